This design comes from an exercise in tuning for small area and a short achievable clock period on the open sky130 flow, not from production work.
At most, simulation tests tie the RTL to the original design; equivalence was not proved.
The runs stand in the order in which they began. Some may have run side by side, so a run need not build on the results above it, and the first need not be the original design.
Some runs may be left out. An edit can pass the tests and still lose a function that they never use.
For runs 2 to 5, 7 to 11, 13, 17, 18, 22 to 25, 28 and 36, only the layout was checked, not whether the RTL still works.

`flow/design.v`:
```
package fpu_pkg;
	typedef struct packed {
		logic                   sign;
		logic [8-1:0]  exp;
		logic [23-1:0] frac;
	} float_fields_t;
	typedef union packed {
		logic [32-1:0] word;
		float_fields_t          f;
	} float_t;
	typedef enum logic [1:0] {
		op_add = 2'b00,
		op_sub = 2'b01,
		op_rsv = 2'b10,
		op_mul = 2'b11
	} fpu_op_t;
endpackage
module fpu_special_case (
	input  fpu_pkg::float_t i_a,
	input  fpu_pkg::float_t i_b,
	input  logic            i_is_mul,
	output logic            o_hit,
	output fpu_pkg::float_t o_value
);
	localparam logic [8-1:0] exp_ones = 255;
	localparam logic [32-2:0] inf_mag = {exp_ones, {23{1'b0}}};
	logic   a_zero;
	logic   a_inf;
	logic   a_nan;
	logic   b_zero;
	logic   b_inf;
	logic   b_nan;
	logic   sign_x;
	fpu_pkg::float_t zero_val;
	fpu_pkg::float_t inf_val;
	assign a_zero = (i_a.word[32-2:0] == '0);
	assign a_inf  = (i_a.word[32-2:0] == inf_mag);
	assign a_nan  = (i_a.word[32-2:0] > inf_mag);
	assign b_zero = (i_b.word[32-2:0] == '0);
	assign b_inf  = (i_b.word[32-2:0] == inf_mag);
	assign b_nan  = (i_b.word[32-2:0] > inf_mag);
	assign sign_x        = i_a.f.sign ^ i_b.f.sign;
	assign zero_val.word = {sign_x, {(32-1){1'b0}}};
	assign inf_val.word  = {sign_x, inf_mag};
	always_comb begin
		o_hit   = 1'b1;
		o_value = i_a;
		if (i_is_mul) begin
			if (a_nan) begin
				o_value = i_a;
			end else if (b_nan) begin
				o_value = i_b;
			end else if (a_zero || b_zero) begin
				o_value = zero_val;
			end else if (a_inf || b_inf) begin
				o_value = inf_val;
			end else begin
				o_hit = 1'b0;
			end
		end else begin
			if (a_nan || b_zero) begin
				o_value = i_a;
			end else if (b_nan || a_zero) begin
				o_value = i_b;
			end else if (a_inf) begin
				o_value = i_a;
			end else if (b_inf) begin
				o_value = i_b;
			end else begin
				o_hit = 1'b0;
			end
		end
	end
endmodule
module fpu_add_round (
	input  logic                i_sign,
	input  logic [8:0] i_exp,
	input  logic [27:0] i_mant,
	output fpu_pkg::float_t     o_sum
);
	logic [4:0]             lead;
	logic [4:0]             shift;
	logic [27:0]    norm;
	logic [8:0]    norm_exp;
	logic                   inc;
	logic [24:0]   rounded;
	logic [8:0]    res_exp;
	logic [23-1:0] res_frac;
	fpu_pkg::float_t                 packed_sum;
	always_comb begin
		lead = '0;
		for (int i = 0; i < 27; i++) begin
			if (i_mant[i]) begin
				lead = 5'(i);
			end
		end
	end
	assign shift    = 5'(27 - 1) - lead;
	assign norm     = i_mant << shift;
	assign norm_exp = i_exp - {{(8-4){1'b0}}, shift};
	assign inc     = norm[2] & (norm[1] | norm[0] | norm[3]);
	assign rounded = norm[27:3] + {{24{1'b0}}, inc};
	always_comb begin
		if (rounded[24]) begin
			res_frac = rounded[24-1:1];
			res_exp  = norm_exp + 1'b1;
		end else begin
			res_frac = rounded[23-1:0];
			res_exp  = norm_exp;
		end
	end
	always_comb begin
		if (i_mant == '0) begin
			packed_sum = '0;
		end else begin
			packed_sum.f.sign = i_sign;
			packed_sum.f.exp  = res_exp[8-1:0];
			packed_sum.f.frac = res_frac;
		end
	end
	assign o_sum = packed_sum;
endmodule
module fpu_adder (
	input  fpu_pkg::float_t     i_a,
	input  fpu_pkg::float_t     i_b,
	output logic                o_sign,
	output logic [8:0] o_exp,
	output logic [27:0] o_mant,
	output fpu_pkg::float_t     o_sum
);
	localparam logic [8-1:0] exp_sub = 1;
	localparam int wide_w = 24 + 27 - 1;
	logic                   a_big;
	fpu_pkg::float_t                 big_op;
	fpu_pkg::float_t                 small_op;
	logic [8-1:0]  big_exp;
	logic [8-1:0]  small_exp;
	logic [24-1:0] big_mant;
	logic [24-1:0] small_mant;
	logic [8-1:0]  diff;
	logic [wide_w-1:0]      wide;
	logic [27-1:0]  big_ext;
	logic [27-1:0]  small_ext;
	logic [27:0]    raw;
	assign a_big    = (i_a.word[32-2:0] >= i_b.word[32-2:0]);
	assign big_op   = a_big ? i_a : i_b;
	assign small_op = a_big ? i_b : i_a;
	assign big_exp    = (big_op.f.exp == '0) ? exp_sub : big_op.f.exp;
	assign small_exp  = (small_op.f.exp == '0) ? exp_sub : small_op.f.exp;
	assign big_mant   = {|big_op.f.exp, big_op.f.frac};
	assign small_mant = {|small_op.f.exp, small_op.f.frac};
	assign diff    = big_exp - small_exp;
	assign big_ext = {big_mant, 3'b000};
	always_comb begin
		wide = {small_mant, {(27-1){1'b0}}} >> diff;
		if (diff > (27 - 1)) begin
			small_ext = {{(27-1){1'b0}}, |small_mant};
		end else begin
			small_ext = {wide[wide_w-1 -: 27-1], |wide[24-1:0]};
		end
	end
	always_comb begin
		if (big_op.f.sign == small_op.f.sign) begin
			raw = {1'b0, big_ext} + {1'b0, small_ext};
		end else begin
			raw = {1'b0, big_ext} - {1'b0, small_ext};
		end
	end
	always_comb begin
		if (raw[27]) begin
			o_mant = {1'b0, raw[27:2], raw[1] | raw[0]};
			o_exp  = {1'b0, big_exp} + 1'b1;
		end else begin
			o_mant = raw;
			o_exp  = {1'b0, big_exp};
		end
	end
	assign o_sign = big_op.f.sign;
	fpu_add_round u_round (
		.i_sign (o_sign),
		.i_exp  (o_exp),
		.i_mant (o_mant),
		.o_sum  (o_sum)
	);
endmodule
module fpu_multiplier (
	input  fpu_pkg::float_t i_a,
	input  fpu_pkg::float_t i_b,
	output fpu_pkg::float_t o_product
);
	localparam int prod_w = 2 * 24;
	localparam logic [8-1:0] exp_sub = 1;
	localparam logic [8+1:0] bias = 127;
	logic [8-1:0]  a_exp;
	logic [8-1:0]  b_exp;
	logic [24-1:0] a_mant;
	logic [24-1:0] b_mant;
	logic [prod_w-1:0]      product;
	logic [8+1:0]  exp_sum;
	logic [5:0]             lead;
	logic [5:0]             lshift;
	logic [prod_w-1:0]      norm;
	logic [8+1:0]  res_exp;
	fpu_pkg::float_t                 res;
	assign a_exp  = (i_a.f.exp == '0) ? exp_sub : i_a.f.exp;
	assign b_exp  = (i_b.f.exp == '0) ? exp_sub : i_b.f.exp;
	assign a_mant = {|i_a.f.exp, i_a.f.frac};
	assign b_mant = {|i_b.f.exp, i_b.f.frac};
	assign product = a_mant * b_mant;
	assign exp_sum = {2'b00, a_exp} + {2'b00, b_exp} - bias;
	always_comb begin
		lead = '0;
		for (int i = 0; i < prod_w; i++) begin
			if (product[i]) begin
				lead = 6'(i);
			end
		end
	end
	assign lshift = 6'(prod_w - 2) - lead;
	always_comb begin
		if (product[prod_w-1]) begin
			norm    = product >> 1;
			res_exp = exp_sum + 1'b1;
		end else begin
			norm    = product << lshift;
			res_exp = exp_sum - {{(8-4){1'b0}}, lshift};
		end
	end
	always_comb begin
		res.f.sign = i_a.f.sign ^ i_b.f.sign;
		res.f.exp  = res_exp[8-1:0];
		res.f.frac = norm[prod_w-3 -: 23];
	end
	assign o_product = res;
endmodule
module fpu_top (
	input  logic             clk,
	input  logic             i_rst_n,
	input  logic [1:0]       i_op,
	input  logic [31:0]      i_a,
	input  logic [31:0]      i_b,
	output logic [31:0]      o_result
);
	fpu_pkg::float_t a_w;
	fpu_pkg::float_t b_w;
	logic   is_sub;
	logic   is_mul;
	fpu_pkg::float_t eff_b;
	logic   sc_hit;
	fpu_pkg::float_t sc_value;
	fpu_pkg::float_t sum;
	fpu_pkg::float_t product;
	fpu_pkg::float_t next_result;
	assign a_w.word = i_a;
	assign b_w.word = i_b;
	assign is_sub = (i_op == fpu_pkg::op_sub);
	assign is_mul = (i_op == fpu_pkg::op_mul);
	always_comb begin
		eff_b        = b_w;
		eff_b.f.sign = b_w.f.sign ^ is_sub;
	end
	fpu_special_case u_special (
		.i_a      (a_w),
		.i_b      (eff_b),
		.i_is_mul (is_mul),
		.o_hit    (sc_hit),
		.o_value  (sc_value)
	);
	fpu_adder u_adder (
		.i_a    (a_w),
		.i_b    (eff_b),
		.o_sign (),
		.o_exp  (),
		.o_mant (),
		.o_sum  (sum)
	);
	fpu_multiplier u_mult (
		.i_a       (a_w),
		.i_b       (b_w),
		.o_product (product)
	);
	always_comb begin
		case (i_op)
			fpu_pkg::op_rsv:  next_result.word = 32'h7FC0_0000;
			fpu_pkg::op_mul:  next_result = sc_hit ? sc_value : product;
			default: next_result = sc_hit ? sc_value : sum;
		endcase
	end
	always_ff @(posedge clk or negedge i_rst_n) begin
		if (!i_rst_n) begin
			o_result <= '0;
		end else begin
			o_result <= next_result.word;
		end
	end
endmodule
```
`flow/run.sh`:
```
#!/bin/bash
# synth_recipe.tcl (not shown) runs the flow's synth.tcl, then flattens the netlist and writes it again
# the make line also repeats each setting of config.mk as NAME=value (left out here)
make -C /OpenROAD-flow-scripts/flow DESIGN_CONFIG=/design/flow/config.mk WORK_HOME=/design/flow/orfs CLKGATE_MAP_FILE= SYNTH_SCRIPT=/design/flow/synth_recipe.tcl finish
```
`flow/config.mk`:
```
export PLATFORM = sky130hd
export DESIGN_NAME = fpu_top
export DESIGN_NICKNAME = fpu_top
export VERILOG_FILES = /design/flow/design.v
export SDC_FILE = /design/flow/constraint.sdc
export NUM_CORES = 4
export LEC_CHECK = 0
export CAP_MARGIN = 20
export CORE_MARGIN = 2
export CORE_UTILIZATION = 40
export SLEW_MARGIN = 20
```
`flow/constraint.sdc`:
```
create_clock -name core_clock -period 17.0 [get_ports {clk}]
set_input_delay 3.4000 -clock core_clock [delete_from_list [all_inputs] [get_ports {clk}]]
set_output_delay 3.4000 -clock core_clock [all_outputs]
set_load 0.01 [all_outputs]
```
==> results of run 1 <==
-- worst max path at each step --
stage / start / endpoint / slack [ps] / cells after the start
2_1_floorplan: i_b[16] / o_result[30] / 10 / 68
3_3_place_gp: i_b[25] / o_result[29] / -510 / 66
3_5_place_dp: i_b[25] / o_result[29] / -620 / 68
4_1_cts: i_b[25] / o_result[29] / 1 / 67
5_1_grt: i_b[23] / o_result[29] / -40 / 63
6_report: i_a[23] / o_result[29] / 320 / 62
-- logic make-up after synthesis --
family	count (synthesis)	synth area share
flops	32	0.0211
simple gates	1680	0.215
mux	242	0.0748
fa+ha+maj	805	0.362
xor+xnor	129	0.0298
compound gates	1077	0.194
buf+inv	1015	0.104
-- layer usage --
layer	vias up	routed length [um]
met1	20300	74900
met3	357	15900
li1	18200	-
met2	2048	77800
met5	-	27
met4	4	8170
-- cell type report --
cell class                 instances  area (um^2)  area share
inverter                         674         2530      0.0539
clock buffer                       6          129     0.00274
sequential                        32          801      0.0170
timing repair buffer             983         7750       0.165
clock inverter                     2         35.0    0.000745
multi-input combinational       3935        34200       0.727
tap                             1254         1570      0.0334
antenna                            2         5.00    0.000106
-- cells in the final DEF, fill, tap and decap left out, types with 53 or more instances in the layout --
cell             count
mux2i_1            160
o21ai_0            192
ha_1               300
inv_1              654
nand3_1            113
nand2_1            614
clkdlybuf4s50_1     67
a21oi_1            255
nor2_1             310
fa_1               485
buf_4              864
xnor2_1             87
and2_1             245
nor3_1              80
a21o_1              53
-- metrics by stage --
stage	instance area, um^2	hold WS, ps	cells	utilization
2_1_floorplan	38300	3100	4980	-
6_report	47000	3550	6888	0.502
4_1_cts	46300	3560	6858	0.494
5_1_grt	47000	3580	6887	0.502
3_3_place_gp	45900	3860	6842	0.491
3_5_place_dp	45900	3860	6842	0.491
-- what timing repair did --
action	in CTS	in global routing
setup endpoints to repair	31	31
setup buffers	8	28
gates cloned	0	2
pin swaps	7	75
gates resized for setup	23	153
==> impl_metrics.yaml, run 1 <==
synthesis:
  syn_inst: 4980
  yosysTopAreaCell: "fa_1"
  synth_seq_cells: 32
  synthTopCellsByArea: "fa_1 26%, ha_1 10%, inv_1 6.6%"
  yosysUniqueCellTypes: 116
  syn_area_per_cell_um2: 7.61
  synthArstFlopShare: 1.00
  synth_common_cells: "669 x inv_1, 618 x nand2_1, 487 x fa_1, 320 x nor2_1, 318 x ha_1"
  ys.flop_type: "dfrtp_1"
  yosysMostFrequentCell: "inv_1"
  yosysWarnings: 5
  syn-num-nets: 5853
  synth_top_area_frac: 0.257
  synth.yosys.seq_area_share: 0.0211
  synth_edf_count: 0
  synth_area_um2: 37900
cells_and_area:
  max_flop_register: "o_result"
  fill_cells: 9480
  area_delta_synth_final_pct: 24.0
  drive_gt1_frac: 0.215
  fin_nets: 6504
  largest_reg_flops: 32
  top_regs: "o_result: 32 flops"
min_path:
  hp-class: "in2async"
die:
  dieArea_um2: 97300
  io_pins: 100
  num_rows: 112
  die_w_um: 312
  dieHeight_um: 312
  initial_core_util: 0.405
  core-area_um2: 93600
global_routing:
  antenna_found_initial: 9
  gr-max-usage-layer: "met2"
  grt_pass1_vias: 40000
  grt_max_degree: 45
  grt-ovfl-total: 0
  grt_pass1_wl_um: 263000
  grtUsageTotal: 0.358
  grt_use_met1: 0.500
  grt.met2_usage: 0.559
  grt_util_met3: 0.0546
clock_network:
  clock_tree.buffer_depth: 2
  tritoncts: "done"
  holdBufCountCts: 0
  cts_made_buffers: 5
  clock_sinks: 32
  path_clk_slew_ps: 70
  cts_max_level: 2
  clockRootBuffer: "clkbuf_16"
drt:
  detail-route-antenna-nets: 0
  drt_wl_total_um: 177000
  viasPerCell: 5.94
  drt_iter0_drc: 4136
  drtPass1Iterations: 5
  drc_errors: 0
  num_vias: 40900
  wl_per_cell_um: 25.7
placed_design:
  gp_congestion: 1.02
  pre_cts_ws_ps: -618
  port_buffers: 99
  dp_hpwl_um: 140000
sta:
  slew_viol_final: 0
  hold_viol: 0
  fin_setup_tns_ps: 0
  period_share: 0.981
  worstMarginPinSlew_ps: 1150
  max_slew_margin: 0.230
  setup_viol: 0
  fmax_mhz: 59.9
  min_period_ps: 16680
  setup_ws_ps: 318
worst_setup_path:
  critical_path_buf_inv_count: 14
  crit_arrival_ps: 16870
  criticalPathCategory: "in2reg"
  cp_slowest_cell: "or4_4"
  cp-start-kind: "primary input"
  crit_path_frequent_cell: "buf_4"
  worstPathRequired_ps: 17190
  cpLargestDelayFamily: "compound AO/OA/AOI/OAI gates"
  path_max_fanout: 8
  critical-path-max-stage-delay_ps: 530
  cp-end-kind: "flip-flop"
run:
  cap_violations: 0
outcome:
  outcome: "finished clean"
Power of run 1 is left out: the tool's default activity adds up to more than one toggle a clock period on the data nets, which glitch-free logic cannot reach.
==> run 2: changes to the inputs <==
==> flow/design.v (replaced) <==
package fpu_pkg;
	typedef struct packed {
		logic                   sign;
		logic [8-1:0]  exp;
		logic [23-1:0] frac;
	} float_fields_t;
	typedef union packed {
		logic [32-1:0] word;
		float_fields_t          f;
	} float_t;
	typedef enum logic [1:0] {
		op_add = 2'b00,
		op_sub = 2'b01,
		op_rsv = 2'b10,
		op_mul = 2'b11
	} fpu_op_t;
endpackage
module fpu_special_case (
	input  fpu_pkg::float_t i_a,
	input  fpu_pkg::float_t i_b,
	input  logic            i_is_mul,
	output logic            o_hit,
	output fpu_pkg::float_t o_value
);
	localparam logic [8-1:0] exp_ones = 255;
	localparam logic [32-2:0] inf_mag = {exp_ones, {23{1'b0}}};
	logic   a_zero;
	logic   a_inf;
	logic   a_nan;
	logic   b_zero;
	logic   b_inf;
	logic   b_nan;
	logic   sign_x;
	fpu_pkg::float_t zero_val;
	fpu_pkg::float_t inf_val;
	assign a_zero = (i_a.word[32-2:0] == '0);
	assign a_inf  = (i_a.word[32-2:0] == inf_mag);
	assign a_nan  = (i_a.word[32-2:0] > inf_mag);
	assign b_zero = (i_b.word[32-2:0] == '0);
	assign b_inf  = (i_b.word[32-2:0] == inf_mag);
	assign b_nan  = (i_b.word[32-2:0] > inf_mag);
	assign sign_x        = i_a.f.sign ^ i_b.f.sign;
	assign zero_val.word = {sign_x, {(32-1){1'b0}}};
	assign inf_val.word  = {sign_x, inf_mag};
	always_comb begin
		o_hit   = 1'b1;
		o_value = i_a;
		if (i_is_mul) begin
			if (a_nan) begin
				o_value = i_a;
			end else if (b_nan) begin
				o_value = i_b;
			end else if (a_zero || b_zero) begin
				o_value = zero_val;
			end else if (a_inf || b_inf) begin
				o_value = inf_val;
			end else begin
				o_hit = 1'b0;
			end
		end else begin
			if (a_nan || b_zero) begin
				o_value = i_a;
			end else if (b_nan || a_zero) begin
				o_value = i_b;
			end else if (a_inf) begin
				o_value = i_a;
			end else if (b_inf) begin
				o_value = i_b;
			end else begin
				o_hit = 1'b0;
			end
		end
	end
endmodule
module fpu_add_far (
	input  logic            i_sign,
	input  logic [7:0]      i_exp,
	input  logic [23:0]     i_big_mant,
	input  logic [23:0]     i_small_mant,
	input  logic [4:0]      i_small_tz,
	input  logic [7:0]      i_diff,
	input  logic            i_sub,
	output fpu_pkg::float_t o_sum
);
	logic [25:0] shifted;
	logic        sticky;
	logic [26:0] small_ext;
	logic [27:0] raw;
	logic [23:0] mant;
	logic        guard;
	logic        rest;
	logic        inc;
	logic [24:0] rounded;
	logic [7:0]  exp_adj;
	assign shifted   = (i_diff > 8'd25) ? 26'd0 : ({i_small_mant, 2'b00} >> i_diff[4:0]);
	assign sticky    = ({3'b0, i_small_tz} + 8'd3 <= i_diff);
	assign small_ext = {shifted, sticky};
	assign raw = i_sub ? ({1'b0, i_big_mant, 3'b000} - {1'b0, small_ext})
	                   : ({1'b0, i_big_mant, 3'b000} + {1'b0, small_ext});
	always_comb begin
		if (raw[27]) begin
			mant    = raw[27:4];
			guard   = raw[3];
			rest    = |raw[2:0];
			exp_adj = i_exp + 8'd1;
		end else if (raw[26]) begin
			mant    = raw[26:3];
			guard   = raw[2];
			rest    = |raw[1:0];
			exp_adj = i_exp;
		end else begin
			mant    = raw[25:2];
			guard   = raw[1];
			rest    = raw[0];
			exp_adj = i_exp - 8'd1;
		end
	end
	assign inc     = guard & (rest | mant[0]);
	assign rounded = {1'b0, mant} + {24'b0, inc};
	assign o_sum.f.sign = i_sign;
	assign o_sum.f.exp  = exp_adj + {7'b0, rounded[24]};
	assign o_sum.f.frac = rounded[22:0];
endmodule
module fpu_add_near (
	input  logic            i_sign,
	input  logic [7:0]      i_exp,
	input  logic [23:0]     i_big_mant,
	input  logic [23:0]     i_small_mant,
	input  logic            i_diff,
	input  logic            i_sub,
	output fpu_pkg::float_t o_sum
);
	logic [25:0] op_b;
	logic [25:0] raw;
	logic [4:0]  lz;
	logic [25:0] norm;
	logic [22:0] frac_r;
	assign op_b = i_diff ? {2'b00, i_small_mant} : {1'b0, i_small_mant, 1'b0};
	assign raw  = i_sub ? ({1'b0, i_big_mant, 1'b0} - op_b) : ({1'b0, i_big_mant, 1'b0} + op_b);
	always_comb begin
		lz = '0;
		for (int i = 0; i < 26; i++) begin
			if (raw[i]) begin
				lz = 5'(25 - i);
			end
		end
	end
	assign norm = raw << lz;
	assign frac_r = raw[23:1] + {22'b0, raw[0] & raw[1]};
	always_comb begin
		if (raw == '0) begin
			o_sum.word = '0;
		end else begin
			o_sum.f.sign = i_sign;
			o_sum.f.exp  = i_exp + 8'd1 - {3'b0, lz};
			o_sum.f.frac = (raw[25:24] == 2'b01) ? frac_r : norm[24:2];
		end
	end
endmodule
module fpu_tzc24 (
	input  logic [23:0] i_v,
	output logic [4:0]  o_cnt
);
	always_comb begin
		o_cnt = 5'd24;
		for (int i = 23; i >= 0; i--) begin
			if (i_v[i]) begin
				o_cnt = 5'(i);
			end
		end
	end
endmodule
module fpu_adder (
	input  fpu_pkg::float_t i_a,
	input  fpu_pkg::float_t i_b,
	output fpu_pkg::float_t o_sum
);
	logic        a_big;
	logic [7:0]  a_exp;
	logic [7:0]  b_exp;
	logic [23:0] a_mant;
	logic [23:0] b_mant;
	logic [4:0]  a_tz;
	logic [4:0]  b_tz;
	logic [8:0]  d_ab;
	logic [8:0]  d_ba;
	logic [7:0]  diff;
	logic [7:0]  big_exp;
	logic [23:0] big_mant;
	logic [23:0] small_mant;
	logic [4:0]  small_tz;
	logic        big_sign;
	logic        big_subn;
	logic        eff_sub;
	logic        near;
	fpu_pkg::float_t far_sum;
	fpu_pkg::float_t near_sum;
	assign a_exp  = i_a.f.exp | {7'b0, ~|i_a.f.exp};
	assign b_exp  = i_b.f.exp | {7'b0, ~|i_b.f.exp};
	assign a_mant = {|i_a.f.exp, i_a.f.frac};
	assign b_mant = {|i_b.f.exp, i_b.f.frac};
	assign a_big = (i_a.word[30:0] >= i_b.word[30:0]);
	assign d_ab = {1'b0, a_exp} - {1'b0, b_exp};
	assign d_ba = {1'b0, b_exp} - {1'b0, a_exp};
	assign diff = d_ab[8] ? d_ba[7:0] : d_ab[7:0];
	fpu_tzc24 u_tza (.i_v(a_mant), .o_cnt(a_tz));
	fpu_tzc24 u_tzb (.i_v(b_mant), .o_cnt(b_tz));
	assign big_exp    = a_big ? a_exp : b_exp;
	assign big_mant   = a_big ? a_mant : b_mant;
	assign small_mant = a_big ? b_mant : a_mant;
	assign small_tz   = a_big ? b_tz : a_tz;
	assign big_sign   = a_big ? i_a.f.sign : i_b.f.sign;
	assign big_subn   = ~big_mant[23];
	assign eff_sub    = i_a.f.sign ^ i_b.f.sign;
	assign near = (diff[7:1] == 7'd0) & (eff_sub | big_subn);
	fpu_add_far u_far (
		.i_sign       (big_sign),
		.i_exp        (big_exp),
		.i_big_mant   (big_mant),
		.i_small_mant (small_mant),
		.i_small_tz   (small_tz),
		.i_diff       (diff),
		.i_sub        (eff_sub),
		.o_sum        (far_sum)
	);
	fpu_add_near u_near (
		.i_sign       (big_sign),
		.i_exp        (big_exp),
		.i_big_mant   (big_mant),
		.i_small_mant (small_mant),
		.i_diff       (diff[0]),
		.i_sub        (eff_sub),
		.o_sum        (near_sum)
	);
	assign o_sum = near ? near_sum : far_sum;
endmodule
module fpu_lzc24 (
	input  logic [23:0] i_v,
	output logic [4:0]  o_cnt
);
	always_comb begin
		o_cnt = '0;
		for (int i = 0; i < 24; i++) begin
			if (i_v[i]) begin
				o_cnt = 5'(23 - i);
			end
		end
	end
endmodule
module fpu_multiplier (
	input  fpu_pkg::float_t i_a,
	input  fpu_pkg::float_t i_b,
	output fpu_pkg::float_t o_product
);
	logic [23:0] a_mant;
	logic [23:0] b_mant;
	logic [4:0]  a_lz;
	logic [4:0]  b_lz;
	logic [5:0]  shift;
	logic [47:0] row0;
	logic [47:0] row1;
	logic [47:0] product;
	logic [47:0] norm;
	logic [7:0]  exp_base;
	assign a_mant = {|i_a.f.exp, i_a.f.frac};
	assign b_mant = {|i_b.f.exp, i_b.f.frac};
	fpu_lzc24 u_lza (.i_v(a_mant), .o_cnt(a_lz));
	fpu_lzc24 u_lzb (.i_v(b_mant), .o_cnt(b_lz));
	assign shift = {1'b0, a_lz} + {1'b0, b_lz};
	fpu_mul_tree u_tree (
		.i_a    (a_mant),
		.i_b    (b_mant),
		.o_row0 (row0),
		.o_row1 (row1)
	);
	assign product = row0 + row1;
	assign norm    = product << shift;
	assign exp_base = (i_a.f.exp | {7'b0, ~|i_a.f.exp}) + (i_b.f.exp | {7'b0, ~|i_b.f.exp})
	                  - 8'(127) - {2'b0, shift};
	always_comb begin
		o_product.f.sign = i_a.f.sign ^ i_b.f.sign;
		if (norm[47]) begin
			o_product.f.exp  = exp_base + 8'd1;
			o_product.f.frac = norm[46:24];
		end else begin
			o_product.f.exp  = exp_base;
			o_product.f.frac = norm[45:23];
		end
	end
endmodule
module fpu_mul_tree (
	input  logic [23:0] i_a,
	input  logic [23:0] i_b,
	output logic [47:0] o_row0,
	output logic [47:0] o_row1
);
	logic [24:0] b_ext;
	logic [24:0] a_x1;
	logic [24:0] a_x2;
	logic [11:0] one;
	logic [11:0] two;
	logic [11:0] neg;
	logic [11:0] nneg;
	logic [24:0] x0;
	logic [24:0] x1;
	logic [24:0] x2;
	logic [24:0] x3;
	logic [24:0] x4;
	logic [24:0] x5;
	logic [24:0] x6;
	logic [24:0] x7;
	logic [24:0] x8;
	logic [24:0] x9;
	logic [24:0] x10;
	logic [24:0] x11;
	logic [23:0] top;
	logic t1, t2, t3, t4, t5, t6, t7, t8, t9, t10, t11, t12, t13, t14, t15, t16, t17, t18, t19, t20, t21, t22, t23, t24, t25, t26, t27, t28, t29, t30, t31, t32, t33, t34, t35, t36, t37, t38, t39, t40, t41, t42, t43, t44, t45, t46, t47, t48, t49, t50, t51, t52, t53, t54, t55, t56, t57, t58, t59, t60, t61, t62, t63, t64, t65, t66, t67, t68, t69, t70, t71, t72, t73, t74, t75, t76, t77, t78, t79, t80, t81, t82, t83, t84, t85, t86, t87, t88, t89, t90, t91, t92, t93, t94, t95, t96, t97, t98, t99, t100, t101, t102, t103, t104, t105, t106, t107, t108, t109, t110, t111, t112, t113, t114, t115, t116, t117, t118, t119, t120, t121, t122, t123, t124, t125, t126, t127, t128, t129, t130, t131, t132, t133, t134, t135, t136, t137, t138, t139, t140, t141, t142, t143, t144, t145, t146, t147, t148, t149, t150, t151, t152, t153, t154, t155, t156, t157, t158, t159, t160, t161, t162, t163, t164, t165, t166, t167, t168, t169, t170, t171, t172, t173, t174, t175, t176, t177, t178, t179, t180, t181, t182, t183, t184, t185, t186, t187, t188, t189, t190, t191, t192, t193, t194, t195, t196, t197, t198, t199, t200, t201, t202, t203, t204, t205, t206, t207, t208, t209, t210, t211, t212, t213, t214, t215, t216, t217, t218, t219, t220, t221, t222, t223, t224, t225, t226, t227, t228, t229, t230, t231, t232, t233, t234, t235, t236, t237, t238, t239, t240, t241, t242, t243, t244, t245, t246, t247, t248, t249, t250, t251, t252, t253, t254, t255, t256, t257, t258, t259, t260, t261, t262, t263, t264, t265, t266, t267, t268, t269, t270, t271, t272, t273, t274, t275, t276, t277, t278, t279, t280, t281, t282, t283, t284, t285, t286, t287, t288, t289, t290, t291, t292, t293, t294, t295, t296, t297, t298, t299, t300, t301, t302, t303, t304, t305, t306, t307, t308, t309, t310, t311, t312, t313, t314, t315, t316, t317, t318, t319, t320, t321, t322, t323, t324, t325, t326, t327, t328, t329, t330, t331, t332, t333, t334, t335, t336, t337, t338, t339, t340, t341, t342, t343, t344, t345, t346, t347, t348, t349, t350, t351, t352, t353, t354, t355, t356, t357, t358, t359, t360, t361, t362, t363, t364, t365, t366, t367, t368, t369, t370, t371, t372, t373, t374, t375, t376, t377, t378, t379, t380, t381, t382, t383, t384, t385, t386, t387, t388, t389, t390, t391, t392, t393, t394, t395, t396, t397, t398, t399, t400, t401, t402, t403, t404, t405, t406, t407, t408, t409, t410, t411, t412, t413, t414, t415, t416, t417, t418, t419, t420, t421, t422, t423, t424, t425, t426, t427, t428, t429, t430, t431, t432, t433, t434, t435, t436, t437, t438, t439, t440, t441, t442, t443, t444, t445, t446, t447, t448, t449, t450, t451, t452, t453, t454, t455, t456, t457, t458, t459, t460, t461, t462, t463, t464, t465, t466, t467, t468, t469, t470, t471, t472, t473, t474, t475, t476, t477, t478, t479, t480, t481, t482, t483, t484, t485, t486, t487, t488, t489, t490, t491, t492, t493, t494, t495, t496, t497, t498, t499, t500, t501, t502, t503, t504, t505, t506, t507, t508, t509, t510, t511, t512, t513, t514, t515, t516, t517, t518, t519, t520, t521, t522, t523, t524, t525, t526, t527, t528, t529, t530, t531, t532, t533, t534, t535, t536, t537, t538, t539, t540, t541, t542, t543, t544, t545, t546, t547, t548, t549, t550, t551, t552, t553, t554, t555, t556, t557, t558, t559, t560, t561, t562, t563, t564, t565, t566, t567, t568, t569, t570, t571, t572, t573, t574, t575, t576, t577, t578, t579, t580, t581, t582, t583, t584, t585, t586, t587, t588, t589, t590, t591, t592;
	assign b_ext = {i_b, 1'b0};
	assign a_x1  = {1'b0, i_a};
	assign a_x2  = {i_a, 1'b0};
	assign one[0]  = b_ext[1] ^ b_ext[0];
	assign two[0]  = (b_ext[2] & ~b_ext[1] & ~b_ext[0]) | (~b_ext[2] & b_ext[1] & b_ext[0]);
	assign neg[0]  = b_ext[2];
	assign nneg[0] = ~b_ext[2];
	assign x0 = ((a_x1 & {25{one[0]}}) | (a_x2 & {25{two[0]}})) ^ {25{neg[0]}};
	assign one[1]  = b_ext[3] ^ b_ext[2];
	assign two[1]  = (b_ext[4] & ~b_ext[3] & ~b_ext[2]) | (~b_ext[4] & b_ext[3] & b_ext[2]);
	assign neg[1]  = b_ext[4];
	assign nneg[1] = ~b_ext[4];
	assign x1 = ((a_x1 & {25{one[1]}}) | (a_x2 & {25{two[1]}})) ^ {25{neg[1]}};
	assign one[2]  = b_ext[5] ^ b_ext[4];
	assign two[2]  = (b_ext[6] & ~b_ext[5] & ~b_ext[4]) | (~b_ext[6] & b_ext[5] & b_ext[4]);
	assign neg[2]  = b_ext[6];
	assign nneg[2] = ~b_ext[6];
	assign x2 = ((a_x1 & {25{one[2]}}) | (a_x2 & {25{two[2]}})) ^ {25{neg[2]}};
	assign one[3]  = b_ext[7] ^ b_ext[6];
	assign two[3]  = (b_ext[8] & ~b_ext[7] & ~b_ext[6]) | (~b_ext[8] & b_ext[7] & b_ext[6]);
	assign neg[3]  = b_ext[8];
	assign nneg[3] = ~b_ext[8];
	assign x3 = ((a_x1 & {25{one[3]}}) | (a_x2 & {25{two[3]}})) ^ {25{neg[3]}};
	assign one[4]  = b_ext[9] ^ b_ext[8];
	assign two[4]  = (b_ext[10] & ~b_ext[9] & ~b_ext[8]) | (~b_ext[10] & b_ext[9] & b_ext[8]);
	assign neg[4]  = b_ext[10];
	assign nneg[4] = ~b_ext[10];
	assign x4 = ((a_x1 & {25{one[4]}}) | (a_x2 & {25{two[4]}})) ^ {25{neg[4]}};
	assign one[5]  = b_ext[11] ^ b_ext[10];
	assign two[5]  = (b_ext[12] & ~b_ext[11] & ~b_ext[10]) | (~b_ext[12] & b_ext[11] & b_ext[10]);
	assign neg[5]  = b_ext[12];
	assign nneg[5] = ~b_ext[12];
	assign x5 = ((a_x1 & {25{one[5]}}) | (a_x2 & {25{two[5]}})) ^ {25{neg[5]}};
	assign one[6]  = b_ext[13] ^ b_ext[12];
	assign two[6]  = (b_ext[14] & ~b_ext[13] & ~b_ext[12]) | (~b_ext[14] & b_ext[13] & b_ext[12]);
	assign neg[6]  = b_ext[14];
	assign nneg[6] = ~b_ext[14];
	assign x6 = ((a_x1 & {25{one[6]}}) | (a_x2 & {25{two[6]}})) ^ {25{neg[6]}};
	assign one[7]  = b_ext[15] ^ b_ext[14];
	assign two[7]  = (b_ext[16] & ~b_ext[15] & ~b_ext[14]) | (~b_ext[16] & b_ext[15] & b_ext[14]);
	assign neg[7]  = b_ext[16];
	assign nneg[7] = ~b_ext[16];
	assign x7 = ((a_x1 & {25{one[7]}}) | (a_x2 & {25{two[7]}})) ^ {25{neg[7]}};
	assign one[8]  = b_ext[17] ^ b_ext[16];
	assign two[8]  = (b_ext[18] & ~b_ext[17] & ~b_ext[16]) | (~b_ext[18] & b_ext[17] & b_ext[16]);
	assign neg[8]  = b_ext[18];
	assign nneg[8] = ~b_ext[18];
	assign x8 = ((a_x1 & {25{one[8]}}) | (a_x2 & {25{two[8]}})) ^ {25{neg[8]}};
	assign one[9]  = b_ext[19] ^ b_ext[18];
	assign two[9]  = (b_ext[20] & ~b_ext[19] & ~b_ext[18]) | (~b_ext[20] & b_ext[19] & b_ext[18]);
	assign neg[9]  = b_ext[20];
	assign nneg[9] = ~b_ext[20];
	assign x9 = ((a_x1 & {25{one[9]}}) | (a_x2 & {25{two[9]}})) ^ {25{neg[9]}};
	assign one[10]  = b_ext[21] ^ b_ext[20];
	assign two[10]  = (b_ext[22] & ~b_ext[21] & ~b_ext[20]) | (~b_ext[22] & b_ext[21] & b_ext[20]);
	assign neg[10]  = b_ext[22];
	assign nneg[10] = ~b_ext[22];
	assign x10 = ((a_x1 & {25{one[10]}}) | (a_x2 & {25{two[10]}})) ^ {25{neg[10]}};
	assign one[11]  = b_ext[23] ^ b_ext[22];
	assign two[11]  = (b_ext[24] & ~b_ext[23] & ~b_ext[22]) | (~b_ext[24] & b_ext[23] & b_ext[22]);
	assign neg[11]  = b_ext[24];
	assign nneg[11] = ~b_ext[24];
	assign x11 = ((a_x1 & {25{one[11]}}) | (a_x2 & {25{two[11]}})) ^ {25{neg[11]}};
	assign top = i_a & {24{i_b[23]}};
	assign {t2, t1} = x0[16] + x1[14];
	assign {t4, t3} = x0[17] + x1[15];
	assign {t6, t5} = x0[18] + x1[16] + x2[14];
	assign {t8, t7} = x3[12] + x4[10];
	assign {t10, t9} = x0[19] + x1[17] + x2[15];
	assign {t12, t11} = x3[13] + x4[11];
	assign {t14, t13} = x0[20] + x1[18] + x2[16];
	assign {t16, t15} = x3[14] + x4[12] + x5[10];
	assign {t18, t17} = x6[8] + x7[6];
	assign {t20, t19} = x0[21] + x1[19] + x2[17];
	assign {t22, t21} = x3[15] + x4[13] + x5[11];
	assign {t24, t23} = x6[9] + x7[7];
	assign {t26, t25} = x0[22] + x1[20] + x2[18];
	assign {t28, t27} = x3[16] + x4[14] + x5[12];
	assign {t30, t29} = x6[10] + x7[8] + x8[6];
	assign {t32, t31} = x9[4] + x10[2];
	assign {t34, t33} = x0[23] + x1[21] + x2[19];
	assign {t36, t35} = x3[17] + x4[15] + x5[13];
	assign {t38, t37} = x6[11] + x7[9] + x8[7];
	assign {t40, t39} = x9[5] + x10[3];
	assign {t42, t41} = x0[24] + x1[22] + x2[20];
	assign {t44, t43} = x3[18] + x4[16] + x5[14];
	assign {t46, t45} = x6[12] + x7[10] + x8[8];
	assign {t48, t47} = x9[6] + x10[4] + x11[2];
	assign {t50, t49} = x1[23] + x2[21] + x3[19];
	assign {t52, t51} = x4[17] + x5[15] + x6[13];
	assign {t54, t53} = x7[11] + x8[9] + x9[7];
	assign {t56, t55} = x10[5] + x11[3] + top[1];
	assign {t58, t57} = x1[24] + x2[22] + x3[20];
	assign {t60, t59} = x4[18] + x5[16] + x6[14];
	assign {t62, t61} = x7[12] + x8[10] + x9[8];
	assign {t64, t63} = x10[6] + x11[4] + top[2];
	assign {t66, t65} = nneg[1] + x2[23] + x3[21];
	assign {t68, t67} = x4[19] + x5[17] + x6[15];
	assign {t70, t69} = x7[13] + x8[11] + x9[9];
	assign {t72, t71} = x10[7] + x11[5] + top[3];
	assign {t74, t73} = 1'b1 + x2[24] + x3[22];
	assign {t76, t75} = x4[20] + x5[18] + x6[16];
	assign {t78, t77} = x7[14] + x8[12] + x9[10];
	assign {t80, t79} = x10[8] + x11[6];
	assign {t82, t81} = nneg[2] + x3[23] + x4[21];
	assign {t84, t83} = x5[19] + x6[17] + x7[15];
	assign {t86, t85} = x8[13] + x9[11] + x10[9];
	assign {t88, t87} = 1'b1 + x3[24] + x4[22];
	assign {t90, t89} = x5[20] + x6[18] + x7[16];
	assign {t92, t91} = x8[14] + x9[12];
	assign {t94, t93} = nneg[3] + x4[23] + x5[21];
	assign {t96, t95} = x6[19] + x7[17] + x8[15];
	assign {t98, t97} = 1'b1 + x4[24] + x5[22];
	assign {t100, t99} = x6[20] + x7[18];
	assign {t102, t101} = nneg[4] + x5[23] + x6[21];
	assign {t104, t103} = 1'b1 + x5[24];
	assign {t106, t105} = x0[10] + x1[8];
	assign {t108, t107} = x0[11] + x1[9];
	assign {t110, t109} = x0[12] + x1[10] + x2[8];
	assign {t112, t111} = x3[6] + x4[4];
	assign {t114, t113} = x0[13] + x1[11] + x2[9];
	assign {t116, t115} = x3[7] + x4[5];
	assign {t118, t117} = x0[14] + x1[12] + x2[10];
	assign {t120, t119} = x3[8] + x4[6] + x5[4];
	assign {t122, t121} = x6[2] + x7[0];
	assign {t124, t123} = x0[15] + x1[13] + x2[11];
	assign {t126, t125} = x3[9] + x4[7] + x5[5];
	assign {t128, t127} = x6[3] + x7[1];
	assign {t130, t129} = t1 + x2[12] + x3[10];
	assign {t132, t131} = x4[8] + x5[6] + x6[4];
	assign {t134, t133} = x7[2] + x8[0] + neg[8];
	assign {t136, t135} = t2 + t3 + x2[13];
	assign {t138, t137} = x3[11] + x4[9] + x5[7];
	assign {t140, t139} = x6[5] + x7[3] + x8[1];
	assign {t142, t141} = t4 + t5 + t7;
	assign {t144, t143} = x5[8] + x6[6] + x7[4];
	assign {t146, t145} = x8[2] + x9[0] + neg[9];
	assign {t148, t147} = t6 + t8 + t9;
	assign {t150, t149} = t11 + x5[9] + x6[7];
	assign {t152, t151} = x7[5] + x8[3] + x9[1];
	assign {t154, t153} = t10 + t12 + t13;
	assign {t156, t155} = t15 + t17 + x8[4];
	assign {t158, t157} = x9[2] + x10[0] + neg[10];
	assign {t160, t159} = t14 + t16 + t18;
	assign {t162, t161} = t19 + t21 + t23;
	assign {t164, t163} = x8[5] + x9[3] + x10[1];
	assign {t166, t165} = t20 + t22 + t24;
	assign {t168, t167} = t25 + t27 + t29;
	assign {t170, t169} = t31 + x11[0] + neg[11];
	assign {t172, t171} = t26 + t28 + t30;
	assign {t174, t173} = t32 + t33 + t35;
	assign {t176, t175} = t37 + t39 + x11[1];
	assign {t178, t177} = t34 + t36 + t38;
	assign {t180, t179} = t40 + t41 + t43;
	assign {t182, t181} = t45 + t47 + top[0];
	assign {t184, t183} = t42 + t44 + t46;
	assign {t186, t185} = t48 + t49 + t51;
	assign {t188, t187} = t53 + t55 + neg[0];
	assign {t190, t189} = t50 + t52 + t54;
	assign {t192, t191} = t56 + t57 + t59;
	assign {t194, t193} = t61 + t63 + neg[0];
	assign {t196, t195} = t58 + t60 + t62;
	assign {t198, t197} = t64 + t65 + t67;
	assign {t200, t199} = t69 + t71 + nneg[0];
	assign {t202, t201} = t66 + t68 + t70;
	assign {t204, t203} = t72 + t73 + t75;
	assign {t206, t205} = t77 + t79 + top[4];
	assign {t208, t207} = t74 + t76 + t78;
	assign {t210, t209} = t80 + t81 + t83;
	assign {t212, t211} = t85 + x11[7] + top[5];
	assign {t214, t213} = t82 + t84 + t86;
	assign {t216, t215} = t87 + t89 + t91;
	assign {t218, t217} = x10[10] + x11[8] + top[6];
	assign {t220, t219} = t88 + t90 + t92;
	assign {t222, t221} = t93 + t95 + x9[13];
	assign {t224, t223} = x10[11] + x11[9] + top[7];
	assign {t226, t225} = t94 + t96 + t97;
	assign {t228, t227} = t99 + x8[16] + x9[14];
	assign {t230, t229} = x10[12] + x11[10] + top[8];
	assign {t232, t231} = t98 + t100 + t101;
	assign {t234, t233} = x7[19] + x8[17] + x9[15];
	assign {t236, t235} = x10[13] + x11[11] + top[9];
	assign {t238, t237} = t102 + t103 + x6[22];
	assign {t240, t239} = x7[20] + x8[18] + x9[16];
	assign {t242, t241} = x10[14] + x11[12] + top[10];
	assign {t244, t243} = t104 + nneg[5] + x6[23];
	assign {t246, t245} = x7[21] + x8[19] + x9[17];
	assign {t248, t247} = x10[15] + x11[13] + top[11];
	assign {t250, t249} = 1'b1 + x6[24] + x7[22];
	assign {t252, t251} = x8[20] + x9[18] + x10[16];
	assign {t254, t253} = x11[14] + top[12];
	assign {t256, t255} = nneg[6] + x7[23] + x8[21];
	assign {t258, t257} = x9[19] + x10[17] + x11[15];
	assign {t260, t259} = 1'b1 + x7[24] + x8[22];
	assign {t262, t261} = x9[20] + x10[18];
	assign {t264, t263} = nneg[7] + x8[23] + x9[21];
	assign {t266, t265} = 1'b1 + x8[24];
	assign {t268, t267} = x0[6] + x1[4];
	assign {t270, t269} = x0[7] + x1[5];
	assign {t272, t271} = x0[8] + x1[6] + x2[4];
	assign {t274, t273} = x3[2] + x4[0];
	assign {t276, t275} = x0[9] + x1[7] + x2[5];
	assign {t278, t277} = x3[3] + x4[1];
	assign {t280, t279} = t105 + x2[6] + x3[4];
	assign {t282, t281} = x4[2] + x5[0] + neg[5];
	assign {t284, t283} = t106 + t107 + x2[7];
	assign {t286, t285} = x3[5] + x4[3] + x5[1];
	assign {t288, t287} = t108 + t109 + t111;
	assign {t290, t289} = x5[2] + x6[0] + neg[6];
	assign {t292, t291} = t110 + t112 + t113;
	assign {t294, t293} = t115 + x5[3] + x6[1];
	assign {t296, t295} = t114 + t116 + t117;
	assign {t298, t297} = t119 + t121 + neg[7];
	assign {t300, t299} = t118 + t120 + t122;
	assign {t302, t301} = t123 + t125 + t127;
	assign {t304, t303} = t124 + t126 + t128;
	assign {t306, t305} = t129 + t131 + t133;
	assign {t308, t307} = t130 + t132 + t134;
	assign {t310, t309} = t135 + t137 + t139;
	assign {t312, t311} = t136 + t138 + t140;
	assign {t314, t313} = t141 + t143 + t145;
	assign {t316, t315} = t142 + t144 + t146;
	assign {t318, t317} = t147 + t149 + t151;
	assign {t320, t319} = t148 + t150 + t152;
	assign {t322, t321} = t153 + t155 + t157;
	assign {t324, t323} = t154 + t156 + t158;
	assign {t326, t325} = t159 + t161 + t163;
	assign {t328, t327} = t160 + t162 + t164;
	assign {t330, t329} = t165 + t167 + t169;
	assign {t332, t331} = t166 + t168 + t170;
	assign {t334, t333} = t171 + t173 + t175;
	assign {t336, t335} = t172 + t174 + t176;
	assign {t338, t337} = t177 + t179 + t181;
	assign {t340, t339} = t178 + t180 + t182;
	assign {t342, t341} = t183 + t185 + t187;
	assign {t344, t343} = t184 + t186 + t188;
	assign {t346, t345} = t189 + t191 + t193;
	assign {t348, t347} = t190 + t192 + t194;
	assign {t350, t349} = t195 + t197 + t199;
	assign {t352, t351} = t196 + t198 + t200;
	assign {t354, t353} = t201 + t203 + t205;
	assign {t356, t355} = t202 + t204 + t206;
	assign {t358, t357} = t207 + t209 + t211;
	assign {t360, t359} = t208 + t210 + t212;
	assign {t362, t361} = t213 + t215 + t217;
	assign {t364, t363} = t214 + t216 + t218;
	assign {t366, t365} = t219 + t221 + t223;
	assign {t368, t367} = t220 + t222 + t224;
	assign {t370, t369} = t225 + t227 + t229;
	assign {t372, t371} = t226 + t228 + t230;
	assign {t374, t373} = t231 + t233 + t235;
	assign {t376, t375} = t232 + t234 + t236;
	assign {t378, t377} = t237 + t239 + t241;
	assign {t380, t379} = t238 + t240 + t242;
	assign {t382, t381} = t243 + t245 + t247;
	assign {t384, t383} = t244 + t246 + t248;
	assign {t386, t385} = t249 + t251 + t253;
	assign {t388, t387} = t250 + t252 + t254;
	assign {t390, t389} = t255 + t257 + top[13];
	assign {t392, t391} = t256 + t258 + t259;
	assign {t394, t393} = t261 + x11[16] + top[14];
	assign {t396, t395} = t260 + t262 + t263;
	assign {t398, t397} = x10[19] + x11[17] + top[15];
	assign {t400, t399} = t264 + t265 + x9[22];
	assign {t402, t401} = x10[20] + x11[18] + top[16];
	assign {t404, t403} = t266 + nneg[8] + x9[23];
	assign {t406, t405} = x10[21] + x11[19] + top[17];
	assign {t408, t407} = 1'b1 + x9[24] + x10[22];
	assign {t410, t409} = x11[20] + top[18];
	assign {t412, t411} = nneg[9] + x10[23] + x11[21];
	assign {t414, t413} = 1'b1 + x10[24];
	assign {t416, t415} = x0[4] + x1[2];
	assign {t418, t417} = x0[5] + x1[3];
	assign {t420, t419} = t267 + x2[2] + x3[0];
	assign {t422, t421} = t268 + t269 + x2[3];
	assign {t424, t423} = t270 + t271 + t273;
	assign {t426, t425} = t272 + t274 + t275;
	assign {t428, t427} = t276 + t278 + t279;
	assign {t430, t429} = t280 + t282 + t283;
	assign {t432, t431} = t284 + t286 + t287;
	assign {t434, t433} = t288 + t290 + t291;
	assign {t436, t435} = t292 + t294 + t295;
	assign {t438, t437} = t296 + t298 + t299;
	assign {t440, t439} = t300 + t302 + t303;
	assign {t442, t441} = t304 + t306 + t307;
	assign {t444, t443} = t308 + t310 + t311;
	assign {t446, t445} = t312 + t314 + t315;
	assign {t448, t447} = t316 + t318 + t319;
	assign {t450, t449} = t320 + t322 + t323;
	assign {t452, t451} = t324 + t326 + t327;
	assign {t454, t453} = t328 + t330 + t331;
	assign {t456, t455} = t332 + t334 + t335;
	assign {t458, t457} = t336 + t338 + t339;
	assign {t460, t459} = t340 + t342 + t343;
	assign {t462, t461} = t344 + t346 + t347;
	assign {t464, t463} = t348 + t350 + t351;
	assign {t466, t465} = t352 + t354 + t355;
	assign {t468, t467} = t356 + t358 + t359;
	assign {t470, t469} = t360 + t362 + t363;
	assign {t472, t471} = t364 + t366 + t367;
	assign {t474, t473} = t368 + t370 + t371;
	assign {t476, t475} = t372 + t374 + t375;
	assign {t478, t477} = t376 + t378 + t379;
	assign {t480, t479} = t380 + t382 + t383;
	assign {t482, t481} = t384 + t386 + t387;
	assign {t484, t483} = t388 + t390 + t391;
	assign {t486, t485} = t392 + t394 + t395;
	assign {t488, t487} = t396 + t398 + t399;
	assign {t490, t489} = t400 + t402 + t403;
	assign {t492, t491} = t404 + t406 + t407;
	assign {t494, t493} = t408 + t410 + t411;
	assign {t496, t495} = t412 + t413 + x11[22];
	assign {t498, t497} = t414 + nneg[10] + x11[23];
	assign {t500, t499} = 1'b1 + x11[24];
	assign {t502, t501} = x0[2] + x1[0];
	assign {t504, t503} = x0[3] + x1[1];
	assign {t506, t505} = t415 + x2[0] + neg[2];
	assign {t508, t507} = t416 + t417 + x2[1];
	assign {t510, t509} = t418 + t419 + neg[3];
	assign {t512, t511} = t420 + t421 + x3[1];
	assign {t514, t513} = t422 + t423 + neg[4];
	assign {t516, t515} = t424 + t425 + t277;
	assign {t518, t517} = t426 + t427 + t281;
	assign {t520, t519} = t428 + t429 + t285;
	assign {t522, t521} = t430 + t431 + t289;
	assign {t524, t523} = t432 + t433 + t293;
	assign {t526, t525} = t434 + t435 + t297;
	assign {t528, t527} = t436 + t437 + t301;
	assign {t530, t529} = t438 + t439 + t305;
	assign {t532, t531} = t440 + t441 + t309;
	assign {t534, t533} = t442 + t443 + t313;
	assign {t536, t535} = t444 + t445 + t317;
	assign {t538, t537} = t446 + t447 + t321;
	assign {t540, t539} = t448 + t449 + t325;
	assign {t542, t541} = t450 + t451 + t329;
	assign {t544, t543} = t452 + t453 + t333;
	assign {t546, t545} = t454 + t455 + t337;
	assign {t548, t547} = t456 + t457 + t341;
	assign {t550, t549} = t458 + t459 + t345;
	assign {t552, t551} = t460 + t461 + t349;
	assign {t554, t553} = t462 + t463 + t353;
	assign {t556, t555} = t464 + t465 + t357;
	assign {t558, t557} = t466 + t467 + t361;
	assign {t560, t559} = t468 + t469 + t365;
	assign {t562, t561} = t470 + t471 + t369;
	assign {t564, t563} = t472 + t473 + t373;
	assign {t566, t565} = t474 + t475 + t377;
	assign {t568, t567} = t476 + t477 + t381;
	assign {t570, t569} = t478 + t479 + t385;
	assign {t572, t571} = t480 + t481 + t389;
	assign {t574, t573} = t482 + t483 + t393;
	assign {t576, t575} = t484 + t485 + t397;
	assign {t578, t577} = t486 + t487 + t401;
	assign {t580, t579} = t488 + t489 + t405;
	assign {t582, t581} = t490 + t491 + t409;
	assign {t584, t583} = t492 + t493 + top[19];
	assign {t586, t585} = t494 + t495 + top[20];
	assign {t588, t587} = t496 + t497 + top[21];
	assign {t590, t589} = t498 + t499 + top[22];
	assign {t592, t591} = t500 + nneg[11] + top[23];
	assign o_row0[0] = x0[0];
	assign o_row1[0] = neg[0];
	assign o_row0[1] = x0[1];
	assign o_row1[1] = 1'b0;
	assign o_row0[2] = t501;
	assign o_row1[2] = neg[1];
	assign o_row0[3] = t502;
	assign o_row1[3] = t503;
	assign o_row0[4] = t504;
	assign o_row1[4] = t505;
	assign o_row0[5] = t506;
	assign o_row1[5] = t507;
	assign o_row0[6] = t508;
	assign o_row1[6] = t509;
	assign o_row0[7] = t510;
	assign o_row1[7] = t511;
	assign o_row0[8] = t512;
	assign o_row1[8] = t513;
	assign o_row0[9] = t514;
	assign o_row1[9] = t515;
	assign o_row0[10] = t516;
	assign o_row1[10] = t517;
	assign o_row0[11] = t518;
	assign o_row1[11] = t519;
	assign o_row0[12] = t520;
	assign o_row1[12] = t521;
	assign o_row0[13] = t522;
	assign o_row1[13] = t523;
	assign o_row0[14] = t524;
	assign o_row1[14] = t525;
	assign o_row0[15] = t526;
	assign o_row1[15] = t527;
	assign o_row0[16] = t528;
	assign o_row1[16] = t529;
	assign o_row0[17] = t530;
	assign o_row1[17] = t531;
	assign o_row0[18] = t532;
	assign o_row1[18] = t533;
	assign o_row0[19] = t534;
	assign o_row1[19] = t535;
	assign o_row0[20] = t536;
	assign o_row1[20] = t537;
	assign o_row0[21] = t538;
	assign o_row1[21] = t539;
	assign o_row0[22] = t540;
	assign o_row1[22] = t541;
	assign o_row0[23] = t542;
	assign o_row1[23] = t543;
	assign o_row0[24] = t544;
	assign o_row1[24] = t545;
	assign o_row0[25] = t546;
	assign o_row1[25] = t547;
	assign o_row0[26] = t548;
	assign o_row1[26] = t549;
	assign o_row0[27] = t550;
	assign o_row1[27] = t551;
	assign o_row0[28] = t552;
	assign o_row1[28] = t553;
	assign o_row0[29] = t554;
	assign o_row1[29] = t555;
	assign o_row0[30] = t556;
	assign o_row1[30] = t557;
	assign o_row0[31] = t558;
	assign o_row1[31] = t559;
	assign o_row0[32] = t560;
	assign o_row1[32] = t561;
	assign o_row0[33] = t562;
	assign o_row1[33] = t563;
	assign o_row0[34] = t564;
	assign o_row1[34] = t565;
	assign o_row0[35] = t566;
	assign o_row1[35] = t567;
	assign o_row0[36] = t568;
	assign o_row1[36] = t569;
	assign o_row0[37] = t570;
	assign o_row1[37] = t571;
	assign o_row0[38] = t572;
	assign o_row1[38] = t573;
	assign o_row0[39] = t574;
	assign o_row1[39] = t575;
	assign o_row0[40] = t576;
	assign o_row1[40] = t577;
	assign o_row0[41] = t578;
	assign o_row1[41] = t579;
	assign o_row0[42] = t580;
	assign o_row1[42] = t581;
	assign o_row0[43] = t582;
	assign o_row1[43] = t583;
	assign o_row0[44] = t584;
	assign o_row1[44] = t585;
	assign o_row0[45] = t586;
	assign o_row1[45] = t587;
	assign o_row0[46] = t588;
	assign o_row1[46] = t589;
	assign o_row0[47] = t590;
	assign o_row1[47] = t591;
endmodule
module fpu_top (
	input  logic             clk,
	input  logic             i_rst_n,
	input  logic [1:0]       i_op,
	input  logic [31:0]      i_a,
	input  logic [31:0]      i_b,
	output logic [31:0]      o_result
);
	fpu_pkg::float_t a_w;
	fpu_pkg::float_t b_w;
	logic   is_sub;
	logic   is_mul;
	fpu_pkg::float_t eff_b;
	logic   sc_hit;
	fpu_pkg::float_t sc_value;
	fpu_pkg::float_t sum;
	fpu_pkg::float_t product;
	fpu_pkg::float_t next_result;
	assign a_w.word = i_a;
	assign b_w.word = i_b;
	assign is_sub = (i_op == fpu_pkg::op_sub);
	assign is_mul = (i_op == fpu_pkg::op_mul);
	always_comb begin
		eff_b        = b_w;
		eff_b.f.sign = b_w.f.sign ^ is_sub;
	end
	fpu_special_case u_special (
		.i_a      (a_w),
		.i_b      (eff_b),
		.i_is_mul (is_mul),
		.o_hit    (sc_hit),
		.o_value  (sc_value)
	);
	fpu_adder u_adder (
		.i_a   (a_w),
		.i_b   (eff_b),
		.o_sum (sum)
	);
	fpu_multiplier u_mult (
		.i_a       (a_w),
		.i_b       (b_w),
		.o_product (product)
	);
	always_comb begin
		case (i_op)
			fpu_pkg::op_rsv:  next_result.word = 32'h7FC0_0000;
			fpu_pkg::op_mul:  next_result = sc_hit ? sc_value : product;
			default: next_result = sc_hit ? sc_value : sum;
		endcase
	end
	always_ff @(posedge clk or negedge i_rst_n) begin
		if (!i_rst_n) begin
			o_result <= '0;
		end else begin
			o_result <= next_result.word;
		end
	end
endmodule
--- a/flow/config.mk
+++ b/flow/config.mk
@@ -6,4 +6,5 @@
 export NUM_CORES = 4
 export LEC_CHECK = 0
+export ABC_AREA = 1
 export CAP_MARGIN = 20
 export CORE_MARGIN = 2
==> run 2 against run 1 <==
Effect of this change: first-iteration DRC count decreased by 7.6%; core utilization decreased by 7.1 points; hold slack got worse by 14 ps; critical endpoint unchanged; highest routed layer unchanged; flip-flop and latch count unchanged; cell area decreased by 23%; sequential share of layout area increased by 0.52 points; worst setup slack improved by 2200 ps; count of clock-buffer cells in the layout decreased by 1; die area decreased by 11%; global-route usage increased by 0.067 points; critical path depth increased by 3.
==> impl_metrics.yaml, run 2 <==
synthesis:
  synth_top_area_frac: 0.154
  syn_inst: 5545
  synthTopCellsByArea: "fa_1 15%, nand2_1 14%, xor2_1 9.8%"
  synth.yosys.seq_area_share: 0.0236
  ys.flop_type: "dfrtp_1"
  synth_area_um2: 33900
  yosysWarnings: 7
  synth_seq_cells: 32
  synthArstFlopShare: 1.00
  yosysTopAreaCell: "fa_1"
  syn_area_per_cell_um2: 6.11
  yosysMostFrequentCell: "nand2_1"
  synth_edf_count: 0
  synth_common_cells: "1237 x nand2_1, 717 x inv_1, 424 x nor2_1, 379 x xor2_1, 375 x o21ai_0"
  yosysUniqueCellTypes: 77
  syn-num-nets: 6128
cells_and_area:
  area_delta_synth_final_pct: 6.49
  drive_gt1_frac: 0.0563
  max_flop_register: "o_result"
  fill_cells: 9125
  final_common_cell: "nand2_1"
  largest_reg_flops: 32
  antennaDiodeCount: 0
  layout_common_cells: "1237 x nand2_1, 717 x inv_1, 422 x nor2_1"
  fin_util: 0.431
  top_regs: "o_result: 32 flops"
  fin_nets: 6038
worst_setup_path:
  worstPathRequired_ps: 17210
  cp-end-kind: "flip-flop"
  cp-start-kind: "primary input"
  critical-path-max-stage-delay_ps: 750
  crit_path_frequent_cell: "nand2_1"
  criticalPathCategory: "in2reg"
  path_max_fanout: 31
  crit_arrival_ps: 14690
  cp_slowest_cell: "clkdlybuf4s50_1"
outcome:
  outcome: "finished clean"
global_routing:
  grtUsageTotal: 0.359
  antenna_found_initial: 2
  grt-ovfl-total: 0
  grt_pass1_wl_um: 236000
  grt_pass1_vias: 37300
  grt_max_degree: 119
clock_network:
  post-cts-setup-buffer-count: 0
  post_cts.resized_instances: 0
  clock_sinks: 32
  cts_made_buffers: 5
  cts_max_level: 2
  tritoncts: "done"
  path_clk_slew_ps: 60
  holdBufCountCts: 0
  clock_tree.buffer_depth: 2
  clockRootBuffer: "clkbuf_16"
sta:
  period_share: 0.852
  setup_viol: 0
  max_slew_margin: 0.214
  hold_viol: 0
  slew_viol_final: 0
  min_period_ps: 14490
  fin_setup_tns_ps: 0
  fmax_mhz: 69.0
  worstMarginPinSlew_ps: 1170
  rsz0062_at_grt: "no"
placed_design:
  dp_hpwl_um: 122000
  gp_congestion: 0.987
  port_buffers: 99
min_path:
  hp-class: "in2async"
run:
  cap_violations: 0
die:
  io_pins: 100
  num_rows: 106
  die_w_um: 295
  core-area_um2: 83700
  initial_core_util: 0.405
  dieHeight_um: 295
  dieArea_um2: 87000
drt:
  viasPerCell: 5.87
  detail-route-antenna-nets: 0
  drt_wl_total_um: 159000
  num_vias: 38700
  drc_errors: 0
  wl_per_cell_um: 24.1
  drtPass1Iterations: 6
  drt_iter0_drc: 3823
[run 2: through the flow]
step                      setup slack [ps]  std cells  area [um^2]  hold slack, ps
final                                 2510       6590        36100            3530
after floorplan                       5260       5545        33900            3100
after global routing                  1330       6590        36100            3570
after CTS                             2640       6590        36100            3550
after global placement                2330       6582        35900            3830
after detailed placement              2410       6582        35900            3840
[run 2: cell type report]
type	instances	area (um^2)	share of cell area
flip-flops and latches	32	801	0.0222
repair buffers	226	1940	0.0538
clock inverters	3	42.5	0.00118
inverters	788	2960	0.0822
well taps	1134	1420	0.0393
clock buffers	5	125	0.00347
multi-input cells	4402	28800	0.798
[run 2: worst paths after layout]
check / end / slack, ps / depth (start not counted) / from
worst max-delay path: o_result[29] / 2510 / 65 / i_a[24]
worst min-delay path: o_result[6] / 3530 / 2 / i_rst_n
max in group asynchronous: o_result[31] / 13160 / 2 / i_rst_n
min in group core_clock: o_result[27] / 4040 / 3 / i_a[27]
[run 2: per-layer routing]
layer | routed length [um] | track usage | vias up | part of all wire
li1 | - | - | 18000 | -
met1 | 61900 | 0.441 | 18000 | 0.39
met2 | 70400 | 0.578 | 2065 | 0.44
met3 | 13500 | 0.0592 | 584 | 0.085
met4 | 12800 | 0.241 | 2 | 0.081
met5 | 8 | 0 | - | 0.000050
[run 2: worst max-delay path: cells and delay by family]
kind | cells | cell delay (ps)
AO/OA/AOI/OAI | 9 | 1410
XOR/XNOR | 1 | 750
adder cells (fa/ha/maj) | 6 | 1810
buffers and inverters | 6 | 1500
AND/OR/NAND/NOR | 43 | 5760
[run 2: kinds of logic (layout without fill, tap and decap cells)]
group                      after synthesis  in the layout  synth area share
AOI/OAI and AO/OA                     1288           1288             0.222
xor gates and xnor gates               409            409             0.107
adders and majority gates              515            515             0.248
buffers and inverters                 1111           1022             0.128
DFF                                     32             32            0.0236
muxes                                    6              6           0.00181
other                                    1              1          0.000111
and+or+nand+nor                       2183           2183             0.270
Power of run 2 is left out for the same reason.
==> run 3: changes to the inputs <==
--- a/flow/config.mk
+++ b/flow/config.mk
@@ -10,3 +10,4 @@
 export CORE_MARGIN = 2
 export CORE_UTILIZATION = 40
+export SETUP_SLACK_MARGIN = 5
 export SLEW_MARGIN = 20
==> run 3 against run 2 <==
Effect of this change: still clean; first-iteration DRC count increased by 5.3%; hold slack gained 1.8 ps; sequential share of layout area shrank 0.14 points; via count rose by 3.4%; non-clock buffer count up 142; highest routed layer unchanged.
==> impl_metrics.yaml, run 3 <==
outcome:
  outcome: "finished clean"
worst_setup_path:
  cp-end-kind: "flip-flop"
  crit_path_frequent_cell: "nand2_1"
  crit_arrival_ps: 11980
  critical-path-max-stage-delay_ps: 1090
  cp_slowest_cell: "o21ai_0"
  worstPathRequired_ps: 17150
  path_max_fanout: 59
  criticalPathCategory: "in2reg"
  cp-start-kind: "primary input"
cells_and_area:
  max_flop_register: "o_result"
  area_delta_synth_final_pct: 13.8
  layout_common_cells: "1221 x nand2_1, 686 x inv_1, 403 x nor2_1"
  top_regs: "o_result: 32 flops"
  drive_gt1_frac: 0.119
  final_common_cell: "nand2_1"
  largest_reg_flops: 32
  fin_nets: 6192
synthesis:
  syn_inst: 5545
  yosysWarnings: 7
  synthTopCellsByArea: "fa_1 15%, nand2_1 14%, xor2_1 9.8%"
  synth_top_area_frac: 0.154
  synth_mux_area_frac: 0.00181
  ys.flop_type: "dfrtp_1"
  yosysUniqueCellTypes: 77
  synth-adder-area-share: 0.248
  syn_area_per_cell_um2: 6.11
  synth_simple_gate_area_frac: 0.270
  synth_xor_area_frac: 0.107
  synth_edf_count: 0
  synth_area_um2: 33900
  syn-num-nets: 6128
  synth.yosys.seq_area_share: 0.0236
  synth_compound_area_frac: 0.222
  synth_common_cells: "1237 x nand2_1, 717 x inv_1, 424 x nor2_1, 379 x xor2_1, 375 x o21ai_0"
  yosysTopAreaCell: "fa_1"
  yosysMostFrequentCell: "nand2_1"
  synthArstFlopShare: 1.00
  synth_seq_cells: 32
  synth_comb_area_leader: "simple AND/OR/NAND/NOR gates"
sta:
  max_slew_margin: 0.183
  slew_viol_final: 0
  fin_setup_tns_ps: 0
  period_share: 0.696
  fmax_mhz: 84.5
  worstMarginPinSlew_ps: 1210
  hold_viol: 0
  setup_viol: 0
  rsz0062_at_grt: "no"
  min_period_ps: 11830
clock_network:
  clock_sinks: 32
  clock_tree.buffer_depth: 2
  path_clk_slew_ps: 60
  clockRootBuffer: "clkbuf_16"
  cts_made_buffers: 5
  tritoncts: "done"
  cts_max_level: 2
global_routing:
  grt_pass1_wl_um: 241000
  grt_pass1_vias: 38000
  grtUsageTotal: 0.367
  grt_max_degree: 60
  antenna_found_initial: 5
  grt-ovfl-total: 0
drt:
  wl_per_cell_um: 24.4
  drc_errors: 0
  drtPass1Iterations: 6
  num_vias: 40000
  viasPerCell: 5.93
  detail-route-antenna-nets: 0
  drt_iter0_drc: 4026
  drt_wl_total_um: 165000
placed_design:
  gp_congestion: 0.987
  dp_hpwl_um: 122000
  port_buffers: 99
die:
  dieArea_um2: 87000
  io_pins: 100
  die_w_um: 295
  initial_core_util: 0.405
  num_rows: 106
  dieHeight_um: 295
  core-area_um2: 83700
run:
  cap_violations: 0
min_path:
  hp-class: "in2async"
[run 3: changes by cell type in the layout (fill, tap and decap cells not counted), sizes merged, moves of 2 or more]
| cell | change |
|---|---|
| inv | -6 |
| clkdlybuf4s50 | -57 |
| nand2 | +8 |
| diode | +2 |
| clkbuf | +31 |
| bufbuf | +2 |
| buf | +142 |
| clkinvlp | +9 |
| dlygate4sd2 | +9 |
| dlymetal6s2s | +14 |
[run 3: final cells by class]
cell class | count | area (um^2)
antenna | 2 | 5.00
clock buffer | 5 | 125
clock inverter | 3 | 42.5
fill | 8961 | 45100
inverter | 788 | 3040
multi-input combinational | 4411 | 29800
sequential | 32 | 801
tap | 1134 | 1420
timing repair buffer | 368 | 3290
timing repair inverter | 3 | 17.5
[run 3: metal layers]
metal / vias up / part of all wire / track usage
met2: 2334 / 0.44 / 0.589
met3: 673 / 0.090 / 0.0605
met4: 2 / 0.087 / 0.250
met5: - / 0.000049 / 0
li1: 18300 / - / -
met1: 18700 / 0.38 / 0.451
[run 3: through the flow]
step	area (um^2)	setup slack [ps]	cells	hold slack (ps)	utilization
3_3_place_gp	35900	2330	6582	3830	0.429
3_5_place_dp	35900	2410	6582	3840	0.429
2_1_floorplan	33900	5260	5545	3100	-
4_1_cts	37000	5000	6649	3550	0.442
5_1_grt	38500	4910	6744	3570	0.461
6_report	38500	5170	6746	3540	0.461
[run 3: worst paths after layout]
kind	startpoint	to	slack (ps)	cells after the start
min	i_rst_n	o_result[9]	3540	2
max in group asynchronous	i_rst_n	o_result[31]	13160	2
max	i_b[22]	o_result[29]	5170	41
min in group core_clock	i_a[27]	o_result[27]	3610	3
[run 3: what timing repair did]
item                                    4_1_cts  5_1_grt
hold buffers                                  0        0
setup buffers                                47       89
pin swaps                                    18       70
gates resized for setup                     192      315
endpoints found under the setup margin       31       31
gates cloned                                 12        6
[run 3: kinds of logic after synthesis]
kind of cell             count (synthesis)
multiplexers                             6
XOR/XNOR                               409
buffers and inverters                 1111
AO/OA/AOI/OAI                         1288
adder cells (fa/ha/maj)                515
flip-flops                              32
other                                    1
AND/OR/NAND/NOR                       2183
[run 3: critical path: cells and delay by family]
kind	cells	cell delay, ps
adder cells (fa/ha/maj)	4	1510
AO/OA/AOI/OAI	10	2870
XOR/XNOR	1	170
AND/OR/NAND/NOR	21	2950
buffers and inverters	5	1010
Power of run 3 is left out for the same reason.
==> run 4: changes to the inputs <==
--- a/flow/config.mk
+++ b/flow/config.mk
@@ -6,5 +6,4 @@
 export NUM_CORES = 4
 export LEC_CHECK = 0
-export ABC_AREA = 1
 export CAP_MARGIN = 20
 export CORE_MARGIN = 2
==> run 4 against run 3 <==
Effect of this change: still clean; first-iteration DRC count is 80% higher; area after synthesis rose by 19%; hold slack got worse by 17 ps; sequential share of layout area is 0.42 points lower; routed wire length up 36%; largest cell class unchanged.
==> impl_metrics.yaml, run 4 <==
outcome:
  outcome: "finished clean"
die:
  io_pins: 100
  dieArea_um2: 104000
  initial_core_util: 0.404
  dieHeight_um: 322
  die_w_um: 322
  core-area_um2: 100000
  num_rows: 116
sta:
  min_period_ps: 12030
  fin_setup_tns_ps: 0
  period_share: 0.707
  rsz0062_at_grt: "yes"
  hold_viol: 0
  slew_viol_final: 0
  hold_slack_ps: 3520
  worstMarginPinSlew_ps: 1230
  setup_viol: 0
  max_slew_margin: 0.179
  fmax_mhz: 83.2
worst_setup_path:
  cp-start-kind: "primary input"
  criticalPathCategory: "in2reg"
  cp-end-kind: "flip-flop"
  worstPathRequired_ps: 17150
  critical-path-max-stage-delay_ps: 490
  cp_slowest_cell: "clkdlybuf4s50_1"
  crit_arrival_ps: 12170
  path_max_fanout: 11
clock_network:
  cts_made_buffers: 5
  cts_max_level: 2
  clock_tree.buffer_depth: 2
  tritoncts: "done"
  path_clk_slew_ps: 50
  clock_sinks: 32
  clockRootBuffer: "clkbuf_16"
  holdBufCountCts: 0
cells_and_area:
  fin_nets: 6556
  area_delta_synth_final_pct: 19.5
  top_regs: "o_result: 32 flops"
  drive_gt1_frac: 0.190
  max_flop_register: "o_result"
  fin_util: 0.483
  layout_common_cells: "568 x a21oi_1, 553 x nor2_1, 437 x nand2_1"
  largest_reg_flops: 32
  final_common_cell: "a21oi_1"
drt:
  wl_per_cell_um: 30.6
  drt_iter0_drc: 7251
  drc_errors: 0
  drt_wl_total_um: 223000
  viasPerCell: 7.00
  drtPass1Iterations: 9
  num_vias: 51000
  detail-route-antenna-nets: 0
synthesis:
  synth_mux_area_frac: 0.0687
  synth-adder-area-share: 0.209
  synth_common_cells: "616 x a21oi_1, 593 x nor2_1, 463 x nand2_1, 460 x clkbuf_1, 446 x o21ai_0"
  yosysTopAreaCell: "fa_1"
  syn_area_per_cell_um2: 6.76
  yosysWarnings: 7
  synthTopCellsByArea: "fa_1 13%, ha_1 7.9%, a21oi_1 7.6%"
  synth_compound_area_frac: 0.372
  synthArstFlopShare: 1.00
  yosysMostFrequentCell: "a21oi_1"
  syn-num-nets: 6567
  synth_simple_gate_area_frac: 0.192
  synth.yosys.seq_area_share: 0.0198
  ys.flop_type: "dfrtp_1"
  synth_seq_cells: 32
  synth_xor_area_frac: 0.0411
  synth_area_um2: 40500
  synth_edf_count: 0
  synth_comb_area_leader: "compound AO/OA/AOI/OAI gates"
  yosysUniqueCellTypes: 109
  synth_top_area_frac: 0.129
  syn_inst: 5984
global_routing:
  grt_pass1_wl_um: 320000
  grt-ovfl-total: 0
  grt_max_degree: 71
  grtUsageTotal: 0.406
  antenna_found_initial: 10
  grt_pass1_vias: 46900
placed_design:
  port_buffers: 99
  dp_hpwl_um: 157000
  gp_congestion: 1.03
min_path:
  hp-class: "in2async"
run:
  cap_violations: 0
## run 4: cell count changes after synthesis, moves of 127 or more
cell      change
a22oi_1     +218
a221oi_1    +143
inv_1       -318
nand2_1     -774
clkbuf_1    +247
mux2i_1     +161
o22ai_1     -127
nand3_1     -241
a21oi_1     +310
nor2_1      +169
xor2_1      -309
## run 4: area by class of cell
type / instances / area (um^2)
diodes: 13 / 32.5
clock buffers: 8 / 146
fillers: 10100 / 51800
inverters: 422 / 1690
multi-input cells: 4946 / 38800
flip-flops and latches: 32 / 801
well taps: 1298 / 1620
repair buffers: 566 / 5260
## run 4: worst paths after layout
| kind | startpoint | endpoint | slack (ps) |
|---|---|---|---|
| max | i_b[14] | o_result[26] | 4970 |
| min | i_rst_n | o_result[5] | 3520 |
| max in group asynchronous | i_rst_n | o_result[8] | 13200 |
| min in group core_clock | i_op[1] | o_result[31] | 4140 |
## run 4: cell families (layout without fill, tap and decap cells)
logic type / count (synthesis) / after routing
buf+inv: 1025 / 996
other cells: 1 / 14
compound gates: 2300 / 2306
simple gates: 1681 / 1694
fa+ha+maj: 519 / 519
flops: 32 / 32
xor+xnor: 188 / 188
mux: 238 / 238
## run 4: metal layers
| metal | track usage | share of wire |
|---|---|---|
| met1 | 0.517 | 0.37 |
| met2 | 0.627 | 0.42 |
| met3 | 0.0926 | 0.12 |
| met4 | 0.238 | 0.083 |
| met5 | 0 | 0.00059 |
## run 4: what timing repair did
| action | 4_1_cts | 5_1_grt |
|---|---|---|
| pin swaps | 83 | 144 |
| gates resized for setup | 474 | 377 |
| endpoints found under the setup margin | 32 | 31 |
| setup buffers | 140 | 102 |
| gates cloned | 27 | 12 |
| endpoints found under the hold margin | 0 | 0 |
## run 4: per-stage QoR
stage	cell area [um^2]	worst slack (ps)	instances
finish	48300	4970	7285
global route	48300	4640	7277
CTS	45900	4990	7157
detailed placement	42400	1760	6982
global placement	42400	1770	6982
floorplan	40800	4890	5984
## run 4: worst max-delay path: cells and delay by family
family,cells,cell delay (ps)
compound gates,18,3340
simple gates,13,2510
buf+inv,8,1270
fa+ha+maj,4,870
mux,3,560
xor+xnor,1,160
Power of run 4 is left out for the same reason.
==> run 5: changes to the inputs <==
--- a/flow/design.v
+++ b/flow/design.v
@@ -16,4 +16,72 @@
 	} fpu_op_t;
 endpackage
+module fpu_pfx_add #(
+	parameter int W = 32
+) (
+	input  logic [W-1:0] i_a,
+	input  logic [W-1:0] i_b,
+	input  logic         i_ci,
+	output logic [W-1:0] o_sum,
+	output logic         o_co
+);
+	localparam int L = $clog2(W + 1);
+	logic [W:0] g [L+1];
+	logic [W:0] p [L+1];
+	always_comb begin
+		g[0][0] = i_ci;
+		p[0][0] = 1'b0;
+		for (int i = 0; i < W; i++) begin
+			g[0][i+1] = i_a[i] & i_b[i];
+			p[0][i+1] = i_a[i] ^ i_b[i];
+		end
+		for (int l = 0; l < L; l++) begin
+			for (int i = 0; i <= W; i++) begin
+				if ((i >> l) & 1) begin
+					g[l+1][i] = g[l][i] | (p[l][i] & g[l][((i >> l) << l) - 1]);
+					p[l+1][i] = p[l][i] & p[l][((i >> l) << l) - 1];
+				end else begin
+					g[l+1][i] = g[l][i];
+					p[l+1][i] = p[l][i];
+				end
+			end
+		end
+		for (int i = 0; i < W; i++) begin
+			o_sum[i] = p[0][i+1] ^ g[L][i];
+		end
+		o_co = g[L][W];
+	end
+endmodule
+module fpu_lzc32 (
+	input  logic [31:0] i_v,
+	output logic [4:0]  o_cnt
+);
+	logic [15:0]      v1;
+	logic [15:0]      c1;
+	logic [7:0]       v2;
+	logic [7:0][1:0]  c2;
+	logic [3:0]       v3;
+	logic [3:0][2:0]  c3;
+	logic [1:0]       v4;
+	logic [1:0][3:0]  c4;
+	always_comb begin
+		for (int j = 0; j < 16; j++) begin
+			v1[j] = i_v[2*j+1] | i_v[2*j];
+			c1[j] = ~i_v[2*j+1];
+		end
+		for (int j = 0; j < 8; j++) begin
+			v2[j] = v1[2*j+1] | v1[2*j];
+			c2[j] = v1[2*j+1] ? {1'b0, c1[2*j+1]} : {1'b1, c1[2*j]};
+		end
+		for (int j = 0; j < 4; j++) begin
+			v3[j] = v2[2*j+1] | v2[2*j];
+			c3[j] = v2[2*j+1] ? {1'b0, c2[2*j+1]} : {1'b1, c2[2*j]};
+		end
+		for (int j = 0; j < 2; j++) begin
+			v4[j] = v3[2*j+1] | v3[2*j];
+			c4[j] = v3[2*j+1] ? {1'b0, c3[2*j+1]} : {1'b1, c3[2*j]};
+		end
+		o_cnt = v4[1] ? {1'b0, c4[1]} : {1'b1, c4[0]};
+	end
+endmodule
 module fpu_special_case (
 	input  fpu_pkg::float_t i_a,
@@ -34,10 +102,18 @@
 	fpu_pkg::float_t zero_val;
 	fpu_pkg::float_t inf_val;
-	assign a_zero = (i_a.word[32-2:0] == '0);
-	assign a_inf  = (i_a.word[32-2:0] == inf_mag);
-	assign a_nan  = (i_a.word[32-2:0] > inf_mag);
-	assign b_zero = (i_b.word[32-2:0] == '0);
-	assign b_inf  = (i_b.word[32-2:0] == inf_mag);
-	assign b_nan  = (i_b.word[32-2:0] > inf_mag);
+	logic   a_emax;
+	logic   a_f0;
+	logic   b_emax;
+	logic   b_f0;
+	assign a_emax = &i_a.f.exp;
+	assign a_f0   = ~|i_a.f.frac;
+	assign b_emax = &i_b.f.exp;
+	assign b_f0   = ~|i_b.f.frac;
+	assign a_zero = ~|i_a.f.exp & a_f0;
+	assign a_inf  = a_emax & a_f0;
+	assign a_nan  = a_emax & ~a_f0;
+	assign b_zero = ~|i_b.f.exp & b_f0;
+	assign b_inf  = b_emax & b_f0;
+	assign b_nan  = b_emax & ~b_f0;
 	assign sign_x        = i_a.f.sign ^ i_b.f.sign;
 	assign zero_val.word = {sign_x, {(32-1){1'b0}}};
@@ -92,83 +168,126 @@
 	logic        inc;
 	logic [24:0] rounded;
-	logic [7:0]  exp_adj;
+	logic [7:0]  exp_m1;
+	logic [7:0]  exp_p1;
+	logic [7:0]  exp_p2;
+	logic [1:0]  exp_sel;
 	assign shifted   = (i_diff > 8'd25) ? 26'd0 : ({i_small_mant, 2'b00} >> i_diff[4:0]);
 	assign sticky    = ({3'b0, i_small_tz} + 8'd3 <= i_diff);
 	assign small_ext = {shifted, sticky};
-	assign raw = i_sub ? ({1'b0, i_big_mant, 3'b000} - {1'b0, small_ext})
-	                   : ({1'b0, i_big_mant, 3'b000} + {1'b0, small_ext});
+	logic raw_co;
+	fpu_pfx_add #(.W(28)) u_add (
+		.i_a   ({1'b0, i_big_mant, 3'b000}),
+		.i_b   ({1'b0, small_ext} ^ {28{i_sub}}),
+		.i_ci  (i_sub),
+		.o_sum (raw),
+		.o_co  (raw_co)
+	);
 	always_comb begin
 		if (raw[27]) begin
-			mant    = raw[27:4];
-			guard   = raw[3];
-			rest    = |raw[2:0];
-			exp_adj = i_exp + 8'd1;
+			mant  = raw[27:4];
+			guard = raw[3];
+			rest  = |raw[2:0];
 		end else if (raw[26]) begin
-			mant    = raw[26:3];
-			guard   = raw[2];
-			rest    = |raw[1:0];
-			exp_adj = i_exp;
+			mant  = raw[26:3];
+			guard = raw[2];
+			rest  = |raw[1:0];
 		end else begin
-			mant    = raw[25:2];
-			guard   = raw[1];
-			rest    = raw[0];
-			exp_adj = i_exp - 8'd1;
+			mant  = raw[25:2];
+			guard = raw[1];
+			rest  = raw[0];
 		end
 	end
 	assign inc     = guard & (rest | mant[0]);
-	assign rounded = {1'b0, mant} + {24'b0, inc};
+	logic rnd_co;
+	fpu_pfx_add #(.W(25)) u_rnd (
+		.i_a   ({1'b0, mant}),
+		.i_b   (25'd0),
+		.i_ci  (inc),
+		.o_sum (rounded),
+		.o_co  (rnd_co)
+	);
+	assign exp_m1  = i_exp - 8'd1;
+	assign exp_p1  = i_exp + 8'd1;
+	assign exp_p2  = i_exp + 8'd2;
+	assign exp_sel = raw[27] ? 2'd2 : (raw[26] ? 2'd1 : 2'd0);
+	always_comb begin
+		case ({exp_sel, rounded[24]})
+			3'b000:  o_sum.f.exp = exp_m1;
+			3'b001:  o_sum.f.exp = i_exp;
+			3'b010:  o_sum.f.exp = i_exp;
+			3'b011:  o_sum.f.exp = exp_p1;
+			3'b100:  o_sum.f.exp = exp_p1;
+			default: o_sum.f.exp = exp_p2;
+		endcase
+	end
 	assign o_sum.f.sign = i_sign;
-	assign o_sum.f.exp  = exp_adj + {7'b0, rounded[24]};
 	assign o_sum.f.frac = rounded[22:0];
 endmodule
 module fpu_add_near (
-	input  logic            i_sign,
-	input  logic [7:0]      i_exp,
-	input  logic [23:0]     i_big_mant,
-	input  logic [23:0]     i_small_mant,
-	input  logic            i_diff,
+	input  logic            i_a_sign,
+	input  logic            i_b_sign,
+	input  logic [7:0]      i_a_exp,
+	input  logic [7:0]      i_b_exp,
+	input  logic [23:0]     i_a_mant,
+	input  logic [23:0]     i_b_mant,
+	input  logic            i_a_big,
 	input  logic            i_sub,
 	output fpu_pkg::float_t o_sum
 );
-	logic [25:0] op_b;
+	logic        d1;
+	logic [25:0] a_op;
+	logic [25:0] b_op;
+	logic [25:0] a_sh;
+	logic [25:0] b_sh;
+	logic [25:0] raw_ab;
+	logic [25:0] raw_ba;
 	logic [25:0] raw;
+	logic [7:0]  big_exp_p1;
 	logic [4:0]  lz;
 	logic [25:0] norm;
 	logic [22:0] frac_r;
-	assign op_b = i_diff ? {2'b00, i_small_mant} : {1'b0, i_small_mant, 1'b0};
-	assign raw  = i_sub ? ({1'b0, i_big_mant, 1'b0} - op_b) : ({1'b0, i_big_mant, 1'b0} + op_b);
-	always_comb begin
-		lz = '0;
-		for (int i = 0; i < 26; i++) begin
-			if (raw[i]) begin
-				lz = 5'(25 - i);
-			end
-		end
-	end
+	assign d1   = i_a_exp[0] ^ i_b_exp[0];
+	assign a_op = {1'b0, i_a_mant, 1'b0};
+	assign b_op = {1'b0, i_b_mant, 1'b0};
+	assign a_sh = d1 ? {2'b00, i_a_mant} : a_op;
+	assign b_sh = d1 ? {2'b00, i_b_mant} : b_op;
+	logic co_ab;
+	logic co_ba;
+	fpu_pfx_add #(.W(26)) u_ab (
+		.i_a   (a_op),
+		.i_b   (b_sh ^ {26{i_sub}}),
+		.i_ci  (i_sub),
+		.o_sum (raw_ab),
+		.o_co  (co_ab)
+	);
+	fpu_pfx_add #(.W(26)) u_ba (
+		.i_a   (b_op),
+		.i_b   (a_sh ^ {26{i_sub}}),
+		.i_ci  (i_sub),
+		.o_sum (raw_ba),
+		.o_co  (co_ba)
+	);
+	assign raw    = i_a_big ? raw_ab : raw_ba;
+	assign big_exp_p1 = (i_a_big ? i_a_exp : i_b_exp) + 8'd1;
+	fpu_lzc32 u_lzc (.i_v({raw, 6'b0}), .o_cnt(lz));
 	assign norm = raw << lz;
-	assign frac_r = raw[23:1] + {22'b0, raw[0] & raw[1]};
+	logic fr_co;
+	fpu_pfx_add #(.W(23)) u_rnd (
+		.i_a   (raw[23:1]),
+		.i_b   (23'd0),
+		.i_ci  (raw[0] & raw[1]),
+		.o_sum (frac_r),
+		.o_co  (fr_co)
+	);
 	always_comb begin
 		if (raw == '0) begin
 			o_sum.word = '0;
 		end else begin
-			o_sum.f.sign = i_sign;
-			o_sum.f.exp  = i_exp + 8'd1 - {3'b0, lz};
+			o_sum.f.sign = i_a_big ? i_a_sign : i_b_sign;
+			o_sum.f.exp  = big_exp_p1 - {3'b0, lz};
 			o_sum.f.frac = (raw[25:24] == 2'b01) ? frac_r : norm[24:2];
 		end
 	end
 endmodule
-module fpu_tzc24 (
-	input  logic [23:0] i_v,
-	output logic [4:0]  o_cnt
-);
-	always_comb begin
-		o_cnt = 5'd24;
-		for (int i = 23; i >= 0; i--) begin
-			if (i_v[i]) begin
-				o_cnt = 5'(i);
-			end
-		end
-	end
-endmodule
 module fpu_adder (
 	input  fpu_pkg::float_t i_a,
@@ -181,15 +300,12 @@
 	logic [23:0] a_mant;
 	logic [23:0] b_mant;
+	logic [23:0] a_rev;
+	logic [23:0] b_rev;
 	logic [4:0]  a_tz;
 	logic [4:0]  b_tz;
 	logic [8:0]  d_ab;
 	logic [8:0]  d_ba;
+	logic        a_ge;
 	logic [7:0]  diff;
-	logic [7:0]  big_exp;
-	logic [23:0] big_mant;
-	logic [23:0] small_mant;
-	logic [4:0]  small_tz;
-	logic        big_sign;
-	logic        big_subn;
 	logic        eff_sub;
 	logic        near;
@@ -200,24 +316,32 @@
 	assign a_mant = {|i_a.f.exp, i_a.f.frac};
 	assign b_mant = {|i_b.f.exp, i_b.f.frac};
-	assign a_big = (i_a.word[30:0] >= i_b.word[30:0]);
+	logic [30:0] cmp_sum;
+	fpu_pfx_add #(.W(31)) u_cmp (
+		.i_a   (i_a.word[30:0]),
+		.i_b   (~i_b.word[30:0]),
+		.i_ci  (1'b1),
+		.o_sum (cmp_sum),
+		.o_co  (a_big)
+	);
 	assign d_ab = {1'b0, a_exp} - {1'b0, b_exp};
 	assign d_ba = {1'b0, b_exp} - {1'b0, a_exp};
-	assign diff = d_ab[8] ? d_ba[7:0] : d_ab[7:0];
-	fpu_tzc24 u_tza (.i_v(a_mant), .o_cnt(a_tz));
-	fpu_tzc24 u_tzb (.i_v(b_mant), .o_cnt(b_tz));
-	assign big_exp    = a_big ? a_exp : b_exp;
-	assign big_mant   = a_big ? a_mant : b_mant;
-	assign small_mant = a_big ? b_mant : a_mant;
-	assign small_tz   = a_big ? b_tz : a_tz;
-	assign big_sign   = a_big ? i_a.f.sign : i_b.f.sign;
-	assign big_subn   = ~big_mant[23];
-	assign eff_sub    = i_a.f.sign ^ i_b.f.sign;
-	assign near = (diff[7:1] == 7'd0) & (eff_sub | big_subn);
+	assign a_ge = ~d_ab[8];
+	assign diff = a_ge ? d_ab[7:0] : d_ba[7:0];
+	always_comb begin
+		for (int i = 0; i < 24; i++) begin
+			a_rev[i] = a_mant[23-i];
+			b_rev[i] = b_mant[23-i];
+		end
+	end
+	fpu_lzc32 u_tza (.i_v({a_rev, 8'hff}), .o_cnt(a_tz));
+	fpu_lzc32 u_tzb (.i_v({b_rev, 8'hff}), .o_cnt(b_tz));
+	assign eff_sub = i_a.f.sign ^ i_b.f.sign;
+	assign near = (diff[7:1] == 7'd0) & (eff_sub | ~(a_mant[23] | b_mant[23]));
 	fpu_add_far u_far (
-		.i_sign       (big_sign),
-		.i_exp        (big_exp),
-		.i_big_mant   (big_mant),
-		.i_small_mant (small_mant),
-		.i_small_tz   (small_tz),
+		.i_sign       (a_ge ? i_a.f.sign : i_b.f.sign),
+		.i_exp        (a_ge ? a_exp : b_exp),
+		.i_big_mant   (a_ge ? a_mant : b_mant),
+		.i_small_mant (a_ge ? b_mant : a_mant),
+		.i_small_tz   (a_ge ? b_tz : a_tz),
 		.i_diff       (diff),
 		.i_sub        (eff_sub),
@@ -225,27 +349,16 @@
 	);
 	fpu_add_near u_near (
-		.i_sign       (big_sign),
-		.i_exp        (big_exp),
-		.i_big_mant   (big_mant),
-		.i_small_mant (small_mant),
-		.i_diff       (diff[0]),
-		.i_sub        (eff_sub),
-		.o_sum        (near_sum)
+		.i_a_sign (i_a.f.sign),
+		.i_b_sign (i_b.f.sign),
+		.i_a_exp  (a_exp),
+		.i_b_exp  (b_exp),
+		.i_a_mant (a_mant),
+		.i_b_mant (b_mant),
+		.i_a_big  (a_big),
+		.i_sub    (eff_sub),
+		.o_sum    (near_sum)
 	);
 	assign o_sum = near ? near_sum : far_sum;
 endmodule
-module fpu_lzc24 (
-	input  logic [23:0] i_v,
-	output logic [4:0]  o_cnt
-);
-	always_comb begin
-		o_cnt = '0;
-		for (int i = 0; i < 24; i++) begin
-			if (i_v[i]) begin
-				o_cnt = 5'(23 - i);
-			end
-		end
-	end
-endmodule
 module fpu_multiplier (
 	input  fpu_pkg::float_t i_a,
@@ -265,6 +378,6 @@
 	assign a_mant = {|i_a.f.exp, i_a.f.frac};
 	assign b_mant = {|i_b.f.exp, i_b.f.frac};
-	fpu_lzc24 u_lza (.i_v(a_mant), .o_cnt(a_lz));
-	fpu_lzc24 u_lzb (.i_v(b_mant), .o_cnt(b_lz));
+	fpu_lzc32 u_lza (.i_v({a_mant, 8'hff}), .o_cnt(a_lz));
+	fpu_lzc32 u_lzb (.i_v({b_mant, 8'hff}), .o_cnt(b_lz));
 	assign shift = {1'b0, a_lz} + {1'b0, b_lz};
 	fpu_mul_tree u_tree (
@@ -274,5 +387,12 @@
 		.o_row1 (row1)
 	);
-	assign product = row0 + row1;
+	logic prod_co;
+	fpu_pfx_add #(.W(48)) u_cpa (
+		.i_a   (row0),
+		.i_b   (row1),
+		.i_ci  (1'b0),
+		.o_sum (product),
+		.o_co  (prod_co)
+	);
 	assign norm    = product << shift;
 	assign exp_base = (i_a.f.exp | {7'b0, ~|i_a.f.exp}) + (i_b.f.exp | {7'b0, ~|i_b.f.exp})
--- a/flow/config.mk
+++ b/flow/config.mk
@@ -6,4 +6,5 @@
 export NUM_CORES = 4
 export LEC_CHECK = 0
+export ABC_AREA = 1
 export CAP_MARGIN = 20
 export CORE_MARGIN = 2
==> run 5 against run 4 <==
Effect of this change: worst setup slack improved by 330 ps; cell area decreased by 22%; core utilization decreased by 2.7 points; first-iteration DRC count decreased by 25%; via count decreased by 22%; flip-flop and latch count unchanged; final cell count decreased by 10%; critical path depth decreased by 14; sequential share of layout area increased by 0.48 points; non-clock buffer count decreased by 253.
==> impl_metrics.yaml, run 5 <==
placed_design:
  dp_hpwl_um: 114000
  pre_cts_ws_ps: 2380
  gp_congestion: 1.05
  dpl_cell_area_um2: 35300
  port_buffers: 99
synthesis:
  ys.flop_type: "dfrtp_1"
  synth_area_um2: 33400
  synth_comb_area_leader: "simple AND/OR/NAND/NOR gates"
  synthArstFlopShare: 1.00
  yosysMostFrequentCell: "nand2_1"
  synth.yosys.seq_area_share: 0.0240
  synth_edf_count: 0
  synth_xor_area_frac: 0.119
  synth_common_cells: "1380 x nand2_1, 634 x inv_1, 539 x nand3_1, 401 x xor2_1, 345 x o21ai_0"
  synth-adder-area-share: 0.254
  yosysTopAreaCell: "fa_1"
  synth_mux_area_frac: 0.00240
  synthTopCellsByArea: "fa_1 16%, nand2_1 16%, xor2_1 11%"
  syn-num-nets: 6024
  synth_simple_gate_area_frac: 0.304
  synth_seq_cells: 32
  syn_area_per_cell_um2: 6.13
  yosysWarnings: 27
  synth_compound_area_frac: 0.180
  synth_top_area_frac: 0.164
  yosysUniqueCellTypes: 63
  syn_inst: 5441
clock_network:
  clock_tree.buffer_depth: 2
  tritoncts: "done"
  cts_made_buffers: 5
  clockRootBuffer: "clkbuf_16"
  path_clk_slew_ps: 70
  clock_sinks: 32
  cts_max_level: 2
global_routing:
  grtUsageTotal: 0.359
  grt-ovfl-total: 0
  grt_max_degree: 79
  grt_pass1_wl_um: 233000
  grt_pass1_vias: 36100
  antenna_found_initial: 11
sta:
  slew_viol_final: 0
  setup_viol: 0
  worstMarginPinSlew_ps: 1270
  setup_ws_ps: 5300
  max_slew_margin: 0.145
  rsz0062_at_grt: "yes"
  fin_setup_tns_ps: 0
  fmax_mhz: 85.5
  period_share: 0.688
  hold_viol: 0
  min_period_ps: 11700
die:
  dieHeight_um: 293
  dieArea_um2: 85800
  io_pins: 100
  die_w_um: 293
  initial_core_util: 0.405
  core-area_um2: 82400
  num_rows: 105
cells_and_area:
  fin_area_um2: 37500
  fin_nets: 6036
  fin_util: 0.455
  final_common_cell: "nand2_1"
  top_regs: "o_result: 32 flops"
  layout_common_cells: "1356 x nand2_1, 611 x inv_1, 535 x nand3_1"
  largest_reg_flops: 32
  fill_cells: 8637
  multi_input_area_um2: 29600
  max_flop_register: "o_result"
  layout.area.seq_um2: 801
  drive_gt1_frac: 0.0858
  area_delta_synth_final_pct: 12.4
drt:
  drc_errors: 0
  num_vias: 39600
  wl_per_cell_um: 24.5
  viasPerCell: 6.06
  drt_wl_total_um: 160000
  detail-route-antenna-nets: 0
  drtPass1Iterations: 9
  drt_iter0_drc: 5417
worst_setup_path:
  cpLargestDelayFamily: "adder cells"
  criticalPathCategory: "in2reg"
  crit_path_frequent_cell: "fa_1"
  startpoint: "i_a[4]"
  worstPathRequired_ps: 17150
  path_max_fanout: 26
  crit_arrival_ps: 11840
  critical-path-max-stage-delay_ps: 960
  cp_slowest_cell: "clkdlybuf4s50_1"
  critical_path_buf_inv_count: 6
  cp-end-kind: "flip-flop"
  cp-start-kind: "primary input"
run:
  cap_violations: 0
min_path:
  hp-class: "in2async"
outcome:
  outcome: "finished clean"
[run 5: changes by cell type in the layout (fill, tap and decap cells not counted), sizes merged, moves of 101 or more]
cell / delta
nand2: +940
nand3: +444
buf: -284
nor3: -101
a211oi: -130
o22ai: +121
nor2: -263
a22oi: -217
xor2: +330
a221oi: -138
a21oi: -409
mux2i: -159
inv: +244
[run 5: cell families (layout without fill, tap and decap cells)]
kind of cell | after synthesis | count (layout)
DFF | 32 | 32
AOI/OAI and AO/OA | 1032 | 1035
buffers and inverters | 1004 | 1003
adders and majority gates | 515 | 515
muxes | 8 | 8
other | 1 | 3
xor gates and xnor gates | 453 | 453
and+or+nand+nor | 2396 | 2407
[run 5: final cells by class]
| type | count | area share |
|---|---|---|
| multi-input cells | 4419 | 0.789 |
| repair buffers | 313 | 0.0769 |
| inverters | 676 | 0.0709 |
| well taps | 1070 | 0.0357 |
| flip-flops and latches | 32 | 0.0213 |
| clock buffers | 5 | 0.00334 |
| repair inverters | 6 | 0.00123 |
| clock inverters | 3 | 0.00113 |
| diodes | 2 | 0.000133 |
[run 5: what timing repair did]
item	CTS	global route
setup buffers	37	63
setup endpoints to repair	31	31
gates resized for setup	135	154
pin swaps	15	36
gates cloned	16	8
hold buffers	0	0
[run 5: path summary, 6_finish.rpt]
check                          endpoint  slack [ps]  cells after the start
min in group core_clock    o_result[24]        3620                      5
max in group asynchronous  o_result[25]       13150                      2
min                        o_result[10]        3530                      2
max                        o_result[11]        5300                     33
[run 5: routing by layer]
metal	routed length, um	vias to the layer above	track usage
li1	-	18000	-
met3	23200	533	0.107
met2	62100	2726	0.499
met1	66200	18300	0.510
met4	8510	12	0.148
met5	69	-	0
[run 5: through the flow]
stage	cells	hold slack (ps)
finish	6526	3530
global route	6525	3590
CTS	6453	3540
detailed placement	6392	3840
global placement	6392	3840
floorplan	5441	3100
Power of run 5 is left out for the same reason.
==> run 6: changes to the inputs <==
--- a/flow/design.v
+++ b/flow/design.v
@@ -25,5 +25,5 @@
 	output logic         o_co
 );
-	localparam int L = $clog2(W + 1);
+	localparam int L = (W >= 32) ? 6 : (W >= 16) ? 5 : (W >= 8) ? 4 : (W >= 4) ? 3 : (W >= 2) ? 2 : 1;
 	logic [W:0] g [L+1];
 	logic [W:0] p [L+1];
==> run 6 against run 5 <==
Effect of this change: worst setup slack stayed put; die area is the same; flip-flop and latch count unchanged; non-clock buffer count did not move; first-iteration DRC count is the same; area after synthesis unchanged; count of clock-buffer cells in the layout unchanged; critical path depth unchanged; maximum frequency did not move; synthesized cell count unchanged; global-route usage is the same; core utilization stayed put; critical endpoint unchanged; largest cell class unchanged.
==> impl_metrics.yaml, run 6 <==
synthesis:
  yosysWarnings: 27
  synth_area_um2: 33400
  yosysTopAreaCell: "fa_1"
  syn_area_per_cell_um2: 6.13
  syn_inst: 5441
  synth_top_area_frac: 0.164
  yosysMostFrequentCell: "nand2_1"
  yosysUniqueCellTypes: 63
  synth_seq_cells: 32
  ys.flop_type: "dfrtp_1"
  synth_common_cells: "1380 x nand2_1, 634 x inv_1, 539 x nand3_1, 401 x xor2_1, 345 x o21ai_0"
  synth_edf_count: 0
  syn-num-nets: 6024
  synth.yosys.seq_area_share: 0.0240
  synthArstFlopShare: 1.00
  synthTopCellsByArea: "fa_1 16%, nand2_1 16%, xor2_1 11%"
worst_setup_path:
  cp-start-kind: "primary input"
  cp-end-kind: "flip-flop"
  criticalPathCategory: "in2reg"
  crit_path_frequent_cell: "fa_1"
  cpLargestDelayFamily: "adder cells"
  worstPathRequired_ps: 17150
  cp_slowest_cell: "clkdlybuf4s50_1"
  critical_path_buf_inv_count: 6
  critical-path-max-stage-delay_ps: 960
  crit_arrival_ps: 11840
  path_max_fanout: 26
sta:
  min_period_ps: 11700
  worstMarginPinSlew_ps: 1270
  fin_setup_tns_ps: 0
  rsz0062_at_grt: "yes"
  period_share: 0.688
  fmax_mhz: 85.5
  hold_viol: 0
  max_slew_margin: 0.145
  setup_viol: 0
  hold_slack_ps: 3530
  slew_viol_final: 0
  setup_ws_ps: 5300
drt:
  num_vias: 39600
  drc_errors: 0
  drt_iter0_drc: 5417
  drtPass1Iterations: 9
  viasPerCell: 6.06
  detail-route-antenna-nets: 0
  wl_per_cell_um: 24.5
  drt_wl_total_um: 160000
global_routing:
  grt-ovfl-total: 0
  grt_pass1_vias: 36100
  grt_max_degree: 79
  antenna_found_initial: 11
  grt_pass1_wl_um: 233000
  grtUsageTotal: 0.359
cells_and_area:
  fill_cells: 8637
  final_common_cell: "nand2_1"
  max_flop_register: "o_result"
  layout_common_cells: "1356 x nand2_1, 611 x inv_1, 535 x nand3_1"
  fin_area_um2: 37500
  drive_gt1_frac: 0.0858
  largest_reg_flops: 32
  area_delta_synth_final_pct: 12.4
  top_regs: "o_result: 32 flops"
  fin_nets: 6036
run:
  cap_violations: 0
die:
  initial_core_util: 0.405
  core-area_um2: 82400
  die_w_um: 293
  io_pins: 100
  dieHeight_um: 293
  num_rows: 105
  dieArea_um2: 85800
placed_design:
  dp_hpwl_um: 114000
  pre_cts_ws_ps: 2380
  gp_congestion: 1.05
  port_buffers: 99
  dpl_cell_area_um2: 35300
clock_network:
  clockRootBuffer: "clkbuf_16"
  clock_tree.buffer_depth: 2
  holdBufCountCts: 0
  cts_made_buffers: 5
  tritoncts: "done"
  path_clk_slew_ps: 70
  cts_max_level: 2
  clock_sinks: 32
min_path:
  hp-class: "in2async"
outcome:
  outcome: "finished clean"
-- run 6: per-layer routing --
layer  global-route usage  up-vias  routed length, um
li1                     -    18000                  -
met1                0.510    18300              66200
met2                0.499     2726              62100
met3                0.107      533              23200
met4                0.148       12               8510
met5                    0        -                 69
-- run 6: final cells by class --
class / count / area [um^2] / area share
Clock inverter: 3 / 42.5 / 0.00113
Timing Repair inverter: 6 / 46.3 / 0.00123
Tap cell: 1070 / 1340 / 0.0357
Sequential cell: 32 / 801 / 0.0213
Multi-Input combinational cell: 4419 / 29600 / 0.789
Timing Repair Buffer: 313 / 2880 / 0.0769
Clock buffer: 5 / 125 / 0.00334
Inverter: 676 / 2660 / 0.0709
Antenna cell: 2 / 5.00 / 0.000133
-- run 6: worst max-delay path by stage --
stage,to,cells after the start,startpoint
after floorplan,o_result[30],59,i_b[30]
after global placement,o_result[27],61,i_b[24]
after detailed placement,o_result[27],63,i_b[24]
after CTS,o_result[27],65,i_b[27]
after global routing,o_result[27],64,i_b[28]
final,o_result[11],33,i_a[4]
-- run 6: what timing repair did --
item	CTS	global route
setup endpoints to repair	31	31
pin swaps	15	36
hold endpoints to repair	0	0
setup buffers	37	63
gates resized for setup	135	154
cloned	16	8
-- run 6: cells by family after synthesis --
family | after synthesis | share of synthesized area
simple gates | 2396 | 0.304
compound gates | 1032 | 0.180
buf+inv | 1004 | 0.116
fa+ha+maj | 515 | 0.254
xor+xnor | 453 | 0.119
flops | 32 | 0.0240
mux | 8 | 0.00240
other cells | 1 | 0.000112
-- run 6: per-stage QoR --
stage,util,instances
2_1_floorplan,-,5441
3_3_place_gp,0.428,6392
3_5_place_dp,0.428,6392
4_1_cts,0.443,6453
5_1_grt,0.455,6525
6_report,0.455,6526
Power of run 6 is left out for the same reason.
==> run 7: changes to the inputs <==
--- a/flow/design.v
+++ b/flow/design.v
@@ -207,7 +207,8 @@
 		.o_co  (rnd_co)
 	);
-	assign exp_m1  = i_exp - 8'd1;
-	assign exp_p1  = i_exp + 8'd1;
-	assign exp_p2  = i_exp + 8'd2;
+	logic [2:0] e_co;
+	fpu_pfx_add #(.W(8)) u_em1 (.i_a(i_exp), .i_b(8'hff), .i_ci(1'b0), .o_sum(exp_m1), .o_co(e_co[0]));
+	fpu_pfx_add #(.W(8)) u_ep1 (.i_a(i_exp), .i_b(8'h00), .i_ci(1'b1), .o_sum(exp_p1), .o_co(e_co[1]));
+	fpu_pfx_add #(.W(8)) u_ep2 (.i_a(i_exp), .i_b(8'h01), .i_ci(1'b1), .o_sum(exp_p2), .o_co(e_co[2]));
 	assign exp_sel = raw[27] ? 2'd2 : (raw[26] ? 2'd1 : 2'd0);
 	always_comb begin
@@ -269,7 +270,14 @@
 	);
 	assign raw    = i_a_big ? raw_ab : raw_ba;
-	assign big_exp_p1 = (i_a_big ? i_a_exp : i_b_exp) + 8'd1;
+	logic [7:0] a_exp_p1;
+	logic [7:0] b_exp_p1;
+	logic [2:0] e_co;
+	logic [7:0] exp_n;
+	fpu_pfx_add #(.W(8)) u_ap1 (.i_a(i_a_exp), .i_b(8'h00), .i_ci(1'b1), .o_sum(a_exp_p1), .o_co(e_co[0]));
+	fpu_pfx_add #(.W(8)) u_bp1 (.i_a(i_b_exp), .i_b(8'h00), .i_ci(1'b1), .o_sum(b_exp_p1), .o_co(e_co[1]));
+	assign big_exp_p1 = i_a_big ? a_exp_p1 : b_exp_p1;
 	fpu_lzc32 u_lzc (.i_v({raw, 6'b0}), .o_cnt(lz));
 	assign norm = raw << lz;
+	fpu_pfx_add #(.W(8)) u_exp (.i_a(big_exp_p1), .i_b({3'b111, ~lz}), .i_ci(1'b1), .o_sum(exp_n), .o_co(e_co[2]));
 	logic fr_co;
 	fpu_pfx_add #(.W(23)) u_rnd (
@@ -285,5 +293,5 @@
 		end else begin
 			o_sum.f.sign = i_a_big ? i_a_sign : i_b_sign;
-			o_sum.f.exp  = big_exp_p1 - {3'b0, lz};
+			o_sum.f.exp  = exp_n;
 			o_sum.f.frac = (raw[25:24] == 2'b01) ? frac_r : norm[24:2];
 		end
@@ -324,6 +332,20 @@
 		.o_co  (a_big)
 	);
-	assign d_ab = {1'b0, a_exp} - {1'b0, b_exp};
-	assign d_ba = {1'b0, b_exp} - {1'b0, a_exp};
+	logic co_dab;
+	logic co_dba;
+	fpu_pfx_add #(.W(9)) u_dab (
+		.i_a   ({1'b0, a_exp}),
+		.i_b   ({1'b1, ~b_exp}),
+		.i_ci  (1'b1),
+		.o_sum (d_ab),
+		.o_co  (co_dab)
+	);
+	fpu_pfx_add #(.W(9)) u_dba (
+		.i_a   ({1'b0, b_exp}),
+		.i_b   ({1'b1, ~a_exp}),
+		.i_ci  (1'b1),
+		.o_sum (d_ba),
+		.o_co  (co_dba)
+	);
 	assign a_ge = ~d_ab[8];
 	assign diff = a_ge ? d_ab[7:0] : d_ba[7:0];
@@ -398,8 +420,11 @@
 	assign exp_base = (i_a.f.exp | {7'b0, ~|i_a.f.exp}) + (i_b.f.exp | {7'b0, ~|i_b.f.exp})
 	                  - 8'(127) - {2'b0, shift};
+	logic [7:0] exp_p1;
+	logic       e_co;
+	fpu_pfx_add #(.W(8)) u_ep1 (.i_a(exp_base), .i_b(8'h00), .i_ci(1'b1), .o_sum(exp_p1), .o_co(e_co));
 	always_comb begin
 		o_product.f.sign = i_a.f.sign ^ i_b.f.sign;
 		if (norm[47]) begin
-			o_product.f.exp  = exp_base + 8'd1;
+			o_product.f.exp  = exp_p1;
 			o_product.f.frac = norm[46:24];
 		end else begin
==> run 7 against run 6 <==
Effect of this change: synthesized cell count decreased by 1.7%; still clean; maximum frequency increased by 0.81%; worst setup slack improved by 95 ps; routed wire length decreased by 0.15%; first-iteration DRC count decreased by 4.9%; largest cell class unchanged; non-clock buffer count unchanged; highest routed layer unchanged; critical endpoint unchanged; global-route usage decreased by 0.74 points; cell area decreased by 1.0%.
==> impl_metrics.yaml, run 7 <==
min_path:
  hp-class: "in2async"
clock_network:
  holdBufCountCts: 0
  clockRootBuffer: "clkbuf_16"
  cts_made_buffers: 5
  clock_tree.buffer_depth: 2
  path_clk_slew_ps: 60
  cts_max_level: 2
  tritoncts: "done"
  clock_sinks: 32
placed_design:
  dpl_cell_area_um2: 35200
  dp_hpwl_um: 118000
  port_buffers: 99
  pre_cts_ws_ps: 2900
  gp_congestion: 1.03
sta:
  fin_setup_tns_ps: 0
  slew_viol_final: 0
  max_slew_margin: 0.140
  setup_viol: 0
  period_share: 0.682
  hold_viol: 0
  fmax_mhz: 86.2
  hold_slack_ps: 3190
  setup_ws_ps: 5400
  rsz0062_at_grt: "yes"
  min_period_ps: 11600
  worstMarginPinSlew_ps: 1280
cells_and_area:
  multi_input_area_um2: 29200
  layout_common_cells: "1135 x nand2_1, 636 x inv_1, 590 x nand3_1"
  fin_nets: 5935
  final_common_cell: "nand2_1"
  layout.area.seq_um2: 801
  fill_cells: 8796
  largest_reg_flops: 32
  area_delta_synth_final_pct: 11.3
  fin_area_um2: 37100
  max_flop_register: "o_result"
  drive_gt1_frac: 0.0852
  top_regs: "o_result: 32 flops"
die:
  dieHeight_um: 293
  core-area_um2: 82400
  initial_core_util: 0.405
  io_pins: 100
  dieArea_um2: 85700
  num_rows: 105
  die_w_um: 293
global_routing:
  grt_pass1_vias: 35300
  grtUsageTotal: 0.351
  antenna_found_initial: 7
  grt-ovfl-total: 0
  grt_pass1_wl_um: 229000
  grt_max_degree: 86
synthesis:
  ys.flop_type: "dfrtp_1"
  syn_inst: 5349
  synth_comb_area_leader: "simple AND/OR/NAND/NOR gates"
  synth_simple_gate_area_frac: 0.293
  synthArstFlopShare: 1.00
  yosysUniqueCellTypes: 70
  synth_area_um2: 33400
  synth_top_area_frac: 0.166
  yosysMostFrequentCell: "nand2_1"
  synthTopCellsByArea: "fa_1 17%, nand2_1 13%, xor2_1 11%"
  synth_mux_area_frac: 0.00180
  synth_edf_count: 0
  synth_seq_cells: 32
  yosysTopAreaCell: "fa_1"
  yosysWarnings: 33
  synth.yosys.seq_area_share: 0.0240
  syn_area_per_cell_um2: 6.24
  syn-num-nets: 5935
  synth_xor_area_frac: 0.120
  synth_common_cells: "1150 x nand2_1, 650 x inv_1, 596 x nand3_1, 409 x xor2_1, 356 x nor2_1"
  synth-adder-area-share: 0.257
  synth_compound_area_frac: 0.182
run:
  cap_violations: 0
drt:
  viasPerCell: 6.04
  drt_iter0_drc: 5149
  wl_per_cell_um: 24.9
  drt_wl_total_um: 160000
  detail-route-antenna-nets: 0
  drtPass1Iterations: 6
  drc_errors: 0
  num_vias: 38800
worst_setup_path:
  cp-start-kind: "primary input"
  worstPathRequired_ps: 17110
  crit_path_frequent_cell: "fa_1"
  critical-path-max-stage-delay_ps: 910
  cp_slowest_cell: "clkdlybuf4s50_1"
  criticalPathCategory: "in2reg"
  path_max_fanout: 9
  cp-end-kind: "flip-flop"
  crit_arrival_ps: 11720
outcome:
  outcome: "finished clean"
-- run 7: worst max path at each step --
| stage | from | to | slack (ps) | depth (start not counted) |
|---|---|---|---|---|
| floorplan | i_a[27] | o_result[27] | 6140 | 65 |
| global placement | i_b[24] | o_result[27] | 3050 | 55 |
| detailed placement | i_b[25] | o_result[27] | 2900 | 55 |
| CTS | i_a[30] | o_result[27] | 4980 | 63 |
| global route | i_b[28] | o_result[27] | 4950 | 68 |
| finish | i_a[18] | o_result[11] | 5400 | 34 |
-- run 7: repair_timing --
action | in CTS | in global routing
cloned | 7 | 15
resized for setup | 80 | 162
pin swaps | 10 | 34
setup endpoints to repair | 31 | 31
setup buffers | 34 | 56
-- run 7: cell families after synthesis --
logic type / count (synthesis)
and+or+nand+nor: 2266
AOI/OAI and AO/OA: 1040
buffers and inverters: 1028
adders and majority gates: 518
xor gates and xnor gates: 458
DFF: 32
muxes: 6
other: 1
-- run 7: layout make-up --
class | count | share of cell area
clock buffers | 6 | 0.00347
flip-flops and latches | 32 | 0.0216
repair inverters | 4 | 0.000876
repair buffers | 313 | 0.0790
well taps | 1070 | 0.0361
clock inverters | 1 | 0.000135
multi-input cells | 4300 | 0.786
diodes | 4 | 0.000270
inverters | 693 | 0.0723
-- run 7: routing by layer --
metal / global-route usage / up-vias / share of wire
met1: 0.502 / 18200 / 0.42
li1: - / 17700 / -
met2: 0.506 / 2491 / 0.40
met5: 0 / - / 0.00020
met3: 0.0985 / 422 / 0.13
met4: 0.111 / 6 / 0.042
-- run 7: critical path: cells and delay by family --
family	cells	cell delay, ps
fa+ha+maj	7	3320
compound gates	8	1790
buf+inv	7	1690
xor+xnor	2	280
simple gates	10	1200
-- run 7: per-stage QoR --
| step | utilization | instances |
|---|---|---|
| finish | 0.451 | 6423 |
| global route | 0.451 | 6419 |
| CTS | 0.436 | 6348 |
| detailed placement | 0.427 | 6300 |
| global placement | 0.427 | 6300 |
| floorplan | - | 5349 |
Power of run 7 is left out for the same reason.
==> run 8: changes to the inputs <==
--- a/flow/design.v
+++ b/flow/design.v
@@ -88,9 +88,11 @@
 	input  fpu_pkg::float_t i_b,
 	input  logic            i_is_mul,
-	output logic            o_hit,
-	output fpu_pkg::float_t o_value
+	input  logic            i_is_rsv,
+	output logic            o_sel_a,
+	output logic            o_sel_b,
+	output logic            o_sel_zero,
+	output logic            o_sel_inf,
+	output logic            o_sel_arith
 );
-	localparam logic [8-1:0] exp_ones = 255;
-	localparam logic [32-2:0] inf_mag = {exp_ones, {23{1'b0}}};
 	logic   a_zero;
 	logic   a_inf;
@@ -99,11 +101,12 @@
 	logic   b_inf;
 	logic   b_nan;
-	logic   sign_x;
-	fpu_pkg::float_t zero_val;
-	fpu_pkg::float_t inf_val;
 	logic   a_emax;
 	logic   a_f0;
 	logic   b_emax;
 	logic   b_f0;
+	logic   add_a;
+	logic   add_b;
+	logic   mul_z;
+	logic   mul_i;
 	assign a_emax = &i_a.f.exp;
 	assign a_f0   = ~|i_a.f.frac;
@@ -116,34 +119,25 @@
 	assign b_inf  = b_emax & b_f0;
 	assign b_nan  = b_emax & ~b_f0;
-	assign sign_x        = i_a.f.sign ^ i_b.f.sign;
-	assign zero_val.word = {sign_x, {(32-1){1'b0}}};
-	assign inf_val.word  = {sign_x, inf_mag};
+	assign add_a = (a_nan | b_zero) | (~(b_nan | a_zero) & a_inf);
+	assign add_b = ~(a_nan | b_zero) & ((b_nan | a_zero) | (~a_inf & b_inf));
+	assign mul_z = ~a_nan & ~b_nan & (a_zero | b_zero);
+	assign mul_i = ~a_nan & ~b_nan & ~(a_zero | b_zero) & (a_inf | b_inf);
 	always_comb begin
-		o_hit   = 1'b1;
-		o_value = i_a;
-		if (i_is_mul) begin
-			if (a_nan) begin
-				o_value = i_a;
-			end else if (b_nan) begin
-				o_value = i_b;
-			end else if (a_zero || b_zero) begin
-				o_value = zero_val;
-			end else if (a_inf || b_inf) begin
-				o_value = inf_val;
-			end else begin
-				o_hit = 1'b0;
-			end
+		o_sel_a     = 1'b0;
+		o_sel_b     = 1'b0;
+		o_sel_zero  = 1'b0;
+		o_sel_inf   = 1'b0;
+		o_sel_arith = 1'b0;
+		if (i_is_rsv) begin
+		end else if (i_is_mul) begin
+			o_sel_a     = a_nan;
+			o_sel_b     = ~a_nan & b_nan;
+			o_sel_zero  = mul_z;
+			o_sel_inf   = mul_i;
+			o_sel_arith = ~(a_nan | b_nan | a_zero | b_zero | a_inf | b_inf);
 		end else begin
-			if (a_nan || b_zero) begin
-				o_value = i_a;
-			end else if (b_nan || a_zero) begin
-				o_value = i_b;
-			end else if (a_inf) begin
-				o_value = i_a;
-			end else if (b_inf) begin
-				o_value = i_b;
-			end else begin
-				o_hit = 1'b0;
-			end
+			o_sel_a     = add_a;
+			o_sel_b     = add_b;
+			o_sel_arith = ~(add_a | add_b);
 		end
 	end
@@ -301,5 +295,7 @@
 	input  fpu_pkg::float_t i_a,
 	input  fpu_pkg::float_t i_b,
-	output fpu_pkg::float_t o_sum
+	output logic            o_near,
+	output fpu_pkg::float_t o_near_sum,
+	output fpu_pkg::float_t o_far_sum
 );
 	logic        a_big;
@@ -381,5 +377,7 @@
 		.o_sum    (near_sum)
 	);
-	assign o_sum = near ? near_sum : far_sum;
+	assign o_near     = near;
+	assign o_near_sum = near_sum;
+	assign o_far_sum  = far_sum;
 endmodule
 module fpu_multiplier (
@@ -930,14 +928,26 @@
 	logic   is_sub;
 	logic   is_mul;
+	logic   is_rsv;
 	fpu_pkg::float_t eff_b;
-	logic   sc_hit;
-	fpu_pkg::float_t sc_value;
-	fpu_pkg::float_t sum;
+	logic   sel_a;
+	logic   sel_b;
+	logic   sel_zero;
+	logic   sel_inf;
+	logic   sel_arith;
+	fpu_pkg::float_t near_sum;
+	fpu_pkg::float_t far_sum;
+	logic   near;
 	fpu_pkg::float_t product;
-	fpu_pkg::float_t next_result;
+	logic   sel_near;
+	logic   sel_far;
+	logic   sel_prod;
+	logic   sign_x;
+	logic [31:0] early;
+	logic [31:0] next_result;
 	assign a_w.word = i_a;
 	assign b_w.word = i_b;
 	assign is_sub = (i_op == fpu_pkg::op_sub);
 	assign is_mul = (i_op == fpu_pkg::op_mul);
+	assign is_rsv = (i_op == fpu_pkg::op_rsv);
 	always_comb begin
 		eff_b        = b_w;
@@ -945,14 +955,20 @@
 	end
 	fpu_special_case u_special (
-		.i_a      (a_w),
-		.i_b      (eff_b),
-		.i_is_mul (is_mul),
-		.o_hit    (sc_hit),
-		.o_value  (sc_value)
+		.i_a        (a_w),
+		.i_b        (eff_b),
+		.i_is_mul   (is_mul),
+		.i_is_rsv   (is_rsv),
+		.o_sel_a    (sel_a),
+		.o_sel_b    (sel_b),
+		.o_sel_zero (sel_zero),
+		.o_sel_inf  (sel_inf),
+		.o_sel_arith(sel_arith)
 	);
 	fpu_adder u_adder (
-		.i_a   (a_w),
-		.i_b   (eff_b),
-		.o_sum (sum)
+		.i_a        (a_w),
+		.i_b        (eff_b),
+		.o_near     (near),
+		.o_near_sum (near_sum),
+		.o_far_sum  (far_sum)
 	);
 	fpu_multiplier u_mult (
@@ -961,16 +977,21 @@
 		.o_product (product)
 	);
-	always_comb begin
-		case (i_op)
-			fpu_pkg::op_rsv:  next_result.word = 32'h7FC0_0000;
-			fpu_pkg::op_mul:  next_result = sc_hit ? sc_value : product;
-			default: next_result = sc_hit ? sc_value : sum;
-		endcase
-	end
+	assign sign_x   = i_a[31] ^ i_b[31];
+	assign sel_prod = sel_arith & is_mul;
+	assign sel_near = sel_arith & ~is_mul & near;
+	assign sel_far  = sel_arith & ~is_mul & ~near;
+	assign early[31]    = (i_a[31] & sel_a) | (eff_b.f.sign & sel_b) | (sign_x & (sel_zero | sel_inf));
+	assign early[30:23] = (i_a[30:23] & {8{sel_a}}) | (i_b[30:23] & {8{sel_b}}) | {8{sel_inf | is_rsv}};
+	assign early[22]    = (i_a[22] & sel_a) | (i_b[22] & sel_b) | is_rsv;
+	assign early[21:0]  = (i_a[21:0] & {22{sel_a}}) | (i_b[21:0] & {22{sel_b}});
+	assign next_result = early
+	                   | (near_sum.word & {32{sel_near}})
+	                   | (far_sum.word & {32{sel_far}})
+	                   | (product.word & {32{sel_prod}});
 	always_ff @(posedge clk or negedge i_rst_n) begin
 		if (!i_rst_n) begin
 			o_result <= '0;
 		end else begin
-			o_result <= next_result.word;
+			o_result <= next_result;
 		end
 	end
==> run 8 against run 7 <==
Effect of this change: still clean; worst setup slack got worse by 72 ps; hold slack better by 55 ps; via count down 3.3%; first-iteration DRC count is 1.5% lower; core utilization shrank 1.1 points; sequential share of layout area is 0.072 points higher.
==> impl_metrics.yaml, run 8 <==
outcome:
  outcome: "finished clean"
drt:
  detail-route-antenna-nets: 0
  drtPass1Iterations: 7
  wl_per_cell_um: 24.8
  drc_errors: 0
  drt_wl_total_um: 156000
  drt_iter0_drc: 5073
  viasPerCell: 5.98
  num_vias: 37500
cells_and_area:
  antennaDiodeCount: 0
  final_common_cell: "nand2_1"
  layout_common_cells: "1183 x nand2_1, 629 x inv_1, 627 x nand3_1"
  fin_util: 0.440
  max_flop_register: "o_result"
  area_delta_synth_final_pct: 9.49
  fill_cells: 8803
  largest_reg_flops: 32
  top_regs: "o_result: 32 flops"
  fin_nets: 5796
  drive_gt1_frac: 0.0762
sta:
  fmax_mhz: 85.7
  hold_viol: 0
  period_share: 0.687
  rsz0062_at_grt: "no"
  max_slew_margin: 0.140
  fin_setup_tns_ps: 0
  min_period_ps: 11670
  setup_viol: 0
  worstMarginPinSlew_ps: 1280
  slew_viol_final: 0
synthesis:
  yosysWarnings: 33
  synthArstFlopShare: 1.00
  ys.flop_type: "dfrtp_1"
  yosysTopAreaCell: "fa_1"
  synthTopCellsByArea: "fa_1 17%, nand2_1 14%, xor2_1 11%"
  synth_area_um2: 32800
  synth_seq_cells: 32
  syn_inst: 5224
  yosysMostFrequentCell: "nand2_1"
  synth.yosys.seq_area_share: 0.0244
  syn_area_per_cell_um2: 6.28
  synth_top_area_frac: 0.169
  synth_common_cells: "1195 x nand2_1, 635 x inv_1, 627 x nand3_1, 399 x xor2_1, 296 x o22ai_1"
  syn-num-nets: 5810
  synth_edf_count: 0
  yosysUniqueCellTypes: 68
die:
  dieArea_um2: 84400
  io_pins: 100
  die_w_um: 290
  num_rows: 105
  dieHeight_um: 290
  initial_core_util: 0.402
  core-area_um2: 81700
global_routing:
  antenna_found_initial: 5
  grt_max_degree: 81
  grt_pass1_wl_um: 227000
  grtUsageTotal: 0.353
  grt-ovfl-total: 0
  grt_pass1_vias: 34700
worst_setup_path:
  cp-end-kind: "flip-flop"
  cp-endpoint: "o_result[30]"
  crit_arrival_ps: 11860
  worstPathRequired_ps: 17190
  critical-path-max-stage-delay_ps: 1050
  path_max_fanout: 50
  criticalPathCategory: "in2reg"
  crit_path_frequent_cell: "nand2_1"
  cp-start-kind: "primary input"
  startpoint: "i_b[17]"
  cp_slowest_cell: "o21ai_0"
clock_network:
  cts_max_level: 2
  clock_tree.buffer_depth: 2
  cts_made_buffers: 5
  holdBufCountCts: 0
  clockRootBuffer: "clkbuf_16"
  path_clk_slew_ps: 60
  tritoncts: "done"
  clock_sinks: 32
placed_design:
  port_buffers: 99
  gp_congestion: 1.02
  dp_hpwl_um: 119000
min_path:
  hp-class: "in2async"
run:
  cap_violations: 0
## run 8: changes by cell type in the layout (fill, tap and decap cells not counted), moves of 13 or more
cell | before | now
nand3_1 | 590 | 627
dlymetal6s2s_1 | 17 | 4
buf_6 | 19 | 4
a21oi_1 | 213 | 172
nor2_1 | 337 | 278
o21ai_0 | 319 | 245
nand2_1 | 1135 | 1183
## run 8: critical path: cells and delay by family
kind	cells	cell delay [ps]
AND/OR/NAND/NOR	14	1740
adder cells (fa/ha/maj)	2	480
XOR/XNOR	1	150
buffers and inverters	8	3150
AO/OA/AOI/OAI	9	2820
## run 8: worst min path at each step
stage	endpoint	depth (start not counted)	slack [ps]
after floorplan	o_result[0]	0	3100
after global placement	o_result[16]	1	3580
after detailed placement	o_result[16]	1	3580
after CTS	o_result[15]	1	3270
after global routing	o_result[24]	1	3300
final	o_result[16]	1	3240
## run 8: cells by family after synthesis
logic type               Yosys count  share of synthesized area
AO/OA/AOI/OAI                    922                      0.165
XOR/XNOR                         449                      0.120
adder cells (fa/ha/maj)          518                      0.261
buffers and inverters            983                      0.118
flip-flops                        32                     0.0244
multiplexers                       5                    0.00153
other                              1                   0.000114
AND/OR/NAND/NOR                 2314                      0.309
## run 8: through the flow
stage          cells  hold slack (ps)  cell area [um^2]  worst slack (ps)
3_5_place_dp    6216             3580             34900              2770
5_1_grt         6280             3300             35900              4990
6_report        6280             3240             35900              5330
3_3_place_gp    6216             3580             34900              2720
4_1_cts         6233             3270             35300              4930
2_1_floorplan   5224             3100             32800              6120
## run 8: area by class of cell
class,count,area [um^2],share of cell area
Multi-Input combinational cell,4213,28600,0.796
Inverter,677,2620,0.0730
Timing Repair Buffer,279,2420,0.0673
Tap cell,1070,1340,0.0373
Sequential cell,32,801,0.0223
Clock buffer,6,129,0.00359
Timing Repair inverter,2,16.3,0.000453
Clock inverter,1,5.00,0.000139
## run 8: metal layers
layer  global-route usage  share of wire  vias to the layer above
met2                0.513           0.41                     2359
met5                    0       0.000077                        -
met1                0.512           0.43                    17600
met4                0.123          0.043                        2
met3               0.0776           0.12                      368
li1                     -              -                    17200
## run 8: what timing repair did
action / 4_1_cts / 5_1_grt
resized for setup: 71 / 115
setup endpoints to repair: 31 / 31
setup buffers: 9 / 41
pin swaps: 5 / 16
gates cloned: 1 / 6
Power of run 8 is left out for the same reason.
==> run 9: changes to the inputs <==
==> flow/flow/run.sh (new file) <==
#!/bin/bash
set -euo pipefail
bash standard.sh SETUP_SLACK_MARGIN=8 finish > flow_make.log 2>&1
==> flow/standard.sh (new file) <==
#!/bin/bash
# synth_recipe.tcl (not shown) runs the flow's synth.tcl, then flattens the netlist and writes it again
# the make line also repeats each setting of config.mk as NAME=value (left out here)
make -C /OpenROAD-flow-scripts/flow DESIGN_CONFIG=/design/flow/config.mk WORK_HOME=/design/flow/orfs CLKGATE_MAP_FILE= SYNTH_SCRIPT=/design/flow/synth_recipe.tcl "${@:-finish}"
--- a/flow/config.mk
+++ b/flow/config.mk
@@ -10,4 +10,3 @@
 export CORE_MARGIN = 2
 export CORE_UTILIZATION = 40
-export SETUP_SLACK_MARGIN = 5
 export SLEW_MARGIN = 20
removed: flow/run.sh
==> run 9 against run 8 <==
Effect of this change: flip-flop and latch count stayed put; critical endpoint is now o_result[27]; highest routed layer unchanged; final cell count is 7.1% higher; worst setup slack better by 1100 ps; routed wire length is 13% higher; still clean; critical path depth is 27 higher; largest cell class unchanged; via count is 11% higher; synthesized cell count stayed put; global-route usage is 4.1 points higher; maximum frequency is 11% higher.
==> impl_metrics.yaml, run 9 <==
cells_and_area:
  top_regs: "o_result: 32 flops"
  largest_reg_flops: 32
  fin_area_um2: 43800
  layout.area.seq_um2: 801
  area_delta_synth_final_pct: 33.3
  multi_input_area_um2: 31100
  fin_nets: 6239
  final_common_cell: "nand2_1"
  drive_gt1_frac: 0.229
  layout_common_cells: "1074 x nand2_1, 580 x inv_1, 562 x nand3_1"
  fill_cells: 7874
  max_flop_register: "o_result"
  layout.cells.non_filler: 6729
drt:
  detail-route-antenna-nets: 0
  num_vias: 41600
  wl_per_cell_um: 26.0
  drt_iter0_drc: 6083
  drtPass1Iterations: 7
  viasPerCell: 6.18
  drt_wl_total_um: 175000
  drc_errors: 0
clock_network:
  clock_sinks: 32
  clock_tree.buffer_depth: 2
  cts_max_level: 2
  holdBufCountCts: 0
  cts_made_buffers: 5
  clockRootBuffer: "clkbuf_16"
  tritoncts: "done"
  path_clk_slew_ps: 60
worst_setup_path:
  cp-start-kind: "primary input"
  criticalPathCategory: "in2reg"
  cp-end-kind: "flip-flop"
  cp_slowest_cell: "fa_4"
  crit_arrival_ps: 10740
  path_max_fanout: 8
  crit_path_frequent_cell: "buf_4"
  worstPathRequired_ps: 17180
  critical-path-max-stage-delay_ps: 540
die:
  io_pins: 100
  dieArea_um2: 84400
  num_rows: 105
  core-area_um2: 81700
  dieHeight_um: 290
  initial_core_util: 0.402
  die_w_um: 290
synthesis:
  ys.flop_type: "dfrtp_1"
  synth_top_area_frac: 0.169
  synth_common_cells: "1195 x nand2_1, 635 x inv_1, 627 x nand3_1, 399 x xor2_1, 296 x o22ai_1"
  synth_area_um2: 32800
  yosysMostFrequentCell: "nand2_1"
  syn-num-nets: 5810
  synth.yosys.seq_area_share: 0.0244
  synth_edf_count: 0
  synthArstFlopShare: 1.00
  synthTopCellsByArea: "fa_1 17%, nand2_1 14%, xor2_1 11%"
  yosysUniqueCellTypes: 68
  syn_area_per_cell_um2: 6.28
  yosysWarnings: 33
  synth_seq_cells: 32
  syn_inst: 5224
  yosysTopAreaCell: "fa_1"
sta:
  max_slew_margin: 0.190
  fmax_mhz: 94.7
  worstMarginPinSlew_ps: 1200
  setup_viol: 0
  min_period_ps: 10560
  hold_viol: 0
  period_share: 0.621
  fin_setup_tns_ps: 0
  slew_viol_final: 0
  rsz0062_at_grt: "yes"
  setup_ws_ps: 6440
outcome:
  outcome: "finished clean"
run:
  cap_violations: 0
global_routing:
  grtUsageTotal: 0.394
  antenna_found_initial: 10
  grt-ovfl-total: 0
  grt_pass1_vias: 38800
  grt_pass1_wl_um: 252000
  grt_max_degree: 58
placed_design:
  dp_hpwl_um: 112000
  place_inst: 6201
  port_buffers: 99
  dpl_cell_area_um2: 34900
  gp_congestion: 1.00
  pre_cts_ws_ps: 3160
min_path:
  hp-class: "in2async"
run 9: cell counts after synthesis:
Identical to the previous run, type by type.
run 9: repair_timing:
action	in CTS	in global routing
resized for setup	919	275
setup buffers	378	80
gates cloned	53	4
hold endpoints to repair	0	0
endpoints found under the setup margin	32	32
pin swaps	232	161
run 9: worst paths after layout:
check | start | to | slack, ps | cells after the start
max in group asynchronous | i_rst_n | o_result[15] | 13250 | 1
setup / recovery | i_a[28] | o_result[27] | 6440 | 61
hold / removal | i_rst_n | o_result[24] | 3190 | 1
min in group core_clock | i_a[27] | o_result[27] | 3530 | 5
run 9: area by class of cell:
cell class / instances / area share
multi-input cells: 4224 / 0.711
repair buffers: 702 / 0.170
well taps: 1070 / 0.0306
diodes: 5 / 0.000286
inverters: 677 / 0.0632
repair inverters: 11 / 0.00257
clock inverters: 2 / 0.000801
clock buffers: 6 / 0.00295
flip-flops and latches: 32 / 0.0183
run 9: cell families (layout without fill, tap and decap cells):
logic type	count (synthesis)	after routing	share of synthesized area
AOI/OAI and AO/OA	922	922	0.165
DFF	32	32	0.0244
other	1	6	0.000114
and+or+nand+nor	2314	2329	0.309
buffers and inverters	983	1398	0.118
xor gates and xnor gates	449	449	0.120
muxes	5	5	0.00153
adders and majority gates	518	518	0.261
run 9: layer usage:
metal  wire length [um]  vias to the layer above  GRT usage
met1              67300                    19400      0.528
met2              69700                     3258      0.559
met4              11700                        6      0.203
li1                   -                    18100          -
met3              26500                      761      0.133
met5                 40                        -          0
run 9: through the flow:
stage                     hold WS (ps)  utilization
after global routing              3260        0.535
after CTS                         3250        0.514
after floorplan                   3100            -
final                             3190        0.535
after global placement            3560        0.427
after detailed placement          3560        0.427
run 9: worst max-delay path: cells and delay by family:
kind | cells | cell delay (ps)
buffers and inverters | 24 | 2930
AND/OR/NAND/NOR | 25 | 2040
AO/OA/AOI/OAI | 5 | 460
XOR/XNOR | 3 | 540
adder cells (fa/ha/maj) | 4 | 1320
Power of run 9 is left out for the same reason.
==> run 10: changes to the inputs <==
--- a/flow/design.v
+++ b/flow/design.v
@@ -231,41 +231,29 @@
 );
 	logic        d1;
-	logic [25:0] a_op;
-	logic [25:0] b_op;
-	logic [25:0] a_sh;
-	logic [25:0] b_sh;
-	logic [25:0] raw_ab;
-	logic [25:0] raw_ba;
+	logic [23:0] big_mant;
+	logic [23:0] small_mant;
+	logic [25:0] small_sh;
 	logic [25:0] raw;
+	logic        raw_co;
+	logic [7:0]  a_exp_p1;
+	logic [7:0]  b_exp_p1;
 	logic [7:0]  big_exp_p1;
+	logic [2:0]  e_co;
+	logic [7:0]  exp_n;
 	logic [4:0]  lz;
 	logic [25:0] norm;
 	logic [22:0] frac_r;
-	assign d1   = i_a_exp[0] ^ i_b_exp[0];
-	assign a_op = {1'b0, i_a_mant, 1'b0};
-	assign b_op = {1'b0, i_b_mant, 1'b0};
-	assign a_sh = d1 ? {2'b00, i_a_mant} : a_op;
-	assign b_sh = d1 ? {2'b00, i_b_mant} : b_op;
-	logic co_ab;
-	logic co_ba;
-	fpu_pfx_add #(.W(26)) u_ab (
-		.i_a   (a_op),
-		.i_b   (b_sh ^ {26{i_sub}}),
+	logic        fr_co;
+	assign d1         = i_a_exp[0] ^ i_b_exp[0];
+	assign big_mant   = i_a_big ? i_a_mant : i_b_mant;
+	assign small_mant = i_a_big ? i_b_mant : i_a_mant;
+	assign small_sh   = d1 ? {2'b00, small_mant} : {1'b0, small_mant, 1'b0};
+	fpu_pfx_add #(.W(26)) u_sub (
+		.i_a   ({1'b0, big_mant, 1'b0}),
+		.i_b   (small_sh ^ {26{i_sub}}),
 		.i_ci  (i_sub),
-		.o_sum (raw_ab),
-		.o_co  (co_ab)
+		.o_sum (raw),
+		.o_co  (raw_co)
 	);
-	fpu_pfx_add #(.W(26)) u_ba (
-		.i_a   (b_op),
-		.i_b   (a_sh ^ {26{i_sub}}),
-		.i_ci  (i_sub),
-		.o_sum (raw_ba),
-		.o_co  (co_ba)
-	);
-	assign raw    = i_a_big ? raw_ab : raw_ba;
-	logic [7:0] a_exp_p1;
-	logic [7:0] b_exp_p1;
-	logic [2:0] e_co;
-	logic [7:0] exp_n;
 	fpu_pfx_add #(.W(8)) u_ap1 (.i_a(i_a_exp), .i_b(8'h00), .i_ci(1'b1), .o_sum(a_exp_p1), .o_co(e_co[0]));
 	fpu_pfx_add #(.W(8)) u_bp1 (.i_a(i_b_exp), .i_b(8'h00), .i_ci(1'b1), .o_sum(b_exp_p1), .o_co(e_co[1]));
@@ -274,5 +262,4 @@
 	assign norm = raw << lz;
 	fpu_pfx_add #(.W(8)) u_exp (.i_a(big_exp_p1), .i_b({3'b111, ~lz}), .i_ci(1'b1), .o_sum(exp_n), .o_co(e_co[2]));
-	logic fr_co;
 	fpu_pfx_add #(.W(23)) u_rnd (
 		.i_a   (raw[23:1]),
==> flow/run.sh (new file) <==
#!/bin/bash
# synth_recipe.tcl (not shown) runs the flow's synth.tcl, then flattens the netlist and writes it again
# the make line also repeats each setting of config.mk as NAME=value (left out here)
make -C /OpenROAD-flow-scripts/flow DESIGN_CONFIG=/design/flow/config.mk WORK_HOME=/design/flow/orfs CLKGATE_MAP_FILE= SYNTH_SCRIPT=/design/flow/synth_recipe.tcl finish
--- a/flow/config.mk
+++ b/flow/config.mk
@@ -10,3 +10,4 @@
 export CORE_MARGIN = 2
 export CORE_UTILIZATION = 40
+export SETUP_SLACK_MARGIN = 5
 export SLEW_MARGIN = 20
removed: flow/flow/run.sh
removed: flow/standard.sh
==> run 10 against run 9 <==
Effect of this change: critical path depth down 25; routed wire length down 19%; hold slack better by 22 ps; core utilization down 8.9 points; via count down 14%; critical path type unchanged.
==> impl_metrics.yaml, run 10 <==
clock_network:
  clockRootBuffer: "clkbuf_16"
  clock_tree.buffer_depth: 2
  clock_sinks: 32
  holdBufCountCts: 0
  cts_made_buffers: 5
  tritoncts: "done"
  path_clk_slew_ps: 60
  cts_max_level: 2
die:
  core-area_um2: 77100
  die_w_um: 283
  num_rows: 102
  io_pins: 100
  dieArea_um2: 79800
  dieHeight_um: 283
  initial_core_util: 0.403
worst_setup_path:
  cp-endpoint: "o_result[18]"
  startpoint: "i_a[7]"
  worstPathRequired_ps: 17140
  cp-end-kind: "flip-flop"
  crit_arrival_ps: 11860
  crit_path_frequent_cell: "fa_1"
  critical-path-max-stage-delay_ps: 670
  cp_slowest_cell: "clkdlybuf4s50_1"
  cp-start-kind: "primary input"
  criticalPathCategory: "in2reg"
  path_max_fanout: 26
drt:
  viasPerCell: 5.96
  drt_iter0_drc: 4440
  drc_errors: 0
  wl_per_cell_um: 23.8
  detail-route-antenna-nets: 0
  num_vias: 35600
  drt_wl_total_um: 142000
  drtPass1Iterations: 8
cells_and_area:
  area_delta_synth_final_pct: 11.0
  largest_reg_flops: 32
  top_regs: "o_result: 32 flops"
  antennaDiodeCount: 0
  final_common_cell: "nand2_1"
  fill_cells: 8330
  fin_nets: 5491
  drive_gt1_frac: 0.0807
  max_flop_register: "o_result"
  layout_common_cells: "1046 x nand2_1, 616 x nand3_1, 606 x inv_1"
  fin_area_um2: 34400
synthesis:
  synthArstFlopShare: 1.00
  synthTopCellsByArea: "fa_1 18%, nand2_1 13%, xor2_1 11%"
  syn_area_per_cell_um2: 6.28
  synth.yosys.seq_area_share: 0.0258
  yosysMostFrequentCell: "nand2_1"
  yosysWarnings: 33
  yosysUniqueCellTypes: 65
  syn_inst: 4941
  syn-num-nets: 5498
  synth_area_um2: 31000
  synth_seq_cells: 32
  ys.flop_type: "dfrtp_1"
  synth_edf_count: 0
  synth_common_cells: "1059 x nand2_1, 619 x nand3_1, 617 x inv_1, 381 x xor2_1, 291 x nor2_1"
  synth_top_area_frac: 0.176
  yosysTopAreaCell: "fa_1"
sta:
  setup_viol: 0
  worstMarginPinSlew_ps: 1150
  fmax_mhz: 85.4
  rsz0062_at_grt: "yes"
  min_period_ps: 11720
  period_share: 0.689
  fin_setup_tns_ps: 0
  slew_viol_final: 0
  hold_viol: 0
  max_slew_margin: 0.233
  setup_ws_ps: 5280
global_routing:
  grtUsageTotal: 0.344
  grt_pass1_vias: 33100
  antenna_found_initial: 0
  grt-ovfl-total: 0
  grt_pass1_wl_um: 207000
  grt_max_degree: 68
placed_design:
  dpl_cell_area_um2: 33000
  dp_hpwl_um: 104000
  gp_congestion: 1.03
  pre_cts_ws_ps: 2990
  port_buffers: 99
outcome:
  outcome: "finished clean"
min_path:
  hp-class: "in2async"
run:
  cap_violations: 0
-- run 10: cell count changes after synthesis, moves of 14 or more --
| cell | change |
|---|---|
| o211ai_1 | -14 |
| xor2_1 | -18 |
| inv_1 | -18 |
| ha_1 | -25 |
| nand2_1 | -136 |
| o21ai_0 | +20 |
| a21oi_1 | -29 |
| xnor2_1 | -18 |
| buf_4 | -16 |
-- run 10: stage by stage --
stage          std cells  hold WS, ps   util
6_report            5974         3220  0.447
3_5_place_dp        5885         3580  0.428
2_1_floorplan       4941         3100      -
4_1_cts             5925         3270  0.437
5_1_grt             5974         3290  0.447
3_3_place_gp        5885         3580  0.428
-- run 10: repair_timing --
action,4_1_cts,5_1_grt
gates resized for setup,69,120
setup buffers,27,38
gates cloned,6,11
pin swaps,4,23
setup endpoints to repair,31,31
endpoints found under the hold margin,0,0
-- run 10: how the worst min path moves through the flow --
stage | end | slack (ps)
5_1_grt | o_result[23] | 3290
2_1_floorplan | o_result[0] | 3100
3_5_place_dp | o_result[18] | 3580
4_1_cts | o_result[16] | 3270
3_3_place_gp | o_result[18] | 3580
6_report | o_result[23] | 3220
-- run 10: cell families after synthesis --
group           after synthesis  share of synthesized area
xor+xnor                    414                      0.117
buf+inv                     962                      0.120
compound gates              873                      0.165
mux                           9                    0.00290
fa+ha+maj                   489                      0.263
other cells                   1                   0.000121
flops                        32                     0.0258
simple gates               2161                      0.305
-- run 10: worst max-delay path, delay by kind of cell --
family                     cells  cell delay [ps]
AOI/OAI and AO/OA             10             1930
xor gates and xnor gates       2              400
adders and majority gates      7             3190
buffers and inverters          5             1670
and+or+nand+nor               12             1240
-- run 10: final cells by class --
type	count	area, um^2	share of cell area
Inverter	660	2580	0.0749
Clock buffer	7	153	0.00443
Tap cell	1040	1300	0.0378
Sequential cell	32	801	0.0232
Timing Repair inverter	2	15.0	0.000436
Timing Repair Buffer	274	2500	0.0727
Multi-Input combinational cell	3959	27100	0.787
-- run 10: layer usage --
| metal | wire length [um] | vias up | GRT usage |
|---|---|---|---|
| li1 | - | 16300 | - |
| met1 | 59400 | 16500 | 0.482 |
| met2 | 56400 | 2406 | 0.489 |
| met3 | 19600 | 406 | 0.110 |
| met4 | 6780 | 2 | 0.125 |
| met5 | 30 | - | 0 |
Power of run 10 is left out for the same reason.
==> run 11: changes to the inputs <==
--- a/flow/config.mk
+++ b/flow/config.mk
@@ -10,4 +10,4 @@
 export CORE_MARGIN = 2
 export CORE_UTILIZATION = 40
-export SETUP_SLACK_MARGIN = 5
+export SETUP_SLACK_MARGIN = 4
 export SLEW_MARGIN = 20
==> run 11 against run 10 <==
Effect of this change: still clean; core utilization down 1.1 points; hold slack got worse by 1.1 ps; count of clock-buffer cells in the layout unchanged; sequential share of layout area grew 0.060 points; via count down 1.3%; die area unchanged; critical path depth up 1; first-iteration DRC count is 1.4% lower; routed wire length is 1.7% lower; global-route usage shrank 0.39 points; final cell count shrank 0.89%; flip-flop and latch count stayed put; largest cell class unchanged.
==> impl_metrics.yaml, run 11 <==
synthesis:
  synth_seq_cells: 32
  synth_top_area_frac: 0.176
  synth_area_um2: 31000
  synth.yosys.seq_area_share: 0.0258
  synth_edf_count: 0
  synth_common_cells: "1059 x nand2_1, 619 x nand3_1, 617 x inv_1, 381 x xor2_1, 291 x nor2_1"
  syn_area_per_cell_um2: 6.28
  synth_simple_gate_area_frac: 0.305
  yosysMostFrequentCell: "nand2_1"
  syn_inst: 4941
  syn-num-nets: 5498
  synthTopCellsByArea: "fa_1 18%, nand2_1 13%, xor2_1 11%"
  synth_xor_area_frac: 0.117
  synth-adder-area-share: 0.263
  synthArstFlopShare: 1.00
  ys.flop_type: "dfrtp_1"
  yosysTopAreaCell: "fa_1"
  synth_mux_area_frac: 0.00290
  yosysWarnings: 33
  synth_comb_area_leader: "simple AND/OR/NAND/NOR gates"
  yosysUniqueCellTypes: 65
  synth_compound_area_frac: 0.165
global_routing:
  grt_pass1_vias: 32800
  antenna_found_initial: 2
  gr-max-usage-layer: "met2"
  grt_use_met1: 0.478
  grt-ovfl-total: 0
  grtUsageTotal: 0.340
  grt.met2_usage: 0.484
  grt_pass1_wl_um: 205000
  grt_max_degree: 68
  grt_util_met3: 0.107
cells_and_area:
  final_common_cell: "nand2_1"
  top_regs: "o_result: 32 flops"
  area_delta_synth_final_pct: 8.17
  fin_util: 0.436
  layout_common_cells: "1054 x nand2_1, 619 x nand3_1, 610 x inv_1"
  layout.area.seq_um2: 801
  multi_input_area_um2: 26800
  max_flop_register: "o_result"
  fin_nets: 5437
  drive_gt1_frac: 0.0611
  largest_reg_flops: 32
  fill_cells: 8376
placed_design:
  port_buffers: 99
  dp_hpwl_um: 104000
  gp_congestion: 1.03
sta:
  rsz0062_at_grt: "no"
  max_slew_margin: 0.243
  setup_viol: 0
  fmax_mhz: 79.3
  min_period_ps: 12610
  fin_setup_tns_ps: 0
  worstMarginPinSlew_ps: 1140
  slew_viol_final: 0
  period_share: 0.742
  hold_viol: 0
worst_setup_path:
  cp_slowest_cell: "fa_1"
  startpoint: "i_b[7]"
  criticalPathCategory: "in2reg"
  cp-end-kind: "flip-flop"
  crit_path_frequent_cell: "nand3_1"
  cp-start-kind: "primary input"
  path_max_fanout: 28
  crit_arrival_ps: 12740
  worstPathRequired_ps: 17130
  critical-path-max-stage-delay_ps: 580
min_path:
  hp-class: "in2async"
drt:
  drt_wl_total_um: 140000
  drt_iter0_drc: 4380
  detail-route-antenna-nets: 0
  wl_per_cell_um: 23.6
  drtPass1Iterations: 7
  drc_errors: 0
  viasPerCell: 5.94
  num_vias: 35200
die:
  initial_core_util: 0.403
  dieHeight_um: 283
  die_w_um: 283
  num_rows: 102
  core-area_um2: 77100
  dieArea_um2: 79800
  io_pins: 100
clock_network:
  path_clk_slew_ps: 60
  clock_sinks: 32
  holdBufCountCts: 0
  cts_made_buffers: 5
  clock_tree.buffer_depth: 2
  clockRootBuffer: "clkbuf_16"
  cts_max_level: 2
  tritoncts: "done"
outcome:
  outcome: "finished clean"
run:
  cap_violations: 0
==> run 11: cell families after synthesis <==
kind of cell | Yosys count
other | 1
flip-flops | 32
buffers and inverters | 962
AO/OA/AOI/OAI | 873
AND/OR/NAND/NOR | 2161
multiplexers | 9
XOR/XNOR | 414
adder cells (fa/ha/maj) | 489
==> run 11: cell type report <==
class / instances / area share
repair buffers: 227 / 0.0595
well taps: 1040 / 0.0388
clock buffers: 7 / 0.00455
repair inverters: 2 / 0.000373
diodes: 1 / 0.0000745
multi-input cells: 3952 / 0.798
flip-flops and latches: 32 / 0.0238
inverters: 660 / 0.0754
==> run 11: what timing repair did <==
item | 4_1_cts | 5_1_grt
resized for setup | 13 | 54
gates cloned | 2 | 5
setup buffers | 4 | 17
hold endpoints to repair | 0 | 0
setup endpoints to repair | 31 | 31
pin swaps | 1 | 6
==> run 11: per-stage QoR <==
step / setup WS (ps) / cell area (um^2) / instances / hold WS (ps)
2_1_floorplan: 5900 / 31000 / 4941 / 3100
3_3_place_gp: 3120 / 33000 / 5885 / 3580
3_5_place_dp: 2990 / 33000 / 5885 / 3580
4_1_cts: 4040 / 33300 / 5898 / 3270
5_1_grt: 3990 / 33600 / 5920 / 3290
6_report: 4390 / 33600 / 5921 / 3220
==> run 11: worst max-delay path, delay by kind of cell <==
family,cells,cell delay [ps]
AOI/OAI and AO/OA,5,1450
xor gates and xnor gates,1,120
adders and majority gates,6,2840
buffers and inverters,7,2120
and+or+nand+nor,18,2800
==> run 11: metal layers <==
metal / routed length (um) / vias up / share of wire
met3: 19200 / 387 / 0.14
li1: - / 16200 / -
met4: 6110 / 2 / 0.044
met1: 58800 / 16300 / 0.42
met5: 49 / - / 0.00035
met2: 55700 / 2303 / 0.40
==> run 11: how the worst max path moves through the flow <==
stage / slack (ps) / to
after detailed placement: 2990 / o_result[27]
after floorplan: 5900 / o_result[30]
after CTS: 4040 / o_result[9]
final: 4390 / o_result[9]
after global placement: 3120 / o_result[27]
after global routing: 3990 / o_result[27]
Power of run 11 is left out for the same reason.
==> run 12: changes to the inputs <==
--- a/flow/design.v
+++ b/flow/design.v
@@ -228,4 +228,7 @@
 	input  logic            i_a_big,
 	input  logic            i_sub,
+	output logic [25:0]     o_raw,
+	output logic [4:0]      o_lz,
+	input  logic [24:2]     i_norm,
 	output fpu_pkg::float_t o_sum
 );
@@ -242,5 +245,5 @@
 	logic [7:0]  exp_n;
 	logic [4:0]  lz;
-	logic [25:0] norm;
+	logic [24:2] norm;
 	logic [22:0] frac_r;
 	logic        fr_co;
@@ -260,5 +263,7 @@
 	assign big_exp_p1 = i_a_big ? a_exp_p1 : b_exp_p1;
 	fpu_lzc32 u_lzc (.i_v({raw, 6'b0}), .o_cnt(lz));
-	assign norm = raw << lz;
+	assign o_raw = raw;
+	assign o_lz  = lz;
+	assign norm  = i_norm;
 	fpu_pfx_add #(.W(8)) u_exp (.i_a(big_exp_p1), .i_b({3'b111, ~lz}), .i_ci(1'b1), .o_sum(exp_n), .o_co(e_co[2]));
 	fpu_pfx_add #(.W(23)) u_rnd (
@@ -282,4 +287,7 @@
 	input  fpu_pkg::float_t i_a,
 	input  fpu_pkg::float_t i_b,
+	output logic [25:0]     o_near_raw,
+	output logic [4:0]      o_near_lz,
+	input  logic [24:2]     i_near_norm,
 	output logic            o_near,
 	output fpu_pkg::float_t o_near_sum,
@@ -362,4 +370,7 @@
 		.i_a_big  (a_big),
 		.i_sub    (eff_sub),
+		.o_raw    (o_near_raw),
+		.o_lz     (o_near_lz),
+		.i_norm   (i_near_norm),
 		.o_sum    (near_sum)
 	);
@@ -371,4 +382,7 @@
 	input  fpu_pkg::float_t i_a,
 	input  fpu_pkg::float_t i_b,
+	output logic [47:0]     o_raw,
+	output logic [5:0]      o_shift,
+	input  logic [47:23]    i_norm,
 	output fpu_pkg::float_t o_product
 );
@@ -381,5 +395,5 @@
 	logic [47:0] row1;
 	logic [47:0] product;
-	logic [47:0] norm;
+	logic [47:23] norm;
 	logic [7:0]  exp_base;
 	assign a_mant = {|i_a.f.exp, i_a.f.frac};
@@ -402,5 +416,7 @@
 		.o_co  (prod_co)
 	);
-	assign norm    = product << shift;
+	assign o_raw   = product;
+	assign o_shift = shift;
+	assign norm    = i_norm;
 	assign exp_base = (i_a.f.exp | {7'b0, ~|i_a.f.exp}) + (i_b.f.exp | {7'b0, ~|i_b.f.exp})
 	                  - 8'(127) - {2'b0, shift};
@@ -932,4 +948,11 @@
 	logic [31:0] early;
 	logic [31:0] next_result;
+	logic [25:0] near_raw;
+	logic [4:0]  near_lz;
+	logic [47:0] prod_raw;
+	logic [5:0]  prod_shift;
+	logic [47:0] sh_in;
+	logic [5:0]  sh_amt;
+	logic [47:0] sh_out;
 	assign a_w.word = i_a;
 	assign b_w.word = i_b;
@@ -955,4 +978,7 @@
 		.i_a        (a_w),
 		.i_b        (eff_b),
+		.o_near_raw (near_raw),
+		.o_near_lz  (near_lz),
+		.i_near_norm(sh_out[46:24]),
 		.o_near     (near),
 		.o_near_sum (near_sum),
@@ -962,6 +988,12 @@
 		.i_a       (a_w),
 		.i_b       (b_w),
+		.o_raw     (prod_raw),
+		.o_shift   (prod_shift),
+		.i_norm    (sh_out[47:23]),
 		.o_product (product)
 	);
+	assign sh_in  = is_mul ? prod_raw : {near_raw, 22'b0};
+	assign sh_amt = is_mul ? prod_shift : {1'b0, near_lz};
+	assign sh_out = sh_in << sh_amt;
 	assign sign_x   = i_a[31] ^ i_b[31];
 	assign sel_prod = sel_arith & is_mul;
--- a/flow/config.mk
+++ b/flow/config.mk
@@ -10,4 +10,4 @@
 export CORE_MARGIN = 2
 export CORE_UTILIZATION = 40
-export SETUP_SLACK_MARGIN = 4
+export SETUP_SLACK_MARGIN = 5
 export SLEW_MARGIN = 20
==> run 12 against run 11 <==
Effect of this change: still clean on timing, DRC and antenna; global-route usage down 0.48 points; core utilization up 0.92 points; maximum frequency up 8.6%.
==> impl_metrics.yaml, run 12 <==
drt:
  drtPass1Iterations: 6
  viasPerCell: 5.90
  drc_errors: 0
  drt_wl_total_um: 137000
  detail-route-antenna-nets: 0
  wl_per_cell_um: 23.4
  drt_iter0_drc: 4215
  num_vias: 34700
sta:
  period_share: 0.683
  setup_viol: 0
  max_slew_margin: 0.326
  min_period_ps: 11610
  fin_setup_tns_ps: 0
  slew_viol_final: 0
  worstMarginPinSlew_ps: 1000
  fmax_mhz: 86.1
  rsz0062_at_grt: "yes"
  hold_viol: 0
global_routing:
  grt_pass1_vias: 32400
  antenna_found_initial: 9
  grt-ovfl-total: 0
  grt_max_degree: 113
  grt_pass1_wl_um: 202000
  grtUsageTotal: 0.335
placed_design:
  place_inst: 5799
  gp_congestion: 1.01
  port_buffers: 99
  dp_hpwl_um: 101000
synthesis:
  synth_seq_cells: 32
  synth_area_um2: 30800
  synthTopCellsByArea: "fa_1 18%, nand2_1 14%, xor2_1 10%"
  synthArstFlopShare: 1.00
  yosysUniqueCellTypes: 70
  yosysWarnings: 33
  ys.flop_type: "dfrtp_1"
  synth_edf_count: 0
  syn_area_per_cell_um2: 6.32
  yosysMostFrequentCell: "nand2_1"
  syn-num-nets: 5429
  synth_top_area_frac: 0.178
  synth_common_cells: "1109 x nand2_1, 586 x inv_1, 513 x nand3_1, 365 x xor2_1, 320 x nor2_1"
  syn_inst: 4872
  synth.yosys.seq_area_share: 0.0260
  yosysTopAreaCell: "fa_1"
cells_and_area:
  layout.cells.non_filler: 5874
  final_common_cell: "nand2_1"
  largest_reg_flops: 32
  fin_nets: 5398
  area_delta_synth_final_pct: 9.97
  layout_common_cells: "1101 x nand2_1, 577 x inv_1, 507 x nand3_1"
  max_flop_register: "o_result"
  top_regs: "o_result: 32 flops"
  drive_gt1_frac: 0.0781
clock_network:
  cts_made_buffers: 5
  path_clk_slew_ps: 50
  cts_max_level: 2
  clockRootBuffer: "clkbuf_16"
  tritoncts: "done"
  clock_sinks: 32
  clock_tree.buffer_depth: 2
  holdBufCountCts: 0
worst_setup_path:
  critical_path_buf_inv_count: 10
  cpLargestDelayFamily: "adder cells"
  crit_path_frequent_cell: "nand3_1"
  crit_arrival_ps: 11700
  cp-end-kind: "flip-flop"
  path_max_fanout: 31
  cp-start-kind: "primary input"
  criticalPathCategory: "in2reg"
  critical-path-max-stage-delay_ps: 900
  cp_slowest_cell: "clkdlybuf4s50_1"
  worstPathRequired_ps: 17090
die:
  initial_core_util: 0.404
  die_w_um: 281
  num_rows: 101
  dieArea_um2: 79200
  dieHeight_um: 281
  core-area_um2: 76100
  io_pins: 100
outcome:
  outcome: "finished clean"
min_path:
  hp-class: "in2async"
run:
  cap_violations: 0
## run 12: cell count changes in the layout (fill, tap and decap cells not counted), sizes merged, moves of 17 or more
cell	delta
nand3	-98
nand2	+67
a21oi	+41
o21ai	-38
nor2	+30
inv	-26
nand4	-18
xor2	-17
## run 12: metrics by stage
stage / utilization / hold WS [ps] / setup WS (ps) / area [um^2]
floorplan: - / 3100 / 5950 / 30800
global placement: 0.427 / 3850 / 3190 / 32500
detailed placement: 0.427 / 3850 / 3130 / 32500
CTS: 0.434 / 3560 / 5020 / 33000
global route: 0.445 / 3580 / 4970 / 33800
finish: 0.445 / 3530 / 5390 / 33800
## run 12: final timing paths
check | to | slack [ps] | depth (start not counted) | startpoint
worst max-delay path | o_result[9] | 5390 | 37 | i_a[21]
worst min-delay path | o_result[9] | 3530 | 2 | i_rst_n
max in group asynchronous | o_result[6] | 13150 | 2 | i_rst_n
min in group core_clock | o_result[25] | 3670 | 5 | i_b[25]
## run 12: kinds of logic after synthesis
logic type | after synthesis | synth area share
adders and majority gates | 489 | 0.265
and+or+nand+nor | 2137 | 0.305
xor gates and xnor gates | 390 | 0.111
DFF | 32 | 0.0260
AOI/OAI and AO/OA | 893 | 0.172
other | 1 | 0.000122
buffers and inverters | 928 | 0.120
muxes | 2 | 0.000732
## run 12: area by class of cell
type,instances,area (um^2)
inverters,634,2490
clock buffers,6,129
flip-flops and latches,32,801
well taps,1030,1290
fillers,8243,42200
repair buffers,246,2380
clock inverters,2,35.0
diodes,2,5.00
repair inverters,3,20.0
multi-input cells,3919,26700
## run 12: repair_timing
action / CTS / global route
setup endpoints to repair: 31 / 31
gates cloned: 5 / 12
setup buffers: 13 / 35
resized for setup: 81 / 128
pin swaps: 2 / 21
## run 12: metal layers
layer,track usage,vias up,part of all wire
li1,-,16000,-
met1,0.460,16300,0.41
met2,0.509,2052,0.42
met3,0.0617,377,0.11
met4,0.158,6,0.056
met5,0,-,0.00033
Power of run 12 is not shown: the default activity estimate is doubtful for this run.
==> run 13: changes to the inputs <==
==> flow/design.v: back to that of run 10 <==
==> flow/flow/run.sh (new file) <==
#!/bin/bash
# The standard layout (standard.sh, unchanged synthesis), with the port buffers
# that placement inserts on every input and output made sky130_fd_sc_hd__buf_4 instead
# of the delay cell buffer_ports picks by itself. make's output goes to flow_make.log;
# ORFS keeps each step's own log under orfs/logs.
set -euo pipefail
bash standard.sh "BUFFER_PORTS_ARGS=-buffer_cell sky130_fd_sc_hd__buf_4" finish > flow_make.log 2>&1
==> flow/standard.sh (new file) <==
#!/bin/bash
# synth_recipe.tcl (not shown) runs the flow's synth.tcl, then flattens the netlist and writes it again
# the make line also repeats each setting of config.mk as NAME=value (left out here)
make -C /OpenROAD-flow-scripts/flow DESIGN_CONFIG=/design/flow/config.mk WORK_HOME=/design/flow/orfs CLKGATE_MAP_FILE= SYNTH_SCRIPT=/design/flow/synth_recipe.tcl "${@:-finish}"
removed: flow/run.sh
==> run 13 against run 12 <==
Effect of this change: via count up 2.4%; flip-flop and latch count unchanged; hold slack worse by 480 ps; critical path depth down 3; global-route usage up 1.2 points; maximum frequency up 0.21%; worst setup slack better by 24 ps; synthesized cell count up 1.4%; core utilization down 1.0 points; die area up 0.87%; critical path type unchanged.
==> impl_metrics.yaml, run 13 <==
drt:
  drtPass1Iterations: 9
  drc_errors: 0
  num_vias: 35500
  detail-route-antenna-nets: 0
  drt_wl_total_um: 145000
  wl_per_cell_um: 24.5
  viasPerCell: 6.01
  drt_iter0_drc: 4718
clock_network:
  path_clk_slew_ps: 70
  holdBufCountCts: 0
  tritoncts: "done"
  cts_max_level: 2
  clock_tree.buffer_depth: 2
  clock_sinks: 32
  clockRootBuffer: "clkbuf_16"
  cts_made_buffers: 5
synthesis:
  synthTopCellsByArea: "fa_1 18%, nand2_1 13%, xor2_1 11%"
  yosysMostFrequentCell: "nand2_1"
  syn_area_per_cell_um2: 6.28
  yosysWarnings: 33
  synth.yosys.seq_area_share: 0.0258
  yosysTopAreaCell: "fa_1"
  yosysUniqueCellTypes: 65
  synth_top_area_frac: 0.176
  ys.flop_type: "dfrtp_1"
  synth_edf_count: 0
  synth_common_cells: "1059 x nand2_1, 619 x nand3_1, 617 x inv_1, 381 x xor2_1, 291 x nor2_1"
  synth_area_um2: 31000
  synth_seq_cells: 32
  syn_inst: 4941
  syn-num-nets: 5498
  synthArstFlopShare: 1.00
die:
  die_w_um: 283
  io_pins: 100
  dieArea_um2: 79800
  num_rows: 102
  core-area_um2: 77100
  dieHeight_um: 283
  initial_core_util: 0.403
run:
  cap_violations: 0
placed_design:
  port_buffers: 99
  dp_hpwl_um: 105000
  gp_congestion: 0.993
sta:
  fmax_mhz: 86.3
  max_slew_margin: 0.237
  fin_setup_tns_ps: 0
  setup_viol: 0
  hold_viol: 0
  min_period_ps: 11590
  period_share: 0.682
  rsz0062_at_grt: "yes"
  hold_slack_ps: 3050
  worstMarginPinSlew_ps: 1140
  slew_viol_final: 0
outcome:
  outcome: "finished clean"
cells_and_area:
  drive_gt1_frac: 0.0811
  max_flop_register: "o_result"
  largest_reg_flops: 32
  top_regs: "o_result: 32 flops"
  fin_nets: 5424
  layout_common_cells: "1053 x nand2_1, 617 x nand3_1, 610 x inv_1"
  antennaDiodeCount: 0
  final_common_cell: "nand2_1"
  area_delta_synth_final_pct: 7.97
global_routing:
  grt_use_met1: 0.494
  grt-ovfl-total: 0
  grt_max_degree: 90
  gr-max-usage-layer: "met2"
  antenna_found_initial: 2
  grt_pass1_vias: 32800
  grtUsageTotal: 0.348
  grt_util_met3: 0.103
  grt.met2_usage: 0.497
  grt_pass1_wl_um: 209000
worst_setup_path:
  crit_arrival_ps: 11820
  worstPathRequired_ps: 17230
  cp-end-kind: "flip-flop"
  cp_slowest_cell: "a21oi_2"
  startpoint: "i_b[11]"
  cp-start-kind: "primary input"
  criticalPathCategory: "in2reg"
  critical-path-max-stage-delay_ps: 870
  crit_path_frequent_cell: "nand3_1"
  path_max_fanout: 31
min_path:
  hp-class: "in2async"
==> run 13: final timing paths <==
check	endpoint	slack, ps	cells after the start
max	o_result[4]	5410	34
min	o_result[5]	3050	1
max in group asynchronous	o_result[6]	13550	1
min in group core_clock	o_result[26]	3580	5
==> run 13: layout make-up <==
| type | count | area [um^2] |
|---|---|---|
| clock buffers | 5 | 125 |
| clock inverters | 3 | 18.8 |
| fillers | 8302 | 43600 |
| inverters | 660 | 2540 |
| multi-input cells | 3955 | 27000 |
| flip-flops and latches | 32 | 801 |
| well taps | 1040 | 1300 |
| repair buffers | 211 | 1750 |
| repair inverters | 2 | 16.3 |
==> run 13: through the flow <==
stage	worst slack [ps]	area (um^2)	util	cells
finish	5410	33500	0.435	5908
global route	4950	33500	0.435	5908
CTS	5020	32800	0.426	5870
detailed placement	3680	32600	0.422	5857
global placement	3860	32600	0.422	5857
floorplan	5900	31000	-	4941
==> run 13: metal layers <==
| layer | vias up | wire length (um) |
|---|---|---|
| met5 | - | 27 |
| met4 | 4 | 6160 |
| met3 | 401 | 19500 |
| met2 | 2392 | 58000 |
| met1 | 16600 | 61100 |
| li1 | 16200 | - |
==> run 13: critical path: cells and delay by family <==
family / cells / cell delay, ps
adder cells (fa/ha/maj): 6 / 2660
AO/OA/AOI/OAI: 6 / 2160
AND/OR/NAND/NOR: 16 / 2150
buffers and inverters: 5 / 1200
XOR/XNOR: 1 / 210
==> run 13: repair_timing <==
item                                    in CTS  in global routing
cloned                                       1                 10
setup buffers                                4                 28
endpoints found under the setup margin      31                 31
gates resized for setup                     23                 89
pin swaps                                    1                 14
==> run 13: logic make-up after synthesis <==
kind of cell,synth area share
and+or+nand+nor,0.305
other,0.000121
AOI/OAI and AO/OA,0.165
xor gates and xnor gates,0.117
adders and majority gates,0.263
muxes,0.00290
buffers and inverters,0.120
DFF,0.0258
Power of run 13 is not shown: default switching activity piles up to over one toggle a cycle in this logic, so the estimate is an artifact.
==> run 14: changes to the inputs <==
==> flow/design.v: back to that of run 12 <==
==> flow/flow/run.sh (replaced) <==
#!/bin/bash
# The standard layout (standard.sh, unchanged synthesis), with the port buffers
# that placement inserts on every input and output made sky130_fd_sc_hd__buf_4 instead
# of the delay cell buffer_ports picks by itself, and timing repair aiming for 6 ns of
# setup slack. make's output goes to flow_make.log;
# ORFS keeps each step's own log under orfs/logs.
set -euo pipefail
bash standard.sh SETUP_SLACK_MARGIN=6 "BUFFER_PORTS_ARGS=-buffer_cell sky130_fd_sc_hd__buf_4" finish > flow_make.log 2>&1
--- a/flow/config.mk
+++ b/flow/config.mk
@@ -10,4 +10,3 @@
 export CORE_MARGIN = 2
 export CORE_UTILIZATION = 40
-export SETUP_SLACK_MARGIN = 5
 export SLEW_MARGIN = 20
==> run 14 against run 13 <==
Effect of this change: still clean; count of clock-buffer cells in the layout stayed put; worst setup slack better by 880 ps; first-iteration DRC count is 8.1% lower; maximum frequency is 8.2% higher; area after synthesis is 0.88% lower; hold slack better by 10 ps; sequential share of layout area is 0.12 points lower; critical path depth is 19 higher; die area is 0.87% lower; final cell count is 0.69% higher; routed wire length is 1.8% lower.
==> impl_metrics.yaml, run 14 <==
outcome:
  outcome: "finished clean"
cells_and_area:
  fin_nets: 5473
  multi_input_area_um2: 27500
  layout_common_cells: "1072 x nand2_1, 572 x inv_1, 490 x nand3_1"
  layout.area.seq_um2: 801
  drive_gt1_frac: 0.138
  area_delta_synth_final_pct: 14.9
  largest_reg_flops: 32
  max_flop_register: "o_result"
  top_regs: "o_result: 32 flops"
  fill_cells: 8062
  final_common_cell: "nand2_1"
synthesis:
  yosysUniqueCellTypes: 70
  synth-adder-area-share: 0.265
  syn_inst: 4872
  synth_comb_area_leader: "simple AND/OR/NAND/NOR gates"
  synth_xor_area_frac: 0.111
  synthArstFlopShare: 1.00
  synth_simple_gate_area_frac: 0.305
  synth_area_um2: 30800
  synth_common_cells: "1109 x nand2_1, 586 x inv_1, 513 x nand3_1, 365 x xor2_1, 320 x nor2_1"
  synth_compound_area_frac: 0.172
  yosysMostFrequentCell: "nand2_1"
  syn-num-nets: 5429
  syn_area_per_cell_um2: 6.32
  synth.yosys.seq_area_share: 0.0260
  yosysTopAreaCell: "fa_1"
  synth_top_area_frac: 0.178
  yosysWarnings: 33
  synth_mux_area_frac: 0.000732
  synth_seq_cells: 32
  synth_edf_count: 0
  synthTopCellsByArea: "fa_1 18%, nand2_1 14%, xor2_1 10%"
  ys.flop_type: "dfrtp_1"
clock_network:
  tritoncts: "done"
  clock_sinks: 32
  cts_max_level: 2
  clockRootBuffer: "clkbuf_16"
  cts_made_buffers: 5
  path_clk_slew_ps: 60
  holdBufCountCts: 0
  clock_tree.buffer_depth: 2
worst_setup_path:
  cp-end-kind: "flip-flop"
  criticalPathCategory: "in2reg"
  crit_path_frequent_cell: "nand2_1"
  startpoint: "i_a[27]"
  worstPathRequired_ps: 17160
  critical-path-max-stage-delay_ps: 590
  path_max_fanout: 10
  crit_arrival_ps: 10880
  cp-start-kind: "primary input"
  cp_slowest_cell: "fa_4"
global_routing:
  grt_max_degree: 113
  grt-ovfl-total: 0
  grt_pass1_vias: 32900
  grtUsageTotal: 0.343
  antenna_found_initial: 7
  grt_pass1_wl_um: 206000
sta:
  setup_viol: 0
  fin_setup_tns_ps: 0
  rsz0062_at_grt: "no"
  fmax_mhz: 93.3
  worstMarginPinSlew_ps: 1150
  hold_viol: 0
  period_share: 0.630
  min_period_ps: 10710
  slew_viol_final: 0
  max_slew_margin: 0.226
drt:
  wl_per_cell_um: 23.9
  drt_iter0_drc: 4336
  met3_length_um: 16300
  wl_met1_um: 57000
  topRoutingLayerUsed: "met5"
  detail-route-antenna-nets: 0
  drtPass1Iterations: 7
  num_vias: 35600
  met2_length_um: 60000
  drc_errors: 0
  drt_wl_total_um: 142000
  viasPerCell: 5.98
die:
  dieArea_um2: 79200
  dieHeight_um: 281
  io_pins: 100
  num_rows: 101
  die_w_um: 281
  core-area_um2: 76100
  initial_core_util: 0.404
run:
  cap_violations: 0
placed_design:
  port_buffers: 99
  gp_congestion: 0.987
  dp_hpwl_um: 102000
min_path:
  hp-class: "in2async"
==> run 14: critical path: cells and delay by family <==
kind	cells	cell delay [ps]
xor gates and xnor gates	2	390
AOI/OAI and AO/OA	10	1490
and+or+nand+nor	29	3060
adders and majority gates	4	1470
buffers and inverters	8	1020
==> run 14: repair_timing <==
action,in CTS,in global routing
pin swaps,20,92
cloned,13,19
setup buffers,37,87
endpoints found under the setup margin,31,31
resized for setup,136,299
==> run 14: through the flow <==
stage	instances	setup slack (ps)	util	cell area (um^2)	hold WS (ps)
after floorplan	4872	6090	-	30800	3100
after global placement	5783	3970	0.422	32100	3370
after detailed placement	5783	3990	0.422	32100	3380
after CTS	5841	5970	0.437	33200	3080
after global routing	5947	5810	0.465	35400	3100
final	5949	6290	0.465	35400	3060
==> run 14: cell type report <==
class                      count  area share
multi-input combinational   3921       0.777
timing repair buffer         319      0.0872
inverter                     634      0.0721
tap                         1030      0.0365
sequential                    32      0.0226
clock buffer                   5     0.00354
timing repair inverter         3    0.000743
clock inverter                 3    0.000672
antenna                        2    0.000142
==> run 14: layer usage <==
layer  vias up  track usage
met4         4        0.162
met2      2256        0.526
met5         -            0
met1     16700        0.465
li1      16100            -
met3       478       0.0634
==> run 14: cell families (layout without fill, tap and decap cells) <==
family	count (synthesis)	after routing
simple gates	2137	2146
buf+inv	928	964
compound gates	893	893
fa+ha+maj	489	489
xor+xnor	390	390
flops	32	32
mux	2	2
other cells	1	3
==> run 14: worst max-delay path by stage <==
stage,end,slack [ps],cells past startpoint
floorplan,o_result[26],6090,41
global placement,o_result[26],3970,49
detailed placement,o_result[26],3990,50
CTS,o_result[26],5970,39
global route,o_result[27],5810,60
finish,o_result[16],6290,53
Power of run 14 is not shown: the default activity estimate is doubtful for this run.
==> run 15: changes to the inputs <==
==> flow/flow/run.sh (replaced) <==
#!/bin/bash
# The standard layout (standard.sh, unchanged synthesis), with the port buffers
# that placement inserts on every input and output made sky130_fd_sc_hd__buf_4 instead
# of the delay cell buffer_ports picks by itself. make's output goes to flow_make.log;
# ORFS keeps each step's own log under orfs/logs.
set -euo pipefail
bash standard.sh "BUFFER_PORTS_ARGS=-buffer_cell sky130_fd_sc_hd__buf_4" finish > flow_make.log 2>&1
--- a/flow/config.mk
+++ b/flow/config.mk
@@ -10,3 +10,4 @@
 export CORE_MARGIN = 2
 export CORE_UTILIZATION = 40
+export SETUP_SLACK_MARGIN = 5
 export SLEW_MARGIN = 20
==> run 15 against run 14 <==
Effect of this change: still clean on timing, DRC and antenna; cell area decreased by 7.3%; routed wire length is 3.8% lower; final cell count fell by 2.2%; sequential share of layout area increased by 0.18 points; highest routed layer unchanged.
==> impl_metrics.yaml, run 15 <==
clock_network:
  clock_tree.buffer_depth: 2
  tritoncts: "done"
  clockRootBuffer: "clkbuf_16"
  cts_made_buffers: 5
  clock_sinks: 32
  path_clk_slew_ps: 60
  cts_max_level: 2
die:
  dieArea_um2: 79200
  initial_core_util: 0.404
  dieHeight_um: 281
  die_w_um: 281
  io_pins: 100
  core-area_um2: 76100
  num_rows: 101
sta:
  slew_viol_final: 0
  fmax_mhz: 86.7
  rsz0062_at_grt: "no"
  fin_setup_tns_ps: 0
  setup_viol: 0
  period_share: 0.679
  hold_viol: 0
  worstMarginPinSlew_ps: 1050
  min_period_ps: 11540
  max_slew_margin: 0.293
placed_design:
  dp_hpwl_um: 103000
  gp_congestion: 1.02
  port_buffers: 99
synthesis:
  yosysWarnings: 33
  syn_inst: 4872
  yosysMostFrequentCell: "nand2_1"
  synth_top_area_frac: 0.178
  synth_seq_cells: 32
  synth_common_cells: "1109 x nand2_1, 586 x inv_1, 513 x nand3_1, 365 x xor2_1, 320 x nor2_1"
  yosysTopAreaCell: "fa_1"
  synth_edf_count: 0
  ys.flop_type: "dfrtp_1"
  syn-num-nets: 5429
  synthArstFlopShare: 1.00
  synthTopCellsByArea: "fa_1 18%, nand2_1 14%, xor2_1 10%"
  synth.yosys.seq_area_share: 0.0260
  synth_area_um2: 30800
  yosysUniqueCellTypes: 70
  syn_area_per_cell_um2: 6.32
cells_and_area:
  layout_common_cells: "1106 x nand2_1, 582 x inv_1, 510 x nand3_1"
  max_flop_register: "o_result"
  top_regs: "o_result: 32 flops"
  multi_input_area_um2: 26500
  layout.area.seq_um2: 801
  largest_reg_flops: 32
  area_delta_synth_final_pct: 6.57
  fin_nets: 5341
  fill_cells: 8272
  final_common_cell: "nand2_1"
  drive_gt1_frac: 0.0794
drt:
  viasPerCell: 5.96
  detail-route-antenna-nets: 0
  drt_wl_total_um: 137000
  drc_errors: 0
  drt_iter0_drc: 4345
  drtPass1Iterations: 8
  num_vias: 34700
  wl_per_cell_um: 23.5
global_routing:
  grt_pass1_wl_um: 202000
  antenna_found_initial: 6
  grt_pass1_vias: 32200
  grt-ovfl-total: 0
  grt_max_degree: 113
  grtUsageTotal: 0.335
worst_setup_path:
  worstPathRequired_ps: 17150
  cp_slowest_cell: "fa_1"
  path_max_fanout: 31
  criticalPathCategory: "in2reg"
  crit_arrival_ps: 11690
  crit_path_frequent_cell: "nand3_1"
  cp-start-kind: "primary input"
  cp-end-kind: "flip-flop"
  critical-path-max-stage-delay_ps: 510
run:
  cap_violations: 0
min_path:
  hp-class: "in2async"
outcome:
  outcome: "finished clean"
-- run 15: critical path, delay by kind of cell --
kind	cells	cell delay, ps
xor+xnor	2	420
simple gates	13	1630
buf+inv	10	1500
fa+ha+maj	7	3180
compound gates	7	1490
-- run 15: cells by family after synthesis --
family / synth area share
AO/OA/AOI/OAI: 0.172
XOR/XNOR: 0.111
adder cells (fa/ha/maj): 0.265
buffers and inverters: 0.120
flip-flops: 0.0260
multiplexers: 0.000732
other: 0.000122
AND/OR/NAND/NOR: 0.305
-- run 15: layout make-up --
cell class | instances | area share
Timing Repair inverter | 4 | 0.000801
Tap cell | 1030 | 0.0393
Clock inverter | 1 | 0.000229
Timing Repair Buffer | 194 | 0.0470
Clock buffer | 7 | 0.00435
Inverter | 634 | 0.0753
Antenna cell | 2 | 0.000153
Sequential cell | 32 | 0.0244
Multi-Input combinational cell | 3913 | 0.808
-- run 15: metal layers --
metal	vias up	track usage	share of wire
li1	15800	-	-
met2	2056	0.524	0.44
met5	-	0	0.00043
met4	8	0.138	0.046
met3	370	0.0597	0.11
met1	16400	0.455	0.41
-- run 15: worst max path at each step --
stage | startpoint | endpoint | slack (ps) | cells after the start
floorplan | i_b[5] | o_result[26] | 5950 | 41
global placement | i_b[13] | o_result[26] | 4100 | 45
detailed placement | i_b[13] | o_result[26] | 4000 | 45
CTS | i_b[26] | o_result[27] | 5000 | 54
global route | i_b[5] | o_result[14] | 4970 | 40
finish | i_b[1] | o_result[21] | 5460 | 39
-- run 15: timing repair --
item,CTS,global route
setup endpoints to repair,31,31
hold buffers,0,0
resized for setup,17,81
setup buffers,5,13
hold endpoints to repair,0,0
cloned,2,4
pin swaps,0,8
-- run 15: stage by stage --
| step | setup slack (ps) | util | hold WS, ps | cell area (um^2) | instances |
|---|---|---|---|---|---|
| floorplan | 5950 | - | 3100 | 30800 | 4872 |
| global placement | 4100 | 0.422 | 3380 | 32100 | 5783 |
| detailed placement | 4000 | 0.422 | 3370 | 32100 | 5783 |
| CTS | 5000 | 0.425 | 3080 | 32300 | 5798 |
| global route | 4970 | 0.431 | 3100 | 32800 | 5815 |
| finish | 5460 | 0.431 | 3070 | 32800 | 5817 |
Power of run 15 is not shown: the default activity estimate is doubtful for this run.
==> run 16: changes to the inputs <==
==> flow/flow/run.sh (replaced) <==
#!/bin/bash
# The standard layout (standard.sh with its unchanged synthesis) with two changes:
#  - the port buffers that placement puts on every input and output are
#    sky130_fd_sc_hd__buf_4 instead of the delay cell buffer_ports picks by itself;
#  - between synthesis and floorplan, flow/fixfa2.py removes inverters around the full
#    adders by choosing each adder's polarity (a full adder is self-dual); the netlist's
#    function is unchanged.
# Each tool's output goes to a log of its own here; ORFS keeps its step logs in orfs/logs.
set -euo pipefail
ARGS=("BUFFER_PORTS_ARGS=-buffer_cell sky130_fd_sc_hd__buf_4")
bash standard.sh "${ARGS[@]}" synth > flow_synth.log 2>&1
R=orfs/results/${FLOW_PLATFORM:-sky130hd}/fpu_top/base
cp "$R/1_2_yosys.v" "$R/1_2_yosys_std.v"
python3 flow/fixfa2.py "$R/1_2_yosys_std.v" "$R/1_2_yosys.v" > flow_fixfa.log 2>&1
touch "$R/1_2_yosys.v"
bash standard.sh "${ARGS[@]}" finish > flow_make.log 2>&1
==> flow/flow/fixfa2.py (new file) <==
#!/usr/bin/env python3
"""Remove inverters around full adders in a Yosys gate netlist.

A full adder is self-dual: FA(~a, ~b, ~c) = (~sum, ~cout). Yosys's adder extraction
leaves inverters between many sky130 fa cells; choosing for each fa cell whether it
works on true or complemented signals can make most of them unnecessary. This picks
those choices by local search to minimise the number of inverters, then rewrites the
netlist: the function at every port and register is unchanged.

usage: fixfa2.py in.v out.v
"""
import random
import re
import sys
from collections import defaultdict

INV = "sky130_fd_sc_hd__inv_2"
OUTS = {"X", "Y", "SUM", "COUT", "Q", "Q_N", "HI", "LO"}
FA_IN = ("A", "B", "CIN")
FA_OUT = ("SUM", "COUT")

src = open(sys.argv[1]).read()
m = re.search(r"\n\s*module\s+(\S+)\s*\(", src)
head_end = src.index(";", m.end()) + 1
end = src.rindex("endmodule")
body = src[head_end:end]

cell_re = re.compile(r"\n(\s*)((?:\(\*[^\n]*\*\)\s*)*)(sky130_fd_sc_hd__\w+)\s+(\S+)\s*\((.*?)\);", re.S)
pin_re = re.compile(r"\.(\w+)\(\s*(.*?)\s*\)\s*(?:,|$)", re.S)

cells = {}
pieces = []
pos = 0
for cm in cell_re.finditer(body):
    pieces.append(body[pos:cm.start()])
    pos = cm.end()
    typ, name, pins = cm.group(3), cm.group(4), cm.group(5)
    cells[name] = [typ, dict((p, n.strip()) for p, n in pin_re.findall(pins))]
pieces.append(body[pos:])
rest_text = "".join(pieces)

is_inv = lambda n: cells[n][0].startswith("sky130_fd_sc_hd__inv_")
is_fa = lambda n: cells[n][0].startswith("sky130_fd_sc_hd__fa_")

# nets referenced outside cell instances: ports and assigns keep their function
ports = set()
for d in re.findall(r"\b(?:input|output|inout)\b[^;]*;", src):
    ports.update(re.findall(r"\\?[A-Za-z_][\w$\[\]]*", d.split(None, 1)[1] if False else d))
ext_text = re.sub(r"\bwire\b[^;]*;", "", rest_text)
ext = set(re.findall(r"\\\S+|[A-Za-z_][\w$]*(?:\[\d+\])?", ext_text))
for d in re.findall(r"\b(?:input|output|inout)\s+(?:\[[^\]]*\]\s*)?(\S+?)\s*;", src):
    ext.add(d)


def expand(net):
    return net


drv = {}
for name, (typ, pm) in cells.items():
    for p, n in pm.items():
        if p in OUTS:
            drv[n] = (name, p)


def base(net):
    par = 0
    seen = 0
    while net in drv and is_inv(drv[net][0]) and seen < 50:
        net = cells[drv[net][0]][1]["A"]
        par ^= 1
        seen += 1
    return net, par


def ext_used(net):
    b = net.split("[")[0]
    return net in ext or b in ext


# consumers of each root: (cell, pin, parity); inverters only count through their loads
cons = defaultdict(list)
fixed_roots = set()
for name, (typ, pm) in cells.items():
    if is_inv(name):
        continue
    for p, n in pm.items():
        if p in OUTS:
            continue
        r, par = base(n)
        cons[r].append((name, p, par))
# nets used outside cells: their chain must stay as it is
for name, (typ, pm) in cells.items():
    if is_inv(name):
        y = pm["Y"]
        if ext_used(y):
            r, par = base(y)
            fixed_roots.add(r)
for n in list(drv):
    if ext_used(n):
        fixed_roots.add(base(n)[0])

fa_names = [n for n in cells if is_fa(n)]
ha_names = [n for n in cells if cells[n][0] == "sky130_fd_sc_hd__ha_1"]
flip = dict((n, 0) for n in fa_names + ha_names)
free = set(ha_names)
for n in fa_names:
    pm = cells[n][1]
    if all(pm[p] not in fixed_roots for p in FA_OUT):
        free.add(n)


HA_IN = ("A", "B")


def in_pins(c):
    return FA_IN if is_fa(c) else HA_IN


def root_phys(r):
    d = drv.get(r)
    if d and d[0] in flip and is_fa(d[0]) and d[1] in FA_OUT:
        return flip[d[0]]
    return 0


def root_cost(r):
    if r in fixed_roots:
        return 0
    ph = root_phys(r)
    for (c, p, par) in cons[r]:
        need = par ^ (flip[c] if (c in flip and p in in_pins(c)) else 0)
        if need != ph:
            return 1
    return 0


fa_roots = {}
for n in fa_names:
    pm = cells[n][1]
    rs = set(pm[p] for p in FA_OUT)
    rs.update(base(pm[p])[0] for p in FA_IN)
    fa_roots[n] = rs
for n in ha_names:
    pm = cells[n][1]
    fa_roots[n] = set(base(pm[p])[0] for p in HA_IN)

roots = set(cons) | set(drv)
cost = sum(root_cost(r) for r in roots if r not in fixed_roots)
before = cost


def delta(n):
    rs = fa_roots[n]
    b = sum(root_cost(r) for r in rs)
    flip[n] ^= 1
    a = sum(root_cost(r) for r in rs)
    flip[n] ^= 1
    return a - b


rng = random.Random(1)
order = sorted(free)
for it in range(60):
    rng.shuffle(order)
    improved = False
    for n in order:
        d = delta(n)
        if d < 0 or (d == 0 and rng.random() < 0.3 and it < 40):
            flip[n] ^= 1
            cost += d
            if d < 0:
                improved = True
    if not improved and it >= 40:
        break
cost = sum(root_cost(r) for r in roots if r not in fixed_roots)

# rebuild: drop every inverter that is not on a fixed chain, then add one per root that
# needs its complement
keep_inv = set()
for name in cells:
    if is_inv(name):
        r, par = base(cells[name][1]["Y"])
        if r in fixed_roots:
            keep_inv.add(name)
new_cells = {}
for name, (typ, pm) in cells.items():
    if is_inv(name) and name not in keep_inv:
        continue
    new_cells[name] = [typ, dict(pm)]

new_wires = []
compl = {}


def complement_of(r):
    if r not in compl:
        w = f"_fixfa_n{len(compl)}_"
        new_wires.append(w)
        new_cells[f"_fixfa_inv{len(compl)}_"] = [INV, {"A": r, "Y": w}]
        compl[r] = w
    return compl[r]


for name, (typ, pm) in list(new_cells.items()):
    if name in keep_inv or name.startswith("_fixfa_inv"):
        continue
    for p, n in list(pm.items()):
        if p in OUTS:
            continue
        r, par = base(n)
        if r in fixed_roots:
            continue
        need = par ^ (flip[name] if (name in flip and p in in_pins(name)) else 0)
        pm[p] = r if need == root_phys(r) else complement_of(r)

# a flipped half adder takes complemented inputs: sum = xor, carry = nor
for name in ha_names:
    if flip[name] and name in new_cells:
        typ, pm = new_cells.pop(name)
        new_cells[name + "_x"] = ["sky130_fd_sc_hd__xor2_1", {"A": pm["A"], "B": pm["B"], "X": pm["SUM"]}]
        new_cells[name + "_c"] = ["sky130_fd_sc_hd__nor2_1", {"A": pm["A"], "B": pm["B"], "Y": pm["COUT"]}]

out = [src[:head_end], "\n"]
out += [f"  wire {w};\n" for w in new_wires]
out.append(rest_text.rstrip() + "\n")
for name, (typ, pm) in new_cells.items():
    pins = ",\n".join(f"    .{p}({n}{' ' if n.startswith(chr(92)) else ''})" for p, n in pm.items())
    out.append(f"  {typ} {name} (\n{pins}\n  );\n")
out.append(src[end:])
open(sys.argv[2], "w").write("".join(out))
ninv0 = sum(1 for n in cells if is_inv(n))
ninv1 = sum(1 for n in new_cells if new_cells[n][0].startswith("sky130_fd_sc_hd__inv_"))
print(f"fixfa2: {sum(flip[n] for n in fa_names)} of {len(fa_names)} full adders and "
      f"{sum(flip[n] for n in ha_names)} of {len(ha_names)} half adders flipped; "
      f"inverters {ninv0} -> {ninv1}", file=sys.stderr)
==> run 16 against run 15 <==
Effect of this change: via count is 2.1% lower; count of clock-buffer cells in the layout decreased by 2; final cell count down 3.1%; die area fell by 1.8%; flip-flop and latch count did not move; worst setup slack gained 5.2 ps.
==> impl_metrics.yaml, run 16 <==
outcome:
  outcome: "finished clean"
clock_network:
  path_clk_slew_ps: 60
  cts_max_level: 2
  clock_tree.buffer_depth: 2
  clock_sinks: 32
  clockRootBuffer: "clkbuf_16"
  cts_made_buffers: 5
  tritoncts: "done"
synthesis:
  syn_area_per_cell_um2: 6.31
  synth_area_um2: 30200
  syn_inst: 4787
  yosysWarnings: 33
  syn-num-nets: 5288
sta:
  min_period_ps: 11530
  period_share: 0.678
  worstMarginPinSlew_ps: 1140
  rsz0062_at_grt: "no"
  fmax_mhz: 86.7
  fin_setup_tns_ps: 0
  max_slew_margin: 0.240
  hold_viol: 0
  setup_viol: 0
  slew_viol_final: 0
drt:
  drt_wl_total_um: 133000
  drtPass1Iterations: 7
  viasPerCell: 6.02
  drt_iter0_drc: 4210
  wl_per_cell_um: 23.6
  num_vias: 33900
  drc_errors: 0
  detail-route-antenna-nets: 0
cells_and_area:
  max_flop_register: "o_result"
  largest_reg_flops: 32
  fill_cells: 8018
  final_common_cell: "nand2_1"
  area_delta_synth_final_pct: 6.06
  drive_gt1_frac: 0.172
  top_regs: "o_result: 32 flops"
  fin_nets: 5167
  layout_common_cells: "1105 x nand2_1, 512 x nand3_1, 465 x inv_2"
worst_setup_path:
  cp_num_cells: 41
  cp_slowest_cell: "fa_1"
  worstPathRequired_ps: 17170
  crit_arrival_ps: 11710
  cp-end-kind: "flip-flop"
  criticalPathCategory: "in2reg"
  path_max_fanout: 31
  critical_path_buf_inv_count: 5
  cp-start-kind: "primary input"
  cp-endpoint: "o_result[26]"
  critical-path-max-stage-delay_ps: 540
  startpoint: "i_b[13]"
  cpLargestDelayFamily: "simple AND/OR/NAND/NOR gates"
placed_design:
  port_buffers: 99
  gp_congestion: 1.02
  dp_hpwl_um: 101000
die:
  core-area_um2: 74600
  die_w_um: 279
  dieHeight_um: 279
  initial_core_util: 0.405
  dieArea_um2: 77700
  io_pins: 100
  num_rows: 100
global_routing:
  grt_pass1_wl_um: 199000
  antenna_found_initial: 5
  grtUsageTotal: 0.333
  grt-ovfl-total: 0
  grt_pass1_vias: 31800
  grt_max_degree: 113
min_path:
  hp-class: "in2async"
run:
  cap_violations: 0
==> run 16: changes by cell type in the layout (fill, tap and decap cells not counted), moves of 4 or more <==
cell and delta:
nand3_2 -5, xor2_1 +48, inv_2 +446, inv_1 -582, buf_6 +5, inv_4 +4, ha_1 -56, buf_4 -34
clkinvlp_4 -5, nor2_1 +55
==> run 16: worst min path at each step <==
stage | from | end | depth (start not counted)
after floorplan | i_rst_n | o_result[0] | 0
after global placement | i_rst_n | o_result[30] | 1
after detailed placement | i_rst_n | o_result[4] | 1
after CTS | i_rst_n | o_result[31] | 1
after global routing | i_rst_n | o_result[30] | 1
final | i_rst_n | o_result[29] | 1
==> run 16: final cells by class <==
type	instances	area, um^2	share of cell area
timing repair buffer	163	1340	0.0417
antenna	1	2.50	0.0000781
clock buffer	5	125	0.00391
clock inverter	3	46.3	0.00144
multi-input combinational	3966	26600	0.829
inverter	498	1950	0.0608
tap	969	1210	0.0378
sequential	32	801	0.0250
==> run 16: per-stage QoR <==
| stage | cells | util | hold WS [ps] | worst slack, ps | cell area [um^2] |
|---|---|---|---|---|---|
| after floorplan | 4787 | - | 3100 | 6130 | 30200 |
| after global placement | 5619 | 0.420 | 3370 | 4060 | 31400 |
| after detailed placement | 5619 | 0.420 | 3380 | 4030 | 31400 |
| after CTS | 5627 | 0.423 | 3080 | 5010 | 31600 |
| after global routing | 5636 | 0.430 | 3100 | 4990 | 32000 |
| final | 5637 | 0.430 | 3070 | 5470 | 32000 |
==> run 16: per-layer routing <==
layer	vias up	wire length, um	global-route usage
met1	15900	55600	0.460
met5	-	52	0
met2	2041	56300	0.514
met4	6	6460	0.126
met3	372	14700	0.0621
li1	15600	-	-
==> run 16: what timing repair did <==
| action | 4_1_cts | 5_1_grt |
|---|---|---|
| hold buffers | 0 | 0 |
| resized for setup | 16 | 107 |
| pin swaps | 0 | 6 |
| setup buffers | 0 | 6 |
| cloned | 0 | 3 |
| setup endpoints to repair | 31 | 31 |
Power of run 16 is not shown: the default activity estimate is doubtful for this run.
==> run 17: changes to the inputs <==
--- a/flow/design.v
+++ b/flow/design.v
@@ -315,12 +315,14 @@
 	assign a_mant = {|i_a.f.exp, i_a.f.frac};
 	assign b_mant = {|i_b.f.exp, i_b.f.frac};
-	logic [30:0] cmp_sum;
-	fpu_pfx_add #(.W(31)) u_cmp (
-		.i_a   (i_a.word[30:0]),
-		.i_b   (~i_b.word[30:0]),
+	logic [23:0] cmp_sum;
+	logic        a_mge;
+	fpu_pfx_add #(.W(24)) u_cmp (
+		.i_a   (a_mant),
+		.i_b   (~b_mant),
 		.i_ci  (1'b1),
 		.o_sum (cmp_sum),
-		.o_co  (a_big)
+		.o_co  (a_mge)
 	);
+	assign a_big = (a_exp[0] ^ b_exp[0]) ? a_ge : a_mge;
 	logic co_dab;
 	logic co_dba;
==> run 17 against run 16 <==
Effect of this change: still clean on timing, DRC and antenna; synthesized cell count fell by 1.3%; final cell count shrank 0.67%; hold slack better by 11 ps; flip-flop and latch count is the same; via count is 0.40% higher; area after synthesis decreased by 0.94%; global-route usage up 0.89 points; worst setup slack improved by 27 ps; largest cell class unchanged.
==> impl_metrics.yaml, run 17 <==
clock_network:
  cts_max_level: 2
  clock_tree.buffer_depth: 2
  clock_sinks: 32
  clockRootBuffer: "clkbuf_16"
  holdBufCountCts: 0
  path_clk_slew_ps: 60
  tritoncts: "done"
  cts_made_buffers: 5
cells_and_area:
  largest_reg_flops: 32
  final_common_cell: "nand2_1"
  fin_nets: 5126
  multi_input_area_um2: 26500
  layout_common_cells: "1015 x nand2_1, 577 x nand3_1, 454 x inv_2"
  area_delta_synth_final_pct: 7.13
  max_flop_register: "o_result"
  fill_cells: 7911
  layout.area.seq_um2: 801
  drive_gt1_frac: 0.177
  fin_area_um2: 32100
  antennaDiodeCount: 0
  top_regs: "o_result: 32 flops"
global_routing:
  grtUsageTotal: 0.342
  grt_max_degree: 62
  grt_pass1_vias: 31700
  grt-ovfl-total: 0
  grt_pass1_wl_um: 202000
  antenna_found_initial: 5
drt:
  wl_per_cell_um: 24.5
  drtPass1Iterations: 6
  num_vias: 34100
  drt_wl_total_um: 137000
  drc_errors: 0
  drt_iter0_drc: 4491
  viasPerCell: 6.09
  detail-route-antenna-nets: 0
worst_setup_path:
  cp_slowest_cell: "fa_1"
  cp-start-kind: "primary input"
  crit_arrival_ps: 11670
  crit_path_frequent_cell: "fa_1"
  path_max_fanout: 27
  cp-end-kind: "flip-flop"
  critical_path_buf_inv_count: 5
  worstPathRequired_ps: 17160
  critical-path-max-stage-delay_ps: 550
  cpLargestDelayFamily: "adder cells"
  criticalPathCategory: "in2reg"
synthesis:
  syn_area_per_cell_um2: 6.34
  synth_area_um2: 29900
  yosysWarnings: 33
  syn_inst: 4723
  syn-num-nets: 5220
min_path:
  hp-class: "in2async"
run:
  cap_violations: 0
placed_design:
  pre_cts_ws_ps: 3040
  dp_hpwl_um: 101000
  port_buffers: 99
  dpl_cell_area_um2: 31100
  gp_congestion: 1.01
sta:
  period_share: 0.677
  fin_setup_tns_ps: 0
  slew_viol_final: 0
  setup_viol: 0
  hold_viol: 0
  setup_ws_ps: 5490
  fmax_mhz: 86.9
  min_period_ps: 11510
  rsz0062_at_grt: "yes"
  max_slew_margin: 0.291
  worstMarginPinSlew_ps: 1040
die:
  core-area_um2: 74200
  num_rows: 100
  die_w_um: 278
  dieHeight_um: 278
  io_pins: 100
  initial_core_util: 0.403
  dieArea_um2: 77000
outcome:
  outcome: "finished clean"
-- run 17: layer usage --
metal	global-route usage	wire length, um	up-vias
met5	0	0	-
met4	0.135	6700	0
met3	0.0715	15900	379
met2	0.516	57800	2160
met1	0.474	57000	16000
li1	-	-	15600
-- run 17: layout make-up --
| cell class | instances | area share |
|---|---|---|
| flip-flops and latches | 32 | 0.0250 |
| repair buffers | 196 | 0.0499 |
| clock buffers | 6 | 0.00402 |
| clock inverters | 2 | 0.00109 |
| well taps | 969 | 0.0378 |
| inverters | 471 | 0.0565 |
| multi-input cells | 3923 | 0.826 |
-- run 17: per-stage QoR --
stage | hold slack [ps] | util | cells
floorplan | 3100 | - | 4723
global route | 3100 | 0.432 | 5599
CTS | 3090 | 0.424 | 5562
global placement | 3380 | 0.419 | 5552
finish | 3080 | 0.432 | 5599
detailed placement | 3380 | 0.419 | 5552
-- run 17: final timing paths --
| kind | from | to | cells after the start |
|---|---|---|---|
| max | i_b[7] | o_result[26] | 37 |
| min | i_rst_n | o_result[21] | 1 |
| max in group asynchronous | i_rst_n | o_result[16] | 1 |
| min in group core_clock | i_b[24] | o_result[24] | 4 |
-- run 17: what timing repair did --
| item | 4_1_cts | 5_1_grt |
|---|---|---|
| gates cloned | 0 | 8 |
| endpoints found under the setup margin | 31 | 31 |
| resized for setup | 33 | 83 |
| pin swaps | 2 | 14 |
| setup buffers | 2 | 29 |
| hold endpoints to repair | 0 | 0 |
Power of run 17 is not shown: the default activity estimate is doubtful for this run.
==> run 18: changes to the inputs <==
==> flow/flow/run.sh (replaced) <==
#!/bin/bash
# The standard layout (standard.sh with its unchanged synthesis) with three changes:
#  - between synthesis and floorplan, flow/fixfa2.py removes inverters around the full
#    adders by choosing each adder's polarity (a full adder is self-dual);
#  - then flow/resyn.tcl maps the plain logic again with an area-only ABC mapping
#    (flow/area.abc), keeping adders, flip-flops and their names;
#  - the port buffers that placement puts on every input and output are
#    sky130_fd_sc_hd__buf_4 instead of the delay cell buffer_ports picks by itself.
# The netlist's function is unchanged. Each tool's output goes to a log of its own here;
# ORFS keeps its step logs in orfs/logs.
set -euo pipefail
ARGS=("BUFFER_PORTS_ARGS=-buffer_cell sky130_fd_sc_hd__buf_4")
bash standard.sh "${ARGS[@]}" synth > flow_synth.log 2>&1
P=${FLOW_PLATFORM:-sky130hd}
R=orfs/results/$P/fpu_top/base
cp "$R/1_2_yosys.v" "$R/1_2_yosys_std.v"
python3 flow/fixfa2.py "$R/1_2_yosys_std.v" "$R/1_2_yosys_fa.v" > flow_fixfa.log 2>&1
# the platform's don't-use cells (as ORFS's synthesis passes them to ABC)
DONT_USE=$(cat flow/dont_use.txt)
RESYN_LIB="$FLOW_HOME/platforms/$P/lib/sky130_fd_sc_hd__tt_025C_1v80.lib" \
RESYN_IN="$R/1_2_yosys_fa.v" RESYN_OUT="$R/1_2_yosys.v" RESYN_TOP="${FLOW_TOP:-fpu_top}" \
RESYN_SCRIPT="$PWD/flow/area.abc" RESYN_DONT_USE="$DONT_USE" \
  yosys -c flow/resyn.tcl > flow_resyn.log 2>&1
touch "$R/1_2_yosys.v"
bash standard.sh "${ARGS[@]}" finish > flow_make.log 2>&1
==> flow/flow/area.abc (new file) <==
strash
dch
map -a
topo
stime -c
buffer -c
upsize -c
dnsize -c
==> flow/flow/dont_use.txt (new file) <==
sky130_fd_sc_hd__lpflow_bleeder_1
sky130_fd_sc_hd__lpflow_clkbufkapwr_1
sky130_fd_sc_hd__lpflow_clkbufkapwr_16
sky130_fd_sc_hd__lpflow_clkbufkapwr_2
sky130_fd_sc_hd__lpflow_clkbufkapwr_4
sky130_fd_sc_hd__lpflow_clkbufkapwr_8
sky130_fd_sc_hd__lpflow_clkinvkapwr_1
sky130_fd_sc_hd__lpflow_clkinvkapwr_16
sky130_fd_sc_hd__lpflow_clkinvkapwr_2
sky130_fd_sc_hd__lpflow_clkinvkapwr_4
sky130_fd_sc_hd__lpflow_clkinvkapwr_8
sky130_fd_sc_hd__lpflow_decapkapwr_12
sky130_fd_sc_hd__lpflow_decapkapwr_3
sky130_fd_sc_hd__lpflow_decapkapwr_4
sky130_fd_sc_hd__lpflow_decapkapwr_6
sky130_fd_sc_hd__lpflow_decapkapwr_8
sky130_fd_sc_hd__lpflow_inputiso0n_1
sky130_fd_sc_hd__lpflow_inputiso0p_1
sky130_fd_sc_hd__lpflow_inputiso1n_1
sky130_fd_sc_hd__lpflow_inputiso1p_1
sky130_fd_sc_hd__lpflow_inputisolatch_1
sky130_fd_sc_hd__lpflow_isobufsrc_1
sky130_fd_sc_hd__lpflow_isobufsrc_16
sky130_fd_sc_hd__lpflow_isobufsrc_2
sky130_fd_sc_hd__lpflow_isobufsrc_4
sky130_fd_sc_hd__lpflow_isobufsrc_8
sky130_fd_sc_hd__lpflow_isobufsrckapwr_16
sky130_fd_sc_hd__lpflow_lsbuf_lh_hl_isowell_tap_1
sky130_fd_sc_hd__lpflow_lsbuf_lh_hl_isowell_tap_2
sky130_fd_sc_hd__lpflow_lsbuf_lh_hl_isowell_tap_4
sky130_fd_sc_hd__lpflow_lsbuf_lh_isowell_4
sky130_fd_sc_hd__lpflow_lsbuf_lh_isowell_tap_1
sky130_fd_sc_hd__lpflow_lsbuf_lh_isowell_tap_2
sky130_fd_sc_hd__lpflow_lsbuf_lh_isowell_tap_4
sky130_fd_sc_hd__probe_p_8
sky130_fd_sc_hd__probec_p_8
==> flow/flow/resyn.tcl (new file) <==
# Re-map the synthesized netlist's plain logic with an area-only ABC mapping. Full and
# half adders, flip-flops and tie cells are kept as they are (blackboxes); every other
# cell is read back as its liberty function, flattened and mapped again.
set lib $::env(RESYN_LIB)
yosys read_liberty -ignore_miss_func -ignore_miss_dir -ignore_miss_data_latch $lib
foreach c {fa_1 fa_2 fa_4 ha_1 ha_2 ha_4 dfrtp_1 dfrtp_2 dfrtp_4 conb_1} {
  yosys blackbox sky130_fd_sc_hd__$c
}
yosys read_verilog $::env(RESYN_IN)
yosys hierarchy -top $::env(RESYN_TOP)
yosys flatten
yosys opt_clean
set dont_use {}
foreach c $::env(RESYN_DONT_USE) { lappend dont_use -dont_use $c }
yosys abc -script $::env(RESYN_SCRIPT) -liberty $lib {*}$dont_use
yosys opt_clean -purge
yosys stat -liberty $lib
yosys write_verilog -noattr -nohex -nodec $::env(RESYN_OUT)
==> run 18 against run 17 <==
Effect of this change: cell area rose by 6.9%; critical path depth rose by 36; global-route usage rose by 2.8 points.
==> impl_metrics.yaml, run 18 <==
clock_network:
  clock_sinks: 32
  cts_max_level: 2
  path_clk_slew_ps: 60
  clock_tree.buffer_depth: 2
  cts_made_buffers: 5
  clockRootBuffer: "clkbuf_16"
  holdBufCountCts: 0
  tritoncts: "done"
synthesis:
  synth_area_um2: 27800
  yosysWarnings: 33
  syn-num-nets: 4779
  syn_area_per_cell_um2: 6.50
  syn_inst: 4282
global_routing:
  antenna_found_initial: 6
  grt_pass1_vias: 31500
  grt_pass1_wl_um: 200000
  grt-ovfl-total: 0
  grt_max_degree: 57
  grtUsageTotal: 0.370
sta:
  worstMarginPinSlew_ps: 1150
  fin_setup_tns_ps: 0
  setup_ws_ps: 4530
  setup_viol: 0
  hold_viol: 0
  period_share: 0.733
  min_period_ps: 12470
  fmax_mhz: 80.2
  slew_viol_final: 0
  max_slew_margin: 0.228
  rsz0062_at_grt: "yes"
cells_and_area:
  largest_reg_flops: 32
  multi_input_area_um2: 26000
  fill_cells: 6921
  area_delta_synth_final_pct: 23.1
  layout.cells.non_filler: 5431
  layout.area.seq_um2: 801
  fin_area_um2: 34300
  final_common_cell: "nand2_1"
  top_regs: "o_result: 32 flops"
  fin_nets: 4994
  layout_common_cells: "615 x nand2_1, 495 x nor2_1, 441 x inv_1"
  drive_gt1_frac: 0.202
  max_flop_register: "o_result"
worst_setup_path:
  cpLargestDelayFamily: "simple AND/OR/NAND/NOR gates"
  crit_path_frequent_cell: "nand2_1"
  critical-path-max-stage-delay_ps: 530
  path_max_fanout: 17
  crit_arrival_ps: 12580
  criticalPathCategory: "in2reg"
  cp-end-kind: "flip-flop"
  cp-start-kind: "primary input"
  worstPathRequired_ps: 17120
  critical_path_buf_inv_count: 19
  cp_slowest_cell: "fa_4"
  startpoint: "i_a[29]"
drt:
  num_vias: 34000
  topRoutingLayerUsed: "met5"
  drt_wl_total_um: 138000
  met2_length_um: 57000
  wl_met1_um: 53200
  drtPass1Iterations: 10
  met3_length_um: 20000
  drc_errors: 0
  drt_iter0_drc: 4635
  viasPerCell: 6.26
  wl_per_cell_um: 25.5
  detail-route-antenna-nets: 0
placed_design:
  gp_congestion: 1.05
  dpl_cell_area_um2: 29600
  dp_hpwl_um: 94000
  place_inst: 5136
  pre_cts_ws_ps: 1490
  port_buffers: 99
die:
  core-area_um2: 68700
  num_rows: 96
  dieHeight_um: 268
  initial_core_util: 0.405
  die_w_um: 268
  io_pins: 100
  dieArea_um2: 71700
min_path:
  hp-class: "in2async"
outcome:
  outcome: "finished clean"
run:
  cap_violations: 0
==> run 18: changes by cell type in the layout (fill, tap and decap cells not counted), sizes merged, moves of 27 or more <==
cell,delta
o21ai,+233
nand3,-475
buf,+248
xor2,-42
nand2,-419
a21oi,+44
inv,+30
o22ai,+27
nor2,+154
==> run 18: worst max path at each step <==
stage                    to  slack [ps]  cells after the start
2_1_floorplan  o_result[25]        4750                     75
3_3_place_gp   o_result[25]        1690                     70
3_5_place_dp   o_result[25]        1490                     69
4_1_cts        o_result[30]        4690                     79
5_1_grt        o_result[28]        3940                     73
6_report        o_result[0]        4530                     73
==> run 18: per-layer routing <==
metal  global-route usage  vias up
li1                     -    14800
met1                0.497    16000
met5                    0        -
met2                0.553     2565
met4                0.153        8
met3                0.108      611
==> run 18: stage by stage <==
stage          utilization  hold slack, ps
6_report             0.499            3070
5_1_grt              0.499            3100
4_1_cts              0.471            3080
3_5_place_dp         0.430            3370
3_3_place_gp         0.430            3380
2_1_floorplan            -            3100
==> run 18: area by class of cell <==
class,instances,share of cell area
multi-input combinational,3490,0.758
timing repair inverter,5,0.00124
clock inverter,2,0.00102
timing repair buffer,454,0.119
clock buffer,6,0.00376
antenna,2,0.000146
inverter,509,0.0600
sequential,32,0.0234
tap,931,0.0340
==> run 18: timing repair <==
item	in CTS	in global routing
resized for setup	293	280
cloned	18	8
setup endpoints to repair	32	32
pin swaps	132	127
setup buffers	172	87
Power of run 18 is not shown: the default activity estimate is doubtful for this run.
==> run 19: changes to the inputs <==
--- a/flow/design.v
+++ b/flow/design.v
@@ -315,14 +315,12 @@
 	assign a_mant = {|i_a.f.exp, i_a.f.frac};
 	assign b_mant = {|i_b.f.exp, i_b.f.frac};
-	logic [23:0] cmp_sum;
-	logic        a_mge;
-	fpu_pfx_add #(.W(24)) u_cmp (
-		.i_a   (a_mant),
-		.i_b   (~b_mant),
+	logic [30:0] cmp_sum;
+	fpu_pfx_add #(.W(31)) u_cmp (
+		.i_a   (i_a.word[30:0]),
+		.i_b   (~i_b.word[30:0]),
 		.i_ci  (1'b1),
 		.o_sum (cmp_sum),
-		.o_co  (a_mge)
+		.o_co  (a_big)
 	);
-	assign a_big = (a_exp[0] ^ b_exp[0]) ? a_ge : a_mge;
 	logic co_dab;
 	logic co_dba;
==> flow/flow/run.sh (replaced) <==
#!/bin/bash
# The standard layout (standard.sh with its unchanged synthesis) with two changes:
#  - the port buffers that placement puts on every input and output are
#    sky130_fd_sc_hd__buf_4 instead of the delay cell buffer_ports picks by itself;
#  - between synthesis and floorplan, flow/fixfa2.py removes inverters around the full
#    adders by choosing each adder's polarity (a full adder is self-dual); the netlist's
#    function is unchanged.
# Each tool's output goes to a log of its own here; ORFS keeps its step logs in orfs/logs.
set -euo pipefail
ARGS=("BUFFER_PORTS_ARGS=-buffer_cell sky130_fd_sc_hd__buf_4")
bash standard.sh "${ARGS[@]}" synth > flow_synth.log 2>&1
R=orfs/results/${FLOW_PLATFORM:-sky130hd}/fpu_top/base
cp "$R/1_2_yosys.v" "$R/1_2_yosys_std.v"
python3 flow/fixfa2.py "$R/1_2_yosys_std.v" "$R/1_2_yosys.v" > flow_fixfa.log 2>&1
touch "$R/1_2_yosys.v"
bash standard.sh "${ARGS[@]}" finish > flow_make.log 2>&1
--- a/flow/config.mk
+++ b/flow/config.mk
@@ -9,5 +9,6 @@
 export CAP_MARGIN = 20
 export CORE_MARGIN = 2
-export CORE_UTILIZATION = 40
+export CORE_UTILIZATION = 55
+export PLACE_DENSITY = 0.72
 export SETUP_SLACK_MARGIN = 5
 export SLEW_MARGIN = 20
removed: flow/flow/area.abc
removed: flow/flow/dont_use.txt
removed: flow/flow/resyn.tcl
==> run 19 against run 18 <==
Effect of this change: final cell count fell by 0.88%; worst setup slack improved by 830 ps; cell area fell by 7.4%; critical path depth fell by 37; die area fell by 21%; synthesized cell count rose by 12%; hold slack got worse by 14 ps; first-iteration DRC count rose by 6.7%; flip-flop and latch count did not move; core utilization rose by 8.9 points; via count rose by 2.1%; still clean.
==> impl_metrics.yaml, run 19 <==
synthesis:
  synth_area_um2: 30200
  syn_inst: 4787
  syn_area_per_cell_um2: 6.31
  yosysWarnings: 33
  syn-num-nets: 5288
min_path:
  hp-class: "in2async"
placed_design:
  gp_congestion: 1.04
  port_buffers: 99
  dpl_cell_area_um2: 31000
  dp_hpwl_um: 97900
cells_and_area:
  layout_common_cells: "1103 x nand2_1, 511 x nand3_1, 465 x inv_2"
  fin_area_um2: 31700
  layout.area.seq_um2: 801
  area_delta_synth_final_pct: 5.09
  fin_nets: 5185
  max_flop_register: "o_result"
  multi_input_area_um2: 26500
  fill_cells: 5507
  final_common_cell: "nand2_1"
  largest_reg_flops: 32
  top_regs: "o_result: 32 flops"
  drive_gt1_frac: 0.174
global_routing:
  grt_util_met3: 0.117
  grt_use_met1: 0.625
  grtUsageTotal: 0.447
  antenna_found_initial: 4
  grt_max_degree: 80
  grt_pass1_wl_um: 194000
  gr-max-usage-layer: "met2"
  grt-ovfl-total: 0
  grt.met2_usage: 0.649
  grt_pass1_vias: 31400
sta:
  max_slew_margin: 0.307
  fin_setup_tns_ps: 0
  rsz0062_at_grt: "no"
  hold_slack_ps: 3050
  worstMarginPinSlew_ps: 1040
  min_period_ps: 11640
  hold_viol: 0
  slew_viol_final: 0
  period_share: 0.685
  fmax_mhz: 85.9
  setup_viol: 0
die:
  dieHeight_um: 238
  io_pins: 100
  core-area_um2: 54000
  dieArea_um2: 56800
  initial_core_util: 0.559
  die_w_um: 238
  num_rows: 85
drt:
  drt_wl_total_um: 130000
  detail-route-antenna-nets: 0
  drt_iter0_drc: 4946
  drtPass1Iterations: 9
  num_vias: 34700
  drc_errors: 0
  wl_per_cell_um: 24.2
  viasPerCell: 6.45
worst_setup_path:
  cp-start-kind: "primary input"
  cp_slowest_cell: "fa_1"
  path_max_fanout: 31
  criticalPathCategory: "in2reg"
  crit_arrival_ps: 11810
  crit_path_frequent_cell: "nand3_1"
  critical-path-max-stage-delay_ps: 610
  worstPathRequired_ps: 17170
  cp-end-kind: "flip-flop"
clock_network:
  cts_max_level: 2
  tritoncts: "done"
  holdBufCountCts: 0
  path_clk_slew_ps: 60
  clock_tree.buffer_depth: 2
  clockRootBuffer: "clkbuf_16"
  clock_sinks: 32
  cts_made_buffers: 5
outcome:
  outcome: "finished clean"
run:
  cap_violations: 0
## run 19: worst max-delay path: cells and delay by family
family          cells  cell delay [ps]
compound gates      4             1560
buf+inv             6             1290
simple gates       20             2720
xor+xnor            1              510
fa+ha+maj           5             2290
## run 19: timing repair
item | in CTS | in global routing
cloned | 0 | 3
pin swaps | 0 | 8
setup buffers | 0 | 23
resized for setup | 22 | 77
endpoints found under the setup margin | 31 | 31
## run 19: area by class of cell
cell class	count	area share
clock buffers	5	0.00394
inverters	498	0.0610
diodes	2	0.000158
well taps	696	0.0274
clock inverters	3	0.00134
repair buffers	182	0.0456
flip-flops and latches	32	0.0252
multi-input cells	3965	0.835
## run 19: how the worst max path moves through the flow
stage                        from  depth (start not counted)           end
after global placement     i_b[0]                         34  o_result[26]
after global routing       i_b[5]                         51  o_result[27]
after CTS                 i_b[26]                         60  o_result[27]
after detailed placement   i_b[0]                         34  o_result[26]
after floorplan            i_b[5]                         38  o_result[26]
final                     i_a[26]                         36  o_result[26]
## run 19: stage by stage
step | worst slack (ps) | utilization | instances
after global placement | 3870 | 0.574 | 5347
final | 5360 | 0.588 | 5383
after detailed placement | 3690 | 0.574 | 5347
after floorplan | 6130 | - | 4787
after global routing | 4980 | 0.588 | 5382
after CTS | 5040 | 0.579 | 5355
## run 19: routing by layer
metal  vias to the layer above  part of all wire
met5                         -           0.00028
met4                         2             0.056
met3                       495              0.15
met2                      2670              0.40
met1                     15900              0.39
li1                      15700                 -
Power of run 19 is not shown: the default activity estimate is doubtful for this run.
==> run 20: changes to the inputs <==
--- a/flow/flow/run.sh
+++ b/flow/flow/run.sh
@@ -2,5 +2,5 @@
 # The standard layout (standard.sh with its unchanged synthesis) with two changes:
 #  - the port buffers that placement puts on every input and output are
-#    sky130_fd_sc_hd__buf_4 instead of the delay cell buffer_ports picks by itself;
+#    sky130_fd_sc_hd__buf_2 instead of the delay cell buffer_ports picks by itself;
 #  - between synthesis and floorplan, flow/fixfa2.py removes inverters around the full
 #    adders by choosing each adder's polarity (a full adder is self-dual); the netlist's
@@ -8,5 +8,5 @@
 # Each tool's output goes to a log of its own here; ORFS keeps its step logs in orfs/logs.
 set -euo pipefail
-ARGS=("BUFFER_PORTS_ARGS=-buffer_cell sky130_fd_sc_hd__buf_4")
+ARGS=("BUFFER_PORTS_ARGS=-buffer_cell sky130_fd_sc_hd__buf_2")
 bash standard.sh "${ARGS[@]}" synth > flow_synth.log 2>&1
 R=orfs/results/${FLOW_PLATFORM:-sky130hd}/fpu_top/base
--- a/flow/config.mk
+++ b/flow/config.mk
@@ -9,6 +9,5 @@
 export CAP_MARGIN = 20
 export CORE_MARGIN = 2
-export CORE_UTILIZATION = 55
-export PLACE_DENSITY = 0.72
+export CORE_UTILIZATION = 40
 export SETUP_SLACK_MARGIN = 5
 export SLEW_MARGIN = 20
==> run 20 against run 19 <==
Effect of this change: still clean; non-clock buffer count decreased by 7; synthesized cell count unchanged; flip-flop and latch count unchanged; routed wire length increased by 2.5%; worst setup slack improved by 160 ps; die area increased by 37%; critical path depth increased by 4; count of clock-buffer cells in the layout unchanged; hold slack improved by 140 ps; area after synthesis unchanged; largest cell class unchanged; highest routed layer unchanged.
==> impl_metrics.yaml, run 20 <==
drt:
  drtPass1Iterations: 8
  drc_errors: 0
  drt_wl_total_um: 134000
  viasPerCell: 6.00
  wl_per_cell_um: 23.7
  num_vias: 33900
  drt_iter0_drc: 4053
  detail-route-antenna-nets: 0
die:
  num_rows: 100
  dieHeight_um: 279
  die_w_um: 279
  initial_core_util: 0.405
  dieArea_um2: 77700
  io_pins: 100
  core-area_um2: 74600
worst_setup_path:
  path_max_fanout: 34
  critical-path-max-stage-delay_ps: 660
  worstPathRequired_ps: 17160
  crit_path_frequent_cell: "nand2_1"
  criticalPathCategory: "in2reg"
  cp_slowest_cell: "fa_1"
  crit_arrival_ps: 11640
  cp-end-kind: "flip-flop"
  cp-start-kind: "primary input"
clock_network:
  path_clk_slew_ps: 60
  holdBufCountCts: 0
  clock_sinks: 32
  cts_made_buffers: 5
  tritoncts: "done"
  clockRootBuffer: "clkbuf_16"
  clock_tree.buffer_depth: 2
  cts_max_level: 2
cells_and_area:
  drive_gt1_frac: 0.175
  top_regs: "o_result: 32 flops"
  fin_nets: 5180
  final_common_cell: "nand2_1"
  largest_reg_flops: 32
  layout_common_cells: "1105 x nand2_1, 509 x nand3_1, 466 x inv_2"
  max_flop_register: "o_result"
  area_delta_synth_final_pct: 5.67
sta:
  setup_viol: 0
  period_share: 0.675
  slew_viol_final: 0
  worstMarginPinSlew_ps: 1110
  fin_setup_tns_ps: 0
  rsz0062_at_grt: "yes"
  max_slew_margin: 0.249
  min_period_ps: 11480
  hold_viol: 0
  fmax_mhz: 87.1
synthesis:
  syn_inst: 4787
  syn_area_per_cell_um2: 6.31
  synth_area_um2: 30200
  yosysWarnings: 33
  syn-num-nets: 5288
global_routing:
  antenna_found_initial: 7
  grt_max_degree: 113
  grt_pass1_vias: 31400
  grt-ovfl-total: 0
  grt_pass1_wl_um: 198000
  grtUsageTotal: 0.332
min_path:
  hp-class: "in2async"
placed_design:
  gp_congestion: 0.980
  dp_hpwl_um: 101000
  port_buffers: 99
run:
  cap_violations: 0
outcome:
  outcome: "finished clean"
## run 20: cell types whose count changed in the layout (fill, tap and decap cells not counted), moves of 3 or more
| cell | change |
|---|---|
| nor2_2 | +4 |
| clkbuf_4 | +3 |
| o21ai_0 | +4 |
| o21ai_1 | -4 |
| buf_2 | +91 |
| clkinv_8 | +3 |
| nor2_1 | -3 |
| buf_4 | -104 |
## run 20: final cells by class
class | count | area, um^2
fill | 7992 | 42700
multi-input combinational | 3966 | 26600
inverter | 498 | 1950
tap | 969 | 1210
timing repair buffer | 175 | 1180
sequential | 32 | 801
clock buffer | 5 | 125
clock inverter | 3 | 42.5
timing repair inverter | 1 | 8.76
antenna | 2 | 5.00
## run 20: routing by layer
layer  track usage  up-vias  share of wire
met5             0        -        0.00043
met4         0.116        8          0.042
met2         0.516     1966           0.43
met1         0.462    15900           0.42
met3        0.0606      307           0.11
li1              -    15700              -
## run 20: how the worst max path moves through the flow
stage | to | cells past startpoint | from
2_1_floorplan | o_result[26] | 38 | i_b[5]
3_3_place_gp | o_result[26] | 49 | i_b[1]
3_5_place_dp | o_result[26] | 49 | i_b[1]
4_1_cts | o_result[27] | 58 | i_a[26]
5_1_grt | o_result[4] | 51 | i_b[1]
6_report | o_result[23] | 40 | i_b[26]
## run 20: what timing repair did
item,in CTS,in global routing
endpoints found under the setup margin,31,31
gates cloned,0,6
setup buffers,0,14
gates resized for setup,22,102
pin swaps,0,8
## run 20: critical path: cells and delay by family
| family | cells | cell delay (ps) |
|---|---|---|
| compound gates | 5 | 720 |
| fa+ha+maj | 5 | 2580 |
| simple gates | 23 | 3260 |
| buf+inv | 5 | 1080 |
| xor+xnor | 2 | 480 |
## run 20: metrics by stage
step | setup WS [ps] | hold WS [ps] | std cells | util | cell area, um^2
6_report | 5520 | 3200 | 5651 | 0.428 | 31900
5_1_grt | 4960 | 3270 | 5649 | 0.428 | 31900
4_1_cts | 5010 | 3230 | 5629 | 0.420 | 31400
3_5_place_dp | 3320 | 3520 | 5621 | 0.417 | 31100
3_3_place_gp | 3500 | 3520 | 5621 | 0.417 | 31100
2_1_floorplan | 6130 | 3100 | 4787 | - | 30200
Power of run 20 is not shown: the default activity estimate is doubtful for this run.
==> run 21: changes to the inputs <==
--- a/flow/flow/run.sh
+++ b/flow/flow/run.sh
@@ -2,5 +2,5 @@
 # The standard layout (standard.sh with its unchanged synthesis) with two changes:
 #  - the port buffers that placement puts on every input and output are
-#    sky130_fd_sc_hd__buf_2 instead of the delay cell buffer_ports picks by itself;
+#    sky130_fd_sc_hd__buf_4 instead of the delay cell buffer_ports picks by itself;
 #  - between synthesis and floorplan, flow/fixfa2.py removes inverters around the full
 #    adders by choosing each adder's polarity (a full adder is self-dual); the netlist's
@@ -8,5 +8,5 @@
 # Each tool's output goes to a log of its own here; ORFS keeps its step logs in orfs/logs.
 set -euo pipefail
-ARGS=("BUFFER_PORTS_ARGS=-buffer_cell sky130_fd_sc_hd__buf_2")
+ARGS=("SETUP_SLACK_MARGIN=5.5" "BUFFER_PORTS_ARGS=-buffer_cell sky130_fd_sc_hd__buf_4")
 bash standard.sh "${ARGS[@]}" synth > flow_synth.log 2>&1
 R=orfs/results/${FLOW_PLATFORM:-sky130hd}/fpu_top/base
--- a/flow/config.mk
+++ b/flow/config.mk
@@ -10,4 +10,3 @@
 export CORE_MARGIN = 2
 export CORE_UTILIZATION = 40
-export SETUP_SLACK_MARGIN = 5
 export SLEW_MARGIN = 20
==> run 21 against run 20 <==
Effect of this change: still clean on timing, DRC and antenna; area after synthesis did not move; critical path depth increased by 3; final cell count grew 0.35%; cell area increased by 2.5%; non-clock buffer count rose by 18; routed wire length is 1.1% higher; maximum frequency increased by 2.8%; die area unchanged; critical path type unchanged.
==> impl_metrics.yaml, run 21 <==
placed_design:
  dp_hpwl_um: 101000
  port_buffers: 99
  gp_congestion: 1.02
die:
  dieHeight_um: 279
  io_pins: 100
  die_w_um: 279
  core-area_um2: 74600
  num_rows: 100
  dieArea_um2: 77700
  initial_core_util: 0.405
worst_setup_path:
  crit_arrival_ps: 11330
  cp-start-kind: "primary input"
  path_max_fanout: 28
  cp_slowest_cell: "fa_1"
  crit_path_frequent_cell: "nand2_1"
  criticalPathCategory: "in2reg"
  worstPathRequired_ps: 17160
  critical-path-max-stage-delay_ps: 450
  cp-end-kind: "flip-flop"
cells_and_area:
  largest_reg_flops: 32
  fill_cells: 7970
  final_common_cell: "nand2_1"
  area_delta_synth_final_pct: 8.30
  drive_gt1_frac: 0.185
  top_regs: "o_result: 32 flops"
  max_flop_register: "o_result"
  layout.area.seq_um2: 801
  layout_common_cells: "1095 x nand2_1, 510 x nand3_1, 459 x inv_2"
  fin_nets: 5200
  multi_input_area_um2: 26800
drt:
  num_vias: 34100
  viasPerCell: 6.01
  drt_iter0_drc: 3851
  drt_wl_total_um: 135000
  drtPass1Iterations: 6
  detail-route-antenna-nets: 0
  wl_per_cell_um: 23.8
  drc_errors: 0
synthesis:
  syn-num-nets: 5288
  synth_area_um2: 30200
  yosysWarnings: 33
  syn_area_per_cell_um2: 6.31
  syn_inst: 4787
clock_network:
  cts_max_level: 2
  clock_tree.buffer_depth: 2
  path_clk_slew_ps: 60
  cts_made_buffers: 5
  clock_sinks: 32
  tritoncts: "done"
  clockRootBuffer: "clkbuf_16"
sta:
  fmax_mhz: 89.5
  rsz0062_at_grt: "yes"
  worstMarginPinSlew_ps: 1110
  min_period_ps: 11170
  slew_viol_final: 0
  hold_viol: 0
  max_slew_margin: 0.259
  fin_setup_tns_ps: 0
  setup_viol: 0
  period_share: 0.657
outcome:
  outcome: "finished clean"
min_path:
  hp-class: "in2async"
run:
  cap_violations: 0
global_routing:
  grt-ovfl-total: 0
  grt_pass1_vias: 31900
  grtUsageTotal: 0.334
  grt_pass1_wl_um: 200000
  grt_max_degree: 113
  antenna_found_initial: 5
run 21: worst paths after layout:
check | startpoint | slack (ps) | cells past startpoint | endpoint
setup / recovery | i_b[9] | 5830 | 43 | o_result[30]
hold / removal | i_rst_n | 3060 | 1 | o_result[29]
max in group asynchronous | i_rst_n | 13630 | 1 | o_result[16]
min in group core_clock | i_b[24] | 3570 | 5 | o_result[24]
run 21: final cells by class:
cell class / instances / area share
multi-input cells: 3969 / 0.819
inverters: 498 / 0.0610
repair buffers: 193 / 0.0527
well taps: 969 / 0.0371
flip-flops and latches: 32 / 0.0245
clock buffers: 5 / 0.00382
clock inverters: 3 / 0.00142
diodes: 2 / 0.000153
run 21: critical path: cells and delay by family:
family | cells | cell delay [ps]
fa+ha+maj | 4 | 1520
xor+xnor | 3 | 540
compound gates | 14 | 3030
buf+inv | 7 | 1060
simple gates | 15 | 1760
run 21: per-layer routing:
metal | GRT usage | up-vias | share of wire | wire, um
met1 | 0.463 | 16000 | 0.41 | 56000
li1 | - | 15700 | - | -
met2 | 0.513 | 2028 | 0.42 | 57400
met3 | 0.0616 | 369 | 0.11 | 14900
met4 | 0.132 | 6 | 0.051 | 6840
met5 | 0 | - | 0.00041 | 55
run 21: repair_timing:
item	CTS	global route
pin swaps	3	15
endpoints found under the setup margin	31	31
resized for setup	56	156
hold buffers	0	0
setup buffers	2	27
cloned	2	11
run 21: per-stage QoR:
step                 util  setup WS, ps  hold WS, ps  cells  area [um^2]
finish              0.439          5830         3060   5671        32700
global route        0.439          5440         3100   5669        32700
CTS                 0.426          5500         3080   5631        31800
detailed placement  0.420          4030         3380   5619        31400
global placement    0.420          4060         3370   5619        31400
floorplan               -          6130         3100   4787        30200
Power of run 21 is not shown: the default activity estimate is doubtful for this run.
==> run 22: changes to the inputs <==
--- a/flow/design.v
+++ b/flow/design.v
@@ -148,5 +148,4 @@
 	input  logic [23:0]     i_big_mant,
 	input  logic [23:0]     i_small_mant,
-	input  logic [4:0]      i_small_tz,
 	input  logic [7:0]      i_diff,
 	input  logic            i_sub,
@@ -155,4 +154,5 @@
 	logic [25:0] shifted;
 	logic        sticky;
+	logic [23:0] low_mask;
 	logic [26:0] small_ext;
 	logic [27:0] raw;
@@ -167,5 +167,10 @@
 	logic [1:0]  exp_sel;
 	assign shifted   = (i_diff > 8'd25) ? 26'd0 : ({i_small_mant, 2'b00} >> i_diff[4:0]);
-	assign sticky    = ({3'b0, i_small_tz} + 8'd3 <= i_diff);
+	always_comb begin
+		for (int j = 0; j < 24; j++) begin
+			low_mask[j] = (i_diff >= 8'(j + 3));
+		end
+	end
+	assign sticky    = |(i_small_mant & low_mask);
 	assign small_ext = {shifted, sticky};
 	logic raw_co;
@@ -299,8 +304,4 @@
 	logic [23:0] a_mant;
 	logic [23:0] b_mant;
-	logic [23:0] a_rev;
-	logic [23:0] b_rev;
-	logic [4:0]  a_tz;
-	logic [4:0]  b_tz;
 	logic [8:0]  d_ab;
 	logic [8:0]  d_ba;
@@ -341,12 +342,4 @@
 	assign a_ge = ~d_ab[8];
 	assign diff = a_ge ? d_ab[7:0] : d_ba[7:0];
-	always_comb begin
-		for (int i = 0; i < 24; i++) begin
-			a_rev[i] = a_mant[23-i];
-			b_rev[i] = b_mant[23-i];
-		end
-	end
-	fpu_lzc32 u_tza (.i_v({a_rev, 8'hff}), .o_cnt(a_tz));
-	fpu_lzc32 u_tzb (.i_v({b_rev, 8'hff}), .o_cnt(b_tz));
 	assign eff_sub = i_a.f.sign ^ i_b.f.sign;
 	assign near = (diff[7:1] == 7'd0) & (eff_sub | ~(a_mant[23] | b_mant[23]));
@@ -356,5 +349,4 @@
 		.i_big_mant   (a_ge ? a_mant : b_mant),
 		.i_small_mant (a_ge ? b_mant : a_mant),
-		.i_small_tz   (a_ge ? b_tz : a_tz),
 		.i_diff       (diff),
 		.i_sub        (eff_sub),
==> flow/flow/run.sh (replaced) <==
#!/bin/bash
set -euo pipefail
ARGS=("SETUP_SLACK_MARGIN=6" "BUFFER_PORTS_ARGS=-buffer_cell sky130_fd_sc_hd__buf_2")
bash standard.sh "${ARGS[@]}" synth > flow_synth.log 2>&1
R=orfs/results/${FLOW_PLATFORM:-sky130hd}/fpu_top/base
cp "$R/1_2_yosys.v" "$R/1_2_yosys_std.v"
python3 flow/fixfa2.py "$R/1_2_yosys_std.v" "$R/1_2_yosys.v" > flow_fixfa.log 2>&1
touch "$R/1_2_yosys.v"
bash standard.sh "${ARGS[@]}" finish > flow_make.log 2>&1
==> run 22 against run 21 <==
Effect of this change: still clean; worst setup slack gained 440 ps; first-iteration DRC count grew 24%; cell area grew 6.0%; hold slack improved by 120 ps; core utilization up 2.8 points; non-clock buffer count rose by 128; global-route usage increased by 1.7 points; routed wire length is 5.9% higher; final cell count rose by 2.5%; synthesized cell count about the same; highest routed layer is now met4.
==> impl_metrics.yaml, run 22 <==
outcome:
  outcome: "finished clean"
cells_and_area:
  fin_nets: 5329
  max_flop_register: "o_result"
  area_delta_synth_final_pct: 15.7
  layout.area.seq_um2: 801
  final_common_cell: "nand2_1"
  drive_gt1_frac: 0.225
  multi_input_area_um2: 27600
  fill_cells: 7946
  largest_reg_flops: 32
  top_regs: "o_result: 32 flops"
  layout_common_cells: "1126 x nand2_1, 491 x nand3_1, 423 x inv_2"
synthesis:
  synth_area_um2: 30000
  yosysWarnings: 32
  syn_area_per_cell_um2: 6.26
  syn-num-nets: 5276
  syn_inst: 4789
drt:
  wl_met1_um: 58600
  num_vias: 35600
  viasPerCell: 6.12
  drt_wl_total_um: 143000
  detail-route-antenna-nets: 0
  met2_length_um: 59900
  topRoutingLayerUsed: "met4"
  wl_per_cell_um: 24.6
  drtPass1Iterations: 6
  drc_errors: 0
  met3_length_um: 17700
  drt_iter0_drc: 4766
die:
  io_pins: 100
  dieHeight_um: 278
  dieArea_um2: 77200
  initial_core_util: 0.403
  core-area_um2: 74300
  num_rows: 100
  die_w_um: 278
sta:
  rsz0062_at_grt: "yes"
  max_slew_margin: 0.291
  fmax_mhz: 93.2
  fin_setup_tns_ps: 0
  slew_viol_final: 0
  period_share: 0.631
  setup_ws_ps: 6270
  worstMarginPinSlew_ps: 1050
  setup_viol: 0
  min_period_ps: 10730
  hold_viol: 0
worst_setup_path:
  path_max_fanout: 27
  cp_slowest_cell: "fa_2"
  worstPathRequired_ps: 17210
  criticalPathCategory: "in2reg"
  crit_arrival_ps: 10940
  cp-start-kind: "primary input"
  cp-end-kind: "flip-flop"
  critical-path-max-stage-delay_ps: 590
clock_network:
  clock_tree.buffer_depth: 2
  cts_made_buffers: 5
  clock_sinks: 32
  clockRootBuffer: "clkbuf_16"
  tritoncts: "done"
  cts_max_level: 2
  path_clk_slew_ps: 60
global_routing:
  grt_pass1_vias: 32600
  antenna_found_initial: 4
  grt-ovfl-total: 0
  grt_pass1_wl_um: 208000
  grtUsageTotal: 0.351
  grt_max_degree: 73
placed_design:
  gp_congestion: 1.02
  port_buffers: 99
  dp_hpwl_um: 103000
  pre_cts_ws_ps: 3500
run:
  cap_violations: 0
min_path:
  hp-class: "in2async"
run 22: stage by stage:
step / utilization / cell area, um^2 / hold slack, ps / cells
detailed placement: 0.418 / 31000 / 3530 / 5635
finish: 0.467 / 34700 / 3190 / 5814
CTS: 0.436 / 32400 / 3230 / 5696
global route: 0.467 / 34700 / 3270 / 5812
global placement: 0.418 / 31000 / 3520 / 5635
floorplan: - / 30000 / 3100 / 4789
run 22: repair_timing:
action                                  4_1_cts  5_1_grt
hold buffers                                  0        0
gates cloned                                 13       18
endpoints found under the setup margin       31       31
setup buffers                                40       98
gates resized for setup                     160      332
pin swaps                                    26       75
run 22: final timing paths:
path / startpoint / slack [ps] / endpoint
min in group core_clock: i_a[28] / 3680 / o_result[28]
worst max-delay path: i_b[0] / 6270 / o_result[24]
max in group asynchronous: i_rst_n / 13330 / o_result[15]
worst min-delay path: i_rst_n / 3190 / o_result[30]
run 22: cell type report:
type,instances,share of cell area
timing repair buffer,321,0.0843
inverter,474,0.0582
multi-input combinational,4005,0.794
antenna,2,0.000144
timing repair inverter,3,0.000722
sequential,32,0.0231
clock inverter,3,0.000541
clock buffer,5,0.00361
tap,969,0.0350
run 22: metal layers:
layer | track usage | vias up
met5 | 0 | -
met4 | 0.138 | 0
met3 | 0.0852 | 442
met2 | 0.521 | 2355
met1 | 0.488 | 16700
li1 | - | 16100
run 22: worst max-delay path, delay by kind of cell:
| kind | cells | cell delay [ps] |
|---|---|---|
| AO/OA/AOI/OAI | 3 | 410 |
| XOR/XNOR | 2 | 530 |
| adder cells (fa/ha/maj) | 5 | 2570 |
| buffers and inverters | 5 | 1060 |
| AND/OR/NAND/NOR | 21 | 2890 |
Power of run 22 is not shown: the default activity estimate is doubtful for this run.
==> run 23: changes to the inputs <==
--- a/flow/flow/run.sh
+++ b/flow/flow/run.sh
@@ -1,5 +1,5 @@
 #!/bin/bash
 set -euo pipefail
-ARGS=("SETUP_SLACK_MARGIN=6" "BUFFER_PORTS_ARGS=-buffer_cell sky130_fd_sc_hd__buf_2")
+ARGS=("SETUP_SLACK_MARGIN=5.5" "BUFFER_PORTS_ARGS=-buffer_cell sky130_fd_sc_hd__buf_2")
 bash standard.sh "${ARGS[@]}" synth > flow_synth.log 2>&1
 R=orfs/results/${FLOW_PLATFORM:-sky130hd}/fpu_top/base
==> run 23 against run 22 <==
Effect of this change: still clean on timing, DRC and antenna; cell area fell by 5.4%; maximum frequency fell by 3.8%; via count fell by 2.0%; die area did not move; count of clock-buffer cells in the layout did not move; hold slack improved by 3.5 ps; critical path type unchanged.
==> impl_metrics.yaml, run 23 <==
clock_network:
  cts_made_buffers: 5
  clock_sinks: 32
  holdBufCountCts: 0
  clockRootBuffer: "clkbuf_16"
  clock_tree.buffer_depth: 2
  path_clk_slew_ps: 60
  tritoncts: "done"
  cts_max_level: 2
sta:
  worstMarginPinSlew_ps: 1240
  fmax_mhz: 89.6
  fin_setup_tns_ps: 0
  slew_viol_final: 0
  hold_viol: 0
  rsz0062_at_grt: "yes"
  period_share: 0.656
  setup_viol: 0
  max_slew_margin: 0.167
  min_period_ps: 11160
die:
  dieArea_um2: 77200
  initial_core_util: 0.403
  io_pins: 100
  die_w_um: 278
  dieHeight_um: 278
  num_rows: 100
  core-area_um2: 74300
global_routing:
  grt_pass1_vias: 32100
  grt_max_degree: 73
  grt_pass1_wl_um: 204000
  grt-ovfl-total: 0
  grtUsageTotal: 0.344
  antenna_found_initial: 6
drt:
  wl_per_cell_um: 24.2
  drt_wl_total_um: 139000
  num_vias: 34900
  detail-route-antenna-nets: 0
  drt_iter0_drc: 4681
  met2_length_um: 58200
  drc_errors: 0
  wl_met1_um: 57800
  topRoutingLayerUsed: "met5"
  viasPerCell: 6.10
  met3_length_um: 16700
  drtPass1Iterations: 8
outcome:
  outcome: "finished clean"
run:
  cap_violations: 0
cells_and_area:
  drive_gt1_frac: 0.184
  fin_nets: 5232
  top_regs: "o_result: 32 flops"
  layout_common_cells: "1154 x nand2_1, 501 x nand3_1, 430 x inv_2"
  max_flop_register: "o_result"
  largest_reg_flops: 32
  fill_cells: 8119
  area_delta_synth_final_pct: 9.41
  final_common_cell: "nand2_1"
worst_setup_path:
  crit_arrival_ps: 11300
  cp-start-kind: "primary input"
  path_max_fanout: 24
  worstPathRequired_ps: 17140
  cp-end-kind: "flip-flop"
  critical-path-max-stage-delay_ps: 520
  cp_slowest_cell: "fa_1"
  criticalPathCategory: "in2reg"
synthesis:
  syn_inst: 4789
  syn-num-nets: 5276
  yosysWarnings: 32
  synth_area_um2: 30000
  syn_area_per_cell_um2: 6.26
placed_design:
  dp_hpwl_um: 103000
  gp_congestion: 1.02
  port_buffers: 99
min_path:
  hp-class: "in2async"
run 23: changes by cell type in the layout (fill, tap and decap cells not counted), sizes merged:
cell	before	now
buf	296	217
bufbuf	6	1
bufinv	4	1
clkbuf	24	15
clkinv	25	21
inv	449	454
nand2	1206	1204
run 23: critical path, delay by kind of cell:
family                   cells  cell delay [ps]
AO/OA/AOI/OAI                8             1170
AND/OR/NAND/NOR             15             1910
buffers and inverters        5             1240
XOR/XNOR                     3              690
adder cells (fa/ha/maj)      6             2840
run 23: final cells by class:
| cell class | instances | area, um^2 | share of cell area |
|---|---|---|---|
| multi-input cells | 4003 | 26900 | 0.820 |
| repair buffers | 228 | 1820 | 0.0554 |
| diodes | 2 | 5.00 | 0.000153 |
| repair inverters | 1 | 8.76 | 0.000267 |
| clock buffers | 5 | 125 | 0.00381 |
| well taps | 969 | 1210 | 0.0370 |
| flip-flops and latches | 32 | 801 | 0.0244 |
| clock inverters | 3 | 18.8 | 0.000572 |
| inverters | 474 | 1910 | 0.0583 |
run 23: final timing paths:
kind,to,startpoint,cells past startpoint,slack [ps]
min in group core_clock,o_result[23],i_a[23],4,3670
min,o_result[30],i_rst_n,1,3190
max,o_result[29],i_a[21],37,5840
max in group asynchronous,o_result[15],i_rst_n,1,13320
run 23: metal layers:
metal | up-vias | global-route usage
met3 | 383 | 0.0854
met5 | - | 0
met1 | 16400 | 0.480
li1 | 15900 | -
met4 | 2 | 0.123
met2 | 2206 | 0.510
run 23: stage by stage:
stage | area (um^2) | util | hold slack [ps] | worst slack (ps) | std cells
finish | 32800 | 0.441 | 3190 | 5840 | 5717
global route | 32800 | 0.441 | 3270 | 5380 | 5715
CTS | 31600 | 0.425 | 3230 | 5460 | 5658
detailed placement | 31000 | 0.418 | 3530 | 3500 | 5635
global placement | 31000 | 0.418 | 3520 | 3650 | 5635
floorplan | 30000 | - | 3100 | 6050 | 4789
run 23: timing repair:
item                       4_1_cts  5_1_grt
resized for setup               76      163
gates cloned                     2       14
pin swaps                        7       31
setup buffers                   13       43
setup endpoints to repair       31       31
hold endpoints to repair         0        0
Power of run 23 is not shown: the default activity estimate is doubtful for this run.
==> run 24: changes to the inputs <==
--- a/flow/config.mk
+++ b/flow/config.mk
@@ -10,3 +10,4 @@
 export CORE_MARGIN = 2
 export CORE_UTILIZATION = 40
+export GPL_ROUTABILITY_DRIVEN = 0
 export SLEW_MARGIN = 20
==> run 24 against run 23 <==
Effect of this change: maximum frequency down 0.58%; routed wire length down 2.0%; final cell count up 0.10%; hold slack better by 8.8 ps; critical path depth up 21; first-iteration DRC count up 6.4%; cell area about the same; global-route usage down 1.5 points; critical endpoint is now o_result[15]; largest cell class unchanged; highest routed layer unchanged.
==> impl_metrics.yaml, run 24 <==
worst_setup_path:
  cp_slowest_cell: "fa_4"
  crit_path_frequent_cell: "nand2_1"
  path_max_fanout: 14
  worstPathRequired_ps: 17160
  cp-end-kind: "flip-flop"
  crit_arrival_ps: 11380
  critical-path-max-stage-delay_ps: 540
  criticalPathCategory: "in2reg"
  cp-start-kind: "primary input"
run:
  cap_violations: 0
outcome:
  outcome: "finished clean"
die:
  num_rows: 100
  dieHeight_um: 278
  io_pins: 100
  die_w_um: 278
  dieArea_um2: 77200
  core-area_um2: 74300
  initial_core_util: 0.403
cells_and_area:
  layout.cells.non_filler: 5723
  fin_area_um2: 32800
  fin_nets: 5237
  largest_reg_flops: 32
  top_regs: "o_result: 32 flops"
  fin_util: 0.441
  drive_gt1_frac: 0.184
  max_flop_register: "o_result"
  layout_common_cells: "1152 x nand2_1, 499 x nand3_1, 433 x inv_2"
  final_common_cell: "nand2_1"
  area_delta_synth_final_pct: 9.33
sta:
  rsz0062_at_grt: "yes"
  fin_setup_tns_ps: 0
  slew_viol_final: 0
  fmax_mhz: 89.1
  max_slew_margin: 0.301
  worstMarginPinSlew_ps: 1050
  setup_viol: 0
  min_period_ps: 11220
  hold_viol: 0
  period_share: 0.660
placed_design:
  dpl_cell_area_um2: 31000
  port_buffers: 99
  dp_hpwl_um: 99100
  place_inst: 5627
clock_network:
  path_clk_slew_ps: 60
  clock_tree.buffer_depth: 2
  clock_sinks: 32
  clockRootBuffer: "clkbuf_16"
  cts_made_buffers: 5
  tritoncts: "done"
  holdBufCountCts: 0
  cts_max_level: 2
global_routing:
  grtUsageTotal: 0.328
  grt_pass1_vias: 31700
  grt-ovfl-total: 0
  antenna_found_initial: 5
  grt_pass1_wl_um: 196000
  grt_max_degree: 68
synthesis:
  synth_area_um2: 30000
  syn-num-nets: 5276
  syn_area_per_cell_um2: 6.26
  yosysWarnings: 32
  syn_inst: 4789
min_path:
  hp-class: "in2async"
drt:
  drt_iter0_drc: 4980
  drc_errors: 0
  detail-route-antenna-nets: 0
  drt_wl_total_um: 136000
  viasPerCell: 6.12
  drtPass1Iterations: 8
  wl_per_cell_um: 23.7
  num_vias: 35000
## run 24: worst max-delay path by stage
stage	slack, ps	depth (start not counted)	startpoint	end
final	5780	58	i_b[24]	o_result[15]
after global routing	5370	63	i_a[28]	o_result[27]
after CTS	5490	63	i_a[26]	o_result[27]
after detailed placement	3530	60	i_b[24]	o_result[27]
after global placement	3760	60	i_b[24]	o_result[27]
after floorplan	6050	62	i_a[26]	o_result[27]
## run 24: area by class of cell
type / count / area, um^2
Timing Repair Buffer: 235 / 1940
Tap cell: 969 / 1210
Fill cell: 7963 / 41500
Clock inverter: 3 / 18.8
Antenna cell: 3 / 7.51
Clock buffer: 5 / 125
Inverter: 474 / 1910
Timing Repair inverter: 1 / 3.75
Sequential cell: 32 / 801
Multi-Input combinational cell: 4001 / 26800
## run 24: stage by stage
step	setup slack, ps	hold WS [ps]
CTS	5490	3250
floorplan	6050	3100
finish	5780	3200
global placement	3760	3530
global route	5370	3260
detailed placement	3530	3540
## run 24: layer usage
metal | vias up | GRT usage | wire length [um]
met2 | 2368 | 0.493 | 56800
met5 | - | 0 | 25
met3 | 471 | 0.0737 | 17500
met4 | 4 | 0.133 | 6930
li1 | 15900 | - | -
met1 | 16300 | 0.454 | 54600
## run 24: worst max-delay path, delay by kind of cell
family	cells	cell delay [ps]
AND/OR/NAND/NOR	35	3620
AO/OA/AOI/OAI	9	1670
XOR/XNOR	1	140
buffers and inverters	10	1410
adder cells (fa/ha/maj)	3	1080
## run 24: repair_timing
action                                  4_1_cts  5_1_grt
setup buffers                                 8       60
gates resized for setup                      62      170
pin swaps                                     8       35
cloned                                        3       14
endpoints found under the setup margin       31       31
Power of run 24 is not shown: the default activity estimate is doubtful for this run.
==> run 25: changes to the inputs <==
--- a/flow/flow/run.sh
+++ b/flow/flow/run.sh
@@ -1,5 +1,5 @@
 #!/bin/bash
 set -euo pipefail
-ARGS=("SETUP_SLACK_MARGIN=5.5" "BUFFER_PORTS_ARGS=-buffer_cell sky130_fd_sc_hd__buf_2")
+ARGS=("SETUP_SLACK_MARGIN=5.5" "BUFFER_PORTS_ARGS=-buffer_cell sky130_fd_sc_hd__buf_4")
 bash standard.sh "${ARGS[@]}" synth > flow_synth.log 2>&1
 R=orfs/results/${FLOW_PLATFORM:-sky130hd}/fpu_top/base
--- a/flow/config.mk
+++ b/flow/config.mk
@@ -10,4 +10,3 @@
 export CORE_MARGIN = 2
 export CORE_UTILIZATION = 40
-export GPL_ROUTABILITY_DRIVEN = 0
 export SLEW_MARGIN = 20
==> run 25 against run 24 <==
Effect of this change: still clean; final cell count fell by 0.21%; hold slack got worse by 130 ps; first-iteration DRC count shrank 9.7%; flip-flop and latch count unchanged; critical path depth down 21; routed wire length increased by 2.8%; core utilization is 0.16 points higher; die area did not move.
==> impl_metrics.yaml, run 25 <==
outcome:
  outcome: "finished clean"
synthesis:
  syn_inst: 4789
  yosysWarnings: 32
  syn-num-nets: 5276
  syn_area_per_cell_um2: 6.26
  synth_area_um2: 30000
sta:
  fmax_mhz: 89.7
  slew_viol_final: 0
  hold_viol: 0
  max_slew_margin: 0.226
  min_period_ps: 11150
  fin_setup_tns_ps: 0
  rsz0062_at_grt: "yes"
  setup_viol: 0
  hold_slack_ps: 3060
  period_share: 0.656
  worstMarginPinSlew_ps: 1150
worst_setup_path:
  startpoint: "i_a[12]"
  criticalPathCategory: "in2reg"
  path_max_fanout: 31
  cp-end-kind: "flip-flop"
  crit_arrival_ps: 11280
  worstPathRequired_ps: 17140
  cp-start-kind: "primary input"
  critical-path-max-stage-delay_ps: 530
  cp_slowest_cell: "fa_1"
placed_design:
  port_buffers: 99
  gp_congestion: 1.00
  dp_hpwl_um: 104000
die:
  core-area_um2: 74300
  dieArea_um2: 77200
  die_w_um: 278
  io_pins: 100
  num_rows: 100
  initial_core_util: 0.403
  dieHeight_um: 278
global_routing:
  grtUsageTotal: 0.344
  grt_max_degree: 68
  antenna_found_initial: 4
  grt_pass1_vias: 31700
  grt_pass1_wl_um: 204000
  grt-ovfl-total: 0
drt:
  num_vias: 34600
  viasPerCell: 6.05
  drtPass1Iterations: 6
  drt_iter0_drc: 4499
  drt_wl_total_um: 140000
  drc_errors: 0
  detail-route-antenna-nets: 0
  wl_per_cell_um: 24.5
cells_and_area:
  fin_nets: 5228
  area_delta_synth_final_pct: 9.74
  max_flop_register: "o_result"
  layout_common_cells: "1150 x nand2_1, 500 x nand3_1, 435 x inv_2"
  top_regs: "o_result: 32 flops"
  final_common_cell: "nand2_1"
  fill_cells: 7957
  largest_reg_flops: 32
  antennaDiodeCount: 0
  drive_gt1_frac: 0.183
clock_network:
  holdBufCountCts: 0
  cts_max_level: 2
  path_clk_slew_ps: 60
  clock_tree.buffer_depth: 2
  cts_made_buffers: 5
  tritoncts: "done"
  clock_sinks: 32
  clockRootBuffer: "clkbuf_16"
run:
  cap_violations: 0
min_path:
  hp-class: "in2async"
run 25: worst max-delay path: cells and delay by family:
kind            cells  cell delay [ps]
xor+xnor            3              690
compound gates      7             1190
simple gates       16             1870
fa+ha+maj           6             2770
buf+inv             5             1290
run 25: metrics by stage:
stage | area [um^2] | setup slack (ps) | instances | utilization
floorplan | 30000 | 6050 | 4789 | -
global placement | 31200 | 3650 | 5627 | 0.420
detailed placement | 31200 | 3650 | 5627 | 0.420
CTS | 31700 | 5500 | 5643 | 0.426
global route | 32900 | 5340 | 5711 | 0.443
finish | 32900 | 5850 | 5711 | 0.443
run 25: final timing paths:
kind	endpoint	cells past startpoint
max	o_result[9]	37
min	o_result[28]	1
max in group asynchronous	o_result[0]	1
min in group core_clock	o_result[27]	5
run 25: area by class of cell:
type | count | area, um^2 | share of cell area
multi-input combinational | 4003 | 26800 | 0.815
timing repair buffer | 223 | 1990 | 0.0606
inverter | 474 | 1880 | 0.0573
tap | 969 | 1210 | 0.0369
sequential | 32 | 801 | 0.0243
clock buffer | 5 | 125 | 0.00380
clock inverter | 3 | 42.5 | 0.00129
timing repair inverter | 2 | 15.0 | 0.000456
run 25: repair_timing:
item / in CTS / in global routing
setup endpoints to repair: 31 / 31
setup buffers: 4 / 55
gates cloned: 4 / 13
pin swaps: 5 / 32
gates resized for setup: 55 / 139
run 25: routing by layer:
metal / routed length [um] / vias up / track usage
met5: 27 / - / 0
met4: 5850 / 4 / 0.112
met3: 16800 / 384 / 0.0728
met2: 58400 / 2176 / 0.514
met1: 58500 / 16200 / 0.491
li1: - / 15900 / -
Power of run 25 is not shown: the default activity estimate is doubtful for this run.
==> run 26: changes to the inputs <==
--- a/flow/design.v
+++ b/flow/design.v
@@ -37,5 +37,8 @@
 		for (int l = 0; l < L; l++) begin
 			for (int i = 0; i <= W; i++) begin
-				if ((i >> l) & 1) begin
+				if (l == 0 && i > 0) begin
+					g[1][i] = g[0][i] | (p[0][i] & g[0][i-1]);
+					p[1][i] = p[0][i] & p[0][i-1];
+				end else if ((i >> l) & 1) begin
 					g[l+1][i] = g[l][i] | (p[l][i] & g[l][((i >> l) << l) - 1]);
 					p[l+1][i] = p[l][i] & p[l][((i >> l) << l) - 1];
--- a/flow/flow/run.sh
+++ b/flow/flow/run.sh
@@ -1,5 +1,5 @@
 #!/bin/bash
 set -euo pipefail
-ARGS=("SETUP_SLACK_MARGIN=5.5" "BUFFER_PORTS_ARGS=-buffer_cell sky130_fd_sc_hd__buf_4")
+ARGS=("SETUP_SLACK_MARGIN=5.5" "BUFFER_PORTS_ARGS=-buffer_cell sky130_fd_sc_hd__buf_2")
 bash standard.sh "${ARGS[@]}" synth > flow_synth.log 2>&1
 R=orfs/results/${FLOW_PLATFORM:-sky130hd}/fpu_top/base
==> run 26 against run 25 <==
Effect of this change: count of clock-buffer cells in the layout unchanged; flip-flop and latch count stayed put; core utilization decreased by 0.93 points; hold slack better by 160 ps; die area decreased by 0.20%; area after synthesis down 0.20%; routed wire length up 0.48%; global-route usage up 0.57 points; via count rose by 0.97%; cell area is 2.3% lower.
==> impl_metrics.yaml, run 26 <==
global_routing:
  grt_pass1_wl_um: 207000
  grt_pass1_vias: 32700
  grtUsageTotal: 0.350
  grt_max_degree: 96
  antenna_found_initial: 5
  grt-ovfl-total: 0
sta:
  setup_viol: 0
  hold_viol: 0
  slew_viol_final: 0
  fmax_mhz: 89.3
  period_share: 0.658
  min_period_ps: 11190
  rsz0062_at_grt: "no"
  worstMarginPinSlew_ps: 1090
  fin_setup_tns_ps: 0
  hold_slack_ps: 3230
  max_slew_margin: 0.257
clock_network:
  cts_made_buffers: 5
  holdBufCountCts: 0
  clock_sinks: 32
  cts_max_level: 2
  clock_tree.buffer_depth: 2
  clockRootBuffer: "clkbuf_16"
  tritoncts: "done"
  path_clk_slew_ps: 70
worst_setup_path:
  cp-endpoint: "o_result[19]"
  critical-path-max-stage-delay_ps: 550
  startpoint: "i_b[17]"
  path_max_fanout: 26
  cp-end-kind: "flip-flop"
  cp-start-kind: "primary input"
  cp_slowest_cell: "nor2_1"
  crit_path_frequent_cell: "nand3_1"
  worstPathRequired_ps: 17170
  crit_arrival_ps: 11370
  criticalPathCategory: "in2reg"
synthesis:
  synth_area_um2: 29900
  syn-num-nets: 5300
  syn_area_per_cell_um2: 6.19
  yosysWarnings: 32
  syn_inst: 4831
outcome:
  outcome: "finished clean"
drt:
  num_vias: 34900
  wl_per_cell_um: 24.6
  topRoutingLayerUsed: "met5"
  detail-route-antenna-nets: 0
  drt_iter0_drc: 4957
  drt_wl_total_um: 140000
  drtPass1Iterations: 6
  wl_met1_um: 58600
  viasPerCell: 6.12
  met3_length_um: 18000
  met2_length_um: 57800
  drc_errors: 0
cells_and_area:
  fin_util: 0.433
  drive_gt1_frac: 0.182
  largest_reg_flops: 32
  layout_common_cells: "1077 x nand2_1, 599 x nand3_1, 477 x inv_2"
  layout.area.seq_um2: 801
  area_delta_synth_final_pct: 7.47
  multi_input_area_um2: 26500
  fill_cells: 8049
  max_flop_register: "o_result"
  top_regs: "o_result: 32 flops"
  fin_area_um2: 32200
  fin_nets: 5203
  final_common_cell: "nand2_1"
placed_design:
  port_buffers: 99
  gp_congestion: 1.00
  dpl_cell_area_um2: 30900
  dp_hpwl_um: 101000
die:
  io_pins: 100
  die_w_um: 277
  core-area_um2: 74200
  num_rows: 100
  initial_core_util: 0.403
  dieHeight_um: 277
  dieArea_um2: 77000
run:
  cap_violations: 0
min_path:
  hp-class: "in2async"
## run 26: worst min-delay path by stage
stage,endpoint,cells after the start
after floorplan,o_result[0],0
after global placement,o_result[31],1
after detailed placement,o_result[23],1
after CTS,o_result[30],1
after global routing,o_result[30],1
final,o_result[30],1
## run 26: through the flow
step | worst slack (ps) | cells
2_1_floorplan | 6450 | 4831
3_3_place_gp | 3050 | 5656
3_5_place_dp | 3150 | 5656
4_1_cts | 5500 | 5679
5_1_grt | 5480 | 5704
6_report | 5810 | 5705
## run 26: worst max-delay path: cells and delay by family
kind | cells | cell delay (ps)
adder cells (fa/ha/maj) | 5 | 2440
buffers and inverters | 4 | 880
AO/OA/AOI/OAI | 7 | 1600
XOR/XNOR | 2 | 580
AND/OR/NAND/NOR | 15 | 2410
## run 26: cell type report
type / instances / area share
well taps: 969 / 0.0377
clock buffers: 5 / 0.00389
diodes: 1 / 0.0000778
inverters: 517 / 0.0635
flip-flops and latches: 32 / 0.0249
clock inverters: 3 / 0.00144
multi-input cells: 3996 / 0.825
repair buffers: 182 / 0.0432
## run 26: timing repair
item,CTS,global route
endpoints found under the setup margin,31,31
setup buffers,9,17
cloned,6,8
resized for setup,74,127
pin swaps,5,11
## run 26: per-layer routing
layer	vias up	GRT usage
met2	2286	0.517
met1	16200	0.497
met3	429	0.0793
met5	-	0
met4	10	0.123
li1	16000	-
Power of run 26 is not shown: the default activity estimate is doubtful for this run.
==> run 27: changes to the inputs <==
--- a/flow/flow/run.sh
+++ b/flow/flow/run.sh
@@ -1,5 +1,5 @@
 #!/bin/bash
 set -euo pipefail
-ARGS=("SETUP_SLACK_MARGIN=5.5" "BUFFER_PORTS_ARGS=-buffer_cell sky130_fd_sc_hd__buf_2")
+ARGS=("SETUP_SLACK_MARGIN=6.5" "BUFFER_PORTS_ARGS=-buffer_cell sky130_fd_sc_hd__buf_2")
 bash standard.sh "${ARGS[@]}" synth > flow_synth.log 2>&1
 R=orfs/results/${FLOW_PLATFORM:-sky130hd}/fpu_top/base
==> run 27 against run 26 <==
Effect of this change: non-clock buffer count increased by 184; die area stayed put; count of clock-buffer cells in the layout unchanged; final cell count rose by 3.6%; maximum frequency grew 6.9%; via count up 6.0%; area after synthesis did not move; worst setup slack better by 720 ps; sequential share of layout area down 0.30 points; still clean; critical endpoint is now o_result[8]; flip-flop and latch count unchanged.
==> impl_metrics.yaml, run 27 <==
worst_setup_path:
  path_max_fanout: 27
  critical_path_buf_inv_count: 9
  cp_slowest_cell: "fa_1"
  worstPathRequired_ps: 17190
  critical-path-max-stage-delay_ps: 570
  startpoint: "i_a[11]"
  cpLargestDelayFamily: "adder cells"
  cp-start-kind: "primary input"
  crit_path_frequent_cell: "nand3_1"
  criticalPathCategory: "in2reg"
  cp-end-kind: "flip-flop"
  crit_arrival_ps: 10660
sta:
  hold_slack_ps: 3220
  hold_viol: 0
  rsz0062_at_grt: "yes"
  fmax_mhz: 95.5
  min_period_ps: 10470
  setup_ws_ps: 6530
  setup_viol: 0
  slew_viol_final: 0
  max_slew_margin: 0.254
  period_share: 0.616
  worstMarginPinSlew_ps: 1120
  fin_setup_tns_ps: 0
die:
  dieArea_um2: 77000
  initial_core_util: 0.403
  num_rows: 100
  core-area_um2: 74200
  io_pins: 100
  dieHeight_um: 277
  die_w_um: 277
drt:
  drc_errors: 0
  detail-route-antenna-nets: 0
  num_vias: 37000
  drt_iter0_drc: 5174
  drt_wl_total_um: 150000
  drtPass1Iterations: 6
  viasPerCell: 6.26
  wl_per_cell_um: 25.4
synthesis:
  syn-num-nets: 5300
  syn_inst: 4831
  yosysWarnings: 32
  synth_area_um2: 29900
  syn_area_per_cell_um2: 6.19
clock_network:
  clock_sinks: 32
  clockRootBuffer: "clkbuf_16"
  tritoncts: "done"
  holdBufCountCts: 0
  path_clk_slew_ps: 70
  clock_tree.buffer_depth: 2
  cts_made_buffers: 5
  cts_max_level: 2
cells_and_area:
  fin_area_um2: 36600
  layout_common_cells: "1005 x nand2_1, 530 x nand3_1, 458 x inv_2"
  drive_gt1_frac: 0.275
  fin_nets: 5409
  final_common_cell: "nand2_1"
  largest_reg_flops: 32
  max_flop_register: "o_result"
  top_regs: "o_result: 32 flops"
  area_delta_synth_final_pct: 22.4
min_path:
  hp-class: "in2async"
placed_design:
  dp_hpwl_um: 100000
  dpl_cell_area_um2: 30900
  port_buffers: 99
  gp_congestion: 1.01
  pre_cts_ws_ps: 3190
global_routing:
  antenna_found_initial: 7
  grt_pass1_vias: 33500
  grt-ovfl-total: 0
  grt_max_degree: 58
  grt_pass1_wl_um: 210000
  grtUsageTotal: 0.355
outcome:
  outcome: "finished clean"
run:
  cap_violations: 0
## run 27: repair_timing
item / in CTS / in global routing
gates cloned: 20 / 32
endpoints found under the setup margin: 32 / 31
gates resized for setup: 275 / 530
pin swaps: 39 / 154
setup buffers: 54 / 137
## run 27: layer usage
| layer | wire [um] | track usage | vias to the layer above |
|---|---|---|---|
| li1 | - | - | 16400 |
| met1 | 59000 | 0.488 | 17300 |
| met2 | 61500 | 0.524 | 2756 |
| met3 | 21500 | 0.0980 | 586 |
| met4 | 8050 | 0.139 | 8 |
| met5 | 147 | 0 | - |
## run 27: worst paths after layout
path / end / slack (ps) / cells after the start
worst max-delay path: o_result[8] / 6530 / 37
worst min-delay path: o_result[31] / 3220 / 1
max in group asynchronous: o_result[9] / 13220 / 1
min in group core_clock: o_result[30] / 3530 / 5
## run 27: layout make-up
cell class	count	area, um^2
Clock buffer	5	125
Timing Repair Buffer	366	3570
Tap cell	969	1210
Fill cell	7565	37600
Multi-Input combinational cell	4007	28500
Clock inverter	3	18.8
Timing Repair inverter	11	104
Antenna cell	3	7.51
Inverter	517	2250
Sequential cell	32	801
## run 27: stage by stage
| step | cells | util |
|---|---|---|
| 2_1_floorplan | 4831 | - |
| 6_report | 5913 | 0.494 |
| 3_3_place_gp | 5658 | 0.416 |
| 3_5_place_dp | 5659 | 0.416 |
| 4_1_cts | 5741 | 0.443 |
| 5_1_grt | 5910 | 0.493 |
Power of run 27 is not shown: default switching activity piles up to over one toggle a cycle in this logic, so the estimate is an artifact.
==> run 28: changes to the inputs <==
--- a/flow/design.v
+++ b/flow/design.v
@@ -380,5 +380,7 @@
 	output logic [5:0]      o_shift,
 	input  logic [47:23]    i_norm,
-	output fpu_pkg::float_t o_product
+	output logic            o_top,
+	output logic [31:0]     o_product_hi,
+	output logic [31:0]     o_product_lo
 );
 	logic [23:0] a_mant;
@@ -419,14 +421,7 @@
 	logic       e_co;
 	fpu_pfx_add #(.W(8)) u_ep1 (.i_a(exp_base), .i_b(8'h00), .i_ci(1'b1), .o_sum(exp_p1), .o_co(e_co));
-	always_comb begin
-		o_product.f.sign = i_a.f.sign ^ i_b.f.sign;
-		if (norm[47]) begin
-			o_product.f.exp  = exp_p1;
-			o_product.f.frac = norm[46:24];
-		end else begin
-			o_product.f.exp  = exp_base;
-			o_product.f.frac = norm[45:23];
-		end
-	end
+	assign o_top = norm[47];
+	assign o_product_hi = {i_a.f.sign ^ i_b.f.sign, exp_p1, norm[46:24]};
+	assign o_product_lo = {i_a.f.sign ^ i_b.f.sign, exp_base, norm[45:23]};
 endmodule
 module fpu_mul_tree (
@@ -936,5 +931,7 @@
 	fpu_pkg::float_t far_sum;
 	logic   near;
-	fpu_pkg::float_t product;
+	logic   prod_top;
+	logic [31:0] product_hi;
+	logic [31:0] product_lo;
 	logic   sel_near;
 	logic   sel_far;
@@ -986,5 +983,7 @@
 		.o_shift   (prod_shift),
 		.i_norm    (sh_out[47:23]),
-		.o_product (product)
+		.o_top        (prod_top),
+		.o_product_hi (product_hi),
+		.o_product_lo (product_lo)
 	);
 	assign sh_in  = is_mul ? prod_raw : {near_raw, 22'b0};
@@ -1002,5 +1001,6 @@
 	                   | (near_sum.word & {32{sel_near}})
 	                   | (far_sum.word & {32{sel_far}})
-	                   | (product.word & {32{sel_prod}});
+	                   | (product_hi & {32{sel_prod & prod_top}})
+	                   | (product_lo & {32{sel_prod & ~prod_top}});
 	always_ff @(posedge clk or negedge i_rst_n) begin
 		if (!i_rst_n) begin
--- a/flow/flow/run.sh
+++ b/flow/flow/run.sh
@@ -1,5 +1,5 @@
 #!/bin/bash
 set -euo pipefail
-ARGS=("SETUP_SLACK_MARGIN=6.5" "BUFFER_PORTS_ARGS=-buffer_cell sky130_fd_sc_hd__buf_2")
+ARGS=("SETUP_SLACK_MARGIN=6" "BUFFER_PORTS_ARGS=-buffer_cell sky130_fd_sc_hd__buf_2")
 bash standard.sh "${ARGS[@]}" synth > flow_synth.log 2>&1
 R=orfs/results/${FLOW_PLATFORM:-sky130hd}/fpu_top/base
==> run 28 against run 27 <==
Effect of this change: synthesized cell count down 0.29%; still clean; critical path depth up 2; highest routed layer unchanged; final cell count down 2.4%.
==> impl_metrics.yaml, run 28 <==
global_routing:
  grt_pass1_vias: 32600
  grtUsageTotal: 0.352
  antenna_found_initial: 4
  grt_pass1_wl_um: 207000
  grt-ovfl-total: 0
  grt_max_degree: 62
die:
  core-area_um2: 74100
  num_rows: 100
  dieHeight_um: 277
  die_w_um: 277
  io_pins: 100
  initial_core_util: 0.402
  dieArea_um2: 76600
drt:
  drt_wl_total_um: 143000
  detail-route-antenna-nets: 0
  drt_iter0_drc: 4495
  viasPerCell: 6.15
  drtPass1Iterations: 7
  num_vias: 35500
  drc_errors: 0
  wl_per_cell_um: 24.7
synthesis:
  synth_area_um2: 29800
  yosysWarnings: 31
  syn_inst: 4817
  syn_area_per_cell_um2: 6.18
  syn-num-nets: 5289
cells_and_area:
  area_delta_synth_final_pct: 12.2
  fill_cells: 7958
  fin_util: 0.451
  top_regs: "o_result: 32 flops"
  max_flop_register: "o_result"
  final_common_cell: "nand2_1"
  layout_common_cells: "1032 x nand2_1, 499 x nand3_1, 494 x inv_2"
  largest_reg_flops: 32
  multi_input_area_um2: 26900
  drive_gt1_frac: 0.208
  fin_area_um2: 33400
  fin_nets: 5272
  layout.area.seq_um2: 801
sta:
  slew_viol_final: 0
  fin_setup_tns_ps: 0
  max_slew_margin: 0.396
  min_period_ps: 10720
  setup_viol: 0
  hold_slack_ps: 3190
  fmax_mhz: 93.3
  rsz0062_at_grt: "no"
  period_share: 0.630
  hold_viol: 0
  worstMarginPinSlew_ps: 902
worst_setup_path:
  criticalPathCategory: "in2reg"
  cp-start-kind: "primary input"
  cp-end-kind: "flip-flop"
  path_max_fanout: 17
  crit_arrival_ps: 10880
  cp_slowest_cell: "fa_2"
  critical-path-max-stage-delay_ps: 630
  worstPathRequired_ps: 17160
placed_design:
  port_buffers: 99
  dp_hpwl_um: 102000
  gp_congestion: 1.02
  dpl_cell_area_um2: 30900
clock_network:
  clock_sinks: 32
  clockRootBuffer: "clkbuf_16"
  cts_max_level: 2
  cts_made_buffers: 5
  path_clk_slew_ps: 60
  clock_tree.buffer_depth: 2
  tritoncts: "done"
outcome:
  outcome: "finished clean"
run:
  cap_violations: 0
min_path:
  hp-class: "in2async"
[run 28: cell count changes in the layout (fill, tap and decap cells not counted), sizes merged, moves of 24 or more]
cell   change
nand3     -94
buf      -113
nor2      +36
nand2     -39
nor3      +31
inv       +24
[run 28: cell type report]
cell class,count,area share
antenna,3,0.000225
inverter,544,0.0650
tap,969,0.0363
clock buffer,5,0.00374
sequential,32,0.0240
timing repair buffer,246,0.0653
clock inverter,3,0.00127
multi-input combinational,3971,0.804
[run 28: repair_timing]
item                                    4_1_cts  5_1_grt
setup buffers                                14       51
hold buffers                                  0        0
pin swaps                                     7       42
gates cloned                                  8       13
resized for setup                           127      238
endpoints found under the setup margin       32       31
hold endpoints to repair                      0        0
[run 28: worst max-delay path by stage]
| stage | from | endpoint | slack, ps | cells after the start |
|---|---|---|---|---|
| 6_report | i_b[24] | o_result[29] | 6280 | 39 |
| 5_1_grt | i_a[29] | o_result[30] | 5900 | 53 |
| 4_1_cts | i_b[1] | o_result[13] | 5990 | 37 |
| 3_5_place_dp | i_b[3] | o_result[13] | 3430 | 52 |
| 3_3_place_gp | i_b[17] | o_result[13] | 2910 | 47 |
| 2_1_floorplan | i_b[1] | o_result[30] | 6050 | 56 |
[run 28: critical path: cells and delay by family]
kind	cells	cell delay [ps]
simple gates	20	2740
xor+xnor	2	400
buf+inv	8	990
fa+ha+maj	5	2560
compound gates	4	720
[run 28: layer usage]
layer,up-vias,part of all wire,global-route usage
met5,-,0.00021,0
met4,4,0.050,0.149
met3,417,0.13,0.0903
met2,2399,0.41,0.512
met1,16700,0.41,0.490
li1,16000,-,-
[run 28: through the flow]
step           instances  worst slack (ps)
6_report            5773              6280
5_1_grt             5771              5900
3_5_place_dp        5676              3430
2_1_floorplan       4817              6050
4_1_cts             5706              5990
3_3_place_gp        5676              2910
Power of run 28 is not shown: the default activity estimate is doubtful for this run.
==> run 29: changes to the inputs <==
--- a/flow/design.v
+++ b/flow/design.v
@@ -380,7 +380,5 @@
 	output logic [5:0]      o_shift,
 	input  logic [47:23]    i_norm,
-	output logic            o_top,
-	output logic [31:0]     o_product_hi,
-	output logic [31:0]     o_product_lo
+	output fpu_pkg::float_t o_product
 );
 	logic [23:0] a_mant;
@@ -421,7 +419,14 @@
 	logic       e_co;
 	fpu_pfx_add #(.W(8)) u_ep1 (.i_a(exp_base), .i_b(8'h00), .i_ci(1'b1), .o_sum(exp_p1), .o_co(e_co));
-	assign o_top = norm[47];
-	assign o_product_hi = {i_a.f.sign ^ i_b.f.sign, exp_p1, norm[46:24]};
-	assign o_product_lo = {i_a.f.sign ^ i_b.f.sign, exp_base, norm[45:23]};
+	always_comb begin
+		o_product.f.sign = i_a.f.sign ^ i_b.f.sign;
+		if (norm[47]) begin
+			o_product.f.exp  = exp_p1;
+			o_product.f.frac = norm[46:24];
+		end else begin
+			o_product.f.exp  = exp_base;
+			o_product.f.frac = norm[45:23];
+		end
+	end
 endmodule
 module fpu_mul_tree (
@@ -931,7 +936,5 @@
 	fpu_pkg::float_t far_sum;
 	logic   near;
-	logic   prod_top;
-	logic [31:0] product_hi;
-	logic [31:0] product_lo;
+	fpu_pkg::float_t product;
 	logic   sel_near;
 	logic   sel_far;
@@ -983,7 +986,5 @@
 		.o_shift   (prod_shift),
 		.i_norm    (sh_out[47:23]),
-		.o_top        (prod_top),
-		.o_product_hi (product_hi),
-		.o_product_lo (product_lo)
+		.o_product (product)
 	);
 	assign sh_in  = is_mul ? prod_raw : {near_raw, 22'b0};
@@ -1001,6 +1002,5 @@
 	                   | (near_sum.word & {32{sel_near}})
 	                   | (far_sum.word & {32{sel_far}})
-	                   | (product_hi & {32{sel_prod & prod_top}})
-	                   | (product_lo & {32{sel_prod & ~prod_top}});
+	                   | (product.word & {32{sel_prod}});
 	always_ff @(posedge clk or negedge i_rst_n) begin
 		if (!i_rst_n) begin
==> run 29 against run 28 <==
Effect of this change: still clean on timing, DRC and antenna; flip-flop and latch count did not move; worst setup slack worse by 47 ps; routed wire length is 0.14% higher; critical path type unchanged; largest cell class unchanged.
==> impl_metrics.yaml, run 29 <==
worst_setup_path:
  critical_path_buf_inv_count: 6
  worstPathRequired_ps: 17170
  cp_slowest_cell: "fa_1"
  startpoint: "i_a[14]"
  path_max_fanout: 26
  cpLargestDelayFamily: "adder cells"
  crit_path_frequent_cell: "nand3_1"
  critical-path-max-stage-delay_ps: 630
  cp-start-kind: "primary input"
  criticalPathCategory: "in2reg"
  cp-end-kind: "flip-flop"
  crit_arrival_ps: 10930
sta:
  hold_viol: 0
  setup_ws_ps: 6240
  min_period_ps: 10760
  worstMarginPinSlew_ps: 1110
  fmax_mhz: 92.9
  setup_viol: 0
  slew_viol_final: 0
  period_share: 0.633
  rsz0062_at_grt: "yes"
  max_slew_margin: 0.244
  fin_setup_tns_ps: 0
cells_and_area:
  area_delta_synth_final_pct: 11.1
  top_regs: "o_result: 32 flops"
  layout.cells.non_filler: 5750
  layout_common_cells: "1067 x nand2_1, 584 x nand3_1, 468 x inv_2"
  fin_nets: 5248
  largest_reg_flops: 32
  drive_gt1_frac: 0.204
  final_common_cell: "nand2_1"
  max_flop_register: "o_result"
placed_design:
  gp_congestion: 1.00
  dp_hpwl_um: 101000
  place_inst: 5656
  port_buffers: 99
  pre_cts_ws_ps: 3150
global_routing:
  antenna_found_initial: 4
  grt_pass1_wl_um: 209000
  grt_pass1_vias: 32900
  grt_max_degree: 96
  grt-ovfl-total: 0
  grtUsageTotal: 0.353
drt:
  drt_wl_total_um: 143000
  drc_errors: 0
  wl_per_cell_um: 24.9
  drtPass1Iterations: 6
  num_vias: 35400
  detail-route-antenna-nets: 0
  viasPerCell: 6.16
  drt_iter0_drc: 5125
die:
  core-area_um2: 74200
  io_pins: 100
  die_w_um: 277
  initial_core_util: 0.403
  dieArea_um2: 77000
  dieHeight_um: 277
  num_rows: 100
clock_network:
  holdBufCountCts: 0
  clock_sinks: 32
  clockRootBuffer: "clkbuf_16"
  tritoncts: "done"
  cts_max_level: 2
  clock_tree.buffer_depth: 2
  cts_made_buffers: 5
  path_clk_slew_ps: 70
synthesis:
  syn_area_per_cell_um2: 6.19
  yosysWarnings: 32
  syn_inst: 4831
  syn-num-nets: 5300
  synth_area_um2: 29900
run:
  cap_violations: 0
outcome:
  outcome: "finished clean"
min_path:
  hp-class: "in2async"
-- run 29: layer usage --
| layer | GRT usage | wire (um) |
|---|---|---|
| met2 | 0.521 | 58600 |
| met3 | 0.0873 | 18900 |
| met1 | 0.496 | 59200 |
| met5 | 0 | 26 |
| met4 | 0.128 | 6260 |
-- run 29: timing repair --
action,in CTS,in global routing
gates resized for setup,150,220
setup buffers,23,40
endpoints found under the setup margin,32,31
gates cloned,11,11
pin swaps,9,38
-- run 29: cell type report --
cell class              instances  area [um^2]
flip-flops and latches         32          801
clock inverters                 3         46.3
diodes                          1         2.50
clock buffers                   5          125
repair buffers                224         1880
well taps                     969         1210
inverters                     517         2120
fillers                      7952        41000
multi-input cells            3999        27000
-- run 29: stage by stage --
step / cell area [um^2] / hold slack, ps / utilization
finish: 33200 / 3230 / 0.448
global route: 33200 / 3290 / 0.448
CTS: 31900 / 3250 / 0.430
detailed placement: 30900 / 3550 / 0.416
global placement: 30900 / 3560 / 0.416
floorplan: 29900 / 3100 / -
-- run 29: how the worst max path moves through the flow --
stage	to	slack [ps]	depth (start not counted)
after floorplan	o_result[11]	6450	55
after global placement	o_result[21]	3050	46
after detailed placement	o_result[20]	3150	46
after CTS	o_result[26]	6000	52
after global routing	o_result[28]	5930	52
final	o_result[13]	6240	34
Power of run 29 is not shown: the default activity estimate is doubtful for this run.
==> run 30: changes to the inputs <==
--- a/flow/flow/run.sh
+++ b/flow/flow/run.sh
@@ -1,5 +1,5 @@
 #!/bin/bash
 set -euo pipefail
-ARGS=("SETUP_SLACK_MARGIN=6" "BUFFER_PORTS_ARGS=-buffer_cell sky130_fd_sc_hd__buf_2")
+ARGS=("SETUP_SLACK_MARGIN=6" "RECOVER_POWER=50" "BUFFER_PORTS_ARGS=-buffer_cell sky130_fd_sc_hd__buf_2")
 bash standard.sh "${ARGS[@]}" synth > flow_synth.log 2>&1
 R=orfs/results/${FLOW_PLATFORM:-sky130hd}/fpu_top/base
==> run 30 against run 29 <==
Effect of this change: the layout now fails its checks (max-capacitance violations, max-slew violations); worst setup slack improved by 16 ps; non-clock buffer count stayed put; critical endpoint unchanged; largest cell class unchanged; cell area about the same; global-route usage unchanged; routed wire length about the same; maximum frequency up 0.15%; via count fell by 0.16%; flip-flop and latch count unchanged; core utilization is essentially flat; critical path depth rose by 2; synthesized cell count stayed put.
==> impl_metrics.yaml, run 30 <==
outcome:
  outcome: "failed layout checks"
  so_faults: "max-capacitance violations, max-slew violations"
clock_network:
  holdBufCountCts: 0
  clock_sinks: 32
  cts_made_buffers: 5
  clock_tree.buffer_depth: 2
  cts_max_level: 2
  path_clk_slew_ps: 70
  clockRootBuffer: "clkbuf_16"
  tritoncts: "done"
cells_and_area:
  top_regs: "o_result: 32 flops"
  layout.area.seq_um2: 801
  fin_nets: 5248
  drive_gt1_frac: 0.201
  max_flop_register: "o_result"
  layout_common_cells: "1067 x nand2_1, 584 x nand3_1, 468 x inv_2"
  multi_input_area_um2: 27000
  fill_cells: 7959
  largest_reg_flops: 32
  area_delta_synth_final_pct: 11.0
  final_common_cell: "nand2_1"
worst_setup_path:
  worstPathRequired_ps: 17170
  path_max_fanout: 26
  cp-start-kind: "primary input"
  startpoint: "i_a[14]"
  criticalPathCategory: "in2reg"
  crit_path_frequent_cell: "nand3_1"
  cp_slowest_cell: "fa_1"
  crit_arrival_ps: 10910
  critical-path-max-stage-delay_ps: 630
  cp-end-kind: "flip-flop"
global_routing:
  grt_pass1_vias: 32900
  antenna_found_initial: 4
  grt_max_degree: 96
  grtUsageTotal: 0.353
  grt_pass1_wl_um: 209000
  grt-ovfl-total: 0
placed_design:
  gp_congestion: 1.00
  dp_hpwl_um: 101000
  port_buffers: 99
sta:
  fin_setup_tns_ps: 0
  max_slew_margin: -0.412
  worstMarginPinSlew_ps: 2120
  rsz0062_at_grt: "yes"
  setup_viol: 0
  fmax_mhz: 93.1
  hold_slack_ps: 3610
  min_period_ps: 10750
  slew_viol_final: 33
  hold_viol: 0
  period_share: 0.632
die:
  die_w_um: 277
  io_pins: 100
  num_rows: 100
  dieHeight_um: 277
  initial_core_util: 0.403
  core-area_um2: 74200
  dieArea_um2: 77000
synthesis:
  syn-num-nets: 5300
  syn_inst: 4831
  synth_area_um2: 29900
  syn_area_per_cell_um2: 6.19
  yosysWarnings: 32
drt:
  viasPerCell: 6.15
  drt_iter0_drc: 4909
  drt_wl_total_um: 143000
  drc_errors: 0
  drtPass1Iterations: 6
  detail-route-antenna-nets: 0
  num_vias: 35400
  wl_per_cell_um: 24.9
min_path:
  hp-class: "in2reg"
  hp-start: "i_b[30]"
run:
  cap_violations: 1
## run 30: metal layers
layer  global-route usage  wire [um]
met1                0.496      59200
met2                0.521      58600
met3               0.0873      19000
met4                0.128       6200
met5                    0         39
## run 30: timing repair
item	in CTS	in global routing
setup endpoints to repair	32	31
setup buffers	23	40
cloned	11	11
pin swaps	9	38
gates resized for setup	150	220
## run 30: worst max-delay path: cells and delay by family
kind                     cells  cell delay, ps
adder cells (fa/ha/maj)      5            2570
AND/OR/NAND/NOR             16            1820
AO/OA/AOI/OAI                7            1430
buffers and inverters        6            1250
XOR/XNOR                     2             390
## run 30: path summary, 6_finish.rpt
check / cells past startpoint / endpoint
worst max-delay path: 36 / o_result[13]
worst min-delay path: 5 / o_result[30]
max in group asynchronous: 1 / o_result[29]
min in group asynchronous: 1 / o_result[30]
## run 30: stage by stage
stage / setup WS [ps] / instances / util / area (um^2)
after floorplan: 6450 / 4831 / - / 29900
after global placement: 3050 / 5656 / 0.416 / 30900
after detailed placement: 3150 / 5656 / 0.416 / 30900
after CTS: 6000 / 5698 / 0.430 / 31900
after global routing: 5930 / 5749 / 0.448 / 33200
final: 6250 / 5751 / 0.448 / 33200
## run 30: final cells by class
cell class	instances	area share
diodes	2	0.000151
inverters	517	0.0637
multi-input cells	3999	0.814
clock buffers	5	0.00377
flip-flops and latches	32	0.0241
well taps	969	0.0365
repair buffers	224	0.0561
clock inverters	3	0.00139
Power of run 30 is not shown: the default activity estimate is doubtful for this run.
==> run 31: changes to the inputs <==
--- a/flow/flow/run.sh
+++ b/flow/flow/run.sh
@@ -1,5 +1,5 @@
 #!/bin/bash
 set -euo pipefail
-ARGS=("SETUP_SLACK_MARGIN=6" "RECOVER_POWER=50" "BUFFER_PORTS_ARGS=-buffer_cell sky130_fd_sc_hd__buf_2")
+ARGS=("SETUP_SLACK_MARGIN=5.75" "BUFFER_PORTS_ARGS=-buffer_cell sky130_fd_sc_hd__buf_2")
 bash standard.sh "${ARGS[@]}" synth > flow_synth.log 2>&1
 R=orfs/results/${FLOW_PLATFORM:-sky130hd}/fpu_top/base
==> run 31 against run 30 <==
Effect of this change: the run now finishes clean; maximum frequency is 1.9% lower; count of clock-buffer cells in the layout stayed put; via count is 0.79% lower; cell area is 1.6% lower; synthesized cell count stayed put; non-clock buffer count is 18 lower; flip-flop and latch count stayed put; global-route usage is 0.14 points lower; critical path depth is 5 higher; critical path type unchanged.
==> impl_metrics.yaml, run 31 <==
worst_setup_path:
  worstPathRequired_ps: 17170
  crit_path_frequent_cell: "nand3_1"
  cp_slowest_cell: "fa_1"
  criticalPathCategory: "in2reg"
  cp-start-kind: "primary input"
  critical-path-max-stage-delay_ps: 560
  crit_arrival_ps: 11120
  path_max_fanout: 26
  cp-end-kind: "flip-flop"
drt:
  detail-route-antenna-nets: 0
  drt_iter0_drc: 4882
  viasPerCell: 6.12
  drtPass1Iterations: 7
  num_vias: 35100
  wl_per_cell_um: 24.7
  drt_wl_total_um: 141000
  drc_errors: 0
clock_network:
  cts_max_level: 2
  clockRootBuffer: "clkbuf_16"
  cts_made_buffers: 5
  holdBufCountCts: 0
  tritoncts: "done"
  clock_tree.buffer_depth: 2
  path_clk_slew_ps: 70
  clock_sinks: 32
synthesis:
  syn_area_per_cell_um2: 6.19
  syn-num-nets: 5300
  yosysWarnings: 32
  synth_area_um2: 29900
  syn_inst: 4831
die:
  core-area_um2: 74200
  initial_core_util: 0.403
  io_pins: 100
  die_w_um: 277
  dieArea_um2: 77000
  dieHeight_um: 277
  num_rows: 100
cells_and_area:
  max_flop_register: "o_result"
  final_common_cell: "nand2_1"
  layout_common_cells: "1072 x nand2_1, 592 x nand3_1, 475 x inv_2"
  fin_nets: 5230
  area_delta_synth_final_pct: 9.20
  top_regs: "o_result: 32 flops"
  largest_reg_flops: 32
  drive_gt1_frac: 0.194
  fin_util: 0.440
run:
  cap_violations: 0
min_path:
  hp-class: "in2async"
sta:
  hold_viol: 0
  period_share: 0.644
  max_slew_margin: 0.251
  fin_setup_tns_ps: 0
  fmax_mhz: 91.3
  rsz0062_at_grt: "yes"
  slew_viol_final: 0
  worstMarginPinSlew_ps: 1100
  min_period_ps: 10950
  setup_viol: 0
  hold_slack_ps: 3220
placed_design:
  gp_congestion: 1.00
  port_buffers: 99
  dp_hpwl_um: 101000
global_routing:
  grt-ovfl-total: 0
  grt_max_degree: 96
  grt_pass1_wl_um: 208000
  grt_pass1_vias: 32800
  antenna_found_initial: 3
  grtUsageTotal: 0.352
outcome:
  outcome: "finished clean"
## run 31: layer usage
metal | up-vias | part of all wire | global-route usage
li1 | 16000 | - | -
met1 | 16300 | 0.42 | 0.498
met2 | 2324 | 0.41 | 0.519
met3 | 412 | 0.13 | 0.0805
met4 | 4 | 0.043 | 0.125
met5 | - | 0.00018 | 0
## run 31: how the worst max path moves through the flow
stage / start / end / slack, ps / cells after the start
floorplan: i_b[5] / o_result[11] / 6450 / 55
global placement: i_b[21] / o_result[21] / 3050 / 46
detailed placement: i_b[21] / o_result[20] / 3150 / 46
CTS: i_b[24] / o_result[20] / 5740 / 41
global route: i_b[2] / o_result[20] / 5700 / 50
finish: i_b[27] / o_result[19] / 6050 / 41
## run 31: cell type report
| cell class | count | area [um^2] |
|---|---|---|
| repair buffers | 206 | 1640 |
| fillers | 8015 | 41500 |
| multi-input cells | 3999 | 26800 |
| clock buffers | 5 | 125 |
| flip-flops and latches | 32 | 801 |
| well taps | 969 | 1210 |
| clock inverters | 3 | 46.3 |
| diodes | 1 | 2.50 |
| inverters | 517 | 2060 |
## run 31: critical path, delay by kind of cell
kind	cells	cell delay, ps
XOR/XNOR	2	430
adder cells (fa/ha/maj)	5	2440
AND/OR/NAND/NOR	20	2970
AO/OA/AOI/OAI	3	470
buffers and inverters	11	1330
## run 31: what timing repair did
action,in CTS,in global routing
cloned,8,11
endpoints found under the setup margin,31,31
setup buffers,18,30
pin swaps,7,18
gates resized for setup,111,167
## run 31: metrics by stage
stage                     cells  area, um^2  setup WS (ps)
after floorplan            4831       29900           6450
after global placement     5656       30900           3050
after detailed placement   5656       30900           3150
after CTS                  5690       31700           5740
after global routing       5731       32700           5700
final                      5732       32700           6050
Power of run 31 is not shown: the default activity estimate is doubtful for this run.
==> run 32: changes to the inputs <==
--- a/flow/flow/run.sh
+++ b/flow/flow/run.sh
@@ -1,5 +1,5 @@
 #!/bin/bash
 set -euo pipefail
-ARGS=("SETUP_SLACK_MARGIN=5.75" "BUFFER_PORTS_ARGS=-buffer_cell sky130_fd_sc_hd__buf_2")
+ARGS=("SETUP_SLACK_MARGIN=6.25" "BUFFER_PORTS_ARGS=-buffer_cell sky130_fd_sc_hd__buf_2")
 bash standard.sh "${ARGS[@]}" synth > flow_synth.log 2>&1
 R=orfs/results/${FLOW_PLATFORM:-sky130hd}/fpu_top/base
==> run 32 against run 31 <==
Effect of this change: flip-flop and latch count stayed put; non-clock buffer count is 98 higher; via count is 2.6% higher; first-iteration DRC count is 4.5% higher; synthesized cell count stayed put; sequential share of layout area is 0.16 points lower; routed wire length is 3.8% higher; critical path depth is 1 higher; critical endpoint is now o_result[1]; largest cell class unchanged.
==> impl_metrics.yaml, run 32 <==
outcome:
  outcome: "finished clean"
worst_setup_path:
  crit_path_frequent_cell: "nand3_1"
  path_max_fanout: 8
  criticalPathCategory: "in2reg"
  critical-path-max-stage-delay_ps: 620
  startpoint: "i_b[30]"
  cp_num_cells: 42
  critical_path_buf_inv_count: 12
  crit_arrival_ps: 10730
  cpLargestDelayFamily: "simple AND/OR/NAND/NOR gates"
  cp-end-kind: "flip-flop"
  cp_slowest_cell: "fa_1"
  cp-endpoint: "o_result[1]"
  worstPathRequired_ps: 17130
  cp-start-kind: "primary input"
sta:
  slew_viol_final: 0
  hold_viol: 0
  setup_viol: 0
  fin_setup_tns_ps: 0
  min_period_ps: 10590
  hold_slack_ps: 3230
  max_slew_margin: 0.162
  rsz0062_at_grt: "no"
  fmax_mhz: 94.4
  period_share: 0.623
  worstMarginPinSlew_ps: 1260
die:
  num_rows: 100
  dieHeight_um: 277
  dieArea_um2: 77000
  io_pins: 100
  die_w_um: 277
  initial_core_util: 0.403
  core-area_um2: 74200
clock_network:
  cts_made_buffers: 5
  clock_sinks: 32
  clock_tree.buffer_depth: 2
  cts_max_level: 2
  tritoncts: "done"
  clockRootBuffer: "clkbuf_16"
  path_clk_slew_ps: 70
synthesis:
  syn_inst: 4831
  syn_area_per_cell_um2: 6.19
  syn-num-nets: 5300
  yosysWarnings: 32
  synth_area_um2: 29900
placed_design:
  port_buffers: 99
  gp_congestion: 1.00
  dp_hpwl_um: 101000
drt:
  drtPass1Iterations: 10
  drc_errors: 0
  drt_wl_total_um: 147000
  detail-route-antenna-nets: 0
  wl_per_cell_um: 25.1
  num_vias: 36000
  viasPerCell: 6.17
  drt_iter0_drc: 5100
global_routing:
  antenna_found_initial: 4
  grt-ovfl-total: 0
  grt_pass1_wl_um: 210000
  grt_pass1_vias: 33100
  grt_max_degree: 69
  grtUsageTotal: 0.355
cells_and_area:
  max_flop_register: "o_result"
  final_common_cell: "nand2_1"
  fill_cells: 7762
  layout.area.seq_um2: 801
  drive_gt1_frac: 0.240
  layout_common_cells: "1046 x nand2_1, 567 x nand3_1, 457 x inv_2"
  fin_nets: 5335
  top_regs: "o_result: 32 flops"
  area_delta_synth_final_pct: 17.1
  largest_reg_flops: 32
  multi_input_area_um2: 27800
min_path:
  hp-class: "in2async"
run:
  cap_violations: 0
==> run 32: cell type report <==
type                            instances  share of cell area
Timing Repair inverter                  4             0.00107
Multi-Input combinational cell       4002               0.792
Timing Repair Buffer                  304              0.0803
Inverter                              517              0.0638
Clock buffer                            5             0.00357
Sequential cell                        32              0.0229
Tap cell                              969              0.0346
Antenna cell                            1           0.0000714
Clock inverter                          3             0.00132
==> run 32: timing repair <==
action	4_1_cts	5_1_grt
cloned	13	24
setup buffers	31	104
pin swaps	13	109
hold buffers	0	0
endpoints found under the setup margin	32	31
resized for setup	197	423
==> run 32: per-layer routing <==
layer,GRT usage,share of wire,wire length (um)
met1,0.495,0.40,59000
met2,0.522,0.41,60200
met3,0.0937,0.14,20600
met4,0.132,0.046,6800
met5,0,0.00090,132
==> run 32: worst min-delay path by stage <==
stage                     startpoint           end  depth (start not counted)
after CTS                    i_rst_n  o_result[30]                          1
after detailed placement     i_rst_n  o_result[23]                          1
after global placement       i_rst_n  o_result[31]                          1
final                        i_rst_n  o_result[30]                          1
after floorplan              i_rst_n   o_result[0]                          0
after global routing         i_rst_n  o_result[23]                          1
==> run 32: stage by stage <==
step | cell area, um^2 | std cells | setup WS (ps) | utilization
after floorplan | 29900 | 4831 | 6450 | -
after global placement | 30900 | 5656 | 3050 | 0.416
after detailed placement | 30900 | 5656 | 3150 | 0.416
after CTS | 32200 | 5708 | 6250 | 0.434
after global routing | 35000 | 5836 | 6140 | 0.472
final | 35000 | 5837 | 6410 | 0.472
Power of run 32 is left out: the tool's default activity adds up to more than one toggle a clock period on the data nets, which glitch-free logic cannot reach.
==> run 33: changes to the inputs <==
--- a/flow/design.v
+++ b/flow/design.v
@@ -153,4 +153,6 @@
 	input  logic [7:0]      i_diff,
 	input  logic            i_sub,
+	output logic [27:0]     o_raw,
+	output logic [7:0]      o_exp_p1,
 	output fpu_pkg::float_t o_sum
 );
@@ -224,76 +226,13 @@
 		endcase
 	end
+	assign o_raw        = raw;
+	assign o_exp_p1     = exp_p1;
 	assign o_sum.f.sign = i_sign;
 	assign o_sum.f.frac = rounded[22:0];
 endmodule
-module fpu_add_near (
-	input  logic            i_a_sign,
-	input  logic            i_b_sign,
-	input  logic [7:0]      i_a_exp,
-	input  logic [7:0]      i_b_exp,
-	input  logic [23:0]     i_a_mant,
-	input  logic [23:0]     i_b_mant,
-	input  logic            i_a_big,
-	input  logic            i_sub,
-	output logic [25:0]     o_raw,
-	output logic [4:0]      o_lz,
-	input  logic [24:2]     i_norm,
-	output fpu_pkg::float_t o_sum
-);
-	logic        d1;
-	logic [23:0] big_mant;
-	logic [23:0] small_mant;
-	logic [25:0] small_sh;
-	logic [25:0] raw;
-	logic        raw_co;
-	logic [7:0]  a_exp_p1;
-	logic [7:0]  b_exp_p1;
-	logic [7:0]  big_exp_p1;
-	logic [2:0]  e_co;
-	logic [7:0]  exp_n;
-	logic [4:0]  lz;
-	logic [24:2] norm;
-	logic [22:0] frac_r;
-	logic        fr_co;
-	assign d1         = i_a_exp[0] ^ i_b_exp[0];
-	assign big_mant   = i_a_big ? i_a_mant : i_b_mant;
-	assign small_mant = i_a_big ? i_b_mant : i_a_mant;
-	assign small_sh   = d1 ? {2'b00, small_mant} : {1'b0, small_mant, 1'b0};
-	fpu_pfx_add #(.W(26)) u_sub (
-		.i_a   ({1'b0, big_mant, 1'b0}),
-		.i_b   (small_sh ^ {26{i_sub}}),
-		.i_ci  (i_sub),
-		.o_sum (raw),
-		.o_co  (raw_co)
-	);
-	fpu_pfx_add #(.W(8)) u_ap1 (.i_a(i_a_exp), .i_b(8'h00), .i_ci(1'b1), .o_sum(a_exp_p1), .o_co(e_co[0]));
-	fpu_pfx_add #(.W(8)) u_bp1 (.i_a(i_b_exp), .i_b(8'h00), .i_ci(1'b1), .o_sum(b_exp_p1), .o_co(e_co[1]));
-	assign big_exp_p1 = i_a_big ? a_exp_p1 : b_exp_p1;
-	fpu_lzc32 u_lzc (.i_v({raw, 6'b0}), .o_cnt(lz));
-	assign o_raw = raw;
-	assign o_lz  = lz;
-	assign norm  = i_norm;
-	fpu_pfx_add #(.W(8)) u_exp (.i_a(big_exp_p1), .i_b({3'b111, ~lz}), .i_ci(1'b1), .o_sum(exp_n), .o_co(e_co[2]));
-	fpu_pfx_add #(.W(23)) u_rnd (
-		.i_a   (raw[23:1]),
-		.i_b   (23'd0),
-		.i_ci  (raw[0] & raw[1]),
-		.o_sum (frac_r),
-		.o_co  (fr_co)
-	);
-	always_comb begin
-		if (raw == '0) begin
-			o_sum.word = '0;
-		end else begin
-			o_sum.f.sign = i_a_big ? i_a_sign : i_b_sign;
-			o_sum.f.exp  = exp_n;
-			o_sum.f.frac = (raw[25:24] == 2'b01) ? frac_r : norm[24:2];
-		end
-	end
-endmodule
 module fpu_adder (
 	input  fpu_pkg::float_t i_a,
 	input  fpu_pkg::float_t i_b,
-	output logic [25:0]     o_near_raw,
+	output logic [27:0]     o_near_raw,
 	output logic [4:0]      o_near_lz,
 	input  logic [24:2]     i_near_norm,
@@ -309,5 +248,11 @@
 	logic [8:0]  d_ab;
 	logic [8:0]  d_ba;
-	logic        a_ge;
+	logic        big_sign;
+	logic [7:0]  big_exp;
+	logic [7:0]  big_exp_p1;
+	logic [27:0] raw;
+	logic [4:0]  lz;
+	logic [7:0]  exp_n;
+	logic        e_co;
 	logic [7:0]  diff;
 	logic        eff_sub;
@@ -343,31 +288,33 @@
 		.o_co  (co_dba)
 	);
-	assign a_ge = ~d_ab[8];
-	assign diff = a_ge ? d_ab[7:0] : d_ba[7:0];
+	assign diff = a_big ? d_ab[7:0] : d_ba[7:0];
 	assign eff_sub = i_a.f.sign ^ i_b.f.sign;
-	assign near = (diff[7:1] == 7'd0) & (eff_sub | ~(a_mant[23] | b_mant[23]));
 	fpu_add_far u_far (
-		.i_sign       (a_ge ? i_a.f.sign : i_b.f.sign),
-		.i_exp        (a_ge ? a_exp : b_exp),
-		.i_big_mant   (a_ge ? a_mant : b_mant),
-		.i_small_mant (a_ge ? b_mant : a_mant),
+		.i_sign       (big_sign),
+		.i_exp        (big_exp),
+		.i_big_mant   (a_big ? a_mant : b_mant),
+		.i_small_mant (a_big ? b_mant : a_mant),
 		.i_diff       (diff),
 		.i_sub        (eff_sub),
+		.o_raw        (raw),
+		.o_exp_p1     (big_exp_p1),
 		.o_sum        (far_sum)
 	);
-	fpu_add_near u_near (
-		.i_a_sign (i_a.f.sign),
-		.i_b_sign (i_b.f.sign),
-		.i_a_exp  (a_exp),
-		.i_b_exp  (b_exp),
-		.i_a_mant (a_mant),
-		.i_b_mant (b_mant),
-		.i_a_big  (a_big),
-		.i_sub    (eff_sub),
-		.o_raw    (o_near_raw),
-		.o_lz     (o_near_lz),
-		.i_norm   (i_near_norm),
-		.o_sum    (near_sum)
-	);
+	assign big_sign = a_big ? i_a.f.sign : i_b.f.sign;
+	assign big_exp  = a_big ? a_exp : b_exp;
+	assign near = ~|raw[27:25];
+	fpu_lzc32 u_lzc (.i_v({raw, 4'b0}), .o_cnt(lz));
+	fpu_pfx_add #(.W(8)) u_exp (.i_a(big_exp_p1), .i_b({3'b111, ~lz}), .i_ci(1'b1), .o_sum(exp_n), .o_co(e_co));
+	always_comb begin
+		if (raw == '0) begin
+			near_sum.word = '0;
+		end else begin
+			near_sum.f.sign = big_sign;
+			near_sum.f.exp  = exp_n;
+			near_sum.f.frac = i_near_norm;
+		end
+	end
+	assign o_near_raw = raw;
+	assign o_near_lz  = lz;
 	assign o_near     = near;
 	assign o_near_sum = near_sum;
@@ -943,5 +890,5 @@
 	logic [31:0] early;
 	logic [31:0] next_result;
-	logic [25:0] near_raw;
+	logic [27:0] near_raw;
 	logic [4:0]  near_lz;
 	logic [47:0] prod_raw;
@@ -988,5 +935,5 @@
 		.o_product (product)
 	);
-	assign sh_in  = is_mul ? prod_raw : {near_raw, 22'b0};
+	assign sh_in  = is_mul ? prod_raw : {near_raw, 20'b0};
 	assign sh_amt = is_mul ? prod_shift : {1'b0, near_lz};
 	assign sh_out = sh_in << sh_amt;
--- a/flow/flow/run.sh
+++ b/flow/flow/run.sh
@@ -1,5 +1,5 @@
 #!/bin/bash
 set -euo pipefail
-ARGS=("SETUP_SLACK_MARGIN=6.25" "BUFFER_PORTS_ARGS=-buffer_cell sky130_fd_sc_hd__buf_2")
+ARGS=("SETUP_SLACK_MARGIN=6" "BUFFER_PORTS_ARGS=-buffer_cell sky130_fd_sc_hd__buf_2")
 bash standard.sh "${ARGS[@]}" synth > flow_synth.log 2>&1
 R=orfs/results/${FLOW_PLATFORM:-sky130hd}/fpu_top/base
==> run 33 against run 32 <==
Effect of this change: flip-flop and latch count did not move; worst setup slack worse by 190 ps; count of clock-buffer cells in the layout did not move; non-clock buffer count is 6 lower; maximum frequency down 1.8%; critical path depth grew 15; area after synthesis is 7.0% lower; largest cell class unchanged.
==> impl_metrics.yaml, run 33 <==
cells_and_area:
  antennaDiodeCount: 0
  largest_reg_flops: 32
  fin_util: 0.473
  drive_gt1_frac: 0.242
  fin_area_um2: 32500
  fin_nets: 4963
  max_flop_register: "o_result"
  layout_common_cells: "896 x nand2_1, 558 x nand3_1, 446 x inv_2"
  top_regs: "o_result: 32 flops"
  area_delta_synth_final_pct: 16.7
  final_common_cell: "nand2_1"
worst_setup_path:
  critical_path_buf_inv_count: 12
  cp-end-kind: "flip-flop"
  critical-path-max-stage-delay_ps: 370
  path_max_fanout: 22
  criticalPathCategory: "in2reg"
  crit_arrival_ps: 11000
  cp_slowest_cell: "ha_1"
  cp-start-kind: "primary input"
  crit_path_frequent_cell: "nand2_1"
  cpLargestDelayFamily: "simple AND/OR/NAND/NOR gates"
  worstPathRequired_ps: 17210
sta:
  slew_viol_final: 0
  worstMarginPinSlew_ps: 1190
  setup_viol: 0
  min_period_ps: 10790
  rsz0062_at_grt: "yes"
  fmax_mhz: 92.7
  max_slew_margin: 0.201
  period_share: 0.634
  hold_viol: 0
  fin_setup_tns_ps: 0
  setup_ws_ps: 6210
die:
  die_w_um: 268
  core-area_um2: 68700
  dieArea_um2: 71700
  initial_core_util: 0.405
  dieHeight_um: 268
  io_pins: 100
  num_rows: 96
drt:
  wl_per_cell_um: 24.5
  viasPerCell: 6.16
  drt_wl_total_um: 134000
  drc_errors: 0
  detail-route-antenna-nets: 0
  drtPass1Iterations: 9
  num_vias: 33600
  drt_iter0_drc: 4836
synthesis:
  syn_inst: 4448
  yosysWarnings: 26
  synth_area_um2: 27800
  syn_area_per_cell_um2: 6.26
  syn-num-nets: 4894
placed_design:
  port_buffers: 99
  pre_cts_ws_ps: 2140
  gp_congestion: 0.998
  dp_hpwl_um: 94200
  dpl_cell_area_um2: 28800
global_routing:
  antenna_found_initial: 1
  grtUsageTotal: 0.353
  grt-ovfl-total: 0
  grt_pass1_wl_um: 192000
  grt_max_degree: 56
  grt_pass1_vias: 30400
clock_network:
  clockRootBuffer: "clkbuf_16"
  path_clk_slew_ps: 60
  clock_sinks: 32
  tritoncts: "done"
  holdBufCountCts: 0
  cts_max_level: 2
  clock_tree.buffer_depth: 2
  cts_made_buffers: 5
run:
  cap_violations: 0
outcome:
  outcome: "finished clean"
min_path:
  hp-class: "in2async"
## run 33: metrics by stage
| stage | std cells | hold slack [ps] |
|---|---|---|
| after global routing | 5449 | 3250 |
| final | 5449 | 3190 |
| after floorplan | 4448 | 3100 |
| after detailed placement | 5270 | 3500 |
| after global placement | 5270 | 3500 |
| after CTS | 5333 | 3200 |
## run 33: cell type report
class / instances / area (um^2)
repair inverters: 4 / 37.5
multi-input cells: 3675 / 25600
clock inverters: 3 / 42.5
well taps: 931 / 1160
clock buffers: 5 / 125
repair buffers: 298 / 2650
fillers: 7257 / 36200
inverters: 501 / 2050
flip-flops and latches: 32 / 801
## run 33: path summary, 6_finish.rpt
| kind | end | from | depth (start not counted) |
|---|---|---|---|
| min in group core_clock | o_result[31] | i_a[31] | 3 |
| max | o_result[17] | i_b[8] | 57 |
| min | o_result[19] | i_rst_n | 1 |
| max in group asynchronous | o_result[31] | i_rst_n | 1 |
## run 33: layer usage
layer / vias up / GRT usage / share of wire
met5: - / 0 / 0.000097
met4: 2 / 0.139 / 0.052
met3: 430 / 0.0831 / 0.13
met2: 2370 / 0.515 / 0.41
met1: 15800 / 0.499 / 0.41
li1: 15000 / - / -
## run 33: repair_timing
item | 4_1_cts | 5_1_grt
gates resized for setup | 150 | 306
hold endpoints to repair | 0 | 0
cloned | 16 | 23
setup endpoints to repair | 32 | 32
pin swaps | 24 | 63
setup buffers | 39 | 92
Power of run 33 is left out for the same reason.
==> run 34: changes to the inputs <==
--- a/flow/flow/run.sh
+++ b/flow/flow/run.sh
@@ -1,5 +1,5 @@
 #!/bin/bash
 set -euo pipefail
-ARGS=("SETUP_SLACK_MARGIN=6" "BUFFER_PORTS_ARGS=-buffer_cell sky130_fd_sc_hd__buf_2")
+ARGS=("SETUP_SLACK_MARGIN=5.5" "BUFFER_PORTS_ARGS=-buffer_cell sky130_fd_sc_hd__buf_2")
 bash standard.sh "${ARGS[@]}" synth > flow_synth.log 2>&1
 R=orfs/results/${FLOW_PLATFORM:-sky130hd}/fpu_top/base
==> run 34 against run 33 <==
Effect of this change: synthesized cell count unchanged; critical endpoint is now o_result[3]; worst setup slack lost 380 ps; via count down 2.7%; maximum frequency fell by 3.4%; still clean; critical path depth shrank 7; area after synthesis unchanged; count of clock-buffer cells in the layout unchanged; critical path type unchanged; first-iteration DRC count is 0.17% lower; die area did not move.
==> impl_metrics.yaml, run 34 <==
outcome:
  outcome: "finished clean"
drt:
  wl_per_cell_um: 24.3
  detail-route-antenna-nets: 0
  drt_iter0_drc: 4828
  viasPerCell: 6.09
  drc_errors: 0
  num_vias: 32700
  drtPass1Iterations: 6
  drt_wl_total_um: 130000
global_routing:
  antenna_found_initial: 1
  grt_pass1_wl_um: 190000
  grt-ovfl-total: 0
  grt_max_degree: 56
  grt_pass1_vias: 30100
  grtUsageTotal: 0.348
clock_network:
  clock_tree.buffer_depth: 2
  path_clk_slew_ps: 60
  clock_sinks: 32
  clockRootBuffer: "clkbuf_16"
  cts_made_buffers: 5
  tritoncts: "done"
  holdBufCountCts: 0
  cts_max_level: 2
cells_and_area:
  top_regs: "o_result: 32 flops"
  area_delta_synth_final_pct: 10.2
  final_common_cell: "nand2_1"
  fin_nets: 4881
  drive_gt1_frac: 0.202
  layout_common_cells: "925 x nand2_1, 590 x nand3_1, 463 x inv_2"
  multi_input_area_um2: 24800
  fill_cells: 7451
  max_flop_register: "o_result"
  layout.area.seq_um2: 801
  largest_reg_flops: 32
  antennaDiodeCount: 0
die:
  num_rows: 96
  die_w_um: 268
  dieHeight_um: 268
  io_pins: 100
  dieArea_um2: 71700
  initial_core_util: 0.405
  core-area_um2: 68700
sta:
  fmax_mhz: 89.6
  fin_setup_tns_ps: 0
  max_slew_margin: 0.213
  rsz0062_at_grt: "yes"
  slew_viol_final: 0
  hold_viol: 0
  worstMarginPinSlew_ps: 1180
  hold_slack_ps: 3190
  min_period_ps: 11160
  period_share: 0.657
  setup_viol: 0
synthesis:
  syn-num-nets: 4894
  synth_area_um2: 27800
  yosysWarnings: 26
  syn_area_per_cell_um2: 6.26
  syn_inst: 4448
worst_setup_path:
  crit_arrival_ps: 11310
  cp-end-kind: "flip-flop"
  worstPathRequired_ps: 17150
  critical-path-max-stage-delay_ps: 580
  cp_slowest_cell: "or4_1"
  path_max_fanout: 28
  criticalPathCategory: "in2reg"
  cp-start-kind: "primary input"
  crit_path_frequent_cell: "nand3_1"
placed_design:
  gp_congestion: 0.998
  dp_hpwl_um: 94200
  port_buffers: 99
min_path:
  hp-class: "in2async"
run:
  cap_violations: 0
## run 34: worst max-delay path, delay by kind of cell
kind,cells,cell delay [ps]
AOI/OAI and AO/OA,2,450
adders and majority gates,2,600
buffers and inverters,8,1010
and+or+nand+nor,38,5780
## run 34: metrics by stage
| stage | utilization | worst slack [ps] | area (um^2) | std cells |
|---|---|---|---|---|
| 2_1_floorplan | - | 6060 | 27800 | 4448 |
| 3_3_place_gp | 0.419 | 2320 | 28800 | 5270 |
| 3_5_place_dp | 0.419 | 2140 | 28800 | 5270 |
| 4_1_cts | 0.430 | 5500 | 29600 | 5296 |
| 5_1_grt | 0.447 | 5370 | 30700 | 5367 |
| 6_report | 0.447 | 5840 | 30700 | 5367 |
## run 34: metal layers
layer,vias to the layer above,track usage,part of all wire
met5,-,0,0
met4,0,0.124,0.045
met3,360,0.0754,0.13
met2,2226,0.513,0.41
met1,15300,0.499,0.41
li1,14800,-,-
## run 34: layout make-up
cell class                      count  share of cell area
Multi-Input combinational cell   3668               0.810
Inverter                          501              0.0640
Timing Repair Buffer              226              0.0566
Tap cell                          931              0.0380
Sequential cell                    32              0.0261
Clock buffer                        5             0.00408
Clock inverter                      3             0.00139
Timing Repair inverter              1            0.000285
## run 34: how the worst max path moves through the flow
stage                     cells past startpoint    start  slack (ps)      endpoint
after global placement                       54   i_b[5]        2320  o_result[30]
after floorplan                              57   i_b[3]        6060  o_result[17]
after detailed placement                     52  i_b[21]        2140  o_result[30]
after global routing                         56  i_a[24]        5370  o_result[22]
after CTS                                    54  i_a[24]        5500  o_result[14]
final                                        50  i_a[28]        5840   o_result[3]
## run 34: timing repair
item                                    in CTS  in global routing
endpoints found under the setup margin      32                 32
gates resized for setup                    101                120
setup buffers                               10                 57
pin swaps                                    9                 39
cloned                                       8                 14
Power of run 34 is not shown: the default activity estimate is doubtful for this run.
==> run 35: changes to the inputs <==
--- a/flow/flow/run.sh
+++ b/flow/flow/run.sh
@@ -1,5 +1,5 @@
 #!/bin/bash
 set -euo pipefail
-ARGS=("SETUP_SLACK_MARGIN=5.5" "BUFFER_PORTS_ARGS=-buffer_cell sky130_fd_sc_hd__buf_2")
+ARGS=("SETUP_SLACK_MARGIN=5.25" "BUFFER_PORTS_ARGS=-buffer_cell sky130_fd_sc_hd__buf_2")
 bash standard.sh "${ARGS[@]}" synth > flow_synth.log 2>&1
 R=orfs/results/${FLOW_PLATFORM:-sky130hd}/fpu_top/base
==> run 35 against run 34 <==
Effect of this change: die area unchanged; core utilization is 0.61 points lower; flip-flop and latch count stayed put; global-route usage decreased by 0.096 points; hold slack worse by 5.1 ps; sequential share of layout area barely moved; count of clock-buffer cells in the layout stayed put; critical endpoint is now o_result[15]; synthesized cell count is the same; routed wire length is 0.92% lower; cell area is 1.4% lower; maximum frequency is 2.1% lower; first-iteration DRC count is 1.2% lower.
==> impl_metrics.yaml, run 35 <==
drt:
  drt_wl_total_um: 129000
  wl_per_cell_um: 24.2
  viasPerCell: 6.11
  drt_iter0_drc: 4768
  drc_errors: 0
  drtPass1Iterations: 8
  detail-route-antenna-nets: 0
  num_vias: 32600
sta:
  setup_viol: 0
  slew_viol_final: 0
  fin_setup_tns_ps: 0
  hold_viol: 0
  rsz0062_at_grt: "no"
  fmax_mhz: 87.7
  min_period_ps: 11400
  worstMarginPinSlew_ps: 1180
  period_share: 0.671
  max_slew_margin: 0.211
worst_setup_path:
  cpLargestDelayFamily: "simple AND/OR/NAND/NOR gates"
  crit_arrival_ps: 11570
  crit_path_frequent_cell: "nand2_1"
  criticalPathCategory: "in2reg"
  cp-end-kind: "flip-flop"
  cp_slowest_cell: "o221ai_1"
  critical-path-max-stage-delay_ps: 390
  path_max_fanout: 14
  cp-start-kind: "primary input"
  critical_path_buf_inv_count: 7
  worstPathRequired_ps: 17160
clock_network:
  tritoncts: "done"
  clock_sinks: 32
  clockRootBuffer: "clkbuf_16"
  clock_tree.buffer_depth: 2
  cts_max_level: 2
  cts_made_buffers: 5
  path_clk_slew_ps: 60
cells_and_area:
  fin_nets: 4850
  drive_gt1_frac: 0.191
  antennaDiodeCount: 0
  max_flop_register: "o_result"
  top_regs: "o_result: 32 flops"
  layout.cells.non_filler: 5336
  multi_input_area_um2: 24700
  area_delta_synth_final_pct: 8.72
  final_common_cell: "nand2_1"
  fill_cells: 7503
  largest_reg_flops: 32
  layout_common_cells: "930 x nand2_1, 593 x nand3_1, 464 x inv_2"
  layout.area.seq_um2: 801
die:
  dieArea_um2: 71700
  die_w_um: 268
  initial_core_util: 0.405
  dieHeight_um: 268
  core-area_um2: 68700
  num_rows: 96
  io_pins: 100
global_routing:
  grt_max_degree: 56
  grt-ovfl-total: 0
  grt_pass1_wl_um: 190000
  antenna_found_initial: 1
  grt_pass1_vias: 30000
  grtUsageTotal: 0.347
synthesis:
  syn_area_per_cell_um2: 6.26
  synth_area_um2: 27800
  syn_inst: 4448
  yosysWarnings: 26
  syn-num-nets: 4894
placed_design:
  gp_congestion: 0.998
  dp_hpwl_um: 94200
  port_buffers: 99
  place_inst: 5270
outcome:
  outcome: "finished clean"
min_path:
  hp-class: "in2async"
run:
  cap_violations: 0
[run 35: worst paths after layout]
kind / to / cells past startpoint / from / slack, ps
min: o_result[19] / 1 / i_rst_n / 3180
max: o_result[15] / 47 / i_a[28] / 5600
max in group asynchronous: o_result[31] / 1 / i_rst_n / 13340
min in group core_clock: o_result[31] / 3 / i_a[31] / 3610
[run 35: layer usage]
metal,GRT usage,part of all wire,up-vias
met3,0.0761,0.13,326
met5,0,0,-
met4,0.119,0.042,0
met1,0.497,0.42,15300
li1,-,-,14700
met2,0.514,0.41,2253
[run 35: layout make-up]
type	instances	share of cell area
repair inverters	1	0.000289
flip-flops and latches	32	0.0265
well taps	931	0.0385
clock inverters	3	0.00141
multi-input cells	3664	0.815
clock buffers	5	0.00413
repair buffers	199	0.0491
inverters	501	0.0647
[run 35: timing repair]
item / 4_1_cts / 5_1_grt
hold buffers: 0 / 0
setup endpoints to repair: 32 / 32
pin swaps: 6 / 27
hold endpoints to repair: 0 / 0
gates resized for setup: 80 / 104
setup buffers: 6 / 36
cloned: 7 / 9
[run 35: stage by stage]
step | setup slack, ps | hold WS (ps) | utilization | area [um^2]
2_1_floorplan | 6060 | 3100 | - | 27800
3_3_place_gp | 2320 | 3500 | 0.419 | 28800
3_5_place_dp | 2140 | 3500 | 0.419 | 28800
4_1_cts | 5260 | 3200 | 0.428 | 29400
5_1_grt | 5200 | 3260 | 0.440 | 30300
6_report | 5600 | 3180 | 0.440 | 30300
Power of run 35 is not shown: default switching activity piles up to over one toggle a cycle in this logic, so the estimate is an artifact.
==> run 36: changes to the inputs <==
--- a/flow/design.v
+++ b/flow/design.v
@@ -55,4 +55,46 @@
 	end
 endmodule
+module fpu_pfx_add2 #(
+	parameter int W = 32
+) (
+	input  logic [W-1:0] i_a,
+	input  logic [W-1:0] i_b,
+	output logic [W-1:0] o_sum0,
+	output logic [W-1:0] o_sum1,
+	output logic         o_co0
+);
+	localparam int L = (W > 32) ? 6 : (W > 16) ? 5 : (W > 8) ? 4 : (W > 4) ? 3 : (W > 2) ? 2 : 1;
+	logic [W-1:0] g [L+1];
+	logic [W-1:0] p [L+1];
+	logic [W-1:0] h;
+	always_comb begin
+		for (int i = 0; i < W; i++) begin
+			g[0][i] = i_a[i] & i_b[i];
+			p[0][i] = i_a[i] ^ i_b[i];
+			h[i]    = i_a[i] ^ i_b[i];
+		end
+		for (int l = 0; l < L; l++) begin
+			for (int i = 0; i < W; i++) begin
+				if (l == 0 && i > 0) begin
+					g[1][i] = g[0][i] | (p[0][i] & g[0][i-1]);
+					p[1][i] = p[0][i] & p[0][i-1];
+				end else if (l > 0 && ((i >> l) & 1)) begin
+					g[l+1][i] = g[l][i] | (p[l][i] & g[l][((i >> l) << l) - 1]);
+					p[l+1][i] = p[l][i] & p[l][((i >> l) << l) - 1];
+				end else begin
+					g[l+1][i] = g[l][i];
+					p[l+1][i] = p[l][i];
+				end
+			end
+		end
+		o_sum0[0] = h[0];
+		o_sum1[0] = ~h[0];
+		for (int i = 1; i < W; i++) begin
+			o_sum0[i] = h[i] ^ g[L][i-1];
+			o_sum1[i] = h[i] ^ (g[L][i-1] | p[L][i-1]);
+		end
+		o_co0 = g[L][W-1];
+	end
+endmodule
 module fpu_lzc32 (
 	input  logic [31:0] i_v,
@@ -148,4 +190,5 @@
 module fpu_add_far (
 	input  logic            i_sign,
+	input  logic            i_small_sign,
 	input  logic [7:0]      i_exp,
 	input  logic [23:0]     i_big_mant,
@@ -154,7 +197,9 @@
 	input  logic            i_sub,
 	output logic [27:0]     o_raw,
+	output logic            o_sign,
 	output logic [7:0]      o_exp_p1,
 	output fpu_pkg::float_t o_sum
 );
+	logic        swapped;
 	logic [25:0] shifted;
 	logic        sticky;
@@ -179,12 +224,16 @@
 	assign sticky    = |(i_small_mant & low_mask);
 	assign small_ext = {shifted, sticky};
-	logic raw_co;
-	fpu_pfx_add #(.W(28)) u_add (
-		.i_a   ({1'b0, i_big_mant, 3'b000}),
-		.i_b   ({1'b0, small_ext} ^ {28{i_sub}}),
-		.i_ci  (i_sub),
-		.o_sum (raw),
-		.o_co  (raw_co)
+	logic [27:0] sum0;
+	logic [27:0] sum1;
+	logic        co0;
+	fpu_pfx_add2 #(.W(28)) u_add (
+		.i_a    ({1'b0, i_big_mant, 3'b000}),
+		.i_b    ({1'b0, small_ext} ^ {28{i_sub}}),
+		.o_sum0 (sum0),
+		.o_sum1 (sum1),
+		.o_co0  (co0)
 	);
+	assign swapped = i_sub & ~co0;
+	assign raw     = ~i_sub ? sum0 : (co0 ? sum1 : ~sum0);
 	always_comb begin
 		if (raw[27]) begin
@@ -228,5 +277,6 @@
 	assign o_raw        = raw;
 	assign o_exp_p1     = exp_p1;
-	assign o_sum.f.sign = i_sign;
+	assign o_sign       = swapped ? i_small_sign : i_sign;
+	assign o_sum.f.sign = o_sign;
 	assign o_sum.f.frac = rounded[22:0];
 endmodule
@@ -241,5 +291,5 @@
 	output fpu_pkg::float_t o_far_sum
 );
-	logic        a_big;
+	logic        a_ge;
 	logic [7:0]  a_exp;
 	logic [7:0]  b_exp;
@@ -264,12 +314,4 @@
 	assign a_mant = {|i_a.f.exp, i_a.f.frac};
 	assign b_mant = {|i_b.f.exp, i_b.f.frac};
-	logic [30:0] cmp_sum;
-	fpu_pfx_add #(.W(31)) u_cmp (
-		.i_a   (i_a.word[30:0]),
-		.i_b   (~i_b.word[30:0]),
-		.i_ci  (1'b1),
-		.o_sum (cmp_sum),
-		.o_co  (a_big)
-	);
 	logic co_dab;
 	logic co_dba;
@@ -288,19 +330,21 @@
 		.o_co  (co_dba)
 	);
-	assign diff = a_big ? d_ab[7:0] : d_ba[7:0];
+	assign a_ge = ~d_ab[8];
+	assign diff = a_ge ? d_ab[7:0] : d_ba[7:0];
 	assign eff_sub = i_a.f.sign ^ i_b.f.sign;
 	fpu_add_far u_far (
-		.i_sign       (big_sign),
+		.i_sign       (a_ge ? i_a.f.sign : i_b.f.sign),
+		.i_small_sign (a_ge ? i_b.f.sign : i_a.f.sign),
 		.i_exp        (big_exp),
-		.i_big_mant   (a_big ? a_mant : b_mant),
-		.i_small_mant (a_big ? b_mant : a_mant),
+		.i_big_mant   (a_ge ? a_mant : b_mant),
+		.i_small_mant (a_ge ? b_mant : a_mant),
 		.i_diff       (diff),
 		.i_sub        (eff_sub),
 		.o_raw        (raw),
+		.o_sign       (big_sign),
 		.o_exp_p1     (big_exp_p1),
 		.o_sum        (far_sum)
 	);
-	assign big_sign = a_big ? i_a.f.sign : i_b.f.sign;
-	assign big_exp  = a_big ? a_exp : b_exp;
+	assign big_exp  = a_ge ? a_exp : b_exp;
 	assign near = ~|raw[27:25];
 	fpu_lzc32 u_lzc (.i_v({raw, 4'b0}), .o_cnt(lz));
--- a/flow/flow/run.sh
+++ b/flow/flow/run.sh
@@ -1,5 +1,5 @@
 #!/bin/bash
 set -euo pipefail
-ARGS=("SETUP_SLACK_MARGIN=5.25" "BUFFER_PORTS_ARGS=-buffer_cell sky130_fd_sc_hd__buf_2")
+ARGS=("SETUP_SLACK_MARGIN=5.5" "BUFFER_PORTS_ARGS=-buffer_cell sky130_fd_sc_hd__buf_2")
 bash standard.sh "${ARGS[@]}" synth > flow_synth.log 2>&1
 R=orfs/results/${FLOW_PLATFORM:-sky130hd}/fpu_top/base
==> run 36 against run 35 <==
Effect of this change: sequential share of layout area shrank 0.17 points; global-route usage up 0.67 points; synthesized cell count grew 0.47%; area after synthesis shrank 0.12%; critical path type unchanged; highest routed layer unchanged.
==> impl_metrics.yaml, run 36 <==
outcome:
  outcome: "finished clean"
worst_setup_path:
  criticalPathCategory: "in2reg"
  worstPathRequired_ps: 17170
  cp-start-kind: "primary input"
  crit_arrival_ps: 11470
  cp_slowest_cell: "fa_1"
  cp-end-kind: "flip-flop"
  path_max_fanout: 26
  critical-path-max-stage-delay_ps: 560
cells_and_area:
  layout_common_cells: "910 x nand2_1, 512 x nand3_1, 475 x inv_2"
  area_delta_synth_final_pct: 16.5
  max_flop_register: "o_result"
  top_regs: "o_result: 32 flops"
  drive_gt1_frac: 0.247
  layout.cells.non_filler: 5486
  largest_reg_flops: 32
  final_common_cell: "nand2_1"
  fin_nets: 4972
placed_design:
  port_buffers: 99
  dp_hpwl_um: 90800
  pre_cts_ws_ps: 1470
  gp_congestion: 1.02
  place_inst: 5310
sta:
  max_slew_margin: 0.321
  setup_viol: 0
  fmax_mhz: 88.4
  worstMarginPinSlew_ps: 1020
  slew_viol_final: 0
  min_period_ps: 11310
  hold_viol: 0
  fin_setup_tns_ps: 0
  setup_ws_ps: 5690
  rsz0062_at_grt: "yes"
  period_share: 0.665
die:
  num_rows: 96
  io_pins: 100
  dieArea_um2: 71600
  core-area_um2: 68700
  dieHeight_um: 268
  initial_core_util: 0.405
  die_w_um: 268
run:
  cap_violations: 0
clock_network:
  clock_tree.buffer_depth: 2
  holdBufCountCts: 0
  clockRootBuffer: "clkbuf_16"
  tritoncts: "done"
  path_clk_slew_ps: 50
  cts_made_buffers: 5
  cts_max_level: 2
  clock_sinks: 32
global_routing:
  grt_max_degree: 61
  antenna_found_initial: 3
  grt_pass1_wl_um: 193000
  grtUsageTotal: 0.354
  grt_pass1_vias: 31000
  grt-ovfl-total: 0
synthesis:
  syn-num-nets: 4891
  synth_area_um2: 27800
  syn_area_per_cell_um2: 6.22
  yosysWarnings: 23
  syn_inst: 4469
drt:
  viasPerCell: 6.11
  num_vias: 33500
  wl_per_cell_um: 24.3
  drt_wl_total_um: 133000
  drtPass1Iterations: 6
  drc_errors: 0
  drt_iter0_drc: 4425
  detail-route-antenna-nets: 0
min_path:
  hp-class: "in2async"
[run 36: final cells by class]
class | count | area [um^2]
diodes | 4 | 10.0
clock buffers | 5 | 125
clock inverters | 3 | 42.5
fillers | 7348 | 36300
inverters | 518 | 2030
multi-input cells | 3682 | 25600
flip-flops and latches | 32 | 801
well taps | 931 | 1160
repair buffers | 309 | 2560
repair inverters | 2 | 16.3
[run 36: per-stage QoR]
stage / area (um^2) / hold slack (ps) / util
5_1_grt: 32400 / 3230 / 0.471
2_1_floorplan: 27800 / 3100 / -
4_1_cts: 30400 / 3190 / 0.442
6_report: 32400 / 3170 / 0.471
3_3_place_gp: 29000 / 3490 / 0.422
3_5_place_dp: 29000 / 3490 / 0.422
[run 36: critical path, delay by kind of cell]
family          cells  cell delay (ps)
simple gates       22             2890
fa+ha+maj           5             2470
buf+inv            12             1620
xor+xnor            3              860
compound gates      2              150
[run 36: final timing paths]
kind | start | slack [ps] | to | depth (start not counted)
min | i_rst_n | 3170 | o_result[13] | 1
min in group core_clock | i_a[31] | 3640 | o_result[31] | 3
max in group asynchronous | i_rst_n | 13360 | o_result[30] | 1
max | i_b[26] | 5690 | o_result[17] | 44
[run 36: timing repair]
item,CTS,global route
gates cloned,20,20
gates resized for setup,102,270
setup buffers,53,71
endpoints found under the setup margin,32,32
pin swaps,33,62
[run 36: metal layers]
metal | routed length, um | global-route usage
met1 | 53200 | 0.488
met3 | 17800 | 0.0867
met2 | 54400 | 0.526
met4 | 7980 | 0.147
met5 | 0 | 0
Power of run 36 is left out for the same reason.
==> run 37: changes to the inputs <==
--- a/flow/design.v
+++ b/flow/design.v
@@ -55,46 +55,4 @@
 	end
 endmodule
-module fpu_pfx_add2 #(
-	parameter int W = 32
-) (
-	input  logic [W-1:0] i_a,
-	input  logic [W-1:0] i_b,
-	output logic [W-1:0] o_sum0,
-	output logic [W-1:0] o_sum1,
-	output logic         o_co0
-);
-	localparam int L = (W > 32) ? 6 : (W > 16) ? 5 : (W > 8) ? 4 : (W > 4) ? 3 : (W > 2) ? 2 : 1;
-	logic [W-1:0] g [L+1];
-	logic [W-1:0] p [L+1];
-	logic [W-1:0] h;
-	always_comb begin
-		for (int i = 0; i < W; i++) begin
-			g[0][i] = i_a[i] & i_b[i];
-			p[0][i] = i_a[i] ^ i_b[i];
-			h[i]    = i_a[i] ^ i_b[i];
-		end
-		for (int l = 0; l < L; l++) begin
-			for (int i = 0; i < W; i++) begin
-				if (l == 0 && i > 0) begin
-					g[1][i] = g[0][i] | (p[0][i] & g[0][i-1]);
-					p[1][i] = p[0][i] & p[0][i-1];
-				end else if (l > 0 && ((i >> l) & 1)) begin
-					g[l+1][i] = g[l][i] | (p[l][i] & g[l][((i >> l) << l) - 1]);
-					p[l+1][i] = p[l][i] & p[l][((i >> l) << l) - 1];
-				end else begin
-					g[l+1][i] = g[l][i];
-					p[l+1][i] = p[l][i];
-				end
-			end
-		end
-		o_sum0[0] = h[0];
-		o_sum1[0] = ~h[0];
-		for (int i = 1; i < W; i++) begin
-			o_sum0[i] = h[i] ^ g[L][i-1];
-			o_sum1[i] = h[i] ^ (g[L][i-1] | p[L][i-1]);
-		end
-		o_co0 = g[L][W-1];
-	end
-endmodule
 module fpu_lzc32 (
 	input  logic [31:0] i_v,
@@ -190,5 +148,4 @@
 module fpu_add_far (
 	input  logic            i_sign,
-	input  logic            i_small_sign,
 	input  logic [7:0]      i_exp,
 	input  logic [23:0]     i_big_mant,
@@ -197,9 +154,7 @@
 	input  logic            i_sub,
 	output logic [27:0]     o_raw,
-	output logic            o_sign,
 	output logic [7:0]      o_exp_p1,
 	output fpu_pkg::float_t o_sum
 );
-	logic        swapped;
 	logic [25:0] shifted;
 	logic        sticky;
@@ -224,16 +179,12 @@
 	assign sticky    = |(i_small_mant & low_mask);
 	assign small_ext = {shifted, sticky};
-	logic [27:0] sum0;
-	logic [27:0] sum1;
-	logic        co0;
-	fpu_pfx_add2 #(.W(28)) u_add (
-		.i_a    ({1'b0, i_big_mant, 3'b000}),
-		.i_b    ({1'b0, small_ext} ^ {28{i_sub}}),
-		.o_sum0 (sum0),
-		.o_sum1 (sum1),
-		.o_co0  (co0)
+	logic raw_co;
+	fpu_pfx_add #(.W(28)) u_add (
+		.i_a   ({1'b0, i_big_mant, 3'b000}),
+		.i_b   ({1'b0, small_ext} ^ {28{i_sub}}),
+		.i_ci  (i_sub),
+		.o_sum (raw),
+		.o_co  (raw_co)
 	);
-	assign swapped = i_sub & ~co0;
-	assign raw     = ~i_sub ? sum0 : (co0 ? sum1 : ~sum0);
 	always_comb begin
 		if (raw[27]) begin
@@ -277,6 +228,5 @@
 	assign o_raw        = raw;
 	assign o_exp_p1     = exp_p1;
-	assign o_sign       = swapped ? i_small_sign : i_sign;
-	assign o_sum.f.sign = o_sign;
+	assign o_sum.f.sign = i_sign;
 	assign o_sum.f.frac = rounded[22:0];
 endmodule
@@ -291,5 +241,5 @@
 	output fpu_pkg::float_t o_far_sum
 );
-	logic        a_ge;
+	logic        a_big;
 	logic [7:0]  a_exp;
 	logic [7:0]  b_exp;
@@ -298,4 +248,5 @@
 	logic [8:0]  d_ab;
 	logic [8:0]  d_ba;
+	logic        a_ge;
 	logic        big_sign;
 	logic [7:0]  big_exp;
@@ -314,4 +265,12 @@
 	assign a_mant = {|i_a.f.exp, i_a.f.frac};
 	assign b_mant = {|i_b.f.exp, i_b.f.frac};
+	logic [30:0] cmp_sum;
+	fpu_pfx_add #(.W(31)) u_cmp (
+		.i_a   (i_a.word[30:0]),
+		.i_b   (~i_b.word[30:0]),
+		.i_ci  (1'b1),
+		.o_sum (cmp_sum),
+		.o_co  (a_big)
+	);
 	logic co_dab;
 	logic co_dba;
@@ -334,16 +293,15 @@
 	assign eff_sub = i_a.f.sign ^ i_b.f.sign;
 	fpu_add_far u_far (
-		.i_sign       (a_ge ? i_a.f.sign : i_b.f.sign),
-		.i_small_sign (a_ge ? i_b.f.sign : i_a.f.sign),
+		.i_sign       (big_sign),
 		.i_exp        (big_exp),
-		.i_big_mant   (a_ge ? a_mant : b_mant),
-		.i_small_mant (a_ge ? b_mant : a_mant),
+		.i_big_mant   (a_big ? a_mant : b_mant),
+		.i_small_mant (a_big ? b_mant : a_mant),
 		.i_diff       (diff),
 		.i_sub        (eff_sub),
 		.o_raw        (raw),
-		.o_sign       (big_sign),
 		.o_exp_p1     (big_exp_p1),
 		.o_sum        (far_sum)
 	);
+	assign big_sign = a_big ? i_a.f.sign : i_b.f.sign;
 	assign big_exp  = a_ge ? a_exp : b_exp;
 	assign near = ~|raw[27:25];
==> run 37 against run 36 <==
Effect of this change: sequential share of layout area is 0.20 points higher; non-clock buffer count decreased by 103; still clean; count of clock-buffer cells in the layout is the same; critical path type unchanged; largest cell class unchanged; cell area decreased by 7.3%.
==> impl_metrics.yaml, run 37 <==
synthesis:
  syn-num-nets: 4855
  syn_area_per_cell_um2: 6.26
  yosysWarnings: 26
  syn_inst: 4418
  synth_area_um2: 27700
drt:
  wl_per_cell_um: 23.9
  drtPass1Iterations: 6
  viasPerCell: 6.09
  drt_wl_total_um: 126000
  detail-route-antenna-nets: 0
  drc_errors: 0
  drt_iter0_drc: 4609
  num_vias: 32000
outcome:
  outcome: "finished clean"
clock_network:
  clock_sinks: 32
  cts_max_level: 2
  tritoncts: "done"
  path_clk_slew_ps: 50
  holdBufCountCts: 0
  clockRootBuffer: "clkbuf_16"
  cts_made_buffers: 5
  clock_tree.buffer_depth: 2
cells_and_area:
  fin_nets: 4815
  area_delta_synth_final_pct: 8.53
  final_common_cell: "nand2_1"
  layout.cells.non_filler: 5262
  top_regs: "o_result: 32 flops"
  largest_reg_flops: 32
  layout_common_cells: "935 x nand2_1, 627 x nand3_1, 451 x inv_2"
  drive_gt1_frac: 0.190
  max_flop_register: "o_result"
worst_setup_path:
  cp_slowest_cell: "ha_1"
  crit_arrival_ps: 11270
  cp-start-kind: "primary input"
  crit_path_frequent_cell: "nand3_1"
  cp-end-kind: "flip-flop"
  critical-path-max-stage-delay_ps: 360
  path_max_fanout: 31
  criticalPathCategory: "in2reg"
  worstPathRequired_ps: 17140
min_path:
  hp-class: "in2async"
die:
  num_rows: 96
  die_w_um: 267
  dieHeight_um: 267
  initial_core_util: 0.404
  io_pins: 100
  dieArea_um2: 71300
  core-area_um2: 68500
sta:
  slew_viol_final: 0
  min_period_ps: 11130
  fmax_mhz: 89.9
  period_share: 0.655
  fin_setup_tns_ps: 0
  hold_viol: 0
  worstMarginPinSlew_ps: 1000
  setup_viol: 0
  setup_ws_ps: 5870
  max_slew_margin: 0.324
  rsz0062_at_grt: "no"
  hold_slack_ps: 3180
global_routing:
  grtUsageTotal: 0.342
  grt_pass1_wl_um: 185000
  grt_max_degree: 50
  grt_pass1_vias: 29500
  antenna_found_initial: 5
  grt-ovfl-total: 0
placed_design:
  port_buffers: 99
  place_inst: 5196
  pre_cts_ws_ps: 2190
  dp_hpwl_um: 91100
  gp_congestion: 1.00
run:
  cap_violations: 0
[run 37: layout make-up]
cell class | count | area (um^2)
inverter | 495 | 1920
tap | 882 | 1100
clock buffer | 5 | 125
multi-input combinational | 3638 | 24400
sequential | 32 | 801
fill | 7371 | 38500
antenna | 1 | 2.50
timing repair buffer | 206 | 1630
clock inverter | 3 | 42.5
[run 37: critical path: cells and delay by family]
kind / cells / cell delay [ps]
adder cells (fa/ha/maj): 1 / 360
AO/OA/AOI/OAI: 9 / 1550
XOR/XNOR: 3 / 530
buffers and inverters: 14 / 2090
AND/OR/NAND/NOR: 28 / 3280
[run 37: metal layers]
metal	vias up	part of all wire	track usage	routed length, um
met3	368	0.13	0.0847	16300
met5	-	0.00029	0	36
met4	6	0.046	0.124	5720
met1	14900	0.41	0.483	51700
met2	2131	0.41	0.501	51800
li1	14600	-	-	-
[run 37: repair_timing]
| action | 4_1_cts | 5_1_grt |
|---|---|---|
| hold endpoints to repair | 0 | 0 |
| pin swaps | 9 | 20 |
| resized for setup | 59 | 112 |
| endpoints found under the setup margin | 32 | 31 |
| setup buffers | 13 | 29 |
| gates cloned | 5 | 9 |
[run 37: how the worst max path moves through the flow]
stage	from	end	slack [ps]	cells after the start
5_1_grt	i_a[27]	o_result[30]	5470	59
6_report	i_a[25]	o_result[1]	5870	55
2_1_floorplan	i_b[24]	o_result[30]	6100	54
3_3_place_gp	i_b[21]	o_result[30]	2520	53
3_5_place_dp	i_b[21]	o_result[28]	2190	52
4_1_cts	i_b[21]	o_result[8]	5510	53
[run 37: stage by stage]
stage | utilization | cell area [um^2]
2_1_floorplan | - | 27700
3_3_place_gp | 0.418 | 28600
3_5_place_dp | 0.418 | 28600
4_1_cts | 0.426 | 29200
5_1_grt | 0.438 | 30000
6_report | 0.438 | 30000
Power of run 37 is not shown: the default activity estimate is doubtful for this run.
==> run 38: changes to the inputs <==
--- a/flow/flow/run.sh
+++ b/flow/flow/run.sh
@@ -1,5 +1,5 @@
 #!/bin/bash
 set -euo pipefail
-ARGS=("SETUP_SLACK_MARGIN=5.5" "BUFFER_PORTS_ARGS=-buffer_cell sky130_fd_sc_hd__buf_2")
+ARGS=("SETUP_SLACK_MARGIN=5.75" "BUFFER_PORTS_ARGS=-buffer_cell sky130_fd_sc_hd__buf_2")
 bash standard.sh "${ARGS[@]}" synth > flow_synth.log 2>&1
 R=orfs/results/${FLOW_PLATFORM:-sky130hd}/fpu_top/base
==> run 38 against run 37 <==
Effect of this change: first-iteration DRC count decreased by 1.3%; flip-flop and latch count unchanged; critical path depth decreased by 12; synthesized cell count unchanged; area after synthesis unchanged; worst setup slack improved by 170 ps; count of clock-buffer cells in the layout unchanged; via count increased by 0.83%; final cell count increased by 0.36%; largest cell class unchanged; highest routed layer unchanged.
==> impl_metrics.yaml, run 38 <==
outcome:
  outcome: "finished clean"
drt:
  detail-route-antenna-nets: 0
  drt_wl_total_um: 126000
  drtPass1Iterations: 6
  drt_iter0_drc: 4550
  num_vias: 32300
  drc_errors: 0
  wl_per_cell_um: 23.9
  viasPerCell: 6.12
sta:
  hold_slack_ps: 3180
  rsz0062_at_grt: "yes"
  setup_ws_ps: 6040
  slew_viol_final: 0
  setup_viol: 0
  fin_setup_tns_ps: 0
  hold_viol: 0
  worstMarginPinSlew_ps: 995
  max_slew_margin: 0.337
  min_period_ps: 10960
  fmax_mhz: 91.3
  period_share: 0.645
global_routing:
  grt_pass1_wl_um: 187000
  grt_max_degree: 50
  grtUsageTotal: 0.345
  antenna_found_initial: 4
  grt-ovfl-total: 0
  grt_pass1_vias: 29700
min_path:
  hp-class: "in2async"
cells_and_area:
  top_regs: "o_result: 32 flops"
  layout_common_cells: "929 x nand2_1, 625 x nand3_1, 446 x inv_2"
  largest_reg_flops: 32
  fill_cells: 7323
  final_common_cell: "nand2_1"
  area_delta_synth_final_pct: 9.92
  drive_gt1_frac: 0.199
  max_flop_register: "o_result"
  fin_nets: 4834
worst_setup_path:
  crit_arrival_ps: 11100
  criticalPathCategory: "in2reg"
  cp_slowest_cell: "ha_1"
  crit_path_frequent_cell: "nand3_1"
  cp-end-kind: "flip-flop"
  path_max_fanout: 37
  worstPathRequired_ps: 17140
  cp-start-kind: "primary input"
  critical-path-max-stage-delay_ps: 370
clock_network:
  clock_sinks: 32
  path_clk_slew_ps: 50
  cts_max_level: 2
  tritoncts: "done"
  clock_tree.buffer_depth: 2
  cts_made_buffers: 5
  clockRootBuffer: "clkbuf_16"
  holdBufCountCts: 0
die:
  num_rows: 96
  dieArea_um2: 71300
  initial_core_util: 0.404
  core-area_um2: 68500
  die_w_um: 267
  io_pins: 100
  dieHeight_um: 267
synthesis:
  syn-num-nets: 4855
  syn_inst: 4418
  synth_area_um2: 27700
  yosysWarnings: 26
  syn_area_per_cell_um2: 6.26
placed_design:
  dp_hpwl_um: 91100
  port_buffers: 99
  pre_cts_ws_ps: 2190
  gp_congestion: 1.00
run:
  cap_violations: 0
## run 38: what timing repair did
action / CTS / global route
setup buffers: 17 / 40
setup endpoints to repair: 32 / 31
gates cloned: 10 / 8
endpoints found under the hold margin: 0 / 0
pin swaps: 13 / 31
resized for setup: 90 / 135
## run 38: metal layers
layer | up-vias | GRT usage | routed length, um
met5 | - | 0 | 26
met4 | 4 | 0.126 | 5520
met3 | 370 | 0.0862 | 16400
met2 | 2180 | 0.506 | 52400
met1 | 15100 | 0.486 | 52100
li1 | 14700 | - | -
## run 38: cell type report
cell class / count / area, um^2 / area share
clock buffer: 5 / 125 / 0.00412
clock inverter: 3 / 42.5 / 0.00140
antenna: 1 / 2.50 / 0.0000823
timing repair buffer: 222 / 1790 / 0.0587
multi-input combinational: 3639 / 24600 / 0.809
tap: 882 / 1100 / 0.0363
sequential: 32 / 801 / 0.0263
timing repair inverter: 2 / 13.8 / 0.000453
inverter: 495 / 1940 / 0.0638
## run 38: final timing paths
| kind | startpoint | endpoint | slack, ps | cells after the start |
|---|---|---|---|---|
| setup / recovery | i_b[15] | o_result[1] | 6040 | 43 |
| hold / removal | i_rst_n | o_result[5] | 3180 | 1 |
| max in group asynchronous | i_rst_n | o_result[30] | 13360 | 1 |
| min in group core_clock | i_a[31] | o_result[31] | 3660 | 3 |
## run 38: worst max-delay path: cells and delay by family
family / cells / cell delay (ps)
buffers and inverters: 8 / 1630
AND/OR/NAND/NOR: 28 / 4100
adder cells (fa/ha/maj): 2 / 620
XOR/XNOR: 1 / 350
AO/OA/AOI/OAI: 4 / 990
## run 38: per-stage QoR
step                 util  std cells  cell area, um^2
global placement    0.418       5196            28600
detailed placement  0.418       5196            28600
floorplan               -       4418            27700
global route        0.444       5280            30400
finish              0.444       5281            30400
CTS                 0.430       5231            29400
Power of run 38 is not shown: the default activity estimate is doubtful for this run.

re-timing with driven ports:
In the flow no input, the clock included, has a driving cell. The finished layouts below were timed again as built, in two steps.
Step 1 assumes that a clkbuf_16 drives the clock port and a buf_2 every other input.
Step 2 moves the port delays by t, midway between the first and last clock arrival at a register: inputs arrive t later, outputs are due t later. That takes back most of the time a late clock gives input paths.
a / b / c = no drivers / after step 1 / after step 2; a / b = the first two.
run | t, ns | setup WS [ns] | worst setup path after step 2
run 1 | 0.329 | 0.318 / 0.325 / -0.004 | input to register
run 2 | 0.298 | 2.514 / 2.481 / 2.183 | input to register
run 3 | 0.299 | 5.173 / 5.176 / 4.877 | input to register
run 4 | 0.302 | 4.974 / 4.966 / 4.664 | input to register
run 5 | 0.320 | 5.303 / 5.317 / 4.997 | input to register
run 6 | 0.320 | 5.303 / 5.317 / 4.997 | input to register
run 7 | 0.308 | 5.398 / 5.402 / 5.093 | input to register
run 8 | 0.333 | 5.326 / 5.341 / 5.008 | input to register
run 9 | 0.334 | 6.442 / 6.418 / 6.084 | input to register
run 10 | 0.340 | 5.285 / 5.306 / 4.966 | input to register
run 11 | 0.342 | 4.390 / 4.410 / 4.068 | input to register
run 12 | 0.316 | 5.387 / 5.403 / 5.088 | input to register
run 13 | 0.341 | 5.411 / 5.428 / 5.087 | input to register
run 14 | 0.312 | 6.287 / 6.186 / 5.874 | input to register
run 15 | 0.309 | 5.461 / 5.457 / 5.148 | input to register
run 16 | 0.312 | 5.466 / 5.475 / 5.163 | input to register
run 17 | 0.317 | 5.494 / 5.509 / 5.192 | input to register
run 18 | 0.316 | 4.531 / 4.528 / 4.212 | input to register
run 19 | 0.314 | 5.360 / 5.365 / 5.051 | input to register
run 20 | 0.317 | 5.519 / 5.533 / 5.217 | input to register
run 21 | 0.314 | 5.831 / 5.825 / 5.512 | input to register
run 22 | 0.307 | 6.269 / 6.279 / 5.972 | input to register
run 23 | 0.306 | 5.844 / 5.854 / 5.548 | input to register
run 24 | 0.304 | 5.779 / 5.791 / 5.486 | input to register
run 25 | 0.307 | 5.854 / 5.864 / 5.556 | input to register
run 26 | 0.330 | 5.806 / 5.829 / 5.500 | input to register
run 27 | 0.329 | 6.525 / 6.497 / 6.168 | input to register
run 28 | 0.317 | 6.284 / 6.301 / 5.984 | input to register
run 29 | 0.336 | 6.237 / 6.260 / 5.924 | input to register
run 30 | 0.335 | 6.253 / 6.275 / 5.940 | input to register
run 31 | 0.334 | 6.050 / 6.076 / 5.742 | input to register
run 32 | 0.336 | 6.406 / 6.386 / 6.051 | input to register
run 33 | 0.307 | 6.215 / 6.218 / 5.911 | input to register
run 34 | 0.307 | 5.839 / 5.850 / 5.543 | input to register
run 35 | 0.311 | 5.598 / 5.612 / 5.300 | input to register
run 36 | 0.307 | 5.692 / 5.699 / 5.392 | input to register
run 37 | 0.307 | 5.873 / 5.886 / 5.579 | input to register
run 38 | 0.306 | 6.042 / 6.054 / 5.747 | input to register
With both steps, setup timing fails in run 1, where it was met with ideal ports. For run 14, which loses most, drivers alone change the setup slack by -0.101 ns; drivers and shift together by -0.413 ns.
